From an optimization exercise on the open Yosys and OpenROAD flow, aimed at small area, a short achievable clock period and few clock cycles per item; shortcuts taken in it are not production practice.
Where RTL was checked, it was by simulation tests only, not by an equivalence proof against the original.
Runs are listed by start time; runs that overlapped did not see each other's results, and the first one shown may already differ from the original design.
Not every run is shown, and edits may drop behaviour that the tests do not exercise.
Only the layout flow was run in runs 2 to 6, 10 to 19, 29 and 36; the RTL was not checked for function there.

[design.v]
package mpat_pkg;
  localparam int ZERO_W   = 12;
  localparam int GAIN_W   = 16;
  localparam int DEG_W    = 9;
  localparam int THR_W    = 12;
  localparam int STAGE_W  = 4;
  localparam int OUT_W    = 12;
  localparam int ANGLE_W  = 22;
  localparam int FRAC_W   = 8;
  localparam int APB_DATA_W = 32;
  localparam int APB_ADDR_W = 5;
  localparam int REG_IDX_W  = 3;
  localparam logic [REG_IDX_W-1:0] REG_ZERO_CODE      = 3'd0;
  localparam logic [REG_IDX_W-1:0] REG_GAIN_Q16       = 3'd1;
  localparam logic [REG_IDX_W-1:0] REG_STAGE_DEGREES  = 3'd2;
  localparam logic [REG_IDX_W-1:0] REG_ANGLE_OFFSET   = 3'd3;
  localparam logic [REG_IDX_W-1:0] REG_JUMP_THRESHOLD = 3'd4;
  localparam logic [REG_IDX_W-1:0] REG_MAX_STAGE      = 3'd5;
  localparam logic [ZERO_W-1:0]  RST_ZERO_CODE      = 12'd427;
  localparam logic [GAIN_W-1:0]  RST_GAIN_Q16       = 16'd2376;
  localparam logic [DEG_W-1:0]   RST_STAGE_DEGREES  = 9'd120;
  localparam logic [DEG_W-1:0]   RST_ANGLE_OFFSET   = 9'd55;
  localparam logic [THR_W-1:0]   RST_JUMP_THRESHOLD = 12'd2200;
  localparam logic [STAGE_W-1:0] RST_MAX_STAGE      = 4'd4;
  typedef struct packed {
    logic [ZERO_W-1:0]  zero_code;
    logic [GAIN_W-1:0]  gain_q16;
    logic [DEG_W-1:0]   stage_degrees;
    logic [DEG_W-1:0]   angle_offset;
    logic [THR_W-1:0]   jump_threshold;
    logic [STAGE_W-1:0] max_stage;
  } cfg_t;
endpackage
module mpat_regs (
  input  logic                                clk,
  input  logic                                rst,
  input  logic                                psel,
  input  logic                                penable,
  input  logic                                pwrite,
  input  logic [mpat_pkg::APB_ADDR_W-1:0]     paddr,
  input  logic [mpat_pkg::APB_DATA_W-1:0]     pwdata,
  output logic [mpat_pkg::APB_DATA_W-1:0]     prdata,
  output logic                                pready,
  output mpat_pkg::cfg_t                      cfg
);
  logic [mpat_pkg::REG_IDX_W-1:0] idx;
  logic                           wr;
  assign idx    = paddr[mpat_pkg::APB_ADDR_W-1:2];
  assign wr     = psel && penable && pwrite;
  assign pready = 1'b1;
  always_ff @(posedge clk) begin
    if (rst) begin
      cfg.zero_code      <= mpat_pkg::RST_ZERO_CODE;
      cfg.gain_q16       <= mpat_pkg::RST_GAIN_Q16;
      cfg.stage_degrees  <= mpat_pkg::RST_STAGE_DEGREES;
      cfg.angle_offset   <= mpat_pkg::RST_ANGLE_OFFSET;
      cfg.jump_threshold <= mpat_pkg::RST_JUMP_THRESHOLD;
      cfg.max_stage      <= mpat_pkg::RST_MAX_STAGE;
    end else if (wr) begin
      case (idx)
        mpat_pkg::REG_ZERO_CODE: begin
          cfg.zero_code <= pwdata[mpat_pkg::ZERO_W-1:0];
        end
        mpat_pkg::REG_GAIN_Q16: begin
          cfg.gain_q16 <= pwdata[mpat_pkg::GAIN_W-1:0];
        end
        mpat_pkg::REG_STAGE_DEGREES: begin
          cfg.stage_degrees <= pwdata[mpat_pkg::DEG_W-1:0];
        end
        mpat_pkg::REG_ANGLE_OFFSET: begin
          cfg.angle_offset <= pwdata[mpat_pkg::DEG_W-1:0];
        end
        mpat_pkg::REG_JUMP_THRESHOLD: begin
          cfg.jump_threshold <= pwdata[mpat_pkg::THR_W-1:0];
        end
        mpat_pkg::REG_MAX_STAGE: begin
          cfg.max_stage <= pwdata[mpat_pkg::STAGE_W-1:0];
        end
        default: begin
        end
      endcase
    end
  end
  always_comb begin
    case (idx)
      mpat_pkg::REG_ZERO_CODE:      prdata = mpat_pkg::APB_DATA_W'(cfg.zero_code);
      mpat_pkg::REG_GAIN_Q16:       prdata = mpat_pkg::APB_DATA_W'(cfg.gain_q16);
      mpat_pkg::REG_STAGE_DEGREES:  prdata = mpat_pkg::APB_DATA_W'(cfg.stage_degrees);
      mpat_pkg::REG_ANGLE_OFFSET:   prdata = mpat_pkg::APB_DATA_W'(cfg.angle_offset);
      mpat_pkg::REG_JUMP_THRESHOLD: prdata = mpat_pkg::APB_DATA_W'(cfg.jump_threshold);
      mpat_pkg::REG_MAX_STAGE:      prdata = mpat_pkg::APB_DATA_W'(cfg.max_stage);
      default:                      prdata = '0;
    endcase
  end
endmodule
module mpat_accum #(
  parameter int SAMPLES_PER_AVERAGE = 5,
  parameter int SAMPLE_BITS         = 12
) (
  input  logic                   clk,
  input  logic                   rst,
  input  logic [SAMPLE_BITS-1:0] sample,
  input  logic                   sample_valid,
  output logic                   sample_stall,
  output logic [SAMPLE_BITS-1:0] avg,
  output logic                   avg_valid,
  input  logic                   avg_stall
);
  localparam int ACC_W = SAMPLE_BITS + $clog2(SAMPLES_PER_AVERAGE);
  localparam int CNT_W = (SAMPLES_PER_AVERAGE > 1) ? $clog2(SAMPLES_PER_AVERAGE) : 1;
  localparam int PRD_W = 2 * ACC_W + 1;
  localparam logic [ACC_W:0] RECIP =
    (ACC_W + 1)'((64'd1 << ACC_W) / SAMPLES_PER_AVERAGE);
  localparam logic [ACC_W-1:0]  DIVISOR = ACC_W'(SAMPLES_PER_AVERAGE);
  localparam logic [CNT_W-1:0]  LAST    = CNT_W'(SAMPLES_PER_AVERAGE - 1);
  logic [ACC_W-1:0]       acc;
  logic [CNT_W-1:0]       count;
  logic                   s1_v;
  logic [ACC_W-1:0]       s1_sum;
  logic                   s2_v;
  logic [ACC_W-1:0]       s2_sum;
  logic [SAMPLE_BITS-1:0] s2_q;
  logic                   s3_v;
  logic [SAMPLE_BITS-1:0] s3_avg;
  logic                   last;
  logic                   accept;
  logic                   ready1;
  logic                   ready2;
  logic                   ready3;
  logic [ACC_W-1:0]       acc_sum;
  logic [PRD_W-1:0]       q_prod;
  logic [ACC_W-1:0]       rem;
  logic [SAMPLE_BITS-1:0] avg_next;
  assign last         = (count == LAST);
  assign ready3       = !s3_v || !avg_stall;
  assign ready2       = !s2_v || ready3;
  assign ready1       = !s1_v || ready2;
  assign sample_stall = last && !ready1;
  assign accept       = sample_valid && !sample_stall;
  assign acc_sum      = acc + ACC_W'(sample);
  assign q_prod   = PRD_W'(s1_sum) * PRD_W'(RECIP);
  assign rem      = s2_sum - ACC_W'(ACC_W'(s2_q) * DIVISOR);
  assign avg_next = s2_q + SAMPLE_BITS'(rem >= DIVISOR);
  assign avg       = s3_avg;
  assign avg_valid = s3_v;
  always_ff @(posedge clk) begin
    if (rst) begin
      acc   <= '0;
      count <= '0;
    end else if (accept) begin
      if (last) begin
        acc   <= '0;
        count <= '0;
      end else begin
        acc   <= acc_sum;
        count <= count + CNT_W'(1);
      end
    end
  end
  always_ff @(posedge clk) begin
    if (rst) begin
      s1_v <= 1'b0;
      s2_v <= 1'b0;
      s3_v <= 1'b0;
    end else begin
      if (ready1) begin
        s1_v <= accept && last;
      end
      if (ready2) begin
        s2_v <= s1_v;
      end
      if (ready3) begin
        s3_v <= s2_v;
      end
    end
  end
  always_ff @(posedge clk) begin
    if (ready1 && accept && last) begin
      s1_sum <= acc_sum;
    end
    if (ready2 && s1_v) begin
      s2_sum <= s1_sum;
      s2_q   <= q_prod[ACC_W+SAMPLE_BITS-1:ACC_W];
    end
    if (ready3 && s2_v) begin
      s3_avg <= avg_next;
    end
  end
endmodule
module mpat_track #(
  parameter int SAMPLE_BITS = 12
) (
  input  logic                              clk,
  input  logic                              rst,
  input  mpat_pkg::cfg_t                    cfg,
  input  logic [SAMPLE_BITS-1:0]            avg,
  input  logic                              avg_valid,
  output logic                              avg_stall,
  output logic                              trk_valid,
  input  logic                              trk_stall,
  output logic [SAMPLE_BITS-1:0]            trk_avg,
  output logic [mpat_pkg::STAGE_W-1:0]      trk_stage,
  output logic [SAMPLE_BITS-1:0]            trk_max,
  output logic [SAMPLE_BITS-1:0]            trk_min,
  output logic signed [((SAMPLE_BITS > mpat_pkg::ZERO_W) ? SAMPLE_BITS
                        : mpat_pkg::ZERO_W):0] trk_off
);
  localparam int CMP_W = ((SAMPLE_BITS > mpat_pkg::ZERO_W) ? SAMPLE_BITS
                          : mpat_pkg::ZERO_W) + 1;
  localparam int STEP_W = mpat_pkg::STAGE_W + 1;
  logic                    ready;
  logic                    take;
  logic [CMP_W-1:0]        a_ext;
  logic [CMP_W-1:0]        p_ext;
  logic [CMP_W-1:0]        j_ext;
  logic                    up;
  logic                    down;
  logic [STEP_W-1:0]       step;
  logic [mpat_pkg::STAGE_W-1:0] stage_next;
  assign ready     = !trk_valid || !trk_stall;
  assign avg_stall = !ready;
  assign take      = avg_valid && ready;
  assign a_ext = CMP_W'(avg);
  assign p_ext = CMP_W'(trk_avg);
  assign j_ext = CMP_W'(cfg.jump_threshold);
  assign up    = p_ext > (a_ext + j_ext);
  assign down  = a_ext > (p_ext + j_ext);
  always_comb begin
    if (up) begin
      step = STEP_W'(trk_stage) + STEP_W'(1);
    end else if (down) begin
      step = STEP_W'(trk_stage) - STEP_W'(1);
    end else begin
      step = STEP_W'(trk_stage);
    end
    if (step > STEP_W'(cfg.max_stage)) begin
      stage_next = '0;
    end else begin
      stage_next = step[mpat_pkg::STAGE_W-1:0];
    end
  end
  always_ff @(posedge clk) begin
    if (rst) begin
      trk_valid <= 1'b0;
      trk_avg   <= '0;
      trk_stage <= '0;
      trk_max   <= '0;
      trk_min   <= '1;
    end else begin
      if (ready) begin
        trk_valid <= avg_valid;
      end
      if (take) begin
        trk_avg   <= avg;
        trk_stage <= stage_next;
        if (avg > trk_max) begin
          trk_max <= avg;
        end
        if (avg < trk_min) begin
          trk_min <= avg;
        end
      end
    end
  end
  always_ff @(posedge clk) begin
    if (take) begin
      trk_off <= $signed(a_ext) - $signed(CMP_W'(cfg.zero_code));
    end
  end
endmodule
module mpat_angle #(
  parameter int SAMPLE_BITS = 12
) (
  input  logic                              clk,
  input  logic                              rst,
  input  mpat_pkg::cfg_t                    cfg,
  input  logic                              trk_valid,
  output logic                              trk_stall,
  input  logic [SAMPLE_BITS-1:0]            trk_avg,
  input  logic [mpat_pkg::STAGE_W-1:0]      trk_stage,
  input  logic [SAMPLE_BITS-1:0]            trk_max,
  input  logic [SAMPLE_BITS-1:0]            trk_min,
  input  logic signed [((SAMPLE_BITS > mpat_pkg::ZERO_W) ? SAMPLE_BITS
                       : mpat_pkg::ZERO_W):0] trk_off,
  output logic                              result_valid,
  input  logic                              result_stall,
  output logic signed [mpat_pkg::ANGLE_W-1:0] angle_q8,
  output logic [mpat_pkg::STAGE_W-1:0]      stage,
  output logic [mpat_pkg::OUT_W-1:0]        average,
  output logic [mpat_pkg::OUT_W-1:0]        max_seen,
  output logic [mpat_pkg::OUT_W-1:0]        min_seen
);
  localparam int DIFF_W = ((SAMPLE_BITS > mpat_pkg::ZERO_W) ? SAMPLE_BITS
                           : mpat_pkg::ZERO_W) + 1;
  localparam int PROD_W = mpat_pkg::GAIN_W + 1 + DIFF_W;
  localparam int SUM_W  = PROD_W + 2;
  localparam int STM_W  = mpat_pkg::STAGE_W + mpat_pkg::DEG_W;
  localparam logic signed [SUM_W-1:0] ANG_HI =
    {{(SUM_W - mpat_pkg::ANGLE_W + 1){1'b0}}, {(mpat_pkg::ANGLE_W - 1){1'b1}}};
  localparam logic signed [SUM_W-1:0] ANG_LO =
    {{(SUM_W - mpat_pkg::ANGLE_W + 1){1'b1}}, {(mpat_pkg::ANGLE_W - 1){1'b0}}};
  localparam logic signed [SUM_W-1:0] HALF   = SUM_W'(2 ** (mpat_pkg::FRAC_W - 1));
  logic                          a1_v;
  logic signed [PROD_W-1:0]      a1_prod;
  logic [STM_W-1:0]              a1_sterm;
  logic [SAMPLE_BITS-1:0]        a1_avg;
  logic [mpat_pkg::STAGE_W-1:0]  a1_stage;
  logic [SAMPLE_BITS-1:0]        a1_max;
  logic [SAMPLE_BITS-1:0]        a1_min;
  logic                          ready1;
  logic                          ready2;
  logic signed [SUM_W-1:0]       gain_term;
  logic signed [SUM_W-1:0]       stage_term;
  logic signed [SUM_W-1:0]       offset_term;
  logic signed [SUM_W-1:0]       sum;
  logic signed [mpat_pkg::ANGLE_W-1:0] angle_next;
  assign ready2    = !result_valid || !result_stall;
  assign ready1    = !a1_v || ready2;
  assign trk_stall = !ready1;
  assign gain_term   = (SUM_W'(a1_prod) + HALF) >>> mpat_pkg::FRAC_W;
  assign stage_term  = $signed(SUM_W'({a1_sterm, {mpat_pkg::FRAC_W{1'b0}}}));
  assign offset_term = $signed(SUM_W'({cfg.angle_offset, {mpat_pkg::FRAC_W{1'b0}}}));
  assign sum         = stage_term + gain_term - offset_term;
  always_comb begin
    if (sum > ANG_HI) begin
      angle_next = ANG_HI[mpat_pkg::ANGLE_W-1:0];
    end else if (sum < ANG_LO) begin
      angle_next = ANG_LO[mpat_pkg::ANGLE_W-1:0];
    end else begin
      angle_next = sum[mpat_pkg::ANGLE_W-1:0];
    end
  end
  always_ff @(posedge clk) begin
    if (rst) begin
      a1_v         <= 1'b0;
      result_valid <= 1'b0;
    end else begin
      if (ready1) begin
        a1_v <= trk_valid;
      end
      if (ready2) begin
        result_valid <= a1_v;
      end
    end
  end
  always_ff @(posedge clk) begin
    if (ready1 && trk_valid) begin
      a1_prod  <= $signed({1'b0, cfg.gain_q16}) * trk_off;
      a1_sterm <= STM_W'(trk_stage) * STM_W'(cfg.stage_degrees);
      a1_avg   <= trk_avg;
      a1_stage <= trk_stage;
      a1_max   <= trk_max;
      a1_min   <= trk_min;
    end
    if (ready2 && a1_v) begin
      angle_q8 <= angle_next;
      stage    <= a1_stage;
      average  <= mpat_pkg::OUT_W'(a1_avg);
      max_seen <= mpat_pkg::OUT_W'(a1_max);
      min_seen <= mpat_pkg::OUT_W'(a1_min);
    end
  end
endmodule
module multiturn_polar_angle_tracker #(
  parameter int SAMPLES_PER_AVERAGE = 5,
  parameter int SAMPLE_BITS         = 12
) (
  input  logic                                  clk,
  input  logic                                  rst,
  input  logic                                  psel,
  input  logic                                  penable,
  input  logic                                  pwrite,
  input  logic [mpat_pkg::APB_ADDR_W-1:0]       paddr,
  input  logic [mpat_pkg::APB_DATA_W-1:0]       pwdata,
  output logic [mpat_pkg::APB_DATA_W-1:0]       prdata,
  output logic                                  pready,
  input  logic [SAMPLE_BITS-1:0]                sample,
  input  logic                                  sample_valid,
  output logic                                  sample_stall,
  output logic signed [mpat_pkg::ANGLE_W-1:0]   angle_q8,
  output logic [mpat_pkg::STAGE_W-1:0]          stage,
  output logic [mpat_pkg::OUT_W-1:0]            average,
  output logic [mpat_pkg::OUT_W-1:0]            max_seen,
  output logic [mpat_pkg::OUT_W-1:0]            min_seen,
  output logic                                  result_valid,
  input  logic                                  result_stall
);
  localparam int DIFF_W = ((SAMPLE_BITS > mpat_pkg::ZERO_W) ? SAMPLE_BITS
                           : mpat_pkg::ZERO_W) + 1;
  mpat_pkg::cfg_t                cfg;
  logic [SAMPLE_BITS-1:0]        avg;
  logic                          avg_valid;
  logic                          avg_stall;
  logic                          trk_valid;
  logic                          trk_stall;
  logic [SAMPLE_BITS-1:0]        trk_avg;
  logic [mpat_pkg::STAGE_W-1:0]  trk_stage;
  logic [SAMPLE_BITS-1:0]        trk_max;
  logic [SAMPLE_BITS-1:0]        trk_min;
  logic signed [DIFF_W-1:0]      trk_off;
  mpat_regs u_regs (
    .clk     (clk),
    .rst     (rst),
    .psel    (psel),
    .penable (penable),
    .pwrite  (pwrite),
    .paddr   (paddr),
    .pwdata  (pwdata),
    .prdata  (prdata),
    .pready  (pready),
    .cfg     (cfg)
  );
  mpat_accum #(
    .SAMPLES_PER_AVERAGE (SAMPLES_PER_AVERAGE),
    .SAMPLE_BITS         (SAMPLE_BITS)
  ) u_accum (
    .clk          (clk),
    .rst          (rst),
    .sample       (sample),
    .sample_valid (sample_valid),
    .sample_stall (sample_stall),
    .avg          (avg),
    .avg_valid    (avg_valid),
    .avg_stall    (avg_stall)
  );
  mpat_track #(
    .SAMPLE_BITS (SAMPLE_BITS)
  ) u_track (
    .clk       (clk),
    .rst       (rst),
    .cfg       (cfg),
    .avg       (avg),
    .avg_valid (avg_valid),
    .avg_stall (avg_stall),
    .trk_valid (trk_valid),
    .trk_stall (trk_stall),
    .trk_avg   (trk_avg),
    .trk_stage (trk_stage),
    .trk_max   (trk_max),
    .trk_min   (trk_min),
    .trk_off   (trk_off)
  );
  mpat_angle #(
    .SAMPLE_BITS (SAMPLE_BITS)
  ) u_angle (
    .clk          (clk),
    .rst          (rst),
    .cfg          (cfg),
    .trk_valid    (trk_valid),
    .trk_stall    (trk_stall),
    .trk_avg      (trk_avg),
    .trk_stage    (trk_stage),
    .trk_max      (trk_max),
    .trk_min      (trk_min),
    .trk_off      (trk_off),
    .result_valid (result_valid),
    .result_stall (result_stall),
    .angle_q8     (angle_q8),
    .stage        (stage),
    .average      (average),
    .max_seen     (max_seen),
    .min_seen     (min_seen)
  );
endmodule
[run.sh]
#!/bin/bash
# synth_recipe.tcl (not shown) runs the flow's synth.tcl, then flattens the netlist and writes it again
# the make line also repeats each setting of config.mk as NAME=value (left out here)
make -C /OpenROAD-flow-scripts/flow DESIGN_CONFIG=/design/flow/config.mk WORK_HOME=/design/flow/orfs CLKGATE_MAP_FILE= SYNTH_SCRIPT=/design/flow/synth_recipe.tcl finish
[config.mk]
export PLATFORM = sky130hd
export DESIGN_NAME = multiturn_polar_angle_tracker
export DESIGN_NICKNAME = multiturn_polar_angle_tracker
export VERILOG_FILES = /design/flow/design.v
export SDC_FILE = /design/flow/constraint.sdc
export NUM_CORES = 4
export LEC_CHECK = 0
export CAP_MARGIN = 20
export CORE_MARGIN = 2
export CORE_UTILIZATION = 40
export SLEW_MARGIN = 20
[constraint.sdc]
create_clock -name core_clock -period 7.0 [get_ports {clk}]
set_input_delay 1.4000 -clock core_clock [delete_from_list [all_inputs] [get_ports {clk}]]
set_output_delay 1.4000 -clock core_clock [all_outputs]
set_load 0.01 [all_outputs]
==> run_results.csv, run 1 <==
group,metric,value,unit
die,floorplan.die.width,270,µm
min_path,hold_end,"u_angle.stage[0]$_DFFE_PP_",
finish,drive_gt1_share,5.75,%
min_path,holdCritPathClass,"flip-flop to flip-flop",
clock_network,clk_transition_reported_paths,60,ps
die,num_rows,97,
global_route,number_of_antenna_violations_at_the_first_check_in_global_routing,0,
route,detail_route.iter0.violations,1194,
clock_network,clock_latency,600,ps
route,wire_per_inst,18.2,µm
clock_network,tritoncts_clock_tree,"done",
finish,multi_input_comb_area,0.0178,mm²
synth,async_flop_share,0,%
worst_setup_path,path_depth,27,
sta,relSlewSlack,32.1,%
die,die-area,0.0729,mm²
route,route.vias.total,20533,
min_path,hold_path.startpoint,"u_angle.a1_stage[0]$_DFFE_PP_",
synth,synth_common_cells,"sky130_fd_sc_hd__inv_1 (394), sky130_fd_sc_hd__ha_1 (361), sky130_fd_sc_hd__nand2_1 (281), sky130_fd_sc_hd__fa_1 (236), sky130_fd_sc_hd__edfxtp_1 (205)",
route,dr.pass1.iters,5,
sta,finalSetupViolations,0,
die,fp.dieH,270,µm
worst_setup_path,category_of_the_worst_setup_path_launch_point,"flip-flop",
worst_setup_path,reg2reg_from,"u_accum.s3_avg[1]$_DFFE_PP_",
synth,synth_comb_area_leader,"adder cells",
sta,worst_pin_slew,1010,ps
synth,synthXorXnorAreaFrac,4.24,%
synth,yosysSeqAreaShare,30.7,%
synth,avgSynthCellArea,10.0,µm²
synth,yosys-top-cells-area,"sky130_fd_sc_hd__edfxtp_1 (22%), sky130_fd_sc_hd__fa_1 (17%), sky130_fd_sc_hd__ha_1 (16%)",
worst_setup_path,timing.critical_path.arrival,6960,ps
clock_network,cts_made_buffers,42,
sta,final.setup_skew,60.1,ps
worst_setup_path,crit_required,7520,ps
die,core_region_area,0.0700,mm²
sta,hold_violations,0,
clock_network,clock_sinks,331,
synth,predominant_post_synthesis_flop_cell,"sky130_fd_sc_hd__edfxtp_1",
sta,finalWorstPathRequiredPeriod,6440,ps
synth,dominant_cell_type_by_area_after_synthesis,"sky130_fd_sc_hd__edfxtp_1",
sta,grt_setup_unrepaired,"no",
synth,synth-simple-area-share,13.1,%
sta,maxClockFrequency,155,MHz
synth,compound_gate_portion_of_the_synthesized_area,10.8,%
worst_setup_path,ff2ff_path_depth,27,
worst_setup_path,timing.critical_path.to_type,"flip-flop",
global_route,global_route.usage.total,19.8,%
synth,synth.mux.area_fraction,1.67,%
synth,synth_area,0.0283,mm²
route,wl,71700,µm
synth,top_cell_type_s_share_of_synthesized_area,21.7,%
worst_setup_path,crit_path_max_fanout,9,
clock_network,cts_hold_buf,0,
min_path,holdPathStages,0,
clock_network,cts-resized-gates,0,
worst_setup_path,slowest_stage,"sky130_fd_sc_hd__edfxtp_1",
finish,fillers,6561,
route,routed_via_density,5.22,
synth,synth.ff_latch_count,331,
finish,nets,3610,
finish,seq_area,0.00868,mm²
finish,antenna_cells_inserted,0,
clock_network,clk_path_buf_depth,3,
die,io_pins,153,
synth,ys.warnings.count,4,
worst_setup_path,worst_path_largest_cell_delay,700,ps
synth,synth_cells,2824,
worst_setup_path,critical-path-top-cell-by-count,"sky130_fd_sc_hd__a21oi_1",
global_route,first_global_vias,21483,
synth,synth_most_common_cell,"sky130_fd_sc_hd__inv_1",
worst_setup_path,category_of_the_most_critical_setup_path,"flip-flop to flip-flop",
worst_setup_path,reg2reg_to,"u_track.trk_stage[1]$_SDFFE_PP0P_",
clock_network,cell_chosen_for_the_clock_root,"sky130_fd_sc_hd__clkbuf_16",
finish,synthToLayoutAreaGrowth,13.7,%
placed_design,place_hpwl,56800,µm
placed_design,port_buffers,117,
sta,period_share,92.0,%
synth,yosysUniqueCellTypes,85,
global_route,maximum_number_of_pins_on_one_net_before_global_route_repair,55,
status,result_of_the_run,"no timing/DRC/antenna violations",
sta,finalSetupTns,0,ps
worst_setup_path,regToRegSetupSlack,560,ps
placed_design,gp_congestion,0.910,
route,antenna_violating_nets_post_route,0,
synth,synth-adder-area-share,32.6,%
worst_setup_path,critical_path.n_buffers_inverters,0,
clock_network,post-cts-setup-buffer-count,0,
global_route,grt_pass1_wl,115000,µm
clock_network,cts_htree_levels,2,
worst_setup_path,path_delay_family,"compound AO/OA/AOI/OAI gates",
run,max_cap_viol_count,0,
die,floorplan.initialDensity,40.4,%
sta,report.final.slew_viol_count,0,
route,drc,0,
global_route,globalRouteOverflowTotal,0,
synth,synth-edff-count,205,
state kept, by name, indices dropped and copies added (netlist names), 13 cells and up:
register,cells
u_accum.acc,15
u_accum.s1_sum,15
u_angle.a1_sterm,13
u_angle.a1_prod,23
u_track.trk_off,13
u_angle.angle_q8,22
u_regs.cfg,62
u_accum.s2_sum,15
how the worst max path moves through the flow:
| stage | from | endpoint | slack [ps] |
|---|---|---|---|
| floorplan | result_stall | u_angle.angle_q8[0]$_SDFFCE_PN1P_ | 500 |
| finish | u_accum.s3_avg[1]$_DFFE_PP_ | u_track.trk_stage[1]$_SDFFE_PP0P_ | 560 |
| global route | u_accum.s3_avg[1]$_DFFE_PP_ | u_track.trk_stage[1]$_SDFFE_PP0P_ | 90 |
| CTS | u_accum.s3_avg[1]$_DFFE_PP_ | u_track.trk_stage[1]$_SDFFE_PP0P_ | 550 |
| global placement | u_track.trk_off[2]$_DFFE_PP_ | u_angle.a1_prod[29]$_DFFE_PP_ | 620 |
| detailed placement | u_track.trk_off[2]$_DFFE_PP_ | u_angle.a1_prod[29]$_DFFE_PP_ | 570 |
cell type report:
class | count | area share (%)
multi-input cells | 2014 | 55.3
flip-flops and latches | 331 | 27.0
repair buffers | 174 | 5.02
inverters | 394 | 4.60
well taps | 940 | 3.66
clock buffers | 54 | 3.50
clock inverters | 24 | 0.968
layer usage:
metal / part of all wire (%) / up-vias / GRT usage [%]
met5: 0 / - / 0
met4: 3.5 / 0 / 7.32
met3: 4.6 / 138 / 2.76
met2: 50 / 468 / 35.6
met1: 42 / 10110 / 24.0
li1: - / 9817 / -
metrics by stage:
| stage | hold WS, ps | utilization (%) | area [µm²] | cells | setup slack [ps] |
|---|---|---|---|---|---|
| finish | 407 | 46.0 | 32200 | 3931 | 562 |
| CTS | 417 | 46.0 | 32200 | 3931 | 550 |
| global route | 421 | 46.0 | 32200 | 3931 | 94.3 |
| detailed placement | 406 | 43.9 | 30700 | 3853 | 569 |
| floorplan | 400 | - | 28400 | 2839 | 498 |
| global placement | 405 | 43.9 | 30700 | 3852 | 624 |
cells in the final DEF, fill, tap and decap left out, types with 9 or more instances in the layout:
cell type / count
sky130_fd_sc_hd__a21o_1: 36
sky130_fd_sc_hd__fa_1: 236
sky130_fd_sc_hd__nand4_1: 18
sky130_fd_sc_hd__nor2b_1: 31
sky130_fd_sc_hd__xor2_1: 47
sky130_fd_sc_hd__a22oi_1: 20
sky130_fd_sc_hd__o21ai_2: 11
sky130_fd_sc_hd__edfxtp_1: 205
sky130_fd_sc_hd__ha_1: 361
sky130_fd_sc_hd__o21ai_0: 52
sky130_fd_sc_hd__a211oi_1: 11
sky130_fd_sc_hd__mux2i_1: 37
sky130_fd_sc_hd__clkbuf_1: 10
sky130_fd_sc_hd__nand2b_1: 25
sky130_fd_sc_hd__a21oi_1: 135
sky130_fd_sc_hd__o21a_1: 25
sky130_fd_sc_hd__conb_1: 17
sky130_fd_sc_hd__nand3_1: 51
sky130_fd_sc_hd__or3_1: 9
sky130_fd_sc_hd__nor3_1: 30
sky130_fd_sc_hd__and3_1: 19
sky130_fd_sc_hd__inv_1: 394
sky130_fd_sc_hd__xnor2_1: 90
sky130_fd_sc_hd__nor2_1: 134
sky130_fd_sc_hd__o21bai_1: 21
sky130_fd_sc_hd__clkdlybuf4s50_1: 116
sky130_fd_sc_hd__clkbuf_16: 43
sky130_fd_sc_hd__dfxtp_1: 126
sky130_fd_sc_hd__o211ai_1: 40
sky130_fd_sc_hd__buf_4: 57
sky130_fd_sc_hd__nand2_1: 281
sky130_fd_sc_hd__a31oi_1: 9
sky130_fd_sc_hd__and2_1: 122
cell families (layout without fill, tap and decap cells):
group	count (synthesis)	in the layout
AOI/OAI and AO/OA	454	454
xor gates and xnor gates	137	137
adders and majority gates	597	597
buffers and inverters	494	646
DFF	331	331
muxes	45	45
other	2	17
and+or+nand+nor	764	764
Testbench counts, summed over its fixed seeds: cycles 16,048, items 3,200.
Power of run 1 is not shown: the default activity estimate is doubtful for this run.
==> inputs of run 2 (changes only) <==
==> design.v (replaced) <==
package mpat_pkg;
  localparam int ZERO_W   = 12;
  localparam int GAIN_W   = 16;
  localparam int DEG_W    = 9;
  localparam int THR_W    = 12;
  localparam int STAGE_W  = 4;
  localparam int OUT_W    = 12;
  localparam int ANGLE_W  = 22;
  localparam int FRAC_W   = 8;
  localparam int APB_DATA_W = 32;
  localparam int APB_ADDR_W = 5;
  localparam int REG_IDX_W  = 3;
  localparam logic [REG_IDX_W-1:0] REG_ZERO_CODE      = 3'd0;
  localparam logic [REG_IDX_W-1:0] REG_GAIN_Q16       = 3'd1;
  localparam logic [REG_IDX_W-1:0] REG_STAGE_DEGREES  = 3'd2;
  localparam logic [REG_IDX_W-1:0] REG_ANGLE_OFFSET   = 3'd3;
  localparam logic [REG_IDX_W-1:0] REG_JUMP_THRESHOLD = 3'd4;
  localparam logic [REG_IDX_W-1:0] REG_MAX_STAGE      = 3'd5;
  localparam logic [ZERO_W-1:0]  RST_ZERO_CODE      = 12'd427;
  localparam logic [GAIN_W-1:0]  RST_GAIN_Q16       = 16'd2376;
  localparam logic [DEG_W-1:0]   RST_STAGE_DEGREES  = 9'd120;
  localparam logic [DEG_W-1:0]   RST_ANGLE_OFFSET   = 9'd55;
  localparam logic [THR_W-1:0]   RST_JUMP_THRESHOLD = 12'd2200;
  localparam logic [STAGE_W-1:0] RST_MAX_STAGE      = 4'd4;
  typedef struct packed {
    logic [ZERO_W-1:0]  zero_code;
    logic [GAIN_W-1:0]  gain_q16;
    logic [DEG_W-1:0]   stage_degrees;
    logic [DEG_W-1:0]   angle_offset;
    logic [THR_W-1:0]   jump_threshold;
    logic [STAGE_W-1:0] max_stage;
  } cfg_t;
endpackage
module multiturn_polar_angle_tracker #(
  parameter int SAMPLES_PER_AVERAGE = 5,
  parameter int SAMPLE_BITS         = 12
) (
  input  logic                                  clk,
  input  logic                                  rst,
  input  logic                                  psel,
  input  logic                                  penable,
  input  logic                                  pwrite,
  input  logic [mpat_pkg::APB_ADDR_W-1:0]       paddr,
  input  logic [mpat_pkg::APB_DATA_W-1:0]       pwdata,
  output logic [mpat_pkg::APB_DATA_W-1:0]       prdata,
  output logic                                  pready,
  input  logic [SAMPLE_BITS-1:0]                sample,
  input  logic                                  sample_valid,
  output logic                                  sample_stall,
  output logic signed [mpat_pkg::ANGLE_W-1:0]   angle_q8,
  output logic [mpat_pkg::STAGE_W-1:0]          stage,
  output logic [mpat_pkg::OUT_W-1:0]            average,
  output logic [mpat_pkg::OUT_W-1:0]            max_seen,
  output logic [mpat_pkg::OUT_W-1:0]            min_seen,
  output logic                                  result_valid,
  input  logic                                  result_stall
);
  logic [11:0] r_zero;
  logic [15:0] r_gain;
  logic [8:0]  r_deg;
  logic [8:0]  r_off;
  logic [11:0] r_thr;
  logic [3:0]  r_max;
  logic [2:0]  idx;
  logic        wr;
  assign idx    = paddr[4:2];
  assign wr     = psel && penable && pwrite;
  assign pready = 1'b1;
  always_ff @(posedge clk) begin
    if (rst) begin
      r_zero <= mpat_pkg::RST_ZERO_CODE;
      r_gain <= mpat_pkg::RST_GAIN_Q16;
      r_deg  <= mpat_pkg::RST_STAGE_DEGREES;
      r_off  <= mpat_pkg::RST_ANGLE_OFFSET;
      r_thr  <= mpat_pkg::RST_JUMP_THRESHOLD;
      r_max  <= mpat_pkg::RST_MAX_STAGE;
    end else if (wr) begin
      case (idx)
        3'd0:    r_zero <= pwdata[11:0];
        3'd1:    r_gain <= pwdata[15:0];
        3'd2:    r_deg  <= pwdata[8:0];
        3'd3:    r_off  <= pwdata[8:0];
        3'd4:    r_thr  <= pwdata[11:0];
        3'd5:    r_max  <= pwdata[3:0];
        default: ;
      endcase
    end
  end
  always_comb begin
    case (idx)
      3'd0:    prdata = {20'd0, r_zero};
      3'd1:    prdata = {16'd0, r_gain};
      3'd2:    prdata = {23'd0, r_deg};
      3'd3:    prdata = {23'd0, r_off};
      3'd4:    prdata = {20'd0, r_thr};
      3'd5:    prdata = {28'd0, r_max};
      default: prdata = '0;
    endcase
  end
  logic [13:0] acc;
  logic [2:0]  cnt;
  logic        take;
  logic        last;
  logic [14:0] acc_sum;
  assign take    = sample_valid && !sample_stall;
  assign last    = (cnt == 3'd4);
  assign acc_sum = {1'b0, acc} + {3'b0, sample};
  always_ff @(posedge clk) begin
    if (rst) begin
      acc <= '0;
      cnt <= '0;
    end else if (take) begin
      if (last) begin
        acc <= '0;
        cnt <= '0;
      end else begin
        acc <= acc_sum[13:0];
        cnt <= cnt + 3'd1;
      end
    end
  end
  logic [14:0] sq;
  logic        s_full;
  logic        s_mean;
  logic        d_done;
  logic        t_done;
  logic [11:0] quo;
  logic [11:0] mean;
  always_comb begin
    logic [3:0]  t;
    logic [14:0] q;
    t = '0;
    q = '0;
    for (int i = 14; i >= 0; i--) begin
      t = {t[2:0], sq[i]};
      if (t >= 4'd5) begin
        q[i] = 1'b1;
        t    = t - 4'd5;
      end
    end
    quo = q[11:0];
  end
  assign mean = sq[11:0];
  logic [11:0] avg_q;
  logic [3:0]  stg_q;
  logic [11:0] max_q;
  logic [11:0] min_q;
  logic [21:0] ang_q;
  logic        rv_q;
  logic        out_busy;
  logic        acc_res;
  logic        out_free;
  logic        do_trk;
  logic        do_load;
  logic        do_fin;
  assign acc_res  = rv_q && !result_stall;
  assign out_free = !out_busy || acc_res;
  logic        up;
  logic        down;
  logic [4:0]  step;
  logic [3:0]  stg_next;
  assign up   = {1'b0, avg_q} > ({1'b0, mean} + {1'b0, r_thr});
  assign down = {1'b0, mean} > ({1'b0, avg_q} + {1'b0, r_thr});
  always_comb begin
    if (up) begin
      step = {1'b0, stg_q} + 5'd1;
    end else if (down) begin
      step = {1'b0, stg_q} - 5'd1;
    end else begin
      step = {1'b0, stg_q};
    end
    if (step > {1'b0, r_max}) begin
      stg_next = '0;
    end else begin
      stg_next = step[3:0];
    end
  end
  logic signed [16:0] a_q;
  logic [13:0]        d_q;
  logic [7:0]         l_q;
  logic [1:0]         m_cnt;
  logic               m_busy;
  logic               m_done;
  logic               m_idle;
  logic signed [12:0] dval;
  assign dval = $signed({1'b0, mean}) - $signed({1'b0, r_zero});
  assign m_idle  = !m_busy && (!m_done || do_fin);
  assign do_load = s_full && s_mean && !d_done && m_idle;
  assign do_trk  = s_full && s_mean && !t_done && out_free;
  assign do_fin  = m_done && out_busy && !rv_q;
  logic [2:0]         b0;
  logic [2:0]         b1;
  logic [17:0]        mag0;
  logic [17:0]        mag1;
  logic               n0;
  logic               n1;
  logic signed [20:0] tsum;
  assign b0 = d_q[2:0];
  assign b1 = d_q[4:2];
  always_comb begin
    case (b0)
      3'b001, 3'b010, 3'b101, 3'b110: mag0 = {2'b0, r_gain};
      3'b011, 3'b100:                 mag0 = {1'b0, r_gain, 1'b0};
      default:                        mag0 = '0;
    endcase
    case (b1)
      3'b001, 3'b010, 3'b101, 3'b110: mag1 = {2'b0, r_gain};
      3'b011, 3'b100:                 mag1 = {1'b0, r_gain, 1'b0};
      default:                        mag1 = '0;
    endcase
    n0 = b0[2] && !(b0[1] && b0[0]);
    n1 = b1[2] && !(b1[1] && b1[0]);
  end
  logic signed [20:0] row0;
  logic signed [20:0] row1;
  assign row0 = n0 ? ~$signed({3'b0, mag0}) : $signed({3'b0, mag0});
  assign row1 = n1 ? ~$signed({1'b0, mag1, 2'b11}) : $signed({1'b0, mag1, 2'b00});
  assign tsum = 21'(a_q) + row0 + row1 + 21'(n0) + 21'({n1, 2'b00});
  logic signed [14:0] fin;
  assign fin = 15'(a_q) + $signed({2'b0, 13'(stg_q * r_deg)})
             - $signed({6'b0, r_off});
  logic [2:0] cnt_next;
  logic       s_full_next;
  always_comb begin
    cnt_next = cnt;
    if (take) cnt_next = last ? 3'd0 : cnt + 3'd1;
    s_full_next = s_full;
    if (s_full && (d_done || do_load) && (t_done || do_trk)) s_full_next = 1'b0;
    if (take && last) s_full_next = 1'b1;
  end
  always_ff @(posedge clk) begin
    if (rst) begin
      s_full       <= 1'b0;
      s_mean       <= 1'b0;
      d_done       <= 1'b0;
      t_done       <= 1'b0;
      sample_stall <= 1'b0;
      m_busy       <= 1'b0;
      m_done       <= 1'b0;
      m_cnt        <= '0;
      rv_q         <= 1'b0;
      out_busy     <= 1'b0;
      avg_q        <= '0;
      stg_q        <= '0;
      max_q        <= '0;
      min_q        <= '1;
    end else begin
      s_full       <= s_full_next;
      sample_stall <= (cnt_next == 3'd4) && s_full_next;
      if (take && last) begin
        s_mean <= 1'b0;
        d_done <= 1'b0;
        t_done <= 1'b0;
      end else begin
        if (s_full) s_mean <= 1'b1;
        if (do_load) d_done <= 1'b1;
        if (do_trk) t_done <= 1'b1;
      end
      if (do_load) begin
        m_busy <= 1'b1;
        m_cnt  <= '0;
      end else if (m_busy) begin
        m_cnt <= m_cnt + 2'd1;
        if (m_cnt == 2'd3) begin
          m_busy <= 1'b0;
          m_done <= 1'b1;
        end
      end
      if (do_fin && !(m_busy && m_cnt == 2'd3)) m_done <= 1'b0;
      if (do_fin) rv_q <= 1'b1;
      else if (acc_res) rv_q <= 1'b0;
      if (do_trk) out_busy <= 1'b1;
      else if (acc_res) out_busy <= 1'b0;
      if (do_trk) begin
        avg_q <= mean;
        stg_q <= stg_next;
        if (mean > max_q) max_q <= mean;
        if (mean < min_q) min_q <= mean;
      end
    end
  end
  always_ff @(posedge clk) begin
    if (take && last) begin
      sq <= acc_sum;
    end else if (s_full && !s_mean) begin
      sq <= {3'b0, quo};
    end
    if (do_load) begin
      a_q <= 17'sd128;
      d_q <= {dval, 1'b0};
      l_q <= l_q;
    end else if (m_busy) begin
      a_q <= 17'(tsum >>> 4);
      d_q <= {{4{d_q[13]}}, d_q[13:4]};
      l_q <= {tsum[3:0], l_q[7:4]};
    end
    if (do_fin) begin
      if (fin > 15'sd8191) ang_q <= 22'h1fffff;
      else ang_q <= {fin[13:0], l_q};
    end
  end
  assign angle_q8     = ang_q;
  assign stage        = stg_q;
  assign average      = avg_q;
  assign max_seen     = max_q;
  assign min_seen     = min_q;
  assign result_valid = rv_q;
endmodule
==> run 2 against run 1 <==
The layout now fails its checks (setup timing). Non-clock buffer count up 75. Critical endpoint is now sq[0]$_DFFE_PP_. Synthesized cell count down 33%. Register-to-register slack worse by 4200 ps. Synthesized area down 43%. Critical path depth up 40. Cell area down 38%.
==> run_results.csv, run 2 <==
group,metric,value,unit
synth,synth_area,0.0163,mm²
route,wl,44700,µm
finish,regMostFlops,"ang_q",
global_route,grt_use_met2,36.5,%
clock_network,cts_htree_levels,1,
min_path,holdCritPathClass,"flip-flop to flip-flop",
clock_network,clock_sinks,206,
clock_network,tritoncts_clock_tree,"done",
synth,synthXorXnorAreaFrac,6.60,%
synth,dominant_cell_type_by_area_after_synthesis,"sky130_fd_sc_hd__dfxtp_1",
worst_setup_path,worst_path_largest_cell_delay,410,ps
worst_setup_path,category_of_the_most_critical_setup_path,"flip-flop to flip-flop",
synth,synth-adder-area-share,21.6,%
die,fp.dieH,206,µm
die,num_rows,73,
synth,synth-edff-count,58,
synth,synth_most_common_cell,"sky130_fd_sc_hd__inv_1",
worst_setup_path,category_of_the_worst_setup_path_launch_point,"flip-flop",
global_route,met1_usage,27.1,%
placed_design,port_buffers,117,
synth,yosys-top-cells-area,"sky130_fd_sc_hd__dfxtp_1 (18%), sky130_fd_sc_hd__ha_1 (16%), sky130_fd_sc_hd__edfxtp_1 (11%)",
finish,synthToLayoutAreaGrowth,23.3,%
synth,compound_gate_portion_of_the_synthesized_area,17.8,%
synth,synth_common_cells,"sky130_fd_sc_hd__inv_1 (218), sky130_fd_sc_hd__ha_1 (206), sky130_fd_sc_hd__nand2_1 (194), sky130_fd_sc_hd__dfxtp_1 (148)",
synth,yosysUniqueCellTypes,82,
finish,largestRegisters,"ang_q x22, a_q x17, r_gain x16",
sta,setup_ws,-3660,ps
die,core_region_area,0.0399,mm²
route,drc,0,
worst_setup_path,crit_required,7290,ps
worst_setup_path,timing.critical_path.arrival,10950,ps
synth,predominant_post_synthesis_flop_cell,"sky130_fd_sc_hd__dfxtp_1",
worst_setup_path,timing.critical_path.to_type,"flip-flop",
worst_setup_path,slowest_stage,"sky130_fd_sc_hd__edfxtp_1",
global_route,globalRouteOverflowTotal,0,
route,route.vias.total,13692,
route,routed_via_density,5.20,
synth,synth-simple-area-share,14.4,%
clock_network,cts_hold_buf,0,
placed_design,place_inst,2565,
sta,relSlewSlack,23.9,%
route,top_sig_layer,"met5",
route,met1Wirelength,20000,µm
clock_network,cts_made_buffers,26,
route,dr.pass1.iters,5,
route,wire_per_inst,17.0,µm
route,met2RoutedLength,21300,µm
synth,yosysSeqAreaShare,28.9,%
die,floorplan.initialDensity,40.8,%
route,routed-wl-met3,2020,µm
synth,avgSynthCellArea,8.65,µm²
finish,final_cell_count_no_fill,2634,
sta,finalSetupTns,-13900,ps
finish,antenna_cells_inserted,0,
clock_network,clock_latency,570,ps
status,failed_checks,"setup timing",
finish,largest_register_ffs,22,
die,io_pins,153,
synth,top_cell_type_s_share_of_synthesized_area,18.2,%
sta,finalWorstPathRequiredPeriod,10660,ps
global_route,first_global_vias,13378,
die,floorplan.die.width,206,µm
sta,finalSetupViolations,6,
sta,period_share,152,%
placed_design,place_hpwl,34200,µm
status,result_of_the_run,"finished with violations",
global_route,grt_pass1_wl,70300,µm
finish,drive_gt1_share,12.8,%
sta,final.setup_skew,20.1,ps
finish,layout.cells.most_common_list,"sky130_fd_sc_hd__inv_1 (209), sky130_fd_sc_hd__nand2_1 (193), sky130_fd_sc_hd__ha_1 (185)",
run,max_cap_viol_count,0,
## run 2: cell count changes in the layout (fill, tap and decap cells not counted), sizes merged, moves of 75 or more
cell | before | now
fa | 236 | 47
inv | 402 | 219
ha | 361 | 206
and2 | 122 | 23
buf | 58 | 133
edfxtp | 205 | 58
nand2 | 281 | 194
## run 2: layout make-up
| cell class | count | area (µm²) |
|---|---|---|
| clock buffers | 37 | 732 |
| clock inverters | 11 | 80.1 |
| fillers | 3776 | 19800 |
| inverters | 220 | 826 |
| multi-input cells | 1386 | 10900 |
| flip-flops and latches | 206 | 4700 |
| well taps | 525 | 657 |
| repair buffers | 249 | 2170 |
## run 2: stage by stage
step / hold WS [ps] / setup WS [ps] / utilization (%) / instance area (µm²)
finish: 439 / -3660 / 50.3 / 20100
global route: 445 / -4170 / 50.3 / 20100
CTS: 440 / -3650 / 49.8 / 19900
detailed placement: 425 / -4000 / 47.2 / 18800
global placement: 423 / -3570 / 47.2 / 18800
floorplan: 417 / -3730 / - / 16500
## run 2: final timing paths
| check | cells past startpoint | endpoint | startpoint | slack, ps |
|---|---|---|---|---|
| worst max-delay path | 67 | sq[0]$_DFFE_PP_ | sq[13]$_SDFFCE_PN0P_ | -3660 |
| worst min-delay path | 0 | l_q[3]$_DFFE_PP_ | l_q[7]$_DFFE_PP_ | 440 |
| worst max register to register | 67 | sq[0]$_DFFE_PP_ | sq[13]$_SDFFCE_PN0P_ | -3660 |
| worst min register to register | 0 | l_q[3]$_DFFE_PP_ | l_q[7]$_DFFE_PP_ | 440 |
## run 2: worst max-delay path: cells and delay by family, from the launching register on
family                     cells  cell delay, ps
AOI/OAI and AO/OA             17            3000
xor gates and xnor gates      10            1660
adders and majority gates     13            2450
buffers and inverters         10             800
DFF                            1             410
and+or+nand+nor               17            2030
## run 2: logic make-up after synthesis
| family | Yosys count |
|---|---|
| buffers and inverters | 305 |
| AO/OA/AOI/OAI | 438 |
| adder cells (fa/ha/maj) | 253 |
| multiplexers | 48 |
| AND/OR/NAND/NOR | 509 |
| other | 2 |
| flip-flops | 206 |
| XOR/XNOR | 121 |
## run 2: what timing repair did
action / in CTS / in global routing
pin swaps: 13 / 0
hold endpoints to repair: 0 / 0
resized for setup: 25 / 27
setup buffers: 15 / 7
setup endpoints to repair: 6 / 7
Power of run 2 is not shown: the default activity estimate is doubtful for this run.
==> inputs of run 3 (changes only) <==
--- a/design.v
+++ b/design.v
@@ -121,24 +121,39 @@
   end
   logic [14:0] sq;
   logic        s_full;
+  logic        s_half;
   logic        s_mean;
   logic        d_done;
   logic        t_done;
-  logic [11:0] quo;
   logic [11:0] mean;
+  function automatic logic [3:0] d5step(input logic [2:0] r, input logic b);
+    logic       q;
+    logic [3:0] t;
+    q = r[2] | (r[1] & (r[0] | b));
+    t = {r, b} - {q, 1'b0, q};
+    d5step = {q, t[2:0]};
+  endfunction
+  logic [14:0] div_a;
+  logic [14:0] div_b;
   always_comb begin
-    logic [3:0]  t;
-    logic [14:0] q;
-    t = '0;
-    q = '0;
-    for (int i = 14; i >= 0; i--) begin
-      t = {t[2:0], sq[i]};
-      if (t >= 4'd5) begin
-        q[i] = 1'b1;
-        t    = t - 4'd5;
-      end
+    logic [2:0] r;
+    logic [3:0] o;
+    logic [4:0] qa;
+    logic [6:0] qb;
+    r = {1'b0, sq[14:13]};
+    for (int i = 12; i >= 7; i--) begin
+      o = d5step(r, sq[i]);
+      if (i <= 11) qa[i - 7] = o[3];
+      r = o[2:0];
+    end
+    div_a = {r, qa, sq[6:0]};
+    r = sq[14:12];
+    for (int i = 6; i >= 0; i--) begin
+      o = d5step(r, sq[i]);
+      qb[i] = o[3];
+      r = o[2:0];
     end
-    quo = q[11:0];
+    div_b = {3'b0, sq[11:7], qb};
   end
   assign mean = sq[11:0];
   logic [11:0] avg_q;
@@ -231,6 +246,7 @@
   always_ff @(posedge clk) begin
     if (rst) begin
       s_full       <= 1'b0;
+      s_half       <= 1'b0;
       s_mean       <= 1'b0;
       d_done       <= 1'b0;
       t_done       <= 1'b0;
@@ -248,11 +264,13 @@
       s_full       <= s_full_next;
       sample_stall <= (cnt_next == 3'd4) && s_full_next;
       if (take && last) begin
+        s_half <= 1'b0;
         s_mean <= 1'b0;
         d_done <= 1'b0;
         t_done <= 1'b0;
       end else begin
-        if (s_full) s_mean <= 1'b1;
+        if (s_full) s_half <= 1'b1;
+        if (s_full && s_half) s_mean <= 1'b1;
         if (do_load) d_done <= 1'b1;
         if (do_trk) t_done <= 1'b1;
       end
@@ -282,8 +300,10 @@
   always_ff @(posedge clk) begin
     if (take && last) begin
       sq <= acc_sum;
+    end else if (s_full && !s_half) begin
+      sq <= div_a;
     end else if (s_full && !s_mean) begin
-      sq <= {3'b0, quo};
+      sq <= div_b;
     end
     if (do_load) begin
       a_q <= 17'sd128;
==> run 3 against run 2 <==
Now clean on timing, DRC and antenna. Largest cell class unchanged. Clock skew decreased by 8.0 ps. Global-route usage fell by 0.41 points. Synthesized area rose by 2.0%. Hold slack lost 1.4 ps. Critical path type unchanged. Non-clock buffer count fell by 96.
==> run_results.csv, run 3 <==
group,metric,value,unit
status,result_of_the_run,"no timing/DRC/antenna violations",
sta,setup_ws,358,ps
clock_network,cts_made_buffers,26,
worst_setup_path,reg2reg_to,"sq[14]$_DFFE_PP_",
sta,finalSetupTns,0,ps
worst_setup_path,slowest_stage,"sky130_fd_sc_hd__mux4_2",
sta,relSlewSlack,43.3,%
die,core_region_area,0.0409,mm²
sta,final.setup_skew,12.1,ps
synth,avgSynthCellArea,8.61,µm²
synth,predominant_post_synthesis_flop_cell,"sky130_fd_sc_hd__dfxtp_1",
synth,synth-adder-area-share,21.1,%
finish,synthToLayoutAreaGrowth,16.8,%
route,routed_via_density,5.32,
worst_setup_path,category_of_the_most_critical_setup_path,"flip-flop to flip-flop",
clock_network,clock_latency,560,ps
placed_design,post_dp_cell_area,0.0184,mm²
worst_setup_path,timing.critical_path.to_type,"flip-flop",
synth,dominant_cell_type_by_area_after_synthesis,"sky130_fd_sc_hd__dfxtp_1",
synth,top_cell_type_s_share_of_synthesized_area,18.0,%
sta,finalWorstPathRequiredPeriod,6640,ps
global_route,grt_pass1_wl,72200,µm
die,fp.dieH,208,µm
synth,synth-edff-count,58,
synth,yosys-top-cells-area,"sky130_fd_sc_hd__dfxtp_1 (18%), sky130_fd_sc_hd__ha_1 (15%), sky130_fd_sc_hd__edfxtp_1 (10%)",
sta,finalSetupViolations,0,
clock_network,cts_htree_levels,1,
route,drc,0,
sta,period_share,94.9,%
die,floorplan.die.width,208,µm
finish,antenna_cells_inserted,0,
synth,synth_common_cells,"sky130_fd_sc_hd__inv_1 (206), sky130_fd_sc_hd__ha_1 (205), sky130_fd_sc_hd__nand2_1 (203), sky130_fd_sc_hd__dfxtp_1 (149), sky130_fd_sc_hd__a21oi_1 (129)",
clock_network,clock_sinks,207,
run,max_cap_viol_count,0,
min_path,hold_end,"l_q[1]$_DFFE_PP_",
worst_setup_path,regToRegSetupSlack,360,ps
min_path,hold_path.startpoint,"l_q[5]$_DFFE_PP_",
placed_design,port_buffers,117,
placed_design,place_inst,2543,
worst_setup_path,reg2reg_from,"sq[12]$_DFFE_PP_",
route,dr.pass1.iters,5,
placed_design,place_worst_setup_slack,191,ps
min_path,holdPathStages,0,
finish,largestRegisters,"ang_q x22, a_q x17, r_gain x16",
synth,yosysSeqAreaShare,28.5,%
synth,compound_gate_portion_of_the_synthesized_area,17.6,%
finish,final_cell_count_no_fill,2593,
worst_setup_path,worst_path_largest_cell_delay,470,ps
global_route,globalRouteOverflowTotal,0,
die,num_rows,74,
route,route.vias.total,13796,
finish,final_core_utilization,47.4,%
worst_setup_path,category_of_the_worst_setup_path_launch_point,"flip-flop",
route,wire_per_inst,17.5,µm
synth,synth_most_common_cell,"sky130_fd_sc_hd__inv_1",
min_path,holdCritPathClass,"flip-flop to flip-flop",
route,wl,45300,µm
clock_network,cts_hold_buf,0,
worst_setup_path,timing.critical_path.arrival,6950,ps
sta,worst_pin_slew,850,ps
synth,synth_area,0.0166,mm²
synth,synthXorXnorAreaFrac,6.32,%
synth,synth-simple-area-share,15.9,%
finish,layout.cells.most_common_list,"sky130_fd_sc_hd__inv_1 (206), sky130_fd_sc_hd__nand2_1 (203), sky130_fd_sc_hd__ha_1 (203)",
placed_design,place_hpwl,34300,µm
finish,fin_area,0.0194,mm²
die,floorplan.initialDensity,40.6,%
finish,regMostFlops,"ang_q",
synth,yosysUniqueCellTypes,85,
global_route,first_global_vias,13593,
worst_setup_path,critical_path.n_buffers_inverters,2,
==> run 3: cell count changes in the layout (fill, tap and decap cells not counted), moves of 11 or more <==
cell / change
sky130_fd_sc_hd__xor2_1: +18
sky130_fd_sc_hd__nor2_1: -12
sky130_fd_sc_hd__a22oi_1: -11
sky130_fd_sc_hd__buf_4: -92
sky130_fd_sc_hd__nor2b_1: +14
sky130_fd_sc_hd__ha_1: +18
sky130_fd_sc_hd__o21ai_0: +18
sky130_fd_sc_hd__and2_1: +14
sky130_fd_sc_hd__o21bai_1: -15
sky130_fd_sc_hd__xnor2_1: -13
==> run 3: layer usage <==
metal,wire length (µm),global-route usage [%],vias to the layer above
met5,0,0,-
met4,2000,8.49,0
met3,1840,2.84,110
met1,19900,26.0,6505
met2,21600,35.4,308
li1,-,-,6873
==> run 3: final cells by class <==
| class | instances | area, µm² |
|---|---|---|
| fill | 4014 | 21500 |
| clock inverter | 17 | 218 |
| tap | 532 | 666 |
| multi-input combinational | 1442 | 10800 |
| timing repair buffer | 153 | 1440 |
| clock buffer | 31 | 711 |
| inverter | 211 | 792 |
| sequential | 207 | 4720 |
==> run 3: worst max-delay path by stage <==
stage / start / endpoint / depth (start not counted) / slack (ps)
after floorplan: sq[6]$_DFFE_PP_ / sq[0]$_DFFE_PP_ / 34 / 510
after global placement: sq[12]$_DFFE_PP_ / sq[0]$_DFFE_PP_ / 32 / 380
after detailed placement: sq[12]$_DFFE_PP_ / sq[0]$_DFFE_PP_ / 32 / 190
after CTS: sq[12]$_DFFE_PP_ / sq[0]$_DFFE_PP_ / 32 / 120
after global routing: sq[13]$_DFFE_PP_ / sq[0]$_DFFE_PP_ / 32 / -20
final: sq[12]$_DFFE_PP_ / sq[14]$_DFFE_PP_ / 30 / 360
==> run 3: worst register-to-register path: cells and delay by family, from the launching register on <==
kind | cells | cell delay, ps
muxes | 1 | 470
xor gates and xnor gates | 4 | 650
DFF | 1 | 460
and+or+nand+nor | 3 | 510
adders and majority gates | 12 | 2480
buffers and inverters | 2 | 260
AOI/OAI and AO/OA | 8 | 1540
==> run 3: repair_timing <==
| item | CTS | global route |
|---|---|---|
| setup endpoints to repair | 0 | 2 |
| setup buffers | 0 | 2 |
| resized for setup | 0 | 11 |
Power of run 3 is not shown: the default activity estimate is doubtful for this run.
==> inputs of run 4 (changes only) <==
--- a/design.v
+++ b/design.v
@@ -128,10 +128,12 @@
   logic [11:0] mean;
   function automatic logic [3:0] d5step(input logic [2:0] r, input logic b);
     logic       q;
-    logic [3:0] t;
-    q = r[2] | (r[1] & (r[0] | b));
-    t = {r, b} - {q, 1'b0, q};
-    d5step = {q, t[2:0]};
+    logic [2:0] n;
+    q    = r[2] | (r[1] & (r[0] | b));
+    n[0] = r[2] ? ~b : (r[1] ? (r[0] & ~b) : b);
+    n[1] = r[2] ? ~b : (r[1] ? (r[0] & b) : r[0]);
+    n[2] = r[2] ? b : (r[1] & ~r[0] & ~b);
+    d5step = {q, n};
   endfunction
   logic [14:0] div_a;
   logic [14:0] div_b;
@@ -140,14 +142,16 @@
     logic [3:0] o;
     logic [4:0] qa;
     logic [6:0] qb;
-    r = {1'b0, sq[14:13]};
+    r  = {1'b0, sq[14:13]};
+    qa = '0;
     for (int i = 12; i >= 7; i--) begin
       o = d5step(r, sq[i]);
       if (i <= 11) qa[i - 7] = o[3];
       r = o[2:0];
     end
     div_a = {r, qa, sq[6:0]};
-    r = sq[14:12];
+    r  = sq[14:12];
+    qb = '0;
     for (int i = 6; i >= 0; i--) begin
       o = d5step(r, sq[i]);
       qb[i] = o[3];
@@ -170,12 +174,50 @@
   logic        do_fin;
   assign acc_res  = rv_q && !result_stall;
   assign out_free = !out_busy || acc_res;
+  logic [13:0] up_s;
+  logic [13:0] up_c;
+  logic [13:0] dn_s;
+  logic [13:0] dn_c;
+  logic [13:0] up_y;
+  logic [13:0] dn_y;
   logic        up;
   logic        down;
+  logic [12:0] gt_y;
+  logic [12:0] lt_y;
+  logic        new_max;
+  logic        new_min;
   logic [4:0]  step;
   logic [3:0]  stg_next;
-  assign up   = {1'b0, avg_q} > ({1'b0, mean} + {1'b0, r_thr});
-  assign down = {1'b0, mean} > ({1'b0, avg_q} + {1'b0, r_thr});
+  always_comb begin
+    logic [13:0] p;
+    logic [13:0] m;
+    logic [13:0] np;
+    logic [13:0] nm;
+    logic [13:0] nt;
+    p  = {2'b0, avg_q};
+    m  = {2'b0, mean};
+    np = ~p;
+    nm = ~m;
+    nt = ~{2'b0, r_thr};
+    for (int i = 0; i < 14; i++) begin
+      up_s[i] = p[i] ^ nm[i] ^ nt[i];
+      dn_s[i] = m[i] ^ np[i] ^ nt[i];
+    end
+    up_c[0] = 1'b1;
+    dn_c[0] = 1'b1;
+    for (int i = 1; i < 14; i++) begin
+      up_c[i] = (p[i-1] & nm[i-1]) | (p[i-1] & nt[i-1]) | (nm[i-1] & nt[i-1]);
+      dn_c[i] = (m[i-1] & np[i-1]) | (m[i-1] & nt[i-1]) | (np[i-1] & nt[i-1]);
+    end
+  end
+  assign up_y    = up_s + up_c;
+  assign dn_y    = dn_s + dn_c;
+  assign up      = !up_y[13];
+  assign down    = !dn_y[13];
+  assign gt_y    = {1'b0, mean} + {1'b0, ~max_q};
+  assign lt_y    = {1'b0, min_q} + {1'b0, ~mean};
+  assign new_max = gt_y[12];
+  assign new_min = lt_y[12];
   always_comb begin
     if (up) begin
       step = {1'b0, stg_q} + 5'd1;
@@ -197,43 +239,115 @@
   logic               m_busy;
   logic               m_done;
   logic               m_idle;
-  logic signed [12:0] dval;
-  assign dval = $signed({1'b0, mean}) - $signed({1'b0, r_zero});
+  logic [12:0]        dval;
+  logic [6:0]         dneg;
+  logic [16:0]        a_init;
+  assign dval = {1'b0, mean} - {1'b0, r_zero};
+  always_comb begin
+    logic [15:0] dx;
+    dx = {dval[12], dval[12], dval, 1'b0};
+    for (int j = 0; j < 7; j++) begin
+      dneg[j] = dx[2*j+2] & ~(dx[2*j+1] & dx[2*j]);
+    end
+    a_init     = '0;
+    a_init[0]  = dneg[0];
+    a_init[2]  = dneg[1];
+    a_init[4]  = dneg[2];
+    a_init[6]  = dneg[3];
+    a_init[7]  = 1'b1;
+    a_init[8]  = dneg[4];
+    a_init[10] = dneg[5];
+    a_init[12] = ~dneg[6];
+    a_init[13] = dneg[6];
+  end
   assign m_idle  = !m_busy && (!m_done || do_fin);
   assign do_load = s_full && s_mean && !d_done && m_idle;
   assign do_trk  = s_full && s_mean && !t_done && out_free;
   assign do_fin  = m_done && out_busy && !rv_q;
-  logic [2:0]         b0;
-  logic [2:0]         b1;
-  logic [17:0]        mag0;
-  logic [17:0]        mag1;
-  logic               n0;
-  logic               n1;
-  logic signed [20:0] tsum;
-  assign b0 = d_q[2:0];
-  assign b1 = d_q[4:2];
-  always_comb begin
-    case (b0)
-      3'b001, 3'b010, 3'b101, 3'b110: mag0 = {2'b0, r_gain};
-      3'b011, 3'b100:                 mag0 = {1'b0, r_gain, 1'b0};
-      default:                        mag0 = '0;
-    endcase
-    case (b1)
-      3'b001, 3'b010, 3'b101, 3'b110: mag1 = {2'b0, r_gain};
-      3'b011, 3'b100:                 mag1 = {1'b0, r_gain, 1'b0};
-      default:                        mag1 = '0;
-    endcase
-    n0 = b0[2] && !(b0[1] && b0[0]);
-    n1 = b1[2] && !(b1[1] && b1[0]);
-  end
-  logic signed [20:0] row0;
-  logic signed [20:0] row1;
-  assign row0 = n0 ? ~$signed({3'b0, mag0}) : $signed({3'b0, mag0});
-  assign row1 = n1 ? ~$signed({1'b0, mag1, 2'b11}) : $signed({1'b0, mag1, 2'b00});
-  assign tsum = 21'(a_q) + row0 + row1 + 21'(n0) + 21'({n1, 2'b00});
-  logic signed [14:0] fin;
-  assign fin = 15'(a_q) + $signed({2'b0, 13'(stg_q * r_deg)})
-             - $signed({6'b0, r_off});
+  logic [20:0] row0;
+  logic [20:0] row1;
+  logic [20:0] cs_s;
+  logic [20:0] cs_c;
+  logic [20:0] tsum;
+  always_comb begin
+    logic [2:0]  b0;
+    logic [2:0]  b1;
+    logic        one0;
+    logic        two0;
+    logic        neg0;
+    logic        one1;
+    logic        two1;
+    logic        neg1;
+    logic [17:0] g1;
+    logic [17:0] g2;
+    logic [20:0] a;
+    b0   = d_q[2:0];
+    b1   = d_q[4:2];
+    one0 = b0[1] ^ b0[0];
+    two0 = (b0[2] & ~b0[1] & ~b0[0]) | (~b0[2] & b0[1] & b0[0]);
+    neg0 = b0[2] & ~(b0[1] & b0[0]);
+    one1 = b1[1] ^ b1[0];
+    two1 = (b1[2] & ~b1[1] & ~b1[0]) | (~b1[2] & b1[1] & b1[0]);
+    neg1 = b1[2] & ~(b1[1] & b1[0]);
+    g1   = {2'b0, r_gain};
+    g2   = {1'b0, r_gain, 1'b0};
+    for (int i = 0; i < 18; i++) begin
+      row0[i]     = ((one0 & g1[i]) | (two0 & g2[i])) ^ neg0;
+      row1[i + 2] = ((one1 & g1[i]) | (two1 & g2[i])) ^ neg1;
+    end
+    row0[20:18] = {3{neg0}};
+    row1[1:0]   = 2'b00;
+    row1[20]    = neg1;
+    if (m_cnt == 2'd3) begin
+      row1 = ~{8'b0, r_off, 4'b0};
+    end
+    a = 21'(a_q);
+    for (int i = 0; i < 21; i++) begin
+      cs_s[i] = a[i] ^ row0[i] ^ row1[i];
+    end
+    cs_c[0] = 1'b0;
+    for (int i = 1; i < 21; i++) begin
+      cs_c[i] = (a[i-1] & row0[i-1]) | (a[i-1] & row1[i-1]) | (row0[i-1] & row1[i-1]);
+    end
+  end
+  assign tsum = cs_s + cs_c;
+  logic [14:0] fin;
+  always_comb begin
+    logic [14:0] r [4];
+    logic [14:0] s1;
+    logic [14:0] c1;
+    logic [14:0] s2;
+    logic [14:0] c2;
+    logic [14:0] s3;
+    logic [14:0] c3;
+    logic [14:0] a;
+    for (int j = 0; j < 4; j++) begin
+      r[j] = stg_q[j] ? (15'(r_deg) << j) : 15'd0;
+    end
+    a = 15'(a_q);
+    for (int i = 0; i < 15; i++) begin
+      s1[i] = a[i] ^ r[0][i] ^ r[1][i];
+    end
+    c1[0] = 1'b0;
+    for (int i = 1; i < 15; i++) begin
+      c1[i] = (a[i-1] & r[0][i-1]) | (a[i-1] & r[1][i-1]) | (r[0][i-1] & r[1][i-1]);
+    end
+    for (int i = 0; i < 15; i++) begin
+      s2[i] = s1[i] ^ c1[i] ^ r[2][i];
+    end
+    c2[0] = 1'b0;
+    for (int i = 1; i < 15; i++) begin
+      c2[i] = (s1[i-1] & c1[i-1]) | (s1[i-1] & r[2][i-1]) | (c1[i-1] & r[2][i-1]);
+    end
+    for (int i = 0; i < 15; i++) begin
+      s3[i] = s2[i] ^ c2[i] ^ r[3][i];
+    end
+    c3[0] = 1'b0;
+    for (int i = 1; i < 15; i++) begin
+      c3[i] = (s2[i-1] & c2[i-1]) | (s2[i-1] & r[3][i-1]) | (c2[i-1] & r[3][i-1]);
+    end
+    fin = s3 + c3;
+  end
   logic [2:0] cnt_next;
   logic       s_full_next;
   always_comb begin
@@ -284,7 +398,7 @@
           m_done <= 1'b1;
         end
       end
-      if (do_fin && !(m_busy && m_cnt == 2'd3)) m_done <= 1'b0;
+      if (do_fin) m_done <= 1'b0;
       if (do_fin) rv_q <= 1'b1;
       else if (acc_res) rv_q <= 1'b0;
       if (do_trk) out_busy <= 1'b1;
@@ -292,8 +406,8 @@
       if (do_trk) begin
         avg_q <= mean;
         stg_q <= stg_next;
-        if (mean > max_q) max_q <= mean;
-        if (mean < min_q) min_q <= mean;
+        if (new_max) max_q <= mean;
+        if (new_min) min_q <= mean;
       end
     end
   end
@@ -306,16 +420,15 @@
       sq <= div_b;
     end
     if (do_load) begin
-      a_q <= 17'sd128;
+      a_q <= a_init;
       d_q <= {dval, 1'b0};
-      l_q <= l_q;
     end else if (m_busy) begin
-      a_q <= 17'(tsum >>> 4);
+      a_q <= tsum[20:4];
       d_q <= {{4{d_q[13]}}, d_q[13:4]};
       l_q <= {tsum[3:0], l_q[7:4]};
     end
     if (do_fin) begin
-      if (fin > 15'sd8191) ang_q <= 22'h1fffff;
+      if (!fin[14] && fin[13]) ang_q <= 22'h1fffff;
       else ang_q <= {fin[13:0], l_q};
     end
   end
==> run 4 against run 3 <==
Critical path depth down 25. Cell count fell by 6.2%. Largest cell class unchanged. Core utilization is 0.56 points lower. Still clean on timing, DRC and antenna. Register-to-register slack better by 1400 ps. Fmax increased by 21%.
==> run_results.csv, run 4 <==
group,metric,value,unit
status,result_of_the_run,"no timing/DRC/antenna violations",
synth,yosysSeqAreaShare,30.3,%
run,max_cap_viol_count,0,
finish,nets,2137,
placed_design,place_hpwl,33400,µm
synth,yosys-top-cells-area,"sky130_fd_sc_hd__dfxtp_1 (18%), sky130_fd_sc_hd__edfxtp_1 (13%), sky130_fd_sc_hd__fa_1 (9.3%)",
clock_network,cts_hold_buf,0,
worst_setup_path,crit_path_max_fanout,19,
sta,period_share,78.5,%
placed_design,place_inst,2387,
clock_network,tritoncts_clock_tree,"done",
finish,fin_area,0.0182,mm²
die,floorplan.initialDensity,40.7,%
synth,dominant_cell_type_by_area_after_synthesis,"sky130_fd_sc_hd__dfxtp_1",
clock_network,clk_transition_reported_paths,60,ps
worst_setup_path,critical-path-top-cell-by-count,"sky130_fd_sc_hd__clkdlybuf4s50_1",
synth,yosysUniqueCellTypes,90,
sta,relSlewSlack,31.7,%
global_route,grt_pass1_wl,70900,µm
worst_setup_path,reg2reg_from,"sq[10]$_DFFE_PP_",
clock_network,cts-resized-gates,0,
route,route.vias.total,13106,
sta,grt_setup_unrepaired,"no",
synth,synth.mux.area_fraction,2.97,%
die,die-area,0.0412,mm²
sta,hold_violations,0,
clock_network,cts_made_buffers,24,
clock_network,clock_latency,560,ps
worst_setup_path,timing.critical_path.arrival,4090,ps
die,num_rows,72,
synth,synth_most_common_cell,"sky130_fd_sc_hd__nand2_1",
sta,maxClockFrequency,182,MHz
die,io_pins,153,
clock_network,clock_sinks,207,
synth,ys.warnings.count,2,
die,core_region_area,0.0389,mm²
die,floorplan.die.width,203,µm
finish,largestRegisters,"ang_q x22, a_q x17, r_gain x16",
synth,predominant_post_synthesis_flop_cell,"sky130_fd_sc_hd__dfxtp_1",
route,dr.pass1.iters,5,
placed_design,post_dp_cell_area,0.0174,mm²
finish,regMostFlops,"ang_q",
synth,avgSynthCellArea,8.69,µm²
global_route,number_of_antenna_violations_at_the_first_check_in_global_routing,0,
synth,compound_gate_portion_of_the_synthesized_area,19.2,%
global_route,first_global_vias,12916,
finish,fillers,3869,
worst_setup_path,timing.critical_path.to_type,"primary output",
global_route,globalRouteOverflowTotal,0,
finish,layout.cells.most_common,"sky130_fd_sc_hd__nand2_1",
synth,synth.ff_latch_count,207,
finish,antenna_cells_inserted,0,
worst_setup_path,crit_chain,"clkdlybuf4s50_1 -> nor2b_1 -> a22oi_1 -> o21ai_0 -> clkdlybuf4s50_1",
clock_network,cell_chosen_for_the_clock_root,"sky130_fd_sc_hd__clkbuf_16",
route,antenna_violating_nets_post_route,0,
synth,synth_common_cells,"sky130_fd_sc_hd__nand2_1 (234), sky130_fd_sc_hd__dfxtp_1 (141), sky130_fd_sc_hd__nor2_1 (135), sky130_fd_sc_hd__inv_1 (128), sky130_fd_sc_hd__a21oi_1 (115)",
finish,synthToLayoutAreaGrowth,15.0,%
sta,report.final.slew_viol_count,0,
synth,async_flop_share,0,%
synth,synth-simple-area-share,17.8,%
clock_network,post-cts-setup-buffer-count,0,
sta,finalWorstPathRequiredPeriod,5490,ps
worst_setup_path,regToRegSetupSlack,1730,ps
finish,layout.cells.most_common_list,"sky130_fd_sc_hd__nand2_1 (234), sky130_fd_sc_hd__dfxtp_1 (141), sky130_fd_sc_hd__nor2_1 (135)",
clock_network,cts_htree_levels,1,
synth,synth-edff-count,66,
worst_setup_path,slowest_stage,"sky130_fd_sc_hd__clkdlybuf4s50_1",
route,wire_per_inst,18.4,µm
finish,final_cell_count_no_fill,2431,
min_path,holdCritPathClass,"flip-flop to flip-flop",
finish,drive_gt1_share,5.12,%
finish,largest_register_ffs,22,
synth,synth_comb_area_leader,"compound AO/OA/AOI/OAI gates",
min_path,hold_path.startpoint,"l_q[6]$_DFFE_PP_",
synth,synth_area,0.0158,mm²
die,fp.dieH,203,µm
worst_setup_path,category_of_the_worst_setup_path_launch_point,"input pin",
global_route,maximum_number_of_pins_on_one_net_before_global_route_repair,94,
worst_setup_path,critical_path.n_buffers_inverters,2,
worst_setup_path,crit_required,5600,ps
worst_setup_path,worst_path_largest_cell_delay,860,ps
sta,final.setup_skew,21.3,ps
sta,worst_pin_slew,1020,ps
synth,synth-adder-area-share,18.3,%
placed_design,port_buffers,117,
worst_setup_path,path_delay_family,"buffers and inverters",
sta,finalSetupTns,0,ps
placed_design,gp_congestion,0.882,
route,wl,44800,µm
synth,synth_cells,1823,
global_route,global_route.usage.total,21.7,%
route,drc,0,
synth,synthXorXnorAreaFrac,4.64,%
route,routed_via_density,5.39,
clock_network,clk_path_buf_depth,3,
worst_setup_path,critPathLaunch,"paddr[2]",
route,detail_route.iter0.violations,820,
synth,top_cell_type_s_share_of_synthesized_area,17.8,%
worst_setup_path,category_of_the_most_critical_setup_path,"input pin to primary output",
sta,finalSetupViolations,0,
-- run 4: kinds of logic (layout without fill, tap and decap cells) --
kind of cell    count (synthesis)  in the layout
simple gates                  596            596
mux                            45             45
other cells                     2             17
compound gates                456            456
fa+ha+maj                     187            187
flops                         207            207
xor+xnor                       84             84
buf+inv                       246            321
-- run 4: final cells by class --
cell class | instances | area [µm²] | share of cell area, %
clock buffers | 33 | 698 | 3.83
clock inverters | 11 | 170 | 0.934
inverters | 135 | 507 | 2.78
multi-input cells | 1385 | 10000 | 55.1
flip-flops and latches | 207 | 4800 | 26.4
well taps | 518 | 648 | 3.56
repair buffers | 142 | 1360 | 7.44
-- run 4: path summary, 6_finish.rpt --
path                                         endpoint  cells past startpoint
worst max-delay path                        prdata[3]                      5
worst min-delay path                 l_q[2]$_DFFE_PP_                      0
worst max register to register  stg_q[3]$_SDFFE_PP0P_                     21
worst min register to register       l_q[2]$_DFFE_PP_                      0
-- run 4: per-layer routing --
| layer | vias to the layer above | wire, µm | global-route usage, % |
|---|---|---|---|
| met1 | 6260 | 19600 | 27.8 |
| li1 | 6452 | - | - |
| met4 | 0 | 1140 | 5.42 |
| met2 | 319 | 21900 | 38.4 |
| met5 | - | 0 | 0 |
| met3 | 75 | 2140 | 3.27 |
-- run 4: per-stage QoR --
step | hold slack [ps] | worst slack, ps | utilization [%]
2_1_floorplan | 417 | 2200 | -
3_3_place_gp | 422 | 1610 | 44.6
3_5_place_dp | 425 | 1600 | 44.6
4_1_cts | 441 | 1590 | 46.8
5_1_grt | 446 | 1240 | 46.8
6_report | 441 | 1510 | 46.8
Power of run 4 is not shown: the default activity estimate is doubtful for this run.
==> inputs of run 5 (changes only) <==
--- a/config.mk
+++ b/config.mk
@@ -8,4 +8,5 @@
 export CAP_MARGIN = 20
 export CORE_MARGIN = 2
 export CORE_UTILIZATION = 40
+export SETUP_SLACK_MARGIN = 3.0
 export SLEW_MARGIN = 20
==> run 5 against run 4 <==
Die area unchanged. Routed wire length up 8.3%. Critical path depth up 13. Clock skew down 10 ps. First-iteration DRC count up 31%. Register-to-register slack better by 910 ps. Critical endpoint is now ang_q[18]$_SDFFCE_PP1P_. Largest cell class unchanged.
==> run_results.csv, run 5 <==
group,metric,value,unit
clock_network,clk_path_buf_depth,3,
global_route,globalRouteOverflowTotal,0,
worst_setup_path,crit_required,7280,ps
synth,synth.ff_latch_count,207,
finish,largestRegisters,"ang_q x22, a_q x17, r_gain x16",
clock_network,cts_hold_buf,0,
sta,hold_violations,0,
worst_setup_path,crit_path_max_fanout,5,
route,antenna_violating_nets_post_route,0,
finish,fillers,3615,
route,dr.pass1.iters,5,
finish,largest_register_ffs,22,
placed_design,port_buffers,117,
global_route,maximum_number_of_pins_on_one_net_before_global_route_repair,103,
synth,avgSynthCellArea,8.69,µm²
finish,regMostFlops,"ang_q",
synth,synth-edff-count,66,
sta,finalSetupTns,0,ps
worst_setup_path,regToRegSetupSlack,2640,ps
global_route,global_route.usage.total,22.7,%
synth,ys.warnings.count,2,
clock_network,tritoncts_clock_tree,"done",
synth,yosys-top-cells-area,"sky130_fd_sc_hd__dfxtp_1 (18%), sky130_fd_sc_hd__edfxtp_1 (13%), sky130_fd_sc_hd__fa_1 (9.3%)",
finish,synthToLayoutAreaGrowth,26.0,%
route,wl,48500,µm
finish,layout.cells.most_common,"sky130_fd_sc_hd__nand2_1",
finish,antenna_cells_inserted,0,
sta,worst_pin_slew,1130,ps
finish,drive_gt1_share,16.3,%
synth,yosysSeqAreaShare,30.3,%
status,result_of_the_run,"no timing/DRC/antenna violations",
clock_network,clock_sinks,207,
finish,nets,2224,
sta,grt_setup_unrepaired,"yes",
route,detail_route.iter0.violations,1075,
sta,finalSetupViolations,0,
synth,yosysUniqueCellTypes,90,
synth,synth_area,0.0158,mm²
synth,dominant_cell_type_by_area_after_synthesis,"sky130_fd_sc_hd__dfxtp_1",
worst_setup_path,timing.critical_path.arrival,4640,ps
die,fp.dieH,203,µm
die,floorplan.die.width,203,µm
die,num_rows,72,
sta,report.final.slew_viol_count,0,
synth,synth_cells,1823,
placed_design,gp_congestion,0.918,
min_path,holdCritPathClass,"flip-flop to flip-flop",
synth,async_flop_share,0,%
route,drc,0,
worst_setup_path,timing.critical_path.to_type,"flip-flop",
die,core_region_area,0.0389,mm²
clock_network,cts-resized-gates,138,
worst_setup_path,critical_path.n_buffers_inverters,3,
synth,synth_common_cells,"sky130_fd_sc_hd__nand2_1 (234), sky130_fd_sc_hd__dfxtp_1 (141), sky130_fd_sc_hd__nor2_1 (135), sky130_fd_sc_hd__inv_1 (128), sky130_fd_sc_hd__a21oi_1 (115)",
clock_network,clock_latency,540,ps
synth,predominant_post_synthesis_flop_cell,"sky130_fd_sc_hd__dfxtp_1",
worst_setup_path,category_of_the_worst_setup_path_launch_point,"flip-flop",
clock_network,cell_chosen_for_the_clock_root,"sky130_fd_sc_hd__clkbuf_16",
route,wire_per_inst,19.3,µm
global_route,first_global_vias,13291,
route,route.vias.total,13927,
synth,top_cell_type_s_share_of_synthesized_area,17.8,%
clock_network,cts_made_buffers,25,
clock_network,cts_htree_levels,1,
finish,layout.cells.most_common_list,"sky130_fd_sc_hd__nand2_1 (231), sky130_fd_sc_hd__dfxtp_1 (134), sky130_fd_sc_hd__nor2_1 (131)",
sta,finalWorstPathRequiredPeriod,4360,ps
synth,synth_most_common_cell,"sky130_fd_sc_hd__nand2_1",
sta,maxClockFrequency,230,MHz
placed_design,place_hpwl,33700,µm
worst_setup_path,slowest_stage,"sky130_fd_sc_hd__fa_1",
worst_setup_path,crit_chain,"and2_4 -> fa_1 -> inv_1 -> fa_1 -> fa_1 -> inv_1 -> ha_2 -> inv_2 -> fa_2 -> nor2b_2 -> o21ai_2 -> a21boi_2 -> o21ai_2 -> a211o_1 -> and3_4 -> a21oi_4 -> mux2_4 -> nand3b_1",
[run 5: cell count changes in the layout (fill, tap and decap cells not counted), moves of 14 or more]
cell,before,now
sky130_fd_sc_hd__buf_4,26,92
sky130_fd_sc_hd__clkdlybuf4s50_1,116,97
sky130_fd_sc_hd__ha_1,112,88
sky130_fd_sc_hd__ha_4,0,18
sky130_fd_sc_hd__o21ai_0,92,74
sky130_fd_sc_hd__o21ai_2,0,14
[run 5: stage by stage]
stage | hold WS, ps | setup WS, ps | cell area (µm²) | cells
2_1_floorplan | 417 | 2630 | 16000 | 1838
3_3_place_gp | 422 | 1670 | 17400 | 2381
3_5_place_dp | 425 | 1640 | 17400 | 2381
4_1_cts | 443 | 2630 | 19200 | 2486
5_1_grt | 445 | 2490 | 20000 | 2517
6_report | 440 | 2640 | 20000 | 2517
[run 5: cells by family (layout without fill, tap and decap cells)]
group / count (synthesis) / in the layout / share of synthesized area (%)
compound gates: 456 / 456 / 19.2
simple gates: 596 / 596 / 17.8
mux: 45 / 48 / 2.97
flops: 207 / 207 / 30.3
xor+xnor: 84 / 84 / 4.64
fa+ha+maj: 187 / 187 / 18.3
other cells: 2 / 17 / 0.0474
buf+inv: 246 / 404 / 6.74
[run 5: area by class of cell]
class                   instances  area [µm²]  share of cell area [%]
clock buffers                  28         668                    3.35
clock inverters                16         201                    1.01
inverters                     135         546                    2.73
multi-input cells            1388       10900                    54.6
flip-flops and latches        207        4820                    24.2
well taps                     518         648                    3.25
repair buffers                225        2180                    10.9
[run 5: final timing paths]
path                         startpoint                       to  cells after the start
setup / recovery  r_deg[3]$_SDFFE_PP1P_  ang_q[18]$_SDFFCE_PP1P_                     18
hold / removal         l_q[6]$_DFFE_PP_         l_q[2]$_DFFE_PP_                      0
hold reg to reg        l_q[6]$_DFFE_PP_         l_q[2]$_DFFE_PP_                      0
setup reg to reg  r_deg[3]$_SDFFE_PP1P_  ang_q[18]$_SDFFCE_PP1P_                     18
[run 5: layer usage]
layer,GRT usage [%],share of wire (%),vias to the layer above
li1,-,-,6650
met1,28.6,41,6719
met2,39.9,50,457
met3,2.94,5.3,101
met4,8.03,3.8,0
met5,0,0,-
Power of run 5 is not shown: the default activity estimate is doubtful for this run.
==> inputs of run 6 (changes only) <==
--- a/config.mk
+++ b/config.mk
@@ -8,5 +8,5 @@
 export CAP_MARGIN = 20
 export CORE_MARGIN = 2
 export CORE_UTILIZATION = 40
-export SETUP_SLACK_MARGIN = 3.0
+export SETUP_SLACK_MARGIN = 2.0
 export SLEW_MARGIN = 20
==> run 6 against run 5 <==
Global-route usage decreased by 0.98 points. Critical path type is now input pin to primary output. Routed wire length decreased by 6.5%. Sequential share of layout area increased by 2.0 points. Still clean. Core utilization decreased by 4.1 points. First-iteration DRC count decreased by 20%. Critical path depth decreased by 12. Hold slack about the same. Worst setup slack got worse by 610 ps. Count of clock-buffer cells in the layout increased by 5. Highest routed layer unchanged.
==> run_results.csv, run 6 <==
group,metric,value,unit
status,result_of_the_run,"no timing/DRC/antenna violations",
die,fp.dieH,203,µm
placed_design,gp_congestion,0.882,
sta,finalSetupViolations,0,
route,detail_route.iter0.violations,856,
synth,predominant_post_synthesis_flop_cell,"sky130_fd_sc_hd__dfxtp_1",
sta,maxClockFrequency,202,MHz
finish,drive_gt1_share,6.04,%
die,num_rows,72,
min_path,hold_path.startpoint,"l_q[6]$_DFFE_PP_",
finish,regMostFlops,"ang_q",
worst_setup_path,critPathLaunch,"paddr[4]",
synth,yosysSeqAreaShare,30.3,%
run,max_cap_viol_count,0,
synth,synth_common_cells,"sky130_fd_sc_hd__nand2_1 (234), sky130_fd_sc_hd__dfxtp_1 (141), sky130_fd_sc_hd__nor2_1 (135), sky130_fd_sc_hd__inv_1 (128), sky130_fd_sc_hd__a21oi_1 (115)",
worst_setup_path,critical_path.endpoint,"prdata[3]",
worst_setup_path,regToRegSetupSlack,2290,ps
sta,finalSetupTns,0,ps
synth,synth_most_common_cell,"sky130_fd_sc_hd__nand2_1",
synth,async_flop_share,0,%
sta,grt_setup_unrepaired,"yes",
synth,top_cell_type_s_share_of_synthesized_area,17.8,%
die,die-area,0.0412,mm²
synth,synth.ff_latch_count,207,
min_path,holdCritPathClass,"flip-flop to flip-flop",
synth,ys.warnings.count,2,
clock_network,clock_sinks,207,
synth,synth-edff-count,66,
synth,synth_area,0.0158,mm²
worst_setup_path,reg2reg_to,"ang_q[15]$_SDFFCE_PP1P_",
clock_network,clock_latency,560,ps
sta,hold_violations,0,
worst_setup_path,critical_path.n_buffers_inverters,3,
finish,largestRegisters,"ang_q x22, a_q x17, r_gain x16",
worst_setup_path,slowest_stage,"sky130_fd_sc_hd__clkdlybuf4s50_1",
global_route,maximum_number_of_pins_on_one_net_before_global_route_repair,94,
die,core_region_area,0.0389,mm²
route,routed_via_density,5.41,
clock_network,clk_path_buf_depth,3,
worst_setup_path,timing.critical_path.arrival,3560,ps
clock_network,tritoncts_clock_tree,"done",
route,wire_per_inst,18.6,µm
finish,layout.cells.most_common_list,"sky130_fd_sc_hd__nand2_1 (234), sky130_fd_sc_hd__dfxtp_1 (139), sky130_fd_sc_hd__nor2_1 (135)",
global_route,globalRouteOverflowTotal,0,
worst_setup_path,timing.critical_path.to_type,"primary output",
sta,worst_pin_slew,1030,ps
worst_setup_path,crit_path_max_fanout,23,
finish,fillers,3863,
die,floorplan.die.width,203,µm
global_route,global_route.usage.total,21.7,%
worst_setup_path,path_depth,6,
worst_setup_path,crit_chain,"clkdlybuf4s50_1 -> buf_4 -> nor2b_2 -> a22oi_1 -> o21ai_1 -> clkdlybuf4s50_1",
worst_setup_path,category_of_the_worst_setup_path_launch_point,"input pin",
placed_design,port_buffers,117,
clock_network,cts_htree_levels,1,
finish,antenna_cells_inserted,0,
global_route,first_global_vias,12926,
synth,yosysUniqueCellTypes,90,
placed_design,place_hpwl,33400,µm
finish,layout.cells.most_common,"sky130_fd_sc_hd__nand2_1",
finish,nets,2143,
synth,avgSynthCellArea,8.69,µm²
route,drc,0,
clock_network,cts_hold_buf,0,
synth,synth_cells,1823,
clock_network,cell_chosen_for_the_clock_root,"sky130_fd_sc_hd__clkbuf_16",
worst_setup_path,crit_required,5600,ps
finish,largest_register_ffs,22,
sta,report.final.slew_viol_count,0,
worst_setup_path,reg2reg_from,"stg_q[0]$_SDFFE_PP0P_",
synth,yosys-top-cells-area,"sky130_fd_sc_hd__dfxtp_1 (18%), sky130_fd_sc_hd__edfxtp_1 (13%), sky130_fd_sc_hd__fa_1 (9.3%)",
-- run 6: cell counts after synthesis --
No cell type changed its count.
-- run 6: worst min-delay path by stage --
| stage | cells after the start | endpoint | slack, ps |
|---|---|---|---|
| final | 0 | l_q[2]$_DFFE_PP_ | 440 |
| after global routing | 0 | l_q[2]$_DFFE_PP_ | 450 |
| after CTS | 0 | l_q[2]$_DFFE_PP_ | 440 |
| after detailed placement | 0 | l_q[3]$_DFFE_PP_ | 420 |
| after global placement | 0 | l_q[2]$_DFFE_PP_ | 420 |
| after floorplan | 0 | l_q[0]$_DFFE_PP_ | 420 |
-- run 6: metal layers --
layer / part of all wire [%] / up-vias / GRT usage [%]
li1: - / 6471 / -
met1: 43 / 6314 / 27.8
met2: 49 / 326 / 38.3
met3: 4.8 / 73 / 3.27
met4: 2.5 / 0 / 5.58
met5: 0 / - / 0
-- run 6: worst register-to-register path, delay by kind of cell, from the launching register on --
family,cells,cell delay [ps]
adders and majority gates,5,2020
and+or+nand+nor,3,570
AOI/OAI and AO/OA,6,1060
buffers and inverters,3,170
muxes,1,230
DFF,1,400
-- run 6: final cells by class --
cell class	count	area, µm²	share of cell area (%)
Multi-Input combinational cell	1388	10200	55.3
Tap cell	518	648	3.53
Timing Repair Buffer	145	1390	7.54
Clock inverter	11	170	0.926
Inverter	135	512	2.78
Clock buffer	33	698	3.80
Sequential cell	207	4810	26.2
-- run 6: cells by family (layout without fill, tap and decap cells) --
kind of cell,count (synthesis),in the layout,synth area share [%]
buffers and inverters,246,324,6.74
adder cells (fa/ha/maj),187,187,18.3
AO/OA/AOI/OAI,456,456,19.2
XOR/XNOR,84,84,4.64
AND/OR/NAND/NOR,596,596,17.8
flip-flops,207,207,30.3
other,2,17,0.0474
multiplexers,45,48,2.97
-- run 6: what timing repair did --
item	CTS	global route
cloned	0	3
resized for setup	13	17
pin swaps	1	2
setup endpoints to repair	38	23
setup buffers	1	2
-- run 6: metrics by stage --
step                      hold WS, ps  cells  utilization [%]  setup slack, ps  area, µm²
after floorplan                   417   1838                -             2200      15900
after global placement            422   2387             44.6             1610      17400
after detailed placement          425   2387             44.6             1600      17400
after CTS                         441   2432             46.9             2010      18300
after global routing              446   2437             47.2             1960      18400
final                             441   2437             47.2             2040      18400
Power of run 6 is not shown: the default activity estimate is doubtful for this run.
==> inputs of run 7 (changes only) <==
--- a/design.v
+++ b/design.v
@@ -257,13 +257,15 @@
     a_init[7]  = 1'b1;
     a_init[8]  = dneg[4];
     a_init[10] = dneg[5];
-    a_init[12] = ~dneg[6];
-    a_init[13] = dneg[6];
+    a_init[12] = dneg[6];
   end
   assign m_idle  = !m_busy && (!m_done || do_fin);
   assign do_load = s_full && s_mean && !d_done && m_idle;
   assign do_trk  = s_full && s_mean && !t_done && out_free;
   assign do_fin  = m_done && out_busy && !rv_q;
+  logic trk_d;
+  logic m_go;
+  assign m_go = (m_cnt != 2'd3) || (out_busy && !rv_q && !trk_d);
   logic [20:0] row0;
   logic [20:0] row1;
   logic [20:0] cs_s;
@@ -299,7 +301,7 @@
     row1[1:0]   = 2'b00;
     row1[20]    = neg1;
     if (m_cnt == 2'd3) begin
-      row1 = ~{8'b0, r_off, 4'b0};
+      row1 = {{3{x_q[13]}}, x_q, 4'b0};
     end
     a = 21'(a_q);
     for (int i = 0; i < 21; i++) begin
@@ -311,42 +313,45 @@
     end
   end
   assign tsum = cs_s + cs_c;
-  logic [14:0] fin;
+  logic [13:0] x_q;
+  logic [13:0] x_next;
   always_comb begin
-    logic [14:0] r [4];
-    logic [14:0] s1;
-    logic [14:0] c1;
-    logic [14:0] s2;
-    logic [14:0] c2;
-    logic [14:0] s3;
-    logic [14:0] c3;
-    logic [14:0] a;
+    logic [13:0] r [5];
+    logic [13:0] s1;
+    logic [13:0] c1;
+    logic [13:0] s2;
+    logic [13:0] c2;
+    logic [13:0] s3;
+    logic [13:0] c3;
     for (int j = 0; j < 4; j++) begin
-      r[j] = stg_q[j] ? (15'(r_deg) << j) : 15'd0;
+      r[j] = stg_q[j] ? (14'(r_deg) << j) : 14'd0;
     end
-    a = 15'(a_q);
-    for (int i = 0; i < 15; i++) begin
-      s1[i] = a[i] ^ r[0][i] ^ r[1][i];
+    r[4] = ~{5'b0, r_off};
+    for (int i = 0; i < 14; i++) begin
+      s1[i] = r[4][i] ^ r[0][i] ^ r[1][i];
     end
-    c1[0] = 1'b0;
-    for (int i = 1; i < 15; i++) begin
-      c1[i] = (a[i-1] & r[0][i-1]) | (a[i-1] & r[1][i-1]) | (r[0][i-1] & r[1][i-1]);
+    c1[0] = 1'b1;
+    for (int i = 1; i < 14; i++) begin
+      c1[i] = (r[4][i-1] & r[0][i-1]) | (r[4][i-1] & r[1][i-1]) | (r[0][i-1] & r[1][i-1]);
     end
-    for (int i = 0; i < 15; i++) begin
+    for (int i = 0; i < 14; i++) begin
       s2[i] = s1[i] ^ c1[i] ^ r[2][i];
     end
     c2[0] = 1'b0;
-    for (int i = 1; i < 15; i++) begin
+    for (int i = 1; i < 14; i++) begin
       c2[i] = (s1[i-1] & c1[i-1]) | (s1[i-1] & r[2][i-1]) | (c1[i-1] & r[2][i-1]);
     end
-    for (int i = 0; i < 15; i++) begin
+    for (int i = 0; i < 14; i++) begin
       s3[i] = s2[i] ^ c2[i] ^ r[3][i];
     end
     c3[0] = 1'b0;
-    for (int i = 1; i < 15; i++) begin
+    for (int i = 1; i < 14; i++) begin
       c3[i] = (s2[i-1] & c2[i-1]) | (s2[i-1] & r[3][i-1]) | (c2[i-1] & r[3][i-1]);
     end
-    fin = s3 + c3;
+    x_next = s3 + c3;
+  end
+  always_ff @(posedge clk) begin
+    x_q <= x_next;
   end
   logic [2:0] cnt_next;
   logic       s_full_next;
@@ -368,6 +373,7 @@
       m_busy       <= 1'b0;
       m_done       <= 1'b0;
       m_cnt        <= '0;
+      trk_d        <= 1'b0;
       rv_q         <= 1'b0;
       out_busy     <= 1'b0;
       avg_q        <= '0;
@@ -391,7 +397,7 @@
       if (do_load) begin
         m_busy <= 1'b1;
         m_cnt  <= '0;
-      end else if (m_busy) begin
+      end else if (m_busy && m_go) begin
         m_cnt <= m_cnt + 2'd1;
         if (m_cnt == 2'd3) begin
           m_busy <= 1'b0;
@@ -399,6 +405,7 @@
         end
       end
       if (do_fin) m_done <= 1'b0;
+      trk_d <= do_trk;
       if (do_fin) rv_q <= 1'b1;
       else if (acc_res) rv_q <= 1'b0;
       if (do_trk) out_busy <= 1'b1;
@@ -422,14 +429,14 @@
     if (do_load) begin
       a_q <= a_init;
       d_q <= {dval, 1'b0};
-    end else if (m_busy) begin
+    end else if (m_busy && m_go) begin
       a_q <= tsum[20:4];
       d_q <= {{4{d_q[13]}}, d_q[13:4]};
       l_q <= {tsum[3:0], l_q[7:4]};
     end
     if (do_fin) begin
-      if (!fin[14] && fin[13]) ang_q <= 22'h1fffff;
-      else ang_q <= {fin[13:0], l_q};
+      if (!a_q[14] && a_q[13]) ang_q <= 22'h1fffff;
+      else ang_q <= {a_q[13:0], l_q};
     end
   end
   assign angle_q8     = ang_q;
--- a/config.mk
+++ b/config.mk
@@ -8,5 +8,5 @@
 export CAP_MARGIN = 20
 export CORE_MARGIN = 2
 export CORE_UTILIZATION = 40
-export SETUP_SLACK_MARGIN = 2.0
+export SETUP_SLACK_MARGIN = 3.5
 export SLEW_MARGIN = 20
==> run 7 against run 6 <==
First-iteration DRC count up 4.4%. Count of clock-buffer cells in the layout up 7. Core utilization up 5.7 points. Fmax up 25%. Clock skew down 6.8 ps. Critical path depth up 15. Flip-flop and latch count up 15.
==> run_results.csv, run 7 <==
group,metric,value,unit
synth,synth.mux.area_fraction,4.73,%
global_route,globalRouteOverflowTotal,0,
global_route,global_route.usage.total,22.8,%
synth,avgSynthCellArea,8.84,µm²
min_path,holdCritPathClass,"flip-flop to flip-flop",
worst_setup_path,slowest_stage,"sky130_fd_sc_hd__fa_1",
sta,maxClockFrequency,251,MHz
synth,synth-adder-area-share,18.0,%
die,num_rows,73,
clock_network,cts_hold_buf,0,
worst_setup_path,timing.critical_path.to_type,"flip-flop",
clock_network,clock_latency,560,ps
worst_setup_path,ff2ff_path_depth,21,
synth,synth_most_common_cell,"sky130_fd_sc_hd__nand2_1",
synth,synth-simple-area-share,15.9,%
synth,synth_cells,1799,
finish,regMostFlops,"ang_q",
route,wire_per_inst,19.2,µm
route,detail_route.iter0.violations,894,
min_path,hold_end,"l_q[1]$_DFFE_PP_",
synth,ys.warnings.count,2,
clock_network,post-cts-setup-buffer-count,87,
worst_setup_path,regToRegSetupSlack,3020,ps
finish,antenna_cells_inserted,0,
worst_setup_path,crit_required,7480,ps
worst_setup_path,category_of_the_worst_setup_path_launch_point,"flip-flop",
synth,synthXorXnorAreaFrac,5.01,%
synth,yosysUniqueCellTypes,87,
synth,synth-edff-count,65,
synth,compound_gate_portion_of_the_synthesized_area,17.7,%
worst_setup_path,timing.critical_path.arrival,4460,ps
clock_network,tritoncts_clock_tree,"done",
synth,synth_comb_area_leader,"adder cells",
sta,finalSetupViolations,0,
worst_setup_path,crit_path_max_fanout,11,
run,max_cap_viol_count,0,
global_route,maximum_number_of_pins_on_one_net_before_global_route_repair,72,
worst_setup_path,critical_path.n_buffers_inverters,3,
global_route,first_global_vias,13509,
worst_setup_path,reg2reg_from,"sq[8]$_DFFE_PP_",
synth,predominant_post_synthesis_flop_cell,"sky130_fd_sc_hd__dfxtp_1",
synth,yosys-top-cells-area,"sky130_fd_sc_hd__dfxtp_1 (20%), sky130_fd_sc_hd__edfxtp_1 (12%), sky130_fd_sc_hd__ha_1 (9.1%)",
placed_design,port_buffers,117,
placed_design,place_hpwl,33300,µm
finish,drive_gt1_share,22.0,%
finish,layout.cells.most_common,"sky130_fd_sc_hd__nand2_1",
sta,grt_setup_unrepaired,"yes",
min_path,holdPathStages,0,
worst_setup_path,reg2reg_to,"stg_q[3]$_SDFFE_PP0P_",
clock_network,clock_sinks,222,
clock_network,cts_htree_levels,1,
synth,synth_common_cells,"sky130_fd_sc_hd__nand2_1 (232), sky130_fd_sc_hd__dfxtp_1 (157), sky130_fd_sc_hd__inv_1 (129), sky130_fd_sc_hd__nor2_1 (129)",
clock_network,cell_chosen_for_the_clock_root,"sky130_fd_sc_hd__clkbuf_16",
sta,finalSetupTns,0,ps
worst_setup_path,category_of_the_most_critical_setup_path,"flip-flop to flip-flop",
clock_network,cts-resized-gates,271,
die,core_region_area,0.0395,mm²
synth,synth.ff_latch_count,222,
die,io_pins,153,
finish,largestRegisters,"ang_q x22, a_q x17, r_gain x16",
synth,yosysSeqAreaShare,32.0,%
status,result_of_the_run,"no timing/DRC/antenna violations",
finish,layout.cells.most_common_list,"sky130_fd_sc_hd__nand2_1 (227), sky130_fd_sc_hd__dfxtp_1 (146), sky130_fd_sc_hd__inv_1 (116)",
route,drc,0,
synth,async_flop_share,0,%
sta,hold_violations,0,
synth,top_cell_type_s_share_of_synthesized_area,19.8,%
sta,report.final.slew_viol_count,0,
placed_design,gp_congestion,0.856,
route,routed_via_density,5.48,
synth,synth_area,0.0159,mm²
run 7: cell count changes after synthesis, sizes merged, moves of 7 or more:
cell / change
nor2b: -13
mux2i: +27
a211o: -18
buf: +7
a22oi: -9
xor2: +9
o21bai: +8
nand3: +9
nand3b: -13
dfxtp: +16
clkbuf: -8
run 7: how the worst max path moves through the flow:
stage | endpoint | cells past startpoint | from | slack, ps
after detailed placement | prdata[13] | 5 | paddr[2] | 1670
final | stg_q[3]$_SDFFE_PP0P_ | 21 | sq[8]$_DFFE_PP_ | 3020
after CTS | stg_q[3]$_SDFFE_PP0P_ | 20 | r_thr[0]$_SDFFE_PP0P_ | 2920
after global routing | stg_q[3]$_SDFFE_PP0P_ | 21 | sq[1]$_DFFE_PP_ | 2790
after global placement | prdata[12] | 5 | paddr[2] | 1760
after floorplan | a_q[16]$_SDFFE_PP0P_ | 17 | d_q[2]$_DFFE_PP_ | 3270
run 7: cell families (layout without fill, tap and decap cells):
| family | Yosys count | count (layout) |
|---|---|---|
| compound gates | 428 | 428 |
| xor+xnor | 91 | 91 |
| fa+ha+maj | 187 | 187 |
| buf+inv | 245 | 456 |
| flops | 222 | 222 |
| mux | 73 | 73 |
| other cells | 2 | 17 |
| simple gates | 551 | 551 |
run 7: layer usage:
layer	vias to the layer above	routed length (µm)	track usage, %	share of wire [%]
met4	0	1600	6.73	3.3
li1	6630	-	-	-
met3	90	2380	2.57	4.8
met5	-	0	0	0
met1	6841	20500	29.1	42
met2	420	24600	40.4	50
run 7: layout make-up:
| class | instances | area (µm²) |
|---|---|---|
| flip-flops and latches | 222 | 5120 |
| repair buffers | 269 | 2640 |
| well taps | 525 | 657 |
| inverters | 135 | 556 |
| fillers | 3540 | 18600 |
| clock buffers | 40 | 818 |
| multi-input cells | 1347 | 11000 |
| clock inverters | 12 | 98.8 |
run 7: through the flow:
stage                     instance area, µm²  utilization [%]  instances  setup slack, ps  hold WS, ps
final                                  20900             52.9       2550             3020          443
after global routing                   20900             52.9       2550             2790          449
after global placement                 17700             44.8       2365             1760          422
after detailed placement               17700             44.8       2365             1670          432
after floorplan                        16400                -       1814             3270          417
after CTS                              20100             51.0       2508             2920          446
Testbench counts for the RTL of run 7, summed over its fixed seeds: cycles 16,072, items 3,200.
Power of run 7 is not shown: the default activity estimate is doubtful for this run.
==> inputs of run 8 (changes only) <==
==> flow/run.sh (new file) <==
#!/bin/bash
# Layout flow: the standard ORFS flow, with one change in synthesis: the
# ABC technology-mapping script is an area-oriented one (area.abc) instead of
# ORFS's speed script. Everything else (register mapping, flattening, renaming,
# floorplan, placement, CTS, routing) is the standard flow, run through
# standard.sh with its own make arguments.
set -euo pipefail
here=$(pwd)
# synthesis body: ORFS synth.tcl with the abc script argument replaced
sed 's#^source \$::env(SCRIPTS_DIR)/synth_preamble.tcl#source $::env(SCRIPTS_DIR)/synth_preamble.tcl\nset abc_args [lreplace $abc_args 1 1 $::env(MY_ABC_SCRIPT)]#' \
  "$FLOW_HOME/scripts/synth.tcl" > "$here/my_synth_body.tcl"
grep -q 'MY_ABC_SCRIPT' "$here/my_synth_body.tcl"
# The standard flow's synthesis wrapper, sourcing that body instead of ORFS's synth.tcl
sed "s#source \$::env(SCRIPTS_DIR)/synth.tcl#source $here/my_synth_body.tcl#" \
  "$here/synth_recipe.tcl" > "$here/my_synth.tcl"
grep -q 'my_synth_body.tcl' "$here/my_synth.tcl"
# standard.sh with the synthesis script swapped
sed "s#SYNTH_SCRIPT=[^ ]*#SYNTH_SCRIPT=$here/my_synth.tcl#" "$here/standard.sh" > "$here/my_standard.sh"
grep -q 'my_synth.tcl' "$here/my_standard.sh"
export MY_ABC_SCRIPT="$here/flow/area.abc"
bash "$here/my_standard.sh" > "$here/flow.log" 2>&1
==> flow/area.abc (new file) <==
strash
&get -n
&fraig -x
&put
scorr
dc2
dretime
strash
&get -n
&dch -f
&nf -R 1000
&put
==> standard.sh (new file) <==
#!/bin/bash
# synth_recipe.tcl (not shown) runs the flow's synth.tcl, then flattens the netlist and writes it again
# the make line also repeats each setting of config.mk as NAME=value (left out here)
make -C /OpenROAD-flow-scripts/flow DESIGN_CONFIG=/design/flow/config.mk WORK_HOME=/design/flow/orfs CLKGATE_MAP_FILE= SYNTH_SCRIPT=/design/flow/synth_recipe.tcl "${@:-finish}"
--- a/config.mk
+++ b/config.mk
@@ -8,5 +8,5 @@
 export CAP_MARGIN = 20
 export CORE_MARGIN = 2
 export CORE_UTILIZATION = 40
-export SETUP_SLACK_MARGIN = 3.5
+export SETUP_SLACK_MARGIN = 3.0
 export SLEW_MARGIN = 20
removed: run.sh
==> run 8 against run 7 <==
Core utilization down 1.8 points. Flip-flop and latch count stayed put. Routed wire length shrank 21%. Critical path depth is 3 higher. Hold slack gained 0.72 ps. Via count decreased by 12%. Fmax down 13%. Worst setup slack lost 590 ps.
==> run_results.csv, run 8 <==
group,metric,value,unit
sta,report.final.slew_viol_count,0,
min_path,holdPathStages,0,
worst_setup_path,reg2reg_to,"a_q[15]$_SDFFE_PP0P_",
worst_setup_path,critPathLaunch,"d_q[2]$_DFFE_PP_",
synth,predominant_post_synthesis_flop_cell,"sky130_fd_sc_hd__dfxtp_1",
die,fp.dieH,193,µm
placed_design,gp_congestion,0.880,
clock_network,clock_sinks,222,
worst_setup_path,timing.critical_path.arrival,4970,ps
worst_setup_path,crit_required,7400,ps
synth,avgSynthCellArea,8.96,µm²
clock_network,cts_htree_levels,1,
route,drc,0,
sta,finalSetupTns,0,ps
synth,synth_common_cells,"sky130_fd_sc_hd__nand2_1 (284), sky130_fd_sc_hd__a21oi_1 (166), sky130_fd_sc_hd__dfxtp_1 (157), sky130_fd_sc_hd__clkinv_1 (143), sky130_fd_sc_hd__ha_1 (116)",
worst_setup_path,slowest_stage,"sky130_fd_sc_hd__fa_1",
synth,top_cell_type_s_share_of_synthesized_area,22.1,%
synth,synth_area,0.0142,mm²
status,result_of_the_run,"no timing/DRC/antenna violations",
placed_design,place_hpwl,27900,µm
finish,fillers,3249,
global_route,globalRouteOverflowTotal,0,
die,die-area,0.0371,mm²
finish,drive_gt1_share,13.3,%
synth,synth_most_common_cell,"sky130_fd_sc_hd__nand2_1",
worst_setup_path,reg2reg_from,"d_q[2]$_DFFE_PP_",
synth,yosysSeqAreaShare,35.8,%
sta,maxClockFrequency,219,MHz
die,io_pins,153,
clock_network,tritoncts_clock_tree,"done",
worst_setup_path,regToRegSetupSlack,2430,ps
sta,worst_pin_slew,1100,ps
route,detail_route.iter0.violations,792,
finish,layout.cells.most_common_list,"sky130_fd_sc_hd__nand2_1 (278), sky130_fd_sc_hd__dfxtp_1 (152), sky130_fd_sc_hd__a21oi_1 (140)",
worst_setup_path,critical_path.endpoint,"a_q[15]$_SDFFE_PP0P_",
run,max_cap_viol_count,0,
clock_network,cell_chosen_for_the_clock_root,"sky130_fd_sc_hd__clkbuf_16",
worst_setup_path,category_of_the_most_critical_setup_path,"flip-flop to flip-flop",
global_route,maximum_number_of_pins_on_one_net_before_global_route_repair,96,
global_route,global_route.usage.total,20.9,%
sta,relSlewSlack,26.4,%
finish,largestRegisters,"ang_q x22, a_q x17, r_gain x16",
sta,hold_violations,0,
synth,synth-edff-count,65,
clock_network,clock_latency,550,ps
die,num_rows,69,
placed_design,port_buffers,117,
min_path,holdCritPathClass,"flip-flop to flip-flop",
synth,ys.warnings.count,2,
worst_setup_path,timing.critical_path.to_type,"flip-flop",
route,wire_per_inst,16.9,µm
synth,synth.ff_latch_count,222,
synth,yosys-top-cells-area,"sky130_fd_sc_hd__dfxtp_1 (22%), sky130_fd_sc_hd__edfxtp_1 (14%), sky130_fd_sc_hd__ha_1 (10%)",
global_route,first_global_vias,11941,
die,core_region_area,0.0353,mm²
synth,yosysUniqueCellTypes,58,
route,routed_via_density,5.32,
finish,regMostFlops,"ang_q",
sta,grt_setup_unrepaired,"yes",
global_route,grt_pass1_wl,61800,µm
synth,async_flop_share,0,%
finish,layout.cells.most_common,"sky130_fd_sc_hd__nand2_1",
clock_network,clk_transition_reported_paths,60,ps
sta,finalSetupViolations,0,
min_path,hold_end,"l_q[2]$_DFFE_PP_",
min_path,hold_path.startpoint,"l_q[6]$_DFFE_PP_",
worst_setup_path,ff2ff_path_depth,24,
finish,antenna_cells_inserted,0,
synth,synth_cells,1590,
worst_setup_path,category_of_the_worst_setup_path_launch_point,"flip-flop",
worst_setup_path,crit_path_max_fanout,6,
run 8: cell types whose count changed in the layout (fill, tap and decap cells not counted), sizes merged, moves of 21 or more:
cell	before	now
a211oi	8	31
buf	166	97
inv	130	1
nor2	129	103
nor3	31	10
clkinv	13	151
a21oi	117	166
xor2	36	15
nand2	232	284
mux2i	65	1
o21ai	94	67
run 8: final cells by class:
| cell class | count | area [µm²] | share of cell area, % |
|---|---|---|---|
| multi-input cells | 1223 | 9050 | 50.1 |
| flip-flops and latches | 222 | 5100 | 28.3 |
| repair buffers | 207 | 1920 | 10.6 |
| clock buffers | 35 | 716 | 3.96 |
| well taps | 461 | 577 | 3.20 |
| inverters | 143 | 558 | 3.09 |
| clock inverters | 13 | 133 | 0.735 |
run 8: metrics by stage:
step	hold WS, ps	worst slack (ps)	util [%]	cells	instance area (µm²)
6_report	443	2430	51.1	2304	18100
2_1_floorplan	417	2640	-	1605	14400
5_1_grt	469	2220	51.1	2304	18100
3_5_place_dp	434	1890	45.6	2173	16100
3_3_place_gp	424	1910	45.6	2173	16100
4_1_cts	448	2500	50.1	2280	17700
run 8: metal layers:
metal / vias up / wire length, µm / part of all wire, % / GRT usage, %
li1: 5997 / - / - / -
met1: 5873 / 17100 / 44 / 27.9
met2: 323 / 18700 / 48 / 35.9
met3: 63 / 2070 / 5.3 / 2.47
met4: 0 / 947 / 2.4 / 5.20
met5: - / 0 / 0 / 0
run 8: timing repair:
action                     CTS  global route
pin swaps                   82            70
hold buffers                 0             0
setup buffers               59            22
gates cloned                 0             1
setup endpoints to repair   38            36
gates resized for setup    105            77
run 8: logic make-up (layout without fill, tap and decap cells):
group                      Yosys count  after routing  share of synthesized area [%]
and+or+nand+nor                    517            517                           15.7
AOI/OAI and AO/OA                  417            417                           18.3
DFF                                222            222                           35.8
adders and majority gates          187            187                           20.1
buffers and inverters              160            398                           4.66
xor gates and xnor gates            76             76                           4.67
muxes                                9              9                          0.703
other                                2             17                         0.0527
run 8: critical path, delay by kind of cell, from the launching register on:
kind / cells / cell delay [ps]
AO/OA/AOI/OAI: 13 / 1980
XOR/XNOR: 2 / 350
adder cells (fa/ha/maj): 3 / 1130
buffers and inverters: 1 / 120
flip-flops: 1 / 490
AND/OR/NAND/NOR: 5 / 390
Power of run 8 is not shown: the default activity estimate is doubtful for this run.
==> inputs of run 9 (changes only) <==
==> run.sh (new file) <==
#!/bin/bash
# synth_recipe.tcl (not shown) runs the flow's synth.tcl, then flattens the netlist and writes it again
# the make line also repeats each setting of config.mk as NAME=value (left out here)
make -C /OpenROAD-flow-scripts/flow DESIGN_CONFIG=/design/flow/config.mk WORK_HOME=/design/flow/orfs CLKGATE_MAP_FILE= SYNTH_SCRIPT=/design/flow/synth_recipe.tcl finish
removed: flow/run.sh
removed: flow/area.abc
removed: standard.sh
==> run 9 against run 8 <==
Synthesized area rose by 12%. Flip-flop and latch count unchanged. Global-route usage rose by 0.59 points. First-iteration DRC count increased by 7.2%. Register-to-register slack improved by 430 ps. Core utilization shrank 1.5 points.
==> run_results.csv, run 9 <==
group,metric,value,unit
status,result_of_the_run,"no timing/DRC/antenna violations",
synth,synth.ff_latch_count,222,
global_route,global_route.usage.total,21.5,%
route,wl,44800,µm
worst_setup_path,crit_required,7490,ps
die,floorplan.initialDensity,40.3,%
synth,yosysUniqueCellTypes,87,
synth,synth_cells,1799,
synth,top_cell_type_s_share_of_synthesized_area,19.8,%
synth,avgSynthCellArea,8.84,µm²
route,top_sig_layer,"met4",
route,drc,0,
route,routed_via_density,5.35,
route,met2RoutedLength,21600,µm
sta,maxClockFrequency,242,MHz
clock_network,clk_path_buf_depth,3,
synth,ys.warnings.count,2,
worst_setup_path,timing.critical_path.arrival,4630,ps
worst_setup_path,category_of_the_worst_setup_path_launch_point,"flip-flop",
finish,largestRegisters,"ang_q x22, a_q x17, r_gain x16",
die,fp.dieH,203,µm
worst_setup_path,worst_path_largest_cell_delay,610,ps
worst_setup_path,path_delay_family,"compound AO/OA/AOI/OAI gates",
synth,synth_common_cells,"sky130_fd_sc_hd__nand2_1 (232), sky130_fd_sc_hd__dfxtp_1 (157), sky130_fd_sc_hd__inv_1 (129), sky130_fd_sc_hd__nor2_1 (129)",
die,core_region_area,0.0395,mm²
finish,drive_gt1_share,13.6,%
finish,fillers,3717,
clock_network,cts_htree_levels,1,
sta,finalSetupViolations,0,
placed_design,gp_congestion,0.904,
sta,report.final.slew_viol_count,0,
min_path,holdCritPathClass,"flip-flop to flip-flop",
sta,finalSetupTns,0,ps
global_route,globalRouteOverflowTotal,0,
synth,async_flop_share,0,%
worst_setup_path,crit_path_max_fanout,6,
sta,relSlewSlack,25.3,%
synth,yosysSeqAreaShare,32.0,%
finish,layout.cells.most_common_list,"sky130_fd_sc_hd__nand2_1 (230), sky130_fd_sc_hd__dfxtp_1 (149), sky130_fd_sc_hd__nor2_1 (125)",
finish,synthToLayoutAreaGrowth,23.2,%
global_route,maximum_number_of_pins_on_one_net_before_global_route_repair,74,
route,detail_route.iter0.violations,849,
worst_setup_path,slowest_stage,"sky130_fd_sc_hd__fa_2",
clock_network,clk_transition_reported_paths,60,ps
synth,synth_most_common_cell,"sky130_fd_sc_hd__nand2_1",
clock_network,cts_hold_buf,0,
synth,synth_area,0.0159,mm²
die,io_pins,153,
route,met1Wirelength,19500,µm
global_route,grt_pass1_wl,70500,µm
worst_setup_path,critical_path.n_buffers_inverters,3,
clock_network,cts_made_buffers,27,
clock_network,clock_sinks,222,
finish,layout.cells.most_common,"sky130_fd_sc_hd__nand2_1",
placed_design,place_hpwl,32100,µm
finish,regMostFlops,"ang_q",
synth,dominant_cell_type_by_area_after_synthesis,"sky130_fd_sc_hd__dfxtp_1",
synth,synth-edff-count,65,
sta,finalWorstPathRequiredPeriod,4140,ps
global_route,first_global_vias,12855,
worst_setup_path,category_of_the_most_critical_setup_path,"flip-flop to flip-flop",
route,route.vias.total,13263,
sta,hold_violations,0,
sta,grt_setup_unrepaired,"yes",
clock_network,cell_chosen_for_the_clock_root,"sky130_fd_sc_hd__clkbuf_16",
finish,antenna_cells_inserted,0,
finish,nets,2175,
global_route,number_of_antenna_violations_at_the_first_check_in_global_routing,0,
route,antenna_violating_nets_post_route,0,
sta,worst_pin_slew,1110,ps
worst_setup_path,crit_chain,"buf_12 -> clkinv_8 -> fa_2 -> ha_4 -> o21a_1 -> o21a_1 -> o2111ai_2 -> a21oi_2 -> o21ai_2 -> buf_4 -> nor2_4 -> a211oi_4 -> ha_4 -> nor2b_4 -> o21ai_1 -> nand2b_1 -> a21oi_2 -> a41o_1 -> nand2_2 -> nor3_4 -> a21oi_1 -> mux2i_1",
worst_setup_path,timing.critical_path.to_type,"flip-flop",
sta,final.setup_skew,13.8,ps
placed_design,port_buffers,117,
finish,largest_register_ffs,22,
clock_network,clock_latency,560,ps
route,routed-wl-met3,2000,µm
route,wire_per_inst,18.1,µm
synth,predominant_post_synthesis_flop_cell,"sky130_fd_sc_hd__dfxtp_1",
die,die-area,0.0414,mm²
die,floorplan.die.width,203,µm
run,max_cap_viol_count,0,
synth,yosys-top-cells-area,"sky130_fd_sc_hd__dfxtp_1 (20%), sky130_fd_sc_hd__edfxtp_1 (12%), sky130_fd_sc_hd__ha_1 (9.1%)",
die,num_rows,73,
route,dr.pass1.iters,5,
clock_network,tritoncts_clock_tree,"done",
sta,period_share,59.1,%
==> run 9: final timing paths <==
check | cells after the start | to | slack (ps) | from
max reg2reg | 22 | stg_q[3]$_SDFFE_PP0P_ | 2860 | sq[7]$_DFFE_PP_
min | 0 | l_q[0]$_DFFE_PP_ | 440 | l_q[4]$_DFFE_PP_
min reg2reg | 0 | l_q[0]$_DFFE_PP_ | 440 | l_q[4]$_DFFE_PP_
max | 22 | stg_q[3]$_SDFFE_PP0P_ | 2860 | sq[7]$_DFFE_PP_
==> run 9: layout make-up <==
class / instances / area, µm² / share of cell area, %
well taps: 525 / 657 / 3.35
inverters: 135 / 547 / 2.79
repair buffers: 199 / 1950 / 9.98
flip-flops and latches: 222 / 5110 / 26.1
clock buffers: 42 / 866 / 4.42
clock inverters: 6 / 36.3 / 0.185
multi-input cells: 1348 / 10400 / 53.2
==> run 9: kinds of logic (layout without fill, tap and decap cells) <==
group	after synthesis	after routing	share of synthesized area (%)
compound gates	428	429	17.7
xor+xnor	91	91	5.01
fa+ha+maj	187	187	18.0
buf+inv	245	382	6.51
flops	222	222	32.0
mux	73	73	4.73
other cells	2	17	0.0472
simple gates	551	551	15.9
==> run 9: timing repair <==
item | in CTS | in global routing
gates cloned | 5 | 1
setup buffers | 40 | 18
endpoints found under the setup margin | 40 | 25
endpoints found under the hold margin | 0 | 0
resized for setup | 149 | 71
pin swaps | 15 | 41
==> run 9: per-layer routing <==
metal	vias to the layer above	track usage, %
li1	6481	-
met1	6356	27.5
met2	330	37.2
met3	96	3.07
met4	0	7.25
met5	-	0
==> run 9: stage by stage <==
step	utilization [%]	worst slack [ps]	hold WS [ps]	instances	cell area, µm²
CTS	48.5	2990	440	2457	19100
global placement	44.1	1630	424	2364	17400
finish	49.6	2860	438	2477	19600
detailed placement	44.1	1610	425	2364	17400
floorplan	-	3000	417	1814	16000
global route	49.6	2670	445	2477	19600
Power of run 9 is not shown: the default activity estimate is doubtful for this run.
==> inputs of run 10 (changes only) <==
--- a/design.v
+++ b/design.v
@@ -164,14 +164,12 @@
   logic [3:0]  stg_q;
   logic [11:0] max_q;
   logic [11:0] min_q;
-  logic [21:0] ang_q;
   logic        rv_q;
   logic        out_busy;
   logic        acc_res;
   logic        out_free;
   logic        do_trk;
   logic        do_load;
-  logic        do_fin;
   assign acc_res  = rv_q && !result_stall;
   assign out_free = !out_busy || acc_res;
   logic [13:0] up_s;
@@ -237,7 +235,6 @@
   logic [7:0]         l_q;
   logic [1:0]         m_cnt;
   logic               m_busy;
-  logic               m_done;
   logic               m_idle;
   logic [12:0]        dval;
   logic [6:0]         dneg;
@@ -259,13 +256,12 @@
     a_init[10] = dneg[5];
     a_init[12] = dneg[6];
   end
-  assign m_idle  = !m_busy && (!m_done || do_fin);
+  assign m_idle  = !m_busy && (!rv_q || acc_res);
   assign do_load = s_full && s_mean && !d_done && m_idle;
   assign do_trk  = s_full && s_mean && !t_done && out_free;
-  assign do_fin  = m_done && out_busy && !rv_q;
   logic trk_d;
   logic m_go;
-  assign m_go = (m_cnt != 2'd3) || (out_busy && !rv_q && !trk_d);
+  assign m_go = (m_cnt != 2'd3) || (out_busy && !trk_d);
   logic [20:0] row0;
   logic [20:0] row1;
   logic [20:0] cs_s;
@@ -371,7 +367,6 @@
       t_done       <= 1'b0;
       sample_stall <= 1'b0;
       m_busy       <= 1'b0;
-      m_done       <= 1'b0;
       m_cnt        <= '0;
       trk_d        <= 1'b0;
       rv_q         <= 1'b0;
@@ -401,12 +396,10 @@
         m_cnt <= m_cnt + 2'd1;
         if (m_cnt == 2'd3) begin
           m_busy <= 1'b0;
-          m_done <= 1'b1;
         end
       end
-      if (do_fin) m_done <= 1'b0;
       trk_d <= do_trk;
-      if (do_fin) rv_q <= 1'b1;
+      if (m_busy && m_go && m_cnt == 2'd3) rv_q <= 1'b1;
       else if (acc_res) rv_q <= 1'b0;
       if (do_trk) out_busy <= 1'b1;
       else if (acc_res) out_busy <= 1'b0;
@@ -434,12 +427,8 @@
       d_q <= {{4{d_q[13]}}, d_q[13:4]};
       l_q <= {tsum[3:0], l_q[7:4]};
     end
-    if (do_fin) begin
-      if (!a_q[14] && a_q[13]) ang_q <= 22'h1fffff;
-      else ang_q <= {a_q[13:0], l_q};
-    end
   end
-  assign angle_q8     = ang_q;
+  assign angle_q8     = (!a_q[14] && a_q[13]) ? 22'h1fffff : {a_q[13:0], l_q};
   assign stage        = stg_q;
   assign average      = avg_q;
   assign max_seen     = max_q;
==> run 10 against run 9 <==
Worst setup slack gained 91 ps. Via count grew 0.41%. Routed wire length increased by 0.26%. Die area is 3.6% lower. Flip-flop and latch count is 23 lower. Critical path depth down 4. Non-clock buffer count up 13. Synthesized area decreased by 3.7%. First-iteration DRC count down 4.1%.
==> run_results.csv, run 10 <==
group,metric,value,unit
status,result_of_the_run,"no timing/DRC/antenna violations",
worst_setup_path,category_of_the_worst_setup_path_launch_point,"flip-flop",
global_route,global_route.usage.total,22.3,%
finish,nonClockInverterCount,148,
sta,relSlewSlack,39.2,%
synth,synth_cells,1795,
finish,n_all_buffers,212,
sta,final.setup_skew,16.7,ps
clock_network,clock_sinks,199,
worst_setup_path,crit_required,7370,ps
route,wire_per_inst,18.3,µm
sta,finalSetupTns,0,ps
global_route,number_of_antenna_violations_at_the_first_check_in_global_routing,0,
worst_setup_path,category_of_the_most_critical_setup_path,"flip-flop to flip-flop",
sta,finalWorstPathRequiredPeriod,4050,ps
clock_network,clk_transition_reported_paths,80,ps
clock_network,cts_hold_buf,0,
synth,async_flop_share,0,%
worst_setup_path,regToRegSetupSlack,2950,ps
finish,seqAreaFraction,23.6,%
route,detail_route.iter0.violations,814,
placed_design,gp_congestion,0.877,
worst_setup_path,crit_chain,"inv_4 -> fa_1 -> ha_1 -> nand3_2 -> or3_4 -> a221oi_4 -> nor4_4 -> a221oi_4 -> inv_2 -> ha_4 -> nor2b_1 -> o21ai_1 -> nand2b_1 -> a21oi_2 -> a41o_1 -> and2_4 -> o311ai_4 -> o31ai_1",
route,antenna_violating_nets_post_route,0,
synth,synth.ff_latch_count,199,
clock_network,tritoncts_clock_tree,"done",
synth,ys.warnings.count,2,
worst_setup_path,worst_path_largest_cell_delay,520,ps
synth,avgSynthCellArea,8.53,µm²
finish,layout.cells.most_common_list,"sky130_fd_sc_hd__nand2_1 (246), sky130_fd_sc_hd__dfxtp_1 (150), sky130_fd_sc_hd__inv_1 (134)",
clock_network,cell_chosen_for_the_clock_root,"sky130_fd_sc_hd__clkbuf_16",
finish,nClkBuffers,21,
finish,multi_input_comb_area,0.0105,mm²
finish,antenna_cells_inserted,0,
route,drc,0,
synth,yosysSeqAreaShare,28.8,%
synth,predominant_post_synthesis_flop_cell,"sky130_fd_sc_hd__dfxtp_1",
die,num_rows,71,
synth,synth-edff-count,43,
sta,finalSetupViolations,0,
die,floorplan.die.width,200,µm
worst_setup_path,slowest_stage,"sky130_fd_sc_hd__fa_1",
worst_setup_path,path_delay_family,"compound AO/OA/AOI/OAI gates",
finish,layout.cells.most_common,"sky130_fd_sc_hd__nand2_1",
placed_design,port_buffers,117,
finish,largestRegisters,"a_q x17, r_gain x16, sq x15",
finish,nFlopsAndLatches,199,
sta,maxClockFrequency,247,MHz
global_route,grt_pass1_wl,68900,µm
route,route.vias.total,13318,
route,routed_via_density,5.42,
die,fp.dieH,200,µm
die,floorplan.initialDensity,40.6,%
finish,fillers,3580,
sta,period_share,57.8,%
placed_design,place_hpwl,32000,µm
clock_network,cts_htree_levels,4,
global_route,first_global_vias,12938,
finish,layout.cells.largest_class,"multi-input combinational cells",
route,wl,44900,µm
finish,nets,2175,
finish,multi_input_gate_share_of_the_layout_cell_area,56.1,%
worst_setup_path,timing.critical_path.to_type,"flip-flop",
finish,synthToLayoutAreaGrowth,22.6,%
finish,multiInputCombCellCount,1355,
sta,grt_setup_unrepaired,"yes",
synth,synth_most_common_cell,"sky130_fd_sc_hd__nand2_1",
die,io_pins,153,
clock_network,clk_path_buf_depth,2,
run,max_cap_viol_count,0,
clock_network,clock_latency,460,ps
[run 10: changes by cell type after synthesis, moves of 5 or more]
| cell | previous run | this run |
|---|---|---|
| sky130_fd_sc_hd__mux2i_1 | 65 | 59 |
| sky130_fd_sc_hd__nor2b_1 | 26 | 17 |
| sky130_fd_sc_hd__a211o_1 | 13 | 4 |
| sky130_fd_sc_hd__buf_2 | 11 | 6 |
| sky130_fd_sc_hd__nand4_1 | 3 | 9 |
| sky130_fd_sc_hd__nand3_1 | 33 | 39 |
| sky130_fd_sc_hd__nand2_1 | 232 | 249 |
| sky130_fd_sc_hd__nor2_1 | 129 | 111 |
| sky130_fd_sc_hd__inv_1 | 129 | 146 |
| sky130_fd_sc_hd__edfxtp_1 | 65 | 43 |
[run 10: cells by family after synthesis]
| kind of cell | Yosys count | synth area share (%) |
|---|---|---|
| and+or+nand+nor | 562 | 16.8 |
| other | 2 | 0.0491 |
| muxes | 67 | 4.81 |
| DFF | 199 | 28.8 |
| xor gates and xnor gates | 89 | 5.09 |
| adders and majority gates | 188 | 18.8 |
| buffers and inverters | 256 | 7.09 |
| AOI/OAI and AO/OA | 432 | 18.5 |
[run 10: path summary, 6_finish.rpt]
check                           to             start  depth (start not counted)
max reg2reg  stg_q[3]$_SDFFE_PP0P_   sq[9]$_DFFE_PP_                         18
min reg2reg       l_q[2]$_DFFE_PP_  l_q[6]$_DFFE_PP_                          0
min               l_q[2]$_DFFE_PP_  l_q[6]$_DFFE_PP_                          0
max          stg_q[3]$_SDFFE_PP0P_   sq[9]$_DFFE_PP_                         18
[run 10: repair_timing]
item,in CTS,in global routing
gates resized for setup,125,84
setup endpoints to repair,57,21
pin swaps,24,53
cloned,1,1
setup buffers,34,38
[run 10: through the flow]
stage          cells  setup slack (ps)  hold WS, ps  cell area [µm²]  utilization, %
2_1_floorplan   1810              2960          417            15500               -
3_3_place_gp    2350              1700          428            16900            44.8
3_5_place_dp    2350              1620          433            16900            44.8
4_1_cts         2417              2760          450            18100            48.0
5_1_grt         2457              2760          468            18800            49.8
6_report        2457              2950          446            18800            49.8
[run 10: per-layer routing]
layer	vias up	share of wire, %	global-route usage, %
met1	6412	43	28.2
met4	0	2.3	6.89
li1	6469	-	-
met2	366	49	38.8
met3	71	4.9	3.90
met5	-	0	0
Power of run 10 is not shown: the default activity estimate is doubtful for this run.
==> inputs of run 11 (changes only) <==
==> flow/run.sh (new file) <==
#!/bin/bash
# Layout flow: the standard ORFS flow, with one change in synthesis: the
# ABC technology-mapping script is an area-oriented one (area.abc) instead of
# ORFS's speed script. Everything else (register mapping, flattening, renaming,
# floorplan, placement, CTS, routing) is the standard flow, run through
# standard.sh with its own make arguments.
set -euo pipefail
here=$(pwd)
# synthesis body: ORFS synth.tcl with the abc script argument replaced
sed 's#^source \$::env(SCRIPTS_DIR)/synth_preamble.tcl#source $::env(SCRIPTS_DIR)/synth_preamble.tcl\nset abc_args [lreplace $abc_args 1 1 $::env(MY_ABC_SCRIPT)]#' \
  "$FLOW_HOME/scripts/synth.tcl" > "$here/my_synth_body.tcl"
grep -q 'MY_ABC_SCRIPT' "$here/my_synth_body.tcl"
# The standard flow's synthesis wrapper, sourcing that body instead of ORFS's synth.tcl
sed "s#source \$::env(SCRIPTS_DIR)/synth.tcl#source $here/my_synth_body.tcl#" \
  "$here/synth_recipe.tcl" > "$here/my_synth.tcl"
grep -q 'my_synth_body.tcl' "$here/my_synth.tcl"
# standard.sh with the synthesis script swapped
sed "s#SYNTH_SCRIPT=[^ ]*#SYNTH_SCRIPT=$here/my_synth.tcl#" "$here/standard.sh" > "$here/my_standard.sh"
grep -q 'my_synth.tcl' "$here/my_standard.sh"
export MY_ABC_SCRIPT="$here/flow/area.abc"
bash "$here/my_standard.sh" > "$here/flow.log" 2>&1
==> flow/area.abc (new file) <==
strash
&get -n
&fraig -x
&put
dc2
strash
&get -n
&dch -f
&nf -R 1000
&put
==> standard.sh (new file) <==
#!/bin/bash
# synth_recipe.tcl (not shown) runs the flow's synth.tcl, then flattens the netlist and writes it again
# the make line also repeats each setting of config.mk as NAME=value (left out here)
make -C /OpenROAD-flow-scripts/flow DESIGN_CONFIG=/design/flow/config.mk WORK_HOME=/design/flow/orfs CLKGATE_MAP_FILE= SYNTH_SCRIPT=/design/flow/synth_recipe.tcl "${@:-finish}"
removed: run.sh
==> run 11 against run 10 <==
Die area down 12%. Count of clock-buffer cells in the layout is 1 lower. Cell area down 8.8%. Largest cell class unchanged. Critical path depth increased by 14. Fmax is 24% lower. Worst setup slack worse by 1300 ps. Synthesized area shrank 12%. First-iteration DRC count is 7.6% lower. Still clean. Routed wire length shrank 13%. Register-to-register slack got worse by 1300 ps. Core utilization grew 1.4 points. Highest routed layer unchanged.
==> run_results.csv, run 11 <==
group,metric,value,unit
route,antenna_violating_nets_post_route,0,
sta,final.setup_skew,15.2,ps
finish,largest_register_ffs,17,
finish,nets,2032,
global_route,first_global_vias,11464,
sta,hold_violations,0,
worst_setup_path,timing.critical_path.to_type,"flip-flop",
die,fp.dieH,187,µm
clock_network,cts_made_buffers,17,
worst_setup_path,crit_path_max_fanout,3,
placed_design,gp_congestion,0.881,
placed_design,post_dp_cell_area,0.0154,mm²
finish,layout.cells.most_common,"sky130_fd_sc_hd__nand2_1",
finish,seq_area,0.00443,mm²
synth,synth_area,0.0135,mm²
synth,yosysSeqAreaShare,32.8,%
global_route,globalRouteOverflowTotal,0,
route,routed_via_density,5.32,
synth,synth.ff_latch_count,199,
worst_setup_path,regToRegSetupSlack,1670,ps
clock_network,cts_hold_buf,0,
synth,async_flop_share,0,%
clock_network,clk_path_buf_depth,2,
clock_network,clock_sinks,199,
synth,yosys-top-cells-area,"sky130_fd_sc_hd__dfxtp_1 (23%), sky130_fd_sc_hd__ha_1 (11%), sky130_fd_sc_hd__fa_1 (10%)",
global_route,maximum_number_of_pins_on_one_net_before_global_route_repair,84,
global_route,number_of_antenna_violations_at_the_first_check_in_global_routing,0,
min_path,holdCritPathClass,"flip-flop to flip-flop",
clock_network,cell_chosen_for_the_clock_root,"sky130_fd_sc_hd__clkbuf_16",
die,die-area,0.0351,mm²
clock_network,tritoncts_clock_tree,"done",
status,result_of_the_run,"no timing/DRC/antenna violations",
die,num_rows,67,
worst_setup_path,category_of_the_worst_setup_path_launch_point,"flip-flop",
worst_setup_path,slowest_stage,"sky130_fd_sc_hd__fa_1",
synth,ys.warnings.count,2,
sta,worst_pin_slew,970,ps
worst_setup_path,worst_path_largest_cell_delay,530,ps
synth,top_cell_type_s_share_of_synthesized_area,23.2,%
clock_network,clk_transition_reported_paths,80,ps
route,wl,39200,µm
sta,finalWorstPathRequiredPeriod,5330,ps
sta,relSlewSlack,35.3,%
sta,finalSetupTns,0,ps
placed_design,port_buffers,117,
placed_design,place_hpwl,28200,µm
synth,dominant_cell_type_by_area_after_synthesis,"sky130_fd_sc_hd__dfxtp_1",
synth,synth_cells,1545,
finish,multi_input_comb_area,0.00890,mm²
route,drc,0,
die,floorplan.die.width,187,µm
finish,regMostFlops,"a_q",
die,io_pins,153,
finish,layout.cells.most_common_list,"sky130_fd_sc_hd__nand2_1 (248), sky130_fd_sc_hd__dfxtp_1 (148), sky130_fd_sc_hd__clkinv_1 (134)",
sta,finalSetupViolations,0,
synth,synth-edff-count,43,
sta,grt_setup_unrepaired,"yes",
finish,antenna_cells_inserted,0,
finish,synthToLayoutAreaGrowth,27.1,%
sta,maxClockFrequency,188,MHz
die,core_region_area,0.0334,mm²
finish,fillers,3199,
synth,predominant_post_synthesis_flop_cell,"sky130_fd_sc_hd__dfxtp_1",
worst_setup_path,timing.critical_path.arrival,5630,ps
worst_setup_path,category_of_the_most_critical_setup_path,"flip-flop to flip-flop",
synth,yosysUniqueCellTypes,52,
sta,period_share,76.2,%
die,floorplan.initialDensity,40.4,%
global_route,global_route.usage.total,21.9,%
finish,largestRegisters,"a_q x17, r_gain x16, sq x15",
clock_network,cts_htree_levels,4,
finish,fin_area,0.0171,mm²
synth,avgSynthCellArea,8.72,µm²
route,detail_route.iter0.violations,752,
route,wire_per_inst,17.4,µm
worst_setup_path,crit_required,7300,ps
run,max_cap_viol_count,0,
route,dr.pass1.iters,6,
synth,synth_common_cells,"sky130_fd_sc_hd__nand2_1 (250), sky130_fd_sc_hd__dfxtp_1 (156), sky130_fd_sc_hd__a21oi_1 (149), sky130_fd_sc_hd__clkinv_1 (147), sky130_fd_sc_hd__ha_1 (116)",
sta,report.final.slew_viol_count,0,
route,route.vias.total,11967,
worst_setup_path,critical-path-top-cell-by-count,"sky130_fd_sc_hd__and2_4",
clock_network,clock_latency,450,ps
synth,synth_most_common_cell,"sky130_fd_sc_hd__nand2_1",
global_route,grt_pass1_wl,61100,µm
finish,drive_gt1_share,14.9,%
## run 11: cell families after synthesis
group | after synthesis | share of synthesized area, %
buffers and inverters | 164 | 5.05
AND/OR/NAND/NOR | 486 | 15.9
multiplexers | 1 | 0.0836
other | 2 | 0.0558
AO/OA/AOI/OAI | 430 | 19.9
XOR/XNOR | 77 | 5.01
flip-flops | 199 | 32.8
adder cells (fa/ha/maj) | 186 | 21.2
## run 11: path summary, 6_finish.rpt
| check | startpoint | to | cells past startpoint |
|---|---|---|---|
| min | l_q[4]$_DFFE_PP_ | l_q[0]$_DFFE_PP_ | 0 |
| min reg2reg | l_q[4]$_DFFE_PP_ | l_q[0]$_DFFE_PP_ | 0 |
| max | d_q[2]$_DFFE_PP_ | a_q[16]$_SDFFE_PP0P_ | 32 |
| max reg2reg | d_q[2]$_DFFE_PP_ | a_q[16]$_SDFFE_PP0P_ | 32 |
## run 11: metrics by stage
stage	utilization, %	hold slack [ps]	std cells	setup slack, ps
after floorplan	-	417	1560	2030
after global placement	46.0	425	2120	1580
after detailed placement	46.1	428	2120	1520
after CTS	49.9	445	2220	1720
after global routing	51.3	447	2251	1290
final	51.3	444	2251	1670
## run 11: routing by layer
metal	GRT usage [%]	up-vias	routed length, µm
met5	0	-	0
met4	5.51	0	767
met3	3.45	42	2170
met2	36.8	357	18900
met1	29.6	5733	17400
li1	-	5835	-
## run 11: final cells by class
cell class,instances,area share (%)
multi-input combinational,1198,52.0
sequential,199,25.9
timing repair buffer,227,12.0
inverter,147,3.38
tap,448,3.28
clock buffer,20,2.67
clock inverter,12,0.731
## run 11: timing repair
| action | in CTS | in global routing |
|---|---|---|
| cloned | 2 | 1 |
| setup buffers | 66 | 29 |
| pin swaps | 52 | 90 |
| resized for setup | 115 | 80 |
| setup endpoints to repair | 59 | 36 |
## run 11: worst max-delay path: cells and delay by family (launching register included)
kind	cells	cell delay, ps
buf+inv	2	250
fa+ha+maj	2	760
compound gates	14	1970
flops	1	490
xor+xnor	2	330
simple gates	12	1390
Power of run 11 is not shown: the default activity estimate is doubtful for this run.
==> inputs of run 12 (changes only) <==
==> flow/area.abc (replaced) <==
&get -n
&st
&dch
&nf
&put
==> run 12 against run 11 <==
Fmax increased by 28%. Cell count decreased by 0.13%. Non-clock buffer count decreased by 13. Synthesized area increased by 1.8%. Hold slack improved by 1.4 ps. Clock skew about the same. Core utilization increased by 0.55 points. Critical path depth decreased by 12.
==> run_results.csv, run 12 <==
group,metric,value,unit
status,result_of_the_run,"no timing/DRC/antenna violations",
worst_setup_path,reg2reg_to,"stg_q[2]$_SDFFE_PP0P_",
placed_design,port_buffers,117,
worst_setup_path,critical_path.n_buffers_inverters,3,
synth,ys.warnings.count,2,
synth,async_flop_share,0,%
die,core_region_area,0.0336,mm²
finish,regMostFlops,"a_q",
finish,final_cell_count_no_fill,2248,
clock_network,clk_transition_reported_paths,80,ps
synth,yosysSeqAreaShare,32.2,%
worst_setup_path,category_of_the_worst_setup_path_launch_point,"flip-flop",
sta,final.setup_skew,14.9,ps
route,wl,41000,µm
route,routed_via_density,5.46,
synth,synth-edff-count,43,
sta,setup_ws,2840,ps
die,fp.dieH,189,µm
synth,synth_common_cells,"sky130_fd_sc_hd__nand2_1 (194), sky130_fd_sc_hd__dfxtp_1 (156), sky130_fd_sc_hd__nor2_1 (146), sky130_fd_sc_hd__clkinv_1 (123), sky130_fd_sc_hd__o21ai_0 (122)",
global_route,maximum_number_of_pins_on_one_net_before_global_route_repair,55,
worst_setup_path,crit_path_max_fanout,3,
route,wire_per_inst,18.2,µm
clock_network,cts_made_buffers,17,
finish,layout.cells.most_common_list,"sky130_fd_sc_hd__nand2_1 (190), sky130_fd_sc_hd__dfxtp_1 (149), sky130_fd_sc_hd__nor2_1 (142)",
sta,relSlewSlack,28.1,%
worst_setup_path,reg2reg_from,"sq[2]$_DFFE_PP_",
clock_network,clock_sinks,199,
worst_setup_path,timing.critical_path.to_type,"flip-flop",
synth,synth.ff_latch_count,199,
worst_setup_path,crit_required,7360,ps
placed_design,place_worst_setup_slack,1970,ps
worst_setup_path,category_of_the_most_critical_setup_path,"flip-flop to flip-flop",
min_path,holdPathStages,0,
sta,hold_violations,0,
clock_network,cts_hold_buf,0,
clock_network,tritoncts_clock_tree,"done",
run,max_cap_viol_count,0,
clock_network,cell_chosen_for_the_clock_root,"sky130_fd_sc_hd__clkbuf_16",
min_path,holdCritPathClass,"flip-flop to flip-flop",
synth,dominant_cell_type_by_area_after_synthesis,"sky130_fd_sc_hd__dfxtp_1",
worst_setup_path,critical-path-top-cell-by-count,"sky130_fd_sc_hd__a21oi_1",
global_route,first_global_vias,11698,
sta,maxClockFrequency,240,MHz
synth,top_cell_type_s_share_of_synthesized_area,22.8,%
sta,finalSetupTns,0,ps
sta,grt_setup_unrepaired,"yes",
clock_network,clock_latency,450,ps
synth,avgSynthCellArea,8.82,µm²
sta,period_share,59.4,%
placed_design,place_inst,2131,
clock_network,cts_htree_levels,4,
sta,finalWorstPathRequiredPeriod,4160,ps
finish,multi_input_comb_area,0.00944,mm²
worst_setup_path,critPathLaunch,"sq[2]$_DFFE_PP_",
route,antenna_violating_nets_post_route,0,
finish,largestRegisters,"a_q x17, r_gain x16, sq x15",
worst_setup_path,ff2ff_path_depth,20,
finish,nets,2028,
die,floorplan.initialDensity,40.8,%
route,dr.pass1.iters,7,
global_route,number_of_antenna_violations_at_the_first_check_in_global_routing,3,
synth,synth_cells,1555,
finish,synthToLayoutAreaGrowth,27.1,%
die,die-area,0.0358,mm²
die,io_pins,153,
synth,predominant_post_synthesis_flop_cell,"sky130_fd_sc_hd__dfxtp_1",
finish,largest_register_ffs,17,
die,floorplan.die.width,189,µm
finish,final_core_utilization,51.8,%
synth,yosys-top-cells-area,"sky130_fd_sc_hd__dfxtp_1 (23%), sky130_fd_sc_hd__ha_1 (11%), sky130_fd_sc_hd__fa_1 (10%)",
worst_setup_path,path_delay_family,"compound AO/OA/AOI/OAI gates",
run 12: layout make-up:
class | instances | share of cell area (%)
flip-flops and latches | 199 | 25.4
clock inverters | 13 | 0.675
diodes | 1 | 0.0144
clock buffers | 19 | 2.54
repair buffers | 214 | 11.1
multi-input cells | 1231 | 54.2
inverters | 123 | 2.89
well taps | 448 | 3.22
run 12: layer usage:
layer	routed length [µm]	up-vias	part of all wire [%]	GRT usage [%]
met1	18300	5915	45	29.5
met3	2030	59	5.0	4.19
met4	884	4	2.2	6.43
met2	19700	321	48	38.2
met5	27	-	0.066	0
li1	-	5964	-	-
run 12: cells by family after synthesis:
| kind of cell | after synthesis | synth area share [%] |
|---|---|---|
| AO/OA/AOI/OAI | 451 | 20.8 |
| XOR/XNOR | 84 | 5.37 |
| adder cells (fa/ha/maj) | 187 | 20.9 |
| buffers and inverters | 140 | 4.30 |
| flip-flops | 199 | 32.2 |
| multiplexers | 8 | 0.657 |
| other | 2 | 0.0548 |
| AND/OR/NAND/NOR | 484 | 15.7 |
run 12: how the worst max path moves through the flow:
stage	cells after the start	slack, ps	to
2_1_floorplan	21	2970	stg_q[1]$_SDFFE_PP0P_
3_3_place_gp	6	2010	a_q[12]$_DFFE_PP_
3_5_place_dp	6	1970	d_q[1]$_DFFE_PP_
4_1_cts	19	2800	stg_q[2]$_SDFFE_PP0P_
5_1_grt	19	2600	stg_q[2]$_SDFFE_PP0P_
6_report	20	2840	stg_q[2]$_SDFFE_PP0P_
run 12: timing repair:
| item | in CTS | in global routing |
|---|---|---|
| setup buffers | 50 | 32 |
| setup endpoints to repair | 52 | 28 |
| pin swaps | 34 | 42 |
| gates cloned | 2 | 0 |
| resized for setup | 136 | 110 |
run 12: metrics by stage:
stage / cell area [µm²] / hold slack (ps)
detailed placement: 15500 / 431
CTS: 16700 / 447
global route: 17400 / 467
finish: 17400 / 446
global placement: 15500 / 425
floorplan: 13800 / 417
Power of run 12 is not shown: the default activity estimate is doubtful for this run.
==> inputs of run 13 (changes only) <==
--- a/config.mk
+++ b/config.mk
@@ -8,5 +8,5 @@
 export CAP_MARGIN = 20
 export CORE_MARGIN = 2
 export CORE_UTILIZATION = 40
-export SETUP_SLACK_MARGIN = 3.0
+export SETUP_SLACK_MARGIN = 3.5
 export SLEW_MARGIN = 20
==> run 13 against run 12 <==
Still clean on timing, DRC and antenna. Hold slack improved by 1.6 ps. First-iteration DRC count rose by 7.3%. Die area stayed put. Clock skew shrank 3.2 ps. Via count up 2.8%. Count of clock-buffer cells in the layout is 2 lower. Non-clock buffer count increased by 63. Fmax fell by 2.9%. Critical endpoint is now stg_q[1]$_SDFFE_PP0P_. Highest routed layer is now met4.
==> run_results.csv, run 13 <==
group,metric,value,unit
status,result_of_the_run,"no timing/DRC/antenna violations",
worst_setup_path,crit_path_max_fanout,3,
sta,maxClockFrequency,233,MHz
global_route,maximum_number_of_pins_on_one_net_before_global_route_repair,53,
route,antenna_violating_nets_post_route,0,
global_route,first_global_vias,12026,
sta,finalSetupTns,0,ps
min_path,holdPathStages,0,
finish,largest_register_ffs,17,
die,fp.dieH,189,µm
synth,top_cell_type_s_share_of_synthesized_area,22.8,%
placed_design,port_buffers,117,
worst_setup_path,critical_path.n_buffers_inverters,2,
die,floorplan.initialDensity,40.8,%
worst_setup_path,timing.critical_path.to_type,"flip-flop",
placed_design,post_dp_cell_area,0.0157,mm²
route,wire_per_inst,19.0,µm
finish,synthToLayoutAreaGrowth,36.4,%
sta,period_share,61.2,%
route,wl,44000,µm
finish,regMostFlops,"a_q",
sta,grt_setup_unrepaired,"yes",
finish,drive_gt1_share,23.9,%
synth,yosysSeqAreaShare,32.2,%
clock_network,cts_made_buffers,17,
synth,synth_cells,1555,
placed_design,place_worst_setup_slack,1730,ps
worst_setup_path,critical-path-top-cell-by-count,"sky130_fd_sc_hd__o21ai_1",
synth,ys.warnings.count,2,
sta,finalWorstPathRequiredPeriod,4280,ps
clock_network,tritoncts_clock_tree,"done",
finish,nets,2092,
synth,dominant_cell_type_by_area_after_synthesis,"sky130_fd_sc_hd__dfxtp_1",
worst_setup_path,category_of_the_worst_setup_path_launch_point,"flip-flop",
clock_network,cts_hold_buf,0,
worst_setup_path,ff2ff_path_depth,21,
synth,synth-edff-count,43,
sta,relSlewSlack,30.4,%
route,routed_via_density,5.45,
worst_setup_path,reg2reg_to,"stg_q[1]$_SDFFE_PP0P_",
clock_network,clk_path_buf_depth,2,
synth,async_flop_share,0,%
finish,layout.cells.most_common_list,"sky130_fd_sc_hd__nand2_1 (176), sky130_fd_sc_hd__dfxtp_1 (150), sky130_fd_sc_hd__nor2_1 (138)",
run,max_cap_viol_count,0,
worst_setup_path,crit_required,7380,ps
route,dr.pass1.iters,7,
placed_design,place_hpwl,29400,µm
sta,final.setup_skew,11.7,ps
die,io_pins,153,
finish,fin_area,0.0187,mm²
sta,setup_ws,2720,ps
clock_network,clk_transition_reported_paths,80,ps
worst_setup_path,path_delay_family,"adder cells",
die,floorplan.die.width,189,µm
finish,largestRegisters,"a_q x17, r_gain x16, sq x15",
worst_setup_path,reg2reg_from,"sq[8]$_DFFE_PP_",
min_path,holdCritPathClass,"flip-flop to flip-flop",
clock_network,cell_chosen_for_the_clock_root,"sky130_fd_sc_hd__clkbuf_16",
placed_design,gp_congestion,0.884,
die,die-area,0.0358,mm²
clock_network,clock_latency,460,ps
finish,multi_input_comb_area,0.0101,mm²
synth,predominant_post_synthesis_flop_cell,"sky130_fd_sc_hd__dfxtp_1",
clock_network,cts_htree_levels,4,
clock_network,clock_sinks,199,
worst_setup_path,path_depth,21,
worst_setup_path,category_of_the_most_critical_setup_path,"flip-flop to flip-flop",
synth,yosys-top-cells-area,"sky130_fd_sc_hd__dfxtp_1 (23%), sky130_fd_sc_hd__ha_1 (11%), sky130_fd_sc_hd__fa_1 (10%)",
global_route,number_of_antenna_violations_at_the_first_check_in_global_routing,2,
synth,synth.ff_latch_count,199,
die,core_region_area,0.0336,mm²
==> run 13: what timing repair did <==
action                                  4_1_cts  5_1_grt
gates cloned                                  1        0
resized for setup                           219      187
setup buffers                                88       63
endpoints found under the setup margin       98       50
pin swaps                                    70      110
==> run 13: worst max-delay path by stage <==
stage | slack, ps | endpoint | from
global placement | 1760 | prdata[5] | paddr[2]
detailed placement | 1730 | prdata[5] | paddr[2]
CTS | 2750 | stg_q[2]$_SDFFE_PP0P_ | sq[2]$_DFFE_PP_
finish | 2720 | stg_q[1]$_SDFFE_PP0P_ | sq[8]$_DFFE_PP_
global route | 2460 | stg_q[1]$_SDFFE_PP0P_ | sq[2]$_DFFE_PP_
floorplan | 2970 | stg_q[1]$_SDFFE_PP0P_ | sq[2]$_DFFE_PP_
==> run 13: layout make-up <==
class / instances / area share [%]
multi-input combinational: 1232 / 53.8
clock inverter: 15 / 0.709
antenna: 2 / 0.0268
tap: 448 / 3.00
timing repair buffer: 277 / 13.8
clock buffer: 17 / 2.27
sequential: 199 / 23.7
inverter: 123 / 2.72
==> run 13: through the flow <==
step           hold WS (ps)  utilization [%]  instances
3_3_place_gp            428             46.7       2127
2_1_floorplan           417                -       1570
4_1_cts                 450             52.0       2248
3_5_place_dp            430             46.7       2127
5_1_grt                 468             55.6       2311
6_report                447             55.6       2313
==> run 13: logic make-up after synthesis <==
| group | Yosys count | synth area share [%] |
|---|---|---|
| buf+inv | 140 | 4.30 |
| fa+ha+maj | 187 | 20.9 |
| flops | 199 | 32.2 |
| simple gates | 484 | 15.7 |
| xor+xnor | 84 | 5.37 |
| compound gates | 451 | 20.8 |
| other cells | 2 | 0.0548 |
| mux | 8 | 0.657 |
==> run 13: layer usage <==
layer  global-route usage, %  vias up  part of all wire, %
met2                    39.5      343                   48
li1                        -     6110                    -
met3                    4.08       80                  4.7
met1                    30.6     6070                   44
met4                    8.77        0                  3.3
met5                       0        -                    0
Power of run 13 is not shown: the default activity estimate is doubtful for this run.
==> inputs of run 14 (changes only) <==
--- a/config.mk
+++ b/config.mk
@@ -8,5 +8,6 @@
 export CAP_MARGIN = 20
 export CORE_MARGIN = 2
 export CORE_UTILIZATION = 40
-export SETUP_SLACK_MARGIN = 3.5
+export CTS_BUF_LIST = sky130_fd_sc_hd__clkbuf_4 sky130_fd_sc_hd__clkbuf_8
+export SETUP_SLACK_MARGIN = 3.0
 export SLEW_MARGIN = 20
==> run 14 against run 13 <==
Cell count is 3.0% lower. Register-to-register slack better by 110 ps. Critical path depth fell by 1. Synthesized area stayed put. Global-route usage fell by 1.2 points. Routed wire length decreased by 7.7%. Cell area fell by 8.3%.
==> run_results.csv, run 14 <==
group,metric,value,unit
clock_network,cts-resized-gates,146,
finish,seq_area,0.00442,mm²
worst_setup_path,category_of_the_worst_setup_path_launch_point,"flip-flop",
global_route,global_route.usage.total,22.5,%
route,route.vias.total,12274,
finish,layout.cells.most_common,"sky130_fd_sc_hd__nand2_1",
finish,synthToLayoutAreaGrowth,25.1,%
clock_network,clk_path_buf_depth,2,
sta,finalWorstPathRequiredPeriod,4170,ps
route,wl,40700,µm
route,dr.pass1.iters,5,
route,met1Wirelength,18100,µm
synth,avgSynthCellArea,8.82,µm²
route,routed-wl-met3,2190,µm
finish,drive_gt1_share,14.4,%
route,met2RoutedLength,19100,µm
global_route,globalRouteOverflowTotal,0,
clock_network,clock_sinks,199,
finish,largestRegisters,"a_q x17, r_gain x16, sq x15",
sta,relSlewSlack,28.0,%
clock_network,cts_made_buffers,17,
worst_setup_path,crit_chain,"clkinv_4 -> fa_1 -> clkinv_2 -> ha_4 -> a21oi_1 -> nor2_1 -> a2111oi_2 -> o21ai_1 -> a41o_1 -> nand3_2 -> o21ai_2 -> xor2_2 -> ha_1 -> a21oi_1 -> o21ai_1 -> a21oi_1 -> a41oi_1 -> or3_4 -> nand3b_1 -> a21oi_1",
die,floorplan.initialDensity,40.8,%
clock_network,post-cts-setup-buffer-count,53,
worst_setup_path,worst_path_largest_cell_delay,500,ps
clock_network,cell_chosen_for_the_clock_root,"sky130_fd_sc_hd__clkbuf_8",
finish,nets,2024,
global_route,number_of_antenna_violations_at_the_first_check_in_global_routing,3,
sta,maxClockFrequency,240,MHz
worst_setup_path,slowest_stage,"sky130_fd_sc_hd__fa_1",
run,max_cap_viol_count,0,
sta,hold_violations,0,
synth,yosysSeqAreaShare,32.2,%
sta,grt_setup_unrepaired,"yes",
min_path,holdCritPathClass,"flip-flop to flip-flop",
synth,yosys-top-cells-area,"sky130_fd_sc_hd__dfxtp_1 (23%), sky130_fd_sc_hd__ha_1 (11%), sky130_fd_sc_hd__fa_1 (10%)",
synth,synth.ff_latch_count,199,
sta,period_share,59.6,%
global_route,first_global_vias,11658,
die,num_rows,67,
synth,predominant_post_synthesis_flop_cell,"sky130_fd_sc_hd__dfxtp_1",
synth,synth_area,0.0137,mm²
placed_design,port_buffers,117,
clock_network,cts_htree_levels,4,
die,io_pins,153,
route,wire_per_inst,18.1,µm
synth,async_flop_share,0,%
finish,multi_input_comb_area,0.00942,mm²
placed_design,place_hpwl,28800,µm
synth,dominant_cell_type_by_area_after_synthesis,"sky130_fd_sc_hd__dfxtp_1",
die,core_region_area,0.0336,mm²
route,routed_via_density,5.47,
die,fp.dieH,189,µm
route,top_sig_layer,"met5",
die,die-area,0.0358,mm²
worst_setup_path,crit_path_max_fanout,3,
worst_setup_path,critical-path-top-cell-by-count,"sky130_fd_sc_hd__a21oi_1",
sta,report.final.slew_viol_count,0,
status,result_of_the_run,"no timing/DRC/antenna violations",
synth,top_cell_type_s_share_of_synthesized_area,22.8,%
clock_network,tritoncts_clock_tree,"done",
global_route,maximum_number_of_pins_on_one_net_before_global_route_repair,55,
finish,regMostFlops,"a_q",
worst_setup_path,timing.critical_path.arrival,4600,ps
clock_network,clk_transition_reported_paths,120,ps
synth,synth_common_cells,"sky130_fd_sc_hd__nand2_1 (194), sky130_fd_sc_hd__dfxtp_1 (156), sky130_fd_sc_hd__nor2_1 (146), sky130_fd_sc_hd__clkinv_1 (123), sky130_fd_sc_hd__o21ai_0 (122)",
synth,synth-edff-count,43,
die,floorplan.die.width,189,µm
worst_setup_path,timing.critical_path.to_type,"flip-flop",
sta,finalSetupTns,0,ps
sta,worst_pin_slew,1080,ps
finish,largest_register_ffs,17,
sta,finalSetupViolations,0,
route,antenna_violating_nets_post_route,0,
route,detail_route.iter0.violations,722,
route,drc,0,
synth,synth_most_common_cell,"sky130_fd_sc_hd__nand2_1",
worst_setup_path,category_of_the_most_critical_setup_path,"flip-flop to flip-flop",
synth,ys.warnings.count,2,
worst_setup_path,crit_required,7420,ps
synth,synth_cells,1555,
placed_design,gp_congestion,0.872,
finish,layout.cells.most_common_list,"sky130_fd_sc_hd__nand2_1 (186), sky130_fd_sc_hd__dfxtp_1 (154), sky130_fd_sc_hd__nor2_1 (141)",
global_route,grt_pass1_wl,62700,µm
clock_network,clock_latency,500,ps
sta,final.setup_skew,22.9,ps
finish,fillers,3145,
synth,yosysUniqueCellTypes,59,
clock_network,cts_hold_buf,0,
-- run 14: stage by stage --
step	area [µm²]	std cells	setup slack [ps]	hold slack, ps	utilization [%]
after floorplan	13800	1570	2970	417	-
after global placement	15500	2131	2010	425	46.2
after detailed placement	15500	2131	1970	431	46.2
after CTS	16600	2218	2780	453	49.4
after global routing	17200	2243	2550	473	51.0
final	17200	2244	2830	451	51.0
-- run 14: metal layers --
metal	GRT usage, %	vias to the layer above
li1	-	5954
met5	0	-
met1	29.0	5909
met2	37.2	341
met4	8.38	4
met3	4.58	66
-- run 14: critical path, delay by kind of cell (launching register included) --
kind | cells | cell delay (ps)
compound gates | 10 | 1460
xor+xnor | 1 | 150
fa+ha+maj | 3 | 1080
buf+inv | 2 | 190
flops | 1 | 470
simple gates | 4 | 750
-- run 14: worst paths after layout --
kind / from / to / slack [ps] / depth (start not counted)
hold / removal: l_q[6]$_DFFE_PP_ / l_q[2]$_DFFE_PP_ / 450 / 0
setup / recovery: sq[2]$_DFFE_PP_ / stg_q[2]$_SDFFE_PP0P_ / 2830 / 20
hold reg to reg: l_q[6]$_DFFE_PP_ / l_q[2]$_DFFE_PP_ / 450 / 0
setup reg to reg: sq[2]$_DFFE_PP_ / stg_q[2]$_SDFFE_PP0P_ / 2830 / 20
-- run 14: final cells by class --
class / instances / area share [%]
Multi-Input combinational cell: 1231 / 54.9
Sequential cell: 199 / 25.8
Timing Repair Buffer: 210 / 11.0
Tap cell: 448 / 3.27
Inverter: 123 / 2.90
Clock buffer: 19 / 1.49
Clock inverter: 13 / 0.686
Antenna cell: 1 / 0.0146
-- run 14: logic make-up (layout without fill, tap and decap cells) --
family | after synthesis | count (layout) | synth area share [%]
AOI/OAI and AO/OA | 451 | 451 | 20.8
other | 2 | 18 | 0.0548
buffers and inverters | 140 | 365 | 4.30
xor gates and xnor gates | 84 | 84 | 5.37
adders and majority gates | 187 | 187 | 20.9
DFF | 199 | 199 | 32.2
and+or+nand+nor | 484 | 484 | 15.7
muxes | 8 | 8 | 0.657
Power of run 14 is not shown: the default activity estimate is doubtful for this run.
==> inputs of run 15 (changes only) <==
--- a/config.mk
+++ b/config.mk
@@ -8,6 +8,5 @@
 export CAP_MARGIN = 20
 export CORE_MARGIN = 2
 export CORE_UTILIZATION = 40
-export CTS_BUF_LIST = sky130_fd_sc_hd__clkbuf_4 sky130_fd_sc_hd__clkbuf_8
-export SETUP_SLACK_MARGIN = 3.0
+export SETUP_SLACK_MARGIN = 2.5
 export SLEW_MARGIN = 20
==> run 15 against run 14 <==
Cell count down 2.0%. Hold slack worse by 8.3 ps. Fmax down 4.7%. First-iteration DRC count up 48%. Clock skew down 10 ps. Critical path depth down 14. Synthesized area unchanged. Via count down 3.3%. Highest routed layer unchanged. Worst setup slack worse by 200 ps. Core utilization down 1.9 points. Die area unchanged. Sequential share of layout area up 1.0 points.
==> run_results.csv, run 15 <==
group,metric,value,unit
clock_network,clk_transition_reported_paths,70,ps
finish,drive_gt1_share,6.68,%
worst_setup_path,worst_path_largest_cell_delay,620,ps
synth,synth_area,0.0137,mm²
global_route,global_route.usage.total,22.1,%
placed_design,place_worst_setup_slack,1900,ps
status,result_of_the_run,"no timing/DRC/antenna violations",
finish,fin_area,0.0165,mm²
worst_setup_path,reg2reg_from,"d_q[2]$_DFFE_PP_",
synth,yosysUniqueCellTypes,59,
sta,period_share,62.5,%
sta,setup_ws,2620,ps
clock_network,cell_chosen_for_the_clock_root,"sky130_fd_sc_hd__clkbuf_16",
synth,top_cell_type_s_share_of_synthesized_area,22.8,%
synth,avgSynthCellArea,8.82,µm²
global_route,maximum_number_of_pins_on_one_net_before_global_route_repair,55,
route,detail_route.iter0.violations,1065,
die,floorplan.die.width,189,µm
die,die-area,0.0358,mm²
clock_network,clk_path_buf_depth,2,
die,io_pins,153,
min_path,holdCritPathClass,"flip-flop to flip-flop",
worst_setup_path,category_of_the_most_critical_setup_path,"input pin to primary output",
placed_design,port_buffers,117,
synth,async_flop_share,0,%
route,routed_via_density,5.39,
sta,maxClockFrequency,228,MHz
finish,final_cell_count_no_fill,2200,
clock_network,cts_htree_levels,4,
finish,nets,1980,
synth,synth-edff-count,43,
finish,synthToLayoutAreaGrowth,20.4,%
clock_network,tritoncts_clock_tree,"done",
global_route,first_global_vias,11359,
sta,report.final.slew_viol_count,0,
synth,dominant_cell_type_by_area_after_synthesis,"sky130_fd_sc_hd__dfxtp_1",
run,max_cap_viol_count,0,
die,num_rows,67,
finish,regMostFlops,"a_q",
worst_setup_path,timing.critical_path.to_type,"primary output",
sta,finalSetupViolations,0,
route,route.vias.total,11867,
finish,fillers,3202,
sta,grt_setup_unrepaired,"yes",
worst_setup_path,critPathLaunch,"paddr[2]",
global_route,globalRouteOverflowTotal,0,
global_route,number_of_antenna_violations_at_the_first_check_in_global_routing,2,
finish,largest_register_ffs,17,
synth,yosys-top-cells-area,"sky130_fd_sc_hd__dfxtp_1 (23%), sky130_fd_sc_hd__ha_1 (11%), sky130_fd_sc_hd__fa_1 (10%)",
synth,predominant_post_synthesis_flop_cell,"sky130_fd_sc_hd__dfxtp_1",
sta,fin_worst_hold_slack,442,ps
sta,final.setup_skew,12.4,ps
worst_setup_path,timing.critical_path.arrival,2980,ps
finish,largestRegisters,"a_q x17, r_gain x16, sq x15",
route,wire_per_inst,17.8,µm
finish,final_core_utilization,49.1,%
placed_design,place_inst,2132,
clock_network,clock_sinks,199,
sta,finalSetupTns,0,ps
worst_setup_path,reg2reg_to,"a_q[15]$_SDFFE_PP0P_",
synth,synth_most_common_cell,"sky130_fd_sc_hd__nand2_1",
sta,relSlewSlack,26.3,%
sta,worst_pin_slew,1100,ps
clock_network,cts_hold_buf,0,
die,core_region_area,0.0336,mm²
placed_design,post_dp_cell_area,0.0155,mm²
worst_setup_path,crit_required,5600,ps
route,wl,39200,µm
worst_setup_path,critical_path.endpoint,"prdata[10]",
worst_setup_path,regToRegSetupSlack,2710,ps
clock_network,cts_made_buffers,17,
run 15: worst min path at each step:
stage                     start               end  cells after the start
2_1_floorplan  l_q[4]$_DFFE_PP_  l_q[0]$_DFFE_PP_                      0
3_3_place_gp   l_q[7]$_DFFE_PP_  l_q[3]$_DFFE_PP_                      0
4_1_cts        l_q[7]$_DFFE_PP_  l_q[3]$_DFFE_PP_                      0
6_report       l_q[7]$_DFFE_PP_  l_q[3]$_DFFE_PP_                      0
5_1_grt        l_q[6]$_DFFE_PP_  l_q[2]$_DFFE_PP_                      0
3_5_place_dp   l_q[7]$_DFFE_PP_  l_q[3]$_DFFE_PP_                      0
run 15: routing by layer:
metal	track usage, %	part of all wire (%)	vias up
met2	36.5	47	322
met3	4.24	5.4	53
met4	6.94	2.3	2
li1	-	-	5875
met5	0	0.033	-
met1	29.1	45	5615
run 15: critical path: cells and delay by family:
family	cells	cell delay (ps)
buf+inv	3	1150
simple gates	2	310
compound gates	1	110
run 15: layout make-up:
type / instances / area [µm²] / area share (%)
Multi-Input combinational cell: 1231 / 8880 / 53.8
Sequential cell: 199 / 4420 / 26.8
Clock buffer: 20 / 479 / 2.90
Timing Repair Buffer: 166 / 1530 / 9.25
Clock inverter: 12 / 148 / 0.894
Antenna cell: 1 / 2.50 / 0.0152
Tap cell: 448 / 561 / 3.40
Inverter: 123 / 492 / 2.98
run 15: cell families (layout without fill, tap and decap cells):
logic type | after synthesis | after routing | synth area share [%]
flip-flops | 199 | 199 | 32.2
AND/OR/NAND/NOR | 484 | 484 | 15.7
buffers and inverters | 140 | 321 | 4.30
AO/OA/AOI/OAI | 451 | 451 | 20.8
other | 2 | 18 | 0.0548
adder cells (fa/ha/maj) | 187 | 187 | 20.9
XOR/XNOR | 84 | 84 | 5.37
multiplexers | 8 | 8 | 0.657
run 15: what timing repair did:
action,in CTS,in global routing
resized for setup,28,37
pin swaps,6,8
endpoints found under the setup margin,26,36
cloned,0,0
setup buffers,10,25
Power of run 15 is not shown: the default activity estimate is doubtful for this run.
==> inputs of run 16 (changes only) <==
--- a/flow/run.sh
+++ b/flow/run.sh
@@ -17,5 +17,6 @@
 # standard.sh with the synthesis script swapped
 sed "s#SYNTH_SCRIPT=[^ ]*#SYNTH_SCRIPT=$here/my_synth.tcl#" "$here/standard.sh" > "$here/my_standard.sh"
 grep -q 'my_synth.tcl' "$here/my_standard.sh"
+export BUFFER_PORTS_ARGS="-buffer_cell sky130_fd_sc_hd__buf_2"
 export MY_ABC_SCRIPT="$here/flow/area.abc"
 bash "$here/my_standard.sh" > "$here/flow.log" 2>&1
--- a/config.mk
+++ b/config.mk
@@ -8,5 +8,5 @@
 export CAP_MARGIN = 20
 export CORE_MARGIN = 2
 export CORE_UTILIZATION = 40
-export SETUP_SLACK_MARGIN = 2.5
+export SETUP_SLACK_MARGIN = 3.0
 export SLEW_MARGIN = 20
==> run 16 against run 15 <==
Still clean on timing, DRC and antenna. First-iteration DRC count down 13%. Count of clock-buffer cells in the layout fell by 2. Register-to-register slack better by 110 ps. Synthesized cell count unchanged. Flip-flop and latch count unchanged. Highest routed layer unchanged.
==> run_results.csv, run 16 <==
group,metric,value,unit
worst_setup_path,crit_required,7370,ps
global_route,globalRouteOverflowTotal,0,
finish,largestRegisters,"a_q x17, r_gain x16, sq x15",
synth,synth-edff-count,43,
worst_setup_path,regToRegSetupSlack,2820,ps
synth,top_cell_type_s_share_of_synthesized_area,22.8,%
clock_network,cts_made_buffers,17,
route,route.vias.total,12162,
die,num_rows,67,
route,wire_per_inst,18.3,µm
worst_setup_path,crit_path_max_fanout,6,
global_route,number_of_antenna_violations_at_the_first_check_in_global_routing,3,
worst_setup_path,category_of_the_most_critical_setup_path,"flip-flop to flip-flop",
sta,final.setup_skew,19.7,ps
finish,synthToLayoutAreaGrowth,22.9,%
sta,grt_setup_unrepaired,"yes",
finish,largest_register_ffs,17,
die,die-area,0.0358,mm²
run,max_cap_viol_count,0,
synth,dominant_cell_type_by_area_after_synthesis,"sky130_fd_sc_hd__dfxtp_1",
finish,nets,2014,
synth,synth_area,0.0137,mm²
global_route,global_route.usage.total,22.4,%
synth,async_flop_share,0,%
global_route,maximum_number_of_pins_on_one_net_before_global_route_repair,59,
clock_network,cts_hold_buf,0,
route,routed_via_density,5.44,
clock_network,clock_sinks,199,
clock_network,cts_htree_levels,4,
sta,period_share,59.7,%
placed_design,port_buffers,117,
worst_setup_path,worst_path_largest_cell_delay,510,ps
global_route,first_global_vias,11626,
synth,avgSynthCellArea,8.82,µm²
route,detail_route.iter0.violations,923,
worst_setup_path,reg2reg_to,"stg_q[2]$_SDFFE_PP0P_",
synth,yosys-top-cells-area,"sky130_fd_sc_hd__dfxtp_1 (23%), sky130_fd_sc_hd__ha_1 (11%), sky130_fd_sc_hd__fa_1 (10%)",
worst_setup_path,path_depth,20,
clock_network,clk_transition_reported_paths,80,ps
die,io_pins,153,
die,floorplan.die.width,189,µm
sta,relSlewSlack,28.5,%
sta,maxClockFrequency,239,MHz
worst_setup_path,critical_path.n_buffers_inverters,3,
worst_setup_path,category_of_the_worst_setup_path_launch_point,"flip-flop",
finish,regMostFlops,"a_q",
route,antenna_violating_nets_post_route,0,
min_path,hold_path.startpoint,"l_q[7]$_DFFE_PP_",
worst_setup_path,timing.critical_path.arrival,4550,ps
min_path,hold_end,"l_q[3]$_DFFE_PP_",
route,drc,0,
synth,synth_most_common_cell,"sky130_fd_sc_hd__nand2_1",
sta,worst_pin_slew,1070,ps
worst_setup_path,reg2reg_from,"sq[3]$_DFFE_PP_",
route,wl,40800,µm
min_path,holdCritPathClass,"flip-flop to flip-flop",
synth,predominant_post_synthesis_flop_cell,"sky130_fd_sc_hd__dfxtp_1",
worst_setup_path,timing.critical_path.to_type,"flip-flop",
sta,finalSetupViolations,0,
clock_network,cell_chosen_for_the_clock_root,"sky130_fd_sc_hd__clkbuf_16",
finish,drive_gt1_share,20.0,%
status,result_of_the_run,"no timing/DRC/antenna violations",
sta,finalSetupTns,0,ps
clock_network,tritoncts_clock_tree,"done",
finish,layout.cells.most_common_list,"sky130_fd_sc_hd__nand2_1 (187), sky130_fd_sc_hd__dfxtp_1 (151), sky130_fd_sc_hd__nor2_1 (140)",
clock_network,clk_path_buf_depth,2,
worst_setup_path,path_delay_family,"compound AO/OA/AOI/OAI gates",
min_path,holdPathStages,0,
die,core_region_area,0.0336,mm²
synth,yosysUniqueCellTypes,59,
sta,report.final.slew_viol_count,0,
run 16: cell counts after synthesis:
No cell type changed its count.
run 16: kinds of logic after synthesis:
kind of cell               after synthesis  synth area share (%)
adders and majority gates              187                  20.9
DFF                                    199                  32.2
muxes                                    8                 0.657
and+or+nand+nor                        484                  15.7
xor gates and xnor gates                84                  5.37
AOI/OAI and AO/OA                      451                  20.8
other                                    2                0.0548
buffers and inverters                  140                  4.30
run 16: layout make-up:
cell class	count	area (µm²)
Inverter	123	500
Clock inverter	14	136
Clock buffer	18	429
Fill cell	3188	16800
Tap cell	448	561
Antenna cell	2	5.00
Sequential cell	199	4430
Timing Repair Buffer	200	1320
Multi-Input combinational cell	1231	9460
run 16: what timing repair did:
action | 4_1_cts | 5_1_grt
endpoints found under the setup margin | 46 | 19
pin swaps | 35 | 63
cloned | 0 | 2
setup buffers | 47 | 20
gates resized for setup | 75 | 102
run 16: worst max-delay path by stage:
stage	start	endpoint	slack [ps]
floorplan	sq[2]$_DFFE_PP_	stg_q[1]$_SDFFE_PP0P_	2970
global placement	sq[8]$_DFFE_PP_	stg_q[2]$_SDFFE_PP0P_	2160
detailed placement	d_q[4]$_DFFE_PP_	a_q[12]$_DFFE_PP_	2130
CTS	sq[4]$_DFFE_PP_	stg_q[2]$_SDFFE_PP0P_	2880
global route	sq[3]$_DFFE_PP_	stg_q[2]$_SDFFE_PP0P_	2610
finish	sq[3]$_DFFE_PP_	stg_q[2]$_SDFFE_PP0P_	2820
run 16: per-layer routing:
layer  global-route usage [%]  routed length [µm]
met5                        0                  13
met4                     6.58                1060
met3                     3.86                2070
met2                     37.6               19500
met1                     29.5               18200
run 16: per-stage QoR:
stage / setup slack, ps / area, µm² / std cells / hold slack, ps / util (%)
floorplan: 2970 / 13800 / 1570 / 417 / -
global placement: 2160 / 15000 / 2132 / 424 / 44.5
detailed placement: 2130 / 15000 / 2132 / 428 / 44.5
CTS: 2880 / 16200 / 2211 / 446 / 48.1
global route: 2610 / 16800 / 2234 / 451 / 50.1
finish: 2820 / 16800 / 2235 / 443 / 50.1
Power of run 16 is not shown: the default activity estimate is doubtful for this run.
==> inputs of run 17 (changes only) <==
--- a/flow/run.sh
+++ b/flow/run.sh
@@ -17,6 +17,5 @@
 # standard.sh with the synthesis script swapped
 sed "s#SYNTH_SCRIPT=[^ ]*#SYNTH_SCRIPT=$here/my_synth.tcl#" "$here/standard.sh" > "$here/my_standard.sh"
 grep -q 'my_synth.tcl' "$here/my_standard.sh"
-export BUFFER_PORTS_ARGS="-buffer_cell sky130_fd_sc_hd__buf_2"
 export MY_ABC_SCRIPT="$here/flow/area.abc"
 bash "$here/my_standard.sh" > "$here/flow.log" 2>&1
--- a/config.mk
+++ b/config.mk
@@ -8,5 +8,5 @@
 export CAP_MARGIN = 20
 export CORE_MARGIN = 2
 export CORE_UTILIZATION = 40
-export SETUP_SLACK_MARGIN = 3.0
+export SETUP_SLACK_MARGIN = 2.0
 export SLEW_MARGIN = 20
==> run 17 against run 16 <==
Critical endpoint is now prdata[11]. Largest cell class unchanged. Count of clock-buffer cells in the layout is the same. Still clean on timing, DRC and antenna. Worst setup slack worse by 630 ps. Register-to-register slack lost 390 ps.
==> run_results.csv, run 17 <==
group,metric,value,unit
status,result_of_the_run,"no timing/DRC/antenna violations",
sta,finalWorstPathRequiredPeriod,4810,ps
finish,layout.cells.most_common,"sky130_fd_sc_hd__nand2_1",
sta,final.setup_skew,13.0,ps
die,io_pins,153,
route,wl,38600,µm
worst_setup_path,category_of_the_most_critical_setup_path,"input pin to primary output",
synth,synth.ff_latch_count,199,
route,route.vias.total,11877,
global_route,grt_pass1_wl,61500,µm
synth,synth_area,0.0137,mm²
finish,largest_register_ffs,17,
finish,synthToLayoutAreaGrowth,19.4,%
die,core_region_area,0.0336,mm²
sta,finalSetupTns,0,ps
sta,period_share,68.7,%
clock_network,clock_latency,460,ps
route,drc,0,
placed_design,gp_congestion,0.872,
route,detail_route.iter0.violations,882,
finish,regMostFlops,"a_q",
route,wire_per_inst,17.6,µm
synth,synth-edff-count,43,
finish,drive_gt1_share,5.33,%
synth,async_flop_share,0,%
die,floorplan.die.width,189,µm
sta,maxClockFrequency,208,MHz
placed_design,port_buffers,117,
clock_network,tritoncts_clock_tree,"done",
die,die-area,0.0358,mm²
sta,report.final.slew_viol_count,0,
worst_setup_path,category_of_the_worst_setup_path_launch_point,"input pin",
global_route,number_of_antenna_violations_at_the_first_check_in_global_routing,2,
synth,predominant_post_synthesis_flop_cell,"sky130_fd_sc_hd__dfxtp_1",
synth,synth_common_cells,"sky130_fd_sc_hd__nand2_1 (194), sky130_fd_sc_hd__dfxtp_1 (156), sky130_fd_sc_hd__nor2_1 (146), sky130_fd_sc_hd__clkinv_1 (123), sky130_fd_sc_hd__o21ai_0 (122)",
synth,synth_cells,1555,
sta,finalSetupViolations,0,
global_route,first_global_vias,11447,
synth,yosysUniqueCellTypes,59,
global_route,globalRouteOverflowTotal,0,
clock_network,cts_hold_buf,0,
min_path,holdCritPathClass,"flip-flop to flip-flop",
synth,ys.warnings.count,2,
worst_setup_path,crit_path_max_fanout,14,
global_route,maximum_number_of_pins_on_one_net_before_global_route_repair,59,
placed_design,place_hpwl,29100,µm
sta,worst_pin_slew,958,ps
sta,fin_worst_hold_slack,447,ps
worst_setup_path,timing.critical_path.arrival,3410,ps
synth,synth_most_common_cell,"sky130_fd_sc_hd__nand2_1",
clock_network,clk_path_buf_depth,2,
clock_network,clk_transition_reported_paths,70,ps
synth,avgSynthCellArea,8.82,µm²
synth,dominant_cell_type_by_area_after_synthesis,"sky130_fd_sc_hd__dfxtp_1",
run,max_cap_viol_count,0,
die,fp.dieH,189,µm
route,antenna_violating_nets_post_route,0,
finish,final_core_utilization,48.7,%
synth,yosys-top-cells-area,"sky130_fd_sc_hd__dfxtp_1 (23%), sky130_fd_sc_hd__ha_1 (11%), sky130_fd_sc_hd__fa_1 (10%)",
route,routed_via_density,5.41,
synth,yosysSeqAreaShare,32.2,%
worst_setup_path,timing.critical_path.to_type,"primary output",
sta,relSlewSlack,36.1,%
finish,largestRegisters,"a_q x17, r_gain x16, sq x15",
clock_network,cell_chosen_for_the_clock_root,"sky130_fd_sc_hd__clkbuf_16",
sta,hold_violations,0,
route,dr.pass1.iters,6,
die,num_rows,67,
die,floorplan.initialDensity,40.8,%
sta,grt_setup_unrepaired,"yes",
clock_network,clock_sinks,199,
clock_network,cts_htree_levels,4,
finish,layout.cells.most_common_list,"sky130_fd_sc_hd__nand2_1 (194), sky130_fd_sc_hd__dfxtp_1 (156), sky130_fd_sc_hd__nor2_1 (145)",
finish,nets,1975,
global_route,global_route.usage.total,21.9,%
clock_network,cts_made_buffers,17,
worst_setup_path,crit_required,5600,ps
synth,top_cell_type_s_share_of_synthesized_area,22.8,%
-- run 17: per-layer routing --
metal	track usage (%)	wire, µm	vias to the layer above
met5	0	13	-
met4	6.61	794	2
met3	4.45	1960	51
met2	36.1	18100	301
met1	28.9	17700	5651
li1	-	-	5872
-- run 17: logic make-up after synthesis --
kind of cell               share of synthesized area (%)
AOI/OAI and AO/OA                                   20.8
other                                             0.0548
and+or+nand+nor                                     15.7
buffers and inverters                               4.30
DFF                                                 32.2
muxes                                              0.657
adders and majority gates                           20.9
xor gates and xnor gates                            5.37
-- run 17: final timing paths --
check | start | to | slack (ps) | depth (start not counted)
hold / removal | l_q[7]$_DFFE_PP_ | l_q[3]$_DFFE_PP_ | 450 | 0
setup reg to reg | sq[9]$_DFFE_PP_ | stg_q[2]$_SDFFE_PP0P_ | 2430 | 18
setup / recovery | paddr[4] | prdata[11] | 2190 | 6
hold reg to reg | l_q[7]$_DFFE_PP_ | l_q[3]$_DFFE_PP_ | 450 | 0
-- run 17: critical path, cell delays in order --
cell and delay, ps:
sky130_fd_sc_hd__clkdlybuf4s50_1 580, sky130_fd_sc_hd__nor3_1 100, sky130_fd_sc_hd__buf_4 200, sky130_fd_sc_hd__a222oi_1 350
sky130_fd_sc_hd__clkinv_1 240, sky130_fd_sc_hd__clkdlybuf4s50_1 530
-- run 17: timing repair --
item	in CTS	in global routing
setup buffers	0	30
resized for setup	3	16
hold endpoints to repair	0	0
setup endpoints to repair	6	17
pin swaps	0	2
gates cloned	0	0
-- run 17: stage by stage --
step / std cells / area, µm² / worst slack (ps)
after floorplan: 1570 / 13800 / 2090
after CTS: 2164 / 16100 / 2020
after global placement: 2132 / 15500 / 1900
final: 2195 / 16400 / 2190
after detailed placement: 2132 / 15500 / 1780
after global routing: 2194 / 16400 / 1960
-- run 17: area by class of cell --
| cell class | instances | area (µm²) |
|---|---|---|
| clock buffer | 18 | 439 |
| inverter | 123 | 483 |
| fill | 3267 | 17200 |
| sequential | 199 | 4410 |
| timing repair buffer | 161 | 1500 |
| clock inverter | 14 | 156 |
| tap | 448 | 561 |
| multi-input combinational | 1231 | 8820 |
| antenna | 1 | 2.50 |
Power of run 17 is not shown: the default activity estimate is doubtful for this run.
==> inputs of run 18 (changes only) <==
--- a/flow/run.sh
+++ b/flow/run.sh
@@ -17,5 +17,6 @@
 # standard.sh with the synthesis script swapped
 sed "s#SYNTH_SCRIPT=[^ ]*#SYNTH_SCRIPT=$here/my_synth.tcl#" "$here/standard.sh" > "$here/my_standard.sh"
 grep -q 'my_synth.tcl' "$here/my_standard.sh"
+export BUFFER_PORTS_ARGS="-buffer_cell sky130_fd_sc_hd__buf_2"
 export MY_ABC_SCRIPT="$here/flow/area.abc"
 bash "$here/my_standard.sh" > "$here/flow.log" 2>&1
--- a/config.mk
+++ b/config.mk
@@ -8,5 +8,5 @@
 export CAP_MARGIN = 20
 export CORE_MARGIN = 2
 export CORE_UTILIZATION = 40
-export SETUP_SLACK_MARGIN = 2.0
+export SETUP_SLACK_MARGIN = 2.5
 export SLEW_MARGIN = 20
==> run 18 against run 17 <==
Clock skew is 5.7 ps higher. Critical path type is now flip-flop to flip-flop. Hold slack worse by 1.7 ps. Non-clock buffer count is 9 higher. Fmax is 11% higher. Critical endpoint is now stg_q[3]$_SDFFE_PP0P_. Via count hardly changed. Worst setup slack better by 460 ps. Flip-flop and latch count stayed put. Synthesized cell count stayed put. Highest routed layer unchanged.
==> run_results.csv, run 18 <==
group,metric,value,unit
status,result_of_the_run,"no timing/DRC/antenna violations",
synth,synth_cells,1555,
worst_setup_path,regToRegSetupSlack,2650,ps
run,max_cap_viol_count,0,
placed_design,port_buffers,117,
route,routed-wl-met3,2170,µm
clock_network,clk_path_buf_depth,2,
min_path,holdPathStages,0,
global_route,met1_usage,28.6,%
worst_setup_path,category_of_the_worst_setup_path_launch_point,"flip-flop",
global_route,maximum_number_of_pins_on_one_net_before_global_route_repair,53,
sta,hold_violations,0,
min_path,hold_path.startpoint,"l_q[7]$_DFFE_PP_",
clock_network,clk_transition_reported_paths,90,ps
finish,largestRegisters,"a_q x17, r_gain x16, sq x15",
sta,finalSetupViolations,0,
worst_setup_path,worst_path_largest_cell_delay,510,ps
route,met1Wirelength,17400,µm
synth,async_flop_share,0,%
sta,maxClockFrequency,230,MHz
sta,finalWorstPathRequiredPeriod,4350,ps
placed_design,place_hpwl,28800,µm
synth,yosysSeqAreaShare,32.2,%
synth,synth-edff-count,43,
die,floorplan.die.width,189,µm
route,detail_route.iter0.violations,1041,
finish,nets,1984,
sta,worst_pin_slew,1040,ps
route,antenna_violating_nets_post_route,0,
synth,predominant_post_synthesis_flop_cell,"sky130_fd_sc_hd__dfxtp_1",
global_route,global_route.usage.total,21.8,%
finish,drive_gt1_share,14.1,%
clock_network,clock_sinks,199,
sta,relSlewSlack,30.0,%
sta,period_share,62.2,%
finish,fillers,3283,
synth,avgSynthCellArea,8.82,µm²
worst_setup_path,category_of_the_most_critical_setup_path,"flip-flop to flip-flop",
route,met2RoutedLength,18200,µm
placed_design,gp_congestion,0.840,
worst_setup_path,timing.critical_path.arrival,4740,ps
worst_setup_path,crit_chain,"buf_6 -> fa_1 -> ha_4 -> a21oi_2 -> nor2_1 -> a2111oi_2 -> o21ai_1 -> a41o_1 -> buf_4 -> o21ai_0 -> o22a_1 -> ha_1 -> nand2_1 -> o21ai_0 -> a21oi_1 -> a41oi_1 -> or3_4 -> nor2_4 -> a22oi_2 -> nor2_1",
synth,top_cell_type_s_share_of_synthesized_area,22.8,%
worst_setup_path,path_delay_family,"compound AO/OA/AOI/OAI gates",
synth,synth.ff_latch_count,199,
synth,synth_common_cells,"sky130_fd_sc_hd__nand2_1 (194), sky130_fd_sc_hd__dfxtp_1 (156), sky130_fd_sc_hd__nor2_1 (146), sky130_fd_sc_hd__clkinv_1 (123), sky130_fd_sc_hd__o21ai_0 (122)",
worst_setup_path,slowest_stage,"sky130_fd_sc_hd__edfxtp_1",
min_path,hold_end,"l_q[3]$_DFFE_PP_",
global_route,global_route.usage.met3,4.93,%
global_route,busiest_layer,"met2",
synth,yosys-top-cells-area,"sky130_fd_sc_hd__dfxtp_1 (23%), sky130_fd_sc_hd__ha_1 (11%), sky130_fd_sc_hd__fa_1 (10%)",
sta,finalSetupTns,0,ps
synth,dominant_cell_type_by_area_after_synthesis,"sky130_fd_sc_hd__dfxtp_1",
worst_setup_path,crit_required,7390,ps
die,io_pins,153,
finish,regMostFlops,"a_q",
synth,synth_most_common_cell,"sky130_fd_sc_hd__nand2_1",
finish,layout.cells.most_common_list,"sky130_fd_sc_hd__nand2_1 (194), sky130_fd_sc_hd__dfxtp_1 (154), sky130_fd_sc_hd__nor2_1 (144)",
worst_setup_path,critical_path.n_buffers_inverters,2,
clock_network,cts_htree_levels,4,
clock_network,tritoncts_clock_tree,"done",
die,floorplan.initialDensity,40.8,%
synth,synth_area,0.0137,mm²
global_route,globalRouteOverflowTotal,0,
synth,ys.warnings.count,2,
route,dr.pass1.iters,6,
route,top_sig_layer,"met5",
worst_setup_path,ff2ff_path_depth,20,
finish,synthToLayoutAreaGrowth,16.8,%
sta,final.setup_skew,18.7,ps
sta,report.final.slew_viol_count,0,
run 18: cell counts after synthesis:
No cell type changed its count.
run 18: timing repair:
item | in CTS | in global routing
resized for setup | 17 | 51
hold endpoints to repair | 0 | 0
endpoints found under the setup margin | 11 | 11
hold buffers | 0 | 0
setup buffers | 15 | 23
pin swaps | 2 | 19
run 18: cells by family (layout without fill, tap and decap cells):
| kind of cell | count (synthesis) | after routing | share of synthesized area, % |
|---|---|---|---|
| adders and majority gates | 187 | 187 | 20.9 |
| and+or+nand+nor | 484 | 484 | 15.7 |
| muxes | 8 | 8 | 0.657 |
| other | 2 | 18 | 0.0548 |
| AOI/OAI and AO/OA | 451 | 451 | 20.8 |
| buffers and inverters | 140 | 325 | 4.30 |
| xor gates and xnor gates | 84 | 84 | 5.37 |
| DFF | 199 | 199 | 32.2 |
run 18: worst max-delay path by stage:
stage | start | end | slack [ps] | depth (start not counted)
floorplan | d_q[1]$_DFFE_PP_ | a_q[16]$_SDFFE_PP0P_ | 2650 | 18
detailed placement | d_q[4]$_DFFE_PP_ | a_q[12]$_DFFE_PP_ | 1830 | 17
finish | sq[1]$_DFFE_PP_ | stg_q[3]$_SDFFE_PP0P_ | 2650 | 20
CTS | sq[2]$_DFFE_PP_ | stg_q[3]$_SDFFE_PP0P_ | 2490 | 21
global route | sq[2]$_DFFE_PP_ | stg_q[3]$_SDFFE_PP0P_ | 2390 | 22
global placement | sq[2]$_DFFE_PP_ | stg_q[2]$_SDFFE_PP0P_ | 1920 | 20
run 18: through the flow:
stage	instances	utilization, %	hold slack, ps	setup slack (ps)	area [µm²]
floorplan	1570	-	417	2650	13800
global placement	2132	44.3	431	1920	14900
detailed placement	2133	44.4	435	1830	14900
CTS	2180	46.6	452	2490	15700
global route	2203	47.6	465	2390	16000
finish	2204	47.6	446	2650	16000
run 18: layout make-up:
cell class	count	area [µm²]	share of cell area [%]
clock buffer	17	425	2.66
clock inverter	15	161	1.01
timing repair buffer	170	991	6.19
multi-input combinational	1231	8960	56.0
antenna	1	2.50	0.0156
sequential	199	4420	27.6
tap	448	561	3.50
inverter	123	493	3.08
Power of run 18 is not shown: the default activity estimate is doubtful for this run.
==> inputs of run 19 (changes only) <==
--- a/design.v
+++ b/design.v
@@ -167,11 +167,9 @@
   logic        rv_q;
   logic        out_busy;
   logic        acc_res;
-  logic        out_free;
   logic        do_trk;
   logic        do_load;
   assign acc_res  = rv_q && !result_stall;
-  assign out_free = !out_busy || acc_res;
   logic [13:0] up_s;
   logic [13:0] up_c;
   logic [13:0] dn_s;
@@ -258,7 +256,16 @@
   end
   assign m_idle  = !m_busy && (!rv_q || acc_res);
   assign do_load = s_full && s_mean && !d_done && m_idle;
-  assign do_trk  = s_full && s_mean && !t_done && out_free;
+  logic [3:0] fl_stg;
+  logic       fl_max;
+  logic       fl_min;
+  logic       fl_ok;
+  always_ff @(posedge clk) begin
+    fl_stg <= stg_next;
+    fl_max <= new_max;
+    fl_min <= new_min;
+  end
+  assign do_trk  = s_full && s_mean && fl_ok && !t_done && !out_busy;
   logic trk_d;
   logic m_go;
   assign m_go = (m_cnt != 2'd3) || (out_busy && !trk_d);
@@ -267,38 +274,43 @@
   logic [20:0] cs_s;
   logic [20:0] cs_c;
   logic [20:0] tsum;
+  logic [13:0] d_next;
+  logic [5:0]  enc_q;
+  logic        last_q;
+  always_comb begin
+    if (do_load) begin
+      d_next = {dval, 1'b0};
+    end else if (m_busy && m_go) begin
+      d_next = {{4{d_q[13]}}, d_q[13:4]};
+    end else begin
+      d_next = d_q;
+    end
+  end
+  function automatic logic [2:0] booth_enc(input logic [2:0] b);
+    booth_enc = {b[1] ^ b[0],
+                 (b[2] & ~b[1] & ~b[0]) | (~b[2] & b[1] & b[0]),
+                 b[2] & ~(b[1] & b[0])};
+  endfunction
+  always_ff @(posedge clk) begin
+    enc_q  <= {booth_enc(d_next[4:2]), booth_enc(d_next[2:0])};
+    last_q <= do_load ? 1'b0 : ((m_busy && m_go) ? (m_cnt == 2'd2) : (m_cnt == 2'd3));
+  end
   always_comb begin
-    logic [2:0]  b0;
-    logic [2:0]  b1;
-    logic        one0;
-    logic        two0;
-    logic        neg0;
-    logic        one1;
-    logic        two1;
-    logic        neg1;
     logic [17:0] g1;
     logic [17:0] g2;
+    logic [20:0] xs;
     logic [20:0] a;
-    b0   = d_q[2:0];
-    b1   = d_q[4:2];
-    one0 = b0[1] ^ b0[0];
-    two0 = (b0[2] & ~b0[1] & ~b0[0]) | (~b0[2] & b0[1] & b0[0]);
-    neg0 = b0[2] & ~(b0[1] & b0[0]);
-    one1 = b1[1] ^ b1[0];
-    two1 = (b1[2] & ~b1[1] & ~b1[0]) | (~b1[2] & b1[1] & b1[0]);
-    neg1 = b1[2] & ~(b1[1] & b1[0]);
-    g1   = {2'b0, r_gain};
-    g2   = {1'b0, r_gain, 1'b0};
+    g1 = {2'b0, r_gain};
+    g2 = {1'b0, r_gain, 1'b0};
     for (int i = 0; i < 18; i++) begin
-      row0[i]     = ((one0 & g1[i]) | (two0 & g2[i])) ^ neg0;
-      row1[i + 2] = ((one1 & g1[i]) | (two1 & g2[i])) ^ neg1;
+      row0[i]     = ((enc_q[2] & g1[i]) | (enc_q[1] & g2[i])) ^ enc_q[0];
+      row1[i + 2] = ((enc_q[5] & g1[i]) | (enc_q[4] & g2[i])) ^ enc_q[3];
     end
-    row0[20:18] = {3{neg0}};
+    row0[20:18] = {3{enc_q[0]}};
     row1[1:0]   = 2'b00;
-    row1[20]    = neg1;
-    if (m_cnt == 2'd3) begin
-      row1 = {{3{x_q[13]}}, x_q, 4'b0};
-    end
+    row1[20]    = enc_q[3];
+    xs   = {{3{x_q[13]}}, x_q, 4'b0};
+    row1 = row1 | (last_q ? xs : 21'd0);
     a = 21'(a_q);
     for (int i = 0; i < 21; i++) begin
       cs_s[i] = a[i] ^ row0[i] ^ row1[i];
@@ -369,6 +381,7 @@
       m_busy       <= 1'b0;
       m_cnt        <= '0;
       trk_d        <= 1'b0;
+      fl_ok        <= 1'b0;
       rv_q         <= 1'b0;
       out_busy     <= 1'b0;
       avg_q        <= '0;
@@ -399,15 +412,16 @@
         end
       end
       trk_d <= do_trk;
+      fl_ok <= s_full && s_mean && !do_trk;
       if (m_busy && m_go && m_cnt == 2'd3) rv_q <= 1'b1;
       else if (acc_res) rv_q <= 1'b0;
       if (do_trk) out_busy <= 1'b1;
       else if (acc_res) out_busy <= 1'b0;
       if (do_trk) begin
         avg_q <= mean;
-        stg_q <= stg_next;
-        if (new_max) max_q <= mean;
-        if (new_min) min_q <= mean;
+        stg_q <= fl_stg;
+        if (fl_max) max_q <= mean;
+        if (fl_min) min_q <= mean;
       end
     end
   end
@@ -419,12 +433,11 @@
     end else if (s_full && !s_mean) begin
       sq <= div_b;
     end
+    d_q <= d_next;
     if (do_load) begin
       a_q <= a_init;
-      d_q <= {dval, 1'b0};
     end else if (m_busy && m_go) begin
       a_q <= tsum[20:4];
-      d_q <= {{4{d_q[13]}}, d_q[13:4]};
       l_q <= {tsum[3:0], l_q[7:4]};
     end
   end
--- a/config.mk
+++ b/config.mk
@@ -8,5 +8,5 @@
 export CAP_MARGIN = 20
 export CORE_MARGIN = 2
 export CORE_UTILIZATION = 40
-export SETUP_SLACK_MARGIN = 2.5
+export SETUP_SLACK_MARGIN = 3.0
 export SLEW_MARGIN = 20
==> run 19 against run 18 <==
Global-route usage shrank 0.34 points. Worst setup slack better by 200 ps. Critical path type is now input pin to primary output. Still clean on timing, DRC and antenna. Non-clock buffer count up 7. Via count grew 2.5%. First-iteration DRC count decreased by 17%.
==> run_results.csv, run 19 <==
group,metric,value,unit
die,floorplan.initialDensity,40.4,%
min_path,hold_path.startpoint,"l_q[5]$_DFFE_PP_",
synth,yosysUniqueCellTypes,63,
worst_setup_path,ff2ff_path_depth,18,
clock_network,cell_chosen_for_the_clock_root,"sky130_fd_sc_hd__clkbuf_16",
synth,synth.mux.area_fraction,0.0721,%
global_route,first_global_vias,11410,
finish,largest_register_ffs,17,
sta,relSlewSlack,31.2,%
sta,hold_violations,0,
synth,synth_common_cells,"sky130_fd_sc_hd__nand2_1 (209), sky130_fd_sc_hd__dfxtp_1 (174), sky130_fd_sc_hd__nor2_1 (144), sky130_fd_sc_hd__a21oi_1 (125), sky130_fd_sc_hd__clkinv_1 (119)",
route,drc,0,
placed_design,place_hpwl,29200,µm
clock_network,clock_latency,540,ps
synth,synth-adder-area-share,20.6,%
clock_network,clk_path_buf_depth,3,
min_path,hold_end,"l_q[1]$_DFFE_PP_",
global_route,grt_use_met2,36.3,%
clock_network,tritoncts_clock_tree,"done",
worst_setup_path,timing.critical_path.arrival,2750,ps
clock_network,cts_made_buffers,25,
worst_setup_path,worst_path_largest_cell_delay,520,ps
clock_network,clock_sinks,213,
worst_setup_path,crit_required,5600,ps
synth,yosysSeqAreaShare,33.5,%
synth,async_flop_share,0,%
clock_network,cts_hold_buf,0,
sta,finalSetupTns,0,ps
die,die-area,0.0362,mm²
worst_setup_path,timing.critical_path.to_type,"primary output",
worst_setup_path,slowest_stage,"sky130_fd_sc_hd__a222oi_1",
status,result_of_the_run,"no timing/DRC/antenna violations",
die,fp.dieH,190,µm
finish,layout.cells.most_common,"sky130_fd_sc_hd__nand2_1",
sta,maxClockFrequency,241,MHz
sta,finalWorstPathRequiredPeriod,4150,ps
global_route,busiest_layer,"met2",
synth,predominant_post_synthesis_flop_cell,"sky130_fd_sc_hd__dfxtp_1",
synth,synth_most_common_cell,"sky130_fd_sc_hd__nand2_1",
clock_network,cts_htree_levels,1,
placed_design,post_dp_cell_area,0.0151,mm²
synth,synthXorXnorAreaFrac,4.67,%
worst_setup_path,reg2reg_from,"sq[6]$_DFFE_PP_",
worst_setup_path,regToRegSetupSlack,3070,ps
global_route,maximum_number_of_pins_on_one_net_before_global_route_repair,89,
synth,synth-simple-area-share,16.4,%
synth,synth_cells,1563,
placed_design,gp_congestion,0.841,
synth,synth.ff_latch_count,213,
sta,period_share,59.4,%
route,wire_per_inst,17.8,µm
run,max_cap_viol_count,0,
global_route,global_route.usage.total,21.5,%
worst_setup_path,reg2reg_to,"fl_stg[2]$_SDFF_PN0_",
synth,synth_area,0.0139,mm²
synth,avgSynthCellArea,8.88,µm²
min_path,holdCritPathClass,"flip-flop to flip-flop",
global_route,global_route.usage.met3,3.02,%
global_route,met1_usage,29.1,%
route,route.vias.total,12182,
route,dr.pass1.iters,5,
finish,regMostFlops,"a_q",
min_path,holdPathStages,0,
finish,antenna_cells_inserted,0,
synth,yosys-top-cells-area,"sky130_fd_sc_hd__dfxtp_1 (25%), sky130_fd_sc_hd__ha_1 (11%), sky130_fd_sc_hd__fa_1 (10%)",
global_route,grt_pass1_wl,61600,µm
finish,fin_area,0.0166,mm²
route,detail_route.iter0.violations,866,
clock_network,clk_transition_reported_paths,60,ps
finish,largestRegisters,"a_q x17, r_gain x16, sq x15",
worst_setup_path,category_of_the_worst_setup_path_launch_point,"input pin",
worst_setup_path,crit_chain,"buf_8 -> nor3b_2 -> buf_4 -> a222oi_1 -> nand2_1 -> buf_2",
finish,nets,2008,
sta,grt_setup_unrepaired,"yes",
global_route,number_of_antenna_violations_at_the_first_check_in_global_routing,3,
worst_setup_path,category_of_the_most_critical_setup_path,"input pin to primary output",
route,wl,39800,µm
die,core_region_area,0.0344,mm²
sta,finalSetupViolations,0,
route,routed_via_density,5.44,
die,io_pins,153,
sta,report.final.slew_viol_count,0,
sta,worst_pin_slew,1020,ps
global_route,globalRouteOverflowTotal,0,
die,num_rows,68,
finish,drive_gt1_share,15.6,%
worst_setup_path,crit_path_max_fanout,5,
die,floorplan.die.width,190,µm
synth,top_cell_type_s_share_of_synthesized_area,25.1,%
finish,layout.cells.most_common_list,"sky130_fd_sc_hd__nand2_1 (209), sky130_fd_sc_hd__dfxtp_1 (156), sky130_fd_sc_hd__nor2_1 (143)",
finish,synthToLayoutAreaGrowth,19.7,%
placed_design,port_buffers,117,
synth,compound_gate_portion_of_the_synthesized_area,20.4,%
synth,ys.warnings.count,2,
synth,dominant_cell_type_by_area_after_synthesis,"sky130_fd_sc_hd__dfxtp_1",
sta,final.setup_skew,10.3,ps
synth,synth-edff-count,39,
route,antenna_violating_nets_post_route,0,
synth,synth_comb_area_leader,"adder cells",
-- run 19: routing by layer --
metal  share of wire [%]  routed length (µm)
met5               0.088                  35
met4                 2.1                 830
met3                 5.8                2290
met2                  47               18900
met1                  45               17800
-- run 19: kinds of logic (layout without fill, tap and decap cells) --
kind of cell / after synthesis / count (layout)
muxes: 1 / 1
and+or+nand+nor: 512 / 512
xor gates and xnor gates: 74 / 74
DFF: 213 / 213
adders and majority gates: 187 / 187
buffers and inverters: 136 / 342
AOI/OAI and AO/OA: 438 / 438
other: 2 / 17
-- run 19: worst max path at each step --
stage               cells after the start              endpoint            start
global placement                       21  fl_stg[2]$_SDFF_PN0_  sq[2]$_DFFE_PP_
finish                                  6             prdata[7]         paddr[3]
CTS                                     6             prdata[6]         paddr[3]
global route                            7             prdata[7]         paddr[3]
detailed placement                     21  fl_stg[2]$_SDFF_PN0_  sq[2]$_DFFE_PP_
floorplan                               3             prdata[1]         paddr[3]
-- run 19: what timing repair did --
action	in CTS	in global routing
setup buffers	18	27
cloned	1	1
gates resized for setup	39	54
endpoints found under the setup margin	19	23
pin swaps	13	25
endpoints found under the hold margin	0	0
-- run 19: area by class of cell --
type	count	area, µm²
clock buffers	35	757
clock inverters	11	118
fillers	3335	17800
inverters	119	453
multi-input cells	1229	8900
flip-flops and latches	213	4700
well taps	455	569
repair buffers	177	1100
-- run 19: through the flow --
step                std cells  util [%]  hold WS, ps  setup slack (ps)
CTS                      2211      47.2          441              2920
detailed placement       2146      43.9          425              2250
global placement         2146      43.9          425              2300
finish                   2239      48.3          441              2850
global route             2239      48.3          464              2860
floorplan                1578         -          417              3020
-- run 19: critical path: cells and delay by family --
kind	cells	cell delay [ps]
AOI/OAI and AO/OA	1	520
and+or+nand+nor	2	380
buffers and inverters	3	450
Power of run 19 is not shown: the default activity estimate is doubtful for this run.
==> inputs of run 20 (changes only) <==
--- a/design.v
+++ b/design.v
@@ -182,7 +182,6 @@
   logic [12:0] lt_y;
   logic        new_max;
   logic        new_min;
-  logic [4:0]  step;
   logic [3:0]  stg_next;
   always_comb begin
     logic [13:0] p;
@@ -215,17 +214,18 @@
   assign new_max = gt_y[12];
   assign new_min = lt_y[12];
   always_comb begin
+    logic [3:0] inc_v;
+    logic [3:0] dec_v;
+    logic [3:0] keep_v;
+    inc_v  = ({1'b0, stg_q} + 5'd1 > {1'b0, r_max}) ? 4'd0 : stg_q + 4'd1;
+    dec_v  = (stg_q == 4'd0 || stg_q - 4'd1 > r_max) ? 4'd0 : stg_q - 4'd1;
+    keep_v = (stg_q > r_max) ? 4'd0 : stg_q;
     if (up) begin
-      step = {1'b0, stg_q} + 5'd1;
+      stg_next = inc_v;
     end else if (down) begin
-      step = {1'b0, stg_q} - 5'd1;
+      stg_next = dec_v;
     end else begin
-      step = {1'b0, stg_q};
-    end
-    if (step > {1'b0, r_max}) begin
-      stg_next = '0;
-    end else begin
-      stg_next = step[3:0];
+      stg_next = keep_v;
     end
   end
   logic signed [16:0] a_q;
--- a/flow/run.sh
+++ b/flow/run.sh
@@ -15,7 +15,7 @@
   "$here/synth_recipe.tcl" > "$here/my_synth.tcl"
 grep -q 'my_synth_body.tcl' "$here/my_synth.tcl"
 # standard.sh with the synthesis script swapped
-sed "s#SYNTH_SCRIPT=[^ ]*#SYNTH_SCRIPT=$here/my_synth.tcl#" "$here/standard.sh" > "$here/my_standard.sh"
+sed "s#SYNTH_SCRIPT=[^ ]*#ADDER_MAP_FILE= SYNTH_SCRIPT=$here/my_synth.tcl#" "$here/standard.sh" > "$here/my_standard.sh"
 grep -q 'my_synth.tcl' "$here/my_standard.sh"
 export BUFFER_PORTS_ARGS="-buffer_cell sky130_fd_sc_hd__buf_2"
 export MY_ABC_SCRIPT="$here/flow/area.abc"
==> run 20 against run 19 <==
Count of clock-buffer cells in the layout is 1 higher. First-iteration DRC count is 25% higher. Fmax is 2.5% higher. Via count is 8.9% higher. Worst setup slack better by 100 ps. Flip-flop and latch count stayed put. Register-to-register slack better by 70 ps. Non-clock buffer count is 41 lower. Die area is 2.6% higher. Largest cell class unchanged.
==> run_results.csv, run 20 <==
group,metric,value,unit
status,result_of_the_run,"no timing/DRC/antenna violations",
synth,synth_common_cells,"sky130_fd_sc_hd__nor2_1 (230), sky130_fd_sc_hd__nand2_1 (213), sky130_fd_sc_hd__dfxtp_1 (174), sky130_fd_sc_hd__xnor2_1 (114), sky130_fd_sc_hd__a21oi_1 (104)",
worst_setup_path,timing.critical_path.to_type,"primary output",
route,dr.pass1.iters,6,
die,io_pins,153,
synth,yosysUniqueCellTypes,64,
worst_setup_path,timing.critical_path.arrival,2650,ps
placed_design,gp_congestion,0.885,
synth,yosys-top-cells-area,"sky130_fd_sc_hd__dfxtp_1 (24%), sky130_fd_sc_hd__edfxtp_1 (8.2%), sky130_fd_sc_hd__xnor2_1 (7.0%)",
finish,largestRegisters,"a_q x17, r_gain x16, sq x15",
synth,async_flop_share,0,%
synth,synth-adder-area-share,3.16,%
sta,period_share,57.9,%
finish,regMostFlops,"a_q",
synth,predominant_post_synthesis_flop_cell,"sky130_fd_sc_hd__dfxtp_1",
worst_setup_path,reg2reg_from,"sq[6]$_DFFE_PP_",
synth,compound_gate_portion_of_the_synthesized_area,22.2,%
finish,layout.cells.most_common,"sky130_fd_sc_hd__nor2_1",
finish,fin_area,0.0165,mm²
global_route,number_of_antenna_violations_at_the_first_check_in_global_routing,1,
finish,layout.cells.most_common_list,"sky130_fd_sc_hd__nor2_1 (229), sky130_fd_sc_hd__nand2_1 (213), sky130_fd_sc_hd__dfxtp_1 (167)",
worst_setup_path,crit_required,5600,ps
worst_setup_path,reg2reg_to,"sq[0]$_DFFE_PP_",
placed_design,port_buffers,117,
sta,hold_violations,0,
sta,relSlewSlack,34.7,%
synth,ys.warnings.count,2,
sta,worst_pin_slew,979,ps
synth,synth-simple-area-share,22.6,%
sta,finalWorstPathRequiredPeriod,4050,ps
route,drc,0,
route,route.vias.total,13263,
synth,top_cell_type_s_share_of_synthesized_area,24.5,%
synth,synth_comb_area_leader,"simple AND/OR/NAND/NOR gates",
die,num_rows,69,
global_route,global_route.usage.total,22.1,%
worst_setup_path,crit_path_max_fanout,6,
clock_network,cts_made_buffers,26,
clock_network,clk_transition_reported_paths,50,ps
synth,synth_area,0.0142,mm²
route,wire_per_inst,17.4,µm
synth,synth_cells,1722,
die,die-area,0.0371,mm²
sta,fin_worst_hold_slack,442,ps
sta,final.setup_skew,20.0,ps
clock_network,cts_htree_levels,1,
sta,finalSetupTns,0,ps
worst_setup_path,critical_path.endpoint,"prdata[10]",
route,detail_route.iter0.violations,1081,
sta,report.final.slew_viol_count,0,
die,floorplan.initialDensity,40.3,%
synth,synth-edff-count,39,
clock_network,clock_sinks,213,
route,wl,41300,µm
worst_setup_path,ff2ff_path_depth,11,
placed_design,post_dp_cell_area,0.0154,mm²
run,max_cap_viol_count,0,
worst_setup_path,category_of_the_most_critical_setup_path,"input pin to primary output",
route,antenna_violating_nets_post_route,0,
clock_network,clock_latency,540,ps
sta,grt_setup_unrepaired,"yes",
die,floorplan.die.width,193,µm
synth,synthXorXnorAreaFrac,16.0,%
worst_setup_path,critPathLaunch,"paddr[2]",
sta,finalSetupViolations,0,
synth,synth.ff_latch_count,213,
min_path,holdCritPathClass,"flip-flop to flip-flop",
global_route,first_global_vias,12528,
placed_design,place_hpwl,30400,µm
finish,synthToLayoutAreaGrowth,16.0,%
worst_setup_path,regToRegSetupSlack,3140,ps
==> run 20: layout make-up <==
| class | count | area [µm²] | share of cell area, % |
|---|---|---|---|
| diodes | 1 | 2.50 | 0.0151 |
| well taps | 461 | 577 | 3.49 |
| inverters | 52 | 199 | 1.20 |
| clock buffers | 36 | 728 | 4.41 |
| clock inverters | 11 | 136 | 0.826 |
| flip-flops and latches | 213 | 4660 | 28.2 |
| multi-input cells | 1455 | 9420 | 57.0 |
| repair buffers | 136 | 797 | 4.83 |
==> run 20: worst max-delay path, stage by stage <==
cell and delay (ps):
sky130_fd_sc_hd__buf_8 100, sky130_fd_sc_hd__nor3b_4 140, sky130_fd_sc_hd__buf_6 130, sky130_fd_sc_hd__a222oi_1 570, sky130_fd_sc_hd__clkinv_1 140, sky130_fd_sc_hd__buf_2 170
==> run 20: metrics by stage <==
step	worst slack (ps)	cells	util (%)
2_1_floorplan	2970	1737	-
3_3_place_gp	2560	2307	43.7
3_5_place_dp	2530	2307	43.7
4_1_cts	2950	2360	46.4
5_1_grt	2850	2364	46.8
6_report	2950	2365	46.8
==> run 20: worst min-delay path by stage <==
stage	cells past startpoint	to	slack, ps	startpoint
4_1_cts	0	l_q[2]$_DFFE_PP_	440	l_q[6]$_DFFE_PP_
2_1_floorplan	0	l_q[0]$_DFFE_PP_	420	l_q[4]$_DFFE_PP_
3_3_place_gp	0	l_q[2]$_DFFE_PP_	430	l_q[6]$_DFFE_PP_
5_1_grt	0	l_q[2]$_DFFE_PP_	460	l_q[6]$_DFFE_PP_
3_5_place_dp	0	l_q[2]$_DFFE_PP_	430	l_q[6]$_DFFE_PP_
6_report	0	l_q[2]$_DFFE_PP_	440	l_q[6]$_DFFE_PP_
==> run 20: metal layers <==
metal / wire, µm / vias up / global-route usage, %
met5: 0 / - / 0
met4: 1210 / 0 / 7.13
met3: 2310 / 77 / 3.16
met2: 19300 / 357 / 37.2
met1: 18400 / 6234 / 29.0
li1: - / 6595 / -
==> run 20: what timing repair did <==
| item | in CTS | in global routing |
|---|---|---|
| endpoints found under the setup margin | 16 | 24 |
| setup buffers | 6 | 3 |
| cloned | 0 | 1 |
| gates resized for setup | 13 | 23 |
| pin swaps | 4 | 4 |
Testbench counts for the RTL of run 20, summed over its fixed seeds: cycles 16,064, items 3,200.
Power of run 20 is not shown: the default activity estimate is doubtful for this run.
==> inputs of run 21 (changes only) <==
--- a/flow/run.sh
+++ b/flow/run.sh
@@ -15,7 +15,7 @@
   "$here/synth_recipe.tcl" > "$here/my_synth.tcl"
 grep -q 'my_synth_body.tcl' "$here/my_synth.tcl"
 # standard.sh with the synthesis script swapped
-sed "s#SYNTH_SCRIPT=[^ ]*#ADDER_MAP_FILE= SYNTH_SCRIPT=$here/my_synth.tcl#" "$here/standard.sh" > "$here/my_standard.sh"
+sed "s#SYNTH_SCRIPT=[^ ]*#SYNTH_SCRIPT=$here/my_synth.tcl#" "$here/standard.sh" > "$here/my_standard.sh"
 grep -q 'my_synth.tcl' "$here/my_standard.sh"
 export BUFFER_PORTS_ARGS="-buffer_cell sky130_fd_sc_hd__buf_2"
 export MY_ABC_SCRIPT="$here/flow/area.abc"
==> run 21 against run 20 <==
Still clean. Die area down 1.5%. Worst setup slack worse by 39 ps. First-iteration DRC count down 18%. Cell area down 1.5%. Routed wire length down 5.6%. Synthesized cell count down 8.4%. Sequential share of layout area up 0.59 points. Clock skew down 2.5 ps. Critical endpoint is now prdata[11].
==> run_results.csv, run 21 <==
group,metric,value,unit
worst_setup_path,crit_chain,"buf_8 -> nor3b_4 -> buf_6 -> a222oi_1 -> clkinv_1 -> buf_2",
finish,layout.cells.most_common_list,"sky130_fd_sc_hd__nand2_1 (204), sky130_fd_sc_hd__dfxtp_1 (157), sky130_fd_sc_hd__nor2_1 (148)",
sta,finalSetupViolations,0,
placed_design,post_dp_cell_area,0.0152,mm²
die,core_region_area,0.0345,mm²
clock_network,cts_made_buffers,25,
route,wl,39000,µm
worst_setup_path,path_delay_family,"compound AO/OA/AOI/OAI gates",
route,routed_via_density,5.43,
worst_setup_path,critical_path.n_buffers_inverters,4,
die,fp.dieH,191,µm
clock_network,clk_transition_reported_paths,60,ps
sta,hold_violations,0,
synth,synth.ff_latch_count,213,
synth,synth-edff-count,39,
run,max_cap_viol_count,0,
sta,worst_pin_slew,1150,ps
sta,final.setup_skew,17.6,ps
finish,drive_gt1_share,12.1,%
finish,largestRegisters,"a_q x17, r_gain x16, sq x15",
finish,nets,2002,
sta,maxClockFrequency,244,MHz
finish,antenna_cells_inserted,0,
clock_network,clock_sinks,213,
global_route,globalRouteOverflowTotal,0,
worst_setup_path,slowest_stage,"sky130_fd_sc_hd__a222oi_1",
min_path,holdCritPathClass,"flip-flop to flip-flop",
die,io_pins,153,
sta,finalWorstPathRequiredPeriod,4090,ps
die,floorplan.die.width,191,µm
route,wire_per_inst,17.5,µm
placed_design,port_buffers,117,
global_route,maximum_number_of_pins_on_one_net_before_global_route_repair,79,
synth,synth_cells,1578,
synth,yosys-top-cells-area,"sky130_fd_sc_hd__dfxtp_1 (25%), sky130_fd_sc_hd__ha_1 (11%), sky130_fd_sc_hd__fa_1 (10%)",
synth,yosysSeqAreaShare,33.2,%
clock_network,tritoncts_clock_tree,"done",
synth,synth_most_common_cell,"sky130_fd_sc_hd__nand2_1",
clock_network,cts_htree_levels,1,
finish,regMostFlops,"a_q",
worst_setup_path,crit_path_max_fanout,8,
sta,period_share,58.5,%
placed_design,place_hpwl,29300,µm
route,route.vias.total,12077,
worst_setup_path,timing.critical_path.arrival,2690,ps
clock_network,cell_chosen_for_the_clock_root,"sky130_fd_sc_hd__clkbuf_16",
finish,largest_register_ffs,17,
global_route,first_global_vias,11645,
worst_setup_path,category_of_the_most_critical_setup_path,"input pin to primary output",
synth,top_cell_type_s_share_of_synthesized_area,24.8,%
route,antenna_violating_nets_post_route,0,
clock_network,clock_latency,540,ps
finish,fin_area,0.0163,mm²
global_route,number_of_antenna_violations_at_the_first_check_in_global_routing,0,
route,drc,0,
route,detail_route.iter0.violations,885,
sta,finalSetupTns,0,ps
synth,dominant_cell_type_by_area_after_synthesis,"sky130_fd_sc_hd__dfxtp_1",
clock_network,clk_path_buf_depth,3,
worst_setup_path,category_of_the_worst_setup_path_launch_point,"input pin",
route,dr.pass1.iters,5,
die,num_rows,68,
sta,relSlewSlack,23.2,%
worst_setup_path,worst_path_largest_cell_delay,590,ps
clock_network,cts-resized-gates,23,
synth,synth_common_cells,"sky130_fd_sc_hd__nand2_1 (204), sky130_fd_sc_hd__dfxtp_1 (174), sky130_fd_sc_hd__nor2_1 (149), sky130_fd_sc_hd__a21oi_1 (131), sky130_fd_sc_hd__ha_1 (124)",
synth,predominant_post_synthesis_flop_cell,"sky130_fd_sc_hd__dfxtp_1",
sta,grt_setup_unrepaired,"yes",
synth,avgSynthCellArea,8.89,µm²
sta,report.final.slew_viol_count,0,
die,floorplan.initialDensity,40.6,%
synth,ys.warnings.count,2,
synth,yosysUniqueCellTypes,60,
global_route,grt_pass1_wl,61600,µm
placed_design,gp_congestion,0.897,
worst_setup_path,crit_required,5600,ps
clock_network,cts_hold_buf,0,
global_route,global_route.usage.total,21.3,%
synth,async_flop_share,0,%
synth,synth_area,0.0140,mm²
finish,synthToLayoutAreaGrowth,16.0,%
status,result_of_the_run,"no timing/DRC/antenna violations",
die,die-area,0.0366,mm²
clock_network,post-cts-setup-buffer-count,11,
worst_setup_path,timing.critical_path.to_type,"primary output",
finish,layout.cells.most_common,"sky130_fd_sc_hd__nand2_1",
run 21: changes by cell type after synthesis, moves of 14 or more:
cell                       previous run  this run
sky130_fd_sc_hd__a21oi_1            104       131
sky130_fd_sc_hd__ha_1                 0       124
sky130_fd_sc_hd__nor2_1             230       149
sky130_fd_sc_hd__xnor2_1            114        47
sky130_fd_sc_hd__o31a_1              19         0
sky130_fd_sc_hd__xor2_1              55        29
sky130_fd_sc_hd__o22ai_1             21         7
sky130_fd_sc_hd__nor3_1              60        36
sky130_fd_sc_hd__fa_1                 0        70
sky130_fd_sc_hd__a21o_1               9        27
sky130_fd_sc_hd__nand2b_1            55        31
sky130_fd_sc_hd__maj3_1              45         0
sky130_fd_sc_hd__clkinv_1            52       117
sky130_fd_sc_hd__xnor3_1             27         0
run 21: path summary, 6_finish.rpt:
path	end	depth (start not counted)	slack, ps	from
min reg2reg	l_q[1]$_DFFE_PP_	0	440	l_q[5]$_DFFE_PP_
max reg2reg	a_q[12]$_DFFE_PP_	14	3190	enc_q[4]$_DFF_P_
min	l_q[1]$_DFFE_PP_	0	440	l_q[5]$_DFFE_PP_
max	prdata[11]	6	2910	paddr[2]
run 21: area by class of cell:
| type | instances | area, µm² |
|---|---|---|
| well taps | 455 | 569 |
| inverters | 117 | 439 |
| clock buffers | 40 | 743 |
| fillers | 3349 | 18300 |
| repair buffers | 149 | 867 |
| clock inverters | 5 | 28.8 |
| multi-input cells | 1246 | 8940 |
| flip-flops and latches | 213 | 4690 |
run 21: layer usage:
layer,vias to the layer above,GRT usage [%],share of wire (%)
met4,0,5.89,2.5
met3,56,3.27,5.7
met1,5742,28.0,44
met5,-,0,0
li1,5959,-,-
met2,320,36.1,48
run 21: per-stage QoR:
stage	utilization, %	hold slack [ps]	cells	setup slack (ps)
floorplan	-	417	1593	3040
global placement	44.0	428	2159	2610
detailed placement	44.1	429	2159	2600
CTS	46.7	447	2215	2970
global route	47.1	463	2225	2890
finish	47.1	442	2225	2910
run 21: kinds of logic after synthesis:
kind of cell	count (synthesis)	synth area share (%)
xor+xnor	76	4.74
simple gates	513	16.3
flops	213	33.2
buf+inv	134	4.04
fa+ha+maj	194	21.0
other cells	2	0.0535
mux	3	0.223
compound gates	443	20.5
Power of run 21 is not shown: the default activity estimate is doubtful for this run.
==> inputs of run 22 (changes only) <==
--- a/config.mk
+++ b/config.mk
@@ -7,6 +7,7 @@
 export LEC_CHECK = 0
 export CAP_MARGIN = 20
 export CORE_MARGIN = 2
-export CORE_UTILIZATION = 40
+export CORE_UTILIZATION = 60
+export PLACE_DENSITY = 0.72
 export SETUP_SLACK_MARGIN = 3.0
 export SLEW_MARGIN = 20
==> run 22 against run 21 <==
Synthesized area did not move. Sequential share of layout area rose by 0.26 points. Flip-flop and latch count did not move. Via count rose by 2.1%. Global-route usage rose by 9.8 points. Register-to-register slack got worse by 20 ps. Worst setup slack improved by 66 ps. Hold slack got worse by 13 ps. Core utilization rose by 24 points. Cell count fell by 6.5%. Count of clock-buffer cells in the layout fell by 2. Cell area fell by 0.98%. Critical endpoint is now prdata[4].
==> run_results.csv, run 22 <==
group,metric,value,unit
status,result_of_the_run,"no timing/DRC/antenna violations",
synth,synth_area,0.0140,mm²
synth,dominant_cell_type_by_area_after_synthesis,"sky130_fd_sc_hd__dfxtp_1",
sta,finalWorstPathRequiredPeriod,4030,ps
synth,synth-edff-count,39,
die,core_region_area,0.0228,mm²
sta,hold_violations,0,
worst_setup_path,crit_required,5600,ps
clock_network,clock_latency,520,ps
route,antenna_violating_nets_post_route,0,
worst_setup_path,timing.critical_path.arrival,2630,ps
finish,largest_register_ffs,17,
die,floorplan.initialDensity,61.6,%
sta,period_share,57.5,%
global_route,globalRouteOverflowTotal,0,
synth,async_flop_share,0,%
min_path,hold_path.startpoint,"l_q[5]$_DFFE_PP_",
route,routed_via_density,5.93,
synth,avgSynthCellArea,8.89,µm²
worst_setup_path,category_of_the_most_critical_setup_path,"input pin to primary output",
clock_network,clk_transition_reported_paths,60,ps
finish,regMostFlops,"a_q",
sta,worst_pin_slew,926,ps
finish,layout.cells.most_common_list,"sky130_fd_sc_hd__nand2_1 (204), sky130_fd_sc_hd__dfxtp_1 (160), sky130_fd_sc_hd__nor2_1 (148)",
die,io_pins,153,
synth,synth_most_common_cell,"sky130_fd_sc_hd__nand2_1",
placed_design,place_worst_setup_slack,2570,ps
sta,finalSetupTns,0,ps
synth,yosysUniqueCellTypes,60,
global_route,maximum_number_of_pins_on_one_net_before_global_route_repair,83,
worst_setup_path,category_of_the_worst_setup_path_launch_point,"input pin",
clock_network,cts_made_buffers,25,
route,wire_per_inst,18.4,µm
finish,synthToLayoutAreaGrowth,14.9,%
global_route,number_of_antenna_violations_at_the_first_check_in_global_routing,0,
worst_setup_path,crit_path_max_fanout,6,
clock_network,tritoncts_clock_tree,"done",
placed_design,place_hpwl,27800,µm
synth,yosys-top-cells-area,"sky130_fd_sc_hd__dfxtp_1 (25%), sky130_fd_sc_hd__ha_1 (11%), sky130_fd_sc_hd__fa_1 (10%)",
synth,synth.ff_latch_count,213,
global_route,grt_pass1_wl,60500,µm
synth,synth_common_cells,"sky130_fd_sc_hd__nand2_1 (204), sky130_fd_sc_hd__dfxtp_1 (174), sky130_fd_sc_hd__nor2_1 (149), sky130_fd_sc_hd__a21oi_1 (131), sky130_fd_sc_hd__ha_1 (124)",
route,dr.pass1.iters,7,
finish,largestRegisters,"a_q x17, r_gain x16, sq x15",
route,drc,0,
sta,maxClockFrequency,248,MHz
clock_network,clock_sinks,213,
sta,report.final.slew_viol_count,0,
sta,final.setup_skew,11.1,ps
global_route,global_route.usage.total,31.0,%
run,max_cap_viol_count,0,
synth,yosysSeqAreaShare,33.2,%
die,num_rows,55,
placed_design,gp_congestion,0.925,
clock_network,clk_path_buf_depth,3,
sta,setup_ws,2970,ps
route,route.vias.total,12327,
finish,antenna_cells_inserted,0,
clock_network,cts_htree_levels,1,
finish,nets,1999,
die,fp.dieH,157,µm
placed_design,port_buffers,117,
finish,layout.cells.most_common,"sky130_fd_sc_hd__nand2_1",
synth,predominant_post_synthesis_flop_cell,"sky130_fd_sc_hd__dfxtp_1",
clock_network,cell_chosen_for_the_clock_root,"sky130_fd_sc_hd__clkbuf_16",
synth,top_cell_type_s_share_of_synthesized_area,24.8,%
route,wl,38300,µm
route,detail_route.iter0.violations,905,
finish,fillers,1875,
min_path,holdCritPathClass,"flip-flop to flip-flop",
finish,drive_gt1_share,11.8,%
synth,ys.warnings.count,2,
global_route,first_global_vias,11668,
synth,synth_cells,1578,
worst_setup_path,critPathLaunch,"paddr[3]",
worst_setup_path,reg2reg_from,"r_deg[2]$_SDFFE_PP0P_",
sta,grt_setup_unrepaired,"yes",
die,floorplan.die.width,157,µm
sta,relSlewSlack,38.1,%
worst_setup_path,timing.critical_path.to_type,"primary output",
sta,finalSetupViolations,0,
die,die-area,0.0246,mm²
-- run 22: cell counts after synthesis --
No cell type changed its count.
-- run 22: layout make-up --
cell class / count / area (µm²) / area share, %
clock buffer: 38 / 704 / 4.37
multi-input combinational: 1246 / 8940 / 55.5
clock inverter: 7 / 111 / 0.691
timing repair buffer: 146 / 840 / 5.21
inverter: 117 / 443 / 2.75
tap: 313 / 392 / 2.43
sequential: 213 / 4690 / 29.1
-- run 22: logic make-up (layout without fill, tap and decap cells) --
logic type	after synthesis	after routing	share of synthesized area [%]
AND/OR/NAND/NOR	513	513	16.3
AO/OA/AOI/OAI	443	443	20.5
flip-flops	213	213	33.2
adder cells (fa/ha/maj)	194	194	21.0
buffers and inverters	134	308	4.04
XOR/XNOR	76	76	4.74
multiplexers	3	3	0.223
other	2	17	0.0535
-- run 22: layer usage --
metal	GRT usage (%)	up-vias	routed length [µm]
met2	53.3	416	18400
met5	0	-	0
li1	-	5956	-
met4	8.74	0	1080
met3	4.21	78	2390
met1	41.1	5877	16500
-- run 22: worst paths after layout --
check	cells after the start	endpoint	slack, ps
worst max-delay path	6	prdata[4]	2970
worst min-delay path	0	l_q[1]$_DFFE_PP_	430
worst max register to register	16	x_q[13]$_DFF_P_	3170
worst min register to register	0	l_q[1]$_DFFE_PP_	430
-- run 22: per-stage QoR --
| stage | instances | utilization, % | cell area [µm²] | hold slack, ps |
|---|---|---|---|---|
| after floorplan | 1593 | - | 14100 | 417 |
| final | 2080 | 70.8 | 16100 | 430 |
| after detailed placement | 2017 | 66.0 | 15000 | 422 |
| after CTS | 2068 | 70.0 | 16000 | 433 |
| after global placement | 2017 | 66.0 | 15000 | 421 |
| after global routing | 2080 | 70.8 | 16100 | 451 |
-- run 22: what timing repair did --
action                     CTS  global route
gates resized for setup     15            28
setup buffers                6            12
pin swaps                    2             3
setup endpoints to repair   25            15
cloned                       0             0
hold buffers                 0             0
-- run 22: critical path, cell delays in order --
cell and delay [ps]:
sky130_fd_sc_hd__buf_6 110, sky130_fd_sc_hd__nor3b_1 130, sky130_fd_sc_hd__buf_4 160, sky130_fd_sc_hd__a222oi_1 470
sky130_fd_sc_hd__nand2_1 180, sky130_fd_sc_hd__buf_2 180
Power of run 22 is not shown: the default activity estimate is doubtful for this run.
==> inputs of run 23 (changes only) <==
--- a/config.mk
+++ b/config.mk
@@ -7,7 +7,7 @@
 export LEC_CHECK = 0
 export CAP_MARGIN = 20
 export CORE_MARGIN = 2
-export CORE_UTILIZATION = 60
-export PLACE_DENSITY = 0.72
+export CORE_UTILIZATION = 40
+export CTS_CLUSTER_SIZE = 30
 export SETUP_SLACK_MARGIN = 3.0
 export SLEW_MARGIN = 20
==> run 23 against run 22 <==
Still clean. First-iteration DRC count shrank 2.2%. Register-to-register slack better by 20 ps. Via count shrank 2.0%. Largest cell class unchanged. Hold slack better by 13 ps.
==> run_results.csv, run 23 <==
group,metric,value,unit
sta,relSlewSlack,23.2,%
global_route,globalRouteOverflowTotal,0,
worst_setup_path,crit_chain,"buf_8 -> nor3b_4 -> buf_6 -> a222oi_1 -> clkinv_1 -> buf_2",
placed_design,post_dp_cell_area,0.0152,mm²
die,floorplan.die.width,191,µm
route,wl,39000,µm
finish,antenna_cells_inserted,0,
clock_network,clock_sinks,213,
synth,synth-edff-count,39,
finish,drive_gt1_share,12.1,%
sta,maxClockFrequency,244,MHz
synth,synth_common_cells,"sky130_fd_sc_hd__nand2_1 (204), sky130_fd_sc_hd__dfxtp_1 (174), sky130_fd_sc_hd__nor2_1 (149), sky130_fd_sc_hd__a21oi_1 (131), sky130_fd_sc_hd__ha_1 (124)",
finish,layout.cells.most_common_list,"sky130_fd_sc_hd__nand2_1 (204), sky130_fd_sc_hd__dfxtp_1 (157), sky130_fd_sc_hd__nor2_1 (148)",
sta,setup_ws,2910,ps
clock_network,clk_path_buf_depth,3,
synth,dominant_cell_type_by_area_after_synthesis,"sky130_fd_sc_hd__dfxtp_1",
synth,synth_most_common_cell,"sky130_fd_sc_hd__nand2_1",
finish,final_core_utilization,47.1,%
worst_setup_path,crit_required,5600,ps
worst_setup_path,ff2ff_path_depth,14,
route,dr.pass1.iters,5,
sta,grt_setup_unrepaired,"yes",
route,antenna_violating_nets_post_route,0,
placed_design,place_hpwl,29300,µm
route,routed_via_density,5.43,
clock_network,cts_htree_levels,1,
sta,report.final.slew_viol_count,0,
die,die-area,0.0366,mm²
placed_design,place_worst_setup_slack,2600,ps
route,drc,0,
synth,ys.warnings.count,2,
synth,avgSynthCellArea,8.89,µm²
die,floorplan.initialDensity,40.6,%
worst_setup_path,reg2reg_to,"a_q[12]$_DFFE_PP_",
route,route.vias.total,12077,
worst_setup_path,slowest_stage,"sky130_fd_sc_hd__a222oi_1",
worst_setup_path,worst_path_largest_cell_delay,590,ps
global_route,grt_pass1_wl,61600,µm
clock_network,clk_transition_reported_paths,60,ps
sta,worst_pin_slew,1150,ps
sta,finalSetupViolations,0,
worst_setup_path,critical_path.endpoint,"prdata[11]",
sta,finalWorstPathRequiredPeriod,4090,ps
sta,final.setup_skew,17.6,ps
clock_network,clock_latency,540,ps
synth,yosys-top-cells-area,"sky130_fd_sc_hd__dfxtp_1 (25%), sky130_fd_sc_hd__ha_1 (11%), sky130_fd_sc_hd__fa_1 (10%)",
worst_setup_path,category_of_the_worst_setup_path_launch_point,"input pin",
global_route,maximum_number_of_pins_on_one_net_before_global_route_repair,79,
status,result_of_the_run,"no timing/DRC/antenna violations",
global_route,number_of_antenna_violations_at_the_first_check_in_global_routing,0,
finish,fin_area,0.0163,mm²
die,core_region_area,0.0345,mm²
run,max_cap_viol_count,0,
worst_setup_path,timing.critical_path.arrival,2690,ps
global_route,global_route.usage.total,21.3,%
synth,synth_cells,1578,
worst_setup_path,reg2reg_from,"enc_q[4]$_DFF_P_",
placed_design,gp_congestion,0.897,
synth,async_flop_share,0,%
finish,nets,2002,
die,fp.dieH,191,µm
synth,top_cell_type_s_share_of_synthesized_area,24.8,%
worst_setup_path,regToRegSetupSlack,3190,ps
sta,finalSetupTns,0,ps
finish,synthToLayoutAreaGrowth,16.0,%
route,wire_per_inst,17.5,µm
worst_setup_path,crit_path_max_fanout,8,
min_path,hold_path.startpoint,"l_q[5]$_DFFE_PP_",
finish,layout.cells.most_common,"sky130_fd_sc_hd__nand2_1",
min_path,holdCritPathClass,"flip-flop to flip-flop",
global_route,first_global_vias,11645,
[run 23: cell types whose count changed in the layout (fill, tap and decap cells not counted), sizes merged]
cell      delta
bufinv       -3
inv          -1
buf          +4
clkinv       +3
clkinvlp     -1
clkbuf       +1
[run 23: worst max-delay path, delay by kind of cell]
| kind | cells | cell delay (ps) |
|---|---|---|
| compound gates | 1 | 590 |
| buf+inv | 4 | 550 |
| simple gates | 1 | 140 |
[run 23: final cells by class]
cell class                      instances  area (µm²)
Multi-Input combinational cell       1246        8940
Timing Repair Buffer                  149         867
Fill cell                            3349       18300
Tap cell                              455         569
Clock buffer                           40         743
Clock inverter                          5        28.8
Sequential cell                       213        4690
Inverter                              117         439
[run 23: cells by family (layout without fill, tap and decap cells)]
logic type / Yosys count / after routing / share of synthesized area (%)
multiplexers: 3 / 3 / 0.223
buffers and inverters: 134 / 311 / 4.04
AO/OA/AOI/OAI: 443 / 443 / 20.5
AND/OR/NAND/NOR: 513 / 513 / 16.3
other: 2 / 17 / 0.0535
adder cells (fa/ha/maj): 194 / 194 / 21.0
flip-flops: 213 / 213 / 33.2
XOR/XNOR: 76 / 76 / 4.74
[run 23: worst min path at each step]
stage	to	slack, ps	cells after the start
after floorplan	l_q[0]$_DFFE_PP_	420	0
after global placement	l_q[1]$_DFFE_PP_	430	0
after detailed placement	l_q[2]$_DFFE_PP_	430	0
after CTS	l_q[1]$_DFFE_PP_	450	0
after global routing	l_q[1]$_DFFE_PP_	460	0
final	l_q[1]$_DFFE_PP_	440	0
[run 23: metrics by stage]
step / cells / hold slack, ps
2_1_floorplan: 1593 / 417
3_3_place_gp: 2159 / 428
3_5_place_dp: 2159 / 429
4_1_cts: 2215 / 447
5_1_grt: 2225 / 463
6_report: 2225 / 442
[run 23: timing repair]
action | CTS | global route
endpoints found under the hold margin | 0 | 0
gates resized for setup | 23 | 24
setup buffers | 11 | 10
endpoints found under the setup margin | 24 | 16
pin swaps | 4 | 7
[run 23: metal layers]
| layer | GRT usage, % | up-vias | wire length, µm |
|---|---|---|---|
| met2 | 36.1 | 320 | 18500 |
| li1 | - | 5959 | - |
| met3 | 3.27 | 56 | 2200 |
| met5 | 0 | - | 0 |
| met4 | 5.89 | 0 | 979 |
| met1 | 28.0 | 5742 | 17300 |
Power of run 23 is not shown: the default activity estimate is doubtful for this run.
==> inputs of run 24 (changes only) <==
--- a/config.mk
+++ b/config.mk
@@ -8,6 +8,7 @@
 export CAP_MARGIN = 20
 export CORE_MARGIN = 2
 export CORE_UTILIZATION = 40
-export CTS_CLUSTER_SIZE = 30
+export CTS_CLUSTER_DIAMETER = 120
+export CTS_CLUSTER_SIZE = 18
 export SETUP_SLACK_MARGIN = 3.0
 export SLEW_MARGIN = 20
==> run 24 against run 23 <==
Still clean on timing, DRC and antenna. Synthesized cell count is the same. Cell count down 0.85%. First-iteration DRC count decreased by 16%. Clock skew up 2.1 ps. Cell area fell by 2.1%. Largest cell class unchanged.
==> run_results.csv, run 24 <==
group,metric,value,unit
status,result_of_the_run,"no timing/DRC/antenna violations",
finish,layout.cells.most_common,"sky130_fd_sc_hd__nand2_1",
synth,synth-adder-area-share,21.0,%
run,max_cap_viol_count,0,
die,io_pins,153,
synth,yosysUniqueCellTypes,60,
sta,finalSetupViolations,0,
global_route,global_route.usage.total,21.1,%
route,drc,0,
sta,finalWorstPathRequiredPeriod,4130,ps
clock_network,clock_latency,500,ps
global_route,grt_pass1_wl,61200,µm
synth,ys.warnings.count,2,
die,floorplan.initialDensity,40.6,%
synth,yosysSeqAreaShare,33.2,%
synth,avgSynthCellArea,8.89,µm²
worst_setup_path,crit_chain,"buf_8 -> nor3b_4 -> buf_6 -> a222oi_1 -> clkinv_1 -> buf_2",
clock_network,cts_made_buffers,15,
worst_setup_path,critPathLaunch,"paddr[2]",
sta,grt_setup_unrepaired,"yes",
worst_setup_path,reg2reg_from,"enc_q[4]$_DFF_P_",
synth,dominant_cell_type_by_area_after_synthesis,"sky130_fd_sc_hd__dfxtp_1",
global_route,first_global_vias,11565,
synth,yosys-top-cells-area,"sky130_fd_sc_hd__dfxtp_1 (25%), sky130_fd_sc_hd__ha_1 (11%), sky130_fd_sc_hd__fa_1 (10%)",
global_route,globalRouteOverflowTotal,0,
worst_setup_path,crit_required,5600,ps
synth,async_flop_share,0,%
finish,antenna_cells_inserted,0,
finish,regMostFlops,"a_q",
worst_setup_path,crit_path_max_fanout,8,
worst_setup_path,category_of_the_most_critical_setup_path,"input pin to primary output",
finish,synthToLayoutAreaGrowth,13.6,%
global_route,maximum_number_of_pins_on_one_net_before_global_route_repair,79,
worst_setup_path,worst_path_largest_cell_delay,620,ps
clock_network,clk_transition_reported_paths,90,ps
finish,layout.cells.most_common_list,"sky130_fd_sc_hd__nand2_1 (204), sky130_fd_sc_hd__dfxtp_1 (157), sky130_fd_sc_hd__nor2_1 (148)",
sta,fin_worst_hold_slack,440,ps
worst_setup_path,slowest_stage,"sky130_fd_sc_hd__a222oi_1",
die,num_rows,68,
worst_setup_path,timing.critical_path.to_type,"primary output",
placed_design,gp_congestion,0.897,
finish,largest_register_ffs,17,
route,dr.pass1.iters,5,
die,core_region_area,0.0345,mm²
synth,synth_area,0.0140,mm²
sta,finalSetupTns,0,ps
route,routed_via_density,5.42,
clock_network,cts_htree_levels,1,
worst_setup_path,timing.critical_path.arrival,2730,ps
synth,synth_most_common_cell,"sky130_fd_sc_hd__nand2_1",
synth,synth_common_cells,"sky130_fd_sc_hd__nand2_1 (204), sky130_fd_sc_hd__dfxtp_1 (174), sky130_fd_sc_hd__nor2_1 (149), sky130_fd_sc_hd__a21oi_1 (131), sky130_fd_sc_hd__ha_1 (124)",
route,route.vias.total,11964,
min_path,hold_path.startpoint,"l_q[5]$_DFFE_PP_",
placed_design,port_buffers,117,
sta,final.setup_skew,19.6,ps
clock_network,cell_chosen_for_the_clock_root,"sky130_fd_sc_hd__clkbuf_16",
synth,synth_cells,1578,
finish,nets,1994,
sta,relSlewSlack,26.1,%
synth,synthXorXnorAreaFrac,4.74,%
clock_network,clock_sinks,213,
worst_setup_path,critical_path.n_buffers_inverters,4,
die,die-area,0.0366,mm²
die,floorplan.die.width,191,µm
synth,synth.ff_latch_count,213,
route,antenna_violating_nets_post_route,0,
global_route,number_of_antenna_violations_at_the_first_check_in_global_routing,0,
synth,synth-edff-count,39,
route,wire_per_inst,17.5,µm
worst_setup_path,path_delay_family,"compound AO/OA/AOI/OAI gates",
synth,compound_gate_portion_of_the_synthesized_area,20.5,%
min_path,holdCritPathClass,"flip-flop to flip-flop",
sta,period_share,59.0,%
finish,largestRegisters,"a_q x17, r_gain x16, sq x15",
synth,synth-simple-area-share,16.3,%
route,detail_route.iter0.violations,746,
synth,synth_comb_area_leader,"adder cells",
sta,maxClockFrequency,242,MHz
synth,predominant_post_synthesis_flop_cell,"sky130_fd_sc_hd__dfxtp_1",
placed_design,place_hpwl,29300,µm
clock_network,tritoncts_clock_tree,"done",
synth,top_cell_type_s_share_of_synthesized_area,24.8,%
synth,synth.mux.area_fraction,0.223,%
placed_design,place_inst,2159,
finish,final_cell_count_no_fill,2206,
sta,worst_pin_slew,1110,ps
sta,hold_violations,0,
finish,drive_gt1_share,11.3,%
route,wl,38600,µm
sta,report.final.slew_viol_count,0,
die,fp.dieH,191,µm
clock_network,clk_path_buf_depth,3,
worst_setup_path,category_of_the_worst_setup_path_launch_point,"input pin",
run 24: repair_timing:
| action | in CTS | in global routing |
|---|---|---|
| gates resized for setup | 23 | 25 |
| pin swaps | 4 | 8 |
| setup buffers | 13 | 10 |
| setup endpoints to repair | 25 | 17 |
| hold buffers | 0 | 0 |
run 24: routing by layer:
layer | GRT usage (%) | vias to the layer above | part of all wire [%]
met4 | 5.09 | 0 | 2.0
li1 | - | 5931 | -
met2 | 36.0 | 299 | 48
met3 | 3.14 | 41 | 5.6
met5 | 0 | - | 0
met1 | 27.9 | 5693 | 44
run 24: logic make-up (layout without fill, tap and decap cells):
logic type / Yosys count / in the layout
and+or+nand+nor: 513 / 513
AOI/OAI and AO/OA: 443 / 443
DFF: 213 / 213
adders and majority gates: 194 / 194
buffers and inverters: 134 / 292
xor gates and xnor gates: 76 / 76
muxes: 3 / 3
other: 2 / 17
run 24: through the flow:
step,utilization [%],setup slack [ps],cell area (µm²)
6_report,46.1,2870,15900
5_1_grt,46.1,2890,15900
4_1_cts,45.8,2970,15800
3_5_place_dp,44.1,2600,15200
3_3_place_gp,44.0,2610,15200
2_1_floorplan,-,3040,14100
run 24: layout make-up:
cell class,count,area (µm²)
Clock inverter,1,8.76
Tap cell,455,569
Timing Repair Buffer,151,880
Clock buffer,23,415
Multi-Input combinational cell,1246,8930
Fill cell,3385,18600
Inverter,117,439
Sequential cell,213,4700
run 24: worst paths after layout:
kind	to	slack, ps	depth (start not counted)
min	l_q[1]$_DFFE_PP_	440	0
max	prdata[11]	2870	6
min reg2reg	l_q[1]$_DFFE_PP_	440	0
max reg2reg	a_q[12]$_DFFE_PP_	3230	14
Power of run 24 is not shown: the default activity estimate is doubtful for this run.
==> inputs of run 25 (changes only) <==
--- a/config.mk
+++ b/config.mk
@@ -9,6 +9,6 @@
 export CORE_MARGIN = 2
 export CORE_UTILIZATION = 40
 export CTS_CLUSTER_DIAMETER = 120
-export CTS_CLUSTER_SIZE = 18
+export CTS_CLUSTER_SIZE = 24
 export SETUP_SLACK_MARGIN = 3.0
 export SLEW_MARGIN = 20
==> run 25 against run 24 <==
Still clean on timing, DRC and antenna. Sequential share of layout area grew 0.065 points. Routed wire length about the same. Worst setup slack gained 70 ps. Cell area is 0.27% lower. Critical path type unchanged. Highest routed layer unchanged.
==> run_results.csv, run 25 <==
group,metric,value,unit
finish,layout.cells.most_common_list,"sky130_fd_sc_hd__nand2_1 (204), sky130_fd_sc_hd__dfxtp_1 (157), sky130_fd_sc_hd__nor2_1 (148)",
global_route,grt_pass1_wl,61600,µm
synth,yosysUniqueCellTypes,60,
global_route,first_global_vias,11604,
min_path,holdPathStages,0,
sta,worst_pin_slew,1110,ps
clock_network,clock_sinks,213,
sta,grt_setup_unrepaired,"yes",
synth,async_flop_share,0,%
finish,nets,1989,
synth,predominant_post_synthesis_flop_cell,"sky130_fd_sc_hd__dfxtp_1",
synth,synth-edff-count,39,
sta,finalSetupTns,0,ps
finish,final_cell_count_no_fill,2199,
sta,period_share,58.0,%
worst_setup_path,category_of_the_worst_setup_path_launch_point,"input pin",
synth,synth_area,0.0140,mm²
worst_setup_path,timing.critical_path.arrival,2660,ps
sta,final.setup_skew,31.0,ps
clock_network,cell_chosen_for_the_clock_root,"sky130_fd_sc_hd__clkbuf_16",
synth,avgSynthCellArea,8.89,µm²
sta,maxClockFrequency,246,MHz
placed_design,place_hpwl,29300,µm
sta,fin_worst_hold_slack,448,ps
route,detail_route.iter0.violations,768,
clock_network,cts_htree_levels,1,
global_route,maximum_number_of_pins_on_one_net_before_global_route_repair,79,
sta,hold_violations,0,
status,result_of_the_run,"no timing/DRC/antenna violations",
clock_network,cts_hold_buf,0,
synth,synth.ff_latch_count,213,
die,io_pins,153,
finish,drive_gt1_share,11.1,%
finish,regMostFlops,"a_q",
finish,largestRegisters,"a_q x17, r_gain x16, sq x15",
worst_setup_path,ff2ff_path_depth,17,
synth,ys.warnings.count,2,
global_route,global_route.usage.total,21.2,%
synth,synth_common_cells,"sky130_fd_sc_hd__nand2_1 (204), sky130_fd_sc_hd__dfxtp_1 (174), sky130_fd_sc_hd__nor2_1 (149), sky130_fd_sc_hd__a21oi_1 (131), sky130_fd_sc_hd__ha_1 (124)",
global_route,globalRouteOverflowTotal,0,
route,dr.pass1.iters,6,
sta,relSlewSlack,25.8,%
worst_setup_path,timing.critical_path.to_type,"primary output",
synth,yosysSeqAreaShare,33.2,%
min_path,holdCritPathClass,"flip-flop to flip-flop",
die,floorplan.initialDensity,40.6,%
sta,finalSetupViolations,0,
clock_network,clk_transition_reported_paths,100,ps
clock_network,clk_path_buf_depth,3,
finish,largest_register_ffs,17,
die,num_rows,68,
placed_design,gp_congestion,0.897,
placed_design,port_buffers,117,
route,wire_per_inst,17.6,µm
synth,synth_most_common_cell,"sky130_fd_sc_hd__nand2_1",
finish,antenna_cells_inserted,0,
worst_setup_path,category_of_the_most_critical_setup_path,"input pin to primary output",
route,drc,0,
finish,synthToLayoutAreaGrowth,13.3,%
clock_network,cts_made_buffers,13,
die,die-area,0.0366,mm²
die,core_region_area,0.0345,mm²
worst_setup_path,crit_required,5600,ps
die,floorplan.die.width,191,µm
synth,synth_cells,1578,
route,wl,38600,µm
placed_design,place_worst_setup_slack,2600,ps
placed_design,place_inst,2159,
synth,dominant_cell_type_by_area_after_synthesis,"sky130_fd_sc_hd__dfxtp_1",
clock_network,tritoncts_clock_tree,"done",
route,route.vias.total,11987,
run,max_cap_viol_count,0,
worst_setup_path,crit_path_max_fanout,8,
sta,report.final.slew_viol_count,0,
clock_network,clock_latency,500,ps
finish,layout.cells.most_common,"sky130_fd_sc_hd__nand2_1",
sta,setup_ws,2940,ps
synth,yosys-top-cells-area,"sky130_fd_sc_hd__dfxtp_1 (25%), sky130_fd_sc_hd__ha_1 (11%), sky130_fd_sc_hd__fa_1 (10%)",
route,antenna_violating_nets_post_route,0,
synth,top_cell_type_s_share_of_synthesized_area,24.8,%
global_route,number_of_antenna_violations_at_the_first_check_in_global_routing,0,
sta,finalWorstPathRequiredPeriod,4060,ps
route,routed_via_density,5.45,
die,fp.dieH,191,µm
run 25: final cells by class:
class | count | area [µm²]
fill | 3385 | 18600
multi-input combinational | 1246 | 8940
sequential | 213 | 4690
timing repair buffer | 148 | 857
tap | 455 | 569
inverter | 117 | 439
clock buffer | 18 | 365
clock inverter | 2 | 27.5
run 25: per-layer routing:
metal	wire length (µm)	track usage, %	share of wire (%)
met5	0	0	0
met4	647	4.29	1.7
met3	2060	2.66	5.3
met2	18600	36.9	48
met1	17300	28.1	45
run 25: stage by stage:
step	util, %	cell area [µm²]
2_1_floorplan	-	14100
3_3_place_gp	44.0	15200
3_5_place_dp	44.1	15200
4_1_cts	45.7	15800
5_1_grt	46.0	15900
6_report	46.0	15900
run 25: critical path, cell delays in order:
cell	delay, ps
sky130_fd_sc_hd__buf_8	100
sky130_fd_sc_hd__nor3b_4	140
sky130_fd_sc_hd__buf_6	130
sky130_fd_sc_hd__a222oi_1	560
sky130_fd_sc_hd__clkinv_1	160
sky130_fd_sc_hd__buf_2	170
run 25: final timing paths:
path	start	endpoint	slack, ps
setup / recovery	paddr[2]	prdata[11]	2940
hold / removal	l_q[6]$_DFFE_PP_	l_q[2]$_DFFE_PP_	450
setup reg to reg	stg_q[0]$_SDFFE_PP0P_	x_q[12]$_DFF_P_	3210
hold reg to reg	l_q[6]$_DFFE_PP_	l_q[2]$_DFFE_PP_	450
run 25: what timing repair did:
item                                    in CTS  in global routing
setup buffers                               12                  8
endpoints found under the hold margin        0                  0
endpoints found under the setup margin      25                 18
resized for setup                           23                 25
pin swaps                                    4                  7
run 25: logic make-up (layout without fill, tap and decap cells):
family | Yosys count | in the layout | share of synthesized area [%]
multiplexers | 3 | 3 | 0.223
AO/OA/AOI/OAI | 443 | 443 | 20.5
flip-flops | 213 | 213 | 33.2
buffers and inverters | 134 | 285 | 4.04
AND/OR/NAND/NOR | 513 | 513 | 16.3
other | 2 | 17 | 0.0535
adder cells (fa/ha/maj) | 194 | 194 | 21.0
XOR/XNOR | 76 | 76 | 4.74
Power of run 25 is not shown: the default activity estimate is doubtful for this run.
==> inputs of run 26 (changes only) <==
==> flow/area.abc (replaced) <==
&get -n
&st
&dch
&nf -R 1000
&put
==> run 26 against run 25 <==
Clock skew decreased by 6.3 ps. Fmax increased by 0.86%. Global-route usage decreased by 0.31 points. Core utilization increased by 0.61 points. Worst setup slack improved by 35 ps. Synthesized cell count decreased by 1.6%. Count of clock-buffer cells in the layout increased by 1. Die area decreased by 1.6%. Routed wire length decreased by 1.2%. Register-to-register slack got worse by 240 ps. Critical endpoint is now a_q[8]$_DFFE_PP_.
==> run_results.csv, run 26 <==
group,metric,value,unit
die,io_pins,153,
clock_network,cts_made_buffers,13,
finish,fin_area,0.0160,mm²
status,result_of_the_run,"no timing/DRC/antenna violations",
global_route,number_of_antenna_violations_at_the_first_check_in_global_routing,1,
die,fp.dieH,190,µm
global_route,global_route.usage.met3,2.51,%
placed_design,place_worst_setup_slack,2510,ps
route,drc,0,
finish,synthToLayoutAreaGrowth,15.8,%
synth,synth.ff_latch_count,213,
clock_network,clk_transition_reported_paths,110,ps
worst_setup_path,worst_path_largest_cell_delay,490,ps
worst_setup_path,crit_required,7230,ps
finish,layout.cells.most_common,"sky130_fd_sc_hd__nand2_1",
sta,maxClockFrequency,248,MHz
finish,multi_input_comb_area,0.00883,mm²
sta,finalSetupViolations,0,
clock_network,tritoncts_clock_tree,"done",
route,routed_via_density,5.39,
route,route.vias.total,11812,
global_route,maximum_number_of_pins_on_one_net_before_global_route_repair,88,
finish,seq_area,0.00471,mm²
sta,relSlewSlack,28.5,%
clock_network,clock_sinks,213,
global_route,busiest_layer,"met2",
synth,top_cell_type_s_share_of_synthesized_area,25.2,%
synth,synth_common_cells,"sky130_fd_sc_hd__nand2_1 (203), sky130_fd_sc_hd__dfxtp_1 (174), sky130_fd_sc_hd__nor2_1 (142), sky130_fd_sc_hd__a21oi_1 (125), sky130_fd_sc_hd__ha_1 (124)",
run,max_cap_viol_count,0,
placed_design,place_hpwl,28600,µm
worst_setup_path,regToRegSetupSlack,2970,ps
finish,antenna_cells_inserted,0,
route,wire_per_inst,17.4,µm
worst_setup_path,timing.critical_path.to_type,"flip-flop",
sta,finalWorstPathRequiredPeriod,4030,ps
finish,regMostFlops,"a_q",
global_route,met1_usage,27.9,%
worst_setup_path,category_of_the_worst_setup_path_launch_point,"flip-flop",
global_route,grt_pass1_wl,60000,µm
synth,synth-edff-count,39,
die,num_rows,68,
worst_setup_path,critical_path.n_buffers_inverters,6,
worst_setup_path,critPathLaunch,"r_gain[3]$_SDFFE_PP1P_",
sta,setup_ws,2970,ps
sta,report.final.slew_viol_count,0,
placed_design,port_buffers,117,
min_path,hold_path.startpoint,"l_q[7]$_DFFE_PP_",
clock_network,cell_chosen_for_the_clock_root,"sky130_fd_sc_hd__clkbuf_16",
worst_setup_path,path_delay_family,"compound AO/OA/AOI/OAI gates",
route,dr.pass1.iters,6,
die,die-area,0.0360,mm²
sta,grt_setup_unrepaired,"yes",
finish,nets,1980,
global_route,first_global_vias,11339,
sta,final.setup_skew,24.7,ps
die,core_region_area,0.0343,mm²
die,floorplan.die.width,190,µm
synth,yosysSeqAreaShare,33.7,%
worst_setup_path,timing.critical_path.arrival,4260,ps
route,wl,38100,µm
sta,period_share,57.5,%
synth,async_flop_share,0,%
placed_design,gp_congestion,0.877,
worst_setup_path,category_of_the_most_critical_setup_path,"flip-flop to flip-flop",
worst_setup_path,slowest_stage,"sky130_fd_sc_hd__fa_1",
global_route,global_route.usage.total,20.9,%
clock_network,clk_path_buf_depth,3,
worst_setup_path,reg2reg_to,"a_q[8]$_DFFE_PP_",
synth,yosys-top-cells-area,"sky130_fd_sc_hd__dfxtp_1 (25%), sky130_fd_sc_hd__ha_1 (11%), sky130_fd_sc_hd__fa_1 (10%)",
finish,largestRegisters,"a_q x17, r_gain x16, sq x15",
placed_design,post_dp_cell_area,0.0150,mm²
## run 26: cell types whose count changed after synthesis, moves of 3 or more
cell	delta
sky130_fd_sc_hd__a211oi_1	-3
sky130_fd_sc_hd__a21oi_1	-6
sky130_fd_sc_hd__a22o_1	-3
sky130_fd_sc_hd__nand2b_1	+4
sky130_fd_sc_hd__nor2_1	-7
sky130_fd_sc_hd__o211ai_1	-4
sky130_fd_sc_hd__o21ai_0	+12
sky130_fd_sc_hd__o22ai_1	+4
sky130_fd_sc_hd__o31ai_1	-3
sky130_fd_sc_hd__xnor2_1	+3
## run 26: through the flow
stage,instances,hold slack [ps],utilization (%)
floorplan,1567,417,-
global placement,2132,425,43.7
detailed placement,2132,427,43.7
CTS,2176,447,45.7
global route,2191,457,46.6
finish,2191,448,46.6
## run 26: final cells by class
class / instances / share of cell area [%]
well taps: 455 / 3.56
repair buffers: 165 / 6.41
multi-input cells: 1218 / 55.2
clock buffers: 19 / 2.37
flip-flops and latches: 213 / 29.5
inverters: 119 / 2.79
clock inverters: 2 / 0.172
## run 26: metal layers
metal,up-vias,part of all wire [%]
met5,-,0.034
met3,72,4.6
met4,2,3.7
li1,5795,-
met2,285,48
met1,5658,44
## run 26: cell families (layout without fill, tap and decap cells)
logic type,count (synthesis),count (layout),synth area share [%]
flip-flops,213,213,33.7
multiplexers,1,1,0.0725
buffers and inverters,136,305,4.16
AO/OA/AOI/OAI,430,430,19.8
adder cells (fa/ha/maj),194,194,21.4
AND/OR/NAND/NOR,499,499,15.9
other,2,17,0.0544
XOR/XNOR,77,77,4.89
## run 26: how the worst min path moves through the flow
stage / endpoint / slack (ps) / cells after the start
2_1_floorplan: l_q[0]$_DFFE_PP_ / 420 / 0
3_3_place_gp: l_q[2]$_DFFE_PP_ / 430 / 0
3_5_place_dp: l_q[3]$_DFFE_PP_ / 430 / 0
4_1_cts: l_q[3]$_DFFE_PP_ / 450 / 0
5_1_grt: l_q[2]$_DFFE_PP_ / 460 / 0
6_report: l_q[3]$_DFFE_PP_ / 450 / 0
## run 26: timing repair
item | CTS | global route
setup endpoints to repair | 26 | 19
hold buffers | 0 | 0
hold endpoints to repair | 0 | 0
pin swaps | 13 | 14
setup buffers | 23 | 15
gates resized for setup | 42 | 42
gates cloned | 0 | 0
Power of run 26 is not shown: the default activity estimate is doubtful for this run.
==> inputs of run 27 (changes only) <==
--- a/flow/run.sh
+++ b/flow/run.sh
@@ -17,6 +17,6 @@
 # standard.sh with the synthesis script swapped
 sed "s#SYNTH_SCRIPT=[^ ]*#SYNTH_SCRIPT=$here/my_synth.tcl#" "$here/standard.sh" > "$here/my_standard.sh"
 grep -q 'my_synth.tcl' "$here/my_standard.sh"
-export BUFFER_PORTS_ARGS="-buffer_cell sky130_fd_sc_hd__buf_2"
+export BUFFER_PORTS_ARGS="-buffer_cell sky130_fd_sc_hd__buf_1"
 export MY_ABC_SCRIPT="$here/flow/area.abc"
 bash "$here/my_standard.sh" > "$here/flow.log" 2>&1
==> flow/area.abc (replaced) <==
&get -n
&st
&dch
&nf
&put
==> run 27 against run 26 <==
Still clean. Synthesized cell count rose by 1.7%. Synthesized area increased by 1.7%. Register-to-register slack better by 280 ps. Routed wire length rose by 0.70%.
==> run_results.csv, run 27 <==
group,metric,value,unit
status,result_of_the_run,"no timing/DRC/antenna violations",
clock_network,clock_sinks,213,
die,core_region_area,0.0345,mm²
route,drc,0,
finish,layout.cells.most_common,"sky130_fd_sc_hd__nand2_1",
finish,largest_register_ffs,17,
die,die-area,0.0366,mm²
die,io_pins,153,
placed_design,place_hpwl,29300,µm
finish,nets,1988,
synth,synth_area,0.0140,mm²
worst_setup_path,slowest_stage,"sky130_fd_sc_hd__a222oi_1",
worst_setup_path,category_of_the_most_critical_setup_path,"input pin to primary output",
global_route,global_route.usage.total,21.2,%
finish,antenna_cells_inserted,0,
synth,synth_most_common_cell,"sky130_fd_sc_hd__nand2_1",
synth,async_flop_share,0,%
synth,avgSynthCellArea,8.89,µm²
clock_network,cts_made_buffers,13,
route,detail_route.iter0.violations,759,
sta,worst_pin_slew,1090,ps
placed_design,post_dp_cell_area,0.0151,mm²
worst_setup_path,worst_path_largest_cell_delay,560,ps
die,floorplan.die.width,191,µm
synth,predominant_post_synthesis_flop_cell,"sky130_fd_sc_hd__dfxtp_1",
sta,hold_violations,0,
route,dr.pass1.iters,6,
worst_setup_path,crit_path_max_fanout,6,
synth,dominant_cell_type_by_area_after_synthesis,"sky130_fd_sc_hd__dfxtp_1",
clock_network,cell_chosen_for_the_clock_root,"sky130_fd_sc_hd__clkbuf_16",
clock_network,clk_path_buf_depth,3,
global_route,number_of_antenna_violations_at_the_first_check_in_global_routing,0,
clock_network,cts_htree_levels,1,
route,route.vias.total,11950,
clock_network,tritoncts_clock_tree,"done",
worst_setup_path,timing.critical_path.arrival,2650,ps
sta,finalWorstPathRequiredPeriod,4050,ps
min_path,holdCritPathClass,"flip-flop to flip-flop",
synth,yosys-top-cells-area,"sky130_fd_sc_hd__dfxtp_1 (25%), sky130_fd_sc_hd__ha_1 (11%), sky130_fd_sc_hd__fa_1 (10%)",
synth,yosysSeqAreaShare,33.2,%
run,max_cap_viol_count,0,
sta,grt_setup_unrepaired,"yes",
worst_setup_path,category_of_the_worst_setup_path_launch_point,"input pin",
synth,synth-edff-count,39,
clock_network,clock_latency,500,ps
worst_setup_path,critical_path.n_buffers_inverters,4,
finish,layout.cells.most_common_list,"sky130_fd_sc_hd__nand2_1 (204), sky130_fd_sc_hd__dfxtp_1 (158), sky130_fd_sc_hd__nor2_1 (148)",
worst_setup_path,timing.critical_path.to_type,"primary output",
global_route,grt_pass1_wl,61800,µm
placed_design,port_buffers,117,
route,antenna_violating_nets_post_route,0,
worst_setup_path,crit_required,5600,ps
worst_setup_path,path_depth,6,
route,wl,38400,µm
synth,yosysUniqueCellTypes,60,
global_route,maximum_number_of_pins_on_one_net_before_global_route_repair,89,
finish,synthToLayoutAreaGrowth,12.3,%
finish,fin_area,0.0158,mm²
route,routed_via_density,5.43,
route,wire_per_inst,17.5,µm
finish,regMostFlops,"a_q",
finish,largestRegisters,"a_q x17, r_gain x16, sq x15",
global_route,first_global_vias,11709,
global_route,globalRouteOverflowTotal,0,
die,fp.dieH,191,µm
worst_setup_path,crit_chain,"buf_8 -> nor3b_4 -> buf_12 -> a222oi_1 -> clkinv_1 -> buf_2",
worst_setup_path,path_delay_family,"compound AO/OA/AOI/OAI gates",
sta,finalSetupTns,0,ps
sta,finalSetupViolations,0,
worst_setup_path,ff2ff_path_depth,16,
clock_network,clk_transition_reported_paths,90,ps
die,num_rows,68,
placed_design,gp_congestion,0.915,
sta,relSlewSlack,27.5,%
sta,final.setup_skew,41.5,ps
synth,synth_cells,1578,
min_path,holdPathStages,0,
sta,maxClockFrequency,247,MHz
sta,period_share,57.9,%
finish,drive_gt1_share,4.64,%
synth,top_cell_type_s_share_of_synthesized_area,24.8,%
die,floorplan.initialDensity,40.6,%
synth,ys.warnings.count,2,
finish,fillers,3434,
synth,synth_common_cells,"sky130_fd_sc_hd__nand2_1 (204), sky130_fd_sc_hd__dfxtp_1 (174), sky130_fd_sc_hd__nor2_1 (149), sky130_fd_sc_hd__a21oi_1 (131), sky130_fd_sc_hd__ha_1 (124)",
synth,synth.ff_latch_count,213,
sta,report.final.slew_viol_count,0,
==> run 27: stage by stage <==
stage / setup WS, ps / hold WS (ps) / std cells / utilization [%]
floorplan: 3040 / 417 / 1593 / -
global placement: 2330 / 428 / 2157 / 43.6
detailed placement: 2450 / 424 / 2157 / 43.6
CTS: 2950 / 448 / 2196 / 45.4
global route: 2930 / 458 / 2199 / 45.6
finish: 2950 / 445 / 2199 / 45.6
==> run 27: per-layer routing <==
metal	GRT usage (%)	wire length [µm]	vias to the layer above
met5	0	0	-
met4	6.30	1200	0
met3	2.61	2090	54
met2	36.4	18200	326
met1	27.8	17000	5637
li1	-	-	5933
==> run 27: final cells by class <==
type | count | area (µm²) | area share, %
multi-input combinational | 1246 | 8930 | 56.7
sequential | 213 | 4690 | 29.8
timing repair buffer | 147 | 723 | 4.59
tap | 455 | 569 | 3.61
inverter | 117 | 439 | 2.79
clock buffer | 18 | 365 | 2.32
clock inverter | 3 | 33.8 | 0.214
==> run 27: repair_timing <==
| action | 4_1_cts | 5_1_grt |
|---|---|---|
| pin swaps | 5 | 3 |
| hold buffers | 0 | 0 |
| setup endpoints to repair | 29 | 14 |
| gates cloned | 0 | 0 |
| setup buffers | 18 | 3 |
| gates resized for setup | 29 | 21 |
==> run 27: worst paths after layout <==
check | slack, ps | from | to
hold reg to reg | 450 | l_q[5]$_DFFE_PP_ | l_q[1]$_DFFE_PP_
setup / recovery | 2950 | paddr[2] | prdata[11]
hold / removal | 450 | l_q[5]$_DFFE_PP_ | l_q[1]$_DFFE_PP_
setup reg to reg | 3250 | r_deg[2]$_SDFFE_PP0P_ | x_q[13]$_DFF_P_
==> run 27: logic make-up after synthesis <==
family                   Yosys count  synth area share [%]
buffers and inverters            134                  4.04
AO/OA/AOI/OAI                    443                  20.5
other                              2                0.0535
XOR/XNOR                          76                  4.74
multiplexers                       3                 0.223
flip-flops                       213                  33.2
AND/OR/NAND/NOR                  513                  16.3
adder cells (fa/ha/maj)          194                  21.0
Power of run 27 is not shown: the default activity estimate is doubtful for this run.
==> inputs of run 28 (changes only) <==
--- a/flow/run.sh
+++ b/flow/run.sh
@@ -17,6 +17,7 @@
 # standard.sh with the synthesis script swapped
 sed "s#SYNTH_SCRIPT=[^ ]*#SYNTH_SCRIPT=$here/my_synth.tcl#" "$here/standard.sh" > "$here/my_standard.sh"
 grep -q 'my_synth.tcl' "$here/my_standard.sh"
-export BUFFER_PORTS_ARGS="-buffer_cell sky130_fd_sc_hd__buf_1"
+export BUFFER_PORTS_ARGS="-buffer_cell sky130_fd_sc_hd__buf_2"
+export DONT_USE_CELLS="sky130_fd_sc_hd__a222oi_1"
 export MY_ABC_SCRIPT="$here/flow/area.abc"
 bash "$here/my_standard.sh" > "$here/flow.log" 2>&1
==> run 28 against run 27 <==
Flip-flop and latch count is the same. Clock skew is 11 ps lower. Synthesized cell count did not move. Register-to-register slack worse by 40 ps. Via count grew 0.31%. Highest routed layer unchanged.
==> run_results.csv, run 28 <==
group,metric,value,unit
global_route,first_global_vias,11604,
clock_network,cts_made_buffers,13,
worst_setup_path,timing.critical_path.to_type,"primary output",
placed_design,gp_congestion,0.897,
sta,finalSetupTns,0,ps
worst_setup_path,worst_path_largest_cell_delay,560,ps
synth,predominant_post_synthesis_flop_cell,"sky130_fd_sc_hd__dfxtp_1",
route,drc,0,
die,die-area,0.0366,mm²
synth,synth_area,0.0140,mm²
synth,synth.ff_latch_count,213,
synth,ys.warnings.count,2,
worst_setup_path,crit_chain,"buf_8 -> nor3b_4 -> buf_6 -> a222oi_1 -> clkinv_1 -> buf_2",
min_path,holdCritPathClass,"flip-flop to flip-flop",
sta,final.setup_skew,31.0,ps
clock_network,clock_sinks,213,
synth,yosysSeqAreaShare,33.2,%
status,result_of_the_run,"no timing/DRC/antenna violations",
global_route,number_of_antenna_violations_at_the_first_check_in_global_routing,0,
die,floorplan.initialDensity,40.6,%
finish,final_core_utilization,46.0,%
die,num_rows,68,
finish,final_cell_count_no_fill,2199,
synth,synth_common_cells,"sky130_fd_sc_hd__nand2_1 (204), sky130_fd_sc_hd__dfxtp_1 (174), sky130_fd_sc_hd__nor2_1 (149), sky130_fd_sc_hd__a21oi_1 (131), sky130_fd_sc_hd__ha_1 (124)",
die,fp.dieH,191,µm
worst_setup_path,timing.critical_path.arrival,2660,ps
synth,synth_cells,1578,
worst_setup_path,path_delay_family,"buffers and inverters",
route,routed_via_density,5.45,
worst_setup_path,crit_required,5600,ps
sta,worst_pin_slew,1110,ps
worst_setup_path,crit_path_max_fanout,8,
sta,report.final.slew_viol_count,0,
worst_setup_path,slowest_stage,"sky130_fd_sc_hd__a222oi_1",
global_route,grt_pass1_wl,61600,µm
route,antenna_violating_nets_post_route,0,
route,route.vias.total,11987,
finish,regMostFlops,"a_q",
sta,grt_setup_unrepaired,"yes",
finish,largestRegisters,"a_q x17, r_gain x16, sq x15",
placed_design,post_dp_cell_area,0.0152,mm²
die,io_pins,153,
die,floorplan.die.width,191,µm
route,dr.pass1.iters,6,
global_route,global_route.usage.total,21.2,%
synth,yosys-top-cells-area,"sky130_fd_sc_hd__dfxtp_1 (25%), sky130_fd_sc_hd__ha_1 (11%), sky130_fd_sc_hd__fa_1 (10%)",
finish,nets,1989,
finish,drive_gt1_share,11.1,%
placed_design,place_worst_setup_slack,2600,ps
finish,multi_input_comb_area,0.00894,mm²
die,core_region_area,0.0345,mm²
sta,fin_worst_hold_slack,448,ps
sta,finalWorstPathRequiredPeriod,4060,ps
placed_design,port_buffers,117,
finish,antenna_cells_inserted,0,
worst_setup_path,category_of_the_worst_setup_path_launch_point,"input pin",
synth,avgSynthCellArea,8.89,µm²
sta,hold_violations,0,
route,wire_per_inst,17.6,µm
finish,fin_area,0.0159,mm²
worst_setup_path,critical_path.n_buffers_inverters,4,
synth,synth_most_common_cell,"sky130_fd_sc_hd__nand2_1",
clock_network,clock_latency,500,ps
finish,seq_area,0.00469,mm²
placed_design,place_inst,2159,
sta,maxClockFrequency,246,MHz
route,detail_route.iter0.violations,768,
global_route,globalRouteOverflowTotal,0,
clock_network,cell_chosen_for_the_clock_root,"sky130_fd_sc_hd__clkbuf_16",
synth,top_cell_type_s_share_of_synthesized_area,24.8,%
global_route,maximum_number_of_pins_on_one_net_before_global_route_repair,79,
synth,synth-edff-count,39,
placed_design,place_hpwl,29300,µm
finish,synthToLayoutAreaGrowth,13.3,%
sta,relSlewSlack,25.8,%
clock_network,tritoncts_clock_tree,"done",
finish,layout.cells.most_common,"sky130_fd_sc_hd__nand2_1",
run,max_cap_viol_count,0,
finish,largest_register_ffs,17,
finish,fillers,3385,
route,wl,38600,µm
clock_network,cts_htree_levels,1,
finish,layout.cells.most_common_list,"sky130_fd_sc_hd__nand2_1 (204), sky130_fd_sc_hd__dfxtp_1 (157), sky130_fd_sc_hd__nor2_1 (148)",
worst_setup_path,regToRegSetupSlack,3210,ps
sta,setup_ws,2940,ps
clock_network,clk_transition_reported_paths,100,ps
sta,finalSetupViolations,0,
sta,period_share,58.0,%
clock_network,clk_path_buf_depth,3,
worst_setup_path,category_of_the_most_critical_setup_path,"input pin to primary output",
synth,yosysUniqueCellTypes,60,
synth,dominant_cell_type_by_area_after_synthesis,"sky130_fd_sc_hd__dfxtp_1",
synth,async_flop_share,0,%
-- run 28: worst reg2reg max path, cell delays in order, from the launching register on --
cell and delay, ps:
sky130_fd_sc_hd__dfxtp_4 390, sky130_fd_sc_hd__and2_0 160, sky130_fd_sc_hd__fa_1 520, sky130_fd_sc_hd__clkinv_1 90
sky130_fd_sc_hd__fa_2 570, sky130_fd_sc_hd__clkinv_1 70, sky130_fd_sc_hd__ha_1 290, sky130_fd_sc_hd__ha_1 230
sky130_fd_sc_hd__fa_2 360, sky130_fd_sc_hd__nand3_1 90, sky130_fd_sc_hd__nand2_1 80, sky130_fd_sc_hd__nand3_1 90
sky130_fd_sc_hd__nand2_1 80, sky130_fd_sc_hd__nand3_1 90, sky130_fd_sc_hd__nand2_1 80, sky130_fd_sc_hd__a21o_1 180
sky130_fd_sc_hd__a21oi_1 180, sky130_fd_sc_hd__xnor2_1 130
-- run 28: cell type report --
cell class / count / area share [%]
multi-input combinational: 1246 / 56.3
inverter: 117 / 2.76
sequential: 213 / 29.5
clock buffer: 18 / 2.30
timing repair buffer: 148 / 5.39
clock inverter: 2 / 0.173
tap: 455 / 3.58
-- run 28: worst paths after layout --
check	from	to	cells after the start
max	paddr[2]	prdata[11]	6
min	l_q[6]$_DFFE_PP_	l_q[2]$_DFFE_PP_	0
max reg2reg	stg_q[0]$_SDFFE_PP0P_	x_q[12]$_DFF_P_	17
min reg2reg	l_q[6]$_DFFE_PP_	l_q[2]$_DFFE_PP_	0
-- run 28: metal layers --
metal / up-vias / track usage (%) / routed length, µm
met5: - / 0 / 0
met4: 0 / 4.29 / 647
met3: 37 / 2.66 / 2060
met2: 300 / 36.9 / 18600
met1: 5731 / 28.1 / 17300
li1: 5919 / - / -
-- run 28: logic make-up after synthesis --
family	after synthesis	share of synthesized area (%)
DFF	213	33.2
other	2	0.0535
and+or+nand+nor	513	16.3
muxes	3	0.223
AOI/OAI and AO/OA	443	20.5
buffers and inverters	134	4.04
adders and majority gates	194	21.0
xor gates and xnor gates	76	4.74
-- run 28: what timing repair did --
item                                    CTS  global route
resized for setup                        23            25
pin swaps                                 4             7
endpoints found under the hold margin     0             0
setup buffers                            12             8
endpoints found under the setup margin   25            18
hold buffers                              0             0
Power of run 28 is not shown: the default activity estimate is doubtful for this run.
==> inputs of run 29 (changes only) <==
--- a/design.v
+++ b/design.v
@@ -55,6 +55,11 @@
   output logic                                  result_valid,
   input  logic                                  result_stall
 );
+  function automatic logic [2:0] booth_enc(input logic [2:0] b);
+    booth_enc = {b[1] ^ b[0],
+                 (b[2] & ~b[1] & ~b[0]) | (~b[2] & b[1] & b[0]),
+                 b[2] & ~(b[1] & b[0])};
+  endfunction
   logic [11:0] r_zero;
   logic [15:0] r_gain;
   logic [8:0]  r_deg;
@@ -286,11 +291,6 @@
       d_next = d_q;
     end
   end
-  function automatic logic [2:0] booth_enc(input logic [2:0] b);
-    booth_enc = {b[1] ^ b[0],
-                 (b[2] & ~b[1] & ~b[0]) | (~b[2] & b[1] & b[0]),
-                 b[2] & ~(b[1] & b[0])};
-  endfunction
   always_ff @(posedge clk) begin
     enc_q  <= {booth_enc(d_next[4:2]), booth_enc(d_next[2:0])};
     last_q <= do_load ? 1'b0 : ((m_busy && m_go) ? (m_cnt == 2'd2) : (m_cnt == 2'd3));
@@ -324,39 +324,41 @@
   logic [13:0] x_q;
   logic [13:0] x_next;
   always_comb begin
-    logic [13:0] r [5];
+    logic [2:0]  e0;
+    logic [2:0]  e1;
+    logic [9:0]  m0;
+    logic [9:0]  m1;
+    logic [13:0] r0;
+    logic [13:0] r1;
+    logic [13:0] r2;
+    logic [13:0] r3;
     logic [13:0] s1;
     logic [13:0] c1;
     logic [13:0] s2;
     logic [13:0] c2;
-    logic [13:0] s3;
-    logic [13:0] c3;
-    for (int j = 0; j < 4; j++) begin
-      r[j] = stg_q[j] ? (14'(r_deg) << j) : 14'd0;
-    end
-    r[4] = ~{5'b0, r_off};
+    e0 = booth_enc({stg_q[1:0], 1'b0});
+    e1 = booth_enc(stg_q[3:1]);
+    m0 = ({10{e0[2]}} & {1'b0, r_deg}) | ({10{e0[1]}} & {r_deg, 1'b0});
+    m1 = ({10{e1[2]}} & {1'b0, r_deg}) | ({10{e1[1]}} & {r_deg, 1'b0});
+    r0 = {{4{e0[0]}}, m0 ^ {10{e0[0]}}};
+    r1 = {{2{e1[0]}}, m1 ^ {10{e1[0]}}, 1'b0, e0[0]};
+    r2 = {1'b0, stg_q[3] ? r_deg : 9'd0, 1'b0, e1[0], 1'b0, 1'b1};
+    r3 = ~{5'b0, r_off};
     for (int i = 0; i < 14; i++) begin
-      s1[i] = r[4][i] ^ r[0][i] ^ r[1][i];
+      s1[i] = r0[i] ^ r1[i] ^ r2[i];
     end
-    c1[0] = 1'b1;
+    c1[0] = 1'b0;
     for (int i = 1; i < 14; i++) begin
-      c1[i] = (r[4][i-1] & r[0][i-1]) | (r[4][i-1] & r[1][i-1]) | (r[0][i-1] & r[1][i-1]);
+      c1[i] = (r0[i-1] & r1[i-1]) | (r0[i-1] & r2[i-1]) | (r1[i-1] & r2[i-1]);
     end
     for (int i = 0; i < 14; i++) begin
-      s2[i] = s1[i] ^ c1[i] ^ r[2][i];
+      s2[i] = s1[i] ^ c1[i] ^ r3[i];
     end
     c2[0] = 1'b0;
     for (int i = 1; i < 14; i++) begin
-      c2[i] = (s1[i-1] & c1[i-1]) | (s1[i-1] & r[2][i-1]) | (c1[i-1] & r[2][i-1]);
-    end
-    for (int i = 0; i < 14; i++) begin
-      s3[i] = s2[i] ^ c2[i] ^ r[3][i];
-    end
-    c3[0] = 1'b0;
-    for (int i = 1; i < 14; i++) begin
-      c3[i] = (s2[i-1] & c2[i-1]) | (s2[i-1] & r[3][i-1]) | (c2[i-1] & r[3][i-1]);
+      c2[i] = (s1[i-1] & c1[i-1]) | (s1[i-1] & r3[i-1]) | (c1[i-1] & r3[i-1]);
     end
-    x_next = s3 + c3;
+    x_next = s2 + c2;
   end
   always_ff @(posedge clk) begin
     x_q <= x_next;
==> flow/run.sh (replaced) <==
#!/bin/bash
# Layout flow: the standard ORFS flow (standard.sh's make call) with these
# changes: synthesis maps with an area-oriented ABC script (flow/area.abc)
# instead of ORFS's speed script; ports are buffered with buf_N cells given
# below; and the cells listed in EXTRA_DONT_USE are kept out of the netlist
# (added to the platform's don't-use list). Register mapping, flattening,
# renaming, floorplan, power grid, placement, CTS and routing are unchanged.
set -euo pipefail
here=$(pwd)
EXTRA_DONT_USE="sky130_fd_sc_hd__a222oi_1"
PORT_BUFFER="sky130_fd_sc_hd__buf_1"
# synthesis body: ORFS synth.tcl with the abc script argument replaced
sed 's#^source \$::env(SCRIPTS_DIR)/synth_preamble.tcl#source $::env(SCRIPTS_DIR)/synth_preamble.tcl\nset abc_args [lreplace $abc_args 1 1 $::env(MY_ABC_SCRIPT)]#' \
  "$FLOW_HOME/scripts/synth.tcl" > "$here/my_synth_body.tcl"
grep -q 'MY_ABC_SCRIPT' "$here/my_synth_body.tcl"
# The standard flow's synthesis wrapper, sourcing that body instead of ORFS's synth.tcl
sed "s#source \$::env(SCRIPTS_DIR)/synth.tcl#source $here/my_synth_body.tcl#" \
  "$here/synth_recipe.tcl" > "$here/my_synth.tcl"
grep -q 'my_synth_body.tcl' "$here/my_synth.tcl"
# the platform's don't-use list plus the extra cells
du=$(DONT_USE_CELLS="$EXTRA_DONT_USE" make -s -C "$FLOW_HOME" DESIGN_CONFIG="$here/config.mk" \
  WORK_HOME="$here/orfs" print-DONT_USE_CELLS 2> "$here/dont_use.log" | sed -n 's/^DONT_USE_CELLS: //p')
echo "$du" >> "$here/dont_use.log"
for c in $EXTRA_DONT_USE; do grep -q "$c" <<< "$du"; done
grep -q 'probe_p_8' <<< "$du"
# standard.sh with the synthesis script swapped and the don't-use list given
sed "s#SYNTH_SCRIPT=[^ ]*#SYNTH_SCRIPT=$here/my_synth.tcl DONT_USE_CELLS=\"$du\"#" \
  "$here/standard.sh" > "$here/my_standard.sh"
grep -q 'my_synth.tcl' "$here/my_standard.sh"
export BUFFER_PORTS_ARGS="-buffer_cell $PORT_BUFFER"
export MY_ABC_SCRIPT="$here/flow/area.abc"
bash "$here/my_standard.sh" > "$here/flow.log" 2>&1
==> run 29 against run 28 <==
Core utilization fell by 0.32 points. Via count is 3.0% higher. Hold slack gained 8.1 ps. Register-to-register slack got worse by 150 ps. Non-clock buffer count grew 8. Fmax is 3.0% higher. Synthesized cell count rose by 1.9%. Synthesized area rose by 2.1%. First-iteration DRC count is 10% lower.
==> run_results.csv, run 29 <==
group,metric,value,unit
global_route,maximum_number_of_pins_on_one_net_before_global_route_repair,81,
worst_setup_path,category_of_the_most_critical_setup_path,"flip-flop to flip-flop",
worst_setup_path,ff2ff_path_depth,17,
synth,yosysUniqueCellTypes,59,
worst_setup_path,category_of_the_worst_setup_path_launch_point,"flip-flop",
die,core_region_area,0.0354,mm²
route,routed_via_density,5.50,
global_route,first_global_vias,11873,
finish,drive_gt1_share,5.55,%
worst_setup_path,timing.critical_path.to_type,"flip-flop",
clock_network,clk_transition_reported_paths,110,ps
finish,largestRegisters,"a_q x17, r_gain x16, sq x15",
sta,maxClockFrequency,254,MHz
synth,ys.warnings.count,1,
route,antenna_violating_nets_post_route,0,
clock_network,cts_made_buffers,13,
finish,largest_register_ffs,17,
sta,finalSetupViolations,0,
synth,synth_most_common_cell,"sky130_fd_sc_hd__dfxtp_1",
sta,report.final.slew_viol_count,0,
worst_setup_path,crit_required,7400,ps
sta,relSlewSlack,30.0,%
finish,fillers,3549,
route,detail_route.iter0.violations,691,
synth,avgSynthCellArea,8.91,µm²
synth,top_cell_type_s_share_of_synthesized_area,24.3,%
clock_network,cts_htree_levels,1,
synth,synth.ff_latch_count,213,
run,max_cap_viol_count,0,
clock_network,clock_latency,510,ps
die,floorplan.die.width,193,µm
worst_setup_path,reg2reg_to,"x_q[13]$_DFF_P_",
sta,grt_setup_unrepaired,"yes",
placed_design,gp_congestion,0.890,
worst_setup_path,crit_path_max_fanout,5,
worst_setup_path,crit_chain,"clkinv_4 -> ha_4 -> a22oi_2 -> xnor2_2 -> fa_1 -> fa_1 -> ha_4 -> a21oi_1 -> o21ai_1 -> a21o_1 -> a21oi_2 -> o21bai_1 -> a21oi_2 -> o21ai_1 -> a21o_1 -> a21oi_2 -> xnor2_1",
synth,synth_cells,1608,
global_route,global_route.usage.total,21.0,%
route,wire_per_inst,18.0,µm
clock_network,clock_sinks,213,
route,wl,40300,µm
placed_design,place_hpwl,30000,µm
synth,async_flop_share,0,%
synth,synth_area,0.0143,mm²
placed_design,port_buffers,117,
worst_setup_path,critical_path.n_buffers_inverters,1,
sta,finalSetupTns,0,ps
min_path,holdPathStages,0,
sta,finalWorstPathRequiredPeriod,3940,ps
die,io_pins,153,
worst_setup_path,reg2reg_from,"stg_q[2]$_SDFFE_PP0P_",
route,dr.pass1.iters,5,
finish,layout.cells.most_common,"sky130_fd_sc_hd__nand2_1",
clock_network,tritoncts_clock_tree,"done",
sta,hold_violations,0,
synth,dominant_cell_type_by_area_after_synthesis,"sky130_fd_sc_hd__dfxtp_1",
route,drc,0,
min_path,hold_path.startpoint,"l_q[4]$_DFFE_PP_",
finish,regMostFlops,"a_q",
worst_setup_path,worst_path_largest_cell_delay,600,ps
synth,predominant_post_synthesis_flop_cell,"sky130_fd_sc_hd__dfxtp_1",
status,result_of_the_run,"no timing/DRC/antenna violations",
die,floorplan.initialDensity,40.5,%
sta,final.setup_skew,38.7,ps
worst_setup_path,slowest_stage,"sky130_fd_sc_hd__fa_1",
global_route,number_of_antenna_violations_at_the_first_check_in_global_routing,2,
route,route.vias.total,12349,
global_route,grt_pass1_wl,63400,µm
sta,worst_pin_slew,1040,ps
worst_setup_path,regToRegSetupSlack,3060,ps
die,fp.dieH,193,µm
==> run 29: what timing repair did <==
item	in CTS	in global routing
setup buffers	10	15
endpoints found under the setup margin	22	25
pin swaps	4	6
resized for setup	26	34
==> run 29: logic make-up (layout without fill, tap and decap cells) <==
family	after synthesis	after routing	synth area share [%]
simple gates	473	473	15.0
mux	4	4	0.306
compound gates	491	491	22.1
other cells	2	19	0.0524
flops	213	213	32.5
fa+ha+maj	194	194	20.2
buf+inv	133	293	3.93
xor+xnor	98	98	5.99
==> run 29: final cells by class <==
class / count / area, µm² / share of cell area, %
Antenna cell: 2 / 5.00 / 0.0309
Clock buffer: 18 / 344 / 2.13
Clock inverter: 3 / 41.3 / 0.255
Inverter: 116 / 449 / 2.78
Multi-Input combinational cell: 1277 / 9310 / 57.6
Sequential cell: 213 / 4700 / 29.0
Tap cell: 461 / 577 / 3.57
Timing Repair Buffer: 156 / 751 / 4.64
==> run 29: how the worst max path moves through the flow <==
stage                                     start               to  slack, ps  cells after the start
final                     stg_q[2]$_SDFFE_PP0P_  x_q[13]$_DFF_P_       3060                     17
after detailed placement  stg_q[0]$_SDFFE_PP0P_  x_q[13]$_DFF_P_       2310                     17
after CTS                 stg_q[1]$_SDFFE_PP0P_  x_q[13]$_DFF_P_       2860                     17
after global routing      stg_q[2]$_SDFFE_PP0P_  x_q[13]$_DFF_P_       2840                     17
after global placement    stg_q[0]$_SDFFE_PP0P_  x_q[13]$_DFF_P_       2360                     17
after floorplan           stg_q[1]$_SDFFE_PP0P_  x_q[13]$_DFF_P_       2810                     17
==> run 29: per-stage QoR <==
stage	cells	setup slack, ps	util, %	instance area, µm²	hold WS [ps]
after global routing	2245	2840	45.7	16200	473
after CTS	2229	2860	45.1	16000	455
final	2246	3060	45.7	16200	456
after detailed placement	2198	2310	43.5	15400	427
after floorplan	1623	2810	-	14400	417
after global placement	2198	2360	43.5	15400	424
==> run 29: routing by layer <==
metal	up-vias	part of all wire [%]	global-route usage [%]
li1	6068	-	-
met1	5912	45	27.5
met2	307	48	36.2
met3	62	5.0	3.05
met4	0	2.5	5.32
met5	-	0	0
Power of run 29 is not shown: the default activity estimate is doubtful for this run.
==> inputs of run 30 (changes only) <==
==> design.v: back to that of run 20 <==
--- a/config.mk
+++ b/config.mk
@@ -10,5 +10,5 @@
 export CORE_UTILIZATION = 40
 export CTS_CLUSTER_DIAMETER = 120
 export CTS_CLUSTER_SIZE = 24
-export SETUP_SLACK_MARGIN = 3.0
+export SETUP_SLACK_MARGIN = 3.3
 export SLEW_MARGIN = 20
==> run 30 against run 29 <==
Clock skew shrank 19 ps. Sequential share of layout area is essentially flat. Core utilization grew 1.4 points. Cell area grew 0.51%. Register-to-register slack gained 420 ps. Synthesized cell count shrank 1.2%. Synthesized area shrank 1.8%. Flip-flop and latch count is the same. Global-route usage grew 0.29 points. Critical path depth shrank 10.
==> run_results.csv, run 30 <==
group,metric,value,unit
status,result_of_the_run,"no timing/DRC/antenna violations",
global_route,number_of_antenna_violations_at_the_first_check_in_global_routing,0,
finish,layout.cells.most_common,"sky130_fd_sc_hd__nand2_1",
synth,synth_comb_area_leader,"adder cells",
clock_network,cts_made_buffers,13,
synth,yosysUniqueCellTypes,59,
clock_network,cts_htree_levels,1,
synth,ys.warnings.count,2,
worst_setup_path,category_of_the_most_critical_setup_path,"input pin to primary output",
die,floorplan.die.width,191,µm
die,floorplan.initialDensity,40.7,%
synth,synth_area,0.0141,mm²
die,fp.dieH,191,µm
synth,avgSynthCellArea,8.85,µm²
route,wl,39100,µm
worst_setup_path,crit_required,5600,ps
global_route,globalRouteOverflowTotal,0,
finish,nets,2013,
synth,synth.ff_latch_count,213,
worst_setup_path,timing.critical_path.arrival,2430,ps
global_route,first_global_vias,11544,
clock_network,clk_path_buf_depth,3,
clock_network,cts_hold_buf,0,
route,route.vias.total,12189,
synth,predominant_post_synthesis_flop_cell,"sky130_fd_sc_hd__dfxtp_1",
clock_network,clock_latency,490,ps
clock_network,cell_chosen_for_the_clock_root,"sky130_fd_sc_hd__clkbuf_16",
sta,report.final.slew_viol_count,0,
placed_design,place_hpwl,28800,µm
sta,relSlewSlack,36.3,%
synth,async_flop_share,0,%
die,num_rows,68,
finish,drive_gt1_share,9.67,%
clock_network,clk_transition_reported_paths,90,ps
die,core_region_area,0.0345,mm²
worst_setup_path,crit_path_max_fanout,10,
worst_setup_path,reg2reg_from,"stg_q[0]$_SDFFE_PP0P_",
synth,yosysSeqAreaShare,33.1,%
finish,antenna_cells_inserted,0,
clock_network,clock_sinks,213,
min_path,hold_path.startpoint,"l_q[7]$_DFFE_PP_",
route,antenna_violating_nets_post_route,0,
synth,synth_most_common_cell,"sky130_fd_sc_hd__nand2_1",
synth,synth-adder-area-share,21.0,%
sta,worst_pin_slew,955,ps
die,die-area,0.0367,mm²
route,routed_via_density,5.48,
sta,period_share,54.7,%
sta,finalSetupViolations,0,
finish,largestRegisters,"a_q x17, r_gain x16, sq x15",
route,dr.pass1.iters,5,
route,drc,0,
worst_setup_path,timing.critical_path.to_type,"primary output",
die,io_pins,153,
sta,finalWorstPathRequiredPeriod,3830,ps
sta,maxClockFrequency,261,MHz
route,detail_route.iter0.violations,807,
run,max_cap_viol_count,0,
global_route,grt_pass1_wl,61800,µm
finish,largest_register_ffs,17,
synth,synth-simple-area-share,16.5,%
finish,regMostFlops,"a_q",
synth,synth_common_cells,"sky130_fd_sc_hd__nand2_1 (204), sky130_fd_sc_hd__dfxtp_1 (174), sky130_fd_sc_hd__nor2_1 (149), sky130_fd_sc_hd__a21oi_1 (131), sky130_fd_sc_hd__ha_1 (124)",
clock_network,tritoncts_clock_tree,"done",
synth,dominant_cell_type_by_area_after_synthesis,"sky130_fd_sc_hd__dfxtp_1",
synth,synth_cells,1589,
min_path,holdCritPathClass,"flip-flop to flip-flop",
global_route,global_route.usage.total,21.3,%
synth,synthXorXnorAreaFrac,4.73,%
synth,top_cell_type_s_share_of_synthesized_area,24.8,%
sta,hold_violations,0,
synth,compound_gate_portion_of_the_synthesized_area,20.4,%
synth,synth-edff-count,39,
synth,yosys-top-cells-area,"sky130_fd_sc_hd__dfxtp_1 (25%), sky130_fd_sc_hd__ha_1 (11%), sky130_fd_sc_hd__fa_1 (10%)",
worst_setup_path,category_of_the_worst_setup_path_launch_point,"input pin",
placed_design,port_buffers,117,
sta,finalSetupTns,0,ps
placed_design,gp_congestion,0.899,
sta,grt_setup_unrepaired,"yes",
route,wire_per_inst,17.6,µm
finish,layout.cells.most_common_list,"sky130_fd_sc_hd__nand2_1 (198), sky130_fd_sc_hd__dfxtp_1 (153), sky130_fd_sc_hd__nor2_1 (148)",
sta,final.setup_skew,20.2,ps
finish,synthToLayoutAreaGrowth,15.6,%
synth,synth.mux.area_fraction,0.222,%
global_route,maximum_number_of_pins_on_one_net_before_global_route_repair,76,
worst_setup_path,critPathLaunch,"paddr[2]",
-- run 30: area by class of cell --
type	count	area, µm²
Fill cell	3379	18300
Sequential cell	213	4720
Clock buffer	16	337
Tap cell	455	569
Inverter	115	433
Multi-Input combinational cell	1259	9260
Clock inverter	4	35.0
Timing Repair Buffer	161	908
-- run 30: cell families after synthesis --
logic type,Yosys count
muxes,3
and+or+nand+nor,522
AOI/OAI and AO/OA,447
xor gates and xnor gates,76
buffers and inverters,132
DFF,213
adders and majority gates,194
other,2
-- run 30: per-layer routing --
| layer | GRT usage (%) | vias up | wire (µm) |
|---|---|---|---|
| met5 | 0 | - | 0 |
| met4 | 6.07 | 0 | 1210 |
| met3 | 2.99 | 72 | 2110 |
| met2 | 34.2 | 364 | 17800 |
| met1 | 29.7 | 5787 | 18000 |
| li1 | - | 5966 | - |
-- run 30: final timing paths --
check / to / slack [ps] / cells past startpoint
hold / removal: l_q[3]$_DFFE_PP_ / 450 / 0
hold reg to reg: l_q[3]$_DFFE_PP_ / 450 / 0
setup reg to reg: x_q[12]$_DFF_P_ / 3480 / 17
setup / recovery: prdata[6] / 3170 / 7
-- run 30: critical path, cell delays in order --
cell and delay, ps:
sky130_fd_sc_hd__buf_12 110, sky130_fd_sc_hd__nor3b_4 150, sky130_fd_sc_hd__buf_12 130, sky130_fd_sc_hd__buf_4 130, sky130_fd_sc_hd__a22oi_2 240, sky130_fd_sc_hd__nand3_1 120
sky130_fd_sc_hd__buf_2 150
-- run 30: what timing repair did --
item,4_1_cts,5_1_grt
setup buffers,18,18
resized for setup,79,66
gates cloned,0,1
endpoints found under the setup margin,46,35
pin swaps,13,24
endpoints found under the hold margin,0,0
-- run 30: per-stage QoR --
step / worst slack, ps / hold slack [ps] / cells / instance area, µm² / util [%]
after detailed placement: 2430 / 427 / 2166 / 15100 / 43.7
after global routing: 3150 / 458 / 2223 / 16300 / 47.1
after floorplan: 3310 / 417 / 1604 / 14200 / -
after global placement: 2460 / 427 / 2166 / 15100 / 43.7
final: 3170 / 445 / 2223 / 16300 / 47.1
after CTS: 3200 / 449 / 2204 / 15900 / 46.0
Testbench counts for the RTL of run 30, summed over its fixed seeds: cycles 16,064, items 3,200.
Power of run 30 is not shown: the default activity estimate is doubtful for this run.
==> inputs of run 31 (changes only) <==
--- a/config.mk
+++ b/config.mk
@@ -10,5 +10,5 @@
 export CORE_UTILIZATION = 40
 export CTS_CLUSTER_DIAMETER = 120
 export CTS_CLUSTER_SIZE = 24
-export SETUP_SLACK_MARGIN = 3.3
+export SETUP_SLACK_MARGIN = 3.0
 export SLEW_MARGIN = 20
==> run 31 against run 30 <==
Critical endpoint is now prdata[9]. Critical path depth did not move. Cell count fell by 0.54%. Worst setup slack got worse by 83 ps. Flip-flop and latch count did not move. Largest cell class unchanged. Highest routed layer unchanged. Sequential share of layout area rose by 0.83 points. Fmax fell by 2.1%. Clock skew rose by 5.2 ps. Cell area fell by 3.2%. First-iteration DRC count fell by 3.8%. Via count fell by 1.3%. Count of clock-buffer cells in the layout did not move.
==> run_results.csv, run 31 <==
group,metric,value,unit
placed_design,place_hpwl,28900,µm
synth,synth_common_cells,"sky130_fd_sc_hd__nand2_1 (204), sky130_fd_sc_hd__dfxtp_1 (174), sky130_fd_sc_hd__nor2_1 (149), sky130_fd_sc_hd__a21oi_1 (131), sky130_fd_sc_hd__ha_1 (124)",
worst_setup_path,crit_path_max_fanout,12,
global_route,global_route.usage.total,20.7,%
synth,compound_gate_portion_of_the_synthesized_area,20.4,%
synth,predominant_post_synthesis_flop_cell,"sky130_fd_sc_hd__dfxtp_1",
synth,yosysUniqueCellTypes,59,
global_route,maximum_number_of_pins_on_one_net_before_global_route_repair,81,
synth,synth_area,0.0141,mm²
finish,layout.cells.largest_class,"multi-input combinational cells",
synth,synthXorXnorAreaFrac,4.73,%
sta,final.setup_skew,25.4,ps
finish,area_share_nonclk_buffers,4.44,%
finish,final-clk-cell-share,2.35,%
finish,drive_gt1_share,4.73,%
global_route,number_of_antenna_violations_at_the_first_check_in_global_routing,0,
finish,multi_input_gate_share_of_the_layout_cell_area,57.0,%
worst_setup_path,critical_path.endpoint,"prdata[9]",
route,dr.pass1.iters,5,
finish,nonClockInverterCount,115,
clock_network,clk_path_buf_depth,3,
finish,layout.cells.most_common_list,"sky130_fd_sc_hd__nand2_1 (204), sky130_fd_sc_hd__dfxtp_1 (157), sky130_fd_sc_hd__nor2_1 (148)",
synth,avgSynthCellArea,8.85,µm²
synth,synth.mux.area_fraction,0.222,%
worst_setup_path,timing.critical_path.to_type,"primary output",
clock_network,clock_latency,490,ps
synth,synth.ff_latch_count,213,
synth,async_flop_share,0,%
die,num_rows,68,
synth,synth_cells,1589,
clock_network,tritoncts_clock_tree,"done",
synth,synth_most_common_cell,"sky130_fd_sc_hd__nand2_1",
placed_design,port_buffers,117,
die,floorplan.die.width,191,µm
finish,multiInputCombCellCount,1259,
min_path,holdCritPathClass,"flip-flop to flip-flop",
sta,maxClockFrequency,256,MHz
placed_design,gp_congestion,0.905,
clock_network,cts_htree_levels,1,
route,wl,38300,µm
die,fp.dieH,191,µm
finish,nFlopsAndLatches,213,
synth,dominant_cell_type_by_area_after_synthesis,"sky130_fd_sc_hd__dfxtp_1",
synth,top_cell_type_s_share_of_synthesized_area,24.8,%
sta,finalSetupTns,0,ps
clock_network,cts_made_buffers,13,
synth,yosys-top-cells-area,"sky130_fd_sc_hd__dfxtp_1 (25%), sky130_fd_sc_hd__ha_1 (11%), sky130_fd_sc_hd__fa_1 (10%)",
finish,layout.cells.most_common,"sky130_fd_sc_hd__nand2_1",
synth,yosysSeqAreaShare,33.1,%
route,antenna_violating_nets_post_route,0,
sta,hold_violations,0,
run,max_cap_viol_count,0,
worst_setup_path,regToRegSetupSlack,3220,ps
finish,regMostFlops,"a_q",
worst_setup_path,reg2reg_to,"x_q[13]$_DFF_P_",
clock_network,cell_chosen_for_the_clock_root,"sky130_fd_sc_hd__clkbuf_16",
synth,synth-edff-count,39,
finish,fillers,3446,
finish,nClkBuffers,16,
global_route,first_global_vias,11222,
die,tap_cells,455,
clock_network,clock_sinks,213,
sta,grt_setup_unrepaired,"yes",
synth,synth-simple-area-share,16.5,%
worst_setup_path,ff2ff_path_depth,15,
die,floorplan.initialDensity,40.7,%
synth,synth_comb_area_leader,"adder cells",
finish,synthToLayoutAreaGrowth,11.9,%
finish,n_all_buffers,149,
status,result_of_the_run,"no timing/DRC/antenna violations",
route,wire_per_inst,17.3,µm
## run 31: worst min path at each step
stage | endpoint | from | slack, ps
floorplan | l_q[0]$_DFFE_PP_ | l_q[4]$_DFFE_PP_ | 420
global placement | l_q[2]$_DFFE_PP_ | l_q[6]$_DFFE_PP_ | 430
detailed placement | l_q[0]$_DFFE_PP_ | l_q[4]$_DFFE_PP_ | 440
CTS | l_q[0]$_DFFE_PP_ | l_q[4]$_DFFE_PP_ | 460
global route | l_q[2]$_DFFE_PP_ | l_q[6]$_DFFE_PP_ | 470
finish | l_q[3]$_DFFE_PP_ | l_q[7]$_DFFE_PP_ | 450
## run 31: timing repair
item                       in CTS  in global routing
resized for setup              11                 31
setup endpoints to repair      28                 38
hold buffers                    0                  0
cloned                          0                  0
setup buffers                   4                 17
## run 31: metal layers
metal | share of wire (%) | wire, µm | vias up | GRT usage, %
met3 | 5.3 | 2020 | 44 | 3.10
met5 | 0 | 0 | - | 0
met1 | 46 | 17500 | 5759 | 28.7
met2 | 47 | 17800 | 298 | 33.8
li1 | - | - | 5928 | -
met4 | 2.3 | 861 | 0 | 5.12
## run 31: critical path, stage by stage
cell,delay (ps)
sky130_fd_sc_hd__buf_1,190
sky130_fd_sc_hd__nor3b_4,260
sky130_fd_sc_hd__buf_12,160
sky130_fd_sc_hd__buf_4,160
sky130_fd_sc_hd__nand2_1,60
sky130_fd_sc_hd__nand2_1,110
sky130_fd_sc_hd__buf_1,160
## run 31: cells by family (layout without fill, tap and decap cells)
kind of cell / count (synthesis) / count (layout)
and+or+nand+nor: 522 / 522
AOI/OAI and AO/OA: 447 / 447
DFF: 213 / 213
adders and majority gates: 194 / 194
buffers and inverters: 132 / 284
xor gates and xnor gates: 76 / 76
muxes: 3 / 3
other: 2 / 17
## run 31: through the flow
step	util, %	setup WS, ps	instance area [µm²]	hold slack [ps]	cells
after floorplan	-	3010	14100	417	1604
after global placement	43.7	2360	15100	425	2170
after detailed placement	43.7	2620	15100	440	2170
after CTS	45.0	2960	15500	460	2194
after global routing	45.6	2930	15700	472	2211
final	45.6	3090	15700	453	2211
Power of run 31 is not shown: the default activity estimate is doubtful for this run.
==> inputs of run 32 (changes only) <==
--- a/flow/run.sh
+++ b/flow/run.sh
@@ -24,7 +24,7 @@
 for c in $EXTRA_DONT_USE; do grep -q "$c" <<< "$du"; done
 grep -q 'probe_p_8' <<< "$du"
 # standard.sh with the synthesis script swapped and the don't-use list given
-sed "s#SYNTH_SCRIPT=[^ ]*#SYNTH_SCRIPT=$here/my_synth.tcl DONT_USE_CELLS=\"$du\"#" \
+sed "s#SYNTH_SCRIPT=[^ ]*#SYNTH_SCRIPT=$here/my_synth.tcl ADDER_MAP_FILE= DONT_USE_CELLS=\"$du\"#" \
   "$here/standard.sh" > "$here/my_standard.sh"
 grep -q 'my_synth.tcl' "$here/my_standard.sh"
 export BUFFER_PORTS_ARGS="-buffer_cell $PORT_BUFFER"
==> run 32 against run 31 <==
Still clean. Cell area did not move. Sequential share of layout area fell by 0.18 points. Core utilization shrank 0.99 points.
==> run_results.csv, run 32 <==
group,metric,value,unit
synth,avgSynthCellArea,8.22,µm²
clock_network,cts_htree_levels,1,
sta,hold_violations,0,
global_route,global_route.usage.total,21.9,%
synth,top_cell_type_s_share_of_synthesized_area,24.4,%
die,fp.dieH,193,µm
sta,report.final.slew_viol_count,0,
die,die-area,0.0372,mm²
synth,synth-edff-count,39,
sta,maxClockFrequency,254,MHz
route,detail_route.iter0.violations,771,
worst_setup_path,crit_chain,"clkbuf_2 -> nor3b_2 -> buf_6 -> a22oi_1 -> nand3_1 -> buf_1",
finish,final_cell_count_no_fill,2340,
worst_setup_path,slowest_stage,"sky130_fd_sc_hd__a22oi_1",
worst_setup_path,worst_path_largest_cell_delay,350,ps
worst_setup_path,critical_path.n_buffers_inverters,3,
worst_setup_path,timing.critical_path.to_type,"primary output",
clock_network,clk_transition_reported_paths,100,ps
clock_network,clock_sinks,213,
min_path,holdPathStages,0,
clock_network,clock_latency,500,ps
finish,layout.cells.most_common_list,"sky130_fd_sc_hd__nor2_1 (225), sky130_fd_sc_hd__nand2_1 (218), sky130_fd_sc_hd__dfxtp_1 (166)",
finish,regMostFlops,"a_q",
route,wl,41000,µm
synth,yosys-top-cells-area,"sky130_fd_sc_hd__dfxtp_1 (24%), sky130_fd_sc_hd__edfxtp_1 (8.2%), sky130_fd_sc_hd__xnor2_1 (7.0%)",
finish,largest_register_ffs,17,
sta,period_share,56.2,%
synth,yosysSeqAreaShare,32.6,%
worst_setup_path,regToRegSetupSlack,3210,ps
die,floorplan.die.width,193,µm
synth,predominant_post_synthesis_flop_cell,"sky130_fd_sc_hd__dfxtp_1",
worst_setup_path,ff2ff_path_depth,11,
placed_design,place_inst,2320,
route,drc,0,
placed_design,place_worst_setup_slack,2560,ps
global_route,number_of_antenna_violations_at_the_first_check_in_global_routing,1,
finish,layout.cells.most_common,"sky130_fd_sc_hd__nor2_1",
route,dr.pass1.iters,5,
die,io_pins,153,
worst_setup_path,path_depth,6,
sta,worst_pin_slew,1010,ps
sta,final.setup_skew,23.6,ps
placed_design,gp_congestion,0.864,
synth,synth_area,0.0143,mm²
worst_setup_path,timing.critical_path.arrival,2530,ps
synth,ys.warnings.count,2,
sta,setup_ws,3070,ps
placed_design,place_hpwl,30400,µm
die,floorplan.initialDensity,40.4,%
min_path,hold_path.startpoint,"l_q[4]$_DFFE_PP_",
worst_setup_path,crit_required,5600,ps
synth,synth_common_cells,"sky130_fd_sc_hd__nor2_1 (226), sky130_fd_sc_hd__nand2_1 (218), sky130_fd_sc_hd__dfxtp_1 (174), sky130_fd_sc_hd__xnor2_1 (114), sky130_fd_sc_hd__a21oi_1 (104)",
worst_setup_path,path_delay_family,"buffers and inverters",
run,max_cap_viol_count,0,
finish,nets,1930,
die,core_region_area,0.0353,mm²
clock_network,clk_path_buf_depth,3,
min_path,holdCritPathClass,"flip-flop to flip-flop",
synth,synth.ff_latch_count,213,
synth,dominant_cell_type_by_area_after_synthesis,"sky130_fd_sc_hd__dfxtp_1",
finish,synthToLayoutAreaGrowth,10.3,%
clock_network,tritoncts_clock_tree,"done",
finish,drive_gt1_share,2.40,%
route,antenna_violating_nets_post_route,0,
global_route,first_global_vias,12369,
synth,synth_cells,1735,
sta,finalWorstPathRequiredPeriod,3930,ps
worst_setup_path,reg2reg_from,"sq[6]$_DFFE_PP_",
die,num_rows,69,
sta,grt_setup_unrepaired,"no",
route,routed_via_density,5.60,
sta,finalSetupViolations,0,
min_path,hold_end,"l_q[0]$_DFFE_PP_",
worst_setup_path,category_of_the_most_critical_setup_path,"input pin to primary output",
synth,yosysUniqueCellTypes,62,
route,route.vias.total,13115,
status,result_of_the_run,"no timing/DRC/antenna violations",
worst_setup_path,reg2reg_to,"sq[0]$_DFFE_PP_",
route,wire_per_inst,17.5,µm
global_route,globalRouteOverflowTotal,0,
finish,largestRegisters,"a_q x17, r_gain x16, sq x15",
worst_setup_path,category_of_the_worst_setup_path_launch_point,"input pin",
clock_network,cell_chosen_for_the_clock_root,"sky130_fd_sc_hd__clkbuf_16",
sta,finalSetupTns,0,ps
sta,relSlewSlack,32.9,%
clock_network,cts_made_buffers,12,
finish,fillers,3552,
synth,synth_most_common_cell,"sky130_fd_sc_hd__nor2_1",
synth,async_flop_share,0,%
placed_design,port_buffers,117,
worst_setup_path,crit_path_max_fanout,18,
global_route,grt_pass1_wl,65000,µm
global_route,maximum_number_of_pins_on_one_net_before_global_route_repair,75,
==> run 32: cell count changes after synthesis, sizes merged, moves of 17 or more <==
cell | previous run | this run
nand2b | 31 | 54
ha | 124 | 0
fa | 70 | 0
xnor2 | 47 | 114
a21o | 27 | 10
xnor3 | 0 | 27
a21oi | 131 | 104
o31a | 0 | 18
xor2 | 29 | 54
nor2 | 149 | 226
clkinv | 115 | 50
maj3 | 0 | 45
nor3 | 36 | 61
==> run 32: metal layers <==
metal	up-vias	global-route usage, %	share of wire [%]
met2	313	38.0	48
met3	51	3.00	5.5
li1	6526	-	-
met1	6225	28.5	45
met4	0	5.49	2.1
met5	-	0	0
==> run 32: cells by family after synthesis <==
logic type | count (synthesis) | share of synthesized area, %
xor+xnor | 203 | 15.9
compound gates | 481 | 22.1
buf+inv | 67 | 2.21
mux | 14 | 1.04
flops | 213 | 32.6
simple gates | 710 | 22.9
fa+ha+maj | 45 | 3.16
other cells | 2 | 0.0526
==> run 32: final cells by class <==
type	count	area (µm²)	share of cell area (%)
inverter	50	189	1.20
sequential	213	4670	29.7
timing repair buffer	127	538	3.42
clock buffer	18	354	2.25
antenna	1	2.50	0.0159
multi-input combinational	1470	9410	59.8
tap	461	577	3.67
==> run 32: worst max-delay path by stage <==
| stage | end | slack, ps | start |
|---|---|---|---|
| 2_1_floorplan | prdata[0] | 3010 | paddr[3] |
| 3_3_place_gp | prdata[11] | 2560 | paddr[4] |
| 3_5_place_dp | prdata[3] | 2560 | paddr[4] |
| 4_1_cts | sq[14]$_DFFE_PP_ | 3010 | sq[11]$_DFFE_PP_ |
| 5_1_grt | prdata[8] | 3010 | paddr[3] |
| 6_report | prdata[3] | 3070 | paddr[2] |
==> run 32: what timing repair did <==
action                     4_1_cts  5_1_grt
cloned                           0        0
setup endpoints to repair       18       26
pin swaps                        0        0
setup buffers                    1        0
hold buffers                     0        0
gates resized for setup          9       12
==> run 32: per-stage QoR <==
stage	hold slack (ps)	utilization [%]	area, µm²
2_1_floorplan	417	-	14300
3_3_place_gp	429	43.4	15300
3_5_place_dp	437	43.4	15300
4_1_cts	462	44.5	15700
5_1_grt	474	44.6	15700
6_report	456	44.6	15700
Power of run 32 is not shown: the default activity estimate is doubtful for this run.
==> inputs of run 33 (changes only) <==
--- a/flow/run.sh
+++ b/flow/run.sh
@@ -24,7 +24,7 @@
 for c in $EXTRA_DONT_USE; do grep -q "$c" <<< "$du"; done
 grep -q 'probe_p_8' <<< "$du"
 # standard.sh with the synthesis script swapped and the don't-use list given
-sed "s#SYNTH_SCRIPT=[^ ]*#SYNTH_SCRIPT=$here/my_synth.tcl ADDER_MAP_FILE= DONT_USE_CELLS=\"$du\"#" \
+sed "s#SYNTH_SCRIPT=[^ ]*#SYNTH_SCRIPT=$here/my_synth.tcl DONT_USE_CELLS=\"$du\"#" \
   "$here/standard.sh" > "$here/my_standard.sh"
 grep -q 'my_synth.tcl' "$here/my_standard.sh"
 export BUFFER_PORTS_ARGS="-buffer_cell $PORT_BUFFER"
--- a/config.mk
+++ b/config.mk
@@ -8,7 +8,8 @@
 export CAP_MARGIN = 20
 export CORE_MARGIN = 2
 export CORE_UTILIZATION = 40
-export CTS_CLUSTER_DIAMETER = 120
-export CTS_CLUSTER_SIZE = 24
+export CTS_BUF_LIST = sky130_fd_sc_hd__clkbuf_8
+export CTS_CLUSTER_DIAMETER = 100
+export CTS_CLUSTER_SIZE = 14
 export SETUP_SLACK_MARGIN = 3.0
 export SLEW_MARGIN = 20
==> run 33 against run 32 <==
Still clean. Routed wire length down 6.4%. Cell area down 0.27%. Critical path depth unchanged. Flip-flop and latch count unchanged. First-iteration DRC count up 13%. Worst setup slack better by 16 ps. Non-clock buffer count up 21. Core utilization up 0.87 points. Fmax up 0.42%. Largest cell class unchanged.
==> run_results.csv, run 33 <==
group,metric,value,unit
sta,worst_pin_slew,925,ps
clock_network,cts_made_buffers,19,
worst_setup_path,category_of_the_worst_setup_path_launch_point,"input pin",
clock_network,cell_chosen_for_the_clock_root,"sky130_fd_sc_hd__clkbuf_8",
route,met2RoutedLength,17800,µm
worst_setup_path,timing.critical_path.arrival,2520,ps
min_path,holdCritPathClass,"flip-flop to flip-flop",
sta,finalWorstPathRequiredPeriod,3920,ps
sta,relSlewSlack,38.1,%
sta,report.final.slew_viol_count,0,
clock_network,clk_transition_reported_paths,100,ps
synth,yosysSeqAreaShare,33.1,%
global_route,globalRouteOverflowTotal,0,
placed_design,place_hpwl,28900,µm
synth,synth_most_common_cell,"sky130_fd_sc_hd__nand2_1",
global_route,first_global_vias,11273,
global_route,maximum_number_of_pins_on_one_net_before_global_route_repair,81,
finish,layout.cells.most_common,"sky130_fd_sc_hd__nand2_1",
global_route,number_of_antenna_violations_at_the_first_check_in_global_routing,0,
die,floorplan.initialDensity,40.7,%
route,antenna_violating_nets_post_route,0,
sta,fin_worst_hold_slack,437,ps
sta,period_share,55.9,%
synth,avgSynthCellArea,8.85,µm²
finish,final_cell_count_no_fill,2219,
synth,predominant_post_synthesis_flop_cell,"sky130_fd_sc_hd__dfxtp_1",
route,drc,0,
global_route,busiest_layer,"met2",
placed_design,gp_congestion,0.905,
global_route,global_route.usage.total,20.7,%
worst_setup_path,timing.critical_path.to_type,"primary output",
route,detail_route.iter0.violations,868,
finish,largest_register_ffs,17,
sta,finalSetupViolations,0,
sta,finalSetupTns,0,ps
sta,setup_ws,3080,ps
sta,grt_setup_unrepaired,"yes",
synth,ys.warnings.count,2,
synth,async_flop_share,0,%
sta,hold_violations,0,
finish,drive_gt1_share,4.93,%
die,num_rows,68,
synth,synth_common_cells,"sky130_fd_sc_hd__nand2_1 (204), sky130_fd_sc_hd__dfxtp_1 (174), sky130_fd_sc_hd__nor2_1 (149), sky130_fd_sc_hd__a21oi_1 (131), sky130_fd_sc_hd__ha_1 (124)",
placed_design,place_inst,2170,
finish,layout.cells.most_common_list,"sky130_fd_sc_hd__nand2_1 (204), sky130_fd_sc_hd__dfxtp_1 (157), sky130_fd_sc_hd__nor2_1 (148)",
route,routed_via_density,5.44,
clock_network,cts_htree_levels,1,
synth,synth_area,0.0141,mm²
synth,synth-edff-count,39,
synth,dominant_cell_type_by_area_after_synthesis,"sky130_fd_sc_hd__dfxtp_1",
finish,antenna_cells_inserted,0,
clock_network,cts_hold_buf,0,
route,routed-wl-met3,2100,µm
worst_setup_path,crit_required,5600,ps
finish,regMostFlops,"a_q",
placed_design,port_buffers,117,
route,met1Wirelength,17500,µm
global_route,global_route.usage.met3,3.30,%
worst_setup_path,crit_path_max_fanout,14,
die,die-area,0.0367,mm²
route,wl,38400,µm
global_route,met1_usage,28.5,%
run,max_cap_viol_count,0,
clock_network,tritoncts_clock_tree,"done",
route,wire_per_inst,17.3,µm
sta,maxClockFrequency,255,MHz
worst_setup_path,category_of_the_most_critical_setup_path,"input pin to primary output",
synth,top_cell_type_s_share_of_synthesized_area,24.8,%
clock_network,clock_latency,550,ps
die,io_pins,153,
finish,synthToLayoutAreaGrowth,11.6,%
sta,final.setup_skew,28.9,ps
worst_setup_path,regToRegSetupSlack,3130,ps
synth,synth.ff_latch_count,213,
route,top_sig_layer,"met4",
status,result_of_the_run,"no timing/DRC/antenna violations",
route,route.vias.total,12072,
route,dr.pass1.iters,8,
finish,largestRegisters,"a_q x17, r_gain x16, sq x15",
finish,nets,2006,
die,fp.dieH,191,µm
clock_network,clock_sinks,213,
global_route,grt_pass1_wl,60300,µm
synth,yosys-top-cells-area,"sky130_fd_sc_hd__dfxtp_1 (25%), sky130_fd_sc_hd__ha_1 (11%), sky130_fd_sc_hd__fa_1 (10%)",
global_route,grt_use_met2,33.9,%
die,floorplan.die.width,191,µm
synth,synth_cells,1589,
placed_design,place_worst_setup_slack,2620,ps
clock_network,clk_path_buf_depth,3,
synth,yosysUniqueCellTypes,59,
die,core_region_area,0.0345,mm²
run 33: cell count changes in the layout (fill, tap and decap cells not counted), moves of 27 or more:
| cell | change |
|---|---|
| sky130_fd_sc_hd__ha_1 | +124 |
| sky130_fd_sc_hd__nor2_1 | -77 |
| sky130_fd_sc_hd__fa_1 | +69 |
| sky130_fd_sc_hd__xnor2_1 | -67 |
| sky130_fd_sc_hd__clkinv_1 | +64 |
| sky130_fd_sc_hd__maj3_1 | -45 |
| sky130_fd_sc_hd__xnor3_1 | -27 |
run 33: critical path: stages:
cell	delay, ps
sky130_fd_sc_hd__clkbuf_2	150
sky130_fd_sc_hd__nor3b_1	160
sky130_fd_sc_hd__buf_4	200
sky130_fd_sc_hd__a22oi_1	290
sky130_fd_sc_hd__nand3_1	150
sky130_fd_sc_hd__buf_1	150
run 33: through the flow:
step           utilization [%]  instance area (µm²)
4_1_cts                   44.8                15500
3_5_place_dp              43.7                15100
5_1_grt                   45.4                15700
6_report                  45.4                15700
3_3_place_gp              43.7                15100
2_1_floorplan                -                14100
run 33: final cells by class:
| cell class | instances | area (µm²) |
|---|---|---|
| fillers | 3449 | 18800 |
| multi-input cells | 1259 | 8970 |
| flip-flops and latches | 213 | 4700 |
| repair buffers | 148 | 691 |
| well taps | 455 | 569 |
| inverters | 115 | 435 |
| clock buffers | 19 | 262 |
| clock inverters | 10 | 72.6 |
run 33: kinds of logic (layout without fill, tap and decap cells):
kind of cell / count (synthesis) / after routing / synth area share, %
and+or+nand+nor: 522 / 522 / 16.5
AOI/OAI and AO/OA: 447 / 447 / 20.4
DFF: 213 / 213 / 33.1
adders and majority gates: 194 / 194 / 21.0
buffers and inverters: 132 / 292 / 3.98
xor gates and xnor gates: 76 / 76 / 4.73
muxes: 3 / 3 / 0.222
other: 2 / 17 / 0.0534
run 33: repair_timing:
item,4_1_cts,5_1_grt
endpoints found under the setup margin,26,38
setup buffers,3,17
gates resized for setup,11,33
run 33: worst paths after layout:
kind	start	end	depth (start not counted)
max	paddr[4]	prdata[2]	6
min	l_q[7]$_DFFE_PP_	l_q[3]$_DFFE_PP_	0
max reg2reg	r_gain[5]$_SDFFE_PP0P_	a_q[12]$_DFFE_PP_	15
min reg2reg	l_q[7]$_DFFE_PP_	l_q[3]$_DFFE_PP_	0
Power of run 33 is not shown: the default activity estimate is doubtful for this run.
==> inputs of run 34 (changes only) <==
--- a/config.mk
+++ b/config.mk
@@ -8,8 +8,7 @@
 export CAP_MARGIN = 20
 export CORE_MARGIN = 2
 export CORE_UTILIZATION = 40
-export CTS_BUF_LIST = sky130_fd_sc_hd__clkbuf_8
-export CTS_CLUSTER_DIAMETER = 100
-export CTS_CLUSTER_SIZE = 14
-export SETUP_SLACK_MARGIN = 3.0
+export CTS_CLUSTER_DIAMETER = 120
+export CTS_CLUSTER_SIZE = 24
+export SETUP_SLACK_MARGIN = 3.15
 export SLEW_MARGIN = 20
==> run 34 against run 33 <==
Largest cell class unchanged. Non-clock buffer count stayed put. Still clean. Count of clock-buffer cells in the layout is 3 lower. Routed wire length is 1.8% higher. Hold slack better by 9.6 ps. Flip-flop and latch count stayed put. Sequential share of layout area is 0.46 points lower. Global-route usage is 0.46 points higher. First-iteration DRC count is 11% lower. Cell count is 0.41% lower. Critical endpoint is now prdata[6]. Via count is 0.30% lower.
==> run_results.csv, run 34 <==
group,metric,value,unit
synth,synthXorXnorAreaFrac,4.73,%
clock_network,clk_transition_reported_paths,90,ps
sta,hold_violations,0,
run,max_cap_viol_count,0,
global_route,busiest_layer,"met2",
route,routed_via_density,5.45,
synth,synth-adder-area-share,21.0,%
placed_design,place_inst,2167,
synth,synth.mux.area_fraction,0.222,%
finish,regMostFlops,"a_q",
synth,top_cell_type_s_share_of_synthesized_area,24.8,%
clock_network,clk_path_buf_depth,3,
worst_setup_path,crit_path_max_fanout,6,
clock_network,cts_made_buffers,13,
synth,yosysSeqAreaShare,33.1,%
finish,drive_gt1_share,6.55,%
route,route.vias.total,12036,
clock_network,tritoncts_clock_tree,"done",
die,io_pins,153,
sta,period_share,55.0,%
synth,compound_gate_portion_of_the_synthesized_area,20.4,%
finish,largest_register_ffs,17,
min_path,holdCritPathClass,"flip-flop to flip-flop",
synth,synth_cells,1589,
sta,maxClockFrequency,260,MHz
sta,finalSetupTns,0,ps
sta,relSlewSlack,30.8,%
worst_setup_path,crit_required,5600,ps
finish,final_cell_count_no_fill,2210,
sta,final.setup_skew,22.2,ps
die,num_rows,68,
worst_setup_path,category_of_the_most_critical_setup_path,"input pin to primary output",
global_route,global_route.usage.total,21.2,%
sta,finalWorstPathRequiredPeriod,3850,ps
synth,async_flop_share,0,%
global_route,maximum_number_of_pins_on_one_net_before_global_route_repair,77,
die,fp.dieH,191,µm
global_route,grt_pass1_wl,61500,µm
synth,dominant_cell_type_by_area_after_synthesis,"sky130_fd_sc_hd__dfxtp_1",
worst_setup_path,category_of_the_worst_setup_path_launch_point,"input pin",
sta,grt_setup_unrepaired,"yes",
placed_design,gp_congestion,0.890,
synth,ys.warnings.count,2,
clock_network,cts_hold_buf,0,
die,floorplan.initialDensity,40.7,%
finish,fillers,3455,
clock_network,clock_sinks,213,
sta,setup_ws,3150,ps
finish,nets,2000,
sta,report.final.slew_viol_count,0,
route,wl,39100,µm
clock_network,clock_latency,490,ps
synth,synth.ff_latch_count,213,
clock_network,cts_htree_levels,1,
sta,finalSetupViolations,0,
placed_design,place_worst_setup_slack,2370,ps
global_route,grt_use_met2,34.9,%
clock_network,cell_chosen_for_the_clock_root,"sky130_fd_sc_hd__clkbuf_16",
sta,worst_pin_slew,1030,ps
placed_design,place_hpwl,28900,µm
route,detail_route.iter0.violations,775,
die,floorplan.die.width,191,µm
global_route,met1_usage,29.7,%
synth,synth_comb_area_leader,"adder cells",
worst_setup_path,timing.critical_path.arrival,2450,ps
finish,layout.cells.most_common_list,"sky130_fd_sc_hd__nand2_1 (202), sky130_fd_sc_hd__dfxtp_1 (154), sky130_fd_sc_hd__nor2_1 (148)",
global_route,number_of_antenna_violations_at_the_first_check_in_global_routing,1,
placed_design,port_buffers,117,
finish,synthToLayoutAreaGrowth,13.6,%
global_route,global_route.usage.met3,2.86,%
global_route,first_global_vias,11410,
finish,layout.cells.most_common,"sky130_fd_sc_hd__nand2_1",
route,wire_per_inst,17.7,µm
die,core_region_area,0.0345,mm²
worst_setup_path,timing.critical_path.to_type,"primary output",
synth,yosysUniqueCellTypes,59,
synth,synth-simple-area-share,16.5,%
route,drc,0,
synth,yosys-top-cells-area,"sky130_fd_sc_hd__dfxtp_1 (25%), sky130_fd_sc_hd__ha_1 (11%), sky130_fd_sc_hd__fa_1 (10%)",
finish,largestRegisters,"a_q x17, r_gain x16, sq x15",
synth,avgSynthCellArea,8.85,µm²
synth,synth-edff-count,39,
route,dr.pass1.iters,5,
global_route,globalRouteOverflowTotal,0,
synth,synth_most_common_cell,"sky130_fd_sc_hd__nand2_1",
synth,synth_common_cells,"sky130_fd_sc_hd__nand2_1 (204), sky130_fd_sc_hd__dfxtp_1 (174), sky130_fd_sc_hd__nor2_1 (149), sky130_fd_sc_hd__a21oi_1 (131), sky130_fd_sc_hd__ha_1 (124)",
status,result_of_the_run,"no timing/DRC/antenna violations",
synth,synth_area,0.0141,mm²
finish,antenna_cells_inserted,0,
synth,predominant_post_synthesis_flop_cell,"sky130_fd_sc_hd__dfxtp_1",
die,die-area,0.0367,mm²
route,antenna_violating_nets_post_route,0,
## run 34: critical path: stages
cell,delay [ps]
sky130_fd_sc_hd__buf_12,110
sky130_fd_sc_hd__nor3b_4,310
sky130_fd_sc_hd__buf_12,170
sky130_fd_sc_hd__buf_12,110
sky130_fd_sc_hd__a22oi_2,60
sky130_fd_sc_hd__nand3_1,130
sky130_fd_sc_hd__buf_2,150
## run 34: through the flow
step           hold WS [ps]  cell area, µm²  util (%)
3_5_place_dp            430           15100      43.7
4_1_cts                 450           15700      45.6
2_1_floorplan           417           14100         -
3_3_place_gp            425           15100      43.7
6_report                447           16000      46.2
5_1_grt                 463           16000      46.2
## run 34: worst paths after layout
check	start	to	slack, ps	cells after the start
max reg2reg	r_deg[2]$_SDFFE_PP0P_	x_q[12]$_DFF_P_	3300	17
min	l_q[5]$_DFFE_PP_	l_q[1]$_DFFE_PP_	450	0
max	paddr[2]	prdata[6]	3150	7
min reg2reg	l_q[5]$_DFFE_PP_	l_q[1]$_DFFE_PP_	450	0
## run 34: repair_timing
item,in CTS,in global routing
gates cloned,0,1
pin swaps,1,21
setup endpoints to repair,28,42
gates resized for setup,35,63
setup buffers,18,4
## run 34: area by class of cell
type	count	area (µm²)	share of cell area [%]
multi-input cells	1259	9080	56.9
flip-flops and latches	213	4700	29.5
repair buffers	148	806	5.05
well taps	455	569	3.56
inverters	115	435	2.73
clock buffers	16	337	2.11
clock inverters	4	37.5	0.235
## run 34: cell families after synthesis
logic type / count (synthesis)
xor gates and xnor gates: 76
and+or+nand+nor: 522
other: 2
buffers and inverters: 132
AOI/OAI and AO/OA: 447
muxes: 3
adders and majority gates: 194
DFF: 213
## run 34: layer usage
layer  up-vias  share of wire [%]  wire length [µm]
met4         0                2.0               790
met3        42                5.9              2290
met1      5727                 46             18000
met2       325                 46             18000
li1       5942                  -                 -
met5         -                  0                 0
Power of run 34 is not shown: the default activity estimate is doubtful for this run.
==> inputs of run 35 (changes only) <==
==> flow/area.abc (replaced) <==
&get -n
&st
&dch
&nf
&st
&dch
&nf
&put
--- a/config.mk
+++ b/config.mk
@@ -10,5 +10,5 @@
 export CORE_UTILIZATION = 40
 export CTS_CLUSTER_DIAMETER = 120
 export CTS_CLUSTER_SIZE = 24
-export SETUP_SLACK_MARGIN = 3.15
+export SETUP_SLACK_MARGIN = 3.0
 export SLEW_MARGIN = 20
==> run 35 against run 34 <==
Still clean on timing, DRC and antenna. Routed wire length shrank 2.7%. Cell count shrank 0.14%. Clock skew grew 9.9 ps. Highest routed layer unchanged.
==> run_results.csv, run 35 <==
group,metric,value,unit
synth,synth_common_cells,"sky130_fd_sc_hd__nand2_1 (186), sky130_fd_sc_hd__dfxtp_1 (174), sky130_fd_sc_hd__clkinv_1 (139), sky130_fd_sc_hd__nor2_1 (133), sky130_fd_sc_hd__a21oi_1 (126)",
route,routed_via_density,5.36,
finish,fin_area,0.0159,mm²
synth,synth-simple-area-share,15.6,%
clock_network,cts_made_buffers,12,
finish,largestRegisters,"a_q x17, r_gain x16, sq x15",
sta,final.setup_skew,32.1,ps
synth,synth_comb_area_leader,"adder cells",
route,wire_per_inst,17.2,µm
run,max_cap_viol_count,0,
worst_setup_path,category_of_the_most_critical_setup_path,"flip-flop to flip-flop",
route,antenna_violating_nets_post_route,0,
clock_network,clock_latency,490,ps
clock_network,tritoncts_clock_tree,"done",
route,dr.pass1.iters,5,
sta,finalSetupTns,0,ps
sta,relSlewSlack,34.1,%
clock_network,cts_htree_levels,1,
placed_design,post_dp_cell_area,0.0149,mm²
route,detail_route.iter0.violations,739,
sta,maxClockFrequency,235,MHz
clock_network,clk_transition_reported_paths,110,ps
die,floorplan.initialDensity,40.4,%
worst_setup_path,category_of_the_worst_setup_path_launch_point,"flip-flop",
synth,dominant_cell_type_by_area_after_synthesis,"sky130_fd_sc_hd__dfxtp_1",
die,floorplan.die.width,190,µm
synth,yosysUniqueCellTypes,57,
synth,synthXorXnorAreaFrac,3.85,%
sta,worst_pin_slew,977,ps
synth,yosysSeqAreaShare,33.5,%
placed_design,place_inst,2145,
route,wl,38000,µm
placed_design,gp_congestion,0.871,
global_route,grt_pass1_wl,59800,µm
finish,fillers,3389,
finish,layout.cells.most_common,"sky130_fd_sc_hd__nand2_1",
placed_design,place_worst_setup_slack,2290,ps
clock_network,clk_path_buf_depth,3,
finish,largest_register_ffs,17,
route,route.vias.total,11824,
placed_design,port_buffers,117,
sta,fin_worst_hold_slack,453,ps
synth,synth-adder-area-share,21.3,%
synth,top_cell_type_s_share_of_synthesized_area,25.1,%
synth,synth.mux.area_fraction,0.153,%
synth,synth_most_common_cell,"sky130_fd_sc_hd__nand2_1",
synth,synth.ff_latch_count,213,
placed_design,place_hpwl,28500,µm
clock_network,clock_sinks,213,
worst_setup_path,crit_path_max_fanout,16,
finish,synthToLayoutAreaGrowth,14.3,%
synth,avgSynthCellArea,8.86,µm²
synth,synth-edff-count,39,
sta,finalSetupViolations,0,
worst_setup_path,timing.critical_path.to_type,"flip-flop",
die,die-area,0.0362,mm²
clock_network,cts_hold_buf,0,
finish,final_cell_count_no_fill,2207,
route,drc,0,
die,io_pins,153,
sta,hold_violations,0,
synth,synth_cells,1567,
sta,grt_setup_unrepaired,"yes",
global_route,number_of_antenna_violations_at_the_first_check_in_global_routing,2,
finish,final_core_utilization,46.2,%
finish,drive_gt1_share,6.91,%
status,result_of_the_run,"no timing/DRC/antenna violations",
clock_network,cell_chosen_for_the_clock_root,"sky130_fd_sc_hd__clkbuf_16",
synth,yosys-top-cells-area,"sky130_fd_sc_hd__dfxtp_1 (25%), sky130_fd_sc_hd__ha_1 (11%), sky130_fd_sc_hd__fa_1 (10%)",
finish,regMostFlops,"a_q",
global_route,first_global_vias,11123,
worst_setup_path,timing.critical_path.arrival,4480,ps
sta,period_share,60.9,%
synth,compound_gate_portion_of_the_synthesized_area,21.0,%
sta,finalWorstPathRequiredPeriod,4260,ps
min_path,holdCritPathClass,"flip-flop to flip-flop",
finish,nets,1996,
global_route,global_route.usage.total,20.8,%
die,num_rows,68,
synth,ys.warnings.count,2,
synth,synth_area,0.0139,mm²
worst_setup_path,crit_required,7220,ps
synth,async_flop_share,0,%
sta,report.final.slew_viol_count,0,
synth,predominant_post_synthesis_flop_cell,"sky130_fd_sc_hd__dfxtp_1",
die,fp.dieH,190,µm
global_route,maximum_number_of_pins_on_one_net_before_global_route_repair,72,
die,core_region_area,0.0344,mm²
finish,layout.cells.most_common_list,"sky130_fd_sc_hd__nand2_1 (186), sky130_fd_sc_hd__dfxtp_1 (158), sky130_fd_sc_hd__clkinv_1 (137)",
sta,setup_ws,2740,ps
global_route,globalRouteOverflowTotal,0,
## run 35: worst paths after layout
path / from / endpoint / slack, ps / cells past startpoint
max: enc_q[4]$_DFF_P_ / a_q[12]$_DFFE_PP_ / 2740 / 17
min: l_q[7]$_DFFE_PP_ / l_q[3]$_DFFE_PP_ / 450 / 0
max reg2reg: enc_q[4]$_DFF_P_ / a_q[12]$_DFFE_PP_ / 2740 / 17
min reg2reg: l_q[7]$_DFFE_PP_ / l_q[3]$_DFFE_PP_ / 450 / 0
## run 35: per-layer routing
layer  routed length, µm  GRT usage, %
met3                2080          2.59
met5                   0             0
met4                1120          6.80
met1               17000          27.9
met2               17800          34.6
## run 35: logic make-up after synthesis
family / count (synthesis)
AND/OR/NAND/NOR: 482
other: 2
XOR/XNOR: 61
flip-flops: 213
adder cells (fa/ha/maj): 194
multiplexers: 2
buffers and inverters: 156
AO/OA/AOI/OAI: 457
## run 35: critical path, stage by stage, from the launching register on
cell                      delay [ps]
sky130_fd_sc_hd__dfxtp_4         460
sky130_fd_sc_hd__a22oi_1         120
sky130_fd_sc_hd__xnor2_1         300
sky130_fd_sc_hd__fa_1            480
sky130_fd_sc_hd__ha_1            320
sky130_fd_sc_hd__a21o_1          220
sky130_fd_sc_hd__a21o_1          160
sky130_fd_sc_hd__a21o_1          200
sky130_fd_sc_hd__a21o_1          160
sky130_fd_sc_hd__a21o_1          170
sky130_fd_sc_hd__a21o_1          180
sky130_fd_sc_hd__a21o_1          180
sky130_fd_sc_hd__a31o_1          200
sky130_fd_sc_hd__a31o_1          200
sky130_fd_sc_hd__a31o_1          230
sky130_fd_sc_hd__buf_6           150
sky130_fd_sc_hd__o21ai_4         170
sky130_fd_sc_hd__o41ai_2         100
## run 35: final cells by class
class	count	area, µm²	share of cell area (%)
Sequential cell	213	4710	29.6
Inverter	139	522	3.29
Antenna cell	2	5.00	0.0315
Timing Repair Buffer	167	851	5.36
Clock buffer	18	354	2.23
Tap cell	455	569	3.59
Multi-Input combinational cell	1213	8870	55.9
## run 35: repair_timing
action                                  in CTS  in global routing
setup buffers                               21                 21
pin swaps                                   38                 24
endpoints found under the setup margin      24                 21
gates resized for setup                     45                 24
Power of run 35 is not shown: the default activity estimate is doubtful for this run.
==> inputs of run 36 (changes only) <==
--- a/design.v
+++ b/design.v
@@ -170,10 +170,6 @@
   logic        do_trk;
   logic        do_load;
   assign acc_res  = rv_q && !result_stall;
-  logic [13:0] up_s;
-  logic [13:0] up_c;
-  logic [13:0] dn_s;
-  logic [13:0] dn_c;
   logic [13:0] up_y;
   logic [13:0] dn_y;
   logic        up;
@@ -183,32 +179,11 @@
   logic        new_max;
   logic        new_min;
   logic [3:0]  stg_next;
-  always_comb begin
-    logic [13:0] p;
-    logic [13:0] m;
-    logic [13:0] np;
-    logic [13:0] nm;
-    logic [13:0] nt;
-    p  = {2'b0, avg_q};
-    m  = {2'b0, mean};
-    np = ~p;
-    nm = ~m;
-    nt = ~{2'b0, r_thr};
-    for (int i = 0; i < 14; i++) begin
-      up_s[i] = p[i] ^ nm[i] ^ nt[i];
-      dn_s[i] = m[i] ^ np[i] ^ nt[i];
-    end
-    up_c[0] = 1'b1;
-    dn_c[0] = 1'b1;
-    for (int i = 1; i < 14; i++) begin
-      up_c[i] = (p[i-1] & nm[i-1]) | (p[i-1] & nt[i-1]) | (nm[i-1] & nt[i-1]);
-      dn_c[i] = (m[i-1] & np[i-1]) | (m[i-1] & nt[i-1]) | (np[i-1] & nt[i-1]);
-    end
-  end
-  assign up_y    = up_s + up_c;
-  assign dn_y    = dn_s + dn_c;
+  logic [20:0] tsum;
+  assign up_y    = tsum[13:0] + ~{2'b0, r_thr};
+  assign dn_y    = tsum[13:0] + {2'b0, r_thr};
   assign up      = !up_y[13];
-  assign down    = !dn_y[13];
+  assign down    = dn_y[13];
   assign gt_y    = {1'b0, mean} + {1'b0, ~max_q};
   assign lt_y    = {1'b0, min_q} + {1'b0, ~mean};
   assign new_max = gt_y[12];
@@ -273,10 +248,12 @@
   logic [20:0] row1;
   logic [20:0] cs_s;
   logic [20:0] cs_c;
-  logic [20:0] tsum;
   logic [13:0] d_next;
   logic [5:0]  enc_q;
   logic        last_q;
+  logic        idle_q;
+  logic        busy_next;
+  assign busy_next = do_load || (m_busy && !(m_go && m_cnt == 2'd3));
   always_comb begin
     if (do_load) begin
       d_next = {dval, 1'b0};
@@ -292,8 +269,9 @@
                  b[2] & ~(b[1] & b[0])};
   endfunction
   always_ff @(posedge clk) begin
-    enc_q  <= {booth_enc(d_next[4:2]), booth_enc(d_next[2:0])};
-    last_q <= do_load ? 1'b0 : ((m_busy && m_go) ? (m_cnt == 2'd2) : (m_cnt == 2'd3));
+    enc_q  <= busy_next ? {booth_enc(d_next[4:2]), booth_enc(d_next[2:0])} : 6'd0;
+    last_q <= busy_next && (do_load ? 1'b0 : ((m_busy && m_go) ? (m_cnt == 2'd2) : (m_cnt == 2'd3)));
+    idle_q <= !busy_next;
   end
   always_comb begin
     logic [17:0] g1;
@@ -311,11 +289,12 @@
     row1[20]    = enc_q[3];
     xs   = {{3{x_q[13]}}, x_q, 4'b0};
     row1 = row1 | (last_q ? xs : 21'd0);
-    a = 21'(a_q);
+    row0 = row0 | (idle_q ? ~{9'b0, mean} : 21'd0);
+    a = idle_q ? {9'b0, avg_q} : 21'(a_q);
     for (int i = 0; i < 21; i++) begin
       cs_s[i] = a[i] ^ row0[i] ^ row1[i];
     end
-    cs_c[0] = 1'b0;
+    cs_c[0] = idle_q;
     for (int i = 1; i < 21; i++) begin
       cs_c[i] = (a[i-1] & row0[i-1]) | (a[i-1] & row1[i-1]) | (row0[i-1] & row1[i-1]);
     end
@@ -412,7 +391,7 @@
         end
       end
       trk_d <= do_trk;
-      fl_ok <= s_full && s_mean && !do_trk;
+      fl_ok <= s_full && s_mean && idle_q && !do_trk;
       if (m_busy && m_go && m_cnt == 2'd3) rv_q <= 1'b1;
       else if (acc_res) rv_q <= 1'b0;
       if (do_trk) out_busy <= 1'b1;
==> flow/area.abc (replaced) <==
&get -n
&st
&dch
&nf
&put
==> run 36 against run 35 <==
Synthesized area is 0.80% higher. Die area is 0.78% higher. Worst setup slack worse by 290 ps. Fmax is 6.4% lower. Count of clock-buffer cells in the layout is 1 higher. Hold slack worse by 1.0 ps. First-iteration DRC count is 23% higher. Cell count is 2.7% higher. Flip-flop and latch count is 1 higher. Routed wire length is 11% higher. Via count is 6.1% higher. Sequential share of layout area is 0.95 points lower. Highest routed layer unchanged.
==> run_results.csv, run 36 <==
group,metric,value,unit
synth,compound_gate_portion_of_the_synthesized_area,21.0,%
clock_network,cell_chosen_for_the_clock_root,"sky130_fd_sc_hd__clkbuf_16",
global_route,first_global_vias,11964,
clock_network,clock_latency,510,ps
route,wl,42300,µm
clock_network,tritoncts_clock_tree,"done",
finish,drive_gt1_share,8.78,%
die,floorplan.initialDensity,40.5,%
status,result_of_the_run,"no timing/DRC/antenna violations",
worst_setup_path,timing.critical_path.to_type,"flip-flop",
clock_network,cts_hold_buf,0,
synth,synth.ff_latch_count,214,
global_route,global_route.usage.total,22.9,%
synth,synth-edff-count,39,
worst_setup_path,critical_path.n_buffers_inverters,3,
sta,report.final.slew_viol_count,0,
clock_network,cts_htree_levels,1,
global_route,maximum_number_of_pins_on_one_net_before_global_route_repair,93,
sta,maxClockFrequency,220,MHz
route,route.vias.total,12547,
die,io_pins,153,
finish,regMostFlops,"a_q",
worst_setup_path,path_depth,19,
route,detail_route.iter0.violations,910,
clock_network,clock_sinks,214,
sta,final.setup_skew,30.9,ps
clock_network,clk_transition_reported_paths,120,ps
sta,period_share,65.0,%
clock_network,cts_made_buffers,13,
synth,synth-adder-area-share,18.2,%
placed_design,port_buffers,117,
sta,finalSetupViolations,0,
finish,layout.cells.most_common,"sky130_fd_sc_hd__nand2_1",
worst_setup_path,slowest_stage,"sky130_fd_sc_hd__fa_2",
min_path,holdCritPathClass,"flip-flop to flip-flop",
worst_setup_path,crit_path_max_fanout,9,
synth,yosysUniqueCellTypes,59,
worst_setup_path,timing.critical_path.arrival,4920,ps
worst_setup_path,ff2ff_path_depth,19,
finish,nets,2036,
synth,ys.warnings.count,2,
clock_network,clk_path_buf_depth,3,
sta,hold_violations,0,
run,max_cap_viol_count,0,
synth,synth_common_cells,"sky130_fd_sc_hd__nand2_1 (221), sky130_fd_sc_hd__dfxtp_1 (175), sky130_fd_sc_hd__nor2_1 (149), sky130_fd_sc_hd__a21oi_1 (143), sky130_fd_sc_hd__ha_1 (130)",
synth,avgSynthCellArea,8.62,µm²
worst_setup_path,path_delay_family,"adder cells",
synth,synthXorXnorAreaFrac,4.82,%
route,dr.pass1.iters,6,
finish,largest_register_ffs,17,
synth,top_cell_type_s_share_of_synthesized_area,25.0,%
synth,synth_area,0.0140,mm²
synth,synth_cells,1624,
synth,synth.mux.area_fraction,1.42,%
die,floorplan.die.width,191,µm
sta,finalSetupTns,0,ps
finish,largestRegisters,"a_q x17, r_gain x16, sq x15",
route,wire_per_inst,18.7,µm
sta,worst_pin_slew,1060,ps
route,drc,0,
placed_design,place_hpwl,31500,µm
global_route,globalRouteOverflowTotal,0,
min_path,holdPathStages,0,
die,num_rows,68,
die,core_region_area,0.0345,mm²
worst_setup_path,crit_chain,"buf_12 -> mux2_1 -> ha_1 -> ha_4 -> fa_2 -> xor2_2 -> ha_1 -> nor4_2 -> nand3_1 -> o311ai_2 -> a21oi_1 -> or3_1 -> a21oi_2 -> o21ai_2 -> xnor2_2 -> buf_6 -> buf_6 -> a32oi_1 -> mux2i_1",
synth,predominant_post_synthesis_flop_cell,"sky130_fd_sc_hd__dfxtp_1",
synth,yosysSeqAreaShare,33.4,%
synth,dominant_cell_type_by_area_after_synthesis,"sky130_fd_sc_hd__dfxtp_1",
route,antenna_violating_nets_post_route,0,
worst_setup_path,worst_path_largest_cell_delay,440,ps
[run 36: worst paths after layout]
| path | start | to | slack [ps] |
|---|---|---|---|
| worst max register to register | idle_q$_DFF_P_ | fl_stg[2]$_DFF_P_ | 2450 |
| worst min-delay path | l_q[6]$_DFFE_PP_ | l_q[2]$_DFFE_PP_ | 450 |
| worst min register to register | l_q[6]$_DFFE_PP_ | l_q[2]$_DFFE_PP_ | 450 |
| worst max-delay path | idle_q$_DFF_P_ | fl_stg[2]$_DFF_P_ | 2450 |
[run 36: timing repair]
action,in CTS,in global routing
endpoints found under the setup margin,19,24
setup buffers,23,15
pin swaps,29,27
resized for setup,52,55
[run 36: layout make-up]
class                      instances  area, µm²
fill                            3445      18100
clock buffer                      19        348
inverter                         108        412
clock inverter                     3       41.3
multi-input combinational       1300       9480
tap                              455        569
sequential                       214       4710
timing repair buffer             167        858
[run 36: cell families (layout without fill, tap and decap cells)]
| family | after synthesis | in the layout |
|---|---|---|
| DFF | 214 | 214 |
| and+or+nand+nor | 545 | 545 |
| other | 2 | 17 |
| muxes | 19 | 19 |
| xor gates and xnor gates | 77 | 77 |
| adders and majority gates | 176 | 176 |
| AOI/OAI and AO/OA | 466 | 466 |
| buffers and inverters | 125 | 297 |
[run 36: stage by stage]
stage	instance area, µm²	utilization [%]	hold slack [ps]	cells	setup WS [ps]
CTS	16100	46.5	458	2251	2450
finish	16400	47.5	452	2266	2450
detailed placement	15200	44.0	434	2206	1750
global placement	15200	44.0	434	2206	1790
floorplan	14200	-	417	1639	2900
global route	16400	47.5	476	2266	2290
[run 36: per-layer routing]
| metal | track usage (%) | part of all wire, % | wire (µm) | vias to the layer above |
|---|---|---|---|---|
| met4 | 5.36 | 2.3 | 977 | 0 |
| met1 | 32.2 | 45 | 19200 | 6004 |
| li1 | - | - | - | 6118 |
| met2 | 37.6 | 47 | 19800 | 367 |
| met5 | 0 | 0 | 0 | - |
| met3 | 2.70 | 5.4 | 2280 | 58 |
Power of run 36 is not shown: the default activity estimate is doubtful for this run.
==> inputs of run 37 (changes only) <==
==> design.v: back to that of run 20 <==
--- a/config.mk
+++ b/config.mk
@@ -12,3 +12,4 @@
 export CTS_CLUSTER_SIZE = 24
 export SETUP_SLACK_MARGIN = 3.0
 export SLEW_MARGIN = 20
+export TNS_END_PERCENT = 10
==> run 37 against run 36 <==
Clock skew shrank 13 ps. Via count is 4.7% lower. Cell area down 4.2%. Cell count shrank 2.6%. Synthesized cell count decreased by 2.2%. First-iteration DRC count fell by 10%. Register-to-register slack better by 760 ps. Fmax increased by 14%. Sequential share of layout area grew 1.1 points. Hold slack lost 4.1 ps. Critical path type is now input pin to primary output. Critical endpoint is now prdata[9].
==> run_results.csv, run 37 <==
group,metric,value,unit
status,result_of_the_run,"no timing/DRC/antenna violations",
synth,ys.warnings.count,2,
synth,synth-adder-area-share,21.0,%
route,wire_per_inst,17.4,µm
sta,finalSetupViolations,0,
sta,report.final.slew_viol_count,0,
worst_setup_path,crit_path_max_fanout,14,
clock_network,cell_chosen_for_the_clock_root,"sky130_fd_sc_hd__clkbuf_16",
finish,nets,1997,
placed_design,place_worst_setup_slack,2420,ps
die,core_region_area,0.0345,mm²
route,dr.pass1.iters,5,
synth,synth_area,0.0141,mm²
worst_setup_path,ff2ff_path_depth,11,
worst_setup_path,timing.critical_path.arrival,2600,ps
synth,dominant_cell_type_by_area_after_synthesis,"sky130_fd_sc_hd__dfxtp_1",
placed_design,port_buffers,117,
finish,largest_register_ffs,17,
clock_network,clock_sinks,213,
sta,worst_pin_slew,921,ps
clock_network,clk_path_buf_depth,3,
route,antenna_violating_nets_post_route,0,
synth,predominant_post_synthesis_flop_cell,"sky130_fd_sc_hd__dfxtp_1",
synth,yosysUniqueCellTypes,59,
clock_network,clk_transition_reported_paths,90,ps
clock_network,clock_latency,480,ps
sta,fin_worst_hold_slack,448,ps
synth,avgSynthCellArea,8.85,µm²
synth,synth_cells,1589,
synth,compound_gate_portion_of_the_synthesized_area,20.4,%
sta,finalSetupTns,0,ps
global_route,maximum_number_of_pins_on_one_net_before_global_route_repair,68,
finish,largestRegisters,"a_q x17, r_gain x16, sq x15",
worst_setup_path,regToRegSetupSlack,3210,ps
synth,synth.mux.area_fraction,0.222,%
finish,layout.cells.most_common,"sky130_fd_sc_hd__nand2_1",
synth,yosysSeqAreaShare,33.1,%
route,wl,38300,µm
sta,setup_ws,3000,ps
clock_network,cts_made_buffers,13,
sta,final.setup_skew,17.8,ps
synth,synthXorXnorAreaFrac,4.73,%
die,die-area,0.0367,mm²
sta,maxClockFrequency,250,MHz
die,floorplan.die.width,191,µm
synth,synth_common_cells,"sky130_fd_sc_hd__nand2_1 (204), sky130_fd_sc_hd__dfxtp_1 (174), sky130_fd_sc_hd__nor2_1 (149), sky130_fd_sc_hd__a21oi_1 (131), sky130_fd_sc_hd__ha_1 (124)",
die,io_pins,153,
die,floorplan.initialDensity,40.7,%
placed_design,place_hpwl,28800,µm
clock_network,tritoncts_clock_tree,"done",
worst_setup_path,reg2reg_to,"fl_stg[3]$_DFF_P_",
global_route,first_global_vias,11320,
clock_network,cts_htree_levels,1,
worst_setup_path,reg2reg_from,"sq[4]$_DFFE_PP_",
min_path,hold_end,"l_q[2]$_DFFE_PP_",
finish,final_cell_count_no_fill,2208,
synth,synth_comb_area_leader,"adder cells",
route,detail_route.iter0.violations,816,
sta,hold_violations,0,
clock_network,cts_hold_buf,0,
finish,fin_area,0.0157,mm²
min_path,holdCritPathClass,"flip-flop to flip-flop",
route,route.vias.total,11954,
placed_design,place_inst,2170,
finish,final_core_utilization,45.5,%
worst_setup_path,timing.critical_path.to_type,"primary output",
synth,top_cell_type_s_share_of_synthesized_area,24.8,%
global_route,globalRouteOverflowTotal,0,
global_route,global_route.usage.total,20.8,%
sta,period_share,57.2,%
min_path,hold_path.startpoint,"l_q[6]$_DFFE_PP_",
==> run 37: cell types whose count changed after synthesis, moves of 11 or more <==
cell	delta
sky130_fd_sc_hd__nand2_1	-17
sky130_fd_sc_hd__a21oi_1	-12
sky130_fd_sc_hd__xnor2_1	+12
sky130_fd_sc_hd__xor2_1	-13
sky130_fd_sc_hd__fa_1	+24
sky130_fd_sc_hd__nand3_1	+11
sky130_fd_sc_hd__o21ai_0	-14
==> run 37: worst max path at each step <==
stage / to / depth (start not counted) / from
5_1_grt: sq[0]$_DFFE_PP_ / 11 / sq[6]$_DFFE_PP_
2_1_floorplan: prdata[4] / 3 / paddr[3]
4_1_cts: x_q[13]$_DFF_P_ / 15 / stg_q[1]$_SDFFE_PP0P_
3_3_place_gp: prdata[2] / 5 / paddr[2]
3_5_place_dp: prdata[0] / 5 / paddr[3]
6_report: prdata[9] / 6 / paddr[3]
==> run 37: routing by layer <==
| metal | track usage, % | wire, µm | vias up |
|---|---|---|---|
| met5 | 0 | 0 | - |
| met4 | 5.36 | 937 | 0 |
| met3 | 3.14 | 2030 | 51 |
| met2 | 34.2 | 17500 | 299 |
| met1 | 28.5 | 17800 | 5678 |
| li1 | - | - | 5926 |
==> run 37: cell type report <==
type | count | area (µm²)
fill | 3447 | 18800
multi-input combinational | 1259 | 8960
inverter | 115 | 432
clock buffer | 17 | 340
sequential | 213 | 4680
clock inverter | 4 | 62.6
tap | 455 | 569
timing repair buffer | 145 | 679
==> run 37: worst max-delay path, cell delays in order <==
cell                      delay [ps]
sky130_fd_sc_hd__buf_1           240
sky130_fd_sc_hd__nor3b_1         100
sky130_fd_sc_hd__buf_4           200
sky130_fd_sc_hd__a22oi_1         340
sky130_fd_sc_hd__nand2_1         160
sky130_fd_sc_hd__buf_1           150
==> run 37: timing repair <==
action / 4_1_cts / 5_1_grt
gates resized for setup: 12 / 19
setup buffers: 3 / 14
setup endpoints to repair: 25 / 25
pin swaps: 0 / 0
endpoints found under the hold margin: 0 / 0
==> run 37: cell families (layout without fill, tap and decap cells) <==
group	Yosys count	after routing
compound gates	447	447
xor+xnor	76	76
fa+ha+maj	194	194
buf+inv	132	281
flops	213	213
mux	3	3
other cells	2	17
simple gates	522	522
Testbench counts for the RTL of run 37, summed over its fixed seeds: cycles 16,064, items 3,200.
Power of run 37 is not shown: the default activity estimate is doubtful for this run.
==> inputs of run 38 (changes only) <==
--- a/config.mk
+++ b/config.mk
@@ -12,4 +12,4 @@
 export CTS_CLUSTER_SIZE = 24
 export SETUP_SLACK_MARGIN = 3.0
 export SLEW_MARGIN = 20
-export TNS_END_PERCENT = 10
+export TNS_END_PERCENT = 30
==> run 38 against run 37 <==
Clock skew decreased by 1.4 ps. Largest cell class unchanged. Synthesized cell count unchanged. Global-route usage unchanged. Cell count unchanged. Fmax decreased by 0.86%. First-iteration DRC count increased by 0.12%. Still clean on timing, DRC and antenna.
==> run_results.csv, run 38 <==
group,metric,value,unit
synth,synth-edff-count,39,
placed_design,place_hpwl,28800,µm
sta,maxClockFrequency,248,MHz
finish,nets,1997,
placed_design,place_inst,2170,
die,io_pins,153,
clock_network,clock_sinks,213,
route,drc,0,
run,max_cap_viol_count,0,
die,num_rows,68,
synth,yosysUniqueCellTypes,59,
die,core_region_area,0.0345,mm²
synth,dominant_cell_type_by_area_after_synthesis,"sky130_fd_sc_hd__dfxtp_1",
synth,async_flop_share,0,%
sta,finalSetupTns,0,ps
global_route,number_of_antenna_violations_at_the_first_check_in_global_routing,1,
finish,layout.cells.most_common,"sky130_fd_sc_hd__nand2_1",
synth,avgSynthCellArea,8.85,µm²
die,floorplan.initialDensity,40.7,%
worst_setup_path,crit_required,5600,ps
sta,grt_setup_unrepaired,"yes",
sta,worst_pin_slew,915,ps
route,dr.pass1.iters,5,
clock_network,clk_transition_reported_paths,90,ps
sta,finalWorstPathRequiredPeriod,4040,ps
clock_network,clk_path_buf_depth,3,
finish,largestRegisters,"a_q x17, r_gain x16, sq x15",
worst_setup_path,critical_path.n_buffers_inverters,3,
worst_setup_path,crit_chain,"buf_1 -> nor3b_1 -> buf_4 -> a22oi_1 -> nand2_1 -> buf_1",
worst_setup_path,timing.critical_path.arrival,2640,ps
sta,report.final.slew_viol_count,0,
finish,final_cell_count_no_fill,2208,
worst_setup_path,crit_path_max_fanout,14,
sta,final.setup_skew,16.4,ps
status,result_of_the_run,"no timing/DRC/antenna violations",
finish,largest_register_ffs,17,
sta,relSlewSlack,38.9,%
synth,synth.ff_latch_count,213,
synth,predominant_post_synthesis_flop_cell,"sky130_fd_sc_hd__dfxtp_1",
finish,final_core_utilization,45.6,%
global_route,grt_pass1_wl,60600,µm
worst_setup_path,category_of_the_most_critical_setup_path,"input pin to primary output",
finish,antenna_cells_inserted,0,
synth,ys.warnings.count,2,
worst_setup_path,slowest_stage,"sky130_fd_sc_hd__a22oi_1",
global_route,first_global_vias,11320,
sta,setup_ws,2960,ps
route,wl,38300,µm
clock_network,cts_hold_buf,0,
die,floorplan.die.width,191,µm
sta,period_share,57.7,%
route,route.vias.total,11981,
synth,synth_area,0.0141,mm²
worst_setup_path,worst_path_largest_cell_delay,370,ps
worst_setup_path,critical-path-top-cell-by-count,"sky130_fd_sc_hd__buf_1",
global_route,global_route.usage.total,20.8,%
synth,yosysSeqAreaShare,33.1,%
worst_setup_path,category_of_the_worst_setup_path_launch_point,"input pin",
placed_design,place_worst_setup_slack,2420,ps
worst_setup_path,timing.critical_path.to_type,"primary output",
synth,synth_cells,1589,
synth,synth_most_common_cell,"sky130_fd_sc_hd__nand2_1",
global_route,globalRouteOverflowTotal,0,
synth,yosys-top-cells-area,"sky130_fd_sc_hd__dfxtp_1 (25%), sky130_fd_sc_hd__ha_1 (11%), sky130_fd_sc_hd__fa_1 (10%)",
route,detail_route.iter0.violations,817,
route,antenna_violating_nets_post_route,0,
finish,synthToLayoutAreaGrowth,11.9,%
synth,synth_common_cells,"sky130_fd_sc_hd__nand2_1 (204), sky130_fd_sc_hd__dfxtp_1 (174), sky130_fd_sc_hd__nor2_1 (149), sky130_fd_sc_hd__a21oi_1 (131), sky130_fd_sc_hd__ha_1 (124)",
die,fp.dieH,191,µm
sta,finalSetupViolations,0,
clock_network,tritoncts_clock_tree,"done",
clock_network,clock_latency,480,ps
worst_setup_path,path_delay_family,"buffers and inverters",
min_path,holdCritPathClass,"flip-flop to flip-flop",
die,die-area,0.0367,mm²
sta,hold_violations,0,
clock_network,cell_chosen_for_the_clock_root,"sky130_fd_sc_hd__clkbuf_16",
placed_design,gp_congestion,0.877,
synth,top_cell_type_s_share_of_synthesized_area,24.8,%
route,routed_via_density,5.43,
finish,drive_gt1_share,4.22,%
finish,fillers,3445,
route,wire_per_inst,17.4,µm
finish,regMostFlops,"a_q",
placed_design,port_buffers,117,
clock_network,cts_htree_levels,1,
finish,layout.cells.most_common_list,"sky130_fd_sc_hd__nand2_1 (204), sky130_fd_sc_hd__dfxtp_1 (157), sky130_fd_sc_hd__nor2_1 (148)",
global_route,maximum_number_of_pins_on_one_net_before_global_route_repair,68,
clock_network,cts_made_buffers,13,
[run 38: cell counts after synthesis]
Identical to the previous run, type by type.
[run 38: cell families (layout without fill, tap and decap cells)]
group           count (synthesis)  in the layout  share of synthesized area, %
compound gates                447            447                          20.4
other cells                     2             17                        0.0534
buf+inv                       132            281                          3.98
xor+xnor                       76             76                          4.73
fa+ha+maj                     194            194                          21.0
simple gates                  522            522                          16.5
mux                             3              3                         0.222
flops                         213            213                          33.1
[run 38: final cells by class]
class,instances,area (µm²),share of cell area (%)
clock buffers,17,340,2.16
flip-flops and latches,213,4700,29.8
inverters,115,432,2.74
repair buffers,145,679,4.32
multi-input cells,1259,8960,56.9
clock inverters,4,62.6,0.397
well taps,455,569,3.62
[run 38: final timing paths]
check                                       from               end  slack (ps)  cells after the start
worst max register to register   sq[6]$_DFFE_PP_   sq[0]$_DFFE_PP_        3190                     11
worst max-delay path                    paddr[3]         prdata[9]        2960                      6
worst min-delay path            l_q[6]$_DFFE_PP_  l_q[2]$_DFFE_PP_         450                      0
worst min register to register  l_q[6]$_DFFE_PP_  l_q[2]$_DFFE_PP_         450                      0
[run 38: timing repair]
action                     4_1_cts  5_1_grt
gates resized for setup         12       28
setup buffers                    3       14
setup endpoints to repair       25       25
[run 38: per-layer routing]
layer	wire length, µm	part of all wire (%)	vias to the layer above	global-route usage (%)
met4	981	2.6	0	5.36
li1	-	-	5922	-
met5	0	0	-	0
met3	2060	5.4	56	3.14
met2	17500	46	303	34.2
met1	17800	46	5700	28.5
[run 38: metrics by stage]
| step | hold slack, ps | area (µm²) |
|---|---|---|
| after floorplan | 417 | 14100 |
| after global placement | 426 | 15100 |
| after detailed placement | 427 | 15100 |
| after CTS | 450 | 15600 |
| after global routing | 477 | 15700 |
| final | 448 | 15700 |
Power of run 38 is not shown: the default activity estimate is doubtful for this run.
==> inputs of run 39 (changes only) <==
--- a/flow/run.sh
+++ b/flow/run.sh
@@ -24,7 +24,7 @@
 for c in $EXTRA_DONT_USE; do grep -q "$c" <<< "$du"; done
 grep -q 'probe_p_8' <<< "$du"
 # standard.sh with the synthesis script swapped and the don't-use list given
-sed "s#SYNTH_SCRIPT=[^ ]*#SYNTH_SCRIPT=$here/my_synth.tcl DONT_USE_CELLS=\"$du\"#" \
+sed "s#SYNTH_SCRIPT=[^ ]*#SYNTH_SCRIPT=$here/my_synth.tcl ADDER_MAP_FILE= DONT_USE_CELLS=\"$du\"#" \
   "$here/standard.sh" > "$here/my_standard.sh"
 grep -q 'my_synth.tcl' "$here/my_standard.sh"
 export BUFFER_PORTS_ARGS="-buffer_cell $PORT_BUFFER"
--- a/config.mk
+++ b/config.mk
@@ -10,6 +10,5 @@
 export CORE_UTILIZATION = 40
 export CTS_CLUSTER_DIAMETER = 120
 export CTS_CLUSTER_SIZE = 24
-export SETUP_SLACK_MARGIN = 3.0
+export SETUP_SLACK_MARGIN = 3.15
 export SLEW_MARGIN = 20
-export TNS_END_PERCENT = 30
==> run 39 against run 38 <==
Still clean on timing, DRC and antenna. Worst setup slack gained 210 ps. Fmax grew 5.5%. Clock skew grew 1.2 ps. Hold slack better by 7.4 ps. Routed wire length is 8.0% higher. Core utilization down 0.072 points. Count of clock-buffer cells in the layout rose by 1. Critical endpoint is now prdata[6].
==> run_results.csv, run 39 <==
group,metric,value,unit
sta,report.final.slew_viol_count,0,
route,route.vias.total,13177,
synth,synth_comb_area_leader,"simple AND/OR/NAND/NOR gates",
placed_design,place_hpwl,30500,µm
worst_setup_path,crit_required,5600,ps
global_route,global_route.usage.total,22.0,%
global_route,number_of_antenna_violations_at_the_first_check_in_global_routing,2,
sta,period_share,54.6,%
die,num_rows,69,
synth,yosys-top-cells-area,"sky130_fd_sc_hd__dfxtp_1 (24%), sky130_fd_sc_hd__edfxtp_1 (8.2%), sky130_fd_sc_hd__xnor2_1 (7.0%)",
route,antenna_violating_nets_post_route,0,
synth,predominant_post_synthesis_flop_cell,"sky130_fd_sc_hd__dfxtp_1",
placed_design,place_worst_setup_slack,2490,ps
min_path,holdCritPathClass,"flip-flop to flip-flop",
synth,synth_most_common_cell,"sky130_fd_sc_hd__nor2_1",
sta,final.setup_skew,17.6,ps
sta,setup_ws,3170,ps
worst_setup_path,crit_path_max_fanout,7,
worst_setup_path,timing.critical_path.arrival,2430,ps
clock_network,cts_made_buffers,13,
die,floorplan.initialDensity,40.4,%
global_route,grt_use_met2,37.9,%
die,fp.dieH,193,µm
clock_network,clock_latency,490,ps
sta,grt_setup_unrepaired,"yes",
placed_design,gp_congestion,0.864,
sta,finalSetupTns,0,ps
synth,yosysSeqAreaShare,32.6,%
route,routed_via_density,5.60,
clock_network,clk_transition_reported_paths,80,ps
route,detail_route.iter0.violations,946,
synth,yosysUniqueCellTypes,62,
die,floorplan.die.width,193,µm
global_route,global_route.usage.met3,3.16,%
synth,async_flop_share,0,%
global_route,first_global_vias,12388,
synth,synth_cells,1735,
finish,final_core_utilization,45.5,%
die,io_pins,153,
sta,relSlewSlack,31.2,%
synth,synth_area,0.0143,mm²
sta,finalWorstPathRequiredPeriod,3830,ps
finish,synthToLayoutAreaGrowth,12.6,%
finish,final_cell_count_no_fill,2354,
synth,ys.warnings.count,2,
sta,maxClockFrequency,261,MHz
global_route,busiest_layer,"met2",
synth,synth_common_cells,"sky130_fd_sc_hd__nor2_1 (226), sky130_fd_sc_hd__nand2_1 (218), sky130_fd_sc_hd__dfxtp_1 (174), sky130_fd_sc_hd__xnor2_1 (114), sky130_fd_sc_hd__a21oi_1 (104)",
clock_network,tritoncts_clock_tree,"done",
clock_network,clk_path_buf_depth,3,
status,result_of_the_run,"no timing/DRC/antenna violations",
finish,largest_register_ffs,17,
clock_network,cell_chosen_for_the_clock_root,"sky130_fd_sc_hd__clkbuf_16",
sta,hold_violations,0,
die,core_region_area,0.0353,mm²
worst_setup_path,category_of_the_worst_setup_path_launch_point,"input pin",
global_route,globalRouteOverflowTotal,0,
placed_design,port_buffers,117,
synth,synth.ff_latch_count,213,
synth,synth-simple-area-share,22.9,%
finish,layout.cells.most_common_list,"sky130_fd_sc_hd__nor2_1 (225), sky130_fd_sc_hd__nand2_1 (218), sky130_fd_sc_hd__dfxtp_1 (166)",
route,drc,0,
synth,top_cell_type_s_share_of_synthesized_area,24.4,%
global_route,maximum_number_of_pins_on_one_net_before_global_route_repair,71,
run,max_cap_viol_count,0,
global_route,met1_usage,28.4,%
global_route,grt_pass1_wl,65300,µm
synth,synth-adder-area-share,3.16,%
die,die-area,0.0372,mm²
synth,dominant_cell_type_by_area_after_synthesis,"sky130_fd_sc_hd__dfxtp_1",
synth,avgSynthCellArea,8.22,µm²
clock_network,cts_hold_buf,0,
route,dr.pass1.iters,5,
synth,synth-edff-count,39,
worst_setup_path,timing.critical_path.to_type,"primary output",
synth,synth.mux.area_fraction,1.04,%
sta,finalSetupViolations,0,
worst_setup_path,category_of_the_most_critical_setup_path,"input pin to primary output",
sta,worst_pin_slew,1030,ps
clock_network,clock_sinks,213,
route,wl,41400,µm
finish,nets,1941,
finish,regMostFlops,"a_q",
placed_design,place_inst,2319,
finish,layout.cells.most_common,"sky130_fd_sc_hd__nor2_1",
finish,largestRegisters,"a_q x17, r_gain x16, sq x15",
finish,drive_gt1_share,4.60,%
synth,synthXorXnorAreaFrac,15.9,%
route,wire_per_inst,17.6,µm
synth,compound_gate_portion_of_the_synthesized_area,22.1,%
clock_network,cts_htree_levels,1,
==> run 39: cell count changes in the layout (fill, tap and decap cells not counted), moves of 43 or more <==
cell	delta
sky130_fd_sc_hd__ha_1	-124
sky130_fd_sc_hd__maj3_1	+43
sky130_fd_sc_hd__clkinv_1	-68
sky130_fd_sc_hd__xnor2_1	+66
sky130_fd_sc_hd__nor2_1	+77
sky130_fd_sc_hd__fa_1	-70
==> run 39: worst paths after layout <==
check | from | endpoint | slack, ps | cells past startpoint
min | l_q[5]$_DFFE_PP_ | l_q[1]$_DFFE_PP_ | 460 | 0
min reg2reg | l_q[5]$_DFFE_PP_ | l_q[1]$_DFFE_PP_ | 460 | 0
max reg2reg | sq[3]$_DFFE_PP_ | fl_stg[3]$_DFF_P_ | 3280 | 11
max | paddr[3] | prdata[6] | 3170 | 6
==> run 39: final cells by class <==
class | count | area [µm²]
fillers | 3488 | 19200
multi-input cells | 1470 | 9540
flip-flops and latches | 213 | 4680
repair buffers | 137 | 667
well taps | 461 | 577
clock buffers | 18 | 344
inverters | 50 | 196
clock inverters | 3 | 62.6
diodes | 2 | 5.00
==> run 39: timing repair <==
| item | in CTS | in global routing |
|---|---|---|
| setup endpoints to repair | 27 | 56 |
| gates cloned | 0 | 2 |
| gates resized for setup | 25 | 54 |
| setup buffers | 4 | 6 |
| pin swaps | 3 | 6 |
==> run 39: worst max-delay path, stage by stage <==
cell                      delay (ps)
sky130_fd_sc_hd__buf_6           120
sky130_fd_sc_hd__nor3b_4         300
sky130_fd_sc_hd__buf_6           190
sky130_fd_sc_hd__a22oi_1         120
sky130_fd_sc_hd__nand3_1         130
sky130_fd_sc_hd__buf_1           160
==> run 39: per-stage QoR <==
| step | instance area (µm²) | hold WS [ps] |
|---|---|---|
| 2_1_floorplan | 14400 | 417 |
| 3_3_place_gp | 15300 | 427 |
| 3_5_place_dp | 15300 | 439 |
| 4_1_cts | 15900 | 460 |
| 5_1_grt | 16100 | 471 |
| 6_report | 16100 | 456 |
==> run 39: metal layers <==
metal | part of all wire (%) | wire (µm) | up-vias
met1 | 45 | 18400 | 6267
li1 | - | - | 6547
met3 | 5.2 | 2140 | 69
met5 | 0 | 0 | -
met4 | 3.0 | 1250 | 0
met2 | 47 | 19600 | 294
Power of run 39 is not shown: the default activity estimate is doubtful for this run.
==> inputs of run 40 (changes only) <==
--- a/flow/run.sh
+++ b/flow/run.sh
@@ -24,7 +24,7 @@
 for c in $EXTRA_DONT_USE; do grep -q "$c" <<< "$du"; done
 grep -q 'probe_p_8' <<< "$du"
 # standard.sh with the synthesis script swapped and the don't-use list given
-sed "s#SYNTH_SCRIPT=[^ ]*#SYNTH_SCRIPT=$here/my_synth.tcl ADDER_MAP_FILE= DONT_USE_CELLS=\"$du\"#" \
+sed "s#SYNTH_SCRIPT=[^ ]*#SYNTH_SCRIPT=$here/my_synth.tcl DONT_USE_CELLS=\"$du\"#" \
   "$here/standard.sh" > "$here/my_standard.sh"
 grep -q 'my_synth.tcl' "$here/my_standard.sh"
 export BUFFER_PORTS_ARGS="-buffer_cell $PORT_BUFFER"
--- a/config.mk
+++ b/config.mk
@@ -10,5 +10,5 @@
 export CORE_UTILIZATION = 40
 export CTS_CLUSTER_DIAMETER = 120
 export CTS_CLUSTER_SIZE = 24
-export SETUP_SLACK_MARGIN = 3.15
+export SETUP_SLACK_MARGIN = 2.7
 export SLEW_MARGIN = 20
==> run 40 against run 39 <==
Core utilization shrank 0.34 points. Sequential share of layout area rose by 0.83 points. Routed wire length decreased by 8.2%. Highest routed layer unchanged. Cell count fell by 6.6%. First-iteration DRC count shrank 12%. Count of clock-buffer cells in the layout is 1 lower. Synthesized area is 1.5% lower. Worst setup slack got worse by 360 ps. Cell area decreased by 2.9%. Clock skew is 1.1 ps higher. Global-route usage shrank 1.2 points.
==> run_results.csv, run 40 <==
group,metric,value,unit
status,result_of_the_run,"no timing/DRC/antenna violations",
route,dr.pass1.iters,5,
clock_network,clk_path_buf_depth,3,
finish,largest_register_ffs,17,
synth,synth_most_common_cell,"sky130_fd_sc_hd__nand2_1",
clock_network,cell_chosen_for_the_clock_root,"sky130_fd_sc_hd__clkbuf_16",
global_route,grt_pass1_wl,60500,µm
finish,synthToLayoutAreaGrowth,10.9,%
run,max_cap_viol_count,0,
finish,nets,1987,
finish,layout.cells.most_common,"sky130_fd_sc_hd__nand2_1",
clock_network,clock_latency,480,ps
clock_network,cts_htree_levels,1,
global_route,number_of_antenna_violations_at_the_first_check_in_global_routing,1,
clock_network,cts_made_buffers,13,
sta,maxClockFrequency,239,MHz
sta,setup_ws,2820,ps
worst_setup_path,timing.critical_path.arrival,2780,ps
route,routed_via_density,5.40,
worst_setup_path,timing.critical_path.to_type,"primary output",
worst_setup_path,crit_required,5600,ps
sta,hold_violations,0,
die,die-area,0.0367,mm²
route,wire_per_inst,17.3,µm
synth,yosys-top-cells-area,"sky130_fd_sc_hd__dfxtp_1 (25%), sky130_fd_sc_hd__ha_1 (11%), sky130_fd_sc_hd__fa_1 (10%)",
finish,drive_gt1_share,2.75,%
sta,final.setup_skew,18.8,ps
synth,dominant_cell_type_by_area_after_synthesis,"sky130_fd_sc_hd__dfxtp_1",
sta,finalSetupTns,0,ps
die,fp.dieH,191,µm
sta,finalWorstPathRequiredPeriod,4180,ps
synth,yosysUniqueCellTypes,59,
sta,finalSetupViolations,0,
global_route,first_global_vias,11315,
clock_network,clk_transition_reported_paths,90,ps
synth,synth_common_cells,"sky130_fd_sc_hd__nand2_1 (204), sky130_fd_sc_hd__dfxtp_1 (174), sky130_fd_sc_hd__nor2_1 (149), sky130_fd_sc_hd__a21oi_1 (131), sky130_fd_sc_hd__ha_1 (124)",
min_path,hold_path.startpoint,"l_q[6]$_DFFE_PP_",
sta,period_share,59.8,%
sta,worst_pin_slew,934,ps
worst_setup_path,regToRegSetupSlack,3010,ps
worst_setup_path,critPathLaunch,"paddr[3]",
synth,yosysSeqAreaShare,33.1,%
global_route,globalRouteOverflowTotal,0,
die,floorplan.initialDensity,40.7,%
finish,largestRegisters,"a_q x17, r_gain x16, sq x15",
die,floorplan.die.width,191,µm
worst_setup_path,category_of_the_worst_setup_path_launch_point,"input pin",
synth,avgSynthCellArea,8.85,µm²
die,io_pins,153,
synth,predominant_post_synthesis_flop_cell,"sky130_fd_sc_hd__dfxtp_1",
synth,synth.ff_latch_count,213,
sta,grt_setup_unrepaired,"yes",
synth,ys.warnings.count,2,
worst_setup_path,reg2reg_from,"enc_q[4]$_DFF_P_",
placed_design,gp_congestion,0.877,
route,detail_route.iter0.violations,834,
synth,synth_cells,1589,
synth,async_flop_share,0,%
sta,report.final.slew_viol_count,0,
placed_design,place_worst_setup_slack,2420,ps
clock_network,clock_sinks,213,
die,num_rows,68,
global_route,global_route.usage.total,20.8,%
synth,synth_area,0.0141,mm²
finish,layout.cells.most_common_list,"sky130_fd_sc_hd__nand2_1 (204), sky130_fd_sc_hd__dfxtp_1 (166), sky130_fd_sc_hd__nor2_1 (149)",
route,antenna_violating_nets_post_route,0,
worst_setup_path,crit_path_max_fanout,11,
synth,synth-edff-count,39,
placed_design,port_buffers,117,
worst_setup_path,category_of_the_most_critical_setup_path,"input pin to primary output",
sta,relSlewSlack,37.7,%
finish,fillers,3460,
synth,top_cell_type_s_share_of_synthesized_area,24.8,%
route,drc,0,
route,wl,38000,µm
die,core_region_area,0.0345,mm²
global_route,maximum_number_of_pins_on_one_net_before_global_route_repair,68,
min_path,holdCritPathClass,"flip-flop to flip-flop",
finish,antenna_cells_inserted,0,
placed_design,place_hpwl,28800,µm
finish,regMostFlops,"a_q",
clock_network,tritoncts_clock_tree,"done",
route,route.vias.total,11868,
[run 40: through the flow]
stage          hold WS, ps  cells  util (%)  area, µm²
6_report               447   2198      45.2      15600
5_1_grt                477   2198      45.2      15600
4_1_cts                450   2193      45.0      15500
3_5_place_dp           427   2170      43.7      15100
3_3_place_gp           426   2170      43.7      15100
2_1_floorplan          417   1604         -      14100
[run 40: kinds of logic (layout without fill, tap and decap cells)]
group	count (synthesis)	in the layout	share of synthesized area, %
AOI/OAI and AO/OA	447	447	20.4
xor gates and xnor gates	76	76	4.73
adders and majority gates	194	194	21.0
buffers and inverters	132	271	3.98
DFF	213	213	33.1
muxes	3	3	0.222
other	2	17	0.0534
and+or+nand+nor	522	522	16.5
[run 40: final timing paths]
check | cells after the start | to
max | 5 | prdata[0]
min | 0 | l_q[2]$_DFFE_PP_
max reg2reg | 15 | a_q[12]$_DFFE_PP_
min reg2reg | 0 | l_q[2]$_DFFE_PP_
[run 40: worst max-delay path, cell delays in order]
cell                      delay, ps
sky130_fd_sc_hd__buf_1          230
sky130_fd_sc_hd__nor3b_2        640
sky130_fd_sc_hd__a22oi_1        200
sky130_fd_sc_hd__nand3_1        150
sky130_fd_sc_hd__buf_1          160
[run 40: what timing repair did]
| item | in CTS | in global routing |
|---|---|---|
| endpoints found under the setup margin | 11 | 11 |
| resized for setup | 3 | 9 |
| gates cloned | 0 | 0 |
| setup buffers | 2 | 5 |
| hold buffers | 0 | 0 |
[run 40: per-layer routing]
layer  wire [µm]  share of wire (%)  GRT usage [%]
met2       17400                 46           34.3
met5           0                  0              0
met1       17600                 46           28.4
met3        2170                5.7           3.14
met4         867                2.3           5.09
[run 40: layout make-up]
class / count / area (µm²) / share of cell area (%)
clock buffers: 17 / 340 / 2.18
clock inverters: 4 / 62.6 / 0.401
inverters: 115 / 432 / 2.77
multi-input cells: 1259 / 8930 / 57.3
flip-flops and latches: 213 / 4670 / 29.9
well taps: 455 / 569 / 3.65
repair buffers: 135 / 591 / 3.79
Power of run 40 is not shown: the default activity estimate is doubtful for this run.
==> inputs of run 41 (changes only) <==
--- a/flow/run.sh
+++ b/flow/run.sh
@@ -24,7 +24,7 @@
 for c in $EXTRA_DONT_USE; do grep -q "$c" <<< "$du"; done
 grep -q 'probe_p_8' <<< "$du"
 # standard.sh with the synthesis script swapped and the don't-use list given
-sed "s#SYNTH_SCRIPT=[^ ]*#SYNTH_SCRIPT=$here/my_synth.tcl DONT_USE_CELLS=\"$du\"#" \
+sed "s#SYNTH_SCRIPT=[^ ]*#SYNTH_SCRIPT=$here/my_synth.tcl ADDER_MAP_FILE= DONT_USE_CELLS=\"$du\"#" \
   "$here/standard.sh" > "$here/my_standard.sh"
 grep -q 'my_synth.tcl' "$here/my_standard.sh"
 export BUFFER_PORTS_ARGS="-buffer_cell $PORT_BUFFER"
--- a/config.mk
+++ b/config.mk
@@ -10,5 +10,6 @@
 export CORE_UTILIZATION = 40
 export CTS_CLUSTER_DIAMETER = 120
 export CTS_CLUSTER_SIZE = 24
-export SETUP_SLACK_MARGIN = 2.7
+export PLACE_DENSITY = 0.8
+export SETUP_SLACK_MARGIN = 3.15
 export SLEW_MARGIN = 20
==> run 41 against run 40 <==
Still clean. Hold slack better by 3.8 ps. Core utilization down 0.077 points. Count of clock-buffer cells in the layout up 2. Critical endpoint is now prdata[7]. Critical path type unchanged. Highest routed layer unchanged. Global-route usage up 0.52 points.
==> run_results.csv, run 41 <==
group,metric,value,unit
worst_setup_path,crit_path_max_fanout,6,
sta,hold_violations,0,
route,drc,0,
synth,synth_common_cells,"sky130_fd_sc_hd__nor2_1 (226), sky130_fd_sc_hd__nand2_1 (218), sky130_fd_sc_hd__dfxtp_1 (174), sky130_fd_sc_hd__xnor2_1 (114), sky130_fd_sc_hd__a21oi_1 (104)",
synth,synth-edff-count,39,
synth,synth_most_common_cell,"sky130_fd_sc_hd__nor2_1",
worst_setup_path,critPathLaunch,"paddr[3]",
sta,finalWorstPathRequiredPeriod,3860,ps
synth,yosys-top-cells-area,"sky130_fd_sc_hd__dfxtp_1 (24%), sky130_fd_sc_hd__edfxtp_1 (8.2%), sky130_fd_sc_hd__xnor2_1 (7.0%)",
worst_setup_path,reg2reg_to,"a_q[7]$_SDFFE_PP1P_",
clock_network,clk_path_buf_depth,3,
die,core_region_area,0.0353,mm²
route,route.vias.total,13407,
worst_setup_path,timing.critical_path.to_type,"primary output",
synth,top_cell_type_s_share_of_synthesized_area,24.4,%
sta,finalSetupViolations,0,
min_path,hold_path.startpoint,"l_q[4]$_DFFE_PP_",
worst_setup_path,crit_required,5600,ps
placed_design,gp_congestion,0.888,
finish,largest_register_ffs,17,
clock_network,cts_made_buffers,12,
clock_network,cts_htree_levels,1,
synth,predominant_post_synthesis_flop_cell,"sky130_fd_sc_hd__dfxtp_1",
finish,synthToLayoutAreaGrowth,11.5,%
synth,yosysUniqueCellTypes,62,
synth,synth_cells,1735,
worst_setup_path,category_of_the_worst_setup_path_launch_point,"input pin",
min_path,hold_end,"l_q[0]$_DFFE_PP_",
die,io_pins,153,
die,floorplan.die.width,193,µm
global_route,first_global_vias,12802,
status,result_of_the_run,"no timing/DRC/antenna violations",
min_path,holdPathStages,0,
global_route,number_of_antenna_violations_at_the_first_check_in_global_routing,0,
worst_setup_path,timing.critical_path.arrival,2460,ps
route,routed_via_density,5.71,
worst_setup_path,critical_path.endpoint,"prdata[7]",
sta,report.final.slew_viol_count,0,
worst_setup_path,reg2reg_from,"m_cnt[0]$_SDFFE_PP0P_",
sta,relSlewSlack,26.4,%
placed_design,place_hpwl,30500,µm
placed_design,port_buffers,117,
finish,nets,1937,
global_route,met1_usage,25.5,%
global_route,grt_use_met2,37.7,%
global_route,grt_pass1_wl,63900,µm
synth,avgSynthCellArea,8.22,µm²
worst_setup_path,ff2ff_path_depth,8,
clock_network,tritoncts_clock_tree,"done",
finish,antenna_cells_inserted,0,
finish,layout.cells.most_common,"sky130_fd_sc_hd__nor2_1",
run,max_cap_viol_count,0,
route,antenna_violating_nets_post_route,0,
route,wire_per_inst,17.2,µm
global_route,busiest_layer,"met2",
synth,yosysSeqAreaShare,32.6,%
global_route,maximum_number_of_pins_on_one_net_before_global_route_repair,96,
clock_network,cell_chosen_for_the_clock_root,"sky130_fd_sc_hd__clkbuf_16",
die,fp.dieH,193,µm
sta,worst_pin_slew,1100,ps
global_route,global_route.usage.total,21.3,%
finish,final_core_utilization,45.1,%
sta,maxClockFrequency,259,MHz
die,num_rows,69,
worst_setup_path,slowest_stage,"sky130_fd_sc_hd__a22oi_2",
die,die-area,0.0372,mm²
finish,layout.cells.most_common_list,"sky130_fd_sc_hd__nor2_1 (225), sky130_fd_sc_hd__nand2_1 (218), sky130_fd_sc_hd__dfxtp_1 (167)",
finish,regMostFlops,"a_q",
sta,fin_worst_hold_slack,451,ps
global_route,globalRouteOverflowTotal,0,
clock_network,clk_transition_reported_paths,90,ps
run 41: cell types whose count changed after synthesis, moves of 27 or more:
cell and change:
sky130_fd_sc_hd__maj3_1 +45, sky130_fd_sc_hd__fa_1 -70, sky130_fd_sc_hd__clkinv_1 -65, sky130_fd_sc_hd__xnor2_1 +67, sky130_fd_sc_hd__ha_1 -124, sky130_fd_sc_hd__nor2_1 +77, sky130_fd_sc_hd__a21oi_1 -27, sky130_fd_sc_hd__xnor3_1 +27
run 41: cell families (layout without fill, tap and decap cells):
kind of cell    after synthesis  in the layout  synth area share [%]
buf+inv                      67            203                  2.21
flops                       213            213                  32.6
compound gates              481            481                  22.1
fa+ha+maj                    45             45                  3.16
mux                          14             14                  1.04
simple gates                710            710                  22.9
other cells                   2             17                0.0526
xor+xnor                    203            203                  15.9
run 41: area by class of cell:
type | instances | area, µm²
Timing Repair Buffer | 134 | 636
Inverter | 50 | 195
Sequential cell | 213 | 4670
Multi-Input combinational cell | 1470 | 9480
Fill cell | 3409 | 19400
Tap cell | 461 | 577
Clock buffer | 19 | 358
run 41: per-layer routing:
| layer | share of wire, % | up-vias | wire (µm) |
|---|---|---|---|
| met3 | 7.5 | 78 | 3020 |
| met5 | 0 | - | 0 |
| li1 | - | 6538 | - |
| met2 | 48 | 474 | 19500 |
| met1 | 41 | 6317 | 16600 |
| met4 | 3.1 | 0 | 1270 |
run 41: what timing repair did:
action	4_1_cts	5_1_grt
cloned	0	1
endpoints found under the setup margin	25	30
setup buffers	5	5
hold endpoints to repair	0	0
pin swaps	2	6
hold buffers	0	0
resized for setup	21	31
run 41: stage by stage:
stage / setup slack (ps) / instance area, µm² / instances
after detailed placement: 2340 / 15300 / 2317
after global routing: 3100 / 15900 / 2347
after CTS: 3130 / 15800 / 2341
after floorplan: 3160 / 14400 / 1750
after global placement: 2370 / 15300 / 2317
final: 3140 / 15900 / 2347
run 41: critical path, delay by kind of cell:
kind / cells / cell delay, ps
and+or+nand+nor: 2 / 340
buffers and inverters: 3 / 490
AOI/OAI and AO/OA: 1 / 230
Power of run 41 is not shown: the default activity estimate is doubtful for this run.
==> inputs of run 42 (changes only) <==
--- a/flow/run.sh
+++ b/flow/run.sh
@@ -24,7 +24,7 @@
 for c in $EXTRA_DONT_USE; do grep -q "$c" <<< "$du"; done
 grep -q 'probe_p_8' <<< "$du"
 # standard.sh with the synthesis script swapped and the don't-use list given
-sed "s#SYNTH_SCRIPT=[^ ]*#SYNTH_SCRIPT=$here/my_synth.tcl ADDER_MAP_FILE= DONT_USE_CELLS=\"$du\"#" \
+sed "s#SYNTH_SCRIPT=[^ ]*#SYNTH_SCRIPT=$here/my_synth.tcl DONT_USE_CELLS=\"$du\"#" \
   "$here/standard.sh" > "$here/my_standard.sh"
 grep -q 'my_synth.tcl' "$here/my_standard.sh"
 export BUFFER_PORTS_ARGS="-buffer_cell $PORT_BUFFER"
--- a/config.mk
+++ b/config.mk
@@ -11,5 +11,5 @@
 export CTS_CLUSTER_DIAMETER = 120
 export CTS_CLUSTER_SIZE = 24
 export PLACE_DENSITY = 0.8
-export SETUP_SLACK_MARGIN = 3.15
+export SETUP_SLACK_MARGIN = 3.0
 export SLEW_MARGIN = 20
==> run 42 against run 41 <==
Synthesized area shrank 1.5%. Count of clock-buffer cells in the layout shrank 1. Synthesized cell count fell by 8.4%. Worst setup slack worse by 77 ps. Critical path depth stayed put. First-iteration DRC count shrank 15%. Die area shrank 1.4%. Cell area fell by 1.5%. Routed wire length fell by 5.1%. Global-route usage shrank 0.76 points. Fmax fell by 2.0%. Critical path type unchanged.
==> run_results.csv, run 42 <==
group,metric,value,unit
clock_network,tritoncts_clock_tree,"done",
synth,yosysSeqAreaShare,33.1,%
die,core_region_area,0.0345,mm²
clock_network,post-cts-setup-buffer-count,8,
min_path,hold_path.startpoint,"l_q[4]$_DFFE_PP_",
min_path,holdPathStages,0,
placed_design,gp_congestion,0.920,
clock_network,cell_chosen_for_the_clock_root,"sky130_fd_sc_hd__clkbuf_16",
route,drc,0,
worst_setup_path,critical_path.n_buffers_inverters,3,
worst_setup_path,crit_chain,"clkbuf_2 -> nor3b_1 -> buf_4 -> a22oi_1 -> nand3_2 -> buf_1",
sta,worst_pin_slew,1070,ps
die,floorplan.die.width,191,µm
clock_network,cts_made_buffers,12,
synth,synth_cells,1589,
die,num_rows,68,
synth,predominant_post_synthesis_flop_cell,"sky130_fd_sc_hd__dfxtp_1",
clock_network,cts_htree_levels,1,
worst_setup_path,ff2ff_path_depth,17,
sta,hold_violations,0,
worst_setup_path,slowest_stage,"sky130_fd_sc_hd__a22oi_1",
min_path,hold_end,"l_q[0]$_DFFE_PP_",
clock_network,clk_path_buf_depth,3,
finish,synthToLayoutAreaGrowth,11.5,%
finish,regMostFlops,"a_q",
synth,yosys-top-cells-area,"sky130_fd_sc_hd__dfxtp_1 (25%), sky130_fd_sc_hd__ha_1 (11%), sky130_fd_sc_hd__fa_1 (10%)",
route,routed_via_density,5.57,
finish,fillers,3298,
worst_setup_path,timing.critical_path.to_type,"primary output",
placed_design,port_buffers,117,
die,io_pins,153,
route,route.vias.total,12273,
synth,synth_most_common_cell,"sky130_fd_sc_hd__nand2_1",
status,result_of_the_run,"no timing/DRC/antenna violations",
finish,layout.cells.most_common,"sky130_fd_sc_hd__nand2_1",
finish,largest_register_ffs,17,
route,wire_per_inst,17.4,µm
die,fp.dieH,191,µm
global_route,maximum_number_of_pins_on_one_net_before_global_route_repair,81,
synth,yosysUniqueCellTypes,59,
sta,relSlewSlack,28.2,%
placed_design,place_hpwl,29300,µm
clock_network,clk_transition_reported_paths,100,ps
global_route,grt_pass1_wl,60000,µm
worst_setup_path,worst_path_largest_cell_delay,320,ps
worst_setup_path,path_depth,6,
finish,nets,1993,
sta,finalWorstPathRequiredPeriod,3940,ps
synth,top_cell_type_s_share_of_synthesized_area,24.8,%
worst_setup_path,category_of_the_worst_setup_path_launch_point,"input pin",
worst_setup_path,crit_required,5600,ps
worst_setup_path,timing.critical_path.arrival,2540,ps
sta,maxClockFrequency,254,MHz
worst_setup_path,critPathLaunch,"paddr[3]",
synth,avgSynthCellArea,8.85,µm²
global_route,number_of_antenna_violations_at_the_first_check_in_global_routing,0,
finish,antenna_cells_inserted,0,
die,die-area,0.0367,mm²
sta,grt_setup_unrepaired,"no",
global_route,first_global_vias,11665,
synth,synth_common_cells,"sky130_fd_sc_hd__nand2_1 (204), sky130_fd_sc_hd__dfxtp_1 (174), sky130_fd_sc_hd__nor2_1 (149), sky130_fd_sc_hd__a21oi_1 (131), sky130_fd_sc_hd__ha_1 (124)",
synth,synth-edff-count,39,
global_route,globalRouteOverflowTotal,0,
sta,report.final.slew_viol_count,0,
clock_network,cts-resized-gates,13,
run,max_cap_viol_count,0,
worst_setup_path,reg2reg_to,"x_q[12]$_DFF_P_",
clock_network,cts_hold_buf,0,
finish,layout.cells.most_common_list,"sky130_fd_sc_hd__nand2_1 (204), sky130_fd_sc_hd__dfxtp_1 (160), sky130_fd_sc_hd__nor2_1 (148)",
global_route,global_route.usage.total,20.5,%
worst_setup_path,path_delay_family,"buffers and inverters",
## run 42: changes by cell type after synthesis, moves of 17 or more
cell                       change
sky130_fd_sc_hd__a21o_1       +17
sky130_fd_sc_hd__a21oi_1      +27
sky130_fd_sc_hd__clkinv_1     +65
sky130_fd_sc_hd__fa_1         +70
sky130_fd_sc_hd__ha_1        +124
sky130_fd_sc_hd__maj3_1       -45
sky130_fd_sc_hd__nand2b_1     -23
sky130_fd_sc_hd__nor2_1       -77
sky130_fd_sc_hd__nor3_1       -25
sky130_fd_sc_hd__o31a_1       -18
sky130_fd_sc_hd__xnor2_1      -67
sky130_fd_sc_hd__xnor3_1      -27
sky130_fd_sc_hd__xor2_1       -25
## run 42: stage by stage
step / cells / area (µm²) / setup slack, ps / utilization (%)
global placement: 2169 / 15100 / 2440 / 43.7
detailed placement: 2170 / 15100 / 2370 / 43.7
global route: 2203 / 15700 / 3020 / 45.4
floorplan: 1604 / 14100 / 3010 / -
CTS: 2197 / 15600 / 3010 / 45.0
finish: 2203 / 15700 / 3060 / 45.4
## run 42: cells by family (layout without fill, tap and decap cells)
| group | after synthesis | count (layout) | share of synthesized area (%) |
|---|---|---|---|
| simple gates | 522 | 522 | 16.5 |
| compound gates | 447 | 447 | 20.4 |
| flops | 213 | 213 | 33.1 |
| fa+ha+maj | 194 | 194 | 21.0 |
| buf+inv | 132 | 276 | 3.98 |
| xor+xnor | 76 | 76 | 4.73 |
| mux | 3 | 3 | 0.222 |
| other cells | 2 | 17 | 0.0534 |
## run 42: layout make-up
| type | count | area [µm²] | share of cell area, % |
|---|---|---|---|
| multi-input combinational | 1259 | 8980 | 57.3 |
| sequential | 213 | 4690 | 29.9 |
| timing repair buffer | 142 | 653 | 4.17 |
| tap | 455 | 569 | 3.63 |
| inverter | 115 | 435 | 2.78 |
| clock buffer | 18 | 344 | 2.20 |
| clock inverter | 1 | 5.00 | 0.0319 |
## run 42: metal layers
layer | vias to the layer above | routed length (µm) | part of all wire (%) | track usage [%]
met5 | - | 0 | 0 | 0
li1 | 5905 | - | - | -
met4 | 0 | 1370 | 3.6 | 7.13
met2 | 463 | 18100 | 47 | 34.3
met1 | 5827 | 16000 | 42 | 26.8
met3 | 78 | 2840 | 7.4 | 3.32
Power of run 42 is not shown: the default activity estimate is doubtful for this run.
==> inputs of run 43 (changes only) <==
--- a/design.v
+++ b/design.v
@@ -235,9 +235,10 @@
   logic               m_busy;
   logic               m_idle;
   logic [12:0]        dval;
+  logic [20:0]        tsum;
   logic [6:0]         dneg;
   logic [16:0]        a_init;
-  assign dval = {1'b0, mean} - {1'b0, r_zero};
+  assign dval = tsum[12:0];
   always_comb begin
     logic [15:0] dx;
     dx = {dval[12], dval[12], dval, 1'b0};
@@ -273,10 +274,11 @@
   logic [20:0] row1;
   logic [20:0] cs_s;
   logic [20:0] cs_c;
-  logic [20:0] tsum;
   logic [13:0] d_next;
   logic [5:0]  enc_q;
   logic        last_q;
+  logic        busy_next;
+  assign busy_next = do_load || (m_busy && !(m_go && m_cnt == 2'd3));
   always_comb begin
     if (do_load) begin
       d_next = {dval, 1'b0};
@@ -292,8 +294,8 @@
                  b[2] & ~(b[1] & b[0])};
   endfunction
   always_ff @(posedge clk) begin
-    enc_q  <= {booth_enc(d_next[4:2]), booth_enc(d_next[2:0])};
-    last_q <= do_load ? 1'b0 : ((m_busy && m_go) ? (m_cnt == 2'd2) : (m_cnt == 2'd3));
+    enc_q  <= busy_next ? {booth_enc(d_next[4:2]), booth_enc(d_next[2:0])} : 6'd0;
+    last_q <= busy_next && (do_load ? 1'b0 : ((m_busy && m_go) ? (m_cnt == 2'd2) : (m_cnt == 2'd3)));
   end
   always_comb begin
     logic [17:0] g1;
@@ -311,11 +313,13 @@
     row1[20]    = enc_q[3];
     xs   = {{3{x_q[13]}}, x_q, 4'b0};
     row1 = row1 | (last_q ? xs : 21'd0);
-    a = 21'(a_q);
+    row0 = row0 | (m_busy ? 21'd0 : {9'b0, mean});
+    row1 = row1 | (m_busy ? 21'd0 : ~{9'b0, r_zero});
+    a = m_busy ? 21'(a_q) : 21'd0;
     for (int i = 0; i < 21; i++) begin
       cs_s[i] = a[i] ^ row0[i] ^ row1[i];
     end
-    cs_c[0] = 1'b0;
+    cs_c[0] = !m_busy;
     for (int i = 1; i < 21; i++) begin
       cs_c[i] = (a[i-1] & row0[i-1]) | (a[i-1] & row1[i-1]) | (row0[i-1] & row1[i-1]);
     end
--- a/config.mk
+++ b/config.mk
@@ -10,6 +10,5 @@
 export CORE_UTILIZATION = 40
 export CTS_CLUSTER_DIAMETER = 120
 export CTS_CLUSTER_SIZE = 24
-export PLACE_DENSITY = 0.8
 export SETUP_SLACK_MARGIN = 3.0
 export SLEW_MARGIN = 20
==> run 43 against run 42 <==
Hold slack got worse by 1.1 ps. Largest cell class unchanged. Critical endpoint is now prdata[1]. Critical path type unchanged. Global-route usage rose by 0.65 points. Highest routed layer unchanged. Count of clock-buffer cells in the layout fell by 1.
==> run_results.csv, run 43 <==
group,metric,value,unit
status,result_of_the_run,"no timing/DRC/antenna violations",
worst_setup_path,crit_path_max_fanout,14,
route,wl,38600,µm
route,met1Wirelength,17400,µm
clock_network,cts_hold_buf,0,
sta,report.final.slew_viol_count,0,
synth,synth.ff_latch_count,213,
synth,top_cell_type_s_share_of_synthesized_area,25.0,%
synth,synth_cells,1568,
synth,ys.warnings.count,2,
finish,final_core_utilization,45.5,%
clock_network,clock_sinks,213,
finish,fillers,3429,
finish,nets,1968,
die,fp.dieH,191,µm
finish,largest_register_ffs,17,
clock_network,cts_made_buffers,13,
sta,final.setup_skew,37.6,ps
worst_setup_path,category_of_the_most_critical_setup_path,"input pin to primary output",
synth,synth-adder-area-share,20.2,%
die,die-area,0.0364,mm²
clock_network,clock_latency,500,ps
finish,seq_area,0.00469,mm²
global_route,globalRouteOverflowTotal,0,
synth,synth.mux.area_fraction,0.305,%
placed_design,place_hpwl,29100,µm
synth,synthXorXnorAreaFrac,5.03,%
route,top_sig_layer,"met4",
global_route,number_of_antenna_violations_at_the_first_check_in_global_routing,3,
synth,compound_gate_portion_of_the_synthesized_area,20.0,%
finish,antenna_cells_inserted,0,
clock_network,clk_transition_reported_paths,100,ps
route,met2RoutedLength,18000,µm
sta,finalSetupViolations,0,
finish,multi_input_comb_area,0.00890,mm²
finish,regMostFlops,"a_q",
route,dr.pass1.iters,5,
synth,synth-simple-area-share,17.1,%
route,routed-wl-met3,2360,µm
synth,yosys-top-cells-area,"sky130_fd_sc_hd__dfxtp_1 (25%), sky130_fd_sc_hd__fa_1 (10%), sky130_fd_sc_hd__ha_1 (10%)",
route,route.vias.total,11944,
die,core_region_area,0.0345,mm²
global_route,busiest_layer,"met2",
sta,finalWorstPathRequiredPeriod,3920,ps
finish,layout.cells.most_common,"sky130_fd_sc_hd__nand2_1",
route,detail_route.iter0.violations,786,
global_route,met1_usage,29.1,%
synth,synth_comb_area_leader,"adder cells",
synth,yosysSeqAreaShare,33.4,%
finish,layout.cells.most_common_list,"sky130_fd_sc_hd__nand2_1 (204), sky130_fd_sc_hd__dfxtp_1 (160), sky130_fd_sc_hd__nor2_1 (132)",
worst_setup_path,crit_required,5600,ps
finish,final_cell_count_no_fill,2189,
run,max_cap_viol_count,0,
synth,predominant_post_synthesis_flop_cell,"sky130_fd_sc_hd__dfxtp_1",
global_route,grt_use_met2,34.9,%
sta,period_share,56.0,%
die,floorplan.die.width,191,µm
sta,grt_setup_unrepaired,"yes",
placed_design,place_inst,2152,
global_route,first_global_vias,11302,
synth,synth-edff-count,39,
clock_network,cts_htree_levels,1,
clock_network,tritoncts_clock_tree,"done",
min_path,holdCritPathClass,"flip-flop to flip-flop",
worst_setup_path,category_of_the_worst_setup_path_launch_point,"input pin",
synth,dominant_cell_type_by_area_after_synthesis,"sky130_fd_sc_hd__dfxtp_1",
global_route,grt_pass1_wl,61300,µm
sta,relSlewSlack,26.3,%
die,floorplan.initialDensity,40.4,%
worst_setup_path,timing.critical_path.to_type,"primary output",
die,num_rows,68,
global_route,global_route.usage.total,21.2,%
sta,maxClockFrequency,255,MHz
synth,yosysUniqueCellTypes,61,
sta,hold_violations,0,
die,io_pins,153,
synth,synth_common_cells,"sky130_fd_sc_hd__nand2_1 (205), sky130_fd_sc_hd__dfxtp_1 (174), sky130_fd_sc_hd__nor2_1 (133), sky130_fd_sc_hd__a21oi_1 (123), sky130_fd_sc_hd__ha_1 (111)",
route,antenna_violating_nets_post_route,0,
finish,drive_gt1_share,5.13,%
synth,synth_area,0.0139,mm²
route,wire_per_inst,17.6,µm
sta,worst_pin_slew,1110,ps
route,drc,0,
clock_network,clk_path_buf_depth,3,
synth,async_flop_share,0,%
placed_design,gp_congestion,0.850,
global_route,maximum_number_of_pins_on_one_net_before_global_route_repair,88,
global_route,global_route.usage.met3,3.35,%
synth,avgSynthCellArea,8.89,µm²
worst_setup_path,timing.critical_path.arrival,2520,ps
sta,finalSetupTns,0,ps
placed_design,port_buffers,117,
finish,synthToLayoutAreaGrowth,12.5,%
synth,synth_most_common_cell,"sky130_fd_sc_hd__nand2_1",
route,routed_via_density,5.46,
finish,largestRegisters,"a_q x17, r_gain x16, sq x15",
clock_network,cell_chosen_for_the_clock_root,"sky130_fd_sc_hd__clkbuf_16",
run 43: changes by cell type in the layout (fill, tap and decap cells not counted), moves of 10 or more:
| cell | before | now |
|---|---|---|
| sky130_fd_sc_hd__ha_1 | 123 | 111 |
| sky130_fd_sc_hd__nor2_1 | 148 | 132 |
| sky130_fd_sc_hd__a211oi_1 | 46 | 27 |
| sky130_fd_sc_hd__a22o_1 | 9 | 28 |
| sky130_fd_sc_hd__clkinv_1 | 114 | 102 |
| sky130_fd_sc_hd__a22oi_1 | 75 | 65 |
| sky130_fd_sc_hd__and2_0 | 21 | 36 |
run 43: cells by family after synthesis:
group,Yosys count
AOI/OAI and AO/OA,433
xor gates and xnor gates,80
adders and majority gates,183
buffers and inverters,125
DFF,213
muxes,4
other,2
and+or+nand+nor,528
run 43: timing repair:
action | 4_1_cts | 5_1_grt
gates resized for setup | 19 | 47
setup endpoints to repair | 27 | 21
pin swaps | 1 | 3
hold endpoints to repair | 0 | 0
setup buffers | 12 | 6
run 43: worst paths after layout:
path	from	to	slack, ps	depth (start not counted)
min	l_q[5]$_DFFE_PP_	l_q[1]$_DFFE_PP_	450	0
min reg2reg	l_q[5]$_DFFE_PP_	l_q[1]$_DFFE_PP_	450	0
max reg2reg	enc_q[5]$_SDFF_PN0_	a_q[15]$_SDFFE_PP0P_	3150	17
max	paddr[3]	prdata[1]	3080	6
run 43: cell type report:
type / instances / share of cell area, %
multi-input combinational: 1245 / 56.8
timing repair buffer: 149 / 4.50
tap: 455 / 3.63
inverter: 108 / 2.71
sequential: 213 / 30.0
clock inverter: 2 / 0.176
clock buffer: 17 / 2.24
run 43: through the flow:
step,instance area [µm²],setup WS (ps),hold WS [ps]
final,15700,3080,451
after global routing,15700,2890,468
after CTS,15500,2950,453
after detailed placement,15000,2320,427
after global placement,15000,2370,428
after floorplan,14000,3000,417
run 43: worst max-delay path: stages:
cell and delay (ps):
sky130_fd_sc_hd__buf_1 240, sky130_fd_sc_hd__nor3_1 110, sky130_fd_sc_hd__buf_4 210, sky130_fd_sc_hd__a22oi_1 270, sky130_fd_sc_hd__nand3_1 140, sky130_fd_sc_hd__buf_1 150
Testbench counts for the RTL of run 43, summed over its fixed seeds: cycles 16,064, items 3,200.
Power of run 43 is not shown: the default activity estimate is doubtful for this run.
==> inputs of run 44 (changes only) <==
--- a/flow/run.sh
+++ b/flow/run.sh
@@ -24,7 +24,7 @@
 for c in $EXTRA_DONT_USE; do grep -q "$c" <<< "$du"; done
 grep -q 'probe_p_8' <<< "$du"
 # standard.sh with the synthesis script swapped and the don't-use list given
-sed "s#SYNTH_SCRIPT=[^ ]*#SYNTH_SCRIPT=$here/my_synth.tcl DONT_USE_CELLS=\"$du\"#" \
+sed "s#SYNTH_SCRIPT=[^ ]*#SYNTH_SCRIPT=$here/my_synth.tcl ADDER_MAP_FILE= DONT_USE_CELLS=\"$du\"#" \
   "$here/standard.sh" > "$here/my_standard.sh"
 grep -q 'my_synth.tcl' "$here/my_standard.sh"
 export BUFFER_PORTS_ARGS="-buffer_cell $PORT_BUFFER"
--- a/config.mk
+++ b/config.mk
@@ -10,5 +10,5 @@
 export CORE_UTILIZATION = 40
 export CTS_CLUSTER_DIAMETER = 120
 export CTS_CLUSTER_SIZE = 24
-export SETUP_SLACK_MARGIN = 3.0
+export SETUP_SLACK_MARGIN = 3.15
 export SLEW_MARGIN = 20
==> run 44 against run 43 <==
Sequential share of layout area increased by 0.30 points. First-iteration DRC count down 7.8%. Hold slack lost 5.2 ps. Cell count grew 6.6%. Critical path depth unchanged. Synthesized area is 1.8% lower. Highest routed layer unchanged.
==> run_results.csv, run 44 <==
group,metric,value,unit
synth,synth.ff_latch_count,213,
worst_setup_path,critPathLaunch,"paddr[3]",
worst_setup_path,reg2reg_to,"x_q[12]$_DFF_P_",
finish,layout.cells.most_common_list,"sky130_fd_sc_hd__nand2_1 (251), sky130_fd_sc_hd__nor2_1 (235), sky130_fd_sc_hd__dfxtp_1 (166)",
status,result_of_the_run,"no timing/DRC/antenna violations",
sta,hold_violations,0,
placed_design,place_inst,2289,
sta,final.setup_skew,21.2,ps
worst_setup_path,path_depth,6,
finish,largest_register_ffs,17,
clock_network,cts-resized-gates,17,
sta,report.final.slew_viol_count,0,
worst_setup_path,category_of_the_most_critical_setup_path,"input pin to primary output",
route,route.vias.total,12938,
finish,drive_gt1_share,4.46,%
route,wl,40800,µm
sta,fin_worst_hold_slack,446,ps
worst_setup_path,timing.critical_path.to_type,"primary output",
sta,period_share,54.7,%
finish,final_cell_count_no_fill,2333,
worst_setup_path,critical_path.n_buffers_inverters,3,
clock_network,tritoncts_clock_tree,"done",
clock_network,clk_transition_reported_paths,100,ps
synth,top_cell_type_s_share_of_synthesized_area,25.4,%
run,max_cap_viol_count,0,
clock_network,cell_chosen_for_the_clock_root,"sky130_fd_sc_hd__clkbuf_16",
worst_setup_path,ff2ff_path_depth,9,
global_route,number_of_antenna_violations_at_the_first_check_in_global_routing,0,
worst_setup_path,crit_chain,"clkbuf_4 -> nor3b_1 -> buf_4 -> a22oi_1 -> nand3_1 -> buf_1",
die,die-area,0.0357,mm²
synth,synthXorXnorAreaFrac,14.0,%
placed_design,place_hpwl,29900,µm
synth,dominant_cell_type_by_area_after_synthesis,"sky130_fd_sc_hd__dfxtp_1",
synth,synth-adder-area-share,2.85,%
synth,synth-simple-area-share,23.7,%
die,fp.dieH,189,µm
worst_setup_path,critical_path.endpoint,"prdata[3]",
worst_setup_path,worst_path_largest_cell_delay,220,ps
placed_design,place_worst_setup_slack,2520,ps
synth,async_flop_share,0,%
sta,finalWorstPathRequiredPeriod,3830,ps
sta,grt_setup_unrepaired,"yes",
worst_setup_path,reg2reg_from,"stg_q[2]$_SDFFE_PP0P_",
clock_network,clock_sinks,213,
die,num_rows,67,
die,io_pins,153,
worst_setup_path,regToRegSetupSlack,3410,ps
synth,synth_cells,1716,
synth,synth_common_cells,"sky130_fd_sc_hd__nand2_1 (251), sky130_fd_sc_hd__nor2_1 (236), sky130_fd_sc_hd__dfxtp_1 (174), sky130_fd_sc_hd__xnor2_1 (120), sky130_fd_sc_hd__a21oi_1 (112)",
clock_network,cts_htree_levels,1,
global_route,first_global_vias,11930,
synth,synth-edff-count,39,
clock_network,clk_path_buf_depth,3,
synth,yosysSeqAreaShare,34.0,%
worst_setup_path,slowest_stage,"sky130_fd_sc_hd__a22oi_1",
sta,maxClockFrequency,261,MHz
worst_setup_path,path_delay_family,"buffers and inverters",
worst_setup_path,crit_path_max_fanout,11,
placed_design,port_buffers,117,
finish,nets,1935,
route,routed_via_density,5.55,
synth,compound_gate_portion_of_the_synthesized_area,22.3,%
worst_setup_path,timing.critical_path.arrival,2430,ps
die,floorplan.die.width,189,µm
sta,setup_ws,3170,ps
finish,fin_area,0.0154,mm²
sta,relSlewSlack,31.5,%
finish,layout.cells.most_common,"sky130_fd_sc_hd__nand2_1",
sta,worst_pin_slew,1030,ps
placed_design,post_dp_cell_area,0.0147,mm²
worst_setup_path,crit_required,5600,ps
-- run 44: changes by cell type after synthesis, moves of 11 or more --
| cell | change |
|---|---|
| sky130_fd_sc_hd__ha_1 | -111 |
| sky130_fd_sc_hd__nor2_1 | +103 |
| sky130_fd_sc_hd__fa_1 | -71 |
| sky130_fd_sc_hd__xnor2_1 | +69 |
| sky130_fd_sc_hd__clkinv_1 | -68 |
| sky130_fd_sc_hd__nand2_1 | +46 |
| sky130_fd_sc_hd__maj3_1 | +38 |
| sky130_fd_sc_hd__xor2_1 | +36 |
| sky130_fd_sc_hd__nor3_1 | +13 |
| sky130_fd_sc_hd__mux2i_1 | +12 |
| sky130_fd_sc_hd__o211ai_1 | +12 |
| sky130_fd_sc_hd__o22ai_1 | +12 |
| sky130_fd_sc_hd__a21oi_1 | -11 |
-- run 44: cells by family after synthesis --
kind of cell             Yosys count
AO/OA/AOI/OAI                    468
other                              2
AND/OR/NAND/NOR                  724
flip-flops                       213
buffers and inverters             57
multiplexers                      15
adder cells (fa/ha/maj)           39
XOR/XNOR                         198
-- run 44: worst min path at each step --
stage / startpoint / endpoint / slack, ps / cells past startpoint
after floorplan: l_q[4]$_DFFE_PP_ / l_q[0]$_DFFE_PP_ / 420 / 0
after global placement: l_q[4]$_DFFE_PP_ / l_q[0]$_DFFE_PP_ / 430 / 0
after detailed placement: fl_stg[1]$_DFF_P_ / stg_q[1]$_SDFFE_PP0P_ / 430 / 1
after CTS: fl_stg[1]$_DFF_P_ / stg_q[1]$_SDFFE_PP0P_ / 450 / 1
after global routing: fl_stg[1]$_DFF_P_ / stg_q[1]$_SDFFE_PP0P_ / 470 / 1
final: fl_stg[1]$_DFF_P_ / stg_q[1]$_SDFFE_PP0P_ / 450 / 1
-- run 44: final cells by class --
type	count	area [µm²]	area share [%]
Tap cell	448	561	3.63
Timing Repair Buffer	151	767	4.97
Inverter	40	164	1.06
Clock buffer	19	348	2.25
Sequential cell	213	4670	30.3
Clock inverter	1	5.00	0.0324
Multi-Input combinational cell	1461	8930	57.8
-- run 44: routing by layer --
layer  GRT usage (%)  vias to the layer above  part of all wire, %
met5               0                        -                    0
met4            5.26                        0                  2.0
met3            2.97                       46                  5.7
met2            36.3                      360                   45
met1            31.1                     6101                   47
li1                -                     6431                    -
Power of run 44 is not shown: the default activity estimate is doubtful for this run.
==> inputs of run 45 (changes only) <==
--- a/config.mk
+++ b/config.mk
@@ -9,6 +9,6 @@
 export CORE_MARGIN = 2
 export CORE_UTILIZATION = 40
 export CTS_CLUSTER_DIAMETER = 120
-export CTS_CLUSTER_SIZE = 24
+export CTS_CLUSTER_SIZE = 20
 export SETUP_SLACK_MARGIN = 3.15
 export SLEW_MARGIN = 20
==> run 45 against run 44 <==
Still clean. Worst setup slack got worse by 6.6 ps. Via count barely moved. Sequential share of layout area fell by 0.11 points. Die area did not move. Synthesized cell count did not move. Global-route usage fell by 0.16 points. First-iteration DRC count rose by 5.0%. Cell count barely moved. Critical path type unchanged. Critical endpoint unchanged. Highest routed layer unchanged.
==> run_results.csv, run 45 <==
group,metric,value,unit
status,result_of_the_run,"no timing/DRC/antenna violations",
clock_network,cell_chosen_for_the_clock_root,"sky130_fd_sc_hd__clkbuf_16",
clock_network,cts_htree_levels,1,
synth,async_flop_share,0,%
placed_design,gp_congestion,0.877,
finish,final_cell_count_no_fill,2335,
finish,drive_gt1_share,4.56,%
synth,top_cell_type_s_share_of_synthesized_area,25.4,%
global_route,first_global_vias,11913,
sta,setup_ws,3160,ps
finish,nets,1937,
synth,dominant_cell_type_by_area_after_synthesis,"sky130_fd_sc_hd__dfxtp_1",
global_route,number_of_antenna_violations_at_the_first_check_in_global_routing,0,
route,antenna_violating_nets_post_route,0,
worst_setup_path,timing.critical_path.arrival,2440,ps
synth,synth_cells,1716,
placed_design,port_buffers,117,
route,wl,40700,µm
worst_setup_path,crit_path_max_fanout,8,
synth,synthXorXnorAreaFrac,14.0,%
placed_design,place_worst_setup_slack,2520,ps
synth,yosysSeqAreaShare,34.0,%
route,wire_per_inst,17.4,µm
finish,layout.cells.most_common_list,"sky130_fd_sc_hd__nand2_1 (251), sky130_fd_sc_hd__nor2_1 (235), sky130_fd_sc_hd__dfxtp_1 (166)",
die,die-area,0.0357,mm²
route,routed_via_density,5.54,
finish,largest_register_ffs,17,
worst_setup_path,reg2reg_from,"stg_q[2]$_SDFFE_PP0P_",
finish,fin_area,0.0155,mm²
sta,final.setup_skew,23.2,ps
synth,synth-adder-area-share,2.85,%
placed_design,place_inst,2289,
route,route.vias.total,12946,
die,io_pins,153,
synth,predominant_post_synthesis_flop_cell,"sky130_fd_sc_hd__dfxtp_1",
sta,period_share,54.8,%
synth,synth-simple-area-share,23.7,%
worst_setup_path,reg2reg_to,"x_q[12]$_DFF_P_",
min_path,hold_end,"stg_q[1]$_SDFFE_PP0P_",
global_route,grt_pass1_wl,64000,µm
min_path,holdPathStages,1,
finish,regMostFlops,"a_q",
placed_design,place_hpwl,29900,µm
worst_setup_path,ff2ff_path_depth,9,
clock_network,clock_sinks,213,
run,max_cap_viol_count,0,
clock_network,clk_path_buf_depth,3,
synth,compound_gate_portion_of_the_synthesized_area,22.3,%
finish,layout.cells.most_common,"sky130_fd_sc_hd__nand2_1",
sta,hold_violations,0,
synth,synth.ff_latch_count,213,
worst_setup_path,regToRegSetupSlack,3400,ps
sta,grt_setup_unrepaired,"yes",
clock_network,tritoncts_clock_tree,"done",
sta,maxClockFrequency,261,MHz
synth,synth-edff-count,39,
sta,relSlewSlack,32.3,%
worst_setup_path,crit_required,5600,ps
die,floorplan.die.width,189,µm
clock_network,clk_transition_reported_paths,90,ps
worst_setup_path,timing.critical_path.to_type,"primary output",
die,fp.dieH,189,µm
min_path,hold_path.startpoint,"fl_stg[1]$_DFF_P_",
placed_design,post_dp_cell_area,0.0147,mm²
sta,finalWorstPathRequiredPeriod,3840,ps
sta,worst_pin_slew,1020,ps
die,num_rows,67,
sta,report.final.slew_viol_count,0,
synth,synth_common_cells,"sky130_fd_sc_hd__nand2_1 (251), sky130_fd_sc_hd__nor2_1 (236), sky130_fd_sc_hd__dfxtp_1 (174), sky130_fd_sc_hd__xnor2_1 (120), sky130_fd_sc_hd__a21oi_1 (112)",
worst_setup_path,category_of_the_most_critical_setup_path,"input pin to primary output",
min_path,holdCritPathClass,"flip-flop to flip-flop",
==> run 45: logic make-up (layout without fill, tap and decap cells) <==
kind of cell	Yosys count	count (layout)
adders and majority gates	39	39
muxes	15	15
DFF	213	213
other	2	17
buffers and inverters	57	213
and+or+nand+nor	724	724
AOI/OAI and AO/OA	468	468
xor gates and xnor gates	198	198
==> run 45: area by class of cell <==
class	count	area [µm²]	share of cell area, %
multi-input cells	1461	8920	57.6
well taps	448	561	3.62
flip-flops and latches	213	4670	30.1
clock buffers	21	408	2.63
inverters	40	164	1.06
repair buffers	151	768	4.96
clock inverters	1	6.26	0.0404
==> run 45: per-stage QoR <==
step,util (%),hold slack (ps)
3_3_place_gp,43.8,428
3_5_place_dp,43.8,435
2_1_floorplan,-,417
4_1_cts,45.3,449
5_1_grt,46.1,473
6_report,46.1,446
==> run 45: how the worst max path moves through the flow <==
| stage | slack [ps] | cells after the start | to |
|---|---|---|---|
| floorplan | 3200 | 5 | a_q[0]$_DFFE_PP_ |
| global placement | 2550 | 5 | prdata[3] |
| detailed placement | 2520 | 5 | prdata[3] |
| CTS | 3150 | 6 | prdata[3] |
| global route | 3070 | 6 | prdata[0] |
| finish | 3160 | 6 | prdata[3] |
==> run 45: timing repair <==
item	in CTS	in global routing
endpoints found under the hold margin	0	0
gates cloned	0	1
pin swaps	1	5
setup buffers	3	20
gates resized for setup	17	38
setup endpoints to repair	24	34
==> run 45: metal layers <==
layer  wire [µm]  global-route usage [%]  vias up
met1       18900                    30.9     6096
li1            -                       -     6433
met3        2470                    3.06       51
met4         898                    5.05        0
met2       18400                    36.0      366
met5           0                       0        -
==> run 45: critical path, stage by stage <==
cell and delay, ps:
sky130_fd_sc_hd__clkbuf_4 160, sky130_fd_sc_hd__nor3b_4 240, sky130_fd_sc_hd__buf_6 200, sky130_fd_sc_hd__a22oi_1 120
sky130_fd_sc_hd__nand3_1 140, sky130_fd_sc_hd__buf_1 160
Power of run 45 is not shown: the default activity estimate is doubtful for this run.
==> inputs of run 46 (changes only) <==
==> flow/area.abc (replaced) <==
&get -n
&st
&dch
&nf -R 1000
&put
==> run 46 against run 45 <==
Flip-flop and latch count unchanged. Synthesized area shrank 3.7%. Non-clock buffer count increased by 50. Core utilization increased by 2.5 points. Routed wire length decreased by 1.5%. Hold slack gained 1.5 ps. Critical path type unchanged. Critical endpoint is now prdata[2]. Largest cell class unchanged. Highest routed layer unchanged.
==> run_results.csv, run 46 <==
group,metric,value,unit
placed_design,port_buffers,117,
route,antenna_violating_nets_post_route,0,
route,met2RoutedLength,18500,µm
worst_setup_path,crit_path_max_fanout,7,
sta,final.setup_skew,20.7,ps
finish,layout.cells.most_common_list,"sky130_fd_sc_hd__nor2_1 (261), sky130_fd_sc_hd__nand2_1 (256), sky130_fd_sc_hd__dfxtp_1 (158)",
synth,synth-edff-count,39,
sta,finalWorstPathRequiredPeriod,3830,ps
sta,worst_pin_slew,1150,ps
global_route,first_global_vias,11501,
route,met1Wirelength,18600,µm
route,wire_per_inst,16.9,µm
die,io_pins,153,
placed_design,gp_congestion,0.861,
die,floorplan.die.width,186,µm
finish,largest_register_ffs,17,
synth,synth.ff_latch_count,213,
global_route,grt_pass1_wl,61400,µm
clock_network,tritoncts_clock_tree,"done",
sta,hold_violations,0,
die,num_rows,66,
synth,synth_cells,1713,
synth,predominant_post_synthesis_flop_cell,"sky130_fd_sc_hd__dfxtp_1",
finish,final_cell_count_no_fill,2376,
route,top_sig_layer,"met4",
clock_network,cell_chosen_for_the_clock_root,"sky130_fd_sc_hd__clkbuf_16",
synth,synth_most_common_cell,"sky130_fd_sc_hd__nor2_1",
global_route,number_of_antenna_violations_at_the_first_check_in_global_routing,0,
worst_setup_path,critical-path-top-cell-by-count,"sky130_fd_sc_hd__buf_6",
route,wl,40100,µm
synth,synth_area,0.0132,mm²
finish,layout.cells.most_common,"sky130_fd_sc_hd__nor2_1",
finish,nets,1984,
status,result_of_the_run,"no timing/DRC/antenna violations",
clock_network,clk_transition_reported_paths,80,ps
synth,top_cell_type_s_share_of_synthesized_area,26.4,%
sta,period_share,54.7,%
worst_setup_path,crit_chain,"buf_6 -> nor3b_4 -> buf_6 -> a22oi_2 -> nand3_1 -> buf_2",
min_path,holdCritPathClass,"flip-flop to flip-flop",
sta,relSlewSlack,23.2,%
placed_design,place_hpwl,28200,µm
finish,drive_gt1_share,12.3,%
run,max_cap_viol_count,0,
sta,report.final.slew_viol_count,0,
clock_network,cts_htree_levels,1,
finish,regMostFlops,"a_q",
global_route,busiest_layer,"met2",
synth,synth_common_cells,"sky130_fd_sc_hd__nor2_1 (269), sky130_fd_sc_hd__nand2_1 (263), sky130_fd_sc_hd__dfxtp_1 (174), sky130_fd_sc_hd__xnor2_1 (132), sky130_fd_sc_hd__a21oi_1 (113)",
sta,maxClockFrequency,261,MHz
route,routed_via_density,5.46,
route,routed-wl-met3,2060,µm
clock_network,clk_path_buf_depth,3,
die,fp.dieH,186,µm
worst_setup_path,slowest_stage,"sky130_fd_sc_hd__nor3b_4",
global_route,global_route.usage.met3,2.43,%
placed_design,place_inst,2279,
sta,grt_setup_unrepaired,"yes",
synth,async_flop_share,0,%
clock_network,clock_sinks,213,
finish,final_core_utilization,48.6,%
synth,dominant_cell_type_by_area_after_synthesis,"sky130_fd_sc_hd__dfxtp_1",
global_route,grt_use_met2,36.7,%
synth,yosysSeqAreaShare,35.3,%
route,route.vias.total,12969,
worst_setup_path,crit_required,5600,ps
worst_setup_path,timing.critical_path.arrival,2430,ps
die,die-area,0.0344,mm²
worst_setup_path,category_of_the_most_critical_setup_path,"input pin to primary output",
global_route,met1_usage,31.8,%
worst_setup_path,worst_path_largest_cell_delay,290,ps
worst_setup_path,timing.critical_path.to_type,"primary output",
==> run 46: cell types whose count changed after synthesis, sizes merged, moves of 8 or more <==
| cell | previous run | this run |
|---|---|---|
| maj3 | 39 | 28 |
| mux2i | 14 | 5 |
| xnor2 | 120 | 132 |
| nor2 | 236 | 269 |
| o31a | 10 | 1 |
| xnor3 | 10 | 1 |
| o21a | 15 | 7 |
| nand3 | 21 | 29 |
| nand2 | 251 | 263 |
==> run 46: timing repair <==
| action | CTS | global route |
|---|---|---|
| setup buffers | 22 | 52 |
| pin swaps | 5 | 50 |
| gates cloned | 1 | 0 |
| setup endpoints to repair | 34 | 36 |
| resized for setup | 62 | 101 |
==> run 46: layout make-up <==
| class | instances | area, µm² |
|---|---|---|
| multi-input combinational | 1457 | 8800 |
| clock buffer | 21 | 408 |
| tap | 442 | 553 |
| clock inverter | 1 | 6.26 |
| timing repair buffer | 201 | 1180 |
| sequential | 213 | 4700 |
| inverter | 41 | 173 |
| fill | 3289 | 16700 |
==> run 46: final timing paths <==
path	cells past startpoint	startpoint	slack (ps)	end
worst max-delay path	6	paddr[4]	3170	prdata[2]
worst min-delay path	0	l_q[5]$_DFFE_PP_	450	l_q[1]$_DFFE_PP_
worst max register to register	23	enc_q[2]$_SDFF_PN0_	3290	a_q[16]$_SDFFE_PP0P_
worst min register to register	0	l_q[5]$_DFFE_PP_	450	l_q[1]$_DFFE_PP_
==> run 46: logic make-up after synthesis <==
logic type / after synthesis / synth area share [%]
AOI/OAI and AO/OA: 439 / 21.1
and+or+nand+nor: 777 / 26.1
other: 2 / 0.0570
DFF: 213 / 35.3
buffers and inverters: 58 / 2.14
xor gates and xnor gates: 191 / 12.8
muxes: 5 / 0.380
adders and majority gates: 28 / 2.13
==> run 46: worst max-delay path, delay by kind of cell <==
| family | cells | cell delay, ps |
|---|---|---|
| AND/OR/NAND/NOR | 2 | 420 |
| AO/OA/AOI/OAI | 1 | 120 |
| buffers and inverters | 3 | 470 |
==> run 46: metrics by stage <==
step / worst slack, ps / hold WS, ps / cell area, µm²
floorplan: 3160 / 417 / 13300
global placement: 2250 / 430 / 14200
detailed placement: 2270 / 429 / 14200
CTS: 3060 / 449 / 15100
global route: 3030 / 467 / 15800
finish: 3170 / 448 / 15800
Power of run 46 is not shown: the default activity estimate is doubtful for this run.
==> inputs of run 47 (changes only) <==
==> flow/area.abc (replaced) <==
&get -n
&st
&dch
&nf
&put
--- a/config.mk
+++ b/config.mk
@@ -10,5 +10,5 @@
 export CORE_UTILIZATION = 40
 export CTS_CLUSTER_DIAMETER = 120
 export CTS_CLUSTER_SIZE = 20
-export SETUP_SLACK_MARGIN = 3.15
+export SETUP_SLACK_MARGIN = 3.3
 export SLEW_MARGIN = 20
==> run 47 against run 46 <==
Via count fell by 0.41%. Core utilization fell by 1.5 points. Clock skew fell by 7.6 ps. Synthesized area rose by 3.9%. Non-clock buffer count fell by 45. Cell count fell by 1.5%. Critical endpoint is now prdata[8].
==> run_results.csv, run 47 <==
group,metric,value,unit
status,result_of_the_run,"no timing/DRC/antenna violations",
finish,synthToLayoutAreaGrowth,15.6,%
finish,final_core_utilization,47.1,%
die,core_region_area,0.0336,mm²
worst_setup_path,timing.critical_path.to_type,"primary output",
sta,grt_setup_unrepaired,"yes",
sta,worst_pin_slew,894,ps
sta,report.final.slew_viol_count,0,
die,floorplan.initialDensity,40.7,%
min_path,holdCritPathClass,"flip-flop to flip-flop",
route,wire_per_inst,17.6,µm
route,top_sig_layer,"met4",
finish,nets,1942,
synth,avgSynthCellArea,7.98,µm²
clock_network,cts_made_buffers,14,
global_route,global_route.usage.total,22.5,%
sta,finalWorstPathRequiredPeriod,3800,ps
finish,layout.cells.most_common_list,"sky130_fd_sc_hd__nand2_1 (246), sky130_fd_sc_hd__nor2_1 (235), sky130_fd_sc_hd__dfxtp_1 (164)",
die,floorplan.die.width,189,µm
synth,top_cell_type_s_share_of_synthesized_area,25.4,%
placed_design,place_worst_setup_slack,2430,ps
finish,drive_gt1_share,7.14,%
clock_network,cts_hold_buf,0,
synth,synth.ff_latch_count,213,
route,routed_via_density,5.52,
finish,largestRegisters,"a_q x17, r_gain x16, sq x15",
finish,layout.cells.most_common,"sky130_fd_sc_hd__nand2_1",
global_route,grt_pass1_wl,64900,µm
sta,relSlewSlack,40.3,%
sta,maxClockFrequency,263,MHz
synth,synth_most_common_cell,"sky130_fd_sc_hd__nand2_1",
worst_setup_path,crit_required,5600,ps
synth,synth_area,0.0137,mm²
clock_network,clk_transition_reported_paths,80,ps
synth,synth-edff-count,39,
clock_network,cts_htree_levels,1,
die,fp.dieH,189,µm
clock_network,clock_sinks,213,
synth,yosys-top-cells-area,"sky130_fd_sc_hd__dfxtp_1 (25%), sky130_fd_sc_hd__edfxtp_1 (8.6%), sky130_fd_sc_hd__xnor2_1 (7.7%)",
clock_network,clk_path_buf_depth,3,
global_route,maximum_number_of_pins_on_one_net_before_global_route_repair,65,
die,num_rows,67,
worst_setup_path,category_of_the_most_critical_setup_path,"input pin to primary output",
synth,yosysSeqAreaShare,34.0,%
die,io_pins,153,
route,met1Wirelength,19100,µm
placed_design,place_hpwl,29900,µm
route,detail_route.iter0.violations,844,
sta,finalSetupViolations,0,
clock_network,cell_chosen_for_the_clock_root,"sky130_fd_sc_hd__clkbuf_16",
route,drc,0,
placed_design,gp_congestion,0.870,
sta,setup_ws,3200,ps
clock_network,tritoncts_clock_tree,"done",
worst_setup_path,category_of_the_worst_setup_path_launch_point,"input pin",
route,routed-wl-met3,2540,µm
finish,largest_register_ffs,17,
synth,async_flop_share,0,%
sta,period_share,54.2,%
route,route.vias.total,12916,
finish,antenna_cells_inserted,0,
sta,finalSetupTns,0,ps
global_route,globalRouteOverflowTotal,0,
synth,yosysUniqueCellTypes,60,
synth,synth_cells,1716,
global_route,first_global_vias,11991,
clock_network,clock_latency,500,ps
route,met2RoutedLength,18400,µm
sta,final.setup_skew,13.1,ps
route,wl,41100,µm
synth,synth_common_cells,"sky130_fd_sc_hd__nand2_1 (251), sky130_fd_sc_hd__nor2_1 (236), sky130_fd_sc_hd__dfxtp_1 (174), sky130_fd_sc_hd__xnor2_1 (120), sky130_fd_sc_hd__a21oi_1 (112)",
global_route,number_of_antenna_violations_at_the_first_check_in_global_routing,0,
run,max_cap_viol_count,0,
route,antenna_violating_nets_post_route,0,
finish,regMostFlops,"a_q",
synth,ys.warnings.count,2,
synth,dominant_cell_type_by_area_after_synthesis,"sky130_fd_sc_hd__dfxtp_1",
synth,predominant_post_synthesis_flop_cell,"sky130_fd_sc_hd__dfxtp_1",
worst_setup_path,timing.critical_path.arrival,2400,ps
placed_design,port_buffers,117,
route,dr.pass1.iters,5,
finish,fillers,3378,
sta,hold_violations,0,
die,die-area,0.0357,mm²
worst_setup_path,crit_path_max_fanout,6,
## run 47: area by class of cell
| cell class | instances | area [µm²] | area share, % |
|---|---|---|---|
| repair buffers | 156 | 932 | 5.89 |
| clock buffers | 21 | 408 | 2.58 |
| clock inverters | 1 | 7.51 | 0.0474 |
| inverters | 40 | 164 | 1.04 |
| well taps | 448 | 561 | 3.54 |
| multi-input cells | 1461 | 9070 | 57.3 |
| flip-flops and latches | 213 | 4690 | 29.6 |
## run 47: final timing paths
path	start	to	slack [ps]	cells past startpoint
max	paddr[4]	prdata[8]	3200	7
min	l_q[6]$_DFFE_PP_	l_q[2]$_DFFE_PP_	450	0
max reg2reg	sq[6]$_DFFE_PP_	sq[0]$_DFFE_PP_	3450	13
min reg2reg	l_q[6]$_DFFE_PP_	l_q[2]$_DFFE_PP_	450	0
## run 47: logic make-up after synthesis
group	after synthesis	synth area share, %
AO/OA/AOI/OAI	468	22.3
XOR/XNOR	198	14.0
adder cells (fa/ha/maj)	39	2.85
buffers and inverters	57	2.03
flip-flops	213	34.0
multiplexers	15	1.11
other	2	0.0548
AND/OR/NAND/NOR	724	23.7
## run 47: stage by stage
stage / cells / instance area, µm² / hold WS (ps)
2_1_floorplan: 1731 / 13800 / 417
3_3_place_gp: 2288 / 14700 / 428
3_5_place_dp: 2288 / 14700 / 433
4_1_cts: 2327 / 15500 / 451
5_1_grt: 2340 / 15800 / 467
6_report: 2340 / 15800 / 451
## run 47: what timing repair did
item,in CTS,in global routing
resized for setup,77,50
endpoints found under the setup margin,37,44
setup buffers,16,12
gates cloned,1,0
pin swaps,15,6
## run 47: metal layers
| layer | vias to the layer above | GRT usage, % |
|---|---|---|
| li1 | 6447 | - |
| met1 | 6072 | 31.0 |
| met2 | 343 | 36.2 |
| met3 | 54 | 3.61 |
| met4 | 0 | 7.03 |
| met5 | - | 0 |
## run 47: critical path, stage by stage
cell	delay (ps)
sky130_fd_sc_hd__buf_12	110
sky130_fd_sc_hd__buf_6	120
sky130_fd_sc_hd__nor3b_4	280
sky130_fd_sc_hd__buf_6	170
sky130_fd_sc_hd__a22oi_1	60
sky130_fd_sc_hd__nand3_1	110
sky130_fd_sc_hd__buf_2	140
Power of run 47 is not shown: the default activity estimate is doubtful for this run.
==> inputs of run 48 (changes only) <==
--- a/config.mk
+++ b/config.mk
@@ -8,7 +8,8 @@
 export CAP_MARGIN = 20
 export CORE_MARGIN = 2
 export CORE_UTILIZATION = 40
-export CTS_CLUSTER_DIAMETER = 120
-export CTS_CLUSTER_SIZE = 20
-export SETUP_SLACK_MARGIN = 3.3
+export CTS_BUF_LIST = sky130_fd_sc_hd__clkbuf_8
+export CTS_CLUSTER_DIAMETER = 100
+export CTS_CLUSTER_SIZE = 14
+export SETUP_SLACK_MARGIN = 3.15
 export SLEW_MARGIN = 20
==> run 48 against run 47 <==
Count of clock-buffer cells in the layout is 1 lower. Synthesized cell count did not move. Critical path depth decreased by 1. Synthesized area is the same. Sequential share of layout area up 0.65 points. Fmax fell by 0.82%. Non-clock buffer count fell by 5. Cell count rose by 0.13%. Global-route usage decreased by 0.26 points. Cell area decreased by 2.5%.
==> run_results.csv, run 48 <==
group,metric,value,unit
worst_setup_path,crit_required,5600,ps
global_route,number_of_antenna_violations_at_the_first_check_in_global_routing,0,
sta,relSlewSlack,32.3,%
clock_network,cts_hold_buf,0,
synth,top_cell_type_s_share_of_synthesized_area,25.4,%
route,drc,0,
route,routed_via_density,5.53,
die,num_rows,67,
clock_network,cts_htree_levels,1,
sta,period_share,54.7,%
finish,layout.cells.most_common_list,"sky130_fd_sc_hd__nand2_1 (251), sky130_fd_sc_hd__nor2_1 (235), sky130_fd_sc_hd__dfxtp_1 (166)",
min_path,hold_path.startpoint,"fl_stg[1]$_DFF_P_",
placed_design,place_worst_setup_slack,2520,ps
clock_network,tritoncts_clock_tree,"done",
route,detail_route.iter0.violations,840,
clock_network,cell_chosen_for_the_clock_root,"sky130_fd_sc_hd__clkbuf_8",
finish,synthToLayoutAreaGrowth,12.7,%
placed_design,gp_congestion,0.877,
placed_design,place_hpwl,29900,µm
finish,regMostFlops,"a_q",
min_path,hold_end,"stg_q[1]$_SDFFE_PP0P_",
sta,report.final.slew_viol_count,0,
worst_setup_path,reg2reg_from,"stg_q[2]$_SDFFE_PP0P_",
die,floorplan.initialDensity,40.7,%
route,antenna_violating_nets_post_route,0,
die,fp.dieH,189,µm
clock_network,clk_path_buf_depth,3,
finish,largestRegisters,"a_q x17, r_gain x16, sq x15",
worst_setup_path,critPathLaunch,"paddr[3]",
sta,finalSetupTns,0,ps
status,result_of_the_run,"no timing/DRC/antenna violations",
synth,synth_cells,1716,
sta,worst_pin_slew,1010,ps
worst_setup_path,timing.critical_path.to_type,"primary output",
finish,nets,1942,
clock_network,cts_made_buffers,19,
global_route,global_route.usage.total,22.3,%
die,die-area,0.0357,mm²
finish,fillers,3355,
worst_setup_path,reg2reg_to,"x_q[12]$_DFF_P_",
synth,dominant_cell_type_by_area_after_synthesis,"sky130_fd_sc_hd__dfxtp_1",
global_route,first_global_vias,11974,
clock_network,clock_latency,570,ps
global_route,globalRouteOverflowTotal,0,
worst_setup_path,category_of_the_worst_setup_path_launch_point,"input pin",
die,core_region_area,0.0336,mm²
finish,layout.cells.most_common,"sky130_fd_sc_hd__nand2_1",
sta,maxClockFrequency,261,MHz
placed_design,place_inst,2289,
placed_design,post_dp_cell_area,0.0147,mm²
finish,drive_gt1_share,4.91,%
sta,finalWorstPathRequiredPeriod,3830,ps
synth,yosysUniqueCellTypes,60,
route,dr.pass1.iters,6,
synth,ys.warnings.count,2,
worst_setup_path,crit_path_max_fanout,8,
sta,grt_setup_unrepaired,"yes",
worst_setup_path,regToRegSetupSlack,3380,ps
placed_design,port_buffers,117,
sta,setup_ws,3170,ps
synth,predominant_post_synthesis_flop_cell,"sky130_fd_sc_hd__dfxtp_1",
finish,antenna_cells_inserted,0,
die,floorplan.die.width,189,µm
finish,fin_area,0.0154,mm²
die,io_pins,153,
finish,final_cell_count_no_fill,2343,
synth,synth.ff_latch_count,213,
clock_network,post-cts-setup-buffer-count,3,
global_route,maximum_number_of_pins_on_one_net_before_global_route_repair,65,
clock_network,clk_transition_reported_paths,100,ps
sta,final.setup_skew,42.9,ps
-- run 48: cell count changes in the layout (fill, tap and decap cells not counted), moves of 5 or more --
cell | before | now
sky130_fd_sc_hd__clkbuf_8 | 1 | 21
sky130_fd_sc_hd__clkbuf_16 | 15 | 0
sky130_fd_sc_hd__buf_1 | 97 | 110
sky130_fd_sc_hd__a22oi_1 | 50 | 62
sky130_fd_sc_hd__a22oi_2 | 17 | 5
sky130_fd_sc_hd__buf_6 | 14 | 2
sky130_fd_sc_hd__inv_1 | 0 | 7
sky130_fd_sc_hd__buf_2 | 8 | 3
sky130_fd_sc_hd__clkbuf_1 | 5 | 0
sky130_fd_sc_hd__dfxtp_4 | 8 | 3
sky130_fd_sc_hd__nand2_1 | 246 | 251
-- run 48: per-layer routing --
metal  track usage, %  vias up  wire length [µm]
li1                 -     6437                 -
met2             36.2      334             18500
met5                0        -                 0
met4             5.83        0              1030
met3             3.13       49              2400
met1             30.9     6139             19100
-- run 48: worst max-delay path by stage --
stage | endpoint | cells after the start | slack (ps)
after CTS | prdata[3] | 6 | 3150
after floorplan | a_q[0]$_DFFE_PP_ | 5 | 3200
after detailed placement | prdata[3] | 5 | 2520
after global placement | prdata[3] | 5 | 2550
after global routing | prdata[0] | 6 | 3070
final | prdata[3] | 6 | 3170
-- run 48: layout make-up --
class	instances	area, µm²	share of cell area (%)
Sequential cell	213	4670	30.3
Tap cell	448	561	3.63
Multi-Input combinational cell	1461	8930	57.8
Clock inverter	10	71.3	0.462
Clock buffer	20	275	1.78
Timing Repair Buffer	151	767	4.97
Inverter	40	164	1.06
-- run 48: worst max-delay path, stage by stage --
cell and delay, ps:
sky130_fd_sc_hd__clkbuf_4 160, sky130_fd_sc_hd__nor3b_4 240, sky130_fd_sc_hd__buf_6 190, sky130_fd_sc_hd__a22oi_1 120, sky130_fd_sc_hd__nand3_1 140, sky130_fd_sc_hd__buf_1 160
-- run 48: cells by family (layout without fill, tap and decap cells) --
family	count (synthesis)	in the layout	synth area share, %
and+or+nand+nor	724	724	23.7
AOI/OAI and AO/OA	468	468	22.3
DFF	213	213	34.0
xor gates and xnor gates	198	198	14.0
buffers and inverters	57	221	2.03
adders and majority gates	39	39	2.85
muxes	15	15	1.11
other	2	17	0.0548
Power of run 48 is not shown: the default activity estimate is doubtful for this run.
==> inputs of run 49 (changes only) <==
--- a/config.mk
+++ b/config.mk
@@ -7,9 +7,8 @@
 export LEC_CHECK = 0
 export CAP_MARGIN = 20
 export CORE_MARGIN = 2
-export CORE_UTILIZATION = 40
-export CTS_BUF_LIST = sky130_fd_sc_hd__clkbuf_8
-export CTS_CLUSTER_DIAMETER = 100
-export CTS_CLUSTER_SIZE = 14
+export CORE_UTILIZATION = 50
+export CTS_CLUSTER_DIAMETER = 120
+export CTS_CLUSTER_SIZE = 20
 export SETUP_SLACK_MARGIN = 3.15
 export SLEW_MARGIN = 20
==> run 49 against run 48 <==
Still clean. Synthesized cell count is the same. Routed wire length fell by 3.0%. Core utilization increased by 11 points. Die area shrank 20%. Hold slack got worse by 2.3 ps. Fmax is 0.35% lower. Non-clock buffer count shrank 3. Global-route usage rose by 5.2 points. Flip-flop and latch count did not move. Synthesized area unchanged.
==> run_results.csv, run 49 <==
group,metric,value,unit
finish,layout.cells.most_common_list,"sky130_fd_sc_hd__nand2_1 (251), sky130_fd_sc_hd__nor2_1 (234), sky130_fd_sc_hd__dfxtp_1 (167)",
route,routed_via_density,5.80,
synth,synth_area,0.0137,mm²
sta,grt_setup_unrepaired,"yes",
die,num_rows,60,
route,drc,0,
clock_network,clock_latency,490,ps
sta,finalSetupTns,0,ps
worst_setup_path,category_of_the_most_critical_setup_path,"input pin to primary output",
worst_setup_path,timing.critical_path.to_type,"primary output",
route,wire_per_inst,17.9,µm
global_route,met1_usage,39.8,%
status,result_of_the_run,"no timing/DRC/antenna violations",
synth,synth_most_common_cell,"sky130_fd_sc_hd__nand2_1",
finish,synthToLayoutAreaGrowth,11.5,%
route,met2RoutedLength,18000,µm
global_route,grt_pass1_wl,63600,µm
worst_setup_path,crit_path_max_fanout,15,
route,route.vias.total,12895,
route,top_sig_layer,"met4",
synth,synth-edff-count,39,
global_route,maximum_number_of_pins_on_one_net_before_global_route_repair,79,
synth,predominant_post_synthesis_flop_cell,"sky130_fd_sc_hd__dfxtp_1",
sta,worst_pin_slew,874,ps
route,met1Wirelength,19100,µm
synth,yosysSeqAreaShare,34.0,%
global_route,busiest_layer,"met2",
worst_setup_path,category_of_the_worst_setup_path_launch_point,"input pin",
finish,fillers,2598,
synth,avgSynthCellArea,7.98,µm²
worst_setup_path,crit_required,5600,ps
finish,largestRegisters,"a_q x17, r_gain x16, sq x15",
route,detail_route.iter0.violations,958,
placed_design,gp_congestion,0.898,
sta,period_share,54.9,%
synth,synth_cells,1716,
worst_setup_path,timing.critical_path.arrival,2440,ps
synth,top_cell_type_s_share_of_synthesized_area,25.4,%
die,floorplan.die.width,169,µm
finish,largest_register_ffs,17,
sta,final.setup_skew,22.0,ps
die,fp.dieH,169,µm
die,io_pins,153,
global_route,global_route.usage.met3,2.71,%
sta,report.final.slew_viol_count,0,
clock_network,tritoncts_clock_tree,"done",
min_path,holdPathStages,0,
route,wl,39800,µm
route,dr.pass1.iters,6,
clock_network,cts-resized-gates,13,
sta,hold_violations,0,
finish,regMostFlops,"a_q",
finish,layout.cells.most_common,"sky130_fd_sc_hd__nand2_1",
route,antenna_violating_nets_post_route,0,
sta,finalWorstPathRequiredPeriod,3840,ps
finish,nets,1934,
global_route,grt_use_met2,44.5,%
clock_network,clk_path_buf_depth,3,
clock_network,cell_chosen_for_the_clock_root,"sky130_fd_sc_hd__clkbuf_16",
clock_network,clock_sinks,213,
synth,ys.warnings.count,2,
synth,dominant_cell_type_by_area_after_synthesis,"sky130_fd_sc_hd__dfxtp_1",
sta,maxClockFrequency,260,MHz
global_route,global_route.usage.total,27.4,%
synth,synth.ff_latch_count,213,
placed_design,port_buffers,117,
die,core_region_area,0.0270,mm²
synth,yosysUniqueCellTypes,60,
clock_network,clk_transition_reported_paths,80,ps
sta,relSlewSlack,41.7,%
clock_network,cts_made_buffers,14,
sta,finalSetupViolations,0,
clock_network,post-cts-setup-buffer-count,4,
finish,drive_gt1_share,3.93,%
route,routed-wl-met3,1990,µm
run,max_cap_viol_count,0,
min_path,holdCritPathClass,"flip-flop to flip-flop",
worst_setup_path,ff2ff_path_depth,12,
synth,synth_common_cells,"sky130_fd_sc_hd__nand2_1 (251), sky130_fd_sc_hd__nor2_1 (236), sky130_fd_sc_hd__dfxtp_1 (174), sky130_fd_sc_hd__xnor2_1 (120), sky130_fd_sc_hd__a21oi_1 (112)",
global_route,first_global_vias,11874,
global_route,globalRouteOverflowTotal,0,
synth,async_flop_share,0,%
die,floorplan.initialDensity,50.8,%
placed_design,place_hpwl,29300,µm
finish,antenna_cells_inserted,0,
clock_network,cts_htree_levels,1,
synth,yosys-top-cells-area,"sky130_fd_sc_hd__dfxtp_1 (25%), sky130_fd_sc_hd__edfxtp_1 (8.6%), sky130_fd_sc_hd__xnor2_1 (7.7%)",
global_route,number_of_antenna_violations_at_the_first_check_in_global_routing,0,
clock_network,cts_hold_buf,0,
die,die-area,0.0287,mm²
[run 49: cell types whose count changed in the layout (fill, tap and decap cells not counted), moves of 2 or more]
cell,change
sky130_fd_sc_hd__inv_1,-7
sky130_fd_sc_hd__clkinv_1,+2
sky130_fd_sc_hd__a22oi_2,-2
sky130_fd_sc_hd__clkbuf_8,-21
sky130_fd_sc_hd__clkbuf_1,+5
sky130_fd_sc_hd__buf_1,+2
sky130_fd_sc_hd__clkbuf_16,+15
sky130_fd_sc_hd__clkinvlp_4,-4
sky130_fd_sc_hd__a22oi_1,+2
[run 49: worst paths after layout]
kind                            slack [ps]                start                to
worst max-delay path                  3160             paddr[2]         prdata[4]
worst min-delay path                   440     l_q[6]$_DFFE_PP_  l_q[2]$_DFFE_PP_
worst max register to register        3420  enc_q[5]$_SDFF_PN0_  a_q[8]$_DFFE_PP_
worst min register to register         440     l_q[6]$_DFFE_PP_  l_q[2]$_DFFE_PP_
[run 49: cell type report]
cell class | instances | area, µm² | area share, %
clock buffer | 20 | 394 | 2.58
clock inverter | 1 | 8.76 | 0.0574
inverter | 40 | 155 | 1.02
multi-input combinational | 1461 | 8900 | 58.3
sequential | 213 | 4670 | 30.6
tap | 341 | 427 | 2.79
timing repair buffer | 148 | 717 | 4.70
[run 49: critical path, stage by stage]
cell and delay (ps):
sky130_fd_sc_hd__buf_2 150, sky130_fd_sc_hd__nor3b_2 170, sky130_fd_sc_hd__buf_6 160, sky130_fd_sc_hd__a22oi_1 280
sky130_fd_sc_hd__nand3_1 130, sky130_fd_sc_hd__buf_1 140
[run 49: cells by family (layout without fill, tap and decap cells)]
family	Yosys count	in the layout	share of synthesized area, %
AOI/OAI and AO/OA	468	468	22.3
xor gates and xnor gates	198	198	14.0
DFF	213	213	34.0
adders and majority gates	39	39	2.85
and+or+nand+nor	724	724	23.7
other	2	17	0.0548
muxes	15	15	1.11
buffers and inverters	57	209	2.03
[run 49: through the flow]
stage	instance area, µm²	std cells	setup slack (ps)	hold WS, ps	utilization [%]
2_1_floorplan	13800	1731	3200	417	-
3_5_place_dp	14600	2187	2530	426	54.3
4_1_cts	15100	2212	3140	439	56.1
3_3_place_gp	14600	2187	2540	422	54.3
6_report	15300	2224	3160	443	56.6
5_1_grt	15300	2224	3140	464	56.6
Power of run 49 is not shown: the default activity estimate is doubtful for this run.
==> inputs of run 50 (changes only) <==
==> flow/area.abc (replaced) <==
&get -n
&st
&dch
&nf
&st
&dch
&nf
&put
==> run 50 against run 49 <==
Highest routed layer unchanged. Die area decreased by 4.2%. Count of clock-buffer cells in the layout increased by 1. Cell count increased by 1.2%. Critical path depth increased by 9. Flip-flop and latch count unchanged. First-iteration DRC count increased by 11%. Clock skew increased by 2.1 ps.
==> run_results.csv, run 50 <==
group,metric,value,unit
die,core_region_area,0.0259,mm²
sta,maxClockFrequency,249,MHz
global_route,number_of_antenna_violations_at_the_first_check_in_global_routing,0,
finish,regMostFlops,"a_q",
clock_network,clock_sinks,213,
finish,synthToLayoutAreaGrowth,19.8,%
clock_network,clock_latency,490,ps
synth,yosysUniqueCellTypes,61,
die,floorplan.die.width,166,µm
worst_setup_path,slowest_stage,"sky130_fd_sc_hd__maj3_2",
placed_design,port_buffers,117,
clock_network,clk_transition_reported_paths,90,ps
worst_setup_path,crit_chain,"buf_8 -> nor2_4 -> o21ai_2 -> maj3_2 -> maj3_2 -> maj3_2 -> maj3_2 -> maj3_2 -> a21oi_4 -> o21ai_2 -> nor2b_4 -> o221ai_2 -> nand2_1 -> xor2_1 -> a21o_1",
global_route,globalRouteOverflowTotal,0,
die,io_pins,153,
synth,synth_area,0.0131,mm²
clock_network,cell_chosen_for_the_clock_root,"sky130_fd_sc_hd__clkbuf_16",
global_route,grt_pass1_wl,60800,µm
worst_setup_path,path_delay_family,"adder cells",
sta,hold_violations,0,
sta,finalWorstPathRequiredPeriod,4020,ps
status,result_of_the_run,"no timing/DRC/antenna violations",
sta,report.final.slew_viol_count,0,
route,drc,0,
placed_design,place_worst_setup_slack,2330,ps
clock_network,tritoncts_clock_tree,"done",
worst_setup_path,critical_path.n_buffers_inverters,1,
synth,synth_most_common_cell,"sky130_fd_sc_hd__nor2_1",
finish,fillers,2418,
synth,predominant_post_synthesis_flop_cell,"sky130_fd_sc_hd__dfxtp_1",
sta,final.setup_skew,24.1,ps
synth,synth_cells,1684,
route,dr.pass1.iters,6,
worst_setup_path,timing.critical_path.to_type,"flip-flop",
sta,period_share,57.4,%
worst_setup_path,crit_required,7260,ps
synth,synthXorXnorAreaFrac,10.5,%
synth,compound_gate_portion_of_the_synthesized_area,24.4,%
sta,worst_pin_slew,837,ps
global_route,maximum_number_of_pins_on_one_net_before_global_route_repair,68,
clock_network,cts_htree_levels,1,
worst_setup_path,timing.critical_path.arrival,4280,ps
finish,layout.cells.most_common_list,"sky130_fd_sc_hd__nor2_1 (251), sky130_fd_sc_hd__nand2_1 (227), sky130_fd_sc_hd__dfxtp_1 (155)",
die,die-area,0.0275,mm²
synth,ys.warnings.count,2,
clock_network,cts_made_buffers,14,
synth,avgSynthCellArea,7.78,µm²
finish,drive_gt1_share,11.9,%
sta,setup_ws,2980,ps
synth,yosysSeqAreaShare,35.5,%
route,wl,39400,µm
synth,synth-adder-area-share,2.75,%
synth,synth_common_cells,"sky130_fd_sc_hd__nor2_1 (256), sky130_fd_sc_hd__nand2_1 (230), sky130_fd_sc_hd__dfxtp_1 (174), sky130_fd_sc_hd__o21ai_0 (148), sky130_fd_sc_hd__a21oi_1 (110)",
synth,dominant_cell_type_by_area_after_synthesis,"sky130_fd_sc_hd__dfxtp_1",
die,floorplan.initialDensity,50.5,%
synth,synth.ff_latch_count,213,
finish,layout.cells.most_common,"sky130_fd_sc_hd__nor2_1",
finish,largest_register_ffs,17,
placed_design,place_hpwl,27700,µm
synth,top_cell_type_s_share_of_synthesized_area,26.6,%
die,num_rows,59,
min_path,holdCritPathClass,"flip-flop to flip-flop",
placed_design,gp_congestion,0.870,
synth,async_flop_share,0,%
clock_network,clk_path_buf_depth,3,
run,max_cap_viol_count,0,
route,route.vias.total,12896,
sta,grt_setup_unrepaired,"yes",
finish,antenna_cells_inserted,0,
synth,synth.mux.area_fraction,0.392,%
synth,synth-edff-count,39,
die,fp.dieH,166,µm
clock_network,cts_hold_buf,0,
synth,synth_comb_area_leader,"compound AO/OA/AOI/OAI gates",
sta,finalSetupTns,0,ps
route,wire_per_inst,17.5,µm
sta,finalSetupViolations,0,
worst_setup_path,crit_path_max_fanout,3,
worst_setup_path,worst_path_largest_cell_delay,340,ps
finish,largestRegisters,"a_q x17, r_gain x16, sq x15",
route,antenna_violating_nets_post_route,0,
worst_setup_path,critical-path-top-cell-by-count,"sky130_fd_sc_hd__maj3_2",
global_route,global_route.usage.total,26.8,%
finish,nets,1965,
global_route,first_global_vias,11278,
worst_setup_path,category_of_the_most_critical_setup_path,"input pin to flip-flop",
synth,synth-simple-area-share,23.9,%
sta,relSlewSlack,44.1,%
route,detail_route.iter0.violations,1067,
synth,yosys-top-cells-area,"sky130_fd_sc_hd__dfxtp_1 (27%), sky130_fd_sc_hd__edfxtp_1 (8.9%), sky130_fd_sc_hd__nor2_1 (7.3%)",
route,routed_via_density,5.73,
worst_setup_path,category_of_the_worst_setup_path_launch_point,"input pin",
## run 50: changes by cell type after synthesis, moves of 15 or more
cell / before / now
sky130_fd_sc_hd__o21ai_0: 96 / 148
sky130_fd_sc_hd__nor3_1: 58 / 19
sky130_fd_sc_hd__nand2_1: 251 / 230
sky130_fd_sc_hd__nor2_1: 236 / 256
sky130_fd_sc_hd__xnor2_1: 120 / 101
sky130_fd_sc_hd__and2_0: 35 / 50
## run 50: through the flow
stage / instances / hold WS, ps / cell area [µm²] / utilization, %
global route: 2250 / 463 / 15700 / 60.5
finish: 2250 / 447 / 15700 / 60.5
CTS: 2201 / 452 / 14900 / 57.4
detailed placement: 2141 / 428 / 14000 / 54.1
floorplan: 1699 / 417 / 13200 / -
global placement: 2141 / 423 / 14000 / 54.1
## run 50: repair_timing
item,in CTS,in global routing
setup buffers,38,45
gates cloned,0,3
endpoints found under the setup margin,34,40
gates resized for setup,42,127
pin swaps,22,54
## run 50: worst paths after layout
check | startpoint | end | slack [ps] | depth (start not counted)
max | sample[1] | sq[12]$_DFFE_PP_ | 2980 | 15
min | l_q[7]$_DFFE_PP_ | l_q[3]$_DFFE_PP_ | 450 | 0
max reg2reg | stg_q[1]$_SDFFE_PP0P_ | x_q[11]$_DFF_P_ | 3230 | 16
min reg2reg | l_q[7]$_DFFE_PP_ | l_q[3]$_DFFE_PP_ | 450 | 0
## run 50: routing by layer
metal | vias to the layer above | GRT usage (%) | wire length (µm)
met5 | - | 0 | 0
met3 | 41 | 2.65 | 2210
met2 | 374 | 42.4 | 17500
met4 | 0 | 5.37 | 724
met1 | 6063 | 39.9 | 19000
li1 | 6418 | - | -
## run 50: final cells by class
type                            instances  area (µm²)  area share, %
Clock inverter                          1        8.76         0.0558
Timing Repair Buffer                  211        1340           8.53
Clock buffer                           21         398           2.54
Sequential cell                       213        4710           30.0
Inverter                               51         201           1.28
Multi-Input combinational cell       1418        8610           54.9
Tap cell                              335         419           2.67
Power of run 50 is not shown: the default activity estimate is doubtful for this run.
==> inputs of run 51 (changes only) <==
==> flow/area.abc (replaced) <==
&get -n
&st
&dch -f
&nf -R 100
&put
==> run 51 against run 50 <==
Synthesized area up 1.7%. Still clean on timing, DRC and antenna. Flip-flop and latch count is the same. Die area up 1.7%. Hold slack lost 7.2 ps. Highest routed layer unchanged. Critical path depth is 9 lower. Sequential share of layout area grew 0.65 points.
==> run_results.csv, run 51 <==
group,metric,value,unit
route,met1Wirelength,17300,µm
clock_network,clk_path_buf_depth,3,
clock_network,cts_hold_buf,0,
worst_setup_path,category_of_the_worst_setup_path_launch_point,"input pin",
placed_design,post_dp_cell_area,0.0142,mm²
sta,finalWorstPathRequiredPeriod,3840,ps
synth,avgSynthCellArea,7.60,µm²
worst_setup_path,path_delay_family,"buffers and inverters",
sta,finalSetupViolations,0,
min_path,holdCritPathClass,"flip-flop to flip-flop",
synth,compound_gate_portion_of_the_synthesized_area,22.2,%
worst_setup_path,timing.critical_path.arrival,2440,ps
finish,layout.cells.most_common,"sky130_fd_sc_hd__nand2_1",
placed_design,port_buffers,117,
synth,synth.ff_latch_count,213,
route,detail_route.iter0.violations,1023,
finish,largestRegisters,"a_q x17, r_gain x16, sq x15",
synth,synth_area,0.0133,mm²
synth,synthXorXnorAreaFrac,12.7,%
synth,dominant_cell_type_by_area_after_synthesis,"sky130_fd_sc_hd__dfxtp_1",
clock_network,cts_made_buffers,14,
global_route,globalRouteOverflowTotal,0,
die,io_pins,153,
global_route,global_route.usage.met3,3.71,%
finish,regMostFlops,"a_q",
die,fp.dieH,167,µm
die,core_region_area,0.0261,mm²
clock_network,clk_transition_reported_paths,90,ps
route,top_sig_layer,"met4",
route,routed-wl-met3,2010,µm
die,floorplan.initialDensity,51.0,%
global_route,number_of_antenna_violations_at_the_first_check_in_global_routing,0,
route,wl,38800,µm
clock_network,cts_htree_levels,1,
clock_network,tritoncts_clock_tree,"done",
status,result_of_the_run,"no timing/DRC/antenna violations",
finish,nets,1982,
placed_design,gp_congestion,0.874,
worst_setup_path,category_of_the_most_critical_setup_path,"input pin to primary output",
worst_setup_path,crit_path_max_fanout,18,
sta,relSlewSlack,28.9,%
clock_network,clock_sinks,213,
clock_network,clock_latency,480,ps
synth,yosys-top-cells-area,"sky130_fd_sc_hd__dfxtp_1 (26%), sky130_fd_sc_hd__nand2_1 (9.4%), sky130_fd_sc_hd__xnor2_1 (9.0%)",
route,wire_per_inst,17.1,µm
synth,synth-adder-area-share,2.70,%
synth,top_cell_type_s_share_of_synthesized_area,26.1,%
finish,largest_register_ffs,17,
route,antenna_violating_nets_post_route,0,
synth,ys.warnings.count,2,
min_path,hold_end,"stg_q[2]$_SDFFE_PP0P_",
global_route,busiest_layer,"met2",
synth,predominant_post_synthesis_flop_cell,"sky130_fd_sc_hd__dfxtp_1",
synth,synth_common_cells,"sky130_fd_sc_hd__nand2_1 (335), sky130_fd_sc_hd__nor2_1 (212), sky130_fd_sc_hd__dfxtp_1 (174), sky130_fd_sc_hd__a21oi_1 (150), sky130_fd_sc_hd__xnor2_1 (137)",
worst_setup_path,slowest_stage,"sky130_fd_sc_hd__buf_6",
worst_setup_path,timing.critical_path.to_type,"primary output",
worst_setup_path,reg2reg_from,"stg_q[0]$_SDFFE_PP0P_",
sta,maxClockFrequency,260,MHz
finish,drive_gt1_share,7.41,%
worst_setup_path,ff2ff_path_depth,16,
global_route,grt_pass1_wl,61600,µm
global_route,maximum_number_of_pins_on_one_net_before_global_route_repair,80,
route,route.vias.total,12917,
run,max_cap_viol_count,0,
worst_setup_path,crit_required,5600,ps
worst_setup_path,worst_path_largest_cell_delay,230,ps
route,drc,0,
global_route,met1_usage,35.3,%
finish,final_core_utilization,58.6,%
synth,async_flop_share,0,%
worst_setup_path,reg2reg_to,"x_q[12]$_DFF_P_",
## run 51: cell count changes after synthesis, moves of 8 or more
| cell | previous run | this run |
|---|---|---|
| sky130_fd_sc_hd__o22ai_1 | 28 | 18 |
| sky130_fd_sc_hd__a21oi_1 | 110 | 150 |
| sky130_fd_sc_hd__xnor2_1 | 101 | 137 |
| sky130_fd_sc_hd__o21ai_0 | 148 | 116 |
| sky130_fd_sc_hd__a211oi_1 | 20 | 43 |
| sky130_fd_sc_hd__nor2_1 | 256 | 212 |
| sky130_fd_sc_hd__and2_0 | 50 | 23 |
| sky130_fd_sc_hd__o211ai_1 | 20 | 6 |
| sky130_fd_sc_hd__a22o_1 | 20 | 2 |
| sky130_fd_sc_hd__nand2_1 | 230 | 335 |
| sky130_fd_sc_hd__and3_1 | 9 | 17 |
## run 51: area by class of cell
class | instances | area, µm²
Fill cell | 2488 | 10800
Multi-Input combinational cell | 1484 | 8720
Sequential cell | 213 | 4690
Timing Repair Buffer | 160 | 817
Tap cell | 335 | 419
Clock buffer | 19 | 390
Inverter | 53 | 229
Clock inverter | 2 | 35.0
## run 51: worst max-delay path by stage
| stage | startpoint | end | slack, ps | cells after the start |
|---|---|---|---|---|
| after floorplan | enc_q[0]$_SDFF_PN0_ | a_q[15]$_SDFFE_PP0P_ | 3030 | 21 |
| after CTS | sq[0]$_DFFE_PP_ | a_q[15]$_SDFFE_PP0P_ | 3130 | 20 |
| after global placement | enc_q[0]$_SDFF_PN0_ | a_q[15]$_SDFFE_PP0P_ | 2420 | 21 |
| after global routing | sample[0] | sq[13]$_DFFE_PP_ | 3060 | 18 |
| after detailed placement | enc_q[0]$_SDFF_PN0_ | a_q[15]$_SDFFE_PP0P_ | 2370 | 21 |
| final | paddr[2] | prdata[2] | 3160 | 6 |
## run 51: per-stage QoR
| step | cells | setup slack, ps |
|---|---|---|
| floorplan | 1767 | 3030 |
| global placement | 2210 | 2420 |
| detailed placement | 2210 | 2370 |
| CTS | 2249 | 3130 |
| global route | 2266 | 3060 |
| finish | 2266 | 3160 |
## run 51: what timing repair did
item	in CTS	in global routing
pin swaps	3	19
setup buffers	18	17
endpoints found under the setup margin	41	38
resized for setup	46	69
Power of run 51 is not shown: the default activity estimate is doubtful for this run.
==> inputs of run 52 (changes only) <==
==> flow/area.abc (replaced) <==
&get -n
&st
&dch
&nf
&put
--- a/config.mk
+++ b/config.mk
@@ -10,5 +10,5 @@
 export CORE_UTILIZATION = 50
 export CTS_CLUSTER_DIAMETER = 120
 export CTS_CLUSTER_SIZE = 20
-export SETUP_SLACK_MARGIN = 3.15
+export SETUP_SLACK_MARGIN = 3.05
 export SLEW_MARGIN = 20
==> run 52 against run 51 <==
Still clean on timing, DRC and antenna. Synthesized cell count down 2.1%. Hold slack about the same. Die area up 2.7%. Via count down 0.40%. Non-clock buffer count down 21. Synthesized area up 2.8%. Routed wire length up 3.2%. Cell area down 1.1%. Sequential share of layout area up 0.15 points. Global-route usage up 0.38 points. Register-to-register slack worse by 30 ps. Critical path type unchanged. Critical endpoint is now prdata[0]. Largest cell class unchanged.
==> run_results.csv, run 52 <==
group,metric,value,unit
global_route,busiest_layer,"met2",
finish,multi_input_comb_area,0.00886,mm²
clock_network,clk_transition_reported_paths,80,ps
global_route,maximum_number_of_pins_on_one_net_before_global_route_repair,86,
synth,synth_common_cells,"sky130_fd_sc_hd__nand2_1 (251), sky130_fd_sc_hd__nor2_1 (236), sky130_fd_sc_hd__dfxtp_1 (174), sky130_fd_sc_hd__xnor2_1 (120), sky130_fd_sc_hd__a21oi_1 (112)",
clock_network,cts_made_buffers,14,
global_route,globalRouteOverflowTotal,0,
global_route,grt_pass1_wl,63100,µm
worst_setup_path,timing.critical_path.arrival,2470,ps
global_route,number_of_antenna_violations_at_the_first_check_in_global_routing,0,
sta,finalSetupViolations,0,
finish,layout.cells.most_common,"sky130_fd_sc_hd__nand2_1",
sta,maxClockFrequency,259,MHz
min_path,holdCritPathClass,"flip-flop to flip-flop",
placed_design,post_dp_cell_area,0.0146,mm²
synth,async_flop_share,0,%
worst_setup_path,path_delay_family,"buffers and inverters",
finish,seq_area,0.00466,mm²
finish,nonClockInverterCount,40,
finish,layout.cells.largest_class,"multi-input combinational cells",
synth,synth.ff_latch_count,213,
worst_setup_path,critical_path.endpoint,"prdata[0]",
placed_design,gp_congestion,0.913,
die,fp.dieH,169,µm
status,result_of_the_run,"no timing/DRC/antenna violations",
synth,top_cell_type_s_share_of_synthesized_area,25.4,%
route,antenna_violating_nets_post_route,0,
clock_network,cts_hold_buf,0,
worst_setup_path,slowest_stage,"sky130_fd_sc_hd__a22oi_1",
clock_network,tritoncts_clock_tree,"done",
die,tap_cells,341,
finish,drive_gt1_share,3.04,%
finish,nClkBuffers,21,
finish,final_cell_count_no_fill,2216,
clock_network,clk_path_buf_depth,3,
placed_design,place_inst,2188,
finish,n_all_buffers,139,
synth,synth-adder-area-share,2.85,%
route,detail_route.iter0.violations,893,
finish,nets,1925,
finish,largestRegisters,"a_q x17, r_gain x16, sq x15",
synth,yosys-top-cells-area,"sky130_fd_sc_hd__dfxtp_1 (25%), sky130_fd_sc_hd__edfxtp_1 (8.6%), sky130_fd_sc_hd__xnor2_1 (7.7%)",
worst_setup_path,worst_path_largest_cell_delay,310,ps
run,max_cap_viol_count,0,
worst_setup_path,crit_required,5600,ps
die,floorplan.initialDensity,50.8,%
route,wl,40000,µm
finish,final_core_utilization,56.2,%
clock_network,clock_latency,510,ps
finish,seqAreaFraction,30.8,%
sta,setup_ws,3130,ps
synth,compound_gate_portion_of_the_synthesized_area,22.3,%
worst_setup_path,category_of_the_most_critical_setup_path,"input pin to primary output",
finish,area_share_nonclk_buffers,4.12,%
finish,nFlopsAndLatches,213,
synth,synth_area,0.0137,mm²
worst_setup_path,critPathLaunch,"paddr[2]",
worst_setup_path,timing.critical_path.to_type,"primary output",
synth,avgSynthCellArea,7.98,µm²
route,wire_per_inst,18.1,µm
worst_setup_path,ff2ff_path_depth,12,
finish,multi_input_gate_share_of_the_layout_cell_area,58.5,%
synth,synthXorXnorAreaFrac,14.0,%
sta,relSlewSlack,28.7,%
placed_design,place_worst_setup_slack,2540,ps
finish,multiInputCombCellCount,1461,
worst_setup_path,category_of_the_worst_setup_path_launch_point,"input pin",
synth,ys.warnings.count,2,
finish,largest_register_ffs,17,
finish,fillers,2634,
sta,finalWorstPathRequiredPeriod,3870,ps
run 52: cell types whose count changed in the layout (fill, tap and decap cells not counted), sizes merged, moves of 11 or more:
| cell | before | now |
|---|---|---|
| and2 | 23 | 35 |
| xnor2 | 137 | 120 |
| nand2 | 335 | 251 |
| nor2 | 212 | 236 |
| clkinv | 49 | 38 |
| mux2i | 1 | 14 |
| o211ai | 6 | 17 |
| a22o | 2 | 18 |
| a211oi | 43 | 23 |
| buf | 157 | 136 |
| o21ai | 116 | 96 |
| nor3 | 23 | 58 |
| a21oi | 150 | 112 |
run 52: layer usage:
layer | up-vias | wire length (µm)
li1 | 6410 | -
met1 | 6073 | 19500
met2 | 330 | 17600
met3 | 52 | 2020
met4 | 0 | 869
met5 | - | 0
run 52: worst register-to-register path, cell delays in order (launching register included):
cell and delay, ps:
sky130_fd_sc_hd__edfxtp_1 580, sky130_fd_sc_hd__and2_0 280, sky130_fd_sc_hd__or4_1 520, sky130_fd_sc_hd__o211ai_1 220
sky130_fd_sc_hd__nand2b_1 120, sky130_fd_sc_hd__a22oi_1 330, sky130_fd_sc_hd__o21a_1 170, sky130_fd_sc_hd__o21ai_0 170
sky130_fd_sc_hd__a211o_1 330, sky130_fd_sc_hd__a31o_1 230, sky130_fd_sc_hd__a31oi_1 180, sky130_fd_sc_hd__a21oi_1 90
sky130_fd_sc_hd__a31o_1 200
run 52: repair_timing:
item,4_1_cts,5_1_grt
gates resized for setup,7,14
setup endpoints to repair,14,28
setup buffers,2,3
pin swaps,0,0
run 52: worst min-delay path by stage:
stage                startpoint          endpoint  slack [ps]  depth (start not counted)
2_1_floorplan  l_q[4]$_DFFE_PP_  l_q[0]$_DFFE_PP_         420                          0
3_3_place_gp   l_q[4]$_DFFE_PP_  l_q[0]$_DFFE_PP_         420                          0
3_5_place_dp   l_q[6]$_DFFE_PP_  l_q[2]$_DFFE_PP_         420                          0
4_1_cts        l_q[6]$_DFFE_PP_  l_q[2]$_DFFE_PP_         440                          0
5_1_grt        l_q[6]$_DFFE_PP_  l_q[2]$_DFFE_PP_         460                          0
6_report       l_q[6]$_DFFE_PP_  l_q[2]$_DFFE_PP_         440                          0
Power of run 52 is not shown: the default activity estimate is doubtful for this run.
==> inputs of run 53 (changes only) <==
--- a/config.mk
+++ b/config.mk
@@ -10,5 +10,5 @@
 export CORE_UTILIZATION = 50
 export CTS_CLUSTER_DIAMETER = 120
 export CTS_CLUSTER_SIZE = 20
-export SETUP_SLACK_MARGIN = 3.05
+export SETUP_SLACK_MARGIN = 3.2
 export SLEW_MARGIN = 20
==> run 53 against run 52 <==
Fmax increased by 2.5%. Highest routed layer unchanged. Critical endpoint is now prdata[11]. Still clean. Largest cell class unchanged. Cell area increased by 1.8%. Core utilization increased by 1.0 points. Die area unchanged. Global-route usage increased by 0.11 points. Cell count increased by 0.54%.
==> run_results.csv, run 53 <==
group,metric,value,unit
status,result_of_the_run,"no timing/DRC/antenna violations",
sta,finalSetupViolations,0,
min_path,holdCritPathClass,"flip-flop to flip-flop",
sta,finalWorstPathRequiredPeriod,3770,ps
clock_network,cts_made_buffers,14,
route,met2RoutedLength,17700,µm
worst_setup_path,crit_required,5600,ps
worst_setup_path,critical_path.endpoint,"prdata[11]",
route,wire_per_inst,18.0,µm
synth,avgSynthCellArea,7.98,µm²
worst_setup_path,worst_path_largest_cell_delay,230,ps
worst_setup_path,reg2reg_to,"d_q[12]$_DFFE_PP_",
synth,async_flop_share,0,%
global_route,maximum_number_of_pins_on_one_net_before_global_route_repair,82,
synth,ys.warnings.count,2,
route,detail_route.iter0.violations,920,
global_route,globalRouteOverflowTotal,0,
global_route,number_of_antenna_violations_at_the_first_check_in_global_routing,0,
synth,top_cell_type_s_share_of_synthesized_area,25.4,%
finish,largestRegisters,"a_q x17, r_gain x16, sq x15",
worst_setup_path,slowest_stage,"sky130_fd_sc_hd__nor3b_4",
route,wl,40200,µm
synth,yosysSeqAreaShare,34.0,%
placed_design,place_inst,2185,
clock_network,clk_path_buf_depth,3,
worst_setup_path,path_delay_family,"buffers and inverters",
clock_network,clock_sinks,213,
clock_network,cell_chosen_for_the_clock_root,"sky130_fd_sc_hd__clkbuf_16",
finish,seq_area,0.00467,mm²
die,fp.dieH,169,µm
finish,fillers,2635,
clock_network,clock_latency,500,ps
clock_network,clk_transition_reported_paths,90,ps
die,floorplan.initialDensity,50.8,%
finish,largest_register_ffs,17,
finish,regMostFlops,"a_q",
worst_setup_path,timing.critical_path.to_type,"primary output",
worst_setup_path,ff2ff_path_depth,11,
clock_network,cts_hold_buf,0,
finish,layout.cells.most_common,"sky130_fd_sc_hd__nand2_1",
finish,nets,1938,
min_path,hold_path.startpoint,"fl_stg[0]$_DFF_P_",
finish,multi_input_comb_area,0.00895,mm²
route,top_sig_layer,"met4",
placed_design,gp_congestion,0.885,
global_route,grt_pass1_wl,63800,µm
die,core_region_area,0.0270,mm²
sta,finalSetupTns,0,ps
synth,synth_common_cells,"sky130_fd_sc_hd__nand2_1 (251), sky130_fd_sc_hd__nor2_1 (236), sky130_fd_sc_hd__dfxtp_1 (174), sky130_fd_sc_hd__xnor2_1 (120), sky130_fd_sc_hd__a21oi_1 (112)",
synth,synth_most_common_cell,"sky130_fd_sc_hd__nand2_1",
finish,final_cell_count_no_fill,2228,
worst_setup_path,critPathLaunch,"paddr[3]",
route,routed-wl-met3,2110,µm
route,antenna_violating_nets_post_route,0,
synth,synth_cells,1716,
synth,yosysUniqueCellTypes,60,
worst_setup_path,timing.critical_path.arrival,2370,ps
run,max_cap_viol_count,0,
sta,relSlewSlack,28.7,%
sta,hold_violations,0,
synth,synth.ff_latch_count,213,
clock_network,tritoncts_clock_tree,"done",
worst_setup_path,category_of_the_worst_setup_path_launch_point,"input pin",
route,met1Wirelength,19400,µm
synth,synth_area,0.0137,mm²
sta,maxClockFrequency,265,MHz
sta,grt_setup_unrepaired,"yes",
worst_setup_path,category_of_the_most_critical_setup_path,"input pin to primary output",
worst_setup_path,reg2reg_from,"sq[2]$_DFFE_PP_",
finish,drive_gt1_share,5.46,%
synth,yosys-top-cells-area,"sky130_fd_sc_hd__dfxtp_1 (25%), sky130_fd_sc_hd__edfxtp_1 (8.6%), sky130_fd_sc_hd__xnor2_1 (7.7%)",
## run 53: changes by cell type in the layout (fill, tap and decap cells not counted), moves of 9 or more
cell | previous run | this run
sky130_fd_sc_hd__a22oi_1 | 67 | 55
sky130_fd_sc_hd__a22oi_2 | 0 | 12
sky130_fd_sc_hd__buf_2 | 1 | 10
sky130_fd_sc_hd__buf_4 | 19 | 29
sky130_fd_sc_hd__buf_1 | 113 | 99
## run 53: layout make-up
type | instances | area share [%]
well taps | 341 | 2.77
multi-input cells | 1461 | 58.1
repair buffers | 152 | 5.18
clock buffers | 20 | 2.56
flip-flops and latches | 213 | 30.3
clock inverters | 1 | 0.0569
inverters | 40 | 1.02
## run 53: repair_timing
item                       CTS  global route
pin swaps                   12             4
setup buffers                7            14
setup endpoints to repair   34            42
gates resized for setup     39            36
gates cloned                 1             0
## run 53: worst min-delay path by stage
| stage | to | slack [ps] | cells past startpoint |
|---|---|---|---|
| after floorplan | l_q[0]$_DFFE_PP_ | 420 | 0 |
| after global placement | l_q[0]$_DFFE_PP_ | 420 | 0 |
| after detailed placement | l_q[0]$_DFFE_PP_ | 430 | 0 |
| after CTS | stg_q[0]$_SDFFE_PP0P_ | 450 | 1 |
| after global routing | l_q[0]$_DFFE_PP_ | 450 | 0 |
| final | stg_q[0]$_SDFFE_PP0P_ | 440 | 1 |
## run 53: cell families (layout without fill, tap and decap cells)
group                      count (synthesis)  in the layout  share of synthesized area, %
other                                      2             17                        0.0548
DFF                                      213            213                          34.0
adders and majority gates                 39             39                          2.85
and+or+nand+nor                          724            724                          23.7
AOI/OAI and AO/OA                        468            468                          22.3
buffers and inverters                     57            213                          2.03
muxes                                     15             15                          1.11
xor gates and xnor gates                 198            198                          14.0
## run 53: through the flow
step | worst slack (ps) | hold slack, ps | util, % | instance area (µm²)
finish | 3230 | 443 | 57.2 | 15400
global route | 3190 | 455 | 57.2 | 15400
CTS | 3170 | 446 | 56.4 | 15200
detailed placement | 2480 | 428 | 54.2 | 14600
global placement | 2500 | 420 | 54.2 | 14600
floorplan | 3230 | 417 | - | 13800
## run 53: layer usage
metal  vias to the layer above  GRT usage [%]
li1                       6427              -
met1                      6047           40.0
met2                       294           43.5
met3                        49           3.64
met4                         0           6.58
met5                         -              0
Power of run 53 is not shown: the default activity estimate is doubtful for this run.
==> inputs of run 54 (changes only) <==
--- a/config.mk
+++ b/config.mk
@@ -10,5 +10,5 @@
 export CORE_UTILIZATION = 50
 export CTS_CLUSTER_DIAMETER = 120
 export CTS_CLUSTER_SIZE = 20
-export SETUP_SLACK_MARGIN = 3.2
+export SETUP_SLACK_MARGIN = 3.25
 export SLEW_MARGIN = 20
==> run 54 against run 53 <==
Still clean. Worst setup slack got worse by 13 ps. Non-clock buffer count rose by 1. Die area did not move. Register-to-register slack barely moved. Fmax fell by 0.34%. Synthesized area did not move. Via count rose by 2.2%. Clock skew rose by 11 ps. Critical endpoint is now prdata[1].
==> run_results.csv, run 54 <==
group,metric,value,unit
status,result_of_the_run,"no timing/DRC/antenna violations",
worst_setup_path,regToRegSetupSlack,3440,ps
die,io_pins,153,
sta,period_share,54.1,%
synth,synth_area,0.0137,mm²
synth,synth-simple-area-share,23.7,%
finish,nets,1939,
synth,synth-edff-count,39,
global_route,busiest_layer,"met2",
finish,drive_gt1_share,6.03,%
worst_setup_path,category_of_the_most_critical_setup_path,"input pin to primary output",
finish,regMostFlops,"a_q",
sta,finalSetupViolations,0,
die,floorplan.die.width,169,µm
sta,setup_ws,3220,ps
route,wl,40600,µm
global_route,met1_usage,40.2,%
synth,predominant_post_synthesis_flop_cell,"sky130_fd_sc_hd__dfxtp_1",
route,routed_via_density,5.87,
min_path,holdCritPathClass,"flip-flop to flip-flop",
synth,top_cell_type_s_share_of_synthesized_area,25.4,%
placed_design,place_hpwl,29200,µm
route,detail_route.iter0.violations,1030,
synth,compound_gate_portion_of_the_synthesized_area,22.3,%
route,route.vias.total,13093,
die,fp.dieH,169,µm
synth,yosysSeqAreaShare,34.0,%
global_route,first_global_vias,11620,
worst_setup_path,crit_required,5600,ps
finish,layout.cells.most_common,"sky130_fd_sc_hd__nand2_1",
global_route,globalRouteOverflowTotal,0,
worst_setup_path,timing.critical_path.arrival,2380,ps
placed_design,gp_congestion,0.873,
finish,fillers,2594,
synth,dominant_cell_type_by_area_after_synthesis,"sky130_fd_sc_hd__dfxtp_1",
run,max_cap_viol_count,0,
clock_network,cts_hold_buf,0,
route,dr.pass1.iters,8,
synth,yosys-top-cells-area,"sky130_fd_sc_hd__dfxtp_1 (25%), sky130_fd_sc_hd__edfxtp_1 (8.6%), sky130_fd_sc_hd__xnor2_1 (7.7%)",
synth,synth_most_common_cell,"sky130_fd_sc_hd__nand2_1",
finish,largestRegisters,"a_q x17, r_gain x16, sq x15",
worst_setup_path,slowest_stage,"sky130_fd_sc_hd__a22oi_2",
clock_network,clock_sinks,213,
finish,synthToLayoutAreaGrowth,13.2,%
route,antenna_violating_nets_post_route,0,
sta,final.setup_skew,28.1,ps
synth,synthXorXnorAreaFrac,14.0,%
clock_network,cell_chosen_for_the_clock_root,"sky130_fd_sc_hd__clkbuf_16",
placed_design,place_worst_setup_slack,2460,ps
synth,synth_common_cells,"sky130_fd_sc_hd__nand2_1 (251), sky130_fd_sc_hd__nor2_1 (236), sky130_fd_sc_hd__dfxtp_1 (174), sky130_fd_sc_hd__xnor2_1 (120), sky130_fd_sc_hd__a21oi_1 (112)",
synth,synth_cells,1716,
worst_setup_path,worst_path_largest_cell_delay,190,ps
sta,hold_violations,0,
sta,worst_pin_slew,1080,ps
worst_setup_path,category_of_the_worst_setup_path_launch_point,"input pin",
worst_setup_path,timing.critical_path.to_type,"primary output",
global_route,global_route.usage.total,27.5,%
global_route,global_route.usage.met3,3.31,%
sta,maxClockFrequency,264,MHz
finish,layout.cells.most_common_list,"sky130_fd_sc_hd__nand2_1 (250), sky130_fd_sc_hd__nor2_1 (234), sky130_fd_sc_hd__dfxtp_1 (167)",
sta,grt_setup_unrepaired,"yes",
global_route,number_of_antenna_violations_at_the_first_check_in_global_routing,0,
clock_network,clk_path_buf_depth,3,
die,floorplan.initialDensity,50.8,%
die,core_region_area,0.0270,mm²
clock_network,cts_htree_levels,1,
finish,largest_register_ffs,17,
finish,antenna_cells_inserted,0,
synth,synth-adder-area-share,2.85,%
die,num_rows,60,
worst_setup_path,crit_path_max_fanout,6,
route,drc,0,
synth,synth.mux.area_fraction,1.11,%
synth,ys.warnings.count,2,
clock_network,cts_made_buffers,14,
global_route,grt_use_met2,43.5,%
sta,finalSetupTns,0,ps
sta,report.final.slew_viol_count,0,
synth,yosysUniqueCellTypes,60,
worst_setup_path,crit_chain,"buf_12 -> nor3b_4 -> buf_6 -> buf_8 -> a22oi_2 -> nand3_1 -> buf_2",
route,wire_per_inst,18.2,µm
synth,synth.ff_latch_count,213,
die,die-area,0.0287,mm²
synth,avgSynthCellArea,7.98,µm²
clock_network,clock_latency,500,ps
synth,synth_comb_area_leader,"simple AND/OR/NAND/NOR gates",
sta,finalWorstPathRequiredPeriod,3780,ps
global_route,maximum_number_of_pins_on_one_net_before_global_route_repair,79,
clock_network,tritoncts_clock_tree,"done",
global_route,grt_pass1_wl,63100,µm
placed_design,port_buffers,117,
synth,async_flop_share,0,%
sta,relSlewSlack,27.9,%
clock_network,clk_transition_reported_paths,80,ps
==> run 54: cell counts after synthesis <==
Identical to the previous run, type by type.
==> run 54: final cells by class <==
type / instances / area [µm²] / share of cell area (%)
tap: 341 / 427 / 2.75
sequential: 213 / 4670 / 30.1
inverter: 40 / 159 / 1.02
multi-input combinational: 1461 / 9000 / 58.0
clock buffer: 21 / 398 / 2.57
clock inverter: 1 / 8.76 / 0.0565
timing repair buffer: 153 / 841 / 5.42
==> run 54: what timing repair did <==
item | 4_1_cts | 5_1_grt
pin swaps | 7 | 7
resized for setup | 52 | 42
setup buffers | 7 | 14
gates cloned | 1 | 0
setup endpoints to repair | 38 | 44
==> run 54: final timing paths <==
kind | start | end | cells after the start
hold reg to reg | l_q[7]$_DFFE_PP_ | l_q[3]$_DFFE_PP_ | 0
setup reg to reg | sq[14]$_DFFE_PP_ | sq[0]$_DFFE_PP_ | 13
hold / removal | l_q[7]$_DFFE_PP_ | l_q[3]$_DFFE_PP_ | 0
setup / recovery | paddr[2] | prdata[1] | 7
==> run 54: kinds of logic (layout without fill, tap and decap cells) <==
group,after synthesis,count (layout)
AOI/OAI and AO/OA,468,468
xor gates and xnor gates,198,198
adders and majority gates,39,39
buffers and inverters,57,215
DFF,213,213
muxes,15,15
other,2,17
and+or+nand+nor,724,724
==> run 54: metal layers <==
layer | routed length [µm] | vias up
li1 | - | 6439
met1 | 19300 | 6208
met2 | 18000 | 394
met3 | 2420 | 52
met4 | 848 | 0
met5 | 0 | -
==> run 54: through the flow <==
step	utilization, %	std cells	hold slack, ps	area (µm²)
final	57.5	2230	445	15500
after global routing	57.5	2230	462	15500
after CTS	56.6	2216	445	15300
after detailed placement	54.3	2186	425	14600
after global placement	54.3	2186	423	14600
after floorplan	-	1731	417	13800
==> run 54: worst max-delay path, delay by kind of cell <==
kind / cells / cell delay [ps]
compound gates: 1 / 190
simple gates: 2 / 260
buf+inv: 4 / 510
Power of run 54 is not shown: the default activity estimate is doubtful for this run.
==> inputs of run 55 (changes only) <==
--- a/config.mk
+++ b/config.mk
@@ -9,6 +9,6 @@
 export CORE_MARGIN = 2
 export CORE_UTILIZATION = 50
 export CTS_CLUSTER_DIAMETER = 120
-export CTS_CLUSTER_SIZE = 20
-export SETUP_SLACK_MARGIN = 3.25
+export CTS_CLUSTER_SIZE = 24
+export SETUP_SLACK_MARGIN = 3.2
 export SLEW_MARGIN = 20
==> run 55 against run 54 <==
Non-clock buffer count stayed put. Flip-flop and latch count unchanged. Still clean on timing, DRC and antenna. Largest cell class unchanged. Worst setup slack improved by 20 ps. Count of clock-buffer cells in the layout decreased by 4. Fmax rose by 0.52%. Global-route usage up 0.088 points.
==> run_results.csv, run 55 <==
group,metric,value,unit
status,result_of_the_run,"no timing/DRC/antenna violations",
route,detail_route.iter0.violations,965,
global_route,grt_use_met2,43.1,%
sta,maxClockFrequency,266,MHz
worst_setup_path,timing.critical_path.arrival,2360,ps
finish,layout.cells.most_common,"sky130_fd_sc_hd__nand2_1",
finish,regMostFlops,"a_q",
worst_setup_path,reg2reg_from,"sq[14]$_DFFE_PP_",
sta,final.setup_skew,26.1,ps
worst_setup_path,critPathLaunch,"paddr[2]",
synth,synth_cells,1716,
run,max_cap_viol_count,0,
finish,nets,1937,
finish,layout.cells.most_common_list,"sky130_fd_sc_hd__nand2_1 (251), sky130_fd_sc_hd__nor2_1 (234), sky130_fd_sc_hd__dfxtp_1 (167)",
synth,synth_most_common_cell,"sky130_fd_sc_hd__nand2_1",
die,fp.dieH,169,µm
sta,finalWorstPathRequiredPeriod,3760,ps
finish,largestRegisters,"a_q x17, r_gain x16, sq x15",
die,floorplan.initialDensity,50.8,%
global_route,globalRouteOverflowTotal,0,
die,die-area,0.0287,mm²
global_route,first_global_vias,11782,
die,floorplan.die.width,169,µm
global_route,maximum_number_of_pins_on_one_net_before_global_route_repair,82,
clock_network,clock_latency,490,ps
route,drc,0,
synth,ys.warnings.count,2,
worst_setup_path,critical_path.endpoint,"prdata[7]",
die,core_region_area,0.0270,mm²
synth,async_flop_share,0,%
worst_setup_path,worst_path_largest_cell_delay,270,ps
finish,synthToLayoutAreaGrowth,12.2,%
synth,avgSynthCellArea,7.98,µm²
placed_design,gp_congestion,0.885,
clock_network,clk_path_buf_depth,3,
route,wire_per_inst,18.0,µm
sta,grt_setup_unrepaired,"yes",
synth,dominant_cell_type_by_area_after_synthesis,"sky130_fd_sc_hd__dfxtp_1",
clock_network,cell_chosen_for_the_clock_root,"sky130_fd_sc_hd__clkbuf_16",
clock_network,tritoncts_clock_tree,"done",
worst_setup_path,category_of_the_most_critical_setup_path,"input pin to primary output",
synth,yosys-top-cells-area,"sky130_fd_sc_hd__dfxtp_1 (25%), sky130_fd_sc_hd__edfxtp_1 (8.6%), sky130_fd_sc_hd__xnor2_1 (7.7%)",
route,wl,40100,µm
clock_network,cts_made_buffers,12,
finish,largest_register_ffs,17,
sta,period_share,53.8,%
sta,relSlewSlack,29.6,%
worst_setup_path,crit_required,5600,ps
worst_setup_path,slowest_stage,"sky130_fd_sc_hd__a22oi_1",
synth,synth_common_cells,"sky130_fd_sc_hd__nand2_1 (251), sky130_fd_sc_hd__nor2_1 (236), sky130_fd_sc_hd__dfxtp_1 (174), sky130_fd_sc_hd__xnor2_1 (120), sky130_fd_sc_hd__a21oi_1 (112)",
sta,finalSetupViolations,0,
sta,worst_pin_slew,1060,ps
synth,synth_area,0.0137,mm²
route,antenna_violating_nets_post_route,0,
worst_setup_path,crit_path_max_fanout,8,
worst_setup_path,category_of_the_worst_setup_path_launch_point,"input pin",
synth,synth.ff_latch_count,213,
finish,fillers,2627,
global_route,busiest_layer,"met2",
sta,hold_violations,0,
clock_network,cts_htree_levels,1,
clock_network,clock_sinks,213,
worst_setup_path,regToRegSetupSlack,3440,ps
clock_network,cts_hold_buf,0,
worst_setup_path,ff2ff_path_depth,12,
sta,report.final.slew_viol_count,0,
worst_setup_path,timing.critical_path.to_type,"primary output",
placed_design,place_hpwl,29200,µm
global_route,met1_usage,40.2,%
synth,predominant_post_synthesis_flop_cell,"sky130_fd_sc_hd__dfxtp_1",
die,num_rows,60,
## run 55: cell counts after synthesis
Identical to the previous run, type by type.
## run 55: final cells by class
class	count	area (µm²)	area share, %
multi-input cells	1461	8940	58.2
flip-flops and latches	213	4670	30.4
repair buffers	153	822	5.35
well taps	341	427	2.78
clock buffers	17	340	2.22
inverters	40	155	1.01
clock inverters	1	5.00	0.0326
## run 55: how the worst min path moves through the flow
stage                     startpoint                to  slack, ps  cells past startpoint
floorplan           l_q[4]$_DFFE_PP_  l_q[0]$_DFFE_PP_        420                      0
CTS                 l_q[6]$_DFFE_PP_  l_q[2]$_DFFE_PP_        450                      0
global placement    l_q[4]$_DFFE_PP_  l_q[0]$_DFFE_PP_        420                      0
finish              l_q[6]$_DFFE_PP_  l_q[2]$_DFFE_PP_        440                      0
detailed placement  l_q[4]$_DFFE_PP_  l_q[0]$_DFFE_PP_        430                      0
global route        l_q[4]$_DFFE_PP_  l_q[0]$_DFFE_PP_        460                      0
## run 55: critical path, delay by kind of cell
kind | cells | cell delay (ps)
and+or+nand+nor | 2 | 270
AOI/OAI and AO/OA | 1 | 270
buffers and inverters | 3 | 410
## run 55: cell families after synthesis
group / Yosys count / synth area share (%)
AO/OA/AOI/OAI: 468 / 22.3
AND/OR/NAND/NOR: 724 / 23.7
buffers and inverters: 57 / 2.03
multiplexers: 15 / 1.11
other: 2 / 0.0548
XOR/XNOR: 198 / 14.0
adder cells (fa/ha/maj): 39 / 2.85
flip-flops: 213 / 34.0
## run 55: layer usage
layer | vias to the layer above | wire, µm
met4 | 0 | 1030
met3 | 48 | 2210
met1 | 6061 | 19200
li1 | 6429 | -
met2 | 337 | 17700
met5 | - | 0
## run 55: per-stage QoR
step	util (%)	cells	setup WS [ps]	hold slack, ps	cell area, µm²
after floorplan	-	1731	3230	417	13800
after global placement	54.2	2185	2500	420	14600
after detailed placement	54.2	2185	2480	428	14600
after CTS	56.2	2211	3170	446	15200
after global routing	57.0	2226	3190	458	15400
final	57.0	2226	3240	445	15400
## run 55: what timing repair did
item / in CTS / in global routing
setup buffers: 7 / 15
resized for setup: 39 / 37
cloned: 1 / 0
pin swaps: 12 / 6
endpoints found under the setup margin: 34 / 38
endpoints found under the hold margin: 0 / 0
Power of run 55 is not shown: the default activity estimate is doubtful for this run.

==> what the ideal ports hide <==
The results above use ideal ports. As a check the final layouts listed here were re-extracted and re-timed, cells and wires unchanged.
Step 1 assumes that a clkbuf_16 drives the clock port and a buf_2 every other input.
Step 2 moves the port delays by t, midway between the first and last clock arrival at a register: inputs arrive t later, outputs are due t later. That takes back most of the time a late clock gives input paths.
Slacks: ideal ports / drivers / drivers and shift; pairs: ideal ports / drivers.
run | shift t [ns] | setup slack, ns | worst hold slack (ns) | clock arrival spread, ns
run 1 | 0.642 | 0.562 / 0.562 / 0.562 | 0.407 / 0.407 / 0.407 | 0.063 / 0.064
run 2 | 0.609 | -3.655 / -3.655 / -3.655 | 0.439 / 0.439 / 0.439 | 0.020 / 0.021
run 3 | 0.606 | 0.358 / 0.358 / 0.358 | 0.437 / 0.437 / 0.437 | 0.013 / 0.012
run 4 | 0.601 | 1.506 / 1.458 / 1.458 | 0.441 / 0.441 / 0.441 | 0.025 / 0.025
run 5 | 0.586 | 2.644 / 2.644 / 2.627 | 0.440 / 0.440 / 0.440 | 0.011 / 0.012
run 6 | 0.601 | 2.037 / 2.015 / 2.015 | 0.441 / 0.441 / 0.441 | 0.025 / 0.026
run 7 | 0.607 | 3.018 / 3.018 / 3.018 | 0.443 / 0.443 / 0.443 | 0.018 / 0.019
run 8 | 0.585 | 2.433 / 2.433 / 2.433 | 0.443 / 0.443 / 0.443 | 0.033 / 0.033
run 9 | 0.605 | 2.860 / 2.860 / 2.506 | 0.438 / 0.438 / 0.438 | 0.017 / 0.018
run 10 | 0.506 | 2.952 / 2.952 / 2.724 | 0.446 / 0.446 / 0.446 | 0.016 / 0.017
run 11 | 0.494 | 1.667 / 1.667 / 1.667 | 0.444 / 0.444 / 0.444 | 0.018 / 0.018
run 12 | 0.491 | 2.841 / 2.841 / 2.673 | 0.446 / 0.446 / 0.446 | 0.017 / 0.016
run 13 | 0.502 | 2.716 / 2.716 / 2.716 | 0.447 / 0.447 / 0.447 | 0.014 / 0.013
run 14 | 0.538 | 2.827 / 2.827 / 2.652 | 0.451 / 0.451 / 0.451 | 0.023 / 0.023
run 15 | 0.498 | 2.623 / 2.600 / 2.548 | 0.442 / 0.442 / 0.442 | 0.016 / 0.017
run 16 | 0.489 | 2.819 / 2.819 / 2.819 | 0.443 / 0.443 / 0.443 | 0.020 / 0.020
run 17 | 0.498 | 2.189 / 2.160 / 2.014 | 0.447 / 0.447 / 0.447 | 0.017 / 0.018
run 18 | 0.502 | 2.647 / 2.647 / 2.450 | 0.446 / 0.446 / 0.446 | 0.019 / 0.019
run 19 | 0.581 | 2.845 / 2.805 / 2.805 | 0.441 / 0.441 / 0.441 | 0.013 / 0.013
run 20 | 0.584 | 2.948 / 2.899 / 2.646 | 0.442 / 0.442 / 0.442 | 0.022 / 0.022
run 21 | 0.582 | 2.908 / 2.870 / 2.870 | 0.442 / 0.442 / 0.442 | 0.020 / 0.020
run 22 | 0.568 | 2.975 / 2.943 / 2.943 | 0.430 / 0.430 / 0.430 | 0.012 / 0.013
run 23 | 0.582 | 2.908 / 2.870 / 2.870 | 0.442 / 0.442 / 0.442 | 0.020 / 0.020
run 24 | 0.543 | 2.869 / 2.831 / 2.831 | 0.440 / 0.440 / 0.440 | 0.020 / 0.020
run 25 | 0.539 | 2.939 / 2.889 / 2.889 | 0.448 / 0.448 / 0.448 | 0.037 / 0.036
run 26 | 0.530 | 2.973 / 2.929 / 2.929 | 0.448 / 0.448 / 0.448 | 0.024 / 0.025
run 27 | 0.528 | 2.948 / 2.910 / 2.910 | 0.445 / 0.445 / 0.445 | 0.042 / 0.043
run 28 | 0.539 | 2.939 / 2.889 / 2.889 | 0.448 / 0.448 / 0.448 | 0.037 / 0.036
run 29 | 0.538 | 3.059 / 3.059 / 2.847 | 0.456 / 0.456 / 0.456 | 0.041 / 0.041
run 30 | 0.530 | 3.170 / 3.117 / 3.117 | 0.445 / 0.445 / 0.445 | 0.020 / 0.020
run 31 | 0.527 | 3.087 / 3.064 / 3.064 | 0.453 / 0.453 / 0.453 | 0.026 / 0.026
run 32 | 0.538 | 3.068 / 3.044 / 2.670 | 0.456 / 0.456 / 0.456 | 0.025 / 0.025
run 33 | 0.587 | 3.085 / 3.061 / 3.061 | 0.437 / 0.437 / 0.437 | 0.031 / 0.031
run 34 | 0.538 | 3.150 / 3.073 / 3.073 | 0.447 / 0.447 / 0.447 | 0.029 / 0.029
run 35 | 0.522 | 2.739 / 2.739 / 2.739 | 0.453 / 0.453 / 0.453 | 0.034 / 0.034
run 36 | 0.542 | 2.447 / 2.447 / 2.447 | 0.452 / 0.452 / 0.452 | 0.033 / 0.033
run 37 | 0.528 | 2.999 / 2.975 / 2.975 | 0.448 / 0.448 / 0.448 | 0.021 / 0.021
run 38 | 0.529 | 2.964 / 2.940 / 2.940 | 0.448 / 0.448 / 0.448 | 0.021 / 0.022
run 39 | 0.532 | 3.175 / 3.139 / 2.792 | 0.456 / 0.456 / 0.456 | 0.021 / 0.021
run 40 | 0.528 | 2.817 / 2.794 / 2.794 | 0.447 / 0.447 / 0.447 | 0.024 / 0.024
run 41 | 0.524 | 3.141 / 3.108 / 2.869 | 0.451 / 0.451 / 0.451 | 0.027 / 0.026
run 42 | 0.526 | 3.064 / 3.040 / 3.040 | 0.452 / 0.452 / 0.452 | 0.025 / 0.025
run 43 | 0.532 | 3.077 / 3.049 / 2.872 | 0.451 / 0.451 / 0.451 | 0.038 / 0.038
run 44 | 0.538 | 3.170 / 3.124 / 3.026 | 0.446 / 0.446 / 0.446 | 0.021 / 0.021
run 45 | 0.536 | 3.163 / 3.118 / 3.021 | 0.446 / 0.446 / 0.446 | 0.023 / 0.023
run 46 | 0.539 | 3.171 / 3.122 / 2.852 | 0.448 / 0.448 / 0.448 | 0.023 / 0.024
run 47 | 0.540 | 3.203 / 3.145 / 3.074 | 0.451 / 0.451 / 0.451 | 0.016 / 0.016
run 48 | 0.593 | 3.171 / 3.125 / 3.040 | 0.445 / 0.445 / 0.445 | 0.043 / 0.043
run 49 | 0.532 | 3.158 / 3.136 / 2.901 | 0.443 / 0.443 / 0.443 | 0.023 / 0.023
run 50 | 0.532 | 2.979 / 2.991 / 2.459 | 0.447 / 0.447 / 0.447 | 0.026 / 0.026
run 51 | 0.526 | 3.158 / 3.133 / 2.836 | 0.440 / 0.440 / 0.440 | 0.013 / 0.013
run 52 | 0.540 | 3.133 / 3.115 / 2.894 | 0.440 / 0.440 / 0.440 | 0.037 / 0.037
run 53 | 0.538 | 3.228 / 3.198 / 3.087 | 0.443 / 0.443 / 0.443 | 0.019 / 0.019
run 54 | 0.534 | 3.216 / 3.166 / 3.032 | 0.445 / 0.445 / 0.445 | 0.029 / 0.029
run 55 | 0.530 | 3.235 / 3.200 / 3.085 | 0.445 / 0.445 / 0.445 | 0.027 / 0.027
For run 50, which loses most, drivers alone change the setup slack by +0.012 ns; drivers and shift together by -0.520 ns.
